What follows belongs to an exercise in optimizing a design on an open flow for small area, a short achievable clock period and few clock cycles; a production flow would make more cautious choices.
At most, simulation tests tie the RTL to the original design; equivalence was not proved.
Runs are listed by start time; runs that overlapped did not see each other's results, and the first one shown may already differ from the original design.
The series may have gaps, and a smaller design here may also do less where the tests do not look.
No functional check of the RTL was part of runs 3, 5 to 11, 16, 22 to 25, 28 and 29.

[flow/run.sh]
#!/bin/bash
# synth_recipe.tcl (not shown) runs the flow's synth.tcl, then flattens the netlist and writes it again
# the make line also repeats each setting of config.mk as NAME=value (left out here)
make -C /OpenROAD-flow-scripts/flow DESIGN_CONFIG=/design/flow/config.mk WORK_HOME=/design/flow/orfs CLKGATE_MAP_FILE= SYNTH_SCRIPT=/design/flow/synth_recipe.tcl finish
[flow/config.mk]
export PLATFORM = sky130hd
export DESIGN_NAME = systolic_ws_stream
export DESIGN_NICKNAME = systolic_ws_stream
export VERILOG_FILES = /design/flow/design.v
export SDC_FILE = /design/flow/constraint.sdc
export NUM_CORES = 4
export LEC_CHECK = 0
export CAP_MARGIN = 20
export CORE_MARGIN = 2
export CORE_UTILIZATION = 40
export SLEW_MARGIN = 20
[flow/constraint.sdc]
create_clock -name core_clock -period 7.0 [get_ports {clk}]
set_input_delay 1.4000 -clock core_clock [delete_from_list [all_inputs] [get_ports {clk}]]
set_output_delay 1.4000 -clock core_clock [all_outputs]
set_load 0.01 [all_outputs]
[flow/design.v]
package systolic_ws_pkg;
    typedef enum logic [2:0] {
        IDLE    = 3'd0,
        LOAD    = 3'd1,
        COMPUTE = 3'd2,
        DRAIN   = 3'd3,
        DONE    = 3'd4
    } state_t;
    localparam int DEF_ROWS = 4;
    localparam int DEF_COLS = 4;
    localparam int LAT      = DEF_ROWS + DEF_COLS;
    localparam int EXT_W = 64;
endpackage
import systolic_ws_pkg::*;
module pe_ws_acc #(
    parameter int D_W    = 8,
    parameter int ACC_W  = 18,
    parameter bit SIGNED = 1'b1
) (
    input  logic             clk,
    input  logic             rst,
    input  logic             w_load_i,
    input  logic [D_W-1:0]   w_i,
    output logic [D_W-1:0]   w_o,
    input  logic [D_W-1:0]   act_i,
    output logic [D_W-1:0]   act_o,
    input  logic [ACC_W-1:0] sum_i,
    output logic [ACC_W-1:0] sum_o
);
    function automatic logic [EXT_W-1:0] acc_ext(input logic [EXT_W-1:0] x,
                                                 input int unsigned      xw,
                                                 input logic            isSigned);
        logic [EXT_W-1:0] mask;
        logic [EXT_W-1:0] shifted;
        mask    = (EXT_W'(1) << xw) - EXT_W'(1);
        shifted = x >> (xw - 1);
        acc_ext = x & mask;
        if (isSigned && shifted[0]) begin
            acc_ext = acc_ext | ~mask;
        end
    endfunction
    logic [D_W-1:0]   w_q;
    logic [D_W-1:0]   act_q;
    logic [ACC_W-1:0] sum_q;
    logic [ACC_W-1:0] actExt;
    logic [ACC_W-1:0] wExt;
    assign actExt = ACC_W'(acc_ext(EXT_W'(act_i), D_W, SIGNED));
    assign wExt   = ACC_W'(acc_ext(EXT_W'(w_q), D_W, SIGNED));
    always_ff @(posedge clk or posedge rst) begin
        if (rst) begin
            w_q   <= '0;
            act_q <= '0;
            sum_q <= '0;
        end else begin
            if (w_load_i) begin
                w_q <= w_i;
            end
            act_q <= act_i;
            sum_q <= sum_i + actExt * wExt;
        end
    end
    assign w_o   = w_q;
    assign act_o = act_q;
    assign sum_o = sum_q;
endmodule
import systolic_ws_pkg::*;
module systolic_ws_stream #(
    parameter int D_W    = 8,
    parameter int ROWS   = DEF_ROWS,
    parameter int COLS   = DEF_COLS,
    parameter int ACC_W  = 18,
    parameter bit SIGNED = 1'b1
) (
    input  logic                  clk,
    input  logic                  rst,
    input  logic                  start_i,
    input  logic                  reuse_w_i,
    input  logic                  w_valid_i,
    input  logic [COLS*D_W-1:0]   w_data_i,
    output logic                  w_ready_o,
    input  logic                  a_valid_i,
    input  logic [ROWS*D_W-1:0]   a_data_i,
    input  logic                  a_last_i,
    output logic                  a_ready_o,
    output logic                  o_valid_o,
    output logic [COLS*ACC_W-1:0] o_data_o,
    output logic                  busy_o,
    output logic                  done_o
);
    localparam int LatCycles = ROWS + COLS;
    localparam int CntW      = $clog2(LatCycles + 1);
    localparam int BeatW     = $clog2(ROWS + 1);
    systolic_ws_pkg::state_t state_q, state_d;
    logic [BeatW-1:0] beatCnt_q, beatCnt_d;
    logic [CntW-1:0]  drainCnt_q, drainCnt_d;
    logic             wReady_q, aReady_q, busy_q, done_q;
    logic             wBeat, aBeat;
    logic [LatCycles-1:0]   tag_q;
    logic                   oValid_q;
    logic [COLS*ACC_W-1:0]  oData_q;
    logic [D_W-1:0]   skewOut   [ROWS];
    logic [ACC_W-1:0] deskewOut [COLS];
    logic [D_W-1:0]   actBus    [ROWS][COLS+1];
    logic [ACC_W-1:0] sumBus    [ROWS+1][COLS];
    logic [D_W-1:0]   wBus      [ROWS+1][COLS];
    logic             unusedEdge;
    assign wBeat = w_valid_i & wReady_q;
    assign aBeat = a_valid_i & aReady_q;
    always_comb begin
        state_d    = state_q;
        beatCnt_d  = beatCnt_q;
        drainCnt_d = drainCnt_q;
        unique case (state_q)
            IDLE: begin
                if (start_i) begin
                    beatCnt_d = '0;
                    state_d   = reuse_w_i ? COMPUTE : LOAD;
                end
            end
            LOAD: begin
                if (wBeat) begin
                    beatCnt_d = beatCnt_q + BeatW'(1);
                    if (beatCnt_q == BeatW'(ROWS - 1)) begin
                        state_d = COMPUTE;
                    end
                end
            end
            COMPUTE: begin
                if (aBeat && a_last_i) begin
                    drainCnt_d = '0;
                    state_d    = DRAIN;
                end
            end
            DRAIN: begin
                if (drainCnt_q == CntW'(LatCycles)) begin
                    state_d = DONE;
                end else begin
                    drainCnt_d = drainCnt_q + CntW'(1);
                end
            end
            DONE: begin
                state_d = IDLE;
            end
            default: begin
                state_d = IDLE;
            end
        endcase
    end
    always_ff @(posedge clk or posedge rst) begin
        if (rst) begin
            state_q    <= IDLE;
            beatCnt_q  <= '0;
            drainCnt_q <= '0;
            wReady_q   <= 1'b0;
            aReady_q   <= 1'b0;
            busy_q     <= 1'b0;
            done_q     <= 1'b0;
        end else begin
            state_q    <= state_d;
            beatCnt_q  <= beatCnt_d;
            drainCnt_q <= drainCnt_d;
            wReady_q   <= (state_d == LOAD);
            aReady_q   <= (state_d == COMPUTE);
            busy_q     <= (state_d != IDLE);
            done_q     <= (state_d == DONE);
        end
    end
    for (genvar r = 0; r < ROWS; r++) begin : gSkew
        logic [D_W-1:0] chain_q [0:r];
        always_ff @(posedge clk or posedge rst) begin
            if (rst) begin
                for (int k = 0; k <= r; k++) begin
                    chain_q[k] <= '0;
                end
            end else begin
                chain_q[0] <= aBeat ? a_data_i[r*D_W +: D_W] : '0;
                for (int k = 1; k <= r; k++) begin
                    chain_q[k] <= chain_q[k-1];
                end
            end
        end
        assign skewOut[r]   = chain_q[r];
        assign actBus[r][0] = skewOut[r];
    end
    for (genvar c = 0; c < COLS; c++) begin : gTopEdge
        assign sumBus[0][c] = '0;
        assign wBus[0][c]   = w_data_i[c*D_W +: D_W];
    end
    for (genvar r = 0; r < ROWS; r++) begin : gRow
        for (genvar c = 0; c < COLS; c++) begin : gCol
            pe_ws_acc #(
                .D_W    (D_W),
                .ACC_W  (ACC_W),
                .SIGNED (SIGNED)
            ) uPe (
                .clk      (clk),
                .rst      (rst),
                .w_load_i (wBeat),
                .w_i      (wBus[r][c]),
                .w_o      (wBus[r+1][c]),
                .act_i    (actBus[r][c]),
                .act_o    (actBus[r][c+1]),
                .sum_i    (sumBus[r][c]),
                .sum_o    (sumBus[r+1][c])
            );
        end
    end
    for (genvar c = 0; c < COLS; c++) begin : gDeskew
        localparam int Depth = COLS - 1 - c;
        if (Depth == 0) begin : gPass
            assign deskewOut[c] = sumBus[ROWS][c];
        end else begin : gDelay
            logic [ACC_W-1:0] chain_q [0:Depth-1];
            always_ff @(posedge clk or posedge rst) begin
                if (rst) begin
                    for (int k = 0; k < Depth; k++) begin
                        chain_q[k] <= '0;
                    end
                end else begin
                    chain_q[0] <= sumBus[ROWS][c];
                    for (int k = 1; k < Depth; k++) begin
                        chain_q[k] <= chain_q[k-1];
                    end
                end
            end
            assign deskewOut[c] = chain_q[Depth-1];
        end
    end
    always_ff @(posedge clk or posedge rst) begin
        if (rst) begin
            tag_q    <= '0;
            oValid_q <= 1'b0;
            oData_q  <= '0;
        end else begin
            tag_q    <= {tag_q[LatCycles-2:0], aBeat};
            oValid_q <= tag_q[LatCycles-1];
            for (int c = 0; c < COLS; c++) begin
                oData_q[c*ACC_W +: ACC_W] <= deskewOut[c];
            end
        end
    end
    always_comb begin
        unusedEdge = 1'b0;
        for (int r = 0; r < ROWS; r++) begin
            unusedEdge = unusedEdge ^ (^actBus[r][COLS]);
        end
        for (int c = 0; c < COLS; c++) begin
            unusedEdge = unusedEdge ^ (^wBus[ROWS][c]);
        end
    end
    assign w_ready_o = wReady_q;
    assign a_ready_o = aReady_q;
    assign busy_o    = busy_q;
    assign done_o    = done_q;
    assign o_valid_o = oValid_q;
    assign o_data_o  = oData_q;
endmodule
==> results.cfg, run 1 <==
[outcome]
status = complete, no violations

[placed_design]
gp_congestion = 0.872
dp_slack_ps = 1330
port-buffer-count = 147
place_hpwl_mm = 151
dp.cells = 11600

[yosys]
synth_mux_area_share_pct = 1.62
synthXorXnorAreaFrac_pct = 4.84
synthSimpleGateAreaFrac_pct = 9.23
synth_cells = 8654
synth_cell_types = 61
synth_compound_area_share_pct = 3.87
syn_avg_cell_area_um2 = 10.4
syn_nets = 11300
ys.flop_type = dfrtp_1
synth_seq_cells = 795
netlist_area_um2 = 90300
synth_edf_count = 0
synthAdderAreaFrac_pct = 47.5
synthArstFlopShare_pct = 100
yosysWarnings = 26
seq_area_frac_synth_pct = 22.0
synth_comb_area_leader = adder cells

[timing]
maxSlewHeadroom_pct = 26.5
tightest_slew_ps = 1100
fin_tns_setup_ps = 0
setup_slack_ps = 1310
hold-worst-slack_ps = 340
hold_viol_final = 0
max_freq_mhz = 176
period_share_pct = 81.2
skew_ps = 51.7
period_needed_ps = 5690
slew_violations = 0
setup_viol = 0
rsz0062_at_grt = no

[drt]
finalWirelength_mm = 180
wl_per_cell_um = 15.2
drt_pass1_iterations = 5
drc = 0
avgViaCountPerCell = 4.54
ant_nets = 0
drt_iter0_drc = 2418
vias = 53700

[setup_path]
startpoint_type = flip-flop
worst-endpoint-arrival_ps = 6370
crit_path_max_fanout = 9
rr_startpoint = gRow[1].gCol[0].uPe.act_q[7]
path_class = flip-flop to flip-flop
cp_data_required_time_ps = 7690
cp-end-kind = flip-flop
startpoint = gRow[1].gCol[0].uPe.act_q[7]

[grt]
grt_max_degree = 159
track_usage_pct = 16.4
grt_pass1_wl_mm = 310
gr-total-overflow = 0
grt_pass1_vias = 60200
antenna_found_initial = 12

[cts]
cts_sinks = 795
clk_latency_ps = 770
cts_tree = done
cts_setup_buffers = 0
hold_buffers = 0
cts_resized = 0
clock-root-buffer = clkbuf_16
cts_made_buffers = 99
htreeDepth = 3
clk_pin_slew_ps = 60
clockBufferDepth = 3

[floorplanning]
dieWidth_um = 479
dieArea_um2 = 229000
start_util_pct = 40.2
io_pins = 148
row_count = 174
die_height_um = 479
coreArea_um2 = 225000

[worst_hold_path]
worstHoldStart = gDeskew[0].gDelay.chain_q[1][3]
hp-class = flip-flop to flip-flop

[layout]
fin_cells = 11800
drive_gt1_share_pct = 4.17
fill_cells = 21300
final_nets = 11400
syn2layout_area_growth_pct = 9.13

[run]
maxCapViolations = 0
-- state kept, by name, indices dropped and copies added, names as in the netlist, 3 cells and up --
register                cells
gRow.gCol.uPe.w_q         128
drainCnt_q                  4
gRow.gCol.uPe.act_q        96
oData_q                    72
state_q                     3
tag_q                       8
beatCnt_q                   3
gSkew.chain_q              80
gDeskew.gDelay.chain_q    108
gRow.gCol.uPe.sum_q       288
-- logic make-up (layout without fill, tap and decap cells) --
logic type / after synthesis / after routing
xor gates and xnor gates: 499 / 499
other: 0 / 15
adders and majority gates: 2546 / 2546
AOI/OAI and AO/OA: 528 / 528
muxes: 130 / 130
and+or+nand+nor: 1550 / 1550
DFF: 795 / 795
buffers and inverters: 2606 / 2773
-- through the flow --
step / instance area [um^2] / utilization, %
2_1_floorplan: 90300 / -
4_1_cts: 98500 / 43.8
3_3_place_gp: 95000 / 42.3
5_1_grt: 98500 / 43.8
6_report: 98500 / 43.8
3_5_place_dp: 95000 / 42.3
-- critical path, cell delays in order (launching register included) --
cell and delay, ps:
dfrtp_1 520, and2_1 290, fa_1 640, fa_1 750, fa_1 500, fa_1 520
fa_1 580, inv_1 60, fa_1 470, inv_1 40, ha_1 310, o21a_1 200
o21ai_0 150, a31oi_1 90, a21o_1 200, a21oi_1 160, xnor2_1 140
-- synth_stat cells (all sizes together) (107+ instances only) --
cell,n,area (um^2)
dfrtp,795,19900
xnor2,370,3240
fa,1474,29500
o21ai,107,558
nor2,124,465
nand2,435,1630
mux2,129,1450
and2,775,4850
inv,2436,9140
ha,1072,13400
clkbuf,158,593
a21oi,172,895
xor2,129,1130
-- worst paths after layout --
kind	depth (start not counted)	slack (ps)	endpoint
min reg2reg	0	340	gDeskew[0].gDelay.chain_q[2][3]
max in group asynchronous	4	4370	gRow[0].gCol[1].uPe.sum_q[12]
min in group asynchronous	2	1130	gRow[2].gCol[3].uPe.sum_q[3]
max	16	1310	gRow[1].gCol[1].uPe.sum_q[17]
max reg2reg	16	1310	gRow[1].gCol[1].uPe.sum_q[17]
min	0	340	gDeskew[0].gDelay.chain_q[2][3]
-- layout by cell type (no fill, tap or decap), types with 15 or more instances in the layout --
cell / instances
clkdlybuf4s50_1: 147
o21a_1: 57
a21o_1: 71
clkbuf_16: 100
nand2b_1: 72
o21ai_1: 19
a31oi_1: 20
ha_1: 1072
o21ai_0: 82
inv_1: 2435
nor3_1: 25
nor2_1: 124
a21oi_1: 163
mux2_2: 129
nand3_1: 18
and2_1: 773
xor2_1: 129
fa_1: 1474
xnor2_1: 370
nor2b_1: 22
diode_2: 15
o31a_1: 20
dfrtp_1: 795
a211oi_1: 16
nand2_1: 434
and3_1: 46
-- metal layers --
layer / track usage (%) / vias up / wire [um]
met4: 3.64 / 8 / 3850
met2: 27.1 / 499 / 83700
li1: - / 25800 / -
met1: 23.2 / 27300 / 87200
met5: 0 / - / 46
met3: 1.97 / 183 / 4790
-- layout make-up --
cell class | instances | area (um^2) | share of cell area [%]
flip-flops and latches | 795 | 19900 | 20.2
diodes | 15 | 37.5 | 0.0381
inverters | 2436 | 9150 | 9.29
repair buffers | 161 | 1650 | 1.68
well taps | 2992 | 3740 | 3.80
clock inverters | 52 | 733 | 0.744
multi-input cells | 5253 | 60600 | 61.5
clock buffers | 124 | 2710 | 2.75
Testbench counts, summed over its fixed seeds: cycles 5,831.
Power of run 1 is not shown: the default activity estimate is doubtful for this run.
==> run 2: too many edits to list; what changed since run 1 <==
flow/design.v: 257 -> 3337 lines; modules unchanged: 0
  systolic_ws_stream: edited, 191 -> 3318 lines, shown in part
  ws_fa: new, 10 lines
  ws_ha: new, 9 lines
  removed: pe_ws_acc
  code outside the modules changed too, not shown
==> module systolic_ws_stream, changes in run 2, first 47 of 3494 lines <==
@@ -1,173 +1,90 @@
-module systolic_ws_stream #(
-    parameter int D_W    = 8,
-    parameter int ROWS   = DEF_ROWS,
-    parameter int COLS   = DEF_COLS,
-    parameter int ACC_W  = 18,
-    parameter bit SIGNED = 1'b1
-) (
-    input  logic                  clk,
-    input  logic                  rst,
-    input  logic                  start_i,
-    input  logic                  reuse_w_i,
-    input  logic                  w_valid_i,
-    input  logic [COLS*D_W-1:0]   w_data_i,
-    output logic                  w_ready_o,
-    input  logic                  a_valid_i,
-    input  logic [ROWS*D_W-1:0]   a_data_i,
-    input  logic                  a_last_i,
-    output logic                  a_ready_o,
-    output logic                  o_valid_o,
-    output logic [COLS*ACC_W-1:0] o_data_o,
-    output logic                  busy_o,
-    output logic                  done_o
+module systolic_ws_stream (
+    input  logic        clk,
+    input  logic        rst,
+    input  logic        start_i,
+    input  logic        reuse_w_i,
+    input  logic        w_valid_i,
+    input  logic [31:0] w_data_i,
+    output logic        w_ready_o,
+    input  logic        a_valid_i,
+    input  logic [31:0] a_data_i,
+    input  logic        a_last_i,
+    output logic        a_ready_o,
+    output logic        o_valid_o,
+    output logic [71:0] o_data_o,
+    output logic        busy_o,
+    output logic        done_o
 );
-    localparam int LatCycles = ROWS + COLS;
-    localparam int CntW      = $clog2(LatCycles + 1);
-    localparam int BeatW     = $clog2(ROWS + 1);
-    systolic_ws_pkg::state_t state_q, state_d;
-    logic [BeatW-1:0] beatCnt_q, beatCnt_d;
-    logic [CntW-1:0]  drainCnt_q, drainCnt_d;
-    logic             wReady_q, aReady_q, busy_q, done_q;
==> module ws_fa as of run 2 <==
module ws_fa (
    input  logic a,
    input  logic b,
    input  logic ci,
    output logic s,
    output logic co
);
    assign s  = a ^ b ^ ci;
    assign co = (a & b) | (a & ci) | (b & ci);
endmodule
==> module ws_ha as of run 2 <==
module ws_ha (
    input  logic a,
    input  logic b,
    output logic s,
    output logic co
);
    assign s  = a ^ b;
    assign co = a & b;
endmodule
--- a/flow/config.mk
+++ b/flow/config.mk
@@ -11 +11,2 @@
 export SLEW_MARGIN = 20
+export SYNTH_HIERARCHICAL = 1
==> results.cfg, run 2 <==
[floorplanning]
die_height_um = 303
dieArea_um2 = 91600
dieWidth_um = 303
start_util_pct = 40.4
io_pins = 148
row_count = 109
coreArea_um2 = 88400

[timing]
hold-worst-slack_ps = 339
slew_violations = 0
period_needed_ps = 3730
rsz0062_at_grt = no
max_freq_mhz = 268
fin_tns_setup_ps = 0
hold_viol_final = 0
skew_ps = 35.1
setup_viol = 0
maxSlewHeadroom_pct = 19.7
period_share_pct = 53.3
tightest_slew_ps = 1200

[cts]
hold_buffers = 0
clock-root-buffer = clkbuf_16
clk_latency_ps = 630
cts_tree = done
cts_resized = 0
htreeDepth = 2
cts_sinks = 448
cts_made_buffers = 54
clk_pin_slew_ps = 60
cts_setup_buffers = 0
clockBufferDepth = 3

[yosys]
synth_top_area_share_pct = 28.9
synth_seq_cells = 448
yosysTopAreaCell = fa_1
netlist_area_um2 = 35700
synth_edf_count = 128
seq_area_frac_synth_pct = 28.9
synth_cells = 3048
synth.most_common_cell = xnor2_1
syn_avg_cell_area_um2 = 11.7
syn_nets = 3792
synth_area_leaders = fa_1, dfxtp_1, xnor2_1, edfxtp_1, a22oi_1
ys.flop_type = dfxtp_1
ys_top_cells_by_count = xnor2_1, fa_1, a22oi_1, dfxtp_1, ha_1
synth_cell_types = 59
yosysWarnings = 15
synthArstFlopShare_pct = 2.68

[setup_path]
path_class = flip-flop to flip-flop
crit_path_max_fanout = 21
startpoint_type = flip-flop
worst-endpoint-arrival_ps = 4230
cp-end-kind = flip-flop
cp_data_required_time_ps = 7500

[grt]
track_usage_pct = 23.0
antenna_found_initial = 1
grt_pass1_vias = 25100
grt_max_degree = 91
grt_pass1_wl_mm = 158
gr-total-overflow = 0

[outcome]
status = complete, no violations

[placed_design]
gp_congestion = 0.871
place_hpwl_mm = 70.1
port-buffer-count = 147

[drt]
drt_pass1_iterations = 6
finalWirelength_mm = 105
vias = 24100
drc = 0
drt_iter0_drc = 2691
ant_nets = 0
wl_per_cell_um = 25.0
avgViaCountPerCell = 5.76

[layout]
fill_cells = 8240
largestRegisters = wgt_q: 128 flops, oData_q: 72 flops
syn2layout_area_growth_pct = 10.6
final_common_cell = xnor2_1
final_cell_mix = xnor2_1, fa_1, a22oi_1
drive_gt1_share_pct = 5.68
regMostFlops = wgt_q
antenna-diode-count = 0
largest_register_ffs = 128
final_nets = 3726

[run]
maxCapViolations = 0

[worst_hold_path]
hp-class = flip-flop to flip-flop
[run 2: cell types whose count changed after synthesis, sizes merged, moves of 308 or more]
| cell | previous run | this run |
|---|---|---|
| nand2 | 435 | 104 |
| a22oi | 1 | 450 |
| fa | 1474 | 516 |
| and2 | 775 | 44 |
| dfxtp | 0 | 308 |
| inv | 2436 | 81 |
| dfrtp | 795 | 12 |
| ha | 1072 | 157 |
[run 2: logic make-up (layout without fill, tap and decap cells)]
kind of cell | Yosys count | after routing | share of synthesized area (%)
multiplexers | 1 | 1 | 0.0315
flip-flops | 448 | 448 | 28.9
adder cells (fa/ha/maj) | 673 | 673 | 34.4
XOR/XNOR | 639 | 639 | 15.7
AND/OR/NAND/NOR | 261 | 261 | 3.58
buffers and inverters | 377 | 355 | 4.36
AO/OA/AOI/OAI | 649 | 649 | 13.0
[run 2: path summary, 6_finish.rpt]
| kind | startpoint | end | slack (ps) | cells past startpoint |
|---|---|---|---|---|
| max in group asynchronous | rst | wOk_q | 5560 | 2 |
| worst min register to register | l1_q | done_q | 340 | 0 |
| min in group asynchronous | rst | done_q | 1090 | 2 |
| worst min-delay path | l1_q | done_q | 340 | 0 |
| worst max register to register | neg_q[6] | cut1_p6_2_q | 3270 | 6 |
| worst max-delay path | neg_q[6] | cut1_p6_2_q | 3270 | 6 |
[run 2: modules after synthesis, one instance, submodules excluded]
module | cells inside | cell area (um^2) | flip-flops and latches
ws_fa | 1 | 20.0 | 0
systolic_ws_stream | 2492 | 24900 | 448
ws_ha | 1 | 12.5 | 0
[run 2: layout make-up]
cell class	instances	area [um^2]	area share (%)
tap	1165	1460	3.69
sequential	448	10400	26.2
clock buffer	77	1620	4.11
multi-input combinational	2223	23800	60.3
inverter	81	309	0.783
clock inverter	23	235	0.596
timing repair buffer	174	1670	4.24
[run 2: layer usage]
layer  global-route usage [%]  share of wire, %
met5                        0                 0
met4                     8.70               3.9
met3                     5.55                11
met2                     35.3                44
met1                     31.5                41
[run 2: metrics by stage]
stage | cells | instance area, um^2 | setup WS, ps | util (%)
5_1_grt | 4191 | 39500 | 3100 | 44.7
4_1_cts | 4191 | 39500 | 3280 | 44.7
6_report | 4191 | 39500 | 3270 | 44.7
3_3_place_gp | 4091 | 37600 | 3200 | 42.6
2_1_floorplan | 3048 | 35700 | 2440 | -
3_5_place_dp | 4091 | 37600 | 3190 | 42.6
[run 2: critical path, stage by stage (launching register included)]
cell	delay, ps
dfxtp_2	840
buf_4	590
xnor2_1	260
fa_1	550
fa_1	460
fa_1	450
fa_1	420
Testbench counts for the RTL of run 2, summed over its fixed seeds: cycles 4,487.
Power of run 2 is not shown: the default activity estimate is doubtful for this run.
--- run 3: outline of the changes from run 2 ---
flow/design.v: 3337 -> 3886 lines; modules unchanged: 2
  systolic_ws_stream: edited, 3318 -> 3867 lines, shown in part
==> module systolic_ws_stream, changes in run 3, first 73 of 3403 lines <==
@@ -19,3 +19,4 @@
     logic [1:0] wCnt_q;
-    logic       v0_q, l0_q, v1_q, l1_q, oValid_q;
+    logic       oValid_q;
+    logic [2:0] vPipe_q, lPipe_q;
     logic       startEv, wBeat, aBeat, wLast;
@@ -32,6 +33,4 @@
             wOk_q    <= 1'b0;
-            v0_q     <= 1'b0;
-            l0_q     <= 1'b0;
-            v1_q     <= 1'b0;
-            l1_q     <= 1'b0;
+            vPipe_q  <= '0;
+            lPipe_q  <= '0;
             oValid_q <= 1'b0;
@@ -52,8 +51,6 @@
             end
-            v0_q     <= aBeat;
-            l0_q     <= aBeat & a_last_i;
-            v1_q     <= v0_q;
-            l1_q     <= l0_q;
-            oValid_q <= v1_q;
-            done_q   <= l1_q;
+            vPipe_q  <= {vPipe_q[1:0], aBeat};
+            lPipe_q  <= {lPipe_q[1:0], aBeat & a_last_i};
+            oValid_q <= vPipe_q[2];
+            done_q   <= lPipe_q[2];
         end
@@ -396,68 +393,2 @@
     logic c0a_304;
-    logic c0a_305;
-    logic c0a_306;
-    logic c0a_307;
-    logic c0a_308;
-    logic c0a_309;
-    logic c0a_310;
-    logic c0a_311;
-    logic c0a_312;
-    logic c0a_313;
-    logic c0a_314;
-    logic c0a_315;
-    logic c0a_316;
-    logic c0a_317;
-    logic c0a_318;
-    logic c0a_319;
-    logic c0a_320;
-    logic c0a_321;
-    logic c0a_322;
-    logic c0a_323;
-    logic c0a_324;
-    logic c0a_325;
-    logic c0a_326;
-    logic c0a_327;
-    logic c0a_328;
-    logic c0a_329;
-    logic c0a_330;
-    logic c0a_331;
-    logic c0a_332;
-    logic c0a_333;
-    logic c0a_334;
-    logic c0a_335;
-    logic c0a_336;
-    logic c0a_337;
-    logic c0a_338;
-    logic c0a_339;
-    logic c0a_340;
-    logic c0a_341;
-    logic c0a_342;
-    logic c0a_343;
-    logic c0a_344;
-    logic c0a_345;
-    logic c0a_346;
-    logic c0a_347;
--- a/flow/config.mk
+++ b/flow/config.mk
@@ -10,2 +10,3 @@
 export CORE_UTILIZATION = 40
+export SETUP_SLACK_MARGIN = 4.6
 export SLEW_MARGIN = 20
==> results.cfg, run 3 <==
[outcome]
status = complete, no violations

[drt]
vias = 25400
highest_layer = met5
wl_met1_mm = 43.4
drc = 0
finalWirelength_mm = 107
wl_met2_mm = 50.5
wl_per_cell_um = 22.7
wl_met3_mm = 9.27
drt_pass1_iterations = 6
ant_nets = 0
drt_iter0_drc = 2540
avgViaCountPerCell = 5.40

[timing]
setup_viol = 0
rsz0062_at_grt = yes
maxSlewHeadroom_pct = 51.1
period_share_pct = 39.7
skew_ps = 22.8
slew_violations = 0
hold_viol_final = 0
hold-worst-slack_ps = 327
setup_slack_ps = 4220
period_needed_ps = 2780
tightest_slew_ps = 733
max_freq_mhz = 360
fin_tns_setup_ps = 0

[yosys]
synth_cells = 3275
synth_edf_count = 128
synth_cell_types = 63
synthAdderAreaFrac_pct = 29.9
synth_seq_cells = 722
ys.flop_type = dfxtp_1
synth_area_leaders = dfxtp_1, fa_1, xnor2_1, edfxtp_1, a22oi_1
synth_top_area_share_pct = 28.4
synth.most_common_cell = dfxtp_1
yosysTopAreaCell = dfxtp_1
synthXorXnorAreaFrac_pct = 13.7
synth_compound_area_share_pct = 11.0
yosysWarnings = 15
synthArstFlopShare_pct = 1.94
netlist_area_um2 = 40900
seq_area_frac_synth_pct = 38.6
syn_avg_cell_area_um2 = 12.5
synth_comb_area_leader = adder cells
ys_top_cells_by_count = dfxtp_1, xnor2_1, fa_1, a22oi_1, ha_1
synthSimpleGateAreaFrac_pct = 2.92
synth_mux_area_share_pct = 0.0275
syn_nets = 4011

[grt]
track_usage_pct = 20.3
gr-total-overflow = 0
antenna_found_initial = 2
grt_pass1_vias = 26600
grt_max_degree = 66
grt_pass1_wl_mm = 161

[run]
maxCapViolations = 0

[cts]
clockBufferDepth = 3
clock-root-buffer = clkbuf_16
clk_latency_ps = 650
hold_buffers = 0
clk_pin_slew_ps = 60
cts_tree = done
cts_made_buffers = 81
htreeDepth = 3
cts_sinks = 722

[floorplanning]
row_count = 117
start_util_pct = 40.3
die_height_um = 324
dieWidth_um = 324
coreArea_um2 = 102000
io_pins = 148
dieArea_um2 = 105000

[layout]
final_cell_mix = xnor2_1, fa_1, dfxtp_1
antenna-diode-count = 0
final_nets = 4010
final_area_um2 = 47000
regMostFlops = wgt_q
largestRegisters = wgt_q: 128 flops, oData_q: 72 flops
syn2layout_area_growth_pct = 15.0
largest_register_ffs = 128
final_common_cell = xnor2_1
drive_gt1_share_pct = 14.0
fill_cells = 9219

[setup_path]
worst-endpoint-arrival_ps = 3290
slowest_stage = fa_1
crit_family = adder cells
path_class = flip-flop to flip-flop
crit_path_max_fanout = 4
r2r_cells = 13
max_stage_delay_ps = 500
cp_cell_sequence = fa_2, fa_1, inv_2, ha_4, inv_2, ha_4, a21oi_4, buf_6, buf_6, nor2b_4, a41oi_2, and2b_2, xnor2_2
startpoint_type = flip-flop
r2r-end = oData_q[49]
reg2reg_slack_ps = 4220
startpoint = cut2c2_p10_0_q
cp_data_required_time_ps = 7510
critPathBufInv = 4
cp-end-kind = flip-flop
rr_startpoint = cut2c2_p10_0_q

[placed_design]
dp_slack_ps = 3780
port-buffer-count = 147
gp_congestion = 0.825
place_hpwl_mm = 69.5
placed_area_um2 = 43400

[worst_hold_path]
min_to = cut2c0_p0_0_q
hp-class = flip-flop to flip-flop
worstHoldStart = cut1c0_p0_0_q
hold-path-cell-count = 0
run 3: layer usage:
layer / track usage (%) / up-vias
met5: 0 / -
met3: 3.76 / 206
li1: - / 11000
met4: 7.90 / 2
met2: 32.5 / 1198
met1: 27.4 / 13000
run 3: worst max-delay path by stage:
stage / end / slack (ps) / depth (start not counted)
floorplan: wgt_q[0][0] / 3260 / 2
global placement: wgt_q[1][2] / 3800 / 4
detailed placement: aRdy_q / 3780 / 6
CTS: oData_q[69] / 4200 / 11
global route: oData_q[49] / 4140 / 13
finish: oData_q[49] / 4220 / 13
run 3: repair_timing:
action | in CTS | in global routing
gates cloned | 1 | 0
setup buffers | 14 | 16
setup endpoints to repair | 426 | 206
gates resized for setup | 441 | 92
pin swaps | 36 | 36
run 3: through the flow:
| step | utilization, % | cells |
|---|---|---|
| 2_1_floorplan | - | 3275 |
| 3_3_place_gp | 42.7 | 4527 |
| 3_5_place_dp | 42.7 | 4527 |
| 4_1_cts | 45.7 | 4690 |
| 5_1_grt | 46.3 | 4707 |
| 6_report | 46.3 | 4707 |
run 3: per-module statistics from Yosys, one instance, submodules excluded:
module              cells  times used  flops+latches  cell area (um^2)
ws_fa                   1         520              0              20.0
systolic_ws_stream   2719           1            722             30000
ws_ha                   1          36              0              12.5
run 3: cell type report:
cell class	count	area (um^2)	share of cell area (%)
Multi-Input combinational cell	2183	24200	51.5
Sequential cell	722	16000	33.9
Clock buffer	109	2400	5.10
Timing Repair Buffer	208	2070	4.40
Tap cell	1368	1710	3.64
Clock inverter	39	362	0.769
Inverter	78	297	0.630
run 3: cells by family (layout without fill, tap and decap cells):
logic type | Yosys count | count (layout)
buffers and inverters | 370 | 434
AND/OR/NAND/NOR | 246 | 246
flip-flops | 722 | 722
XOR/XNOR | 638 | 638
adder cells (fa/ha/maj) | 665 | 665
AO/OA/AOI/OAI | 633 | 633
multiplexers | 1 | 1
Power of run 3 is not shown: the default activity estimate is doubtful for this run.
==> run 4, diff against run 3 <==
==> flow/design.v: back to that of run 2 <==
--- a/flow/config.mk
+++ b/flow/config.mk
@@ -10,3 +10,3 @@
 export CORE_UTILIZATION = 40
-export SETUP_SLACK_MARGIN = 4.6
+export SETUP_SLACK_MARGIN = 4.3
 export SLEW_MARGIN = 20
==> results.cfg, run 4 <==
[outcome]
status = complete, no violations

[layout]
final_nets = 4220
regMostFlops = wgt_q
fin_util_pct = 57.6
final_common_cell = xnor2_1
final_cell_mix = xnor2_1, fa_2, dfxtp_1
largest_register_ffs = 128
largestRegisters = wgt_q: 128 flops, oData_q: 72 flops
syn2layout_area_growth_pct = 42.6
drive_gt1_share_pct = 42.9

[drt]
avgViaCountPerCell = 6.49
wl_per_cell_um = 34.4
vias = 30500
finalWirelength_mm = 161
ant_nets = 0
drt_pass1_iterations = 12
drc = 0
drt_iter0_drc = 4530

[grt]
grt_pass1_wl_mm = 221
grt_max_degree = 63
grt_pass1_vias = 31100
track_usage_pct = 34.4
antenna_found_initial = 8
gr-total-overflow = 0

[run]
maxCapViolations = 0

[yosys]
syn_nets = 3792
synth_area_leaders = fa_1, dfxtp_1, xnor2_1, edfxtp_1, a22oi_1
netlist_area_um2 = 35700
synth.most_common_cell = xnor2_1
synth_seq_cells = 448
yosysTopAreaCell = fa_1
seq_area_frac_synth_pct = 28.9
synth_cell_types = 59
ys.flop_type = dfxtp_1
synth_top_area_share_pct = 28.9
synthArstFlopShare_pct = 2.68
yosysWarnings = 15
ys_top_cells_by_count = xnor2_1, fa_1, a22oi_1, dfxtp_1, ha_1
synth_edf_count = 128
syn_avg_cell_area_um2 = 11.7
synth_cells = 3048

[setup_path]
crit_path_max_fanout = 4
path_class = flip-flop to flip-flop
worst-endpoint-arrival_ps = 3920
cp-end-kind = flip-flop
cp_data_required_time_ps = 7530
startpoint_type = flip-flop

[cts]
clk_pin_slew_ps = 60
hold_buffers = 0
cts_tree = done
clk_latency_ps = 700
htreeDepth = 2
clock-root-buffer = clkbuf_16
cts_sinks = 448
cts_made_buffers = 53
clockBufferDepth = 3

[timing]
rsz0062_at_grt = yes
max_freq_mhz = 295
slew_violations = 0
skew_ps = 67.4
fin_tns_setup_ps = 0
hold_viol_final = 0
setup_viol = 0
period_needed_ps = 3390
period_share_pct = 48.4
tightest_slew_ps = 696
maxSlewHeadroom_pct = 53.6

[floorplanning]
io_pins = 148
dieWidth_um = 303
coreArea_um2 = 88400
start_util_pct = 40.4
row_count = 109
die_height_um = 303
dieArea_um2 = 91600

[placed_design]
port-buffer-count = 147
gp_congestion = 0.866
place_hpwl_mm = 70.3

[worst_hold_path]
hp-class = flip-flop to flip-flop
-- run 4: cell count changes after synthesis, sizes merged, moves of 6 or more --
cell    before  now
dfxtp      580  308
ha         145  157
clkbuf     233  244
a21oi       34   27
a221oi       2    9
buf         59   52
xor2        90   97
xnor2      548  542
-- run 4: final timing paths --
| path | startpoint | endpoint | slack (ps) | depth (start not counted) |
|---|---|---|---|---|
| max | cut2_p10_2_q | oData_q[51] | 3610 | 13 |
| min | v0_q | v1_q | 350 | 0 |
| max reg2reg | cut2_p10_2_q | oData_q[51] | 3610 | 13 |
| min reg2reg | v0_q | v1_q | 350 | 0 |
| max in group asynchronous | rst | wOk_q | 5660 | 2 |
| min in group asynchronous | rst | wCnt_q[1] | 1010 | 2 |
-- run 4: through the flow --
| step | area [um^2] | hold WS [ps] | setup slack (ps) | instances |
|---|---|---|---|---|
| 6_report | 50900 | 345 | 3610 | 4693 |
| 5_1_grt | 50900 | 351 | 3490 | 4688 |
| 4_1_cts | 49000 | 346 | 3650 | 4597 |
| 3_5_place_dp | 39400 | 337 | 3400 | 4092 |
| 3_3_place_gp | 39400 | 337 | 3450 | 4092 |
| 2_1_floorplan | 38700 | 331 | 3260 | 3048 |
-- run 4: area by class of cell --
class	count	area, um^2
well taps	1165	1460
repair buffers	669	8690
diodes	7	17.5
clock buffers	71	1520
inverters	81	313
multi-input cells	2223	28100
fillers	6731	37500
flip-flops and latches	448	10500
clock inverters	29	360
-- run 4: cell families after synthesis --
group	share of synthesized area, %
fa+ha+maj	34.4
compound gates	13.0
xor+xnor	15.7
flops	28.9
buf+inv	4.36
simple gates	3.58
mux	0.0315
-- run 4: timing repair --
item                       in CTS  in global routing
cloned                         50                  6
setup buffers                 355                 83
resized for setup             678                213
setup endpoints to repair     395                181
pin swaps                     327                245
-- run 4: layer usage --
layer,global-route usage [%],wire (um)
met1,39.3,52600
met2,47.2,64400
met3,20.7,27700
met4,24.3,16000
met5,1.76,727
-- run 4: critical path: stages (launching register included) --
cell and delay, ps:
dfxtp_2 320, fa_1 490, fa_2 350, fa_1 500, inv_2 50, ha_4 250
inv_2 40, ha_4 270, and4_4 240, buf_6 100, a31o_4 130, a21oi_2 40
a311o_1 380, xnor2_1 130
-- run 4: modules after synthesis, one instance, submodules excluded --
module,cell area [um^2],copies in the design,cells
systolic_ws_stream,24900,1,2492
ws_ha,12.5,40,1
ws_fa,20.0,516,1
Testbench counts for the RTL of run 4, summed over its fixed seeds: cycles 4,487.
Power of run 4 is not shown: the default activity estimate is doubtful for this run.
==> run 5: too many edits to list; what changed since run 4 <==
flow/design.v: 3337 -> 3592 lines; modules unchanged: 2
  systolic_ws_stream: edited, 3318 -> 3573 lines, shown in part
==> module systolic_ws_stream, changes in run 5, first 66 of 3540 lines <==
@@ -19,3 +19,4 @@
     logic [1:0] wCnt_q;
-    logic       v0_q, l0_q, v1_q, l1_q, oValid_q;
+    logic       oValid_q;
+    logic [2:0] vPipe_q, lPipe_q;
     logic       startEv, wBeat, aBeat, wLast;
@@ -32,6 +33,4 @@
             wOk_q    <= 1'b0;
-            v0_q     <= 1'b0;
-            l0_q     <= 1'b0;
-            v1_q     <= 1'b0;
-            l1_q     <= 1'b0;
+            vPipe_q  <= '0;
+            lPipe_q  <= '0;
             oValid_q <= 1'b0;
@@ -52,8 +51,6 @@
             end
-            v0_q     <= aBeat;
-            l0_q     <= aBeat & a_last_i;
-            v1_q     <= v0_q;
-            l1_q     <= l0_q;
-            oValid_q <= v1_q;
-            done_q   <= l1_q;
+            vPipe_q  <= {vPipe_q[1:0], aBeat};
+            lPipe_q  <= {lPipe_q[1:0], aBeat & a_last_i};
+            oValid_q <= vPipe_q[2];
+            done_q   <= lPipe_q[2];
         end
@@ -76,2 +73,5 @@
     end
+    logic negN_q [4][4];
+    logic oneN_q [4][4];
+    logic twoN_q [4][4];
     logic neg_q [4][4];
@@ -89,2 +89,5 @@
                 two_q[r][k] <= (b2 & ~b1 & ~b0) | (~b2 & b1 & b0);
+                negN_q[r][k] <= ~b2;
+                oneN_q[r][k] <= ~(b1 ^ b0);
+                twoN_q[r][k] <= ~((b2 & ~b1 & ~b0) | (~b2 & b1 & b0));
             end
@@ -92,2 +95,38 @@
     end
+    logic nsum_1;
+    logic nsum_2;
+    logic nsum_3;
+    logic nsum_4;
+    logic nsum_5;
+    logic nsum_6;
+    logic nsum_7;
+    logic nsum_8;
+    logic nsum_9;
+    logic nsum_10;
+    logic nsum_11;
+    logic nsum_12;
+    logic nsum_13;
+    logic nsum_14;
+    logic nsum_15;
+    logic nsum_16;
+    logic nsum_17;
+    logic nsum_18;
+    logic nsum_19;
+    logic nsum_20;
+    logic nsum_21;
+    logic nsum_22;
+    logic nsum_23;
+    logic nsum_24;
--- a/flow/config.mk
+++ b/flow/config.mk
@@ -10,3 +10,3 @@
 export CORE_UTILIZATION = 40
-export SETUP_SLACK_MARGIN = 4.3
+export SETUP_SLACK_MARGIN = 4.5
 export SLEW_MARGIN = 20
==> results.cfg, run 5 <==
[outcome]
status = complete, no violations

[layout]
seqCellArea_um2 = 14500
drive_gt1_share_pct = 29.1
multi_input_area_um2 = 24200
final_cell_mix = xnor2_1, dfxtp_1, fa_1
fill_cells = 8049
final_common_cell = xnor2_1
largest_register_ffs = 128
syn2layout_area_growth_pct = 24.6
final_nets = 4095
regMostFlops = wgt_q
antenna-diode-count = 0
largestRegisters = wgt_q: 128 flops, oData_q: 72 flops

[drt]
vias = 25000
drt_pass1_iterations = 5
finalWirelength_mm = 108
drc = 0
ant_nets = 0
drt_iter0_drc = 2505
wl_per_cell_um = 22.8
avgViaCountPerCell = 5.28

[cts]
hold_buffers = 0
htreeDepth = 3
clk_pin_slew_ps = 60
clockBufferDepth = 3
clk_latency_ps = 640
clock-root-buffer = clkbuf_16
cts_tree = done
cts_sinks = 641
cts_made_buffers = 71

[yosys]
synth_area_leaders = fa_1, dfxtp_1, xnor2_1, edfxtp_1, a22oi_1
synthXorXnorAreaFrac_pct = 14.6
ys_top_cells_by_count = xnor2_1, fa_1, dfxtp_1, o22ai_1, a22oi_1
netlist_area_um2 = 38000
synth_top_area_share_pct = 27.1
synth_seq_cells = 641
synth_comb_area_leader = adder cells
synthSimpleGateAreaFrac_pct = 2.99
synth_compound_area_share_pct = 10.3
yosysWarnings = 21
synth_cells = 3148
synthArstFlopShare_pct = 2.18
yosysTopAreaCell = fa_1
synth.most_common_cell = xnor2_1
synthAdderAreaFrac_pct = 30.3
seq_area_frac_synth_pct = 37.3
synth_cell_types = 54
synth_edf_count = 128
synth_mux_area_share_pct = 0.0296
syn_nets = 3832
syn_avg_cell_area_um2 = 12.1
ys.flop_type = dfxtp_1

[setup_path]
max_stage_delay_ps = 500
cp-end-kind = flip-flop
path_class = flip-flop to flip-flop
cp_cell_sequence = buf_12, fa_1, ha_2, ha_4, fa_2, ha_4, fa_2, ha_4, fa_2, ha_4
crit_top_cell = ha_4
critPathBufInv = 1
slowest_stage = fa_1
cp_data_required_time_ps = 7530
startpoint_type = flip-flop
crit_path_max_fanout = 2
worst-endpoint-arrival_ps = 3580
crit_family = adder cells

[grt]
grt_pass1_wl_mm = 157
gr-total-overflow = 0
grt_pass1_vias = 24400
grt_max_degree = 66
track_usage_pct = 21.3
antenna_found_initial = 5

[floorplanning]
coreArea_um2 = 94600
row_count = 113
io_pins = 148
die_height_um = 312
dieArea_um2 = 97600
start_util_pct = 40.2
dieWidth_um = 312

[timing]
skew_ps = 19.1
rsz0062_at_grt = yes
fin_tns_setup_ps = 0
setup_viol = 0
maxSlewHeadroom_pct = 61.2
slew_violations = 0
hold_viol_final = 0
period_needed_ps = 3050
max_freq_mhz = 328
tightest_slew_ps = 581
period_share_pct = 43.6

[run]
maxCapViolations = 0

[placed_design]
gp_congestion = 0.889
port-buffer-count = 147
place_hpwl_mm = 78.2

[worst_hold_path]
hp-class = flip-flop to flip-flop
==> run 5: cell types whose count changed in the layout (fill, tap and decap cells not counted), moves of 69 or more <==
cell | before | now
inv_1 | 64 | 133
buf_12 | 141 | 13
dfxtp_1 | 253 | 383
o22ai_1 | 3 | 148
fa_1 | 208 | 372
a22oi_2 | 235 | 40
fa_2 | 308 | 143
==> run 5: kinds of logic (layout without fill, tap and decap cells) <==
| group | Yosys count | after routing |
|---|---|---|
| xor gates and xnor gates | 634 | 634 |
| muxes | 1 | 1 |
| AOI/OAI and AO/OA | 580 | 580 |
| and+or+nand+nor | 262 | 262 |
| buffers and inverters | 417 | 738 |
| DFF | 641 | 641 |
| adders and majority gates | 613 | 613 |
==> run 5: final cells by class <==
type                    count  area share [%]
well taps                1265            3.34
repair buffers            411            8.01
multi-input cells        2090            51.1
flip-flops and latches    641            30.6
clock buffers              93            4.33
clock inverters            38           0.887
inverters                 196            1.76
==> run 5: per-layer routing <==
metal	vias to the layer above	global-route usage (%)	share of wire, %
li1	11100	-	-
met1	12500	32.9	46
met2	1248	28.8	41
met3	165	6.63	11
met4	6	4.52	1.8
met5	-	0	0.029
==> run 5: what timing repair did <==
item | in CTS | in global routing
endpoints found under the setup margin | 389 | 169
resized for setup | 748 | 363
gates cloned | 1 | 0
setup buffers | 116 | 124
pin swaps | 114 | 246
==> run 5: per-module statistics from Yosys, one instance, submodules excluded <==
module              cells  copies in the design  area (um^2)
systolic_ws_stream   2620                     1        27600
ws_ha                   1                    17         12.5
ws_fa                   1                   511         20.0
==> run 5: worst paths after layout <==
check	from	to	slack, ps	cells past startpoint
min	cut1c0_p0_0_q	cut2c0_p0_0_q	330	0
max	neg_q[0]	cut1c0_p7_5_q	3950	10
max reg2reg	neg_q[0]	cut1c0_p7_5_q	3950	10
min reg2reg	cut1c0_p0_0_q	cut2c0_p0_0_q	330	0
min in group asynchronous	rst	vPipe_q[0]	1100	2
max in group asynchronous	rst	wRdy_q	5520	2
==> run 5: stage by stage <==
stage	hold slack [ps]	instance area (um^2)	util (%)	setup WS (ps)	std cells
global placement	311	40400	42.7	3650	4362
floorplan	310	38300	-	3260	3148
detailed placement	312	40400	42.7	3640	4362
CTS	326	44600	47.2	3970	4610
global route	332	47400	50.1	3910	4734
finish	326	47400	50.1	3950	4734
Power of run 5 is not shown: the default activity estimate is doubtful for this run.
--- run 6: outline of the changes from run 5 ---
flow/design.v: 3592 -> 3652 lines; modules unchanged: 2
  systolic_ws_stream: edited, 3573 -> 3633 lines, shown in part
==> module systolic_ws_stream, changes in run 6, first 50 of 2187 lines <==
@@ -95,38 +95,2 @@
     end
-    logic nsum_1;
-    logic nsum_2;
-    logic nsum_3;
-    logic nsum_4;
-    logic nsum_5;
-    logic nsum_6;
-    logic nsum_7;
-    logic nsum_8;
-    logic nsum_9;
-    logic nsum_10;
-    logic nsum_11;
-    logic nsum_12;
-    logic nsum_13;
-    logic nsum_14;
-    logic nsum_15;
-    logic nsum_16;
-    logic nsum_17;
-    logic nsum_18;
-    logic nsum_19;
-    logic nsum_20;
-    logic nsum_21;
-    logic nsum_22;
-    logic nsum_23;
-    logic nsum_24;
-    ws_fa u_nsum_1 (.a(neg_q[0][0]), .b(neg_q[1][0]), .ci(neg_q[2][0]), .s(nsum_1), .co(nsum_2));
-    ws_ha u_nsum_3 (.a(neg_q[3][0]), .b(nsum_1), .s(nsum_3), .co(nsum_4));
-    ws_ha u_nsum_5 (.a(nsum_2), .b(nsum_4), .s(nsum_5), .co(nsum_6));
-    ws_fa u_nsum_7 (.a(neg_q[0][1]), .b(neg_q[1][1]), .ci(neg_q[2][1]), .s(nsum_7), .co(nsum_8));
-    ws_fa u_nsum_9 (.a(neg_q[3][1]), .b(nsum_7), .ci(nsum_6), .s(nsum_9), .co(nsum_10));
-    ws_ha u_nsum_11 (.a(nsum_8), .b(nsum_10), .s(nsum_11), .co(nsum_12));
-    ws_fa u_nsum_13 (.a(neg_q[0][2]), .b(neg_q[1][2]), .ci(neg_q[2][2]), .s(nsum_13), .co(nsum_14));
-    ws_fa u_nsum_15 (.a(neg_q[3][2]), .b(nsum_13), .ci(nsum_12), .s(nsum_15), .co(nsum_16));
-    ws_ha u_nsum_17 (.a(nsum_14), .b(nsum_16), .s(nsum_17), .co(nsum_18));
-    ws_fa u_nsum_19 (.a(neg_q[0][3]), .b(neg_q[1][3]), .ci(neg_q[2][3]), .s(nsum_19), .co(nsum_20));
-    ws_fa u_nsum_21 (.a(neg_q[3][3]), .b(nsum_19), .ci(nsum_18), .s(nsum_21), .co(nsum_22));
-    ws_ha u_nsum_23 (.a(nsum_20), .b(nsum_22), .s(nsum_23), .co(nsum_24));
     logic c0a_1;
@@ -459,2 +423,22 @@
     logic c0a_328;
+    logic c0a_329;
+    logic c0a_330;
+    logic c0a_331;
+    logic c0a_332;
+    logic c0a_333;
+    logic c0a_334;
+    logic c0a_335;
+    logic c0a_336;
+    logic c0a_337;
==> results.cfg, run 6 <==
[grt]
grt_pass1_vias = 27400
gr-total-overflow = 0
antenna_found_initial = 14
grt_max_degree = 66
track_usage_pct = 22.3
grt_pass1_wl_mm = 168

[floorplanning]
dieArea_um2 = 99900
coreArea_um2 = 96600
dieWidth_um = 316
die_height_um = 316
row_count = 114
start_util_pct = 40.3
io_pins = 148

[setup_path]
r2r-end = cut1c3_p5_2_q
crit_path_max_fanout = 6
startpoint_type = flip-flop
path_class = flip-flop to flip-flop
worst-endpoint-arrival_ps = 3140
startpoint = wgt_q[11][0]
cp-end-kind = flip-flop
reg2reg_slack_ps = 4360
cp_data_required_time_ps = 7500
rr_startpoint = wgt_q[11][0]
r2r_cells = 6

[drt]
vias = 26300
drc = 0
finalWirelength_mm = 113
wl_per_cell_um = 23.2
ant_nets = 0
avgViaCountPerCell = 5.41
drt_pass1_iterations = 6
drt_iter0_drc = 2633

[layout]
final_area_um2 = 48700
drive_gt1_share_pct = 28.4
final_cell_mix = xnor2_1, fa_1, dfxtp_1
largest_register_ffs = 128
largestRegisters = wgt_q: 128 flops, oData_q: 72 flops
final_common_cell = xnor2_1
regMostFlops = wgt_q
syn2layout_area_growth_pct = 25.0
fin_cells = 4871
final_nets = 4245

[placed_design]
port-buffer-count = 147
gp_congestion = 0.862
placed_area_um2 = 41400
place_hpwl_mm = 77.4
dp.cells = 4468

[timing]
hold-worst-slack_ps = 324
maxSlewHeadroom_pct = 65.0
slew_violations = 0
fin_tns_setup_ps = 0
tightest_slew_ps = 524
rsz0062_at_grt = yes
skew_ps = 36.5
setup_viol = 0
hold_viol_final = 0
period_needed_ps = 2640
period_share_pct = 37.6
max_freq_mhz = 379

[run]
maxCapViolations = 0

[worst_hold_path]
hold-path-cell-count = 0
hp-class = flip-flop to flip-flop
worstHoldStart = cut1c1_p0_1_q
min_to = cut2c1_p0_1_q

[yosys]
synth_seq_cells = 650
syn_avg_cell_area_um2 = 12.1
syn_nets = 3939
netlist_area_um2 = 38900
synth_cells = 3227
yosysWarnings = 21
yosysTopAreaCell = fa_1
ys.flop_type = dfxtp_1
synth_area_leaders = fa_1, dfxtp_1, xnor2_1, edfxtp_1, a22oi_1
synthArstFlopShare_pct = 2.15
synth_top_area_share_pct = 27.4
synth_cell_types = 58
synth.most_common_cell = xnor2_1
seq_area_frac_synth_pct = 36.9
synth_edf_count = 128
ys_top_cells_by_count = xnor2_1, fa_1, dfxtp_1, o22ai_1, a22oi_1

[outcome]
status = complete, no violations

[cts]
clockBufferDepth = 3
clk_latency_ps = 660
htreeDepth = 3
clk_pin_slew_ps = 60
cts_tree = done
clock-root-buffer = clkbuf_16
cts_sinks = 650
cts_made_buffers = 73
hold_buffers = 0
run 6: Yosys stat by module (local to each module, per instance):
module	cell area (um^2)	times used
systolic_ws_stream	28000	1
ws_fa	20.0	532
ws_ha	12.5	24
run 6: logic make-up after synthesis:
family / after synthesis / synth area share, %
flops: 650 / 36.9
mux: 3 / 0.0803
xor+xnor: 641 / 14.4
buf+inv: 425 / 4.42
simple gates: 280 / 3.23
fa+ha+maj: 641 / 30.9
compound gates: 587 / 10.1
run 6: timing repair:
| action | 4_1_cts | 5_1_grt |
|---|---|---|
| setup buffers | 138 | 127 |
| setup endpoints to repair | 305 | 146 |
| pin swaps | 109 | 209 |
| cloned | 1 | 0 |
| resized for setup | 709 | 340 |
run 6: how the worst max path moves through the flow:
stage / to / depth (start not counted) / slack, ps
after detailed placement: aRdy_q / 6 / 3740
final: cut1c3_p5_2_q / 6 / 4360
after global routing: cut1c3_p8_3_q / 6 / 4320
after global placement: aRdy_q / 6 / 3810
after CTS: cut1c3_p5_2_q / 6 / 4370
after floorplan: wgt_q[0][0] / 2 / 3260
run 6: stage by stage:
step	worst slack, ps	utilization, %
3_5_place_dp	3740	42.9
5_1_grt	4320	50.4
2_1_floorplan	3260	-
3_3_place_gp	3810	42.9
4_1_cts	4370	47.6
6_report	4360	50.4
run 6: layer usage:
layer / wire, um / GRT usage (%) / vias to the layer above
met1: 48500 / 32.1 / 13200
met5: 90 / 0.189 / -
li1: - / - / 11400
met4: 3540 / 7.42 / 14
met3: 12100 / 5.88 / 265
met2: 48700 / 32.7 / 1483
run 6: final cells by class:
cell class / instances / area (um^2)
repair buffers: 456 / 4480
diodes: 1 / 2.50
well taps: 1276 / 1600
flip-flops and latches: 650 / 14600
clock inverters: 32 / 338
clock buffers: 104 / 2130
fillers: 8199 / 47900
inverters: 200 / 883
multi-input cells: 2152 / 24600
run 6: critical path: stages (launching register included):
cell and delay, ps:
edfxtp_1 400, clkinvlp_4 270, o22ai_2 260, xnor2_2 140
fa_1 460, fa_1 550, fa_1 430
Power of run 6 is not shown: the default activity estimate is doubtful for this run.
==> run 7, diff against run 6 <==
--- a/flow/config.mk
+++ b/flow/config.mk
@@ -10,3 +10,2 @@
 export CORE_UTILIZATION = 40
-export SETUP_SLACK_MARGIN = 4.5
 export SLEW_MARGIN = 20
==> results.cfg, run 7 <==
[yosys]
syn_nets = 3939
syn_avg_cell_area_um2 = 12.1
netlist_area_um2 = 38900
ys.flop_type = dfxtp_1
synth.most_common_cell = xnor2_1
synthAdderAreaFrac_pct = 30.9
synthSimpleGateAreaFrac_pct = 3.23
synth_compound_area_share_pct = 10.1
synth_seq_cells = 650
synthArstFlopShare_pct = 2.15
synth_cells = 3227
synth_comb_area_leader = adder cells
synth_mux_area_share_pct = 0.0803
ys_top_cells_by_count = xnor2_1, fa_1, dfxtp_1, o22ai_1, a22oi_1
synth_cell_types = 58
synth_edf_count = 128
synthXorXnorAreaFrac_pct = 14.4
yosysTopAreaCell = fa_1
synth_area_leaders = fa_1, dfxtp_1, xnor2_1, edfxtp_1, a22oi_1
seq_area_frac_synth_pct = 36.9
yosysWarnings = 21
synth_top_area_share_pct = 27.4

[timing]
rsz0062_at_grt = no
max_freq_mhz = 312
period_share_pct = 45.8
tightest_slew_ps = 1160
setup_viol = 0
slew_violations = 0
hold_viol_final = 0
period_needed_ps = 3200
skew_ps = 35.6
maxSlewHeadroom_pct = 22.6
fin_tns_setup_ps = 0

[cts]
clk_pin_slew_ps = 60
clockBufferDepth = 3
cts_sinks = 650
cts_tree = done
cts_resized = 0
htreeDepth = 3
cts_made_buffers = 71
clock-root-buffer = clkbuf_16
cts_setup_buffers = 0
hold_buffers = 0
clk_latency_ps = 650

[layout]
final_nets = 3969
drive_gt1_share_pct = 5.34
largest_register_ffs = 128
final_common_cell = xnor2_1
final_area_um2 = 43700
final_cell_mix = xnor2_1, fa_1, dfxtp_1
fin_cells = 4592
regMostFlops = wgt_q
largestRegisters = wgt_q: 128 flops, oData_q: 72 flops
syn2layout_area_growth_pct = 12.2

[setup_path]
critPathBufInv = 0
reg2reg_slack_ps = 3800
crit_top_cell = fa_1
r2r-end = cut1c0_p11_3_q
startpoint_type = flip-flop
cp_data_required_time_ps = 7510
crit_family = adder cells
slowest_stage = dfxtp_1
r2r_cells = 5
path_class = flip-flop to flip-flop
worst-endpoint-arrival_ps = 3710
max_stage_delay_ps = 1030
rr_startpoint = one_q[1]
cp_cell_sequence = o21ai_0, xor2_1, fa_1, fa_1, fa_1
crit_path_max_fanout = 18
cp-end-kind = flip-flop

[placed_design]
dp.cells = 4460
placed_area_um2 = 41300
gp_congestion = 0.865
place_hpwl_mm = 77.3
port-buffer-count = 147

[drt]
avgViaCountPerCell = 5.43
wl_per_cell_um = 23.2
drt_pass1_iterations = 5
vias = 24900
drc = 0
ant_nets = 0
finalWirelength_mm = 107
drt_iter0_drc = 2608

[grt]
grt_pass1_wl_mm = 163
grt_max_degree = 90
grt_pass1_vias = 26100
gr-total-overflow = 0
antenna_found_initial = 9
track_usage_pct = 21.7

[worst_hold_path]
hp-class = flip-flop to flip-flop
worstHoldStart = cut1c3_p1_0_q
min_to = cut2c3_p1_0_q
hold-path-cell-count = 0

[outcome]
status = complete, no violations

[floorplanning]
start_util_pct = 40.3
die_height_um = 316
coreArea_um2 = 96600
dieArea_um2 = 99900
io_pins = 148
row_count = 114
dieWidth_um = 316

[run]
maxCapViolations = 0
[run 7: cell counts after synthesis]
Identical to the previous run, type by type.
[run 7: Yosys stat by module (local to each module, per instance)]
module | times used | flip-flops and latches | area [um^2] | cells inside
ws_ha | 24 | 0 | 12.5 | 1
ws_fa | 532 | 0 | 20.0 | 1
systolic_ws_stream | 1 | 650 | 28000 | 2671
[run 7: through the flow]
stage	setup slack (ps)	util [%]	hold WS, ps
global placement	3260	42.8	312
finish	3800	45.2	326
CTS	3870	45.2	326
detailed placement	3230	42.8	312
global route	3720	45.2	331
floorplan	2440	-	310
[run 7: cells by family after synthesis]
group,after synthesis
xor+xnor,641
fa+ha+maj,641
simple gates,280
flops,650
buf+inv,425
compound gates,587
mux,3
[run 7: final cells by class]
cell class              instances  area, um^2
fillers                      8751       52900
multi-input cells            2152       22900
flip-flops and latches        650       14400
clock buffers                  93        1940
repair buffers                182        1730
well taps                    1276        1600
inverters                     200         756
clock inverters                38         445
diodes                          1        2.50
[run 7: worst max-delay path by stage]
stage,startpoint,to,slack [ps],cells past startpoint
after detailed placement,w_valid_i,wgt_q[12][2],3230,4
final,one_q[1],cut1c0_p11_3_q,3800,5
after floorplan,w_valid_i,aRdy_q,2440,4
after global routing,one_q[5],cut1c1_p9_4_q,3720,5
after global placement,w_valid_i,wgt_q[12][2],3260,4
after CTS,one_q[1],cut1c0_p9_4_q,3870,5
[run 7: routing by layer]
metal  track usage [%]  part of all wire (%)
met2              31.2                    42
met1              31.6                    44
met4              7.10                   2.9
met3              5.77                    10
met5                 0                 0.083
Power of run 7 is not shown: the default activity estimate is doubtful for this run.
==> run 8, diff against run 7 <==
--- a/flow/config.mk
+++ b/flow/config.mk
@@ -10,2 +10,3 @@
 export CORE_UTILIZATION = 40
+export SETUP_SLACK_MARGIN = 4.0
 export SLEW_MARGIN = 20
==> results.cfg, run 8 <==
[drt]
avgViaCountPerCell = 5.46
drc = 0
vias = 25100
finalWirelength_mm = 108
drt_iter0_drc = 2606
drt_pass1_iterations = 6
ant_nets = 0
wl_per_cell_um = 23.4

[grt]
grt_max_degree = 48
gr-total-overflow = 0
track_usage_pct = 21.8
antenna_found_initial = 12
grt_pass1_wl_mm = 164
grt_pass1_vias = 26500

[layout]
largestRegisters = wgt_q: 128 flops, oData_q: 72 flops
final_area_um2 = 43900
regMostFlops = wgt_q
drive_gt1_share_pct = 7.23
largest_register_ffs = 128
syn2layout_area_growth_pct = 12.6
final_common_cell = xnor2_1
fill_cells = 8794
final_cell_mix = xnor2_1, fa_1, dfxtp_1
final_nets = 3975

[yosys]
yosysWarnings = 21
synth_cell_types = 58
synth_seq_cells = 650
synth.most_common_cell = xnor2_1
syn_avg_cell_area_um2 = 12.1
synth_top_area_share_pct = 27.4
yosysTopAreaCell = fa_1
synth_cells = 3227
syn_nets = 3939
ys_top_cells_by_count = xnor2_1, fa_1, dfxtp_1, o22ai_1, a22oi_1
ys.flop_type = dfxtp_1
synth_area_leaders = fa_1, dfxtp_1, xnor2_1, edfxtp_1, a22oi_1
seq_area_frac_synth_pct = 36.9
synth_edf_count = 128
synthArstFlopShare_pct = 2.15
netlist_area_um2 = 38900

[setup_path]
critPathBufInv = 0
startpoint_type = flip-flop
r2r-end = cut1c2_p9_4_q
worst-endpoint-arrival_ps = 3480
cp_cell_sequence = o22ai_1, xnor2_1, fa_1, fa_1, fa_1
max_stage_delay_ps = 900
crit_path_max_fanout = 15
slowest_stage = dfxtp_1
r2r_cells = 5
path_class = flip-flop to flip-flop
crit_top_cell = fa_1
cp-end-kind = flip-flop
reg2reg_slack_ps = 4030
crit_family = adder cells
rr_startpoint = twoN_q[7]
cp_data_required_time_ps = 7510

[cts]
htreeDepth = 3
cts_made_buffers = 71
clk_latency_ps = 660
clock-root-buffer = clkbuf_16
cts_sinks = 650
clockBufferDepth = 3
hold_buffers = 0
clk_pin_slew_ps = 70
cts_tree = done
cts_setup_buffers = 0

[placed_design]
gp_congestion = 0.867
port-buffer-count = 147
placed_area_um2 = 41400
place_hpwl_mm = 77.7

[worst_hold_path]
hold-path-cell-count = 0
min_to = cut2c3_p0_0_q
hp-class = flip-flop to flip-flop
worstHoldStart = cut1c3_p0_0_q

[outcome]
status = complete, no violations

[floorplanning]
dieArea_um2 = 99900
coreArea_um2 = 96600
start_util_pct = 40.3
io_pins = 148
row_count = 114
die_height_um = 316
dieWidth_um = 316

[timing]
maxSlewHeadroom_pct = 39.6
hold_viol_final = 0
rsz0062_at_grt = no
period_needed_ps = 2970
fin_tns_setup_ps = 0
slew_violations = 0
period_share_pct = 42.4
setup_viol = 0
tightest_slew_ps = 904
max_freq_mhz = 337
skew_ps = 33.1

[run]
maxCapViolations = 0
## run 8: cell counts after synthesis
No cell type changed its count.
## run 8: logic make-up after synthesis
family | count (synthesis) | share of synthesized area, %
DFF | 650 | 36.9
buffers and inverters | 425 | 4.42
xor gates and xnor gates | 641 | 14.4
adders and majority gates | 641 | 30.9
and+or+nand+nor | 280 | 3.23
AOI/OAI and AO/OA | 587 | 10.1
muxes | 3 | 0.0803
## run 8: timing repair
| action | CTS | global route |
|---|---|---|
| setup endpoints to repair | 119 | 130 |
| pin swaps | 0 | 0 |
| resized for setup | 16 | 42 |
| gates cloned | 1 | 0 |
## run 8: worst reg2reg max path, stage by stage, from the launching register on
cell     delay [ps]
dfxtp_1         900
o22ai_1         250
xnor2_1         210
fa_1            490
fa_1            570
fa_1            420
## run 8: layer usage
layer	vias to the layer above	global-route usage (%)	routed length, um
met4	16	6.82	2970
met5	-	0	108
met1	12600	31.8	47600
met3	238	5.39	11000
met2	1373	31.9	45900
li1	10800	-	-
## run 8: metrics by stage
stage / setup WS, ps / hold slack [ps] / utilization, % / cells
5_1_grt: 4010 / 330 / 45.4 / 4596
3_5_place_dp: 3010 / 312 / 42.8 / 4465
6_report: 4030 / 324 / 45.4 / 4597
4_1_cts: 3800 / 322 / 45.4 / 4596
2_1_floorplan: 3260 / 310 / - / 3227
3_3_place_gp: 3010 / 311 / 42.8 / 4465
## run 8: how the worst max path moves through the flow
stage                   start            end  slack, ps  cells after the start
detailed placement  w_valid_i   wgt_q[12][3]       3010                      4
CTS                 w_valid_i    wgt_q[3][6]       3800                      3
finish              twoN_q[7]  cut1c2_p9_4_q       4030                      5
global route        two_q[15]  cut1c1_p9_4_q       4010                      5
floorplan           w_valid_i    wgt_q[0][0]       3260                      2
global placement    w_valid_i   wgt_q[12][3]       3010                      4
## run 8: Yosys stat by module (local to each module, per instance)
module | copies in the design | flip-flops and latches | cells
ws_fa | 532 | 0 | 1
ws_ha | 24 | 0 | 1
systolic_ws_stream | 1 | 650 | 2671
## run 8: final cells by class
| cell class | count | area (um^2) | share of cell area [%] |
|---|---|---|---|
| clock inverters | 39 | 415 | 0.947 |
| diodes | 1 | 2.50 | 0.00571 |
| clock buffers | 91 | 2010 | 4.57 |
| well taps | 1276 | 1600 | 3.64 |
| inverters | 200 | 754 | 1.72 |
| repair inverters | 1 | 7.51 | 0.0171 |
| flip-flops and latches | 650 | 14400 | 32.9 |
| repair buffers | 187 | 1780 | 4.05 |
| multi-input cells | 2152 | 22900 | 52.1 |
Power of run 8 is not shown: the default activity estimate is doubtful for this run.
==> run 9, diff against run 8 <==
--- a/flow/config.mk
+++ b/flow/config.mk
@@ -10,3 +10,5 @@
 export CORE_UTILIZATION = 40
-export SETUP_SLACK_MARGIN = 4.0
+export CTS_BUF_LIST = sky130_fd_sc_hd__clkbuf_8
+export CTS_CLUSTER_SIZE = 30
+export SETUP_SLACK_MARGIN = 4.5
 export SLEW_MARGIN = 20
==> results.cfg, run 9 <==
[outcome]
status = complete, no violations

[placed_design]
place_hpwl_mm = 77.4
gp_congestion = 0.862
port-buffer-count = 147
placed_area_um2 = 41400

[drt]
wl_per_cell_um = 23.2
drt_pass1_iterations = 5
drt_iter0_drc = 2513
avgViaCountPerCell = 5.40
finalWirelength_mm = 116
ant_nets = 0
vias = 26900
drc = 0

[floorplanning]
start_util_pct = 40.3
dieWidth_um = 316
row_count = 114
dieArea_um2 = 99900
die_height_um = 316
io_pins = 148
coreArea_um2 = 96600

[cts]
clk_latency_ps = 770
clk_pin_slew_ps = 60
cts_sinks = 650
clock-root-buffer = clkbuf_8
cts_made_buffers = 109
cts_tree = done
clockBufferDepth = 3
htreeDepth = 3

[setup_path]
cp-end-kind = flip-flop
path_class = flip-flop to flip-flop
crit_path_max_fanout = 6
worst-endpoint-arrival_ps = 3360
startpoint_type = flip-flop
cp_data_required_time_ps = 7640

[layout]
fin_util_pct = 51.4
regMostFlops = wgt_q
final_nets = 4318
syn2layout_area_growth_pct = 27.4
drive_gt1_share_pct = 32.4
final_area_um2 = 49600
final_cell_mix = xnor2_1, dfxtp_1, fa_1
fill_cells = 8138
final_common_cell = xnor2_1
largestRegisters = wgt_q: 128 flops, oData_q: 72 flops
largest_register_ffs = 128

[timing]
rsz0062_at_grt = yes
setup_viol = 0
maxSlewHeadroom_pct = 65.7
tightest_slew_ps = 514
skew_ps = 51.8
max_freq_mhz = 368
period_share_pct = 38.8
period_needed_ps = 2720
hold-worst-slack_ps = 320
fin_tns_setup_ps = 0
hold_viol_final = 0
slew_violations = 0

[yosys]
synth_top_area_share_pct = 27.4
seq_area_frac_synth_pct = 36.9
syn_avg_cell_area_um2 = 12.1
synth_cell_types = 58
ys_top_cells_by_count = xnor2_1, fa_1, dfxtp_1, o22ai_1, a22oi_1
synth_seq_cells = 650
yosysTopAreaCell = fa_1
netlist_area_um2 = 38900
synth_edf_count = 128
synth_area_leaders = fa_1, dfxtp_1, xnor2_1, edfxtp_1, a22oi_1
synthArstFlopShare_pct = 2.15
yosysWarnings = 21
ys.flop_type = dfxtp_1
synth_cells = 3227
syn_nets = 3939
synth.most_common_cell = xnor2_1

[run]
maxCapViolations = 0

[grt]
grt_pass1_vias = 27900
track_usage_pct = 22.4
antenna_found_initial = 12
grt_max_degree = 130
gr-total-overflow = 0
grt_pass1_wl_mm = 169

[worst_hold_path]
hp-class = flip-flop to flip-flop
==> run 9: cell counts after synthesis <==
No cell type changed its count.
==> run 9: path summary, 6_finish.rpt <==
kind | startpoint | to | slack (ps) | cells past startpoint
max in group asynchronous | rst | wRdy_q | 5660 | 2
setup / recovery | wgt_q[3][1] | cut1c3_p4_2_q | 4280 | 8
hold reg to reg | cut1c2_p1_0_q | cut2c2_p1_0_q | 320 | 0
min in group asynchronous | rst | wCnt_q[1] | 970 | 2
hold / removal | cut1c2_p1_0_q | cut2c2_p1_0_q | 320 | 0
setup reg to reg | wgt_q[3][1] | cut1c3_p4_2_q | 4280 | 8
==> run 9: cell type report <==
cell class	count	area [um^2]	share of cell area [%]
multi-input combinational	2152	25100	50.5
sequential	650	14600	29.5
timing repair buffer	493	4950	9.98
clock buffer	128	1760	3.55
tap	1276	1600	3.22
inverter	200	882	1.78
clock inverter	74	722	1.46
antenna	3	7.51	0.0151
==> run 9: timing repair <==
action	4_1_cts	5_1_grt
hold buffers	0	0
pin swaps	153	255
setup buffers	154	147
gates resized for setup	769	421
gates cloned	0	2
setup endpoints to repair	264	209
==> run 9: layer usage <==
metal / track usage [%] / routed length [um] / vias to the layer above
li1: - / - / 11600
met1: 32.1 / 49000 / 13400
met2: 32.7 / 49600 / 1579
met3: 5.80 / 12800 / 324
met4: 8.10 / 4070 / 12
met5: 0.331 / 76 / -
==> run 9: stage by stage <==
stage	setup slack [ps]	std cells
2_1_floorplan	3260	3227
3_3_place_gp	3810	4468
3_5_place_dp	3740	4468
4_1_cts	4240	4824
5_1_grt	4250	4975
6_report	4280	4976
==> run 9: per-module statistics from Yosys (local to each module, per instance) <==
module              cells inside  area [um^2]
systolic_ws_stream          2671        28000
ws_fa                          1         20.0
ws_ha                          1         12.5
==> run 9: logic make-up (layout without fill, tap and decap cells) <==
kind of cell             Yosys count  in the layout  synth area share, %
AND/OR/NAND/NOR                  280            280                 3.23
AO/OA/AOI/OAI                    587            587                 10.1
XOR/XNOR                         641            641                 14.4
buffers and inverters            425            895                 4.42
other                              0              3                    0
adder cells (fa/ha/maj)          641            641                 30.9
flip-flops                       650            650                 36.9
multiplexers                       3              3               0.0803
==> run 9: critical path: stages, from the launching register on <==
cell,delay (ps)
edfxtp_1,510
inv_4,120
buf_4,150
buf_4,130
o22ai_1,190
xnor2_1,140
fa_2,400
fa_2,550
fa_2,440
Power of run 9 is not shown: the default activity estimate is doubtful for this run.
## Run 10: large edit since run 9, in outline
flow/design.v: 3652 -> 3844 lines; modules unchanged: 2
  systolic_ws_stream: edited, 3633 -> 3825 lines, shown in part
==> module systolic_ws_stream as of run 10, first 52 of 3825 lines <==
module systolic_ws_stream (
    input  logic        clk,
    input  logic        rst,
    input  logic        start_i,
    input  logic        reuse_w_i,
    input  logic        w_valid_i,
    input  logic [31:0] w_data_i,
    output logic        w_ready_o,
    input  logic        a_valid_i,
    input  logic [31:0] a_data_i,
    input  logic        a_last_i,
    output logic        a_ready_o,
    output logic        o_valid_o,
    output logic [71:0] o_data_o,
    output logic        busy_o,
    output logic        done_o
);
    logic       busy_q, wRdy_q, aRdy_q, wOk_q, done_q;
    logic [1:0] wCnt_q;
    logic       oValid_q;
    logic [2:0] vPipe_q, lPipe_q;
    logic       startEv, wBeat, aBeat, wLast;
    assign startEv = start_i & ~busy_q;
    assign wBeat   = w_valid_i & wRdy_q;
    assign aBeat   = a_valid_i & aRdy_q;
    assign wLast   = wBeat & (wCnt_q == 2'd3);
    always_ff @(posedge clk or posedge rst) begin
        if (rst) begin
            busy_q   <= 1'b0;
            wRdy_q   <= 1'b0;
            aRdy_q   <= 1'b0;
            wCnt_q   <= 2'd0;
            wOk_q    <= 1'b0;
            vPipe_q  <= '0;
            lPipe_q  <= '0;
            oValid_q <= 1'b0;
            done_q   <= 1'b0;
        end else begin
            if (startEv) begin
                busy_q <= 1'b1;
            end else if (done_q) begin
                busy_q <= 1'b0;
            end
            wRdy_q <= startEv ? ~reuse_w_i : (wRdy_q & ~wLast);
            aRdy_q <= startEv ? reuse_w_i : ((aRdy_q & ~(aBeat & a_last_i)) | wLast);
            if (wBeat) begin
                wCnt_q <= wCnt_q + 2'd1;
            end
            if (wLast) begin
                wOk_q <= 1'b1;
            end
            vPipe_q  <= {vPipe_q[1:0], aBeat};
--- a/flow/config.mk
+++ b/flow/config.mk
@@ -12,3 +12,3 @@
 export CTS_CLUSTER_SIZE = 30
-export SETUP_SLACK_MARGIN = 4.5
+export SETUP_SLACK_MARGIN = 4.4
 export SLEW_MARGIN = 20
==> results.cfg, run 10 <==
[drt]
avgViaCountPerCell = 5.28
vias = 26000
wl_per_cell_um = 22.8
drc = 0
ant_nets = 0
finalWirelength_mm = 112
drt_iter0_drc = 2157
drt_pass1_iterations = 6

[setup_path]
path_class = flip-flop to primary output
critPathBufInv = 1
max_stage_delay_ps = 410
cp_cell_sequence = buf_2
rr_startpoint = cut2c1_p6_0_q
worst-endpoint-arrival_ps = 1350
cp-end-kind = primary output
crit_family = flip-flops
r2r-end = oData_q[33]
reg2reg_slack_ps = 4340
startpoint_type = flip-flop
r2r_cells = 9
crit_path_max_fanout = 3
slowest_stage = dfrtp_1
cp_data_required_time_ps = 5600

[layout]
final_cell_mix = xnor2_1, fa_1, dfxtp_1
drive_gt1_share_pct = 13.1
fill_cells = 9349
seqCellArea_um2 = 16400
largest_register_ffs = 128
syn2layout_area_growth_pct = 14.0
final_nets = 4177
fin_util_pct = 46.0
final_common_cell = xnor2_1
multi_input_area_um2 = 23200
largestRegisters = wgt_q: 128 flops, oData_q: 72 flops
regMostFlops = wgt_q

[cts]
cts_sinks = 746
htreeDepth = 4
hold_buffers = 0
cts_tree = done
clockBufferDepth = 3
clk_pin_slew_ps = 60
clk_latency_ps = 810
clock-root-buffer = clkbuf_8
cts_made_buffers = 134

[grt]
track_usage_pct = 21.9
grt_pass1_wl_mm = 172
grt_pass1_vias = 27900
gr-total-overflow = 0
grt_max_degree = 130
antenna_found_initial = 16

[yosys]
ys.flop_type = dfxtp_1
ys_top_cells_by_count = dfxtp_1, xnor2_1, fa_1, a22oi_1, o22ai_1
synth_seq_cells = 746
synth_cell_types = 55
netlist_area_um2 = 41000
seq_area_frac_synth_pct = 39.8
yosysTopAreaCell = dfxtp_1
synthArstFlopShare_pct = 1.88
synth.most_common_cell = dfxtp_1
synth_area_leaders = dfxtp_1, fa_1, xnor2_1, edfxtp_1, a22oi_1
synth_edf_count = 128
syn_nets = 4075
synth_top_area_share_pct = 29.5
syn_avg_cell_area_um2 = 12.2
synth_cells = 3347
yosysWarnings = 21

[outcome]
status = complete, no violations

[worst_hold_path]
min_to = cut2c1_p0_0_q
worstHoldStart = cut1c1_p0_0_q
hp-class = flip-flop to flip-flop
hold-path-cell-count = 0

[timing]
setup_slack_ps = 4250
fin_tns_setup_ps = 0
skew_ps = 39.0
hold-worst-slack_ps = 325
period_needed_ps = 2750
slew_violations = 0
hold_viol_final = 0
max_freq_mhz = 364
maxSlewHeadroom_pct = 34.7
period_share_pct = 39.3
setup_viol = 0
rsz0062_at_grt = yes
tightest_slew_ps = 979

[placed_design]
gp_congestion = 0.856
dp_slack_ps = 3740
port-buffer-count = 147
place_hpwl_mm = 80.0

[floorplanning]
coreArea_um2 = 102000
io_pins = 148
dieWidth_um = 324
row_count = 117
dieArea_um2 = 105000
die_height_um = 324
start_util_pct = 40.3

[run]
maxCapViolations = 0
==> run 10: area by class of cell <==
| cell class | instances | area share [%] |
|---|---|---|
| Antenna cell | 2 | 0.0107 |
| Clock inverter | 80 | 1.39 |
| Timing Repair Buffer | 188 | 3.72 |
| Clock buffer | 158 | 4.66 |
| Tap cell | 1368 | 3.67 |
| Multi-Input combinational cell | 2169 | 49.7 |
| Sequential cell | 746 | 35.1 |
| Inverter | 210 | 1.70 |
==> run 10: cell families (layout without fill, tap and decap cells) <==
logic type,Yosys count,in the layout,share of synthesized area (%)
multiplexers,3,3,0.0794
adder cells (fa/ha/maj),657,657,29.7
buffers and inverters,432,636,4.15
AO/OA/AOI/OAI,594,594,9.71
XOR/XNOR,639,639,13.7
other,0,2,0
flip-flops,746,746,39.8
AND/OR/NAND/NOR,276,276,2.95
==> run 10: layer usage <==
metal	up-vias	GRT usage, %	routed length (um)
met5	-	0	170
met4	30	8.81	3220
met3	246	6.44	11000
met2	1246	31.6	48100
met1	13100	30.8	49700
li1	11400	-	-
==> run 10: repair_timing <==
action	in CTS	in global routing
setup buffers	6	4
resized for setup	414	78
endpoints found under the setup margin	103	147
pin swaps	8	12
==> run 10: worst max-delay path by stage <==
stage | start | slack [ps] | endpoint | cells past startpoint
2_1_floorplan | w_valid_i | 3260 | wgt_q[0][0] | 2
3_3_place_gp | w_valid_i | 3790 | wgt_q[2][7] | 4
3_5_place_dp | w_valid_i | 3740 | aRdy_q | 6
4_1_cts | aRdy_q | 4160 | a_ready_o | 1
5_1_grt | aRdy_q | 4190 | a_ready_o | 1
6_report | aRdy_q | 4250 | a_ready_o | 1
==> run 10: per-module statistics from Yosys (local to each module, per instance) <==
module              times used  cell area, um^2
ws_ha                       32             12.5
systolic_ws_stream           1            30100
ws_fa                      524             20.0
==> run 10: per-stage QoR <==
stage | instance area [um^2] | cells
after floorplan | 41000 | 3347
after global placement | 43500 | 4671
after detailed placement | 43500 | 4671
after CTS | 46400 | 4915
after global routing | 46700 | 4920
final | 46700 | 4921
Power of run 10 is not shown: the default activity estimate is doubtful for this run.
==> run 11, diff against run 10 <==
--- a/flow/config.mk
+++ b/flow/config.mk
@@ -10,4 +10,2 @@
 export CORE_UTILIZATION = 40
-export CTS_BUF_LIST = sky130_fd_sc_hd__clkbuf_8
-export CTS_CLUSTER_SIZE = 30
 export SETUP_SLACK_MARGIN = 4.4
==> results.cfg, run 11 <==
[timing]
tightest_slew_ps = 1000
maxSlewHeadroom_pct = 33.1
setup_viol = 0
rsz0062_at_grt = yes
period_needed_ps = 2620
max_freq_mhz = 382
skew_ps = 33.0
hold_viol_final = 0
hold-worst-slack_ps = 326
period_share_pct = 37.4
fin_tns_setup_ps = 0
slew_violations = 0

[drt]
vias = 25700
drt_iter0_drc = 2123
avgViaCountPerCell = 5.32
drc = 0
ant_nets = 0
drt_pass1_iterations = 6
finalWirelength_mm = 112
wl_per_cell_um = 23.3

[placed_design]
place_hpwl_mm = 80.0
port-buffer-count = 147
placed_area_um2 = 43500
gp_congestion = 0.856

[cts]
clock-root-buffer = clkbuf_16
cts_sinks = 746
htreeDepth = 3
cts_made_buffers = 82
clockBufferDepth = 3
clk_latency_ps = 650
cts_tree = done
clk_pin_slew_ps = 60

[setup_path]
path_class = flip-flop to flip-flop
cp-end-kind = flip-flop
worst-endpoint-arrival_ps = 3100
crit_path_max_fanout = 15
cp_data_required_time_ps = 7480
startpoint_type = flip-flop

[yosys]
syn_avg_cell_area_um2 = 12.2
synth_top_area_share_pct = 29.5
synth_edf_count = 128
synthArstFlopShare_pct = 1.88
yosysWarnings = 21
yosysTopAreaCell = dfxtp_1
synth.most_common_cell = dfxtp_1
seq_area_frac_synth_pct = 39.8
ys_top_cells_by_count = dfxtp_1, xnor2_1, fa_1, a22oi_1, o22ai_1
netlist_area_um2 = 41000
synth_cell_types = 55
synth_area_leaders = dfxtp_1, fa_1, xnor2_1, edfxtp_1, a22oi_1
synth_cells = 3347
synth_seq_cells = 746
syn_nets = 4075
ys.flop_type = dfxtp_1

[outcome]
status = complete, no violations

[floorplanning]
dieArea_um2 = 105000
row_count = 117
io_pins = 148
start_util_pct = 40.3
dieWidth_um = 324
die_height_um = 324
coreArea_um2 = 102000

[layout]
fin_util_pct = 45.8
final_nets = 4127
regMostFlops = wgt_q
largest_register_ffs = 128
syn2layout_area_growth_pct = 13.6
final_area_um2 = 46500
multi_input_area_um2 = 23300
drive_gt1_share_pct = 10.2
final_cell_mix = xnor2_1, dfxtp_1, fa_1
fill_cells = 9309
seqCellArea_um2 = 16300
final_common_cell = xnor2_1
largestRegisters = wgt_q: 128 flops, oData_q: 72 flops

[grt]
antenna_found_initial = 15
grt_max_degree = 130
grt_pass1_vias = 27500
gr-total-overflow = 0
grt_pass1_wl_mm = 172
track_usage_pct = 21.8

[run]
maxCapViolations = 0

[worst_hold_path]
hp-class = flip-flop to flip-flop
## run 11: cell types whose count changed in the layout (fill, tap and decap cells not counted), moves of 6 or more
cell	change
clkbuf_8	-152
clkbuf_16	+90
buf_6	-51
dfxtp_1	+45
dfxtp_2	-45
buf_2	+33
inv_1	-32
clkbuf_1	+17
clkdlybuf4s15_2	+10
clkinv_2	-9
ha_1	-6
ha_4	+6
## run 11: area by class of cell
class                           instances  area share [%]
Tap cell                             1368            3.68
Multi-Input combinational cell       2169            50.1
Clock buffer                          112            5.10
Antenna cell                            2          0.0108
Timing Repair Buffer                  190            3.32
Inverter                              210            1.70
Sequential cell                       746            35.1
Clock inverter                         37           0.960
## run 11: per-stage QoR
stage / worst slack, ps / instances
6_report: 4380 / 4834
5_1_grt: 4340 / 4832
4_1_cts: 4350 / 4826
3_5_place_dp: 3740 / 4671
3_3_place_gp: 3790 / 4671
2_1_floorplan: 3260 / 3347
## run 11: routing by layer
| metal | up-vias | track usage (%) | routed length, um | part of all wire, % |
|---|---|---|---|---|
| met5 | - | 0 | 170 | 0.15 |
| met4 | 28 | 7.45 | 3020 | 2.7 |
| met3 | 251 | 6.30 | 10900 | 9.7 |
| met2 | 1160 | 32.1 | 48300 | 43 |
| met1 | 13000 | 30.7 | 50100 | 45 |
| li1 | 11300 | - | - | - |
## run 11: path summary, 6_finish.rpt
path	startpoint	to	slack, ps	cells after the start
max	twoN_q[6]	cut1c2_p9_5_q	4380	4
min	cut1c2_p0_1_q	cut2c2_p0_1_q	330	0
max reg2reg	twoN_q[6]	cut1c2_p9_5_q	4380	4
min reg2reg	cut1c2_p0_1_q	cut2c2_p0_1_q	330	0
max in group asynchronous	rst	wRdy_q	5540	2
min in group asynchronous	rst	wOk_q	1090	2
## run 11: worst max-delay path, cell delays in order (launching register included)
cell,delay [ps]
dfxtp_1,940
o22ai_1,230
xnor2_1,250
fa_1,480
fa_1,560
## run 11: Yosys stat by module, one instance, submodules excluded
module | flops+latches | cells inside | times used | cell area [um^2]
ws_ha | 0 | 1 | 32 | 12.5
systolic_ws_stream | 746 | 2791 | 1 | 30100
ws_fa | 0 | 1 | 524 | 20.0
## run 11: repair_timing
| action | CTS | global route |
|---|---|---|
| hold buffers | 0 | 0 |
| endpoints found under the hold margin | 0 | 0 |
| cloned | 0 | 1 |
| resized for setup | 317 | 61 |
| setup buffers | 6 | 5 |
| endpoints found under the setup margin | 103 | 180 |
| pin swaps | 8 | 15 |
## run 11: logic make-up (layout without fill, tap and decap cells)
| logic type | Yosys count | after routing | synth area share (%) |
|---|---|---|---|
| flip-flops | 746 | 746 | 39.8 |
| adder cells (fa/ha/maj) | 657 | 657 | 29.7 |
| AND/OR/NAND/NOR | 276 | 276 | 2.95 |
| buffers and inverters | 432 | 549 | 4.15 |
| AO/OA/AOI/OAI | 594 | 594 | 9.71 |
| XOR/XNOR | 639 | 639 | 13.7 |
| other | 0 | 2 | 0 |
| multiplexers | 3 | 3 | 0.0794 |
Power of run 11 is not shown: the default activity estimate is doubtful for this run.
--- run 12: outline of the changes from run 11 ---
flow/design.v: 3844 -> 3951 lines; modules unchanged: 2
  systolic_ws_stream: edited, 3825 -> 3914 lines, shown in part
  ws_booth_enc: new, 18 lines
==> module systolic_ws_stream, changes in run 12, first 48 of 2374 lines <==
@@ -73,21 +73,26 @@
     end
-    logic negN_q [4][4];
-    logic oneN_q [4][4];
-    logic twoN_q [4][4];
-    logic neg_q [4][4];
-    logic one_q [4][4];
-    logic two_q [4][4];
+    logic [31:0] aGated;
+    assign aGated = a_data_i & {32{wOk_q}};
+    logic [3:0] encNeg [2][4];
+    logic [3:0] encOne [2][4];
+    logic [3:0] encTwo [2][4];
+    logic [3:0] neg_q  [2][4];
+    logic [3:0] one_q  [2][4];
+    logic [3:0] two_q  [2][4];
+    for (genvar cp = 0; cp < 2; cp++) begin : gEnc
+        for (genvar r = 0; r < 4; r++) begin : gRow
+            ws_booth_enc uEnc (
+                .a   (aGated[8*r +: 8]),
+                .neg (encNeg[cp][r]),
+                .one (encOne[cp][r]),
+                .two (encTwo[cp][r])
+            );
+        end
+    end
     always_ff @(posedge clk) begin
-        for (int r = 0; r < 4; r++) begin
-            for (int k = 0; k < 4; k++) begin
-                logic b2, b1, b0;
-                b2 = a_data_i[8*r + 2*k + 1] & wOk_q;
-                b1 = a_data_i[8*r + 2*k] & wOk_q;
-                b0 = (k == 0) ? 1'b0 : (a_data_i[8*r + 2*k - 1] & wOk_q);
-                neg_q[r][k] <= b2;
-                one_q[r][k] <= b1 ^ b0;
-                two_q[r][k] <= (b2 & ~b1 & ~b0) | (~b2 & b1 & b0);
-                negN_q[r][k] <= ~b2;
-                oneN_q[r][k] <= ~(b1 ^ b0);
-                twoN_q[r][k] <= ~((b2 & ~b1 & ~b0) | (~b2 & b1 & b0));
+        for (int cp = 0; cp < 2; cp++) begin
+            for (int r = 0; r < 4; r++) begin
+                neg_q[cp][r] <= encNeg[cp][r];
+                one_q[cp][r] <= encOne[cp][r];
+                two_q[cp][r] <= encTwo[cp][r];
             end
@@ -401,148 +406,148 @@
     logic c0a_306;
-    assign c0a_1 = (one_q[0][0] & wgt_q[0][0][0]) ^ neg_q[0][0];
==> module ws_booth_enc as of run 12 <==
module ws_booth_enc (
    input  logic [7:0] a,
    output logic [3:0] neg,
    output logic [3:0] one,
    output logic [3:0] two
);
    always_comb begin
        for (int k = 0; k < 4; k++) begin
            logic b2, b1, b0;
            b2 = a[2*k + 1];
            b1 = a[2*k];
            b0 = (k == 0) ? 1'b0 : a[2*k - 1];
            neg[k] = b2;
            one[k] = b1 ^ b0;
            two[k] = (b2 & ~b1 & ~b0) | (~b2 & b1 & b0);
        end
    end
endmodule
--- a/flow/config.mk
+++ b/flow/config.mk
@@ -10,2 +10,4 @@
 export CORE_UTILIZATION = 40
+export CTS_CLUSTER_DIAMETER = 60
+export CTS_CLUSTER_SIZE = 40
 export SETUP_SLACK_MARGIN = 4.4
==> results.cfg, run 12 <==
[placed_design]
placed_area_um2 = 44500
gp_congestion = 0.865
port-buffer-count = 147
place_hpwl_mm = 80.5

[drt]
wl_per_cell_um = 23.2
ant_nets = 0
drt_pass1_iterations = 18
vias = 26700
drc = 0
drt_iter0_drc = 2799
finalWirelength_mm = 113
avgViaCountPerCell = 5.49

[setup_path]
cp_data_required_time_ps = 5600
cp-end-kind = primary output
r2r-end = cut1c3_p8_8_q
r2r_cells = 4
worst-endpoint-arrival_ps = 1210
slowest_stage = dfrtp_1
crit_end = a_ready_o
critPathBufInv = 1
crit_path_max_fanout = 3
path_depth = 1
cp_cell_sequence = buf_2
path_class = flip-flop to primary output
crit_family = flip-flops
startpoint_type = flip-flop
reg2reg_slack_ps = 4410
rr_startpoint = two_q[5][2]
startpoint = aRdy_q
max_stage_delay_ps = 400

[cts]
hold_buffers = 0
clk_pin_slew_ps = 70
clock-root-buffer = clkbuf_16
clk_latency_ps = 670
htreeDepth = 3
cts_tree = done
clockBufferDepth = 3
cts_sinks = 762
cts_made_buffers = 81

[timing]
period_share_pct = 37.3
rsz0062_at_grt = yes
tightest_slew_ps = 1030
period_needed_ps = 2610
skew_ps = 38.3
hold_viol_final = 0
setup_viol = 0
maxSlewHeadroom_pct = 31.4
max_freq_mhz = 383
fin_tns_setup_ps = 0
slew_violations = 0

[layout]
final_common_cell = dfxtp_1
final_cell_mix = dfxtp_1, xnor2_1, fa_1
largestRegisters = wgt_q: 128 flops, oData_q: 72 flops
antenna-diode-count = 0
final_area_um2 = 47200
final_nets = 4116
regMostFlops = wgt_q
largest_register_ffs = 128
drive_gt1_share_pct = 9.26
syn2layout_area_growth_pct = 10.9

[yosys]
synth_cells = 3486
synth_cell_types = 70
synth.most_common_cell = dfxtp_1
synth_seq_cells = 762
yosysTopAreaCell = dfxtp_1
syn_nets = 4194
synthArstFlopShare_pct = 1.84
synth_area_leaders = dfxtp_1, fa_1, xnor2_1, edfxtp_1, a22oi_1
yosysWarnings = 19
ys_top_cells_by_count = dfxtp_1, xnor2_1, fa_1, a22oi_1, clkbuf_1
synth_top_area_share_pct = 29.2
ys.flop_type = dfxtp_1
netlist_area_um2 = 42600
syn_avg_cell_area_um2 = 12.2
synth_edf_count = 128
seq_area_frac_synth_pct = 39.0

[grt]
track_usage_pct = 21.0
gr-total-overflow = 0
grt_pass1_vias = 27900
grt_max_degree = 130
grt_pass1_wl_mm = 172
antenna_found_initial = 6

[floorplanning]
coreArea_um2 = 105000
start_util_pct = 40.4
row_count = 119
dieArea_um2 = 109000
die_height_um = 330
io_pins = 148
dieWidth_um = 330

[worst_hold_path]
hp-class = flip-flop to flip-flop

[outcome]
status = complete, no violations

[run]
maxCapViolations = 0
[run 12: cell types whose count changed after synthesis, sizes merged, moves of 18 or more]
cell	previous run	this run
a22oi	224	448
o22ai	224	10
inv	210	84
clkbuf	171	250
o21ai	60	122
nand2	152	110
xor2	65	103
buf	51	80
nand2b	3	30
a21oi	32	57
xnor2	574	549
nor2	57	37
nand3b	0	19
and2	15	33
[run 12: per-layer routing]
layer / wire, um / track usage [%]
met5: 29 / 0
met4: 3990 / 8.40
met3: 11600 / 5.00
met2: 48300 / 30.6
met1: 49100 / 29.9
[run 12: logic make-up after synthesis]
logic type / Yosys count / share of synthesized area [%]
flip-flops: 762 / 39.0
multiplexers: 2 / 0.0500
AO/OA/AOI/OAI: 734 / 12.1
buffers and inverters: 414 / 4.32
AND/OR/NAND/NOR: 285 / 3.37
XOR/XNOR: 652 / 13.4
adder cells (fa/ha/maj): 637 / 27.8
[run 12: worst min path at each step]
stage / from / end / cells past startpoint
floorplan: cut1c0_p0_0_q / cut2c0_p0_0_q / 0
detailed placement: cut1c0_p1_2_q / cut2c0_p1_1_q / 0
global placement: cut1c3_p1_2_q / cut2c3_p1_1_q / 0
global route: cut1c0_p0_1_q / cut2c0_p0_1_q / 0
CTS: cut1c1_p0_0_q / cut2c1_p0_0_q / 0
finish: cut1c2_p0_0_q / cut2c2_p0_0_q / 0
[run 12: repair_timing]
action	in CTS	in global routing
gates resized for setup	319	37
pin swaps	0	0
endpoints found under the hold margin	0	0
setup endpoints to repair	82	121
setup buffers	1	1
gates cloned	0	0
[run 12: modules after synthesis, one instance, submodules excluded]
| module | cells | copies in the design | flip-flops and latches | area, um^2 |
|---|---|---|---|---|
| systolic_ws_stream | 2790 | 1 | 762 | 30800 |
| ws_fa | 1 | 508 | 0 | 20.0 |
| ws_ha | 1 | 44 | 0 | 12.5 |
| ws_booth_enc | 18 | 8 | 0 | 124 |
[run 12: stage by stage]
stage	util (%)	hold slack, ps	worst slack (ps)	cells
after detailed placement	42.2	312	3730	4714
after floorplan	-	310	3260	3486
after global routing	44.8	334	4330	4867
final	44.8	328	4390	4867
after CTS	44.7	332	4330	4866
after global placement	42.2	314	3780	4714
[run 12: final cells by class]
class	instances	area (um^2)
inverters	84	319
well taps	1391	1740
flip-flops and latches	762	16700
clock buffers	89	2140
repair buffers	169	1280
clock inverters	62	900
multi-input cells	2310	24100
fillers	9647	58200
Testbench counts for the RTL of run 12, summed over its fixed seeds: cycles 4,679.
Power of run 12 is not shown: the default activity estimate is doubtful for this run.
==> run 13, diff against run 12 <==
--- a/flow/config.mk
+++ b/flow/config.mk
@@ -10,4 +10,4 @@
 export CORE_UTILIZATION = 40
-export CTS_CLUSTER_DIAMETER = 60
-export CTS_CLUSTER_SIZE = 40
+export CTS_CLUSTER_DIAMETER = 120
+export CTS_CLUSTER_SIZE = 25
 export SETUP_SLACK_MARGIN = 4.4
==> results.cfg, run 13 <==
[outcome]
status = complete, no violations

[grt]
grt_max_degree = 130
track_usage_pct = 20.7
gr-total-overflow = 0
grt_pass1_wl_mm = 171
grt_pass1_vias = 27300
antenna_found_initial = 6

[drt]
drc = 0
drt_pass1_iterations = 17
avgViaCountPerCell = 5.51
ant_nets = 0
vias = 26300
wl_per_cell_um = 23.5
drt_iter0_drc = 2919
finalWirelength_mm = 112

[yosys]
seq_area_frac_synth_pct = 39.0
synth_seq_cells = 762
synthArstFlopShare_pct = 1.84
synth_edf_count = 128
ys_top_cells_by_count = dfxtp_1, xnor2_1, fa_1, a22oi_1, clkbuf_1
ys.flop_type = dfxtp_1
synth.most_common_cell = dfxtp_1
netlist_area_um2 = 42600
synth_cell_types = 70
syn_nets = 4194
synth_area_leaders = dfxtp_1, fa_1, xnor2_1, edfxtp_1, a22oi_1
syn_avg_cell_area_um2 = 12.2
yosysTopAreaCell = dfxtp_1
synth_top_area_share_pct = 29.2
synth_cells = 3486
yosysWarnings = 19

[floorplanning]
die_height_um = 330
row_count = 119
io_pins = 148
dieWidth_um = 330
dieArea_um2 = 109000
coreArea_um2 = 105000
start_util_pct = 40.4

[timing]
max_freq_mhz = 387
slew_violations = 0
skew_ps = 40.7
rsz0062_at_grt = yes
maxSlewHeadroom_pct = 36.1
setup_viol = 0
period_needed_ps = 2580
fin_tns_setup_ps = 0
hold_viol_final = 0
period_share_pct = 36.9
tightest_slew_ps = 958

[cts]
clk_pin_slew_ps = 110
hold_buffers = 0
htreeDepth = 2
cts_made_buffers = 38
clk_latency_ps = 640
cts_tree = done
clock-root-buffer = clkbuf_16
cts_sinks = 762
clockBufferDepth = 3

[layout]
syn2layout_area_growth_pct = 6.74
final_cell_mix = xnor2_1, dfxtp_1, fa_1
antenna-diode-count = 0
drive_gt1_share_pct = 6.88
final_nets = 4073
fill_cells = 9849
fin_util_pct = 43.1
largest_register_ffs = 128
final_common_cell = xnor2_1
largestRegisters = wgt_q: 128 flops, oData_q: 72 flops
regMostFlops = wgt_q

[setup_path]
cp_data_required_time_ps = 7450
startpoint_type = flip-flop
cp-end-kind = flip-flop
path_class = flip-flop to flip-flop
worst-endpoint-arrival_ps = 3040
crit_path_max_fanout = 16

[placed_design]
gp_congestion = 0.865
place_hpwl_mm = 80.5
port-buffer-count = 147

[worst_hold_path]
hp-class = flip-flop to flip-flop

[run]
maxCapViolations = 0
-- run 13: cells by family after synthesis --
| logic type | synth area share, % |
|---|---|
| flip-flops | 39.0 |
| AO/OA/AOI/OAI | 12.1 |
| XOR/XNOR | 13.4 |
| adder cells (fa/ha/maj) | 27.8 |
| buffers and inverters | 4.32 |
| AND/OR/NAND/NOR | 3.37 |
| multiplexers | 0.0500 |
-- run 13: layout make-up --
| type | instances | area, um^2 | area share [%] |
|---|---|---|---|
| clock buffer | 55 | 1040 | 2.28 |
| clock inverter | 7 | 87.6 | 0.193 |
| tap | 1391 | 1740 | 3.83 |
| sequential | 762 | 16700 | 36.8 |
| multi-input combinational | 2310 | 24100 | 53.1 |
| timing repair buffer | 169 | 1400 | 3.08 |
| inverter | 84 | 319 | 0.702 |
-- run 13: stage by stage --
stage	hold WS, ps	setup WS [ps]	instances	cell area, um^2
finish	335	4420	4778	45400
global route	350	4350	4778	45400
CTS	335	4360	4777	45400
detailed placement	312	3730	4714	44500
global placement	314	3780	4714	44500
floorplan	310	3260	3486	42600
-- run 13: worst paths after layout --
kind,depth (start not counted),start,to,slack (ps)
max,4,two_q[4][0],cut1c3_p4_2_q,4420
min,0,cut1c0_p1_2_q,cut2c0_p1_1_q,330
max reg2reg,4,two_q[4][0],cut1c3_p4_2_q,4420
min reg2reg,0,cut1c0_p1_2_q,cut2c0_p1_1_q,330
max in group asynchronous,2,rst,wRdy_q,5540
min in group asynchronous,2,rst,vPipe_q[0],1100
-- run 13: worst max-delay path, stage by stage (launching register included) --
cell and delay [ps]:
dfxtp_1 820, a22oi_1 240, xnor2_1 300, fa_1 500
fa_1 550
-- run 13: timing repair --
| action | 4_1_cts | 5_1_grt |
|---|---|---|
| gates resized for setup | 265 | 69 |
| endpoints found under the setup margin | 85 | 153 |
| setup buffers | 1 | 1 |
-- run 13: routing by layer --
metal	global-route usage [%]	wire, um
met3	4.55	10900
met2	30.6	48300
met4	6.82	3470
met1	30.0	49400
met5	0	33
-- run 13: Yosys stat by module (local to each module, per instance) --
module              copies in the design  cell area, um^2
systolic_ws_stream                     1            30800
ws_booth_enc                           8              124
ws_fa                                508             20.0
ws_ha                                 44             12.5
Power of run 13 is not shown: the default activity estimate is doubtful for this run.
==> run 14, diff against run 13 <==
--- a/flow/config.mk
+++ b/flow/config.mk
@@ -12,3 +12,3 @@
 export CTS_CLUSTER_SIZE = 25
-export SETUP_SLACK_MARGIN = 4.4
+export SETUP_SLACK_MARGIN = 4.55
 export SLEW_MARGIN = 20
==> results.cfg, run 14 <==
[layout]
antenna-diode-count = 0
fill_cells = 9826
syn2layout_area_growth_pct = 7.31
largest_register_ffs = 128
regMostFlops = wgt_q
final_nets = 4081
final_area_um2 = 45700
drive_gt1_share_pct = 8.42
fin_util_pct = 43.3
largestRegisters = wgt_q: 128 flops, oData_q: 72 flops
final_cell_mix = xnor2_1, dfxtp_1, fa_1
final_common_cell = xnor2_1
multi_input_area_um2 = 24200
seqCellArea_um2 = 16700

[yosys]
syn_nets = 4194
synthArstFlopShare_pct = 1.84
ys.flop_type = dfxtp_1
ys_top_cells_by_count = dfxtp_1, xnor2_1, fa_1, a22oi_1, clkbuf_1
netlist_area_um2 = 42600
yosysTopAreaCell = dfxtp_1
yosysWarnings = 19
synth_top_area_share_pct = 29.2
synth_area_leaders = dfxtp_1, fa_1, xnor2_1, edfxtp_1, a22oi_1
synth_cell_types = 70
seq_area_frac_synth_pct = 39.0
synth_cells = 3486
synth_edf_count = 128
synth_seq_cells = 762
synth.most_common_cell = dfxtp_1
syn_avg_cell_area_um2 = 12.2

[cts]
cts_made_buffers = 38
clockBufferDepth = 3
cts_sinks = 762
htreeDepth = 2
clk_latency_ps = 640
clock-root-buffer = clkbuf_16
clk_pin_slew_ps = 100
cts_tree = done

[timing]
period_share_pct = 36.9
fin_tns_setup_ps = 0
tightest_slew_ps = 945
period_needed_ps = 2580
setup_viol = 0
slew_violations = 0
max_freq_mhz = 387
hold_viol_final = 0
skew_ps = 41.0
maxSlewHeadroom_pct = 37.0
rsz0062_at_grt = yes

[drt]
vias = 26400
wl_per_cell_um = 23.5
finalWirelength_mm = 113
avgViaCountPerCell = 5.52
drc = 0
drt_pass1_iterations = 17
drt_iter0_drc = 2736
ant_nets = 0

[placed_design]
gp_congestion = 0.865
port-buffer-count = 147
place_hpwl_mm = 80.5
placed_area_um2 = 44500

[floorplanning]
dieArea_um2 = 109000
coreArea_um2 = 105000
io_pins = 148
row_count = 119
start_util_pct = 40.4
die_height_um = 330
dieWidth_um = 330

[setup_path]
cp_data_required_time_ps = 5600
critPathBufInv = 1
slowest_stage = dfrtp_1
startpoint_type = flip-flop
crit_path_max_fanout = 3
cp-end-kind = primary output
max_stage_delay_ps = 410
crit_family = flip-flops
worst-endpoint-arrival_ps = 1180
path_class = flip-flop to primary output
cp_cell_sequence = buf_2

[run]
maxCapViolations = 0

[grt]
track_usage_pct = 20.8
grt_pass1_vias = 27300
grt_pass1_wl_mm = 171
grt_max_degree = 66
gr-total-overflow = 0
antenna_found_initial = 5

[worst_hold_path]
hp-class = flip-flop to flip-flop

[outcome]
status = complete, no violations
==> run 14: cell counts after synthesis <==
Identical to the previous run, type by type.
==> run 14: cell type report <==
cell class	count	area share, %
multi-input combinational	2310	52.9
inverter	84	0.699
clock buffer	55	2.27
timing repair buffer	177	3.41
tap	1391	3.81
sequential	762	36.7
clock inverter	7	0.192
==> run 14: logic make-up after synthesis <==
kind of cell	Yosys count	share of synthesized area, %
flops	762	39.0
compound gates	734	12.1
xor+xnor	652	13.4
fa+ha+maj	637	27.8
buf+inv	414	4.32
simple gates	285	3.37
mux	2	0.0500
==> run 14: Yosys stat by module (local to each module, per instance) <==
module              area [um^2]  flops+latches
systolic_ws_stream        30800            762
ws_ha                      12.5              0
ws_booth_enc                124              0
ws_fa                      20.0              0
==> run 14: per-layer routing <==
layer | GRT usage [%] | share of wire [%]
met5 | 0 | 0.029
met4 | 6.79 | 3.1
met3 | 4.68 | 9.9
met2 | 30.6 | 43
met1 | 30.2 | 44
==> run 14: path summary, 6_finish.rpt <==
path / from / endpoint / slack, ps / cells past startpoint
max in group asynchronous: rst / wRdy_q / 5540 / 2
min in group asynchronous: rst / lPipe_q[2] / 1100 / 2
max reg2reg: neg_q[6][2] / cut1c3_p4_3_q / 4620 / 3
max: aRdy_q / a_ready_o / 4420 / 1
min: cut1c0_p1_2_q / cut2c0_p1_1_q / 330 / 0
min reg2reg: cut1c0_p1_2_q / cut2c0_p1_1_q / 330 / 0
==> run 14: stage by stage <==
step	hold WS (ps)	cells	setup slack (ps)
floorplan	310	3486	3260
global placement	314	4714	3780
detailed placement	312	4714	3730
CTS	335	4778	4360
global route	345	4786	4350
finish	335	4786	4420
==> run 14: timing repair <==
item | 4_1_cts | 5_1_grt
gates cloned | 1 | 0
setup endpoints to repair | 335 | 192
setup buffers | 1 | 8
gates resized for setup | 389 | 58
hold buffers | 0 | 0
pin swaps | 0 | 6
Power of run 14 is not shown: the default activity estimate is doubtful for this run.
==> run 15, diff against run 14 <==
--- a/flow/config.mk
+++ b/flow/config.mk
@@ -9,6 +9,7 @@
 export CORE_MARGIN = 2
-export CORE_UTILIZATION = 40
+export CORE_UTILIZATION = 55
 export CTS_CLUSTER_DIAMETER = 120
 export CTS_CLUSTER_SIZE = 25
-export SETUP_SLACK_MARGIN = 4.55
+export PLACE_DENSITY = 0.72
+export SETUP_SLACK_MARGIN = 4.4
 export SLEW_MARGIN = 20
==> results.cfg, run 15 <==
[yosys]
synth_seq_cells = 762
synth_cells = 3486
synthArstFlopShare_pct = 1.84
synth_top_area_share_pct = 29.2
netlist_area_um2 = 42600
synth.most_common_cell = dfxtp_1
synth_area_leaders = dfxtp_1, fa_1, xnor2_1, edfxtp_1, a22oi_1
synth_cell_types = 70
yosysWarnings = 19
ys.flop_type = dfxtp_1
seq_area_frac_synth_pct = 39.0
syn_nets = 4194
syn_avg_cell_area_um2 = 12.2
ys_top_cells_by_count = dfxtp_1, xnor2_1, fa_1, a22oi_1, clkbuf_1
synth_edf_count = 128
yosysTopAreaCell = dfxtp_1

[setup_path]
cp-end-kind = flip-flop
worst-endpoint-arrival_ps = 3100
cp_data_required_time_ps = 7480
crit_path_max_fanout = 18
reg2reg_slack_ps = 4390
rr_startpoint = one_q[3][2]
r2r_cells = 4
startpoint = one_q[3][2]
r2r-end = cut1c0_p5_5_q
path_class = flip-flop to flip-flop
startpoint_type = flip-flop

[grt]
grt_max_degree = 48
grt_pass1_vias = 27300
grt_pass1_wl_mm = 165
gr-total-overflow = 0
track_usage_pct = 27.4
antenna_found_initial = 3

[timing]
rsz0062_at_grt = yes
skew_ps = 48.1
fin_tns_setup_ps = 0
period_share_pct = 37.3
tightest_slew_ps = 1090
period_needed_ps = 2610
maxSlewHeadroom_pct = 27.5
slew_violations = 0
hold_viol_final = 0
setup_slack_ps = 4390
setup_viol = 0
max_freq_mhz = 383
hold-worst-slack_ps = 327

[cts]
cts_sinks = 762
hold_buffers = 0
clk_pin_slew_ps = 100
cts_made_buffers = 36
cts_tree = done
clock-root-buffer = clkbuf_16
clockBufferDepth = 3
clk_latency_ps = 630
htreeDepth = 2

[outcome]
status = complete, no violations

[layout]
final_cell_mix = dfxtp_1, xnor2_1, fa_1
largest_register_ffs = 128
antenna-diode-count = 0
regMostFlops = wgt_q
largestRegisters = wgt_q: 128 flops, oData_q: 72 flops
fill_cells = 6313
seqCellArea_um2 = 16700
multi_input_area_um2 = 24100
syn2layout_area_growth_pct = 5.63
final_common_cell = dfxtp_1
final_nets = 4085
drive_gt1_share_pct = 5.83

[placed_design]
gp_congestion = 0.900
port-buffer-count = 147
place_hpwl_mm = 77.2
dp_slack_ps = 3220

[floorplanning]
coreArea_um2 = 77100
io_pins = 148
start_util_pct = 55.2
dieWidth_um = 282
row_count = 102
die_height_um = 282
dieArea_um2 = 79600

[drt]
drt_iter0_drc = 3317
drc = 0
avgViaCountPerCell = 6.04
wl_per_cell_um = 24.2
ant_nets = 0
drt_pass1_iterations = 7
finalWirelength_mm = 107
vias = 26800

[worst_hold_path]
worstHoldStart = cut1c3_p15_0_q
hp-class = flip-flop to flip-flop
hold-path-cell-count = 0
min_to = cut2c3_p16_1_q

[run]
maxCapViolations = 0
[run 15: per-stage QoR]
stage / instances / instance area (um^2) / util (%)
floorplan: 3486 / 42600 / -
global placement: 4374 / 44100 / 57.2
detailed placement: 4374 / 44100 / 57.2
CTS: 4434 / 45100 / 58.5
global route: 4434 / 45000 / 58.3
finish: 4434 / 45000 / 58.3
[run 15: cell type report]
cell class	instances	area share, %
Clock buffer	51	2.18
Timing Repair Buffer	182	3.38
Inverter	84	0.710
Sequential cell	762	37.1
Multi-Input combinational cell	2310	53.7
Tap cell	1040	2.89
Timing Repair inverter	1	0.0167
Clock inverter	4	0.0724
[run 15: cells by family (layout without fill, tap and decap cells)]
kind of cell    after synthesis  after routing  synth area share [%]
compound gates              734            734                  12.1
xor+xnor                    652            652                  13.4
fa+ha+maj                   637            637                  27.8
buf+inv                     414            322                  4.32
flops                       762            762                  39.0
mux                           2              2                0.0500
simple gates                285            285                  3.37
[run 15: per-layer routing]
metal,track usage (%),wire [um],share of wire (%)
met1,40.3,45100,42
met2,40.1,45500,42
met3,6.71,13000,12
met4,8.86,3580,3.3
met5,0.0611,13,0.012
[run 15: worst max-delay path by stage]
stage                     to  slack, ps  cells after the start
2_1_floorplan    wgt_q[0][0]       3260                      2
3_3_place_gp    wgt_q[13][0]       3280                      4
3_5_place_dp     wgt_q[1][1]       3220                      4
4_1_cts         o_data_o[59]       4400                      1
5_1_grt        cut1c1_p8_8_q       4380                      4
6_report       cut1c0_p5_5_q       4390                      4
[run 15: repair_timing]
item	in CTS	in global routing
setup buffers	4	0
resized for setup	180	88
endpoints found under the setup margin	215	106
gates cloned	1	0
[run 15: modules after synthesis (local to each module, per instance)]
module              cells  cell area, um^2  flip-flops and latches  times used
systolic_ws_stream   2790            30800                     762           1
ws_fa                   1             20.0                       0         508
ws_booth_enc           18              124                       0           8
ws_ha                   1             12.5                       0          44
[run 15: critical path: stages, from the launching register on]
cell	delay, ps
dfxtp_1	1050
a22oi_1	220
xnor2_1	260
fa_1	460
fa_1	470
Power of run 15 is not shown: the default activity estimate is doubtful for this run.
## Run 16: large edit since run 15, in outline
flow/design.v: 3951 -> 3775 lines; modules unchanged: 3
  systolic_ws_stream: edited, 3914 -> 3738 lines, shown in part
==> module systolic_ws_stream, changes in run 16, first 68 of 3170 lines <==
@@ -75,9 +75,9 @@
     assign aGated = a_data_i & {32{wOk_q}};
-    logic [3:0] encNeg [2][4];
-    logic [3:0] encOne [2][4];
-    logic [3:0] encTwo [2][4];
-    logic [3:0] neg_q  [2][4];
-    logic [3:0] one_q  [2][4];
-    logic [3:0] two_q  [2][4];
-    for (genvar cp = 0; cp < 2; cp++) begin : gEnc
+    logic [3:0] encNeg [1][4];
+    logic [3:0] encOne [1][4];
+    logic [3:0] encTwo [1][4];
+    logic [3:0] neg_q  [1][4];
+    logic [3:0] one_q  [1][4];
+    logic [3:0] two_q  [1][4];
+    for (genvar cp = 0; cp < 1; cp++) begin : gEnc
         for (genvar r = 0; r < 4; r++) begin : gRow
@@ -92,3 +92,3 @@
     always_ff @(posedge clk) begin
-        for (int cp = 0; cp < 2; cp++) begin
+        for (int cp = 0; cp < 1; cp++) begin
             for (int r = 0; r < 4; r++) begin
@@ -406,2 +406,44 @@
     logic c0a_306;
+    logic c0a_307;
+    logic c0a_308;
+    logic c0a_309;
+    logic c0a_310;
+    logic c0a_311;
+    logic c0a_312;
+    logic c0a_313;
+    logic c0a_314;
+    logic c0a_315;
+    logic c0a_316;
+    logic c0a_317;
+    logic c0a_318;
+    logic c0a_319;
+    logic c0a_320;
+    logic c0a_321;
+    logic c0a_322;
+    logic c0a_323;
+    logic c0a_324;
+    logic c0a_325;
+    logic c0a_326;
+    logic c0a_327;
+    logic c0a_328;
+    logic c0a_329;
+    logic c0a_330;
+    logic c0a_331;
+    logic c0a_332;
+    logic c0a_333;
+    logic c0a_334;
+    logic c0a_335;
+    logic c0a_336;
+    logic c0a_337;
+    logic c0a_338;
+    logic c0a_339;
+    logic c0a_340;
+    logic c0a_341;
+    logic c0a_342;
+    logic c0a_343;
+    logic c0a_344;
+    logic c0a_345;
+    logic c0a_346;
+    logic c0a_347;
+    logic c0a_348;
     assign c0a_1 = (one_q[0][0][0] & wgt_q[0][0][0]) ^ neg_q[0][0][0];
@@ -555,78 +597,99 @@
--- a/flow/config.mk
+++ b/flow/config.mk
@@ -9,7 +9,6 @@
 export CORE_MARGIN = 2
-export CORE_UTILIZATION = 55
+export CORE_UTILIZATION = 40
 export CTS_CLUSTER_DIAMETER = 120
 export CTS_CLUSTER_SIZE = 25
-export PLACE_DENSITY = 0.72
-export SETUP_SLACK_MARGIN = 4.4
+export SETUP_SLACK_MARGIN = 4.55
 export SLEW_MARGIN = 20
==> results.cfg, run 16 <==
[outcome]
status = complete, no violations

[setup_path]
max_stage_delay_ps = 550
cp_cell_sequence = buf_12, buf_12, buf_16, a22oi_2, xnor2_2, fa_2, fa_2, fa_2
worst-endpoint-arrival_ps = 3250
r2r_cells = 8
cp_data_required_time_ps = 7530
crit_top_cell = fa_2
slowest_stage = fa_2
path_class = flip-flop to flip-flop
crit_path_max_fanout = 6
startpoint_type = flip-flop
cp-end-kind = flip-flop

[floorplanning]
io_pins = 148
start_util_pct = 40.3
coreArea_um2 = 96600
dieWidth_um = 316
row_count = 114
die_height_um = 316
dieArea_um2 = 99900

[yosys]
synth_area_leaders = fa_1, dfxtp_1, xnor2_1, edfxtp_1, a22oi_1
yosysWarnings = 19
ys.flop_type = dfxtp_1
synth.most_common_cell = xnor2_1
synth_seq_cells = 626
syn_avg_cell_area_um2 = 12.1
synth_top_area_share_pct = 26.5
synthArstFlopShare_pct = 2.24
ys_top_cells_by_count = xnor2_1, fa_1, dfxtp_1, a22oi_1, clkbuf_1
syn_nets = 3911
yosysTopAreaCell = fa_1
synth_cells = 3211
netlist_area_um2 = 38900
synth_edf_count = 128
synth_cell_types = 57
seq_area_frac_synth_pct = 35.7

[grt]
gr-total-overflow = 0
grt_pass1_vias = 28800
grt_pass1_wl_mm = 188
antenna_found_initial = 6
track_usage_pct = 25.8
grt_max_degree = 52

[placed_design]
gp_congestion = 0.845
dp.cells = 4342
place_hpwl_mm = 68.3
placed_area_um2 = 41000
port-buffer-count = 147

[layout]
final_common_cell = xnor2_1
regMostFlops = wgt_q
drive_gt1_share_pct = 31.8
final_nets = 4182
fin_cells = 4777
largestRegisters = wgt_q: 128 flops, oData_q: 72 flops
largest_register_ffs = 128
final_cell_mix = xnor2_1, dfxtp_1, fa_1
syn2layout_area_growth_pct = 26.3
final_area_um2 = 49200

[timing]
maxSlewHeadroom_pct = 49.3
skew_ps = 31.0
slew_violations = 0
period_share_pct = 38.9
hold_viol_final = 0
fin_tns_setup_ps = 0
max_freq_mhz = 367
setup_viol = 0
rsz0062_at_grt = yes
tightest_slew_ps = 760
period_needed_ps = 2730

[cts]
clock-root-buffer = clkbuf_16
cts_made_buffers = 31
clockBufferDepth = 3
hold_buffers = 0
cts_tree = done
clk_latency_ps = 670
htreeDepth = 1
cts_sinks = 626
clk_pin_slew_ps = 100

[drt]
drc = 0
finalWirelength_mm = 134
avgViaCountPerCell = 5.93
drt_iter0_drc = 3899
ant_nets = 0
vias = 28300
wl_per_cell_um = 28.1
drt_pass1_iterations = 9

[worst_hold_path]
hold-path-cell-count = 0
hp-class = flip-flop to flip-flop

[run]
maxCapViolations = 0
==> run 16: changes by cell type after synthesis, sizes merged, moves of 7 or more <==
cell    previous run  this run
a21oi             57        50
buf               80        71
dfxtp            620       484
ha               125       113
inv               84        54
nand2            110        98
nand2b            30        17
nand3b            19        12
nor2b             20        10
o21a              13         6
o21ai            122       107
xor2             103        92
==> run 16: worst max-delay path: cells and delay by family, from the launching register on <==
kind            cells  cell delay [ps]
fa+ha+maj           3             1390
buf+inv             3              430
compound gates      1              220
flops               1              450
xor+xnor            1              100
==> run 16: timing repair <==
action / CTS / global route
endpoints found under the setup margin: 404 / 284
pin swaps: 206 / 175
cloned: 33 / 8
setup buffers: 290 / 52
gates resized for setup: 804 / 254
==> run 16: kinds of logic after synthesis <==
group | count (synthesis) | share of synthesized area [%]
AOI/OAI and AO/OA | 701 | 12.6
xor gates and xnor gates | 639 | 14.4
adders and majority gates | 629 | 30.2
DFF | 626 | 35.7
buffers and inverters | 373 | 4.14
and+or+nand+nor | 241 | 3.01
muxes | 2 | 0.0546
==> run 16: worst paths after layout <==
path                                  end  slack [ps]           from
min in group asynchronous      vPipe_q[0]        1070            rst
min                         cut2c0_p2_1_q         330  cut1c0_p2_2_q
max in group asynchronous          wRdy_q        5550            rst
max                        cut1c0_p12_3_q        4270    one_q[0][2]
max reg2reg                cut1c0_p12_3_q        4270    one_q[0][2]
min reg2reg                 cut2c0_p2_1_q         330  cut1c0_p2_2_q
==> run 16: per-layer routing <==
metal / routed length (um) / track usage, % / share of wire, %
met1: 47300 / 32.7 / 35
met2: 57800 / 38.7 / 43
met3: 20200 / 9.60 / 15
met4: 8660 / 12.8 / 6.5
met5: 92 / 0 / 0.069
==> run 16: per-module statistics from Yosys, one instance, submodules excluded <==
module,flops+latches,times used
systolic_ws_stream,626,1
ws_booth_enc,0,4
ws_fa,0,516
ws_ha,0,36
==> run 16: final cells by class <==
cell class / instances / area, um^2
antenna: 4 / 10.0
clock buffer: 40 / 852
clock inverter: 8 / 87.6
fill: 8108 / 47400
inverter: 54 / 206
multi-input combinational: 2212 / 25700
sequential: 626 / 14100
tap: 1276 / 1600
timing repair buffer: 556 / 6680
timing repair inverter: 1 / 7.51
==> run 16: stage by stage <==
stage	setup WS (ps)	hold WS (ps)	util [%]
2_1_floorplan	3260	310	-
3_3_place_gp	3420	310	42.5
3_5_place_dp	3390	312	42.5
4_1_cts	4330	322	49.1
5_1_grt	4260	328	50.9
6_report	4270	325	50.9
Power of run 16 is not shown: the default activity estimate is doubtful for this run.
--- run 17: outline of the changes from run 16 ---
flow/design.v: 3775 -> 3951 lines; modules unchanged: 3
  systolic_ws_stream: edited, 3738 -> 3914 lines, shown in part
==> module systolic_ws_stream as of run 17, first 52 of 3914 lines <==
module systolic_ws_stream (
    input  logic        clk,
    input  logic        rst,
    input  logic        start_i,
    input  logic        reuse_w_i,
    input  logic        w_valid_i,
    input  logic [31:0] w_data_i,
    output logic        w_ready_o,
    input  logic        a_valid_i,
    input  logic [31:0] a_data_i,
    input  logic        a_last_i,
    output logic        a_ready_o,
    output logic        o_valid_o,
    output logic [71:0] o_data_o,
    output logic        busy_o,
    output logic        done_o
);
    logic       busy_q, wRdy_q, aRdy_q, wOk_q, done_q;
    logic [1:0] wCnt_q;
    logic       oValid_q;
    logic [2:0] vPipe_q, lPipe_q;
    logic       startEv, wBeat, aBeat, wLast;
    assign startEv = start_i & ~busy_q;
    assign wBeat   = w_valid_i & wRdy_q;
    assign aBeat   = a_valid_i & aRdy_q;
    assign wLast   = wBeat & (wCnt_q == 2'd3);
    always_ff @(posedge clk or posedge rst) begin
        if (rst) begin
            busy_q   <= 1'b0;
            wRdy_q   <= 1'b0;
            aRdy_q   <= 1'b0;
            wCnt_q   <= 2'd0;
            wOk_q    <= 1'b0;
            vPipe_q  <= '0;
            lPipe_q  <= '0;
            oValid_q <= 1'b0;
            done_q   <= 1'b0;
        end else begin
            if (startEv) begin
                busy_q <= 1'b1;
            end else if (done_q) begin
                busy_q <= 1'b0;
            end
            wRdy_q <= startEv ? ~reuse_w_i : (wRdy_q & ~wLast);
            aRdy_q <= startEv ? reuse_w_i : ((aRdy_q & ~(aBeat & a_last_i)) | wLast);
            if (wBeat) begin
                wCnt_q <= wCnt_q + 2'd1;
            end
            if (wLast) begin
                wOk_q <= 1'b1;
            end
            vPipe_q  <= {vPipe_q[1:0], aBeat};
==> results.cfg, run 17 <==
[cts]
cts_sinks = 714
clockBufferDepth = 3
clk_latency_ps = 620
cts_tree = done
hold_buffers = 0
htreeDepth = 2
clk_pin_slew_ps = 100
clock-root-buffer = clkbuf_16
cts_made_buffers = 35

[layout]
drive_gt1_share_pct = 8.62
final_common_cell = xnor2_1
regMostFlops = wgt_q
final_nets = 4008
antenna-diode-count = 0
final_cell_mix = xnor2_1, fa_1, dfxtp_1
syn2layout_area_growth_pct = 8.59
fin_cells = 4686
largest_register_ffs = 128
largestRegisters = wgt_q: 128 flops, oData_q: 72 flops

[drt]
wl_per_cell_um = 24.6
vias = 25900
wl_met2_mm = 54.1
drt_iter0_drc = 2962
drt_pass1_iterations = 7
wl_met3_mm = 10.5
avgViaCountPerCell = 5.52
ant_nets = 0
finalWirelength_mm = 115
highest_layer = met4
wl_met1_mm = 46.4
drc = 0

[grt]
antenna_found_initial = 2
grt_pass1_vias = 27500
gr-total-overflow = 0
track_usage_pct = 21.5
grt_max_degree = 42
grt_pass1_wl_mm = 173

[yosys]
syn_avg_cell_area_um2 = 12.2
synth_top_area_share_pct = 27.8
ys.flop_type = dfxtp_1
seq_area_frac_synth_pct = 38.0
yosysTopAreaCell = dfxtp_1
syn_nets = 4090
synth.most_common_cell = dfxtp_1
synth_edf_count = 128
synth_area_leaders = dfxtp_1, fa_1, xnor2_1, edfxtp_1, a22oi_1
ys_top_cells_by_count = dfxtp_1, xnor2_1, fa_1, a22oi_1, clkbuf_1
synth_seq_cells = 714
netlist_area_um2 = 41200
synthArstFlopShare_pct = 1.96
synth_cells = 3382
yosysWarnings = 19
synth_cell_types = 70

[floorplanning]
io_pins = 148
die_height_um = 325
start_util_pct = 40.4
row_count = 117
coreArea_um2 = 102000
dieWidth_um = 325
dieArea_um2 = 106000

[timing]
hold_viol_final = 0
skew_ps = 49.3
tightest_slew_ps = 1050
max_freq_mhz = 389
period_needed_ps = 2570
fin_tns_setup_ps = 0
setup_viol = 0
rsz0062_at_grt = yes
maxSlewHeadroom_pct = 29.8
slew_violations = 0
period_share_pct = 36.7

[setup_path]
worst-endpoint-arrival_ps = 1170
slowest_stage = dfrtp_1
cp_cell_sequence = buf_2
max_stage_delay_ps = 410
crit_path_max_fanout = 2
cp_data_required_time_ps = 5600
crit_family = flip-flops
path_class = flip-flop to primary output
cp-end-kind = primary output
startpoint_type = flip-flop
critPathBufInv = 1

[outcome]
status = complete, no violations

[placed_design]
place_hpwl_mm = 75.3
gp_congestion = 0.830
port-buffer-count = 147
dp.cells = 4601

[run]
maxCapViolations = 0

[worst_hold_path]
hp-class = flip-flop to flip-flop
-- run 17: cell types whose count changed in the layout (fill, tap and decap cells not counted), moves of 30 or more --
cell and change:
fa_2 -211, inv_1 +30, buf_16 -37, fa_1 +207, dfxtp_1 +79, buf_4 -196
xnor2_1 +78, buf_12 -90, xnor2_2 -75, a22oi_2 -185, a22oi_1 +185
-- run 17: modules after synthesis, one instance, submodules excluded --
module / flip-flops and latches / area [um^2] / times used
systolic_ws_stream: 714 / 30000 / 1
ws_fa: 0 / 20.0 / 508
ws_ha: 0 / 12.5 / 44
ws_booth_enc: 0 / 124 / 4
-- run 17: cell families after synthesis --
group	Yosys count	synth area share [%]
XOR/XNOR	640	13.6
flip-flops	714	38.0
AO/OA/AOI/OAI	722	12.3
adder cells (fa/ha/maj)	637	28.7
buffers and inverters	410	4.39
AND/OR/NAND/NOR	257	3.05
multiplexers	2	0.0516
-- run 17: through the flow --
| step | cell area [um^2] | hold WS, ps | util, % | setup WS (ps) |
|---|---|---|---|---|
| 2_1_floorplan | 41200 | 310 | - | 3260 |
| 3_3_place_gp | 43200 | 311 | 42.3 | 3120 |
| 3_5_place_dp | 43200 | 312 | 42.3 | 3060 |
| 4_1_cts | 44400 | 332 | 43.5 | 4390 |
| 5_1_grt | 44800 | 340 | 43.9 | 4370 |
| 6_report | 44800 | 328 | 43.9 | 4430 |
-- run 17: what timing repair did --
action                     in CTS  in global routing
hold endpoints to repair        0                  0
setup endpoints to repair     436                115
gates resized for setup       441                 37
pin swaps                       0                  2
setup buffers                   4                 24
gates cloned                    2                  0
-- run 17: layer usage --
layer | GRT usage (%) | vias to the layer above
li1 | - | 11200
met4 | 7.95 | 0
met3 | 3.81 | 232
met5 | 0 | -
met1 | 28.5 | 13100
met2 | 35.3 | 1332
-- run 17: final cells by class --
cell class                 instances  area (um^2)
clock buffer                      50          953
inverter                          84          319
timing repair inverter             1         7.51
timing repair buffer             206         2090
sequential                       714        15800
multi-input combinational       2258        23800
tap                             1368         1710
fill                            9516        57300
clock inverter                     5         66.3
-- run 17: path summary, 6_finish.rpt --
| check | from | to | slack [ps] | cells after the start |
|---|---|---|---|---|
| worst max register to register | wgt_q[3][4] | cut1c3_p9_4_q | 4570 | 4 |
| worst min register to register | cut1c3_p1_2_q | cut2c3_p1_1_q | 330 | 0 |
| min in group asynchronous | rst | wCnt_q[1] | 1110 | 2 |
| worst min-delay path | cut1c3_p1_2_q | cut2c3_p1_1_q | 330 | 0 |
| max in group asynchronous | rst | wRdy_q | 5540 | 2 |
| worst max-delay path | done_q | done_o | 4430 | 1 |
Testbench counts for the RTL of run 17, summed over its fixed seeds: cycles 4,679.
Power of run 17 is not shown: the default activity estimate is doubtful for this run.
==> run 18, diff against run 17 <==
==> flow/flow/run.sh (new file) <==
#!/bin/bash
# Own layout flow: the standard ORFS flow (standard.sh, which also runs the
# standard synthesis unchanged), with one change: the buffers that ORFS puts on
# every input and output port are sky130_fd_sc_hd__buf_2 cells instead of the
# delay buffers it picks by default. Each make run logs to its own file here.
set -euo pipefail
bash standard.sh synth > synth.log 2>&1
bash standard.sh "BUFFER_PORTS_ARGS=-buffer_cell sky130_fd_sc_hd__buf_2" finish > layout.log 2>&1
==> flow/standard.sh (new file) <==
#!/bin/bash
# synth_recipe.tcl (not shown) runs the flow's synth.tcl, then flattens the netlist and writes it again
# the make line also repeats each setting of config.mk as NAME=value (left out here)
make -C /OpenROAD-flow-scripts/flow DESIGN_CONFIG=/design/flow/config.mk WORK_HOME=/design/flow/orfs CLKGATE_MAP_FILE= SYNTH_SCRIPT=/design/flow/synth_recipe.tcl "${@:-finish}"
removed: flow/run.sh
==> results.cfg, run 18 <==
[outcome]
status = complete, no violations

[setup_path]
cp_cell_sequence = buf_6
startpoint_type = flip-flop
slowest_stage = dfrtp_1
worst-endpoint-arrival_ps = 1140
path_class = flip-flop to primary output
crit_path_max_fanout = 2
crit_family = flip-flops
max_stage_delay_ps = 410
cp_data_required_time_ps = 5600
cp-end-kind = primary output
critPathBufInv = 1

[timing]
rsz0062_at_grt = yes
fin_tns_setup_ps = 0
max_freq_mhz = 393
slew_violations = 0
period_needed_ps = 2540
tightest_slew_ps = 1020
skew_ps = 57.5
hold_viol_final = 0
maxSlewHeadroom_pct = 31.7
setup_viol = 0
period_share_pct = 36.3

[cts]
clk_pin_slew_ps = 100
htreeDepth = 2
clock-root-buffer = clkbuf_16
clockBufferDepth = 3
hold_buffers = 0
cts_tree = done
cts_made_buffers = 35
cts_sinks = 714
clk_latency_ps = 630

[floorplanning]
io_pins = 148
row_count = 117
dieArea_um2 = 106000
start_util_pct = 40.4
dieWidth_um = 325
die_height_um = 325
coreArea_um2 = 102000

[grt]
grt_pass1_vias = 27700
gr-total-overflow = 0
grt_max_degree = 130
antenna_found_initial = 8
track_usage_pct = 21.9
grt_pass1_wl_mm = 176

[drt]
vias = 26100
wl_per_cell_um = 24.9
ant_nets = 0
finalWirelength_mm = 116
drc = 0
avgViaCountPerCell = 5.59
drt_iter0_drc = 2716
drt_pass1_iterations = 6

[layout]
final_cell_mix = xnor2_1, fa_1, dfxtp_1
fin_cells = 4665
fill_cells = 9544
final_common_cell = xnor2_1
regMostFlops = wgt_q
largestRegisters = wgt_q: 128 flops, oData_q: 72 flops
final_nets = 3988
syn2layout_area_growth_pct = 6.93
final_area_um2 = 44100
largest_register_ffs = 128
drive_gt1_share_pct = 9.86

[yosys]
synth_cell_types = 70
synthArstFlopShare_pct = 1.96
synth_top_area_share_pct = 27.8
seq_area_frac_synth_pct = 38.0
synth_seq_cells = 714
yosysTopAreaCell = dfxtp_1
synth_area_leaders = dfxtp_1, fa_1, xnor2_1, edfxtp_1, a22oi_1
yosysWarnings = 19
syn_nets = 4090
synth_cells = 3382
synth.most_common_cell = dfxtp_1
netlist_area_um2 = 41200
synth_edf_count = 128
syn_avg_cell_area_um2 = 12.2
ys_top_cells_by_count = dfxtp_1, xnor2_1, fa_1, a22oi_1, clkbuf_1
ys.flop_type = dfxtp_1

[placed_design]
dp.cells = 4601
placed_area_um2 = 42500
port-buffer-count = 147
gp_congestion = 0.851
place_hpwl_mm = 76.0

[run]
maxCapViolations = 0

[worst_hold_path]
hp-class = flip-flop to flip-flop
-- run 18: cell counts after synthesis --
Identical to the previous run, type by type.
-- run 18: worst paths after layout --
kind	cells past startpoint	slack, ps	start	end
worst min register to register	0	330	cut1c0_p1_2_q	cut2c0_p1_1_q
worst min-delay path	0	330	cut1c0_p1_2_q	cut2c0_p1_1_q
worst max-delay path	1	4460	aRdy_q	a_ready_o
min in group asynchronous	2	810	rst	vPipe_q[0]
max in group asynchronous	2	5830	rst	vPipe_q[2]
worst max register to register	5	4560	two_q[0][1]	cut1c1_p9_4_q
-- run 18: cell type report --
| class | count | area [um^2] | area share [%] |
|---|---|---|---|
| antenna | 1 | 2.50 | 0.00568 |
| clock buffer | 48 | 926 | 2.10 |
| clock inverter | 5 | 57.6 | 0.131 |
| inverter | 84 | 319 | 0.724 |
| multi-input combinational | 2258 | 23800 | 54.0 |
| sequential | 714 | 15800 | 35.8 |
| tap | 1368 | 1710 | 3.88 |
| timing repair buffer | 187 | 1470 | 3.32 |
-- run 18: per-layer routing --
| metal | vias up | part of all wire, % | GRT usage, % | wire, um |
|---|---|---|---|---|
| met5 | - | 0.062 | 0 | 72 |
| met4 | 10 | 3.9 | 8.03 | 4570 |
| met3 | 250 | 9.3 | 4.20 | 10800 |
| met2 | 1393 | 46 | 35.2 | 54000 |
| met1 | 13300 | 40 | 29.5 | 46800 |
| li1 | 11200 | - | - | - |
-- run 18: cells by family after synthesis --
kind of cell    Yosys count  synth area share [%]
flops                   714                  38.0
simple gates            257                  3.05
compound gates          722                  12.3
buf+inv                 410                  4.39
xor+xnor                640                  13.6
mux                       2                0.0516
fa+ha+maj               637                  28.7
-- run 18: stage by stage --
| stage | util, % | worst slack (ps) | hold WS (ps) |
|---|---|---|---|
| 6_report | 43.2 | 4460 | 333 |
| 3_3_place_gp | 41.6 | 4260 | 311 |
| 3_5_place_dp | 41.6 | 4220 | 312 |
| 2_1_floorplan | - | 3260 | 310 |
| 5_1_grt | 43.2 | 4400 | 340 |
| 4_1_cts | 43.0 | 4420 | 335 |
-- run 18: per-module statistics from Yosys, one instance, submodules excluded --
module	cell area (um^2)	cells inside	flip-flops and latches
ws_booth_enc	124	18	0
ws_fa	20.0	1	0
ws_ha	12.5	1	0
systolic_ws_stream	30000	2758	714
-- run 18: timing repair --
item | CTS | global route
setup buffers | 2 | 8
hold endpoints to repair | 0 | 0
pin swaps | 0 | 1
setup endpoints to repair | 307 | 154
gates resized for setup | 101 | 38
Power of run 18 is not shown: the default activity estimate is doubtful for this run.
==> run 19, diff against run 18 <==
--- a/flow/config.mk
+++ b/flow/config.mk
@@ -12,3 +12,3 @@
 export CTS_CLUSTER_SIZE = 25
-export SETUP_SLACK_MARGIN = 4.55
+export SETUP_SLACK_MARGIN = 4.47
 export SLEW_MARGIN = 20
==> results.cfg, run 19 <==
[cts]
clk_latency_ps = 600
clk_pin_slew_ps = 100
hold_buffers = 0
clock-root-buffer = clkbuf_16
cts_made_buffers = 36
cts_sinks = 714
cts_tree = done
htreeDepth = 2
clockBufferDepth = 3

[grt]
gr-total-overflow = 0
antenna_found_initial = 5
track_usage_pct = 21.5
grt_max_degree = 125
grt_pass1_wl_mm = 173
grt_pass1_vias = 27300

[floorplanning]
dieWidth_um = 325
io_pins = 148
row_count = 117
coreArea_um2 = 102000
die_height_um = 325
start_util_pct = 40.4
dieArea_um2 = 106000

[yosys]
syn_nets = 4090
synth_edf_count = 128
synthSimpleGateAreaFrac_pct = 3.05
ys_top_cells_by_count = dfxtp_1, xnor2_1, fa_1, a22oi_1, clkbuf_1
seq_area_frac_synth_pct = 38.0
synth_cells = 3382
yosysWarnings = 19
synth_compound_area_share_pct = 12.3
synth_cell_types = 70
ys.flop_type = dfxtp_1
synth_mux_area_share_pct = 0.0516
synthArstFlopShare_pct = 1.96
synth_top_area_share_pct = 27.8
synth_comb_area_leader = adder cells
synth.most_common_cell = dfxtp_1
synth_seq_cells = 714
synthAdderAreaFrac_pct = 28.7
synth_area_leaders = dfxtp_1, fa_1, xnor2_1, edfxtp_1, a22oi_1
syn_avg_cell_area_um2 = 12.2
yosysTopAreaCell = dfxtp_1
netlist_area_um2 = 41200
synthXorXnorAreaFrac_pct = 13.6

[timing]
rsz0062_at_grt = yes
hold_viol_final = 0
tightest_slew_ps = 995
maxSlewHeadroom_pct = 33.6
max_freq_mhz = 395
fin_tns_setup_ps = 0
skew_ps = 19.5
period_needed_ps = 2530
setup_viol = 0
slew_violations = 0
period_share_pct = 36.2
setup_slack_ps = 4470

[drt]
ant_nets = 0
wl_per_cell_um = 24.4
drt_pass1_iterations = 6
avgViaCountPerCell = 5.57
finalWirelength_mm = 114
drc = 0
vias = 26000
drt_iter0_drc = 2651

[setup_path]
startpoint = done_q
cp_data_required_time_ps = 5600
path_depth = 1
startpoint_type = flip-flop
crit_family = flip-flops
slowest_stage = dfrtp_1
cp-end-kind = primary output
r2r_cells = 4
critPathBufInv = 1
rr_startpoint = neg_q[2][0]
path_class = flip-flop to primary output
max_stage_delay_ps = 410
crit_path_max_fanout = 2
worst-endpoint-arrival_ps = 1130
cp_cell_sequence = buf_6

[layout]
final_cell_mix = xnor2_1, dfxtp_1, fa_1
syn2layout_area_growth_pct = 6.06
largest_register_ffs = 128
fill_cells = 9460
drive_gt1_share_pct = 8.59
largestRegisters = wgt_q: 128 flops, oData_q: 72 flops
final_common_cell = xnor2_1
final_nets = 3982
regMostFlops = wgt_q

[outcome]
status = complete, no violations

[placed_design]
port-buffer-count = 147
dp_slack_ps = 4100
gp_congestion = 0.845
place_hpwl_mm = 75.4

[worst_hold_path]
hp-class = flip-flop to flip-flop
worstHoldStart = cut1c3_p0_0_q
hold-path-cell-count = 0

[run]
maxCapViolations = 0
run 19: repair_timing:
item | 4_1_cts | 5_1_grt
resized for setup | 28 | 21
hold endpoints to repair | 0 | 0
setup buffers | 2 | 1
cloned | 0 | 0
setup endpoints to repair | 173 | 50
run 19: per-stage QoR:
| stage | area [um^2] | utilization, % | hold slack, ps | std cells |
|---|---|---|---|---|
| global placement | 42500 | 41.6 | 310 | 4601 |
| floorplan | 41200 | - | 310 | 3382 |
| global route | 43700 | 42.8 | 337 | 4662 |
| CTS | 43600 | 42.8 | 336 | 4660 |
| finish | 43700 | 42.9 | 335 | 4663 |
| detailed placement | 42500 | 41.6 | 314 | 4601 |
run 19: logic make-up after synthesis:
logic type      after synthesis
flops                       714
mux                           2
buf+inv                     410
compound gates              722
fa+ha+maj                   637
simple gates                257
xor+xnor                    640
run 19: worst reg2reg max path: cells and delay by family (launching register included):
family	cells	cell delay, ps
xor+xnor	1	300
fa+ha+maj	2	1090
buf+inv	1	650
flops	1	330
run 19: final timing paths:
| path | slack (ps) | endpoint |
|---|---|---|
| setup / recovery | 4470 | done_o |
| hold / removal | 330 | cut2c3_p0_0_q |
| setup reg to reg | 4520 | cut1c3_p6_6_q |
| hold reg to reg | 330 | cut2c3_p0_0_q |
| max in group asynchronous | 5780 | wRdy_q |
| min in group asynchronous | 840 | wOk_q |
run 19: per-module statistics from Yosys, one instance, submodules excluded:
module,cell area (um^2),copies in the design,flops+latches
ws_fa,20.0,508,0
ws_booth_enc,124,4,0
systolic_ws_stream,30000,1,714
ws_ha,12.5,44,0
run 19: layout make-up:
type	instances	area [um^2]	share of cell area [%]
antenna	2	5.00	0.0114
clock buffer	51	1000	2.29
clock inverter	6	71.3	0.163
inverter	84	319	0.730
multi-input combinational	2258	23800	54.4
sequential	714	15700	36.0
tap	1368	1710	3.91
timing repair buffer	180	1070	2.45
run 19: per-layer routing:
layer  track usage (%)  share of wire (%)  routed length (um)  vias up
li1                  -                  -                   -    11100
met1              28.8                 41               46100    13300
met2              35.2                 47               53500     1331
met3              3.95                8.9               10100      237
met4              7.16                3.6                4090        4
met5                 0              0.021                  24        -
Power of run 19 is not shown: the default activity estimate is doubtful for this run.
==> run 20, diff against run 19 <==
--- a/flow/config.mk
+++ b/flow/config.mk
@@ -12,3 +12,3 @@
 export CTS_CLUSTER_SIZE = 25
-export SETUP_SLACK_MARGIN = 4.47
+export SETUP_SLACK_MARGIN = 4.42
 export SLEW_MARGIN = 20
==> results.cfg, run 20 <==
[timing]
fin_tns_setup_ps = 0
max_freq_mhz = 394
slew_violations = 0
setup_slack_ps = 4460
period_needed_ps = 2540
tightest_slew_ps = 1010
skew_ps = 20.3
maxSlewHeadroom_pct = 32.6
setup_viol = 0
hold_viol_final = 0
period_share_pct = 36.3
rsz0062_at_grt = no

[yosys]
synth_cell_types = 70
synth_top_area_share_pct = 27.8
syn_nets = 4090
synth_cells = 3382
netlist_area_um2 = 41200
yosysTopAreaCell = dfxtp_1
ys_top_cells_by_count = dfxtp_1, xnor2_1, fa_1, a22oi_1, clkbuf_1
synthArstFlopShare_pct = 1.96
synth.most_common_cell = dfxtp_1
yosysWarnings = 19
ys.flop_type = dfxtp_1
synth_seq_cells = 714
synth_edf_count = 128
synth_area_leaders = dfxtp_1, fa_1, xnor2_1, edfxtp_1, a22oi_1
syn_avg_cell_area_um2 = 12.2
seq_area_frac_synth_pct = 38.0

[layout]
multi_input_area_um2 = 23800
seqCellArea_um2 = 15700
largestRegisters = wgt_q: 128 flops, oData_q: 72 flops
largest_register_ffs = 128
fill_cells = 9473
drive_gt1_share_pct = 8.35
regMostFlops = wgt_q
final_common_cell = xnor2_1
final_nets = 3981
syn2layout_area_growth_pct = 5.91
fin_util_pct = 42.8
final_cell_mix = xnor2_1, dfxtp_1, fa_1
fin_cells = 4662

[cts]
clock-root-buffer = clkbuf_16
cts_made_buffers = 36
cts_sinks = 714
htreeDepth = 2
cts_tree = done
clk_latency_ps = 600
clockBufferDepth = 3
clk_pin_slew_ps = 100

[drt]
avgViaCountPerCell = 5.57
drc = 0
wl_per_cell_um = 24.4
vias = 26000
finalWirelength_mm = 114
drt_pass1_iterations = 6
ant_nets = 0
drt_iter0_drc = 2716

[placed_design]
gp_congestion = 0.845
dp.cells = 4601
dp_slack_ps = 4100
place_hpwl_mm = 75.4
port-buffer-count = 147

[setup_path]
slowest_stage = dfrtp_1
critPathBufInv = 1
path_class = flip-flop to primary output
max_stage_delay_ps = 420
crit_path_max_fanout = 2
worst-endpoint-arrival_ps = 1140
crit_family = flip-flops
cp-end-kind = primary output
cp_data_required_time_ps = 5600
startpoint_type = flip-flop
cp_cell_sequence = buf_6

[grt]
antenna_found_initial = 5
track_usage_pct = 21.5
grt_max_degree = 125
gr-total-overflow = 0
grt_pass1_vias = 27300
grt_pass1_wl_mm = 173

[floorplanning]
coreArea_um2 = 102000
dieWidth_um = 325
start_util_pct = 40.4
io_pins = 148
row_count = 117
dieArea_um2 = 106000
die_height_um = 325

[outcome]
status = complete, no violations

[worst_hold_path]
hp-class = flip-flop to flip-flop

[run]
maxCapViolations = 0
run 20: final timing paths:
kind                          startpoint             to  slack [ps]  depth (start not counted)
hold / removal             cut1c0_p1_2_q  cut2c0_p1_1_q         330                          0
max in group asynchronous            rst         wRdy_q        5770                          2
setup / recovery                  done_q         done_o        4460                          1
hold reg to reg            cut1c0_p1_2_q  cut2c0_p1_1_q         330                          0
setup reg to reg             neg_q[0][2]  cut1c2_p6_5_q        4470                          4
min in group asynchronous            rst          wOk_q         840                          2
run 20: metal layers:
layer / part of all wire (%) / up-vias / GRT usage, %
met5: 0.021 / - / 0
met4: 3.5 / 4 / 7.16
met3: 9.4 / 233 / 3.95
met2: 47 / 1373 / 35.2
met1: 40 / 13200 / 28.8
li1: - / 11100 / -
run 20: logic make-up (layout without fill, tap and decap cells):
family          after synthesis  after routing  synth area share (%)
simple gates                257            257                  3.05
other cells                   0              2                     0
mux                           2              2                0.0516
xor+xnor                    640            640                  13.6
buf+inv                     410            320                  4.39
flops                       714            714                  38.0
compound gates              722            722                  12.3
fa+ha+maj                   637            637                  28.7
run 20: repair_timing:
action / CTS / global route
hold buffers: 0 / 0
endpoints found under the setup margin: 122 / 38
resized for setup: 21 / 8
setup buffers: 2 / 0
run 20: stage by stage:
| step | area (um^2) | hold WS (ps) |
|---|---|---|
| floorplan | 41200 | 310 |
| global placement | 42500 | 310 |
| detailed placement | 42500 | 314 |
| CTS | 43600 | 336 |
| global route | 43700 | 337 |
| finish | 43700 | 335 |
run 20: Yosys stat by module (local to each module, per instance):
module | cells inside | area (um^2) | flops+latches | copies in the design
ws_fa | 1 | 20.0 | 0 | 508
ws_booth_enc | 18 | 124 | 0 | 4
systolic_ws_stream | 2758 | 30000 | 714 | 1
ws_ha | 1 | 12.5 | 0 | 44
run 20: layout make-up:
cell class              count  share of cell area, %
clock inverters             6                  0.163
multi-input cells        2258                   54.5
clock buffers              51                   2.29
inverters                  84                  0.731
flip-flops and latches    714                   36.1
repair buffers            179                   2.34
diodes                      2                 0.0115
well taps                1368                   3.92
Power of run 20 is not shown: the default activity estimate is doubtful for this run.
==> run 21, diff against run 20 <==
--- a/flow/design.v
+++ b/flow/design.v
@@ -913,2 +913,3 @@
     logic c0s2_122;
+    logic [6:0] c0Lo;
     ws_ha u_c0s2_1 (.a(cut1c0_p6_0_q), .b(cut1c0_p6_1_q), .s(c0s2_1), .co(c0s2_2));
@@ -978,14 +979,11 @@
     ws_fa u_c0s2_121 (.a(cut1c0_p15_1_q), .b(c0s2_91), .ci(c0s2_90), .s(c0s2_121), .co(c0s2_122));
+    assign c0Lo = {1'b0, c0s2_100, c0s2_98, c0s2_96, c0s2_94, c0s2_93, cut1c0_p0_0_q} + {1'b0, c0s2_101, c0s2_99, c0s2_97, c0s2_95, cut1c0_p1_2_q, cut1c0_p0_1_q};
+    logic cut2c0_cin_q;
+    always_ff @(posedge clk) cut2c0_cin_q <= c0Lo[6];
     logic cut2c0_p0_0_q;
-    logic cut2c0_p0_1_q;
     logic cut2c0_p1_0_q;
-    logic cut2c0_p1_1_q;
     logic cut2c0_p2_0_q;
-    logic cut2c0_p2_1_q;
     logic cut2c0_p3_0_q;
-    logic cut2c0_p3_1_q;
     logic cut2c0_p4_0_q;
-    logic cut2c0_p4_1_q;
     logic cut2c0_p5_0_q;
-    logic cut2c0_p5_1_q;
     logic cut2c0_p6_0_q;
@@ -1013,14 +1011,8 @@
     always_ff @(posedge clk) begin
-        cut2c0_p0_0_q <= cut1c0_p0_0_q;
-        cut2c0_p0_1_q <= cut1c0_p0_1_q;
-        cut2c0_p1_0_q <= c0s2_93;
-        cut2c0_p1_1_q <= cut1c0_p1_2_q;
-        cut2c0_p2_0_q <= c0s2_94;
-        cut2c0_p2_1_q <= c0s2_95;
-        cut2c0_p3_0_q <= c0s2_96;
-        cut2c0_p3_1_q <= c0s2_97;
-        cut2c0_p4_0_q <= c0s2_98;
-        cut2c0_p4_1_q <= c0s2_99;
-        cut2c0_p5_0_q <= c0s2_100;
-        cut2c0_p5_1_q <= c0s2_101;
+        cut2c0_p0_0_q <= c0Lo[0];
+        cut2c0_p1_0_q <= c0Lo[1];
+        cut2c0_p2_0_q <= c0Lo[2];
+        cut2c0_p3_0_q <= c0Lo[3];
+        cut2c0_p4_0_q <= c0Lo[4];
+        cut2c0_p5_0_q <= c0Lo[5];
         cut2c0_p6_0_q <= c0s2_102;
@@ -1861,2 +1853,3 @@
     logic c1s2_122;
+    logic [6:0] c1Lo;
     ws_ha u_c1s2_1 (.a(cut1c1_p6_0_q), .b(cut1c1_p6_1_q), .s(c1s2_1), .co(c1s2_2));
@@ -1926,14 +1919,11 @@
     ws_fa u_c1s2_121 (.a(cut1c1_p15_1_q), .b(c1s2_91), .ci(c1s2_90), .s(c1s2_121), .co(c1s2_122));
+    assign c1Lo = {1'b0, c1s2_100, c1s2_98, c1s2_96, c1s2_94, c1s2_93, cut1c1_p0_0_q} + {1'b0, c1s2_101, c1s2_99, c1s2_97, c1s2_95, cut1c1_p1_2_q, cut1c1_p0_1_q};
+    logic cut2c1_cin_q;
+    always_ff @(posedge clk) cut2c1_cin_q <= c1Lo[6];
     logic cut2c1_p0_0_q;
-    logic cut2c1_p0_1_q;
     logic cut2c1_p1_0_q;
-    logic cut2c1_p1_1_q;
     logic cut2c1_p2_0_q;
-    logic cut2c1_p2_1_q;
     logic cut2c1_p3_0_q;
-    logic cut2c1_p3_1_q;
     logic cut2c1_p4_0_q;
-    logic cut2c1_p4_1_q;
     logic cut2c1_p5_0_q;
-    logic cut2c1_p5_1_q;
     logic cut2c1_p6_0_q;
@@ -1961,14 +1951,8 @@
     always_ff @(posedge clk) begin
-        cut2c1_p0_0_q <= cut1c1_p0_0_q;
-        cut2c1_p0_1_q <= cut1c1_p0_1_q;
-        cut2c1_p1_0_q <= c1s2_93;
-        cut2c1_p1_1_q <= cut1c1_p1_2_q;
-        cut2c1_p2_0_q <= c1s2_94;
-        cut2c1_p2_1_q <= c1s2_95;
-        cut2c1_p3_0_q <= c1s2_96;
-        cut2c1_p3_1_q <= c1s2_97;
-        cut2c1_p4_0_q <= c1s2_98;
-        cut2c1_p4_1_q <= c1s2_99;
-        cut2c1_p5_0_q <= c1s2_100;
-        cut2c1_p5_1_q <= c1s2_101;
+        cut2c1_p0_0_q <= c1Lo[0];
+        cut2c1_p1_0_q <= c1Lo[1];
+        cut2c1_p2_0_q <= c1Lo[2];
+        cut2c1_p3_0_q <= c1Lo[3];
+        cut2c1_p4_0_q <= c1Lo[4];
+        cut2c1_p5_0_q <= c1Lo[5];
         cut2c1_p6_0_q <= c1s2_102;
@@ -2809,2 +2793,3 @@
     logic c2s2_122;
+    logic [6:0] c2Lo;
     ws_ha u_c2s2_1 (.a(cut1c2_p6_0_q), .b(cut1c2_p6_1_q), .s(c2s2_1), .co(c2s2_2));
@@ -2874,14 +2859,11 @@
     ws_fa u_c2s2_121 (.a(cut1c2_p15_1_q), .b(c2s2_91), .ci(c2s2_90), .s(c2s2_121), .co(c2s2_122));
+    assign c2Lo = {1'b0, c2s2_100, c2s2_98, c2s2_96, c2s2_94, c2s2_93, cut1c2_p0_0_q} + {1'b0, c2s2_101, c2s2_99, c2s2_97, c2s2_95, cut1c2_p1_2_q, cut1c2_p0_1_q};
+    logic cut2c2_cin_q;
+    always_ff @(posedge clk) cut2c2_cin_q <= c2Lo[6];
     logic cut2c2_p0_0_q;
-    logic cut2c2_p0_1_q;
     logic cut2c2_p1_0_q;
-    logic cut2c2_p1_1_q;
     logic cut2c2_p2_0_q;
-    logic cut2c2_p2_1_q;
     logic cut2c2_p3_0_q;
-    logic cut2c2_p3_1_q;
     logic cut2c2_p4_0_q;
-    logic cut2c2_p4_1_q;
     logic cut2c2_p5_0_q;
-    logic cut2c2_p5_1_q;
     logic cut2c2_p6_0_q;
@@ -2909,14 +2891,8 @@
     always_ff @(posedge clk) begin
-        cut2c2_p0_0_q <= cut1c2_p0_0_q;
-        cut2c2_p0_1_q <= cut1c2_p0_1_q;
-        cut2c2_p1_0_q <= c2s2_93;
-        cut2c2_p1_1_q <= cut1c2_p1_2_q;
-        cut2c2_p2_0_q <= c2s2_94;
-        cut2c2_p2_1_q <= c2s2_95;
-        cut2c2_p3_0_q <= c2s2_96;
-        cut2c2_p3_1_q <= c2s2_97;
-        cut2c2_p4_0_q <= c2s2_98;
-        cut2c2_p4_1_q <= c2s2_99;
-        cut2c2_p5_0_q <= c2s2_100;
-        cut2c2_p5_1_q <= c2s2_101;
+        cut2c2_p0_0_q <= c2Lo[0];
+        cut2c2_p1_0_q <= c2Lo[1];
+        cut2c2_p2_0_q <= c2Lo[2];
+        cut2c2_p3_0_q <= c2Lo[3];
+        cut2c2_p4_0_q <= c2Lo[4];
+        cut2c2_p5_0_q <= c2Lo[5];
         cut2c2_p6_0_q <= c2s2_102;
@@ -3757,2 +3733,3 @@
     logic c3s2_122;
+    logic [6:0] c3Lo;
     ws_ha u_c3s2_1 (.a(cut1c3_p6_0_q), .b(cut1c3_p6_1_q), .s(c3s2_1), .co(c3s2_2));
@@ -3822,14 +3799,11 @@
     ws_fa u_c3s2_121 (.a(cut1c3_p15_1_q), .b(c3s2_91), .ci(c3s2_90), .s(c3s2_121), .co(c3s2_122));
+    assign c3Lo = {1'b0, c3s2_100, c3s2_98, c3s2_96, c3s2_94, c3s2_93, cut1c3_p0_0_q} + {1'b0, c3s2_101, c3s2_99, c3s2_97, c3s2_95, cut1c3_p1_2_q, cut1c3_p0_1_q};
+    logic cut2c3_cin_q;
+    always_ff @(posedge clk) cut2c3_cin_q <= c3Lo[6];
     logic cut2c3_p0_0_q;
-    logic cut2c3_p0_1_q;
     logic cut2c3_p1_0_q;
-    logic cut2c3_p1_1_q;
     logic cut2c3_p2_0_q;
-    logic cut2c3_p2_1_q;
     logic cut2c3_p3_0_q;
-    logic cut2c3_p3_1_q;
     logic cut2c3_p4_0_q;
-    logic cut2c3_p4_1_q;
     logic cut2c3_p5_0_q;
-    logic cut2c3_p5_1_q;
     logic cut2c3_p6_0_q;
@@ -3857,14 +3831,8 @@
     always_ff @(posedge clk) begin
-        cut2c3_p0_0_q <= cut1c3_p0_0_q;
-        cut2c3_p0_1_q <= cut1c3_p0_1_q;
-        cut2c3_p1_0_q <= c3s2_93;
-        cut2c3_p1_1_q <= cut1c3_p1_2_q;
-        cut2c3_p2_0_q <= c3s2_94;
-        cut2c3_p2_1_q <= c3s2_95;
-        cut2c3_p3_0_q <= c3s2_96;
-        cut2c3_p3_1_q <= c3s2_97;
-        cut2c3_p4_0_q <= c3s2_98;
-        cut2c3_p4_1_q <= c3s2_99;
-        cut2c3_p5_0_q <= c3s2_100;
-        cut2c3_p5_1_q <= c3s2_101;
+        cut2c3_p0_0_q <= c3Lo[0];
+        cut2c3_p1_0_q <= c3Lo[1];
+        cut2c3_p2_0_q <= c3Lo[2];
+        cut2c3_p3_0_q <= c3Lo[3];
+        cut2c3_p4_0_q <= c3Lo[4];
+        cut2c3_p5_0_q <= c3Lo[5];
         cut2c3_p6_0_q <= c3s2_102;
@@ -3894,16 +3862,16 @@
     assign c0X = {1'b1, cut2c0_p16_0_q, cut2c0_p15_0_q, cut2c0_p14_0_q, cut2c0_p13_0_q, cut2c0_p12_0_q, cut2c0_p11_0_q, cut2c0_p10_0_q, cut2c0_p9_0_q, cut2c0_p8_0_q, cut2c0_p7_0_q, cut2c0_p6_0_q, cut2c0_p5_0_q, cut2c0_p4_0_q, cut2c0_p3_0_q, cut2c0_p2_0_q, cut2c0_p1_0_q, cut2c0_p0_0_q};
-    assign c0Y = {1'b0, cut2c0_p16_1_q, cut2c0_p15_1_q, cut2c0_p14_1_q, cut2c0_p13_1_q, cut2c0_p12_1_q, cut2c0_p11_1_q, cut2c0_p10_1_q, cut2c0_p9_1_q, cut2c0_p8_1_q, cut2c0_p7_1_q, cut2c0_p6_1_q, cut2c0_p5_1_q, cut2c0_p4_1_q, cut2c0_p3_1_q, cut2c0_p2_1_q, cut2c0_p1_1_q, cut2c0_p0_1_q};
-    assign c0S = c0X + c0Y;
+    assign c0Y = {1'b0, cut2c0_p16_1_q, cut2c0_p15_1_q, cut2c0_p14_1_q, cut2c0_p13_1_q, cut2c0_p12_1_q, cut2c0_p11_1_q, cut2c0_p10_1_q, cut2c0_p9_1_q, cut2c0_p8_1_q, cut2c0_p7_1_q, cut2c0_p6_1_q, 1'b0, 1'b0, 1'b0, 1'b0, 1'b0, 1'b0};
+    assign c0S = {c0X[17:6] + c0Y[17:6] + {11'd0, cut2c0_cin_q}, c0X[5:0]};
     logic [17:0] c1X, c1Y, c1S;
     assign c1X = {1'b1, cut2c1_p16_0_q, cut2c1_p15_0_q, cut2c1_p14_0_q, cut2c1_p13_0_q, cut2c1_p12_0_q, cut2c1_p11_0_q, cut2c1_p10_0_q, cut2c1_p9_0_q, cut2c1_p8_0_q, cut2c1_p7_0_q, cut2c1_p6_0_q, cut2c1_p5_0_q, cut2c1_p4_0_q, cut2c1_p3_0_q, cut2c1_p2_0_q, cut2c1_p1_0_q, cut2c1_p0_0_q};
-    assign c1Y = {1'b0, cut2c1_p16_1_q, cut2c1_p15_1_q, cut2c1_p14_1_q, cut2c1_p13_1_q, cut2c1_p12_1_q, cut2c1_p11_1_q, cut2c1_p10_1_q, cut2c1_p9_1_q, cut2c1_p8_1_q, cut2c1_p7_1_q, cut2c1_p6_1_q, cut2c1_p5_1_q, cut2c1_p4_1_q, cut2c1_p3_1_q, cut2c1_p2_1_q, cut2c1_p1_1_q, cut2c1_p0_1_q};
-    assign c1S = c1X + c1Y;
+    assign c1Y = {1'b0, cut2c1_p16_1_q, cut2c1_p15_1_q, cut2c1_p14_1_q, cut2c1_p13_1_q, cut2c1_p12_1_q, cut2c1_p11_1_q, cut2c1_p10_1_q, cut2c1_p9_1_q, cut2c1_p8_1_q, cut2c1_p7_1_q, cut2c1_p6_1_q, 1'b0, 1'b0, 1'b0, 1'b0, 1'b0, 1'b0};
+    assign c1S = {c1X[17:6] + c1Y[17:6] + {11'd0, cut2c1_cin_q}, c1X[5:0]};
     logic [17:0] c2X, c2Y, c2S;
     assign c2X = {1'b1, cut2c2_p16_0_q, cut2c2_p15_0_q, cut2c2_p14_0_q, cut2c2_p13_0_q, cut2c2_p12_0_q, cut2c2_p11_0_q, cut2c2_p10_0_q, cut2c2_p9_0_q, cut2c2_p8_0_q, cut2c2_p7_0_q, cut2c2_p6_0_q, cut2c2_p5_0_q, cut2c2_p4_0_q, cut2c2_p3_0_q, cut2c2_p2_0_q, cut2c2_p1_0_q, cut2c2_p0_0_q};
-    assign c2Y = {1'b0, cut2c2_p16_1_q, cut2c2_p15_1_q, cut2c2_p14_1_q, cut2c2_p13_1_q, cut2c2_p12_1_q, cut2c2_p11_1_q, cut2c2_p10_1_q, cut2c2_p9_1_q, cut2c2_p8_1_q, cut2c2_p7_1_q, cut2c2_p6_1_q, cut2c2_p5_1_q, cut2c2_p4_1_q, cut2c2_p3_1_q, cut2c2_p2_1_q, cut2c2_p1_1_q, cut2c2_p0_1_q};
-    assign c2S = c2X + c2Y;
+    assign c2Y = {1'b0, cut2c2_p16_1_q, cut2c2_p15_1_q, cut2c2_p14_1_q, cut2c2_p13_1_q, cut2c2_p12_1_q, cut2c2_p11_1_q, cut2c2_p10_1_q, cut2c2_p9_1_q, cut2c2_p8_1_q, cut2c2_p7_1_q, cut2c2_p6_1_q, 1'b0, 1'b0, 1'b0, 1'b0, 1'b0, 1'b0};
+    assign c2S = {c2X[17:6] + c2Y[17:6] + {11'd0, cut2c2_cin_q}, c2X[5:0]};
     logic [17:0] c3X, c3Y, c3S;
     assign c3X = {1'b1, cut2c3_p16_0_q, cut2c3_p15_0_q, cut2c3_p14_0_q, cut2c3_p13_0_q, cut2c3_p12_0_q, cut2c3_p11_0_q, cut2c3_p10_0_q, cut2c3_p9_0_q, cut2c3_p8_0_q, cut2c3_p7_0_q, cut2c3_p6_0_q, cut2c3_p5_0_q, cut2c3_p4_0_q, cut2c3_p3_0_q, cut2c3_p2_0_q, cut2c3_p1_0_q, cut2c3_p0_0_q};
-    assign c3Y = {1'b0, cut2c3_p16_1_q, cut2c3_p15_1_q, cut2c3_p14_1_q, cut2c3_p13_1_q, cut2c3_p12_1_q, cut2c3_p11_1_q, cut2c3_p10_1_q, cut2c3_p9_1_q, cut2c3_p8_1_q, cut2c3_p7_1_q, cut2c3_p6_1_q, cut2c3_p5_1_q, cut2c3_p4_1_q, cut2c3_p3_1_q, cut2c3_p2_1_q, cut2c3_p1_1_q, cut2c3_p0_1_q};
-    assign c3S = c3X + c3Y;
+    assign c3Y = {1'b0, cut2c3_p16_1_q, cut2c3_p15_1_q, cut2c3_p14_1_q, cut2c3_p13_1_q, cut2c3_p12_1_q, cut2c3_p11_1_q, cut2c3_p10_1_q, cut2c3_p9_1_q, cut2c3_p8_1_q, cut2c3_p7_1_q, cut2c3_p6_1_q, 1'b0, 1'b0, 1'b0, 1'b0, 1'b0, 1'b0};
+    assign c3S = {c3X[17:6] + c3Y[17:6] + {11'd0, cut2c3_cin_q}, c3X[5:0]};
     logic [71:0] oData_q;
--- a/flow/config.mk
+++ b/flow/config.mk
@@ -12,3 +12,3 @@
 export CTS_CLUSTER_SIZE = 25
-export SETUP_SLACK_MARGIN = 4.42
+export SETUP_SLACK_MARGIN = 4.47
 export SLEW_MARGIN = 20
==> results.cfg, run 21 <==
[placed_design]
port-buffer-count = 147
place_hpwl_mm = 71.1
gp_congestion = 0.824

[layout]
largestRegisters = wgt_q: 128 flops, oData_q: 72 flops
syn2layout_area_growth_pct = 5.99
regMostFlops = wgt_q
multi_input_area_um2 = 23100
fin_util_pct = 42.6
largest_register_ffs = 128
fill_cells = 9168
final_cell_mix = xnor2_1, fa_1, dfxtp_1
final_common_cell = xnor2_1
drive_gt1_share_pct = 9.15
final_nets = 3828
seqCellArea_um2 = 15400

[cts]
clk_latency_ps = 620
cts_tree = done
clockBufferDepth = 3
clk_pin_slew_ps = 100
cts_sinks = 694
hold_buffers = 0
cts_made_buffers = 34
clock-root-buffer = clkbuf_16
htreeDepth = 2

[timing]
rsz0062_at_grt = yes
tightest_slew_ps = 995
slew_violations = 0
setup_viol = 0
maxSlewHeadroom_pct = 33.7
fin_tns_setup_ps = 0
period_needed_ps = 2550
hold_viol_final = 0
period_share_pct = 36.4
max_freq_mhz = 392
skew_ps = 32.4

[yosys]
ys_top_cells_by_count = xnor2_1, dfxtp_1, fa_1, a22oi_1, clkbuf_1
ys.flop_type = dfxtp_1
synth_edf_count = 128
synth_top_area_share_pct = 27.6
yosysWarnings = 19
syn_nets = 3923
synth_cells = 3211
synth_area_leaders = dfxtp_1, fa_1, xnor2_1, edfxtp_1, a22oi_1
synth.most_common_cell = xnor2_1
synth_cell_types = 58
synthArstFlopShare_pct = 2.02
syn_avg_cell_area_um2 = 12.5
netlist_area_um2 = 40100
yosysTopAreaCell = dfxtp_1
seq_area_frac_synth_pct = 38.0
synth_seq_cells = 694

[run]
maxCapViolations = 0

[setup_path]
startpoint_type = flip-flop
cp-end-kind = primary output
max_stage_delay_ps = 420
crit_path_max_fanout = 2
critPathBufInv = 1
path_depth = 1
cp_cell_sequence = buf_6
slowest_stage = dfrtp_2
crit_family = flip-flops
path_class = flip-flop to primary output
worst-endpoint-arrival_ps = 1150
cp_data_required_time_ps = 5600
r2r_cells = 4

[drt]
avgViaCountPerCell = 5.55
drt_iter0_drc = 2672
drc = 0
drt_pass1_iterations = 7
finalWirelength_mm = 109
vias = 24600
wl_per_cell_um = 24.7
ant_nets = 0

[floorplanning]
dieWidth_um = 321
row_count = 116
die_height_um = 321
io_pins = 148
start_util_pct = 40.2
dieArea_um2 = 103000
coreArea_um2 = 99700

[grt]
antenna_found_initial = 9
grt_pass1_wl_mm = 166
grt_pass1_vias = 25900
grt_max_degree = 105
track_usage_pct = 21.4
gr-total-overflow = 0

[worst_hold_path]
hp-class = flip-flop to flip-flop
hold-path-cell-count = 0

[outcome]
status = complete, no violations
==> run 21: per-stage QoR <==
| stage | instance area [um^2] | setup slack [ps] | std cells | hold WS [ps] |
|---|---|---|---|---|
| 3_3_place_gp | 41300 | 3890 | 4372 | 314 |
| 3_5_place_dp | 41300 | 3860 | 4372 | 312 |
| 5_1_grt | 42500 | 4400 | 4435 | 337 |
| 4_1_cts | 42400 | 4420 | 4432 | 330 |
| 6_report | 42500 | 4450 | 4436 | 325 |
| 2_1_floorplan | 40100 | 3260 | 3211 | 310 |
==> run 21: final cells by class <==
cell class                      count  area share [%]
Timing Repair inverter              1          0.0118
Clock inverter                      6           0.124
Clock buffer                       51            2.20
Inverter                           92           0.821
Multi-Input combinational cell   2112            54.4
Sequential cell                   694            36.1
Tap cell                         1298            3.82
Antenna cell                        1         0.00589
Timing Repair Buffer              181            2.52
==> run 21: path summary, 6_finish.rpt <==
| path | startpoint | endpoint | slack (ps) |
|---|---|---|---|
| setup reg to reg | neg_q[2][3] | cut1c1_p6_6_q | 4520 |
| min in group asynchronous | rst | wCnt_q[0] | 800 |
| setup / recovery | wRdy_q | w_ready_o | 4450 |
| max in group asynchronous | rst | wRdy_q | 5830 |
| hold reg to reg | cut2c3_p5_0_q | oData_q[59] | 330 |
| hold / removal | cut2c3_p5_0_q | oData_q[59] | 330 |
==> run 21: what timing repair did <==
| item | 4_1_cts | 5_1_grt |
|---|---|---|
| gates cloned | 0 | 1 |
| setup buffers | 3 | 2 |
| endpoints found under the setup margin | 197 | 122 |
| resized for setup | 24 | 15 |
==> run 21: Yosys stat by module (local to each module, per instance) <==
module / copies in the design / flops+latches / cells
ws_fa: 508 / 0 / 1
systolic_ws_stream: 1 / 694 / 2587
ws_booth_enc: 4 / 0 / 18
ws_ha: 44 / 0 / 1
==> run 21: cell families after synthesis <==
kind of cell | count (synthesis) | synth area share [%]
compound gates | 643 | 11.5
simple gates | 188 | 2.36
xor+xnor | 638 | 13.9
flops | 694 | 38.0
fa+ha+maj | 641 | 29.7
buf+inv | 405 | 4.40
mux | 2 | 0.0530
==> run 21: metal layers <==
layer	wire length [um]	global-route usage, %	vias up
met5	39	0	-
met2	50700	34.5	1311
met1	44100	28.9	12500
met3	10600	4.16	238
met4	3890	7.28	6
li1	-	-	10500
Testbench counts for the RTL of run 21, summed over its fixed seeds: cycles 4,679.
Power of run 21 is not shown: the default activity estimate is doubtful for this run.
==> run 22, diff against run 21 <==
--- a/flow/design.v
+++ b/flow/design.v
@@ -913,3 +913,3 @@
     logic c0s2_122;
-    logic [6:0] c0Lo;
+    logic [8:0] c0Lo;
     ws_ha u_c0s2_1 (.a(cut1c0_p6_0_q), .b(cut1c0_p6_1_q), .s(c0s2_1), .co(c0s2_2));
@@ -979,5 +979,5 @@
     ws_fa u_c0s2_121 (.a(cut1c0_p15_1_q), .b(c0s2_91), .ci(c0s2_90), .s(c0s2_121), .co(c0s2_122));
-    assign c0Lo = {1'b0, c0s2_100, c0s2_98, c0s2_96, c0s2_94, c0s2_93, cut1c0_p0_0_q} + {1'b0, c0s2_101, c0s2_99, c0s2_97, c0s2_95, cut1c0_p1_2_q, cut1c0_p0_1_q};
+    assign c0Lo = {1'b0, c0s2_104, c0s2_102, c0s2_100, c0s2_98, c0s2_96, c0s2_94, c0s2_93, cut1c0_p0_0_q} + {1'b0, c0s2_105, c0s2_103, c0s2_101, c0s2_99, c0s2_97, c0s2_95, cut1c0_p1_2_q, cut1c0_p0_1_q};
     logic cut2c0_cin_q;
-    always_ff @(posedge clk) cut2c0_cin_q <= c0Lo[6];
+    always_ff @(posedge clk) cut2c0_cin_q <= c0Lo[8];
     logic cut2c0_p0_0_q;
@@ -989,5 +989,3 @@
     logic cut2c0_p6_0_q;
-    logic cut2c0_p6_1_q;
     logic cut2c0_p7_0_q;
-    logic cut2c0_p7_1_q;
     logic cut2c0_p8_0_q;
@@ -1017,6 +1015,4 @@
         cut2c0_p5_0_q <= c0Lo[5];
-        cut2c0_p6_0_q <= c0s2_102;
-        cut2c0_p6_1_q <= c0s2_103;
-        cut2c0_p7_0_q <= c0s2_104;
-        cut2c0_p7_1_q <= c0s2_105;
+        cut2c0_p6_0_q <= c0Lo[6];
+        cut2c0_p7_0_q <= c0Lo[7];
         cut2c0_p8_0_q <= c0s2_106;
@@ -1853,3 +1849,3 @@
     logic c1s2_122;
-    logic [6:0] c1Lo;
+    logic [8:0] c1Lo;
     ws_ha u_c1s2_1 (.a(cut1c1_p6_0_q), .b(cut1c1_p6_1_q), .s(c1s2_1), .co(c1s2_2));
@@ -1919,5 +1915,5 @@
     ws_fa u_c1s2_121 (.a(cut1c1_p15_1_q), .b(c1s2_91), .ci(c1s2_90), .s(c1s2_121), .co(c1s2_122));
-    assign c1Lo = {1'b0, c1s2_100, c1s2_98, c1s2_96, c1s2_94, c1s2_93, cut1c1_p0_0_q} + {1'b0, c1s2_101, c1s2_99, c1s2_97, c1s2_95, cut1c1_p1_2_q, cut1c1_p0_1_q};
+    assign c1Lo = {1'b0, c1s2_104, c1s2_102, c1s2_100, c1s2_98, c1s2_96, c1s2_94, c1s2_93, cut1c1_p0_0_q} + {1'b0, c1s2_105, c1s2_103, c1s2_101, c1s2_99, c1s2_97, c1s2_95, cut1c1_p1_2_q, cut1c1_p0_1_q};
     logic cut2c1_cin_q;
-    always_ff @(posedge clk) cut2c1_cin_q <= c1Lo[6];
+    always_ff @(posedge clk) cut2c1_cin_q <= c1Lo[8];
     logic cut2c1_p0_0_q;
@@ -1929,5 +1925,3 @@
     logic cut2c1_p6_0_q;
-    logic cut2c1_p6_1_q;
     logic cut2c1_p7_0_q;
-    logic cut2c1_p7_1_q;
     logic cut2c1_p8_0_q;
@@ -1957,6 +1951,4 @@
         cut2c1_p5_0_q <= c1Lo[5];
-        cut2c1_p6_0_q <= c1s2_102;
-        cut2c1_p6_1_q <= c1s2_103;
-        cut2c1_p7_0_q <= c1s2_104;
-        cut2c1_p7_1_q <= c1s2_105;
+        cut2c1_p6_0_q <= c1Lo[6];
+        cut2c1_p7_0_q <= c1Lo[7];
         cut2c1_p8_0_q <= c1s2_106;
@@ -2793,3 +2785,3 @@
     logic c2s2_122;
-    logic [6:0] c2Lo;
+    logic [8:0] c2Lo;
     ws_ha u_c2s2_1 (.a(cut1c2_p6_0_q), .b(cut1c2_p6_1_q), .s(c2s2_1), .co(c2s2_2));
@@ -2859,5 +2851,5 @@
     ws_fa u_c2s2_121 (.a(cut1c2_p15_1_q), .b(c2s2_91), .ci(c2s2_90), .s(c2s2_121), .co(c2s2_122));
-    assign c2Lo = {1'b0, c2s2_100, c2s2_98, c2s2_96, c2s2_94, c2s2_93, cut1c2_p0_0_q} + {1'b0, c2s2_101, c2s2_99, c2s2_97, c2s2_95, cut1c2_p1_2_q, cut1c2_p0_1_q};
+    assign c2Lo = {1'b0, c2s2_104, c2s2_102, c2s2_100, c2s2_98, c2s2_96, c2s2_94, c2s2_93, cut1c2_p0_0_q} + {1'b0, c2s2_105, c2s2_103, c2s2_101, c2s2_99, c2s2_97, c2s2_95, cut1c2_p1_2_q, cut1c2_p0_1_q};
     logic cut2c2_cin_q;
-    always_ff @(posedge clk) cut2c2_cin_q <= c2Lo[6];
+    always_ff @(posedge clk) cut2c2_cin_q <= c2Lo[8];
     logic cut2c2_p0_0_q;
@@ -2869,5 +2861,3 @@
     logic cut2c2_p6_0_q;
-    logic cut2c2_p6_1_q;
     logic cut2c2_p7_0_q;
-    logic cut2c2_p7_1_q;
     logic cut2c2_p8_0_q;
@@ -2897,6 +2887,4 @@
         cut2c2_p5_0_q <= c2Lo[5];
-        cut2c2_p6_0_q <= c2s2_102;
-        cut2c2_p6_1_q <= c2s2_103;
-        cut2c2_p7_0_q <= c2s2_104;
-        cut2c2_p7_1_q <= c2s2_105;
+        cut2c2_p6_0_q <= c2Lo[6];
+        cut2c2_p7_0_q <= c2Lo[7];
         cut2c2_p8_0_q <= c2s2_106;
@@ -3733,3 +3721,3 @@
     logic c3s2_122;
-    logic [6:0] c3Lo;
+    logic [8:0] c3Lo;
     ws_ha u_c3s2_1 (.a(cut1c3_p6_0_q), .b(cut1c3_p6_1_q), .s(c3s2_1), .co(c3s2_2));
@@ -3799,5 +3787,5 @@
     ws_fa u_c3s2_121 (.a(cut1c3_p15_1_q), .b(c3s2_91), .ci(c3s2_90), .s(c3s2_121), .co(c3s2_122));
-    assign c3Lo = {1'b0, c3s2_100, c3s2_98, c3s2_96, c3s2_94, c3s2_93, cut1c3_p0_0_q} + {1'b0, c3s2_101, c3s2_99, c3s2_97, c3s2_95, cut1c3_p1_2_q, cut1c3_p0_1_q};
+    assign c3Lo = {1'b0, c3s2_104, c3s2_102, c3s2_100, c3s2_98, c3s2_96, c3s2_94, c3s2_93, cut1c3_p0_0_q} + {1'b0, c3s2_105, c3s2_103, c3s2_101, c3s2_99, c3s2_97, c3s2_95, cut1c3_p1_2_q, cut1c3_p0_1_q};
     logic cut2c3_cin_q;
-    always_ff @(posedge clk) cut2c3_cin_q <= c3Lo[6];
+    always_ff @(posedge clk) cut2c3_cin_q <= c3Lo[8];
     logic cut2c3_p0_0_q;
@@ -3809,5 +3797,3 @@
     logic cut2c3_p6_0_q;
-    logic cut2c3_p6_1_q;
     logic cut2c3_p7_0_q;
-    logic cut2c3_p7_1_q;
     logic cut2c3_p8_0_q;
@@ -3837,6 +3823,4 @@
         cut2c3_p5_0_q <= c3Lo[5];
-        cut2c3_p6_0_q <= c3s2_102;
-        cut2c3_p6_1_q <= c3s2_103;
-        cut2c3_p7_0_q <= c3s2_104;
-        cut2c3_p7_1_q <= c3s2_105;
+        cut2c3_p6_0_q <= c3Lo[6];
+        cut2c3_p7_0_q <= c3Lo[7];
         cut2c3_p8_0_q <= c3s2_106;
@@ -3862,16 +3846,16 @@
     assign c0X = {1'b1, cut2c0_p16_0_q, cut2c0_p15_0_q, cut2c0_p14_0_q, cut2c0_p13_0_q, cut2c0_p12_0_q, cut2c0_p11_0_q, cut2c0_p10_0_q, cut2c0_p9_0_q, cut2c0_p8_0_q, cut2c0_p7_0_q, cut2c0_p6_0_q, cut2c0_p5_0_q, cut2c0_p4_0_q, cut2c0_p3_0_q, cut2c0_p2_0_q, cut2c0_p1_0_q, cut2c0_p0_0_q};
-    assign c0Y = {1'b0, cut2c0_p16_1_q, cut2c0_p15_1_q, cut2c0_p14_1_q, cut2c0_p13_1_q, cut2c0_p12_1_q, cut2c0_p11_1_q, cut2c0_p10_1_q, cut2c0_p9_1_q, cut2c0_p8_1_q, cut2c0_p7_1_q, cut2c0_p6_1_q, 1'b0, 1'b0, 1'b0, 1'b0, 1'b0, 1'b0};
-    assign c0S = {c0X[17:6] + c0Y[17:6] + {11'd0, cut2c0_cin_q}, c0X[5:0]};
+    assign c0Y = {1'b0, cut2c0_p16_1_q, cut2c0_p15_1_q, cut2c0_p14_1_q, cut2c0_p13_1_q, cut2c0_p12_1_q, cut2c0_p11_1_q, cut2c0_p10_1_q, cut2c0_p9_1_q, cut2c0_p8_1_q, 1'b0, 1'b0, 1'b0, 1'b0, 1'b0, 1'b0, 1'b0, 1'b0};
+    assign c0S = {c0X[17:8] + c0Y[17:8] + {9'd0, cut2c0_cin_q}, c0X[7:0]};
     logic [17:0] c1X, c1Y, c1S;
     assign c1X = {1'b1, cut2c1_p16_0_q, cut2c1_p15_0_q, cut2c1_p14_0_q, cut2c1_p13_0_q, cut2c1_p12_0_q, cut2c1_p11_0_q, cut2c1_p10_0_q, cut2c1_p9_0_q, cut2c1_p8_0_q, cut2c1_p7_0_q, cut2c1_p6_0_q, cut2c1_p5_0_q, cut2c1_p4_0_q, cut2c1_p3_0_q, cut2c1_p2_0_q, cut2c1_p1_0_q, cut2c1_p0_0_q};
-    assign c1Y = {1'b0, cut2c1_p16_1_q, cut2c1_p15_1_q, cut2c1_p14_1_q, cut2c1_p13_1_q, cut2c1_p12_1_q, cut2c1_p11_1_q, cut2c1_p10_1_q, cut2c1_p9_1_q, cut2c1_p8_1_q, cut2c1_p7_1_q, cut2c1_p6_1_q, 1'b0, 1'b0, 1'b0, 1'b0, 1'b0, 1'b0};
-    assign c1S = {c1X[17:6] + c1Y[17:6] + {11'd0, cut2c1_cin_q}, c1X[5:0]};
+    assign c1Y = {1'b0, cut2c1_p16_1_q, cut2c1_p15_1_q, cut2c1_p14_1_q, cut2c1_p13_1_q, cut2c1_p12_1_q, cut2c1_p11_1_q, cut2c1_p10_1_q, cut2c1_p9_1_q, cut2c1_p8_1_q, 1'b0, 1'b0, 1'b0, 1'b0, 1'b0, 1'b0, 1'b0, 1'b0};
+    assign c1S = {c1X[17:8] + c1Y[17:8] + {9'd0, cut2c1_cin_q}, c1X[7:0]};
     logic [17:0] c2X, c2Y, c2S;
     assign c2X = {1'b1, cut2c2_p16_0_q, cut2c2_p15_0_q, cut2c2_p14_0_q, cut2c2_p13_0_q, cut2c2_p12_0_q, cut2c2_p11_0_q, cut2c2_p10_0_q, cut2c2_p9_0_q, cut2c2_p8_0_q, cut2c2_p7_0_q, cut2c2_p6_0_q, cut2c2_p5_0_q, cut2c2_p4_0_q, cut2c2_p3_0_q, cut2c2_p2_0_q, cut2c2_p1_0_q, cut2c2_p0_0_q};
-    assign c2Y = {1'b0, cut2c2_p16_1_q, cut2c2_p15_1_q, cut2c2_p14_1_q, cut2c2_p13_1_q, cut2c2_p12_1_q, cut2c2_p11_1_q, cut2c2_p10_1_q, cut2c2_p9_1_q, cut2c2_p8_1_q, cut2c2_p7_1_q, cut2c2_p6_1_q, 1'b0, 1'b0, 1'b0, 1'b0, 1'b0, 1'b0};
-    assign c2S = {c2X[17:6] + c2Y[17:6] + {11'd0, cut2c2_cin_q}, c2X[5:0]};
+    assign c2Y = {1'b0, cut2c2_p16_1_q, cut2c2_p15_1_q, cut2c2_p14_1_q, cut2c2_p13_1_q, cut2c2_p12_1_q, cut2c2_p11_1_q, cut2c2_p10_1_q, cut2c2_p9_1_q, cut2c2_p8_1_q, 1'b0, 1'b0, 1'b0, 1'b0, 1'b0, 1'b0, 1'b0, 1'b0};
+    assign c2S = {c2X[17:8] + c2Y[17:8] + {9'd0, cut2c2_cin_q}, c2X[7:0]};
     logic [17:0] c3X, c3Y, c3S;
     assign c3X = {1'b1, cut2c3_p16_0_q, cut2c3_p15_0_q, cut2c3_p14_0_q, cut2c3_p13_0_q, cut2c3_p12_0_q, cut2c3_p11_0_q, cut2c3_p10_0_q, cut2c3_p9_0_q, cut2c3_p8_0_q, cut2c3_p7_0_q, cut2c3_p6_0_q, cut2c3_p5_0_q, cut2c3_p4_0_q, cut2c3_p3_0_q, cut2c3_p2_0_q, cut2c3_p1_0_q, cut2c3_p0_0_q};
-    assign c3Y = {1'b0, cut2c3_p16_1_q, cut2c3_p15_1_q, cut2c3_p14_1_q, cut2c3_p13_1_q, cut2c3_p12_1_q, cut2c3_p11_1_q, cut2c3_p10_1_q, cut2c3_p9_1_q, cut2c3_p8_1_q, cut2c3_p7_1_q, cut2c3_p6_1_q, 1'b0, 1'b0, 1'b0, 1'b0, 1'b0, 1'b0};
-    assign c3S = {c3X[17:6] + c3Y[17:6] + {11'd0, cut2c3_cin_q}, c3X[5:0]};
+    assign c3Y = {1'b0, cut2c3_p16_1_q, cut2c3_p15_1_q, cut2c3_p14_1_q, cut2c3_p13_1_q, cut2c3_p12_1_q, cut2c3_p11_1_q, cut2c3_p10_1_q, cut2c3_p9_1_q, cut2c3_p8_1_q, 1'b0, 1'b0, 1'b0, 1'b0, 1'b0, 1'b0, 1'b0, 1'b0};
+    assign c3S = {c3X[17:8] + c3Y[17:8] + {9'd0, cut2c3_cin_q}, c3X[7:0]};
     logic [71:0] oData_q;
==> results.cfg, run 22 <==
[cts]
clock-root-buffer = clkbuf_16
htreeDepth = 2
cts_made_buffers = 34
clk_pin_slew_ps = 100
clk_latency_ps = 620
cts_tree = done
clockBufferDepth = 3
cts_sinks = 686

[timing]
slew_violations = 0
tightest_slew_ps = 1010
period_needed_ps = 2670
setup_viol = 0
skew_ps = 37.2
maxSlewHeadroom_pct = 32.9
hold_viol_final = 0
fin_tns_setup_ps = 0
max_freq_mhz = 374
rsz0062_at_grt = yes
period_share_pct = 38.2

[yosys]
ys_top_cells_by_count = dfxtp_1, xnor2_1, fa_1, a22oi_1, clkbuf_1
synth_cell_types = 51
netlist_area_um2 = 39900
synth_area_leaders = dfxtp_1, fa_1, xnor2_1, edfxtp_1, a22oi_1
yosysWarnings = 19
ys.flop_type = dfxtp_1
synth_top_area_share_pct = 27.3
synth.most_common_cell = dfxtp_1
syn_avg_cell_area_um2 = 12.4
seq_area_frac_synth_pct = 37.8
synth_edf_count = 128
synth_seq_cells = 686
synthArstFlopShare_pct = 2.04
syn_nets = 3933
synth_cells = 3221
yosysTopAreaCell = dfxtp_1

[grt]
gr-total-overflow = 0
grt_pass1_wl_mm = 167
antenna_found_initial = 9
grt_max_degree = 129
track_usage_pct = 21.6
grt_pass1_vias = 26100

[floorplanning]
dieArea_um2 = 102000
coreArea_um2 = 98700
io_pins = 148
row_count = 115
start_util_pct = 40.4
dieWidth_um = 320
die_height_um = 320

[placed_design]
port-buffer-count = 147
place_hpwl_mm = 72.3
gp_congestion = 0.844

[setup_path]
cp-end-kind = flip-flop
cp_data_required_time_ps = 7510
crit_path_max_fanout = 2
worst-endpoint-arrival_ps = 3180
path_class = flip-flop to flip-flop
r2r_cells = 8
startpoint_type = flip-flop

[layout]
final_nets = 3835
regMostFlops = wgt_q
drive_gt1_share_pct = 10.3
fill_cells = 9153
syn2layout_area_growth_pct = 7.04
largestRegisters = wgt_q: 128 flops, oData_q: 72 flops
fin_util_pct = 43.3
final_common_cell = xnor2_1
largest_register_ffs = 128
final_cell_mix = xnor2_1, fa_1, dfxtp_1

[drt]
finalWirelength_mm = 110
wl_per_cell_um = 24.7
drt_pass1_iterations = 6
vias = 24500
ant_nets = 0
drc = 0
drt_iter0_drc = 2496
avgViaCountPerCell = 5.53

[worst_hold_path]
hold-path-cell-count = 0
hp-class = flip-flop to flip-flop

[outcome]
status = complete, no violations

[run]
maxCapViolations = 0
## run 22: cell count changes in the layout (fill, tap and decap cells not counted), moves of 7 or more
cell,change
dfxtp_4,+7
nor2_1,+18
dfxtp_1,-16
xor2_1,+10
a21oi_2,+8
ha_1,-17
inv_1,+8
xnor2_1,-13
ha_4,+15
a21oi_1,-11
## run 22: cell families (layout without fill, tap and decap cells)
| family | Yosys count | in the layout | share of synthesized area, % |
|---|---|---|---|
| other cells | 0 | 3 | 0 |
| flops | 686 | 686 | 37.8 |
| simple gates | 218 | 218 | 2.72 |
| mux | 1 | 1 | 0.0282 |
| compound gates | 630 | 630 | 11.1 |
| buf+inv | 409 | 332 | 4.48 |
| fa+ha+maj | 641 | 641 | 29.9 |
| xor+xnor | 636 | 636 | 14.0 |
## run 22: worst paths after layout
| check | slack (ps) | from | endpoint |
|---|---|---|---|
| max | 4330 | cut1c3_p6_0_q | cut2c3_cin_q |
| min | 330 | cut2c2_p1_0_q | oData_q[37] |
| max reg2reg | 4330 | cut1c3_p6_0_q | cut2c3_cin_q |
| min reg2reg | 330 | cut2c2_p1_0_q | oData_q[37] |
| max in group asynchronous | 5800 | rst | wRdy_q |
| min in group asynchronous | 820 | rst | wCnt_q[0] |
## run 22: per-stage QoR
step | instances | cell area [um^2] | hold WS [ps] | setup slack (ps)
floorplan | 3221 | 39900 | 310 | 3260
global placement | 4368 | 41100 | 310 | 4250
detailed placement | 4368 | 41100 | 312 | 4240
CTS | 4427 | 42400 | 335 | 4310
global route | 4431 | 42700 | 342 | 4220
finish | 4434 | 42700 | 334 | 4330
## run 22: critical path, stage by stage (launching register included)
cell	delay (ps)
dfxtp_1	310
ha_1	300
fa_2	340
fa_1	500
fa_1	420
ha_2	180
or3_1	310
a211oi_2	150
a21oi_1	50
## run 22: modules after synthesis, one instance, submodules excluded
module | cells inside | cell area [um^2] | flip-flops and latches | copies in the design
ws_booth_enc | 18 | 124 | 0 | 4
ws_fa | 1 | 20.0 | 0 | 508
ws_ha | 1 | 12.5 | 0 | 44
systolic_ws_stream | 2597 | 28700 | 686 | 1
## run 22: metal layers
layer | global-route usage, % | up-vias | routed length [um]
li1 | - | 10500 | -
met5 | 0 | - | 0
met3 | 4.60 | 197 | 10000
met2 | 34.0 | 1197 | 50400
met1 | 29.7 | 12600 | 45600
met4 | 7.24 | 0 | 3660
## run 22: what timing repair did
action	4_1_cts	5_1_grt
gates resized for setup	51	47
hold buffers	0	0
pin swaps	8	22
setup endpoints to repair	215	58
setup buffers	2	4
## run 22: final cells by class
| type | instances | area (um^2) | area share (%) |
|---|---|---|---|
| flip-flops and latches | 686 | 15200 | 35.6 |
| inverters | 98 | 372 | 0.870 |
| multi-input cells | 2126 | 23400 | 54.7 |
| repair buffers | 177 | 1070 | 2.50 |
| well taps | 1287 | 1610 | 3.77 |
| clock inverters | 5 | 65.1 | 0.152 |
| diodes | 3 | 7.51 | 0.0176 |
| clock buffers | 52 | 1000 | 2.35 |
Power of run 22 is not shown: the default activity estimate is doubtful for this run.
==> run 23, diff against run 22 <==
--- a/flow/design.v
+++ b/flow/design.v
@@ -17,3 +17,5 @@
 );
-    logic       busy_q, wRdy_q, aRdy_q, wOk_q, done_q;
+    logic       busy_q, wRdy_q, aRdy_q, done_q;
+    logic       busyN_q, wRdyN_q, aRdyN_q, doneN_q;
+    logic       wOk_q;
     logic [1:0] wCnt_q;
@@ -21,7 +23,16 @@
     logic [2:0] vPipe_q, lPipe_q;
+    logic       busy, wRdy, aRdy, done;
     logic       startEv, wBeat, aBeat, wLast;
-    assign startEv = start_i & ~busy_q;
-    assign wBeat   = w_valid_i & wRdy_q;
-    assign aBeat   = a_valid_i & aRdy_q;
+    logic       busyNext, wRdyNext, aRdyNext;
+    assign busy    = ~busyN_q;
+    assign wRdy    = ~wRdyN_q;
+    assign aRdy    = ~aRdyN_q;
+    assign done    = ~doneN_q;
+    assign startEv = start_i & ~busy;
+    assign wBeat   = w_valid_i & wRdy;
+    assign aBeat   = a_valid_i & aRdy;
     assign wLast   = wBeat & (wCnt_q == 2'd3);
+    assign busyNext = startEv | (busy & ~done);
+    assign wRdyNext = startEv ? ~reuse_w_i : (wRdy & ~wLast);
+    assign aRdyNext = startEv ? reuse_w_i : ((aRdy & ~(aBeat & a_last_i)) | wLast);
     always_ff @(posedge clk or posedge rst) begin
@@ -31,2 +42,3 @@
             aRdy_q   <= 1'b0;
+            done_q   <= 1'b0;
             wCnt_q   <= 2'd0;
@@ -36,11 +48,7 @@
             oValid_q <= 1'b0;
-            done_q   <= 1'b0;
         end else begin
-            if (startEv) begin
-                busy_q <= 1'b1;
-            end else if (done_q) begin
-                busy_q <= 1'b0;
-            end
-            wRdy_q <= startEv ? ~reuse_w_i : (wRdy_q & ~wLast);
-            aRdy_q <= startEv ? reuse_w_i : ((aRdy_q & ~(aBeat & a_last_i)) | wLast);
+            busy_q   <= busyNext;
+            wRdy_q   <= wRdyNext;
+            aRdy_q   <= aRdyNext;
+            done_q   <= lPipe_q[2];
             if (wBeat) begin
@@ -54,3 +62,15 @@
             oValid_q <= vPipe_q[2];
-            done_q   <= lPipe_q[2];
+        end
+    end
+    always_ff @(posedge clk or posedge rst) begin
+        if (rst) begin
+            busyN_q <= 1'b1;
+            wRdyN_q <= 1'b1;
+            aRdyN_q <= 1'b1;
+            doneN_q <= 1'b1;
+        end else begin
+            busyN_q <= ~busyNext;
+            wRdyN_q <= ~wRdyNext;
+            aRdyN_q <= ~aRdyNext;
+            doneN_q <= ~lPipe_q[2];
         end
@@ -913,3 +933,3 @@
     logic c0s2_122;
-    logic [8:0] c0Lo;
+    logic [6:0] c0Lo;
     ws_ha u_c0s2_1 (.a(cut1c0_p6_0_q), .b(cut1c0_p6_1_q), .s(c0s2_1), .co(c0s2_2));
@@ -979,5 +999,5 @@
     ws_fa u_c0s2_121 (.a(cut1c0_p15_1_q), .b(c0s2_91), .ci(c0s2_90), .s(c0s2_121), .co(c0s2_122));
-    assign c0Lo = {1'b0, c0s2_104, c0s2_102, c0s2_100, c0s2_98, c0s2_96, c0s2_94, c0s2_93, cut1c0_p0_0_q} + {1'b0, c0s2_105, c0s2_103, c0s2_101, c0s2_99, c0s2_97, c0s2_95, cut1c0_p1_2_q, cut1c0_p0_1_q};
+    assign c0Lo = {1'b0, c0s2_100, c0s2_98, c0s2_96, c0s2_94, c0s2_93, cut1c0_p0_0_q} + {1'b0, c0s2_101, c0s2_99, c0s2_97, c0s2_95, cut1c0_p1_2_q, cut1c0_p0_1_q};
     logic cut2c0_cin_q;
-    always_ff @(posedge clk) cut2c0_cin_q <= c0Lo[8];
+    always_ff @(posedge clk) cut2c0_cin_q <= c0Lo[6];
     logic cut2c0_p0_0_q;
@@ -989,3 +1009,5 @@
     logic cut2c0_p6_0_q;
+    logic cut2c0_p6_1_q;
     logic cut2c0_p7_0_q;
+    logic cut2c0_p7_1_q;
     logic cut2c0_p8_0_q;
@@ -1015,4 +1037,6 @@
         cut2c0_p5_0_q <= c0Lo[5];
-        cut2c0_p6_0_q <= c0Lo[6];
-        cut2c0_p7_0_q <= c0Lo[7];
+        cut2c0_p6_0_q <= c0s2_102;
+        cut2c0_p6_1_q <= c0s2_103;
+        cut2c0_p7_0_q <= c0s2_104;
+        cut2c0_p7_1_q <= c0s2_105;
         cut2c0_p8_0_q <= c0s2_106;
@@ -1849,3 +1873,3 @@
     logic c1s2_122;
-    logic [8:0] c1Lo;
+    logic [6:0] c1Lo;
     ws_ha u_c1s2_1 (.a(cut1c1_p6_0_q), .b(cut1c1_p6_1_q), .s(c1s2_1), .co(c1s2_2));
@@ -1915,5 +1939,5 @@
     ws_fa u_c1s2_121 (.a(cut1c1_p15_1_q), .b(c1s2_91), .ci(c1s2_90), .s(c1s2_121), .co(c1s2_122));
-    assign c1Lo = {1'b0, c1s2_104, c1s2_102, c1s2_100, c1s2_98, c1s2_96, c1s2_94, c1s2_93, cut1c1_p0_0_q} + {1'b0, c1s2_105, c1s2_103, c1s2_101, c1s2_99, c1s2_97, c1s2_95, cut1c1_p1_2_q, cut1c1_p0_1_q};
+    assign c1Lo = {1'b0, c1s2_100, c1s2_98, c1s2_96, c1s2_94, c1s2_93, cut1c1_p0_0_q} + {1'b0, c1s2_101, c1s2_99, c1s2_97, c1s2_95, cut1c1_p1_2_q, cut1c1_p0_1_q};
     logic cut2c1_cin_q;
-    always_ff @(posedge clk) cut2c1_cin_q <= c1Lo[8];
+    always_ff @(posedge clk) cut2c1_cin_q <= c1Lo[6];
     logic cut2c1_p0_0_q;
@@ -1925,3 +1949,5 @@
     logic cut2c1_p6_0_q;
+    logic cut2c1_p6_1_q;
     logic cut2c1_p7_0_q;
+    logic cut2c1_p7_1_q;
     logic cut2c1_p8_0_q;
@@ -1951,4 +1977,6 @@
         cut2c1_p5_0_q <= c1Lo[5];
-        cut2c1_p6_0_q <= c1Lo[6];
-        cut2c1_p7_0_q <= c1Lo[7];
+        cut2c1_p6_0_q <= c1s2_102;
+        cut2c1_p6_1_q <= c1s2_103;
+        cut2c1_p7_0_q <= c1s2_104;
+        cut2c1_p7_1_q <= c1s2_105;
         cut2c1_p8_0_q <= c1s2_106;
@@ -2785,3 +2813,3 @@
     logic c2s2_122;
-    logic [8:0] c2Lo;
+    logic [6:0] c2Lo;
     ws_ha u_c2s2_1 (.a(cut1c2_p6_0_q), .b(cut1c2_p6_1_q), .s(c2s2_1), .co(c2s2_2));
@@ -2851,5 +2879,5 @@
     ws_fa u_c2s2_121 (.a(cut1c2_p15_1_q), .b(c2s2_91), .ci(c2s2_90), .s(c2s2_121), .co(c2s2_122));
-    assign c2Lo = {1'b0, c2s2_104, c2s2_102, c2s2_100, c2s2_98, c2s2_96, c2s2_94, c2s2_93, cut1c2_p0_0_q} + {1'b0, c2s2_105, c2s2_103, c2s2_101, c2s2_99, c2s2_97, c2s2_95, cut1c2_p1_2_q, cut1c2_p0_1_q};
+    assign c2Lo = {1'b0, c2s2_100, c2s2_98, c2s2_96, c2s2_94, c2s2_93, cut1c2_p0_0_q} + {1'b0, c2s2_101, c2s2_99, c2s2_97, c2s2_95, cut1c2_p1_2_q, cut1c2_p0_1_q};
     logic cut2c2_cin_q;
-    always_ff @(posedge clk) cut2c2_cin_q <= c2Lo[8];
+    always_ff @(posedge clk) cut2c2_cin_q <= c2Lo[6];
     logic cut2c2_p0_0_q;
@@ -2861,3 +2889,5 @@
     logic cut2c2_p6_0_q;
+    logic cut2c2_p6_1_q;
     logic cut2c2_p7_0_q;
+    logic cut2c2_p7_1_q;
     logic cut2c2_p8_0_q;
@@ -2887,4 +2917,6 @@
         cut2c2_p5_0_q <= c2Lo[5];
-        cut2c2_p6_0_q <= c2Lo[6];
-        cut2c2_p7_0_q <= c2Lo[7];
+        cut2c2_p6_0_q <= c2s2_102;
+        cut2c2_p6_1_q <= c2s2_103;
+        cut2c2_p7_0_q <= c2s2_104;
+        cut2c2_p7_1_q <= c2s2_105;
         cut2c2_p8_0_q <= c2s2_106;
@@ -3721,3 +3753,3 @@
     logic c3s2_122;
-    logic [8:0] c3Lo;
+    logic [6:0] c3Lo;
     ws_ha u_c3s2_1 (.a(cut1c3_p6_0_q), .b(cut1c3_p6_1_q), .s(c3s2_1), .co(c3s2_2));
@@ -3787,5 +3819,5 @@
     ws_fa u_c3s2_121 (.a(cut1c3_p15_1_q), .b(c3s2_91), .ci(c3s2_90), .s(c3s2_121), .co(c3s2_122));
-    assign c3Lo = {1'b0, c3s2_104, c3s2_102, c3s2_100, c3s2_98, c3s2_96, c3s2_94, c3s2_93, cut1c3_p0_0_q} + {1'b0, c3s2_105, c3s2_103, c3s2_101, c3s2_99, c3s2_97, c3s2_95, cut1c3_p1_2_q, cut1c3_p0_1_q};
+    assign c3Lo = {1'b0, c3s2_100, c3s2_98, c3s2_96, c3s2_94, c3s2_93, cut1c3_p0_0_q} + {1'b0, c3s2_101, c3s2_99, c3s2_97, c3s2_95, cut1c3_p1_2_q, cut1c3_p0_1_q};
     logic cut2c3_cin_q;
-    always_ff @(posedge clk) cut2c3_cin_q <= c3Lo[8];
+    always_ff @(posedge clk) cut2c3_cin_q <= c3Lo[6];
     logic cut2c3_p0_0_q;
@@ -3797,3 +3829,5 @@
     logic cut2c3_p6_0_q;
+    logic cut2c3_p6_1_q;
     logic cut2c3_p7_0_q;
+    logic cut2c3_p7_1_q;
     logic cut2c3_p8_0_q;
@@ -3823,4 +3857,6 @@
         cut2c3_p5_0_q <= c3Lo[5];
-        cut2c3_p6_0_q <= c3Lo[6];
-        cut2c3_p7_0_q <= c3Lo[7];
+        cut2c3_p6_0_q <= c3s2_102;
+        cut2c3_p6_1_q <= c3s2_103;
+        cut2c3_p7_0_q <= c3s2_104;
+        cut2c3_p7_1_q <= c3s2_105;
         cut2c3_p8_0_q <= c3s2_106;
@@ -3846,16 +3882,16 @@
     assign c0X = {1'b1, cut2c0_p16_0_q, cut2c0_p15_0_q, cut2c0_p14_0_q, cut2c0_p13_0_q, cut2c0_p12_0_q, cut2c0_p11_0_q, cut2c0_p10_0_q, cut2c0_p9_0_q, cut2c0_p8_0_q, cut2c0_p7_0_q, cut2c0_p6_0_q, cut2c0_p5_0_q, cut2c0_p4_0_q, cut2c0_p3_0_q, cut2c0_p2_0_q, cut2c0_p1_0_q, cut2c0_p0_0_q};
-    assign c0Y = {1'b0, cut2c0_p16_1_q, cut2c0_p15_1_q, cut2c0_p14_1_q, cut2c0_p13_1_q, cut2c0_p12_1_q, cut2c0_p11_1_q, cut2c0_p10_1_q, cut2c0_p9_1_q, cut2c0_p8_1_q, 1'b0, 1'b0, 1'b0, 1'b0, 1'b0, 1'b0, 1'b0, 1'b0};
-    assign c0S = {c0X[17:8] + c0Y[17:8] + {9'd0, cut2c0_cin_q}, c0X[7:0]};
+    assign c0Y = {1'b0, cut2c0_p16_1_q, cut2c0_p15_1_q, cut2c0_p14_1_q, cut2c0_p13_1_q, cut2c0_p12_1_q, cut2c0_p11_1_q, cut2c0_p10_1_q, cut2c0_p9_1_q, cut2c0_p8_1_q, cut2c0_p7_1_q, cut2c0_p6_1_q, 1'b0, 1'b0, 1'b0, 1'b0, 1'b0, 1'b0};
+    assign c0S = {c0X[17:6] + c0Y[17:6] + {11'd0, cut2c0_cin_q}, c0X[5:0]};
     logic [17:0] c1X, c1Y, c1S;
     assign c1X = {1'b1, cut2c1_p16_0_q, cut2c1_p15_0_q, cut2c1_p14_0_q, cut2c1_p13_0_q, cut2c1_p12_0_q, cut2c1_p11_0_q, cut2c1_p10_0_q, cut2c1_p9_0_q, cut2c1_p8_0_q, cut2c1_p7_0_q, cut2c1_p6_0_q, cut2c1_p5_0_q, cut2c1_p4_0_q, cut2c1_p3_0_q, cut2c1_p2_0_q, cut2c1_p1_0_q, cut2c1_p0_0_q};
-    assign c1Y = {1'b0, cut2c1_p16_1_q, cut2c1_p15_1_q, cut2c1_p14_1_q, cut2c1_p13_1_q, cut2c1_p12_1_q, cut2c1_p11_1_q, cut2c1_p10_1_q, cut2c1_p9_1_q, cut2c1_p8_1_q, 1'b0, 1'b0, 1'b0, 1'b0, 1'b0, 1'b0, 1'b0, 1'b0};
-    assign c1S = {c1X[17:8] + c1Y[17:8] + {9'd0, cut2c1_cin_q}, c1X[7:0]};
+    assign c1Y = {1'b0, cut2c1_p16_1_q, cut2c1_p15_1_q, cut2c1_p14_1_q, cut2c1_p13_1_q, cut2c1_p12_1_q, cut2c1_p11_1_q, cut2c1_p10_1_q, cut2c1_p9_1_q, cut2c1_p8_1_q, cut2c1_p7_1_q, cut2c1_p6_1_q, 1'b0, 1'b0, 1'b0, 1'b0, 1'b0, 1'b0};
+    assign c1S = {c1X[17:6] + c1Y[17:6] + {11'd0, cut2c1_cin_q}, c1X[5:0]};
     logic [17:0] c2X, c2Y, c2S;
     assign c2X = {1'b1, cut2c2_p16_0_q, cut2c2_p15_0_q, cut2c2_p14_0_q, cut2c2_p13_0_q, cut2c2_p12_0_q, cut2c2_p11_0_q, cut2c2_p10_0_q, cut2c2_p9_0_q, cut2c2_p8_0_q, cut2c2_p7_0_q, cut2c2_p6_0_q, cut2c2_p5_0_q, cut2c2_p4_0_q, cut2c2_p3_0_q, cut2c2_p2_0_q, cut2c2_p1_0_q, cut2c2_p0_0_q};
-    assign c2Y = {1'b0, cut2c2_p16_1_q, cut2c2_p15_1_q, cut2c2_p14_1_q, cut2c2_p13_1_q, cut2c2_p12_1_q, cut2c2_p11_1_q, cut2c2_p10_1_q, cut2c2_p9_1_q, cut2c2_p8_1_q, 1'b0, 1'b0, 1'b0, 1'b0, 1'b0, 1'b0, 1'b0, 1'b0};
-    assign c2S = {c2X[17:8] + c2Y[17:8] + {9'd0, cut2c2_cin_q}, c2X[7:0]};
+    assign c2Y = {1'b0, cut2c2_p16_1_q, cut2c2_p15_1_q, cut2c2_p14_1_q, cut2c2_p13_1_q, cut2c2_p12_1_q, cut2c2_p11_1_q, cut2c2_p10_1_q, cut2c2_p9_1_q, cut2c2_p8_1_q, cut2c2_p7_1_q, cut2c2_p6_1_q, 1'b0, 1'b0, 1'b0, 1'b0, 1'b0, 1'b0};
+    assign c2S = {c2X[17:6] + c2Y[17:6] + {11'd0, cut2c2_cin_q}, c2X[5:0]};
     logic [17:0] c3X, c3Y, c3S;
     assign c3X = {1'b1, cut2c3_p16_0_q, cut2c3_p15_0_q, cut2c3_p14_0_q, cut2c3_p13_0_q, cut2c3_p12_0_q, cut2c3_p11_0_q, cut2c3_p10_0_q, cut2c3_p9_0_q, cut2c3_p8_0_q, cut2c3_p7_0_q, cut2c3_p6_0_q, cut2c3_p5_0_q, cut2c3_p4_0_q, cut2c3_p3_0_q, cut2c3_p2_0_q, cut2c3_p1_0_q, cut2c3_p0_0_q};
-    assign c3Y = {1'b0, cut2c3_p16_1_q, cut2c3_p15_1_q, cut2c3_p14_1_q, cut2c3_p13_1_q, cut2c3_p12_1_q, cut2c3_p11_1_q, cut2c3_p10_1_q, cut2c3_p9_1_q, cut2c3_p8_1_q, 1'b0, 1'b0, 1'b0, 1'b0, 1'b0, 1'b0, 1'b0, 1'b0};
-    assign c3S = {c3X[17:8] + c3Y[17:8] + {9'd0, cut2c3_cin_q}, c3X[7:0]};
+    assign c3Y = {1'b0, cut2c3_p16_1_q, cut2c3_p15_1_q, cut2c3_p14_1_q, cut2c3_p13_1_q, cut2c3_p12_1_q, cut2c3_p11_1_q, cut2c3_p10_1_q, cut2c3_p9_1_q, cut2c3_p8_1_q, cut2c3_p7_1_q, cut2c3_p6_1_q, 1'b0, 1'b0, 1'b0, 1'b0, 1'b0, 1'b0};
+    assign c3S = {c3X[17:6] + c3Y[17:6] + {11'd0, cut2c3_cin_q}, c3X[5:0]};
     logic [71:0] oData_q;
==> results.cfg, run 23 <==
[setup_path]
crit_path_max_fanout = 1
crit_family = flip-flops
slowest_stage = dfrtp_1
max_stage_delay_ps = 390
crit_end = done_o
worst-endpoint-arrival_ps = 1130
path_depth = 1
r2r_cells = 4
cp-end-kind = primary output
critPathBufInv = 1
path_class = flip-flop to primary output
cp_data_required_time_ps = 5600
rr_startpoint = neg_q[3][2]
startpoint_type = flip-flop
r2r-end = cut1c2_p9_5_q
cp_cell_sequence = buf_2
reg2reg_slack_ps = 4500
startpoint = done_q

[placed_design]
place_hpwl_mm = 73.1
dp_slack_ps = 4080
dp.cells = 4394
port-buffer-count = 147
gp_congestion = 0.833

[timing]
period_share_pct = 36.2
hold_viol_final = 0
skew_ps = 28.3
fin_tns_setup_ps = 0
rsz0062_at_grt = yes
slew_violations = 0
setup_viol = 0
maxSlewHeadroom_pct = 29.9
max_freq_mhz = 395
setup_slack_ps = 4470
tightest_slew_ps = 1050
period_needed_ps = 2530

[yosys]
netlist_area_um2 = 40300
synth_top_area_share_pct = 27.4
synthXorXnorAreaFrac_pct = 13.7
yosysTopAreaCell = dfxtp_1
seq_area_frac_synth_pct = 38.1
synth_mux_area_share_pct = 0.0776
synth_seq_cells = 698
synth_edf_count = 128
synthArstFlopShare_pct = 2.58
ys_top_cells_by_count = dfxtp_1, xnor2_1, fa_1, a22oi_1, clkbuf_1
yosysWarnings = 19
synth_compound_area_share_pct = 11.6
syn_nets = 3949
synth_cells = 3237
synth_cell_types = 59
synthSimpleGateAreaFrac_pct = 2.55
synth.most_common_cell = dfxtp_1
ys.flop_type = dfxtp_1
synth_area_leaders = dfxtp_1, fa_1, xnor2_1, edfxtp_1, a22oi_1
synth_comb_area_leader = adder cells
syn_avg_cell_area_um2 = 12.5
synthAdderAreaFrac_pct = 29.6

[floorplanning]
coreArea_um2 = 100000
row_count = 116
die_height_um = 321
dieArea_um2 = 103000
dieWidth_um = 321
io_pins = 148
start_util_pct = 40.3

[drt]
drc = 0
avgViaCountPerCell = 5.53
vias = 24600
ant_nets = 0
finalWirelength_mm = 111
wl_per_cell_um = 24.8
drt_pass1_iterations = 6
drt_iter0_drc = 2459

[grt]
antenna_found_initial = 6
grt_pass1_vias = 26200
grt_pass1_wl_mm = 170
track_usage_pct = 21.8
gr-total-overflow = 0
grt_max_degree = 132

[layout]
drive_gt1_share_pct = 8.91
final_common_cell = xnor2_1
largest_register_ffs = 128
regMostFlops = wgt_q
final_cell_mix = xnor2_1, fa_1, dfxtp_1
largestRegisters = wgt_q: 128 flops, oData_q: 72 flops
final_nets = 3845
syn2layout_area_growth_pct = 5.90
fin_cells = 4453

[cts]
clock-root-buffer = clkbuf_16
cts_tree = done
clk_latency_ps = 600
clk_pin_slew_ps = 100
cts_setup_buffers = 0
cts_resized = 23
htreeDepth = 2
clockBufferDepth = 3
hold_buffers = 0
cts_sinks = 698
cts_made_buffers = 35

[worst_hold_path]
hp-class = flip-flop to flip-flop
hold-path-cell-count = 0

[run]
maxCapViolations = 0

[outcome]
status = complete, no violations
[run 23: worst min-delay path by stage]
| stage | start | endpoint |
|---|---|---|
| 2_1_floorplan | cut2c0_p0_0_q | oData_q[0] |
| 3_3_place_gp | cut2c0_p2_0_q | oData_q[2] |
| 3_5_place_dp | cut2c0_p4_0_q | oData_q[4] |
| 4_1_cts | cut2c0_p1_0_q | oData_q[1] |
| 5_1_grt | cut2c2_p2_0_q | oData_q[38] |
| 6_report | cut2c0_p1_0_q | oData_q[1] |
[run 23: final cells by class]
class | instances | area [um^2]
Fill cell | 9262 | 57300
Clock inverter | 6 | 60.1
Timing Repair Buffer | 176 | 1010
Inverter | 93 | 349
Tap cell | 1298 | 1620
Sequential cell | 698 | 15500
Multi-Input combinational cell | 2129 | 23200
Antenna cell | 2 | 5.00
Clock buffer | 51 | 1000
[run 23: routing by layer]
metal | up-vias | track usage [%] | share of wire [%]
li1 | 10600 | - | -
met1 | 12600 | 31.1 | 43
met2 | 1254 | 34.3 | 45
met3 | 171 | 3.62 | 8.9
met4 | 0 | 6.03 | 2.7
met5 | - | 0 | 0
[run 23: through the flow]
| step | util (%) | hold slack (ps) | area (um^2) |
|---|---|---|---|
| floorplan | - | 310 | 40300 |
| detailed placement | 41.5 | 312 | 41500 |
| global route | 42.7 | 339 | 42700 |
| finish | 42.7 | 330 | 42700 |
| global placement | 41.5 | 313 | 41500 |
| CTS | 42.7 | 332 | 42700 |
[run 23: modules after synthesis (local to each module, per instance)]
| module | cells | flip-flops and latches |
|---|---|---|
| systolic_ws_stream | 2613 | 698 |
| ws_booth_enc | 18 | 0 |
| ws_fa | 1 | 0 |
| ws_ha | 1 | 0 |
[run 23: logic make-up after synthesis]
kind of cell / Yosys count
simple gates: 200
flops: 698
compound gates: 653
fa+ha+maj: 641
buf+inv: 410
xor+xnor: 632
mux: 3
Power of run 23 is not shown: default switching activity piles up to over one toggle a cycle in this logic, so the estimate is an artifact.
==> run 24, diff against run 23 <==
--- a/flow/config.mk
+++ b/flow/config.mk
@@ -12,3 +12,3 @@
 export CTS_CLUSTER_SIZE = 25
-export SETUP_SLACK_MARGIN = 4.47
+export SETUP_SLACK_MARGIN = 4.52
 export SLEW_MARGIN = 20
==> results.cfg, run 24 <==
[floorplanning]
io_pins = 148
die_height_um = 321
coreArea_um2 = 100000
start_util_pct = 40.3
row_count = 116
dieWidth_um = 321
dieArea_um2 = 103000

[cts]
clk_latency_ps = 600
cts_sinks = 698
clk_pin_slew_ps = 100
clock-root-buffer = clkbuf_16
htreeDepth = 2
cts_tree = done
clockBufferDepth = 3
cts_made_buffers = 35

[drt]
avgViaCountPerCell = 5.55
drt_iter0_drc = 2600
drt_pass1_iterations = 6
wl_per_cell_um = 24.9
drc = 0
vias = 24700
ant_nets = 0
finalWirelength_mm = 111

[yosys]
synth_compound_area_share_pct = 11.6
syn_nets = 3949
syn_avg_cell_area_um2 = 12.5
synth_seq_cells = 698
yosysWarnings = 19
netlist_area_um2 = 40300
synthArstFlopShare_pct = 2.58
synthSimpleGateAreaFrac_pct = 2.55
synth.most_common_cell = dfxtp_1
synth_area_leaders = dfxtp_1, fa_1, xnor2_1, edfxtp_1, a22oi_1
synth_comb_area_leader = adder cells
synth_cell_types = 59
synth_cells = 3237
synthAdderAreaFrac_pct = 29.6
synth_mux_area_share_pct = 0.0776
synth_edf_count = 128
synth_top_area_share_pct = 27.4
synthXorXnorAreaFrac_pct = 13.7
ys_top_cells_by_count = dfxtp_1, xnor2_1, fa_1, a22oi_1, clkbuf_1
seq_area_frac_synth_pct = 38.1
ys.flop_type = dfxtp_1
yosysTopAreaCell = dfxtp_1

[placed_design]
port-buffer-count = 147
place_hpwl_mm = 73.1
placed_area_um2 = 41500
dp_slack_ps = 4080
gp_congestion = 0.833

[setup_path]
rr_startpoint = cut1c0_p8_0_q
path_class = flip-flop to primary output
slowest_stage = dfrtp_1
startpoint_type = flip-flop
path_depth = 1
max_stage_delay_ps = 390
cp_cell_sequence = buf_2
crit_path_max_fanout = 1
reg2reg_slack_ps = 4560
crit_end = done_o
cp_data_required_time_ps = 5600
startpoint = done_q
r2r_cells = 4
worst-endpoint-arrival_ps = 1130
crit_family = flip-flops
cp-end-kind = primary output
r2r-end = cut2c0_p9_1_q
critPathBufInv = 1

[timing]
maxSlewHeadroom_pct = 32.7
setup_viol = 0
rsz0062_at_grt = yes
hold_viol_final = 0
tightest_slew_ps = 1010
fin_tns_setup_ps = 0
setup_slack_ps = 4470
period_needed_ps = 2530
max_freq_mhz = 395
slew_violations = 0
period_share_pct = 36.1
skew_ps = 26.8

[layout]
largest_register_ffs = 128
fill_cells = 9238
final_area_um2 = 42900
largestRegisters = wgt_q: 128 flops, oData_q: 72 flops
fin_util_pct = 42.9
drive_gt1_share_pct = 9.86
final_nets = 3846
regMostFlops = wgt_q
syn2layout_area_growth_pct = 6.49
final_cell_mix = xnor2_1, fa_1, dfxtp_1
final_common_cell = xnor2_1

[grt]
gr-total-overflow = 0
grt_pass1_wl_mm = 170
antenna_found_initial = 5
track_usage_pct = 21.8
grt_pass1_vias = 26200
grt_max_degree = 132

[worst_hold_path]
hp-class = flip-flop to flip-flop

[run]
maxCapViolations = 0

[outcome]
status = complete, no violations
[run 24: cell counts after synthesis]
No cell type changed its count.
[run 24: cell type report]
type	instances	area, um^2	area share, %
antenna	3	7.51	0.0175
clock inverter	6	60.1	0.140
tap	1298	1620	3.78
multi-input combinational	2129	23200	54.0
inverter	93	349	0.813
clock buffer	51	1000	2.33
sequential	698	15500	36.1
timing repair buffer	177	1210	2.81
[run 24: worst min-delay path by stage]
| stage | endpoint | cells after the start | slack, ps | start |
|---|---|---|---|---|
| global placement | oData_q[2] | 0 | 310 | cut2c0_p2_0_q |
| finish | oData_q[1] | 0 | 330 | cut2c0_p1_0_q |
| global route | oData_q[38] | 0 | 340 | cut2c2_p2_0_q |
| floorplan | oData_q[0] | 0 | 310 | cut2c0_p0_0_q |
| CTS | oData_q[1] | 0 | 330 | cut2c0_p1_0_q |
| detailed placement | oData_q[4] | 0 | 310 | cut2c0_p4_0_q |
[run 24: per-layer routing]
layer  GRT usage (%)  wire length (um)  vias to the layer above  part of all wire, %
li1                -                 -                    10600                    -
met4            6.04              3040                        0                  2.7
met2            34.3             50400                     1260                   45
met1            31.1             47700                    12700                   43
met3            3.62              9840                      186                  8.9
met5               0                 0                        -                    0
[run 24: per-module statistics from Yosys (local to each module, per instance)]
module / copies in the design / flops+latches / area [um^2]
systolic_ws_stream: 1 / 698 / 29100
ws_booth_enc: 4 / 0 / 124
ws_fa: 508 / 0 / 20.0
ws_ha: 44 / 0 / 12.5
[run 24: through the flow]
step / hold slack, ps / instances
floorplan: 310 / 3237
global placement: 313 / 4394
detailed placement: 312 / 4394
CTS: 332 / 4451
global route: 339 / 4452
finish: 330 / 4455
[run 24: cell families after synthesis]
logic type,Yosys count
mux,3
compound gates,653
simple gates,200
xor+xnor,632
fa+ha+maj,641
flops,698
buf+inv,410
[run 24: what timing repair did]
action / in CTS / in global routing
gates resized for setup: 47 / 52
pin swaps: 0 / 0
hold buffers: 0 / 0
hold endpoints to repair: 0 / 0
setup endpoints to repair: 197 / 76
setup buffers: 0 / 1
Power of run 24 is left out for the same reason.
==> run 25, diff against run 24 <==
--- a/flow/config.mk
+++ b/flow/config.mk
@@ -7,3 +7,3 @@
 export LEC_CHECK = 0
-export CAP_MARGIN = 20
+export CAP_MARGIN = 5
 export CORE_MARGIN = 2
@@ -12,4 +12,4 @@
 export CTS_CLUSTER_SIZE = 25
-export SETUP_SLACK_MARGIN = 4.52
-export SLEW_MARGIN = 20
+export SETUP_SLACK_MARGIN = 4.47
+export SLEW_MARGIN = 5
 export SYNTH_HIERARCHICAL = 1
==> results.cfg, run 25 <==
[outcome]
status = complete, no violations

[setup_path]
startpoint_type = flip-flop
path_depth = 1
cp_data_required_time_ps = 5600
crit_path_max_fanout = 1
crit_end = done_o
crit_family = flip-flops
critPathBufInv = 1
reg2reg_slack_ps = 4500
startpoint = done_q
r2r-end = cut1c2_p9_5_q
worst-endpoint-arrival_ps = 1130
rr_startpoint = neg_q[3][2]
r2r_cells = 4
path_class = flip-flop to primary output
slowest_stage = dfrtp_1
max_stage_delay_ps = 390
cp-end-kind = primary output
cp_cell_sequence = buf_2

[drt]
avgViaCountPerCell = 5.53
drc = 0
drt_pass1_iterations = 6
ant_nets = 0
wl_per_cell_um = 24.8
drt_iter0_drc = 2459
vias = 24600
finalWirelength_mm = 111

[yosys]
synth_seq_cells = 698
syn_nets = 3949
yosysTopAreaCell = dfxtp_1
ys_top_cells_by_count = dfxtp_1, xnor2_1, fa_1, a22oi_1, clkbuf_1
synthArstFlopShare_pct = 2.58
netlist_area_um2 = 40300
synth_cells = 3237
synth_edf_count = 128
synth_area_leaders = dfxtp_1, fa_1, xnor2_1, edfxtp_1, a22oi_1
synth_top_area_share_pct = 27.4
syn_avg_cell_area_um2 = 12.5
seq_area_frac_synth_pct = 38.1
yosysWarnings = 19
synth.most_common_cell = dfxtp_1
synth_cell_types = 59
ys.flop_type = dfxtp_1

[timing]
max_freq_mhz = 395
period_needed_ps = 2530
tightest_slew_ps = 1050
maxSlewHeadroom_pct = 29.9
fin_tns_setup_ps = 0
setup_viol = 0
hold_viol_final = 0
skew_ps = 28.3
slew_violations = 0
rsz0062_at_grt = yes
period_share_pct = 36.2

[floorplanning]
io_pins = 148
coreArea_um2 = 100000
row_count = 116
dieWidth_um = 321
start_util_pct = 40.3
die_height_um = 321
dieArea_um2 = 103000

[cts]
htreeDepth = 2
clk_latency_ps = 600
cts_sinks = 698
hold_buffers = 0
clock-root-buffer = clkbuf_16
clk_pin_slew_ps = 100
cts_made_buffers = 35
cts_tree = done
clockBufferDepth = 3

[layout]
largestRegisters = wgt_q: 128 flops, oData_q: 72 flops
drive_gt1_share_pct = 8.91
regMostFlops = wgt_q
final_common_cell = xnor2_1
syn2layout_area_growth_pct = 5.90
largest_register_ffs = 128
final_nets = 3845
final_cell_mix = xnor2_1, fa_1, dfxtp_1
fill_cells = 9262

[grt]
grt_pass1_wl_mm = 170
gr-total-overflow = 0
track_usage_pct = 21.8
grt_max_degree = 132
grt_pass1_vias = 26200
antenna_found_initial = 6

[placed_design]
place_hpwl_mm = 73.1
port-buffer-count = 147
gp_congestion = 0.833

[run]
maxCapViolations = 0

[worst_hold_path]
hp-class = flip-flop to flip-flop
run 25: worst register-to-register path, cell delays in order (launching register included):
cell,delay [ps]
dfxtp_2,320
buf_4,750
xnor2_1,320
fa_1,570
fa_1,420
run 25: metal layers:
| layer | share of wire [%] | track usage [%] | vias up |
|---|---|---|---|
| met5 | 0 | 0 | - |
| met4 | 2.7 | 6.03 | 0 |
| met3 | 8.9 | 3.62 | 171 |
| met2 | 45 | 34.3 | 1254 |
| met1 | 43 | 31.1 | 12600 |
| li1 | - | - | 10600 |
run 25: layout make-up:
cell class | instances | area [um^2] | share of cell area (%)
Multi-Input combinational cell | 2129 | 23200 | 54.3
Sequential cell | 698 | 15500 | 36.2
Tap cell | 1298 | 1620 | 3.80
Timing Repair Buffer | 176 | 1010 | 2.37
Clock buffer | 51 | 1000 | 2.34
Inverter | 93 | 349 | 0.818
Clock inverter | 6 | 60.1 | 0.141
Antenna cell | 2 | 5.00 | 0.0117
run 25: kinds of logic (layout without fill, tap and decap cells):
family                   count (synthesis)  count (layout)  synth area share [%]
buffers and inverters                  410             326                  4.42
adder cells (fa/ha/maj)                641             641                  29.6
other                                    0               2                     0
XOR/XNOR                               632             632                  13.7
flip-flops                             698             698                  38.1
multiplexers                             3               3                0.0776
AO/OA/AOI/OAI                          653             653                  11.6
AND/OR/NAND/NOR                        200             200                  2.55
run 25: worst min-delay path by stage:
stage | from | to | cells after the start
after floorplan | cut2c0_p0_0_q | oData_q[0] | 0
after global placement | cut2c0_p2_0_q | oData_q[2] | 0
after detailed placement | cut2c0_p4_0_q | oData_q[4] | 0
after CTS | cut2c0_p1_0_q | oData_q[1] | 0
after global routing | cut2c2_p2_0_q | oData_q[38] | 0
final | cut2c0_p1_0_q | oData_q[1] | 0
run 25: stage by stage:
stage / utilization, % / instances / area (um^2) / worst slack, ps / hold slack [ps]
after detailed placement: 41.5 / 4394 / 41500 / 4080 / 312
after CTS: 42.7 / 4451 / 42700 / 4430 / 332
after global routing: 42.7 / 4451 / 42700 / 4430 / 339
after floorplan: - / 3237 / 40300 / 3010 / 310
after global placement: 41.5 / 4394 / 41500 / 4110 / 313
final: 42.7 / 4453 / 42700 / 4470 / 330
run 25: per-module statistics from Yosys, one instance, submodules excluded:
module              area (um^2)  cells inside  flip-flops and latches
ws_fa                      20.0             1                       0
systolic_ws_stream        29100          2613                     698
ws_booth_enc                124            18                       0
ws_ha                      12.5             1                       0
run 25: repair_timing:
item | CTS | global route
setup buffers | 0 | 0
setup endpoints to repair | 132 | 37
resized for setup | 23 | 9
Power of run 25 is left out for the same reason.
==> run 26, diff against run 25 <==
--- a/flow/design.v
+++ b/flow/design.v
@@ -111,2 +111,8 @@
     end
+    logic [3:0] negN_q [4];
+    always_ff @(posedge clk) begin
+        for (int r = 0; r < 4; r++) begin
+            negN_q[r] <= ~encNeg[0][r];
+        end
+    end
     always_ff @(posedge clk) begin
@@ -2306,146 +2312,146 @@
     logic c2a_306;
-    assign c2a_1 = (one_q[0][0][0] & wgt_q[0][2][0]) ^ neg_q[0][0][0];
-    assign c2a_2 = ((one_q[0][0][0] & wgt_q[0][2][1]) | (two_q[0][0][0] & wgt_q[0][2][0])) ^ neg_q[0][0][0];
-    assign c2a_3 = ((one_q[0][0][0] & wgt_q[0][2][2]) | (two_q[0][0][0] & wgt_q[0][2][1])) ^ neg_q[0][0][0];
-    assign c2a_4 = ((one_q[0][0][0] & wgt_q[0][2][3]) | (two_q[0][0][0] & wgt_q[0][2][2])) ^ neg_q[0][0][0];
-    assign c2a_5 = ((one_q[0][0][0] & wgt_q[0][2][4]) | (two_q[0][0][0] & wgt_q[0][2][3])) ^ neg_q[0][0][0];
-    assign c2a_6 = ((one_q[0][0][0] & wgt_q[0][2][5]) | (two_q[0][0][0] & wgt_q[0][2][4])) ^ neg_q[0][0][0];
-    assign c2a_7 = ((one_q[0][0][0] & wgt_q[0][2][6]) | (two_q[0][0][0] & wgt_q[0][2][5])) ^ neg_q[0][0][0];
-    assign c2a_8 = ((one_q[0][0][0] & wgt_q[0][2][7]) | (two_q[0][0][0] & wgt_q[0][2][6])) ^ neg_q[0][0][0];
-    assign c2a_9 = ~(((one_q[0][0][0] & wgt_q[0][2][7]) | (two_q[0][0][0] & wgt_q[0][2][7])) ^ neg_q[0][0][0]);
-    assign c2a_10 = (one_q[0][0][1] & wgt_q[0][2][0]) ^ neg_q[0][0][1];
-    assign c2a_11 = ((one_q[0][0][1] & wgt_q[0][2][1]) | (two_q[0][0][1] & wgt_q[0][2][0])) ^ neg_q[0][0][1];
-    assign c2a_12 = ((one_q[0][0][1] & wgt_q[0][2][2]) | (two_q[0][0][1] & wgt_q[0][2][1])) ^ neg_q[0][0][1];
-    assign c2a_13 = ((one_q[0][0][1] & wgt_q[0][2][3]) | (two_q[0][0][1] & wgt_q[0][2][2])) ^ neg_q[0][0][1];
-    assign c2a_14 = ((one_q[0][0][1] & wgt_q[0][2][4]) | (two_q[0][0][1] & wgt_q[0][2][3])) ^ neg_q[0][0][1];
-    assign c2a_15 = ((one_q[0][0][1] & wgt_q[0][2][5]) | (two_q[0][0][1] & wgt_q[0][2][4])) ^ neg_q[0][0][1];
-    assign c2a_16 = ((one_q[0][0][1] & wgt_q[0][2][6]) | (two_q[0][0][1] & wgt_q[0][2][5])) ^ neg_q[0][0][1];
-    assign c2a_17 = ((one_q[0][0][1] & wgt_q[0][2][7]) | (two_q[0][0][1] & wgt_q[0][2][6])) ^ neg_q[0][0][1];
-    assign c2a_18 = ~(((one_q[0][0][1] & wgt_q[0][2][7]) | (two_q[0][0][1] & wgt_q[0][2][7])) ^ neg_q[0][0][1]);
-    assign c2a_19 = (one_q[0][0][2] & wgt_q[0][2][0]) ^ neg_q[0][0][2];
-    assign c2a_20 = ((one_q[0][0][2] & wgt_q[0][2][1]) | (two_q[0][0][2] & wgt_q[0][2][0])) ^ neg_q[0][0][2];
-    assign c2a_21 = ((one_q[0][0][2] & wgt_q[0][2][2]) | (two_q[0][0][2] & wgt_q[0][2][1])) ^ neg_q[0][0][2];
-    assign c2a_22 = ((one_q[0][0][2] & wgt_q[0][2][3]) | (two_q[0][0][2] & wgt_q[0][2][2])) ^ neg_q[0][0][2];
-    assign c2a_23 = ((one_q[0][0][2] & wgt_q[0][2][4]) | (two_q[0][0][2] & wgt_q[0][2][3])) ^ neg_q[0][0][2];
-    assign c2a_24 = ((one_q[0][0][2] & wgt_q[0][2][5]) | (two_q[0][0][2] & wgt_q[0][2][4])) ^ neg_q[0][0][2];
-    assign c2a_25 = ((one_q[0][0][2] & wgt_q[0][2][6]) | (two_q[0][0][2] & wgt_q[0][2][5])) ^ neg_q[0][0][2];
-    assign c2a_26 = ((one_q[0][0][2] & wgt_q[0][2][7]) | (two_q[0][0][2] & wgt_q[0][2][6])) ^ neg_q[0][0][2];
-    assign c2a_27 = ~(((one_q[0][0][2] & wgt_q[0][2][7]) | (two_q[0][0][2] & wgt_q[0][2][7])) ^ neg_q[0][0][2]);
-    assign c2a_28 = (one_q[0][0][3] & wgt_q[0][2][0]) ^ neg_q[0][0][3];
-    assign c2a_29 = ((one_q[0][0][3] & wgt_q[0][2][1]) | (two_q[0][0][3] & wgt_q[0][2][0])) ^ neg_q[0][0][3];
-    assign c2a_30 = ((one_q[0][0][3] & wgt_q[0][2][2]) | (two_q[0][0][3] & wgt_q[0][2][1])) ^ neg_q[0][0][3];
-    assign c2a_31 = ((one_q[0][0][3] & wgt_q[0][2][3]) | (two_q[0][0][3] & wgt_q[0][2][2])) ^ neg_q[0][0][3];
-    assign c2a_32 = ((one_q[0][0][3] & wgt_q[0][2][4]) | (two_q[0][0][3] & wgt_q[0][2][3])) ^ neg_q[0][0][3];
-    assign c2a_33 = ((one_q[0][0][3] & wgt_q[0][2][5]) | (two_q[0][0][3] & wgt_q[0][2][4])) ^ neg_q[0][0][3];
-    assign c2a_34 = ((one_q[0][0][3] & wgt_q[0][2][6]) | (two_q[0][0][3] & wgt_q[0][2][5])) ^ neg_q[0][0][3];
-    assign c2a_35 = ((one_q[0][0][3] & wgt_q[0][2][7]) | (two_q[0][0][3] & wgt_q[0][2][6])) ^ neg_q[0][0][3];
-    assign c2a_36 = ~(((one_q[0][0][3] & wgt_q[0][2][7]) | (two_q[0][0][3] & wgt_q[0][2][7])) ^ neg_q[0][0][3]);
-    assign c2a_37 = (one_q[0][1][0] & wgt_q[1][2][0]) ^ neg_q[0][1][0];
-    assign c2a_38 = ((one_q[0][1][0] & wgt_q[1][2][1]) | (two_q[0][1][0] & wgt_q[1][2][0])) ^ neg_q[0][1][0];
-    assign c2a_39 = ((one_q[0][1][0] & wgt_q[1][2][2]) | (two_q[0][1][0] & wgt_q[1][2][1])) ^ neg_q[0][1][0];
-    assign c2a_40 = ((one_q[0][1][0] & wgt_q[1][2][3]) | (two_q[0][1][0] & wgt_q[1][2][2])) ^ neg_q[0][1][0];
-    assign c2a_41 = ((one_q[0][1][0] & wgt_q[1][2][4]) | (two_q[0][1][0] & wgt_q[1][2][3])) ^ neg_q[0][1][0];
-    assign c2a_42 = ((one_q[0][1][0] & wgt_q[1][2][5]) | (two_q[0][1][0] & wgt_q[1][2][4])) ^ neg_q[0][1][0];
-    assign c2a_43 = ((one_q[0][1][0] & wgt_q[1][2][6]) | (two_q[0][1][0] & wgt_q[1][2][5])) ^ neg_q[0][1][0];
-    assign c2a_44 = ((one_q[0][1][0] & wgt_q[1][2][7]) | (two_q[0][1][0] & wgt_q[1][2][6])) ^ neg_q[0][1][0];
-    assign c2a_45 = ~(((one_q[0][1][0] & wgt_q[1][2][7]) | (two_q[0][1][0] & wgt_q[1][2][7])) ^ neg_q[0][1][0]);
-    assign c2a_46 = (one_q[0][1][1] & wgt_q[1][2][0]) ^ neg_q[0][1][1];
-    assign c2a_47 = ((one_q[0][1][1] & wgt_q[1][2][1]) | (two_q[0][1][1] & wgt_q[1][2][0])) ^ neg_q[0][1][1];
-    assign c2a_48 = ((one_q[0][1][1] & wgt_q[1][2][2]) | (two_q[0][1][1] & wgt_q[1][2][1])) ^ neg_q[0][1][1];
-    assign c2a_49 = ((one_q[0][1][1] & wgt_q[1][2][3]) | (two_q[0][1][1] & wgt_q[1][2][2])) ^ neg_q[0][1][1];
-    assign c2a_50 = ((one_q[0][1][1] & wgt_q[1][2][4]) | (two_q[0][1][1] & wgt_q[1][2][3])) ^ neg_q[0][1][1];
-    assign c2a_51 = ((one_q[0][1][1] & wgt_q[1][2][5]) | (two_q[0][1][1] & wgt_q[1][2][4])) ^ neg_q[0][1][1];
-    assign c2a_52 = ((one_q[0][1][1] & wgt_q[1][2][6]) | (two_q[0][1][1] & wgt_q[1][2][5])) ^ neg_q[0][1][1];
-    assign c2a_53 = ((one_q[0][1][1] & wgt_q[1][2][7]) | (two_q[0][1][1] & wgt_q[1][2][6])) ^ neg_q[0][1][1];
-    assign c2a_54 = ~(((one_q[0][1][1] & wgt_q[1][2][7]) | (two_q[0][1][1] & wgt_q[1][2][7])) ^ neg_q[0][1][1]);
-    assign c2a_55 = (one_q[0][1][2] & wgt_q[1][2][0]) ^ neg_q[0][1][2];
-    assign c2a_56 = ((one_q[0][1][2] & wgt_q[1][2][1]) | (two_q[0][1][2] & wgt_q[1][2][0])) ^ neg_q[0][1][2];
-    assign c2a_57 = ((one_q[0][1][2] & wgt_q[1][2][2]) | (two_q[0][1][2] & wgt_q[1][2][1])) ^ neg_q[0][1][2];
-    assign c2a_58 = ((one_q[0][1][2] & wgt_q[1][2][3]) | (two_q[0][1][2] & wgt_q[1][2][2])) ^ neg_q[0][1][2];
-    assign c2a_59 = ((one_q[0][1][2] & wgt_q[1][2][4]) | (two_q[0][1][2] & wgt_q[1][2][3])) ^ neg_q[0][1][2];
-    assign c2a_60 = ((one_q[0][1][2] & wgt_q[1][2][5]) | (two_q[0][1][2] & wgt_q[1][2][4])) ^ neg_q[0][1][2];
-    assign c2a_61 = ((one_q[0][1][2] & wgt_q[1][2][6]) | (two_q[0][1][2] & wgt_q[1][2][5])) ^ neg_q[0][1][2];
-    assign c2a_62 = ((one_q[0][1][2] & wgt_q[1][2][7]) | (two_q[0][1][2] & wgt_q[1][2][6])) ^ neg_q[0][1][2];
-    assign c2a_63 = ~(((one_q[0][1][2] & wgt_q[1][2][7]) | (two_q[0][1][2] & wgt_q[1][2][7])) ^ neg_q[0][1][2]);
-    assign c2a_64 = (one_q[0][1][3] & wgt_q[1][2][0]) ^ neg_q[0][1][3];
-    assign c2a_65 = ((one_q[0][1][3] & wgt_q[1][2][1]) | (two_q[0][1][3] & wgt_q[1][2][0])) ^ neg_q[0][1][3];
-    assign c2a_66 = ((one_q[0][1][3] & wgt_q[1][2][2]) | (two_q[0][1][3] & wgt_q[1][2][1])) ^ neg_q[0][1][3];
-    assign c2a_67 = ((one_q[0][1][3] & wgt_q[1][2][3]) | (two_q[0][1][3] & wgt_q[1][2][2])) ^ neg_q[0][1][3];
-    assign c2a_68 = ((one_q[0][1][3] & wgt_q[1][2][4]) | (two_q[0][1][3] & wgt_q[1][2][3])) ^ neg_q[0][1][3];
-    assign c2a_69 = ((one_q[0][1][3] & wgt_q[1][2][5]) | (two_q[0][1][3] & wgt_q[1][2][4])) ^ neg_q[0][1][3];
-    assign c2a_70 = ((one_q[0][1][3] & wgt_q[1][2][6]) | (two_q[0][1][3] & wgt_q[1][2][5])) ^ neg_q[0][1][3];
-    assign c2a_71 = ((one_q[0][1][3] & wgt_q[1][2][7]) | (two_q[0][1][3] & wgt_q[1][2][6])) ^ neg_q[0][1][3];
-    assign c2a_72 = ~(((one_q[0][1][3] & wgt_q[1][2][7]) | (two_q[0][1][3] & wgt_q[1][2][7])) ^ neg_q[0][1][3]);
-    assign c2a_73 = (one_q[0][2][0] & wgt_q[2][2][0]) ^ neg_q[0][2][0];
-    assign c2a_74 = ((one_q[0][2][0] & wgt_q[2][2][1]) | (two_q[0][2][0] & wgt_q[2][2][0])) ^ neg_q[0][2][0];
-    assign c2a_75 = ((one_q[0][2][0] & wgt_q[2][2][2]) | (two_q[0][2][0] & wgt_q[2][2][1])) ^ neg_q[0][2][0];
-    assign c2a_76 = ((one_q[0][2][0] & wgt_q[2][2][3]) | (two_q[0][2][0] & wgt_q[2][2][2])) ^ neg_q[0][2][0];
-    assign c2a_77 = ((one_q[0][2][0] & wgt_q[2][2][4]) | (two_q[0][2][0] & wgt_q[2][2][3])) ^ neg_q[0][2][0];
-    assign c2a_78 = ((one_q[0][2][0] & wgt_q[2][2][5]) | (two_q[0][2][0] & wgt_q[2][2][4])) ^ neg_q[0][2][0];
-    assign c2a_79 = ((one_q[0][2][0] & wgt_q[2][2][6]) | (two_q[0][2][0] & wgt_q[2][2][5])) ^ neg_q[0][2][0];
-    assign c2a_80 = ((one_q[0][2][0] & wgt_q[2][2][7]) | (two_q[0][2][0] & wgt_q[2][2][6])) ^ neg_q[0][2][0];
-    assign c2a_81 = ~(((one_q[0][2][0] & wgt_q[2][2][7]) | (two_q[0][2][0] & wgt_q[2][2][7])) ^ neg_q[0][2][0]);
-    assign c2a_82 = (one_q[0][2][1] & wgt_q[2][2][0]) ^ neg_q[0][2][1];
-    assign c2a_83 = ((one_q[0][2][1] & wgt_q[2][2][1]) | (two_q[0][2][1] & wgt_q[2][2][0])) ^ neg_q[0][2][1];
-    assign c2a_84 = ((one_q[0][2][1] & wgt_q[2][2][2]) | (two_q[0][2][1] & wgt_q[2][2][1])) ^ neg_q[0][2][1];
-    assign c2a_85 = ((one_q[0][2][1] & wgt_q[2][2][3]) | (two_q[0][2][1] & wgt_q[2][2][2])) ^ neg_q[0][2][1];
-    assign c2a_86 = ((one_q[0][2][1] & wgt_q[2][2][4]) | (two_q[0][2][1] & wgt_q[2][2][3])) ^ neg_q[0][2][1];
-    assign c2a_87 = ((one_q[0][2][1] & wgt_q[2][2][5]) | (two_q[0][2][1] & wgt_q[2][2][4])) ^ neg_q[0][2][1];
-    assign c2a_88 = ((one_q[0][2][1] & wgt_q[2][2][6]) | (two_q[0][2][1] & wgt_q[2][2][5])) ^ neg_q[0][2][1];
-    assign c2a_89 = ((one_q[0][2][1] & wgt_q[2][2][7]) | (two_q[0][2][1] & wgt_q[2][2][6])) ^ neg_q[0][2][1];
-    assign c2a_90 = ~(((one_q[0][2][1] & wgt_q[2][2][7]) | (two_q[0][2][1] & wgt_q[2][2][7])) ^ neg_q[0][2][1]);
-    assign c2a_91 = (one_q[0][2][2] & wgt_q[2][2][0]) ^ neg_q[0][2][2];
-    assign c2a_92 = ((one_q[0][2][2] & wgt_q[2][2][1]) | (two_q[0][2][2] & wgt_q[2][2][0])) ^ neg_q[0][2][2];
-    assign c2a_93 = ((one_q[0][2][2] & wgt_q[2][2][2]) | (two_q[0][2][2] & wgt_q[2][2][1])) ^ neg_q[0][2][2];
-    assign c2a_94 = ((one_q[0][2][2] & wgt_q[2][2][3]) | (two_q[0][2][2] & wgt_q[2][2][2])) ^ neg_q[0][2][2];
-    assign c2a_95 = ((one_q[0][2][2] & wgt_q[2][2][4]) | (two_q[0][2][2] & wgt_q[2][2][3])) ^ neg_q[0][2][2];
-    assign c2a_96 = ((one_q[0][2][2] & wgt_q[2][2][5]) | (two_q[0][2][2] & wgt_q[2][2][4])) ^ neg_q[0][2][2];
-    assign c2a_97 = ((one_q[0][2][2] & wgt_q[2][2][6]) | (two_q[0][2][2] & wgt_q[2][2][5])) ^ neg_q[0][2][2];
-    assign c2a_98 = ((one_q[0][2][2] & wgt_q[2][2][7]) | (two_q[0][2][2] & wgt_q[2][2][6])) ^ neg_q[0][2][2];
-    assign c2a_99 = ~(((one_q[0][2][2] & wgt_q[2][2][7]) | (two_q[0][2][2] & wgt_q[2][2][7])) ^ neg_q[0][2][2]);
-    assign c2a_100 = (one_q[0][2][3] & wgt_q[2][2][0]) ^ neg_q[0][2][3];
-    assign c2a_101 = ((one_q[0][2][3] & wgt_q[2][2][1]) | (two_q[0][2][3] & wgt_q[2][2][0])) ^ neg_q[0][2][3];
-    assign c2a_102 = ((one_q[0][2][3] & wgt_q[2][2][2]) | (two_q[0][2][3] & wgt_q[2][2][1])) ^ neg_q[0][2][3];
-    assign c2a_103 = ((one_q[0][2][3] & wgt_q[2][2][3]) | (two_q[0][2][3] & wgt_q[2][2][2])) ^ neg_q[0][2][3];
-    assign c2a_104 = ((one_q[0][2][3] & wgt_q[2][2][4]) | (two_q[0][2][3] & wgt_q[2][2][3])) ^ neg_q[0][2][3];
-    assign c2a_105 = ((one_q[0][2][3] & wgt_q[2][2][5]) | (two_q[0][2][3] & wgt_q[2][2][4])) ^ neg_q[0][2][3];
-    assign c2a_106 = ((one_q[0][2][3] & wgt_q[2][2][6]) | (two_q[0][2][3] & wgt_q[2][2][5])) ^ neg_q[0][2][3];
-    assign c2a_107 = ((one_q[0][2][3] & wgt_q[2][2][7]) | (two_q[0][2][3] & wgt_q[2][2][6])) ^ neg_q[0][2][3];
-    assign c2a_108 = ~(((one_q[0][2][3] & wgt_q[2][2][7]) | (two_q[0][2][3] & wgt_q[2][2][7])) ^ neg_q[0][2][3]);
-    assign c2a_109 = (one_q[0][3][0] & wgt_q[3][2][0]) ^ neg_q[0][3][0];
-    assign c2a_110 = ((one_q[0][3][0] & wgt_q[3][2][1]) | (two_q[0][3][0] & wgt_q[3][2][0])) ^ neg_q[0][3][0];
-    assign c2a_111 = ((one_q[0][3][0] & wgt_q[3][2][2]) | (two_q[0][3][0] & wgt_q[3][2][1])) ^ neg_q[0][3][0];
-    assign c2a_112 = ((one_q[0][3][0] & wgt_q[3][2][3]) | (two_q[0][3][0] & wgt_q[3][2][2])) ^ neg_q[0][3][0];
-    assign c2a_113 = ((one_q[0][3][0] & wgt_q[3][2][4]) | (two_q[0][3][0] & wgt_q[3][2][3])) ^ neg_q[0][3][0];
-    assign c2a_114 = ((one_q[0][3][0] & wgt_q[3][2][5]) | (two_q[0][3][0] & wgt_q[3][2][4])) ^ neg_q[0][3][0];
-    assign c2a_115 = ((one_q[0][3][0] & wgt_q[3][2][6]) | (two_q[0][3][0] & wgt_q[3][2][5])) ^ neg_q[0][3][0];
-    assign c2a_116 = ((one_q[0][3][0] & wgt_q[3][2][7]) | (two_q[0][3][0] & wgt_q[3][2][6])) ^ neg_q[0][3][0];
-    assign c2a_117 = ~(((one_q[0][3][0] & wgt_q[3][2][7]) | (two_q[0][3][0] & wgt_q[3][2][7])) ^ neg_q[0][3][0]);
-    assign c2a_118 = (one_q[0][3][1] & wgt_q[3][2][0]) ^ neg_q[0][3][1];
-    assign c2a_119 = ((one_q[0][3][1] & wgt_q[3][2][1]) | (two_q[0][3][1] & wgt_q[3][2][0])) ^ neg_q[0][3][1];
-    assign c2a_120 = ((one_q[0][3][1] & wgt_q[3][2][2]) | (two_q[0][3][1] & wgt_q[3][2][1])) ^ neg_q[0][3][1];
-    assign c2a_121 = ((one_q[0][3][1] & wgt_q[3][2][3]) | (two_q[0][3][1] & wgt_q[3][2][2])) ^ neg_q[0][3][1];
-    assign c2a_122 = ((one_q[0][3][1] & wgt_q[3][2][4]) | (two_q[0][3][1] & wgt_q[3][2][3])) ^ neg_q[0][3][1];
-    assign c2a_123 = ((one_q[0][3][1] & wgt_q[3][2][5]) | (two_q[0][3][1] & wgt_q[3][2][4])) ^ neg_q[0][3][1];
-    assign c2a_124 = ((one_q[0][3][1] & wgt_q[3][2][6]) | (two_q[0][3][1] & wgt_q[3][2][5])) ^ neg_q[0][3][1];
-    assign c2a_125 = ((one_q[0][3][1] & wgt_q[3][2][7]) | (two_q[0][3][1] & wgt_q[3][2][6])) ^ neg_q[0][3][1];
-    assign c2a_126 = ~(((one_q[0][3][1] & wgt_q[3][2][7]) | (two_q[0][3][1] & wgt_q[3][2][7])) ^ neg_q[0][3][1]);
-    assign c2a_127 = (one_q[0][3][2] & wgt_q[3][2][0]) ^ neg_q[0][3][2];
-    assign c2a_128 = ((one_q[0][3][2] & wgt_q[3][2][1]) | (two_q[0][3][2] & wgt_q[3][2][0])) ^ neg_q[0][3][2];
-    assign c2a_129 = ((one_q[0][3][2] & wgt_q[3][2][2]) | (two_q[0][3][2] & wgt_q[3][2][1])) ^ neg_q[0][3][2];
-    assign c2a_130 = ((one_q[0][3][2] & wgt_q[3][2][3]) | (two_q[0][3][2] & wgt_q[3][2][2])) ^ neg_q[0][3][2];
-    assign c2a_131 = ((one_q[0][3][2] & wgt_q[3][2][4]) | (two_q[0][3][2] & wgt_q[3][2][3])) ^ neg_q[0][3][2];
-    assign c2a_132 = ((one_q[0][3][2] & wgt_q[3][2][5]) | (two_q[0][3][2] & wgt_q[3][2][4])) ^ neg_q[0][3][2];
-    assign c2a_133 = ((one_q[0][3][2] & wgt_q[3][2][6]) | (two_q[0][3][2] & wgt_q[3][2][5])) ^ neg_q[0][3][2];
-    assign c2a_134 = ((one_q[0][3][2] & wgt_q[3][2][7]) | (two_q[0][3][2] & wgt_q[3][2][6])) ^ neg_q[0][3][2];
-    assign c2a_135 = ~(((one_q[0][3][2] & wgt_q[3][2][7]) | (two_q[0][3][2] & wgt_q[3][2][7])) ^ neg_q[0][3][2]);
-    assign c2a_136 = (one_q[0][3][3] & wgt_q[3][2][0]) ^ neg_q[0][3][3];
-    assign c2a_137 = ((one_q[0][3][3] & wgt_q[3][2][1]) | (two_q[0][3][3] & wgt_q[3][2][0])) ^ neg_q[0][3][3];
-    assign c2a_138 = ((one_q[0][3][3] & wgt_q[3][2][2]) | (two_q[0][3][3] & wgt_q[3][2][1])) ^ neg_q[0][3][3];
-    assign c2a_139 = ((one_q[0][3][3] & wgt_q[3][2][3]) | (two_q[0][3][3] & wgt_q[3][2][2])) ^ neg_q[0][3][3];
-    assign c2a_140 = ((one_q[0][3][3] & wgt_q[3][2][4]) | (two_q[0][3][3] & wgt_q[3][2][3])) ^ neg_q[0][3][3];
-    assign c2a_141 = ((one_q[0][3][3] & wgt_q[3][2][5]) | (two_q[0][3][3] & wgt_q[3][2][4])) ^ neg_q[0][3][3];
-    assign c2a_142 = ((one_q[0][3][3] & wgt_q[3][2][6]) | (two_q[0][3][3] & wgt_q[3][2][5])) ^ neg_q[0][3][3];
-    assign c2a_143 = ((one_q[0][3][3] & wgt_q[3][2][7]) | (two_q[0][3][3] & wgt_q[3][2][6])) ^ neg_q[0][3][3];
-    assign c2a_144 = ~(((one_q[0][3][3] & wgt_q[3][2][7]) | (two_q[0][3][3] & wgt_q[3][2][7])) ^ neg_q[0][3][3]);
+    assign c2a_1 = (one_q[0][0][0] & wgt_q[0][2][0]) ^ ~negN_q[0][0];
+    assign c2a_2 = ((one_q[0][0][0] & wgt_q[0][2][1]) | (two_q[0][0][0] & wgt_q[0][2][0])) ^ ~negN_q[0][0];
+    assign c2a_3 = ((one_q[0][0][0] & wgt_q[0][2][2]) | (two_q[0][0][0] & wgt_q[0][2][1])) ^ ~negN_q[0][0];
+    assign c2a_4 = ((one_q[0][0][0] & wgt_q[0][2][3]) | (two_q[0][0][0] & wgt_q[0][2][2])) ^ ~negN_q[0][0];
+    assign c2a_5 = ((one_q[0][0][0] & wgt_q[0][2][4]) | (two_q[0][0][0] & wgt_q[0][2][3])) ^ ~negN_q[0][0];
+    assign c2a_6 = ((one_q[0][0][0] & wgt_q[0][2][5]) | (two_q[0][0][0] & wgt_q[0][2][4])) ^ ~negN_q[0][0];
+    assign c2a_7 = ((one_q[0][0][0] & wgt_q[0][2][6]) | (two_q[0][0][0] & wgt_q[0][2][5])) ^ ~negN_q[0][0];
+    assign c2a_8 = ((one_q[0][0][0] & wgt_q[0][2][7]) | (two_q[0][0][0] & wgt_q[0][2][6])) ^ ~negN_q[0][0];
+    assign c2a_9 = ~(((one_q[0][0][0] & wgt_q[0][2][7]) | (two_q[0][0][0] & wgt_q[0][2][7])) ^ ~negN_q[0][0]);
+    assign c2a_10 = (one_q[0][0][1] & wgt_q[0][2][0]) ^ ~negN_q[0][1];
+    assign c2a_11 = ((one_q[0][0][1] & wgt_q[0][2][1]) | (two_q[0][0][1] & wgt_q[0][2][0])) ^ ~negN_q[0][1];
+    assign c2a_12 = ((one_q[0][0][1] & wgt_q[0][2][2]) | (two_q[0][0][1] & wgt_q[0][2][1])) ^ ~negN_q[0][1];
+    assign c2a_13 = ((one_q[0][0][1] & wgt_q[0][2][3]) | (two_q[0][0][1] & wgt_q[0][2][2])) ^ ~negN_q[0][1];
+    assign c2a_14 = ((one_q[0][0][1] & wgt_q[0][2][4]) | (two_q[0][0][1] & wgt_q[0][2][3])) ^ ~negN_q[0][1];
+    assign c2a_15 = ((one_q[0][0][1] & wgt_q[0][2][5]) | (two_q[0][0][1] & wgt_q[0][2][4])) ^ ~negN_q[0][1];
+    assign c2a_16 = ((one_q[0][0][1] & wgt_q[0][2][6]) | (two_q[0][0][1] & wgt_q[0][2][5])) ^ ~negN_q[0][1];
+    assign c2a_17 = ((one_q[0][0][1] & wgt_q[0][2][7]) | (two_q[0][0][1] & wgt_q[0][2][6])) ^ ~negN_q[0][1];
+    assign c2a_18 = ~(((one_q[0][0][1] & wgt_q[0][2][7]) | (two_q[0][0][1] & wgt_q[0][2][7])) ^ ~negN_q[0][1]);
+    assign c2a_19 = (one_q[0][0][2] & wgt_q[0][2][0]) ^ ~negN_q[0][2];
+    assign c2a_20 = ((one_q[0][0][2] & wgt_q[0][2][1]) | (two_q[0][0][2] & wgt_q[0][2][0])) ^ ~negN_q[0][2];
+    assign c2a_21 = ((one_q[0][0][2] & wgt_q[0][2][2]) | (two_q[0][0][2] & wgt_q[0][2][1])) ^ ~negN_q[0][2];
+    assign c2a_22 = ((one_q[0][0][2] & wgt_q[0][2][3]) | (two_q[0][0][2] & wgt_q[0][2][2])) ^ ~negN_q[0][2];
+    assign c2a_23 = ((one_q[0][0][2] & wgt_q[0][2][4]) | (two_q[0][0][2] & wgt_q[0][2][3])) ^ ~negN_q[0][2];
+    assign c2a_24 = ((one_q[0][0][2] & wgt_q[0][2][5]) | (two_q[0][0][2] & wgt_q[0][2][4])) ^ ~negN_q[0][2];
+    assign c2a_25 = ((one_q[0][0][2] & wgt_q[0][2][6]) | (two_q[0][0][2] & wgt_q[0][2][5])) ^ ~negN_q[0][2];
+    assign c2a_26 = ((one_q[0][0][2] & wgt_q[0][2][7]) | (two_q[0][0][2] & wgt_q[0][2][6])) ^ ~negN_q[0][2];
+    assign c2a_27 = ~(((one_q[0][0][2] & wgt_q[0][2][7]) | (two_q[0][0][2] & wgt_q[0][2][7])) ^ ~negN_q[0][2]);
+    assign c2a_28 = (one_q[0][0][3] & wgt_q[0][2][0]) ^ ~negN_q[0][3];
+    assign c2a_29 = ((one_q[0][0][3] & wgt_q[0][2][1]) | (two_q[0][0][3] & wgt_q[0][2][0])) ^ ~negN_q[0][3];
+    assign c2a_30 = ((one_q[0][0][3] & wgt_q[0][2][2]) | (two_q[0][0][3] & wgt_q[0][2][1])) ^ ~negN_q[0][3];
+    assign c2a_31 = ((one_q[0][0][3] & wgt_q[0][2][3]) | (two_q[0][0][3] & wgt_q[0][2][2])) ^ ~negN_q[0][3];
+    assign c2a_32 = ((one_q[0][0][3] & wgt_q[0][2][4]) | (two_q[0][0][3] & wgt_q[0][2][3])) ^ ~negN_q[0][3];
+    assign c2a_33 = ((one_q[0][0][3] & wgt_q[0][2][5]) | (two_q[0][0][3] & wgt_q[0][2][4])) ^ ~negN_q[0][3];
+    assign c2a_34 = ((one_q[0][0][3] & wgt_q[0][2][6]) | (two_q[0][0][3] & wgt_q[0][2][5])) ^ ~negN_q[0][3];
+    assign c2a_35 = ((one_q[0][0][3] & wgt_q[0][2][7]) | (two_q[0][0][3] & wgt_q[0][2][6])) ^ ~negN_q[0][3];
+    assign c2a_36 = ~(((one_q[0][0][3] & wgt_q[0][2][7]) | (two_q[0][0][3] & wgt_q[0][2][7])) ^ ~negN_q[0][3]);
+    assign c2a_37 = (one_q[0][1][0] & wgt_q[1][2][0]) ^ ~negN_q[1][0];
+    assign c2a_38 = ((one_q[0][1][0] & wgt_q[1][2][1]) | (two_q[0][1][0] & wgt_q[1][2][0])) ^ ~negN_q[1][0];
+    assign c2a_39 = ((one_q[0][1][0] & wgt_q[1][2][2]) | (two_q[0][1][0] & wgt_q[1][2][1])) ^ ~negN_q[1][0];
+    assign c2a_40 = ((one_q[0][1][0] & wgt_q[1][2][3]) | (two_q[0][1][0] & wgt_q[1][2][2])) ^ ~negN_q[1][0];
+    assign c2a_41 = ((one_q[0][1][0] & wgt_q[1][2][4]) | (two_q[0][1][0] & wgt_q[1][2][3])) ^ ~negN_q[1][0];
+    assign c2a_42 = ((one_q[0][1][0] & wgt_q[1][2][5]) | (two_q[0][1][0] & wgt_q[1][2][4])) ^ ~negN_q[1][0];
+    assign c2a_43 = ((one_q[0][1][0] & wgt_q[1][2][6]) | (two_q[0][1][0] & wgt_q[1][2][5])) ^ ~negN_q[1][0];
+    assign c2a_44 = ((one_q[0][1][0] & wgt_q[1][2][7]) | (two_q[0][1][0] & wgt_q[1][2][6])) ^ ~negN_q[1][0];
+    assign c2a_45 = ~(((one_q[0][1][0] & wgt_q[1][2][7]) | (two_q[0][1][0] & wgt_q[1][2][7])) ^ ~negN_q[1][0]);
+    assign c2a_46 = (one_q[0][1][1] & wgt_q[1][2][0]) ^ ~negN_q[1][1];
+    assign c2a_47 = ((one_q[0][1][1] & wgt_q[1][2][1]) | (two_q[0][1][1] & wgt_q[1][2][0])) ^ ~negN_q[1][1];
+    assign c2a_48 = ((one_q[0][1][1] & wgt_q[1][2][2]) | (two_q[0][1][1] & wgt_q[1][2][1])) ^ ~negN_q[1][1];
+    assign c2a_49 = ((one_q[0][1][1] & wgt_q[1][2][3]) | (two_q[0][1][1] & wgt_q[1][2][2])) ^ ~negN_q[1][1];
+    assign c2a_50 = ((one_q[0][1][1] & wgt_q[1][2][4]) | (two_q[0][1][1] & wgt_q[1][2][3])) ^ ~negN_q[1][1];
+    assign c2a_51 = ((one_q[0][1][1] & wgt_q[1][2][5]) | (two_q[0][1][1] & wgt_q[1][2][4])) ^ ~negN_q[1][1];
+    assign c2a_52 = ((one_q[0][1][1] & wgt_q[1][2][6]) | (two_q[0][1][1] & wgt_q[1][2][5])) ^ ~negN_q[1][1];
+    assign c2a_53 = ((one_q[0][1][1] & wgt_q[1][2][7]) | (two_q[0][1][1] & wgt_q[1][2][6])) ^ ~negN_q[1][1];
+    assign c2a_54 = ~(((one_q[0][1][1] & wgt_q[1][2][7]) | (two_q[0][1][1] & wgt_q[1][2][7])) ^ ~negN_q[1][1]);
+    assign c2a_55 = (one_q[0][1][2] & wgt_q[1][2][0]) ^ ~negN_q[1][2];
+    assign c2a_56 = ((one_q[0][1][2] & wgt_q[1][2][1]) | (two_q[0][1][2] & wgt_q[1][2][0])) ^ ~negN_q[1][2];
+    assign c2a_57 = ((one_q[0][1][2] & wgt_q[1][2][2]) | (two_q[0][1][2] & wgt_q[1][2][1])) ^ ~negN_q[1][2];
+    assign c2a_58 = ((one_q[0][1][2] & wgt_q[1][2][3]) | (two_q[0][1][2] & wgt_q[1][2][2])) ^ ~negN_q[1][2];
+    assign c2a_59 = ((one_q[0][1][2] & wgt_q[1][2][4]) | (two_q[0][1][2] & wgt_q[1][2][3])) ^ ~negN_q[1][2];
+    assign c2a_60 = ((one_q[0][1][2] & wgt_q[1][2][5]) | (two_q[0][1][2] & wgt_q[1][2][4])) ^ ~negN_q[1][2];
+    assign c2a_61 = ((one_q[0][1][2] & wgt_q[1][2][6]) | (two_q[0][1][2] & wgt_q[1][2][5])) ^ ~negN_q[1][2];
+    assign c2a_62 = ((one_q[0][1][2] & wgt_q[1][2][7]) | (two_q[0][1][2] & wgt_q[1][2][6])) ^ ~negN_q[1][2];
+    assign c2a_63 = ~(((one_q[0][1][2] & wgt_q[1][2][7]) | (two_q[0][1][2] & wgt_q[1][2][7])) ^ ~negN_q[1][2]);
+    assign c2a_64 = (one_q[0][1][3] & wgt_q[1][2][0]) ^ ~negN_q[1][3];
+    assign c2a_65 = ((one_q[0][1][3] & wgt_q[1][2][1]) | (two_q[0][1][3] & wgt_q[1][2][0])) ^ ~negN_q[1][3];
+    assign c2a_66 = ((one_q[0][1][3] & wgt_q[1][2][2]) | (two_q[0][1][3] & wgt_q[1][2][1])) ^ ~negN_q[1][3];
+    assign c2a_67 = ((one_q[0][1][3] & wgt_q[1][2][3]) | (two_q[0][1][3] & wgt_q[1][2][2])) ^ ~negN_q[1][3];
+    assign c2a_68 = ((one_q[0][1][3] & wgt_q[1][2][4]) | (two_q[0][1][3] & wgt_q[1][2][3])) ^ ~negN_q[1][3];
+    assign c2a_69 = ((one_q[0][1][3] & wgt_q[1][2][5]) | (two_q[0][1][3] & wgt_q[1][2][4])) ^ ~negN_q[1][3];
+    assign c2a_70 = ((one_q[0][1][3] & wgt_q[1][2][6]) | (two_q[0][1][3] & wgt_q[1][2][5])) ^ ~negN_q[1][3];
+    assign c2a_71 = ((one_q[0][1][3] & wgt_q[1][2][7]) | (two_q[0][1][3] & wgt_q[1][2][6])) ^ ~negN_q[1][3];
+    assign c2a_72 = ~(((one_q[0][1][3] & wgt_q[1][2][7]) | (two_q[0][1][3] & wgt_q[1][2][7])) ^ ~negN_q[1][3]);
+    assign c2a_73 = (one_q[0][2][0] & wgt_q[2][2][0]) ^ ~negN_q[2][0];
+    assign c2a_74 = ((one_q[0][2][0] & wgt_q[2][2][1]) | (two_q[0][2][0] & wgt_q[2][2][0])) ^ ~negN_q[2][0];
+    assign c2a_75 = ((one_q[0][2][0] & wgt_q[2][2][2]) | (two_q[0][2][0] & wgt_q[2][2][1])) ^ ~negN_q[2][0];
+    assign c2a_76 = ((one_q[0][2][0] & wgt_q[2][2][3]) | (two_q[0][2][0] & wgt_q[2][2][2])) ^ ~negN_q[2][0];
+    assign c2a_77 = ((one_q[0][2][0] & wgt_q[2][2][4]) | (two_q[0][2][0] & wgt_q[2][2][3])) ^ ~negN_q[2][0];
+    assign c2a_78 = ((one_q[0][2][0] & wgt_q[2][2][5]) | (two_q[0][2][0] & wgt_q[2][2][4])) ^ ~negN_q[2][0];
+    assign c2a_79 = ((one_q[0][2][0] & wgt_q[2][2][6]) | (two_q[0][2][0] & wgt_q[2][2][5])) ^ ~negN_q[2][0];
+    assign c2a_80 = ((one_q[0][2][0] & wgt_q[2][2][7]) | (two_q[0][2][0] & wgt_q[2][2][6])) ^ ~negN_q[2][0];
+    assign c2a_81 = ~(((one_q[0][2][0] & wgt_q[2][2][7]) | (two_q[0][2][0] & wgt_q[2][2][7])) ^ ~negN_q[2][0]);
+    assign c2a_82 = (one_q[0][2][1] & wgt_q[2][2][0]) ^ ~negN_q[2][1];
+    assign c2a_83 = ((one_q[0][2][1] & wgt_q[2][2][1]) | (two_q[0][2][1] & wgt_q[2][2][0])) ^ ~negN_q[2][1];
+    assign c2a_84 = ((one_q[0][2][1] & wgt_q[2][2][2]) | (two_q[0][2][1] & wgt_q[2][2][1])) ^ ~negN_q[2][1];
+    assign c2a_85 = ((one_q[0][2][1] & wgt_q[2][2][3]) | (two_q[0][2][1] & wgt_q[2][2][2])) ^ ~negN_q[2][1];
+    assign c2a_86 = ((one_q[0][2][1] & wgt_q[2][2][4]) | (two_q[0][2][1] & wgt_q[2][2][3])) ^ ~negN_q[2][1];
+    assign c2a_87 = ((one_q[0][2][1] & wgt_q[2][2][5]) | (two_q[0][2][1] & wgt_q[2][2][4])) ^ ~negN_q[2][1];
+    assign c2a_88 = ((one_q[0][2][1] & wgt_q[2][2][6]) | (two_q[0][2][1] & wgt_q[2][2][5])) ^ ~negN_q[2][1];
+    assign c2a_89 = ((one_q[0][2][1] & wgt_q[2][2][7]) | (two_q[0][2][1] & wgt_q[2][2][6])) ^ ~negN_q[2][1];
+    assign c2a_90 = ~(((one_q[0][2][1] & wgt_q[2][2][7]) | (two_q[0][2][1] & wgt_q[2][2][7])) ^ ~negN_q[2][1]);
+    assign c2a_91 = (one_q[0][2][2] & wgt_q[2][2][0]) ^ ~negN_q[2][2];
+    assign c2a_92 = ((one_q[0][2][2] & wgt_q[2][2][1]) | (two_q[0][2][2] & wgt_q[2][2][0])) ^ ~negN_q[2][2];
+    assign c2a_93 = ((one_q[0][2][2] & wgt_q[2][2][2]) | (two_q[0][2][2] & wgt_q[2][2][1])) ^ ~negN_q[2][2];
+    assign c2a_94 = ((one_q[0][2][2] & wgt_q[2][2][3]) | (two_q[0][2][2] & wgt_q[2][2][2])) ^ ~negN_q[2][2];
+    assign c2a_95 = ((one_q[0][2][2] & wgt_q[2][2][4]) | (two_q[0][2][2] & wgt_q[2][2][3])) ^ ~negN_q[2][2];
+    assign c2a_96 = ((one_q[0][2][2] & wgt_q[2][2][5]) | (two_q[0][2][2] & wgt_q[2][2][4])) ^ ~negN_q[2][2];
+    assign c2a_97 = ((one_q[0][2][2] & wgt_q[2][2][6]) | (two_q[0][2][2] & wgt_q[2][2][5])) ^ ~negN_q[2][2];
+    assign c2a_98 = ((one_q[0][2][2] & wgt_q[2][2][7]) | (two_q[0][2][2] & wgt_q[2][2][6])) ^ ~negN_q[2][2];
+    assign c2a_99 = ~(((one_q[0][2][2] & wgt_q[2][2][7]) | (two_q[0][2][2] & wgt_q[2][2][7])) ^ ~negN_q[2][2]);
+    assign c2a_100 = (one_q[0][2][3] & wgt_q[2][2][0]) ^ ~negN_q[2][3];
+    assign c2a_101 = ((one_q[0][2][3] & wgt_q[2][2][1]) | (two_q[0][2][3] & wgt_q[2][2][0])) ^ ~negN_q[2][3];
+    assign c2a_102 = ((one_q[0][2][3] & wgt_q[2][2][2]) | (two_q[0][2][3] & wgt_q[2][2][1])) ^ ~negN_q[2][3];
+    assign c2a_103 = ((one_q[0][2][3] & wgt_q[2][2][3]) | (two_q[0][2][3] & wgt_q[2][2][2])) ^ ~negN_q[2][3];
+    assign c2a_104 = ((one_q[0][2][3] & wgt_q[2][2][4]) | (two_q[0][2][3] & wgt_q[2][2][3])) ^ ~negN_q[2][3];
+    assign c2a_105 = ((one_q[0][2][3] & wgt_q[2][2][5]) | (two_q[0][2][3] & wgt_q[2][2][4])) ^ ~negN_q[2][3];
+    assign c2a_106 = ((one_q[0][2][3] & wgt_q[2][2][6]) | (two_q[0][2][3] & wgt_q[2][2][5])) ^ ~negN_q[2][3];
+    assign c2a_107 = ((one_q[0][2][3] & wgt_q[2][2][7]) | (two_q[0][2][3] & wgt_q[2][2][6])) ^ ~negN_q[2][3];
+    assign c2a_108 = ~(((one_q[0][2][3] & wgt_q[2][2][7]) | (two_q[0][2][3] & wgt_q[2][2][7])) ^ ~negN_q[2][3]);
+    assign c2a_109 = (one_q[0][3][0] & wgt_q[3][2][0]) ^ ~negN_q[3][0];
+    assign c2a_110 = ((one_q[0][3][0] & wgt_q[3][2][1]) | (two_q[0][3][0] & wgt_q[3][2][0])) ^ ~negN_q[3][0];
+    assign c2a_111 = ((one_q[0][3][0] & wgt_q[3][2][2]) | (two_q[0][3][0] & wgt_q[3][2][1])) ^ ~negN_q[3][0];
+    assign c2a_112 = ((one_q[0][3][0] & wgt_q[3][2][3]) | (two_q[0][3][0] & wgt_q[3][2][2])) ^ ~negN_q[3][0];
+    assign c2a_113 = ((one_q[0][3][0] & wgt_q[3][2][4]) | (two_q[0][3][0] & wgt_q[3][2][3])) ^ ~negN_q[3][0];
+    assign c2a_114 = ((one_q[0][3][0] & wgt_q[3][2][5]) | (two_q[0][3][0] & wgt_q[3][2][4])) ^ ~negN_q[3][0];
+    assign c2a_115 = ((one_q[0][3][0] & wgt_q[3][2][6]) | (two_q[0][3][0] & wgt_q[3][2][5])) ^ ~negN_q[3][0];
+    assign c2a_116 = ((one_q[0][3][0] & wgt_q[3][2][7]) | (two_q[0][3][0] & wgt_q[3][2][6])) ^ ~negN_q[3][0];
+    assign c2a_117 = ~(((one_q[0][3][0] & wgt_q[3][2][7]) | (two_q[0][3][0] & wgt_q[3][2][7])) ^ ~negN_q[3][0]);
+    assign c2a_118 = (one_q[0][3][1] & wgt_q[3][2][0]) ^ ~negN_q[3][1];
+    assign c2a_119 = ((one_q[0][3][1] & wgt_q[3][2][1]) | (two_q[0][3][1] & wgt_q[3][2][0])) ^ ~negN_q[3][1];
+    assign c2a_120 = ((one_q[0][3][1] & wgt_q[3][2][2]) | (two_q[0][3][1] & wgt_q[3][2][1])) ^ ~negN_q[3][1];
+    assign c2a_121 = ((one_q[0][3][1] & wgt_q[3][2][3]) | (two_q[0][3][1] & wgt_q[3][2][2])) ^ ~negN_q[3][1];
+    assign c2a_122 = ((one_q[0][3][1] & wgt_q[3][2][4]) | (two_q[0][3][1] & wgt_q[3][2][3])) ^ ~negN_q[3][1];
+    assign c2a_123 = ((one_q[0][3][1] & wgt_q[3][2][5]) | (two_q[0][3][1] & wgt_q[3][2][4])) ^ ~negN_q[3][1];
+    assign c2a_124 = ((one_q[0][3][1] & wgt_q[3][2][6]) | (two_q[0][3][1] & wgt_q[3][2][5])) ^ ~negN_q[3][1];
+    assign c2a_125 = ((one_q[0][3][1] & wgt_q[3][2][7]) | (two_q[0][3][1] & wgt_q[3][2][6])) ^ ~negN_q[3][1];
+    assign c2a_126 = ~(((one_q[0][3][1] & wgt_q[3][2][7]) | (two_q[0][3][1] & wgt_q[3][2][7])) ^ ~negN_q[3][1]);
+    assign c2a_127 = (one_q[0][3][2] & wgt_q[3][2][0]) ^ ~negN_q[3][2];
+    assign c2a_128 = ((one_q[0][3][2] & wgt_q[3][2][1]) | (two_q[0][3][2] & wgt_q[3][2][0])) ^ ~negN_q[3][2];
+    assign c2a_129 = ((one_q[0][3][2] & wgt_q[3][2][2]) | (two_q[0][3][2] & wgt_q[3][2][1])) ^ ~negN_q[3][2];
+    assign c2a_130 = ((one_q[0][3][2] & wgt_q[3][2][3]) | (two_q[0][3][2] & wgt_q[3][2][2])) ^ ~negN_q[3][2];
+    assign c2a_131 = ((one_q[0][3][2] & wgt_q[3][2][4]) | (two_q[0][3][2] & wgt_q[3][2][3])) ^ ~negN_q[3][2];
+    assign c2a_132 = ((one_q[0][3][2] & wgt_q[3][2][5]) | (two_q[0][3][2] & wgt_q[3][2][4])) ^ ~negN_q[3][2];
+    assign c2a_133 = ((one_q[0][3][2] & wgt_q[3][2][6]) | (two_q[0][3][2] & wgt_q[3][2][5])) ^ ~negN_q[3][2];
+    assign c2a_134 = ((one_q[0][3][2] & wgt_q[3][2][7]) | (two_q[0][3][2] & wgt_q[3][2][6])) ^ ~negN_q[3][2];
+    assign c2a_135 = ~(((one_q[0][3][2] & wgt_q[3][2][7]) | (two_q[0][3][2] & wgt_q[3][2][7])) ^ ~negN_q[3][2]);
+    assign c2a_136 = (one_q[0][3][3] & wgt_q[3][2][0]) ^ ~negN_q[3][3];
+    assign c2a_137 = ((one_q[0][3][3] & wgt_q[3][2][1]) | (two_q[0][3][3] & wgt_q[3][2][0])) ^ ~negN_q[3][3];
+    assign c2a_138 = ((one_q[0][3][3] & wgt_q[3][2][2]) | (two_q[0][3][3] & wgt_q[3][2][1])) ^ ~negN_q[3][3];
+    assign c2a_139 = ((one_q[0][3][3] & wgt_q[3][2][3]) | (two_q[0][3][3] & wgt_q[3][2][2])) ^ ~negN_q[3][3];
+    assign c2a_140 = ((one_q[0][3][3] & wgt_q[3][2][4]) | (two_q[0][3][3] & wgt_q[3][2][3])) ^ ~negN_q[3][3];
+    assign c2a_141 = ((one_q[0][3][3] & wgt_q[3][2][5]) | (two_q[0][3][3] & wgt_q[3][2][4])) ^ ~negN_q[3][3];
+    assign c2a_142 = ((one_q[0][3][3] & wgt_q[3][2][6]) | (two_q[0][3][3] & wgt_q[3][2][5])) ^ ~negN_q[3][3];
+    assign c2a_143 = ((one_q[0][3][3] & wgt_q[3][2][7]) | (two_q[0][3][3] & wgt_q[3][2][6])) ^ ~negN_q[3][3];
+    assign c2a_144 = ~(((one_q[0][3][3] & wgt_q[3][2][7]) | (two_q[0][3][3] & wgt_q[3][2][7])) ^ ~negN_q[3][3]);
     ws_fa u_c2a_145 (.a(neg_q[0][0][0]), .b(neg_q[0][1][0]), .ci(neg_q[0][2][0]), .s(c2a_145), .co(c2a_146));
@@ -3246,146 +3252,146 @@
     logic c3a_306;
-    assign c3a_1 = (one_q[0][0][0] & wgt_q[0][3][0]) ^ neg_q[0][0][0];
-    assign c3a_2 = ((one_q[0][0][0] & wgt_q[0][3][1]) | (two_q[0][0][0] & wgt_q[0][3][0])) ^ neg_q[0][0][0];
-    assign c3a_3 = ((one_q[0][0][0] & wgt_q[0][3][2]) | (two_q[0][0][0] & wgt_q[0][3][1])) ^ neg_q[0][0][0];
-    assign c3a_4 = ((one_q[0][0][0] & wgt_q[0][3][3]) | (two_q[0][0][0] & wgt_q[0][3][2])) ^ neg_q[0][0][0];
-    assign c3a_5 = ((one_q[0][0][0] & wgt_q[0][3][4]) | (two_q[0][0][0] & wgt_q[0][3][3])) ^ neg_q[0][0][0];
-    assign c3a_6 = ((one_q[0][0][0] & wgt_q[0][3][5]) | (two_q[0][0][0] & wgt_q[0][3][4])) ^ neg_q[0][0][0];
-    assign c3a_7 = ((one_q[0][0][0] & wgt_q[0][3][6]) | (two_q[0][0][0] & wgt_q[0][3][5])) ^ neg_q[0][0][0];
-    assign c3a_8 = ((one_q[0][0][0] & wgt_q[0][3][7]) | (two_q[0][0][0] & wgt_q[0][3][6])) ^ neg_q[0][0][0];
-    assign c3a_9 = ~(((one_q[0][0][0] & wgt_q[0][3][7]) | (two_q[0][0][0] & wgt_q[0][3][7])) ^ neg_q[0][0][0]);
-    assign c3a_10 = (one_q[0][0][1] & wgt_q[0][3][0]) ^ neg_q[0][0][1];
-    assign c3a_11 = ((one_q[0][0][1] & wgt_q[0][3][1]) | (two_q[0][0][1] & wgt_q[0][3][0])) ^ neg_q[0][0][1];
-    assign c3a_12 = ((one_q[0][0][1] & wgt_q[0][3][2]) | (two_q[0][0][1] & wgt_q[0][3][1])) ^ neg_q[0][0][1];
-    assign c3a_13 = ((one_q[0][0][1] & wgt_q[0][3][3]) | (two_q[0][0][1] & wgt_q[0][3][2])) ^ neg_q[0][0][1];
-    assign c3a_14 = ((one_q[0][0][1] & wgt_q[0][3][4]) | (two_q[0][0][1] & wgt_q[0][3][3])) ^ neg_q[0][0][1];
-    assign c3a_15 = ((one_q[0][0][1] & wgt_q[0][3][5]) | (two_q[0][0][1] & wgt_q[0][3][4])) ^ neg_q[0][0][1];
-    assign c3a_16 = ((one_q[0][0][1] & wgt_q[0][3][6]) | (two_q[0][0][1] & wgt_q[0][3][5])) ^ neg_q[0][0][1];
-    assign c3a_17 = ((one_q[0][0][1] & wgt_q[0][3][7]) | (two_q[0][0][1] & wgt_q[0][3][6])) ^ neg_q[0][0][1];
-    assign c3a_18 = ~(((one_q[0][0][1] & wgt_q[0][3][7]) | (two_q[0][0][1] & wgt_q[0][3][7])) ^ neg_q[0][0][1]);
-    assign c3a_19 = (one_q[0][0][2] & wgt_q[0][3][0]) ^ neg_q[0][0][2];
-    assign c3a_20 = ((one_q[0][0][2] & wgt_q[0][3][1]) | (two_q[0][0][2] & wgt_q[0][3][0])) ^ neg_q[0][0][2];
-    assign c3a_21 = ((one_q[0][0][2] & wgt_q[0][3][2]) | (two_q[0][0][2] & wgt_q[0][3][1])) ^ neg_q[0][0][2];
-    assign c3a_22 = ((one_q[0][0][2] & wgt_q[0][3][3]) | (two_q[0][0][2] & wgt_q[0][3][2])) ^ neg_q[0][0][2];
-    assign c3a_23 = ((one_q[0][0][2] & wgt_q[0][3][4]) | (two_q[0][0][2] & wgt_q[0][3][3])) ^ neg_q[0][0][2];
-    assign c3a_24 = ((one_q[0][0][2] & wgt_q[0][3][5]) | (two_q[0][0][2] & wgt_q[0][3][4])) ^ neg_q[0][0][2];
-    assign c3a_25 = ((one_q[0][0][2] & wgt_q[0][3][6]) | (two_q[0][0][2] & wgt_q[0][3][5])) ^ neg_q[0][0][2];
-    assign c3a_26 = ((one_q[0][0][2] & wgt_q[0][3][7]) | (two_q[0][0][2] & wgt_q[0][3][6])) ^ neg_q[0][0][2];
-    assign c3a_27 = ~(((one_q[0][0][2] & wgt_q[0][3][7]) | (two_q[0][0][2] & wgt_q[0][3][7])) ^ neg_q[0][0][2]);
-    assign c3a_28 = (one_q[0][0][3] & wgt_q[0][3][0]) ^ neg_q[0][0][3];
-    assign c3a_29 = ((one_q[0][0][3] & wgt_q[0][3][1]) | (two_q[0][0][3] & wgt_q[0][3][0])) ^ neg_q[0][0][3];
-    assign c3a_30 = ((one_q[0][0][3] & wgt_q[0][3][2]) | (two_q[0][0][3] & wgt_q[0][3][1])) ^ neg_q[0][0][3];
-    assign c3a_31 = ((one_q[0][0][3] & wgt_q[0][3][3]) | (two_q[0][0][3] & wgt_q[0][3][2])) ^ neg_q[0][0][3];
-    assign c3a_32 = ((one_q[0][0][3] & wgt_q[0][3][4]) | (two_q[0][0][3] & wgt_q[0][3][3])) ^ neg_q[0][0][3];
-    assign c3a_33 = ((one_q[0][0][3] & wgt_q[0][3][5]) | (two_q[0][0][3] & wgt_q[0][3][4])) ^ neg_q[0][0][3];
-    assign c3a_34 = ((one_q[0][0][3] & wgt_q[0][3][6]) | (two_q[0][0][3] & wgt_q[0][3][5])) ^ neg_q[0][0][3];
-    assign c3a_35 = ((one_q[0][0][3] & wgt_q[0][3][7]) | (two_q[0][0][3] & wgt_q[0][3][6])) ^ neg_q[0][0][3];
-    assign c3a_36 = ~(((one_q[0][0][3] & wgt_q[0][3][7]) | (two_q[0][0][3] & wgt_q[0][3][7])) ^ neg_q[0][0][3]);
-    assign c3a_37 = (one_q[0][1][0] & wgt_q[1][3][0]) ^ neg_q[0][1][0];
-    assign c3a_38 = ((one_q[0][1][0] & wgt_q[1][3][1]) | (two_q[0][1][0] & wgt_q[1][3][0])) ^ neg_q[0][1][0];
-    assign c3a_39 = ((one_q[0][1][0] & wgt_q[1][3][2]) | (two_q[0][1][0] & wgt_q[1][3][1])) ^ neg_q[0][1][0];
-    assign c3a_40 = ((one_q[0][1][0] & wgt_q[1][3][3]) | (two_q[0][1][0] & wgt_q[1][3][2])) ^ neg_q[0][1][0];
-    assign c3a_41 = ((one_q[0][1][0] & wgt_q[1][3][4]) | (two_q[0][1][0] & wgt_q[1][3][3])) ^ neg_q[0][1][0];
-    assign c3a_42 = ((one_q[0][1][0] & wgt_q[1][3][5]) | (two_q[0][1][0] & wgt_q[1][3][4])) ^ neg_q[0][1][0];
-    assign c3a_43 = ((one_q[0][1][0] & wgt_q[1][3][6]) | (two_q[0][1][0] & wgt_q[1][3][5])) ^ neg_q[0][1][0];
-    assign c3a_44 = ((one_q[0][1][0] & wgt_q[1][3][7]) | (two_q[0][1][0] & wgt_q[1][3][6])) ^ neg_q[0][1][0];
-    assign c3a_45 = ~(((one_q[0][1][0] & wgt_q[1][3][7]) | (two_q[0][1][0] & wgt_q[1][3][7])) ^ neg_q[0][1][0]);
-    assign c3a_46 = (one_q[0][1][1] & wgt_q[1][3][0]) ^ neg_q[0][1][1];
-    assign c3a_47 = ((one_q[0][1][1] & wgt_q[1][3][1]) | (two_q[0][1][1] & wgt_q[1][3][0])) ^ neg_q[0][1][1];
-    assign c3a_48 = ((one_q[0][1][1] & wgt_q[1][3][2]) | (two_q[0][1][1] & wgt_q[1][3][1])) ^ neg_q[0][1][1];
-    assign c3a_49 = ((one_q[0][1][1] & wgt_q[1][3][3]) | (two_q[0][1][1] & wgt_q[1][3][2])) ^ neg_q[0][1][1];
-    assign c3a_50 = ((one_q[0][1][1] & wgt_q[1][3][4]) | (two_q[0][1][1] & wgt_q[1][3][3])) ^ neg_q[0][1][1];
-    assign c3a_51 = ((one_q[0][1][1] & wgt_q[1][3][5]) | (two_q[0][1][1] & wgt_q[1][3][4])) ^ neg_q[0][1][1];
-    assign c3a_52 = ((one_q[0][1][1] & wgt_q[1][3][6]) | (two_q[0][1][1] & wgt_q[1][3][5])) ^ neg_q[0][1][1];
-    assign c3a_53 = ((one_q[0][1][1] & wgt_q[1][3][7]) | (two_q[0][1][1] & wgt_q[1][3][6])) ^ neg_q[0][1][1];
-    assign c3a_54 = ~(((one_q[0][1][1] & wgt_q[1][3][7]) | (two_q[0][1][1] & wgt_q[1][3][7])) ^ neg_q[0][1][1]);
-    assign c3a_55 = (one_q[0][1][2] & wgt_q[1][3][0]) ^ neg_q[0][1][2];
-    assign c3a_56 = ((one_q[0][1][2] & wgt_q[1][3][1]) | (two_q[0][1][2] & wgt_q[1][3][0])) ^ neg_q[0][1][2];
-    assign c3a_57 = ((one_q[0][1][2] & wgt_q[1][3][2]) | (two_q[0][1][2] & wgt_q[1][3][1])) ^ neg_q[0][1][2];
-    assign c3a_58 = ((one_q[0][1][2] & wgt_q[1][3][3]) | (two_q[0][1][2] & wgt_q[1][3][2])) ^ neg_q[0][1][2];
-    assign c3a_59 = ((one_q[0][1][2] & wgt_q[1][3][4]) | (two_q[0][1][2] & wgt_q[1][3][3])) ^ neg_q[0][1][2];
-    assign c3a_60 = ((one_q[0][1][2] & wgt_q[1][3][5]) | (two_q[0][1][2] & wgt_q[1][3][4])) ^ neg_q[0][1][2];
-    assign c3a_61 = ((one_q[0][1][2] & wgt_q[1][3][6]) | (two_q[0][1][2] & wgt_q[1][3][5])) ^ neg_q[0][1][2];
-    assign c3a_62 = ((one_q[0][1][2] & wgt_q[1][3][7]) | (two_q[0][1][2] & wgt_q[1][3][6])) ^ neg_q[0][1][2];
-    assign c3a_63 = ~(((one_q[0][1][2] & wgt_q[1][3][7]) | (two_q[0][1][2] & wgt_q[1][3][7])) ^ neg_q[0][1][2]);
-    assign c3a_64 = (one_q[0][1][3] & wgt_q[1][3][0]) ^ neg_q[0][1][3];
-    assign c3a_65 = ((one_q[0][1][3] & wgt_q[1][3][1]) | (two_q[0][1][3] & wgt_q[1][3][0])) ^ neg_q[0][1][3];
-    assign c3a_66 = ((one_q[0][1][3] & wgt_q[1][3][2]) | (two_q[0][1][3] & wgt_q[1][3][1])) ^ neg_q[0][1][3];
-    assign c3a_67 = ((one_q[0][1][3] & wgt_q[1][3][3]) | (two_q[0][1][3] & wgt_q[1][3][2])) ^ neg_q[0][1][3];
-    assign c3a_68 = ((one_q[0][1][3] & wgt_q[1][3][4]) | (two_q[0][1][3] & wgt_q[1][3][3])) ^ neg_q[0][1][3];
-    assign c3a_69 = ((one_q[0][1][3] & wgt_q[1][3][5]) | (two_q[0][1][3] & wgt_q[1][3][4])) ^ neg_q[0][1][3];
-    assign c3a_70 = ((one_q[0][1][3] & wgt_q[1][3][6]) | (two_q[0][1][3] & wgt_q[1][3][5])) ^ neg_q[0][1][3];
-    assign c3a_71 = ((one_q[0][1][3] & wgt_q[1][3][7]) | (two_q[0][1][3] & wgt_q[1][3][6])) ^ neg_q[0][1][3];
-    assign c3a_72 = ~(((one_q[0][1][3] & wgt_q[1][3][7]) | (two_q[0][1][3] & wgt_q[1][3][7])) ^ neg_q[0][1][3]);
-    assign c3a_73 = (one_q[0][2][0] & wgt_q[2][3][0]) ^ neg_q[0][2][0];
-    assign c3a_74 = ((one_q[0][2][0] & wgt_q[2][3][1]) | (two_q[0][2][0] & wgt_q[2][3][0])) ^ neg_q[0][2][0];
-    assign c3a_75 = ((one_q[0][2][0] & wgt_q[2][3][2]) | (two_q[0][2][0] & wgt_q[2][3][1])) ^ neg_q[0][2][0];
-    assign c3a_76 = ((one_q[0][2][0] & wgt_q[2][3][3]) | (two_q[0][2][0] & wgt_q[2][3][2])) ^ neg_q[0][2][0];
-    assign c3a_77 = ((one_q[0][2][0] & wgt_q[2][3][4]) | (two_q[0][2][0] & wgt_q[2][3][3])) ^ neg_q[0][2][0];
-    assign c3a_78 = ((one_q[0][2][0] & wgt_q[2][3][5]) | (two_q[0][2][0] & wgt_q[2][3][4])) ^ neg_q[0][2][0];
-    assign c3a_79 = ((one_q[0][2][0] & wgt_q[2][3][6]) | (two_q[0][2][0] & wgt_q[2][3][5])) ^ neg_q[0][2][0];
-    assign c3a_80 = ((one_q[0][2][0] & wgt_q[2][3][7]) | (two_q[0][2][0] & wgt_q[2][3][6])) ^ neg_q[0][2][0];
-    assign c3a_81 = ~(((one_q[0][2][0] & wgt_q[2][3][7]) | (two_q[0][2][0] & wgt_q[2][3][7])) ^ neg_q[0][2][0]);
-    assign c3a_82 = (one_q[0][2][1] & wgt_q[2][3][0]) ^ neg_q[0][2][1];
-    assign c3a_83 = ((one_q[0][2][1] & wgt_q[2][3][1]) | (two_q[0][2][1] & wgt_q[2][3][0])) ^ neg_q[0][2][1];
-    assign c3a_84 = ((one_q[0][2][1] & wgt_q[2][3][2]) | (two_q[0][2][1] & wgt_q[2][3][1])) ^ neg_q[0][2][1];
-    assign c3a_85 = ((one_q[0][2][1] & wgt_q[2][3][3]) | (two_q[0][2][1] & wgt_q[2][3][2])) ^ neg_q[0][2][1];
-    assign c3a_86 = ((one_q[0][2][1] & wgt_q[2][3][4]) | (two_q[0][2][1] & wgt_q[2][3][3])) ^ neg_q[0][2][1];
-    assign c3a_87 = ((one_q[0][2][1] & wgt_q[2][3][5]) | (two_q[0][2][1] & wgt_q[2][3][4])) ^ neg_q[0][2][1];
-    assign c3a_88 = ((one_q[0][2][1] & wgt_q[2][3][6]) | (two_q[0][2][1] & wgt_q[2][3][5])) ^ neg_q[0][2][1];
-    assign c3a_89 = ((one_q[0][2][1] & wgt_q[2][3][7]) | (two_q[0][2][1] & wgt_q[2][3][6])) ^ neg_q[0][2][1];
-    assign c3a_90 = ~(((one_q[0][2][1] & wgt_q[2][3][7]) | (two_q[0][2][1] & wgt_q[2][3][7])) ^ neg_q[0][2][1]);
-    assign c3a_91 = (one_q[0][2][2] & wgt_q[2][3][0]) ^ neg_q[0][2][2];
-    assign c3a_92 = ((one_q[0][2][2] & wgt_q[2][3][1]) | (two_q[0][2][2] & wgt_q[2][3][0])) ^ neg_q[0][2][2];
-    assign c3a_93 = ((one_q[0][2][2] & wgt_q[2][3][2]) | (two_q[0][2][2] & wgt_q[2][3][1])) ^ neg_q[0][2][2];
-    assign c3a_94 = ((one_q[0][2][2] & wgt_q[2][3][3]) | (two_q[0][2][2] & wgt_q[2][3][2])) ^ neg_q[0][2][2];
-    assign c3a_95 = ((one_q[0][2][2] & wgt_q[2][3][4]) | (two_q[0][2][2] & wgt_q[2][3][3])) ^ neg_q[0][2][2];
-    assign c3a_96 = ((one_q[0][2][2] & wgt_q[2][3][5]) | (two_q[0][2][2] & wgt_q[2][3][4])) ^ neg_q[0][2][2];
-    assign c3a_97 = ((one_q[0][2][2] & wgt_q[2][3][6]) | (two_q[0][2][2] & wgt_q[2][3][5])) ^ neg_q[0][2][2];
-    assign c3a_98 = ((one_q[0][2][2] & wgt_q[2][3][7]) | (two_q[0][2][2] & wgt_q[2][3][6])) ^ neg_q[0][2][2];
-    assign c3a_99 = ~(((one_q[0][2][2] & wgt_q[2][3][7]) | (two_q[0][2][2] & wgt_q[2][3][7])) ^ neg_q[0][2][2]);
-    assign c3a_100 = (one_q[0][2][3] & wgt_q[2][3][0]) ^ neg_q[0][2][3];
-    assign c3a_101 = ((one_q[0][2][3] & wgt_q[2][3][1]) | (two_q[0][2][3] & wgt_q[2][3][0])) ^ neg_q[0][2][3];
-    assign c3a_102 = ((one_q[0][2][3] & wgt_q[2][3][2]) | (two_q[0][2][3] & wgt_q[2][3][1])) ^ neg_q[0][2][3];
-    assign c3a_103 = ((one_q[0][2][3] & wgt_q[2][3][3]) | (two_q[0][2][3] & wgt_q[2][3][2])) ^ neg_q[0][2][3];
-    assign c3a_104 = ((one_q[0][2][3] & wgt_q[2][3][4]) | (two_q[0][2][3] & wgt_q[2][3][3])) ^ neg_q[0][2][3];
-    assign c3a_105 = ((one_q[0][2][3] & wgt_q[2][3][5]) | (two_q[0][2][3] & wgt_q[2][3][4])) ^ neg_q[0][2][3];
-    assign c3a_106 = ((one_q[0][2][3] & wgt_q[2][3][6]) | (two_q[0][2][3] & wgt_q[2][3][5])) ^ neg_q[0][2][3];
-    assign c3a_107 = ((one_q[0][2][3] & wgt_q[2][3][7]) | (two_q[0][2][3] & wgt_q[2][3][6])) ^ neg_q[0][2][3];
-    assign c3a_108 = ~(((one_q[0][2][3] & wgt_q[2][3][7]) | (two_q[0][2][3] & wgt_q[2][3][7])) ^ neg_q[0][2][3]);
-    assign c3a_109 = (one_q[0][3][0] & wgt_q[3][3][0]) ^ neg_q[0][3][0];
-    assign c3a_110 = ((one_q[0][3][0] & wgt_q[3][3][1]) | (two_q[0][3][0] & wgt_q[3][3][0])) ^ neg_q[0][3][0];
-    assign c3a_111 = ((one_q[0][3][0] & wgt_q[3][3][2]) | (two_q[0][3][0] & wgt_q[3][3][1])) ^ neg_q[0][3][0];
-    assign c3a_112 = ((one_q[0][3][0] & wgt_q[3][3][3]) | (two_q[0][3][0] & wgt_q[3][3][2])) ^ neg_q[0][3][0];
-    assign c3a_113 = ((one_q[0][3][0] & wgt_q[3][3][4]) | (two_q[0][3][0] & wgt_q[3][3][3])) ^ neg_q[0][3][0];
-    assign c3a_114 = ((one_q[0][3][0] & wgt_q[3][3][5]) | (two_q[0][3][0] & wgt_q[3][3][4])) ^ neg_q[0][3][0];
-    assign c3a_115 = ((one_q[0][3][0] & wgt_q[3][3][6]) | (two_q[0][3][0] & wgt_q[3][3][5])) ^ neg_q[0][3][0];
-    assign c3a_116 = ((one_q[0][3][0] & wgt_q[3][3][7]) | (two_q[0][3][0] & wgt_q[3][3][6])) ^ neg_q[0][3][0];
-    assign c3a_117 = ~(((one_q[0][3][0] & wgt_q[3][3][7]) | (two_q[0][3][0] & wgt_q[3][3][7])) ^ neg_q[0][3][0]);
-    assign c3a_118 = (one_q[0][3][1] & wgt_q[3][3][0]) ^ neg_q[0][3][1];
-    assign c3a_119 = ((one_q[0][3][1] & wgt_q[3][3][1]) | (two_q[0][3][1] & wgt_q[3][3][0])) ^ neg_q[0][3][1];
-    assign c3a_120 = ((one_q[0][3][1] & wgt_q[3][3][2]) | (two_q[0][3][1] & wgt_q[3][3][1])) ^ neg_q[0][3][1];
-    assign c3a_121 = ((one_q[0][3][1] & wgt_q[3][3][3]) | (two_q[0][3][1] & wgt_q[3][3][2])) ^ neg_q[0][3][1];
-    assign c3a_122 = ((one_q[0][3][1] & wgt_q[3][3][4]) | (two_q[0][3][1] & wgt_q[3][3][3])) ^ neg_q[0][3][1];
-    assign c3a_123 = ((one_q[0][3][1] & wgt_q[3][3][5]) | (two_q[0][3][1] & wgt_q[3][3][4])) ^ neg_q[0][3][1];
-    assign c3a_124 = ((one_q[0][3][1] & wgt_q[3][3][6]) | (two_q[0][3][1] & wgt_q[3][3][5])) ^ neg_q[0][3][1];
-    assign c3a_125 = ((one_q[0][3][1] & wgt_q[3][3][7]) | (two_q[0][3][1] & wgt_q[3][3][6])) ^ neg_q[0][3][1];
-    assign c3a_126 = ~(((one_q[0][3][1] & wgt_q[3][3][7]) | (two_q[0][3][1] & wgt_q[3][3][7])) ^ neg_q[0][3][1]);
-    assign c3a_127 = (one_q[0][3][2] & wgt_q[3][3][0]) ^ neg_q[0][3][2];
-    assign c3a_128 = ((one_q[0][3][2] & wgt_q[3][3][1]) | (two_q[0][3][2] & wgt_q[3][3][0])) ^ neg_q[0][3][2];
-    assign c3a_129 = ((one_q[0][3][2] & wgt_q[3][3][2]) | (two_q[0][3][2] & wgt_q[3][3][1])) ^ neg_q[0][3][2];
-    assign c3a_130 = ((one_q[0][3][2] & wgt_q[3][3][3]) | (two_q[0][3][2] & wgt_q[3][3][2])) ^ neg_q[0][3][2];
-    assign c3a_131 = ((one_q[0][3][2] & wgt_q[3][3][4]) | (two_q[0][3][2] & wgt_q[3][3][3])) ^ neg_q[0][3][2];
-    assign c3a_132 = ((one_q[0][3][2] & wgt_q[3][3][5]) | (two_q[0][3][2] & wgt_q[3][3][4])) ^ neg_q[0][3][2];
-    assign c3a_133 = ((one_q[0][3][2] & wgt_q[3][3][6]) | (two_q[0][3][2] & wgt_q[3][3][5])) ^ neg_q[0][3][2];
-    assign c3a_134 = ((one_q[0][3][2] & wgt_q[3][3][7]) | (two_q[0][3][2] & wgt_q[3][3][6])) ^ neg_q[0][3][2];
-    assign c3a_135 = ~(((one_q[0][3][2] & wgt_q[3][3][7]) | (two_q[0][3][2] & wgt_q[3][3][7])) ^ neg_q[0][3][2]);
-    assign c3a_136 = (one_q[0][3][3] & wgt_q[3][3][0]) ^ neg_q[0][3][3];
-    assign c3a_137 = ((one_q[0][3][3] & wgt_q[3][3][1]) | (two_q[0][3][3] & wgt_q[3][3][0])) ^ neg_q[0][3][3];
-    assign c3a_138 = ((one_q[0][3][3] & wgt_q[3][3][2]) | (two_q[0][3][3] & wgt_q[3][3][1])) ^ neg_q[0][3][3];
-    assign c3a_139 = ((one_q[0][3][3] & wgt_q[3][3][3]) | (two_q[0][3][3] & wgt_q[3][3][2])) ^ neg_q[0][3][3];
-    assign c3a_140 = ((one_q[0][3][3] & wgt_q[3][3][4]) | (two_q[0][3][3] & wgt_q[3][3][3])) ^ neg_q[0][3][3];
-    assign c3a_141 = ((one_q[0][3][3] & wgt_q[3][3][5]) | (two_q[0][3][3] & wgt_q[3][3][4])) ^ neg_q[0][3][3];
-    assign c3a_142 = ((one_q[0][3][3] & wgt_q[3][3][6]) | (two_q[0][3][3] & wgt_q[3][3][5])) ^ neg_q[0][3][3];
-    assign c3a_143 = ((one_q[0][3][3] & wgt_q[3][3][7]) | (two_q[0][3][3] & wgt_q[3][3][6])) ^ neg_q[0][3][3];
-    assign c3a_144 = ~(((one_q[0][3][3] & wgt_q[3][3][7]) | (two_q[0][3][3] & wgt_q[3][3][7])) ^ neg_q[0][3][3]);
+    assign c3a_1 = (one_q[0][0][0] & wgt_q[0][3][0]) ^ ~negN_q[0][0];
+    assign c3a_2 = ((one_q[0][0][0] & wgt_q[0][3][1]) | (two_q[0][0][0] & wgt_q[0][3][0])) ^ ~negN_q[0][0];
+    assign c3a_3 = ((one_q[0][0][0] & wgt_q[0][3][2]) | (two_q[0][0][0] & wgt_q[0][3][1])) ^ ~negN_q[0][0];
+    assign c3a_4 = ((one_q[0][0][0] & wgt_q[0][3][3]) | (two_q[0][0][0] & wgt_q[0][3][2])) ^ ~negN_q[0][0];
+    assign c3a_5 = ((one_q[0][0][0] & wgt_q[0][3][4]) | (two_q[0][0][0] & wgt_q[0][3][3])) ^ ~negN_q[0][0];
+    assign c3a_6 = ((one_q[0][0][0] & wgt_q[0][3][5]) | (two_q[0][0][0] & wgt_q[0][3][4])) ^ ~negN_q[0][0];
+    assign c3a_7 = ((one_q[0][0][0] & wgt_q[0][3][6]) | (two_q[0][0][0] & wgt_q[0][3][5])) ^ ~negN_q[0][0];
+    assign c3a_8 = ((one_q[0][0][0] & wgt_q[0][3][7]) | (two_q[0][0][0] & wgt_q[0][3][6])) ^ ~negN_q[0][0];
+    assign c3a_9 = ~(((one_q[0][0][0] & wgt_q[0][3][7]) | (two_q[0][0][0] & wgt_q[0][3][7])) ^ ~negN_q[0][0]);
+    assign c3a_10 = (one_q[0][0][1] & wgt_q[0][3][0]) ^ ~negN_q[0][1];
+    assign c3a_11 = ((one_q[0][0][1] & wgt_q[0][3][1]) | (two_q[0][0][1] & wgt_q[0][3][0])) ^ ~negN_q[0][1];
+    assign c3a_12 = ((one_q[0][0][1] & wgt_q[0][3][2]) | (two_q[0][0][1] & wgt_q[0][3][1])) ^ ~negN_q[0][1];
+    assign c3a_13 = ((one_q[0][0][1] & wgt_q[0][3][3]) | (two_q[0][0][1] & wgt_q[0][3][2])) ^ ~negN_q[0][1];
+    assign c3a_14 = ((one_q[0][0][1] & wgt_q[0][3][4]) | (two_q[0][0][1] & wgt_q[0][3][3])) ^ ~negN_q[0][1];
+    assign c3a_15 = ((one_q[0][0][1] & wgt_q[0][3][5]) | (two_q[0][0][1] & wgt_q[0][3][4])) ^ ~negN_q[0][1];
+    assign c3a_16 = ((one_q[0][0][1] & wgt_q[0][3][6]) | (two_q[0][0][1] & wgt_q[0][3][5])) ^ ~negN_q[0][1];
+    assign c3a_17 = ((one_q[0][0][1] & wgt_q[0][3][7]) | (two_q[0][0][1] & wgt_q[0][3][6])) ^ ~negN_q[0][1];
+    assign c3a_18 = ~(((one_q[0][0][1] & wgt_q[0][3][7]) | (two_q[0][0][1] & wgt_q[0][3][7])) ^ ~negN_q[0][1]);
+    assign c3a_19 = (one_q[0][0][2] & wgt_q[0][3][0]) ^ ~negN_q[0][2];
+    assign c3a_20 = ((one_q[0][0][2] & wgt_q[0][3][1]) | (two_q[0][0][2] & wgt_q[0][3][0])) ^ ~negN_q[0][2];
+    assign c3a_21 = ((one_q[0][0][2] & wgt_q[0][3][2]) | (two_q[0][0][2] & wgt_q[0][3][1])) ^ ~negN_q[0][2];
+    assign c3a_22 = ((one_q[0][0][2] & wgt_q[0][3][3]) | (two_q[0][0][2] & wgt_q[0][3][2])) ^ ~negN_q[0][2];
+    assign c3a_23 = ((one_q[0][0][2] & wgt_q[0][3][4]) | (two_q[0][0][2] & wgt_q[0][3][3])) ^ ~negN_q[0][2];
+    assign c3a_24 = ((one_q[0][0][2] & wgt_q[0][3][5]) | (two_q[0][0][2] & wgt_q[0][3][4])) ^ ~negN_q[0][2];
+    assign c3a_25 = ((one_q[0][0][2] & wgt_q[0][3][6]) | (two_q[0][0][2] & wgt_q[0][3][5])) ^ ~negN_q[0][2];
+    assign c3a_26 = ((one_q[0][0][2] & wgt_q[0][3][7]) | (two_q[0][0][2] & wgt_q[0][3][6])) ^ ~negN_q[0][2];
+    assign c3a_27 = ~(((one_q[0][0][2] & wgt_q[0][3][7]) | (two_q[0][0][2] & wgt_q[0][3][7])) ^ ~negN_q[0][2]);
+    assign c3a_28 = (one_q[0][0][3] & wgt_q[0][3][0]) ^ ~negN_q[0][3];
+    assign c3a_29 = ((one_q[0][0][3] & wgt_q[0][3][1]) | (two_q[0][0][3] & wgt_q[0][3][0])) ^ ~negN_q[0][3];
+    assign c3a_30 = ((one_q[0][0][3] & wgt_q[0][3][2]) | (two_q[0][0][3] & wgt_q[0][3][1])) ^ ~negN_q[0][3];
+    assign c3a_31 = ((one_q[0][0][3] & wgt_q[0][3][3]) | (two_q[0][0][3] & wgt_q[0][3][2])) ^ ~negN_q[0][3];
+    assign c3a_32 = ((one_q[0][0][3] & wgt_q[0][3][4]) | (two_q[0][0][3] & wgt_q[0][3][3])) ^ ~negN_q[0][3];
+    assign c3a_33 = ((one_q[0][0][3] & wgt_q[0][3][5]) | (two_q[0][0][3] & wgt_q[0][3][4])) ^ ~negN_q[0][3];
+    assign c3a_34 = ((one_q[0][0][3] & wgt_q[0][3][6]) | (two_q[0][0][3] & wgt_q[0][3][5])) ^ ~negN_q[0][3];
+    assign c3a_35 = ((one_q[0][0][3] & wgt_q[0][3][7]) | (two_q[0][0][3] & wgt_q[0][3][6])) ^ ~negN_q[0][3];
+    assign c3a_36 = ~(((one_q[0][0][3] & wgt_q[0][3][7]) | (two_q[0][0][3] & wgt_q[0][3][7])) ^ ~negN_q[0][3]);
+    assign c3a_37 = (one_q[0][1][0] & wgt_q[1][3][0]) ^ ~negN_q[1][0];
+    assign c3a_38 = ((one_q[0][1][0] & wgt_q[1][3][1]) | (two_q[0][1][0] & wgt_q[1][3][0])) ^ ~negN_q[1][0];
+    assign c3a_39 = ((one_q[0][1][0] & wgt_q[1][3][2]) | (two_q[0][1][0] & wgt_q[1][3][1])) ^ ~negN_q[1][0];
+    assign c3a_40 = ((one_q[0][1][0] & wgt_q[1][3][3]) | (two_q[0][1][0] & wgt_q[1][3][2])) ^ ~negN_q[1][0];
+    assign c3a_41 = ((one_q[0][1][0] & wgt_q[1][3][4]) | (two_q[0][1][0] & wgt_q[1][3][3])) ^ ~negN_q[1][0];
+    assign c3a_42 = ((one_q[0][1][0] & wgt_q[1][3][5]) | (two_q[0][1][0] & wgt_q[1][3][4])) ^ ~negN_q[1][0];
+    assign c3a_43 = ((one_q[0][1][0] & wgt_q[1][3][6]) | (two_q[0][1][0] & wgt_q[1][3][5])) ^ ~negN_q[1][0];
+    assign c3a_44 = ((one_q[0][1][0] & wgt_q[1][3][7]) | (two_q[0][1][0] & wgt_q[1][3][6])) ^ ~negN_q[1][0];
+    assign c3a_45 = ~(((one_q[0][1][0] & wgt_q[1][3][7]) | (two_q[0][1][0] & wgt_q[1][3][7])) ^ ~negN_q[1][0]);
+    assign c3a_46 = (one_q[0][1][1] & wgt_q[1][3][0]) ^ ~negN_q[1][1];
+    assign c3a_47 = ((one_q[0][1][1] & wgt_q[1][3][1]) | (two_q[0][1][1] & wgt_q[1][3][0])) ^ ~negN_q[1][1];
+    assign c3a_48 = ((one_q[0][1][1] & wgt_q[1][3][2]) | (two_q[0][1][1] & wgt_q[1][3][1])) ^ ~negN_q[1][1];
+    assign c3a_49 = ((one_q[0][1][1] & wgt_q[1][3][3]) | (two_q[0][1][1] & wgt_q[1][3][2])) ^ ~negN_q[1][1];
+    assign c3a_50 = ((one_q[0][1][1] & wgt_q[1][3][4]) | (two_q[0][1][1] & wgt_q[1][3][3])) ^ ~negN_q[1][1];
+    assign c3a_51 = ((one_q[0][1][1] & wgt_q[1][3][5]) | (two_q[0][1][1] & wgt_q[1][3][4])) ^ ~negN_q[1][1];
+    assign c3a_52 = ((one_q[0][1][1] & wgt_q[1][3][6]) | (two_q[0][1][1] & wgt_q[1][3][5])) ^ ~negN_q[1][1];
+    assign c3a_53 = ((one_q[0][1][1] & wgt_q[1][3][7]) | (two_q[0][1][1] & wgt_q[1][3][6])) ^ ~negN_q[1][1];
+    assign c3a_54 = ~(((one_q[0][1][1] & wgt_q[1][3][7]) | (two_q[0][1][1] & wgt_q[1][3][7])) ^ ~negN_q[1][1]);
+    assign c3a_55 = (one_q[0][1][2] & wgt_q[1][3][0]) ^ ~negN_q[1][2];
+    assign c3a_56 = ((one_q[0][1][2] & wgt_q[1][3][1]) | (two_q[0][1][2] & wgt_q[1][3][0])) ^ ~negN_q[1][2];
+    assign c3a_57 = ((one_q[0][1][2] & wgt_q[1][3][2]) | (two_q[0][1][2] & wgt_q[1][3][1])) ^ ~negN_q[1][2];
+    assign c3a_58 = ((one_q[0][1][2] & wgt_q[1][3][3]) | (two_q[0][1][2] & wgt_q[1][3][2])) ^ ~negN_q[1][2];
+    assign c3a_59 = ((one_q[0][1][2] & wgt_q[1][3][4]) | (two_q[0][1][2] & wgt_q[1][3][3])) ^ ~negN_q[1][2];
+    assign c3a_60 = ((one_q[0][1][2] & wgt_q[1][3][5]) | (two_q[0][1][2] & wgt_q[1][3][4])) ^ ~negN_q[1][2];
+    assign c3a_61 = ((one_q[0][1][2] & wgt_q[1][3][6]) | (two_q[0][1][2] & wgt_q[1][3][5])) ^ ~negN_q[1][2];
+    assign c3a_62 = ((one_q[0][1][2] & wgt_q[1][3][7]) | (two_q[0][1][2] & wgt_q[1][3][6])) ^ ~negN_q[1][2];
+    assign c3a_63 = ~(((one_q[0][1][2] & wgt_q[1][3][7]) | (two_q[0][1][2] & wgt_q[1][3][7])) ^ ~negN_q[1][2]);
+    assign c3a_64 = (one_q[0][1][3] & wgt_q[1][3][0]) ^ ~negN_q[1][3];
+    assign c3a_65 = ((one_q[0][1][3] & wgt_q[1][3][1]) | (two_q[0][1][3] & wgt_q[1][3][0])) ^ ~negN_q[1][3];
+    assign c3a_66 = ((one_q[0][1][3] & wgt_q[1][3][2]) | (two_q[0][1][3] & wgt_q[1][3][1])) ^ ~negN_q[1][3];
+    assign c3a_67 = ((one_q[0][1][3] & wgt_q[1][3][3]) | (two_q[0][1][3] & wgt_q[1][3][2])) ^ ~negN_q[1][3];
+    assign c3a_68 = ((one_q[0][1][3] & wgt_q[1][3][4]) | (two_q[0][1][3] & wgt_q[1][3][3])) ^ ~negN_q[1][3];
+    assign c3a_69 = ((one_q[0][1][3] & wgt_q[1][3][5]) | (two_q[0][1][3] & wgt_q[1][3][4])) ^ ~negN_q[1][3];
+    assign c3a_70 = ((one_q[0][1][3] & wgt_q[1][3][6]) | (two_q[0][1][3] & wgt_q[1][3][5])) ^ ~negN_q[1][3];
+    assign c3a_71 = ((one_q[0][1][3] & wgt_q[1][3][7]) | (two_q[0][1][3] & wgt_q[1][3][6])) ^ ~negN_q[1][3];
+    assign c3a_72 = ~(((one_q[0][1][3] & wgt_q[1][3][7]) | (two_q[0][1][3] & wgt_q[1][3][7])) ^ ~negN_q[1][3]);
+    assign c3a_73 = (one_q[0][2][0] & wgt_q[2][3][0]) ^ ~negN_q[2][0];
+    assign c3a_74 = ((one_q[0][2][0] & wgt_q[2][3][1]) | (two_q[0][2][0] & wgt_q[2][3][0])) ^ ~negN_q[2][0];
+    assign c3a_75 = ((one_q[0][2][0] & wgt_q[2][3][2]) | (two_q[0][2][0] & wgt_q[2][3][1])) ^ ~negN_q[2][0];
+    assign c3a_76 = ((one_q[0][2][0] & wgt_q[2][3][3]) | (two_q[0][2][0] & wgt_q[2][3][2])) ^ ~negN_q[2][0];
+    assign c3a_77 = ((one_q[0][2][0] & wgt_q[2][3][4]) | (two_q[0][2][0] & wgt_q[2][3][3])) ^ ~negN_q[2][0];
+    assign c3a_78 = ((one_q[0][2][0] & wgt_q[2][3][5]) | (two_q[0][2][0] & wgt_q[2][3][4])) ^ ~negN_q[2][0];
+    assign c3a_79 = ((one_q[0][2][0] & wgt_q[2][3][6]) | (two_q[0][2][0] & wgt_q[2][3][5])) ^ ~negN_q[2][0];
+    assign c3a_80 = ((one_q[0][2][0] & wgt_q[2][3][7]) | (two_q[0][2][0] & wgt_q[2][3][6])) ^ ~negN_q[2][0];
+    assign c3a_81 = ~(((one_q[0][2][0] & wgt_q[2][3][7]) | (two_q[0][2][0] & wgt_q[2][3][7])) ^ ~negN_q[2][0]);
+    assign c3a_82 = (one_q[0][2][1] & wgt_q[2][3][0]) ^ ~negN_q[2][1];
+    assign c3a_83 = ((one_q[0][2][1] & wgt_q[2][3][1]) | (two_q[0][2][1] & wgt_q[2][3][0])) ^ ~negN_q[2][1];
+    assign c3a_84 = ((one_q[0][2][1] & wgt_q[2][3][2]) | (two_q[0][2][1] & wgt_q[2][3][1])) ^ ~negN_q[2][1];
+    assign c3a_85 = ((one_q[0][2][1] & wgt_q[2][3][3]) | (two_q[0][2][1] & wgt_q[2][3][2])) ^ ~negN_q[2][1];
+    assign c3a_86 = ((one_q[0][2][1] & wgt_q[2][3][4]) | (two_q[0][2][1] & wgt_q[2][3][3])) ^ ~negN_q[2][1];
+    assign c3a_87 = ((one_q[0][2][1] & wgt_q[2][3][5]) | (two_q[0][2][1] & wgt_q[2][3][4])) ^ ~negN_q[2][1];
+    assign c3a_88 = ((one_q[0][2][1] & wgt_q[2][3][6]) | (two_q[0][2][1] & wgt_q[2][3][5])) ^ ~negN_q[2][1];
+    assign c3a_89 = ((one_q[0][2][1] & wgt_q[2][3][7]) | (two_q[0][2][1] & wgt_q[2][3][6])) ^ ~negN_q[2][1];
+    assign c3a_90 = ~(((one_q[0][2][1] & wgt_q[2][3][7]) | (two_q[0][2][1] & wgt_q[2][3][7])) ^ ~negN_q[2][1]);
+    assign c3a_91 = (one_q[0][2][2] & wgt_q[2][3][0]) ^ ~negN_q[2][2];
+    assign c3a_92 = ((one_q[0][2][2] & wgt_q[2][3][1]) | (two_q[0][2][2] & wgt_q[2][3][0])) ^ ~negN_q[2][2];
+    assign c3a_93 = ((one_q[0][2][2] & wgt_q[2][3][2]) | (two_q[0][2][2] & wgt_q[2][3][1])) ^ ~negN_q[2][2];
+    assign c3a_94 = ((one_q[0][2][2] & wgt_q[2][3][3]) | (two_q[0][2][2] & wgt_q[2][3][2])) ^ ~negN_q[2][2];
+    assign c3a_95 = ((one_q[0][2][2] & wgt_q[2][3][4]) | (two_q[0][2][2] & wgt_q[2][3][3])) ^ ~negN_q[2][2];
+    assign c3a_96 = ((one_q[0][2][2] & wgt_q[2][3][5]) | (two_q[0][2][2] & wgt_q[2][3][4])) ^ ~negN_q[2][2];
+    assign c3a_97 = ((one_q[0][2][2] & wgt_q[2][3][6]) | (two_q[0][2][2] & wgt_q[2][3][5])) ^ ~negN_q[2][2];
+    assign c3a_98 = ((one_q[0][2][2] & wgt_q[2][3][7]) | (two_q[0][2][2] & wgt_q[2][3][6])) ^ ~negN_q[2][2];
+    assign c3a_99 = ~(((one_q[0][2][2] & wgt_q[2][3][7]) | (two_q[0][2][2] & wgt_q[2][3][7])) ^ ~negN_q[2][2]);
+    assign c3a_100 = (one_q[0][2][3] & wgt_q[2][3][0]) ^ ~negN_q[2][3];
+    assign c3a_101 = ((one_q[0][2][3] & wgt_q[2][3][1]) | (two_q[0][2][3] & wgt_q[2][3][0])) ^ ~negN_q[2][3];
+    assign c3a_102 = ((one_q[0][2][3] & wgt_q[2][3][2]) | (two_q[0][2][3] & wgt_q[2][3][1])) ^ ~negN_q[2][3];
+    assign c3a_103 = ((one_q[0][2][3] & wgt_q[2][3][3]) | (two_q[0][2][3] & wgt_q[2][3][2])) ^ ~negN_q[2][3];
+    assign c3a_104 = ((one_q[0][2][3] & wgt_q[2][3][4]) | (two_q[0][2][3] & wgt_q[2][3][3])) ^ ~negN_q[2][3];
+    assign c3a_105 = ((one_q[0][2][3] & wgt_q[2][3][5]) | (two_q[0][2][3] & wgt_q[2][3][4])) ^ ~negN_q[2][3];
+    assign c3a_106 = ((one_q[0][2][3] & wgt_q[2][3][6]) | (two_q[0][2][3] & wgt_q[2][3][5])) ^ ~negN_q[2][3];
+    assign c3a_107 = ((one_q[0][2][3] & wgt_q[2][3][7]) | (two_q[0][2][3] & wgt_q[2][3][6])) ^ ~negN_q[2][3];
+    assign c3a_108 = ~(((one_q[0][2][3] & wgt_q[2][3][7]) | (two_q[0][2][3] & wgt_q[2][3][7])) ^ ~negN_q[2][3]);
+    assign c3a_109 = (one_q[0][3][0] & wgt_q[3][3][0]) ^ ~negN_q[3][0];
+    assign c3a_110 = ((one_q[0][3][0] & wgt_q[3][3][1]) | (two_q[0][3][0] & wgt_q[3][3][0])) ^ ~negN_q[3][0];
+    assign c3a_111 = ((one_q[0][3][0] & wgt_q[3][3][2]) | (two_q[0][3][0] & wgt_q[3][3][1])) ^ ~negN_q[3][0];
+    assign c3a_112 = ((one_q[0][3][0] & wgt_q[3][3][3]) | (two_q[0][3][0] & wgt_q[3][3][2])) ^ ~negN_q[3][0];
+    assign c3a_113 = ((one_q[0][3][0] & wgt_q[3][3][4]) | (two_q[0][3][0] & wgt_q[3][3][3])) ^ ~negN_q[3][0];
+    assign c3a_114 = ((one_q[0][3][0] & wgt_q[3][3][5]) | (two_q[0][3][0] & wgt_q[3][3][4])) ^ ~negN_q[3][0];
+    assign c3a_115 = ((one_q[0][3][0] & wgt_q[3][3][6]) | (two_q[0][3][0] & wgt_q[3][3][5])) ^ ~negN_q[3][0];
+    assign c3a_116 = ((one_q[0][3][0] & wgt_q[3][3][7]) | (two_q[0][3][0] & wgt_q[3][3][6])) ^ ~negN_q[3][0];
+    assign c3a_117 = ~(((one_q[0][3][0] & wgt_q[3][3][7]) | (two_q[0][3][0] & wgt_q[3][3][7])) ^ ~negN_q[3][0]);
+    assign c3a_118 = (one_q[0][3][1] & wgt_q[3][3][0]) ^ ~negN_q[3][1];
+    assign c3a_119 = ((one_q[0][3][1] & wgt_q[3][3][1]) | (two_q[0][3][1] & wgt_q[3][3][0])) ^ ~negN_q[3][1];
+    assign c3a_120 = ((one_q[0][3][1] & wgt_q[3][3][2]) | (two_q[0][3][1] & wgt_q[3][3][1])) ^ ~negN_q[3][1];
+    assign c3a_121 = ((one_q[0][3][1] & wgt_q[3][3][3]) | (two_q[0][3][1] & wgt_q[3][3][2])) ^ ~negN_q[3][1];
+    assign c3a_122 = ((one_q[0][3][1] & wgt_q[3][3][4]) | (two_q[0][3][1] & wgt_q[3][3][3])) ^ ~negN_q[3][1];
+    assign c3a_123 = ((one_q[0][3][1] & wgt_q[3][3][5]) | (two_q[0][3][1] & wgt_q[3][3][4])) ^ ~negN_q[3][1];
+    assign c3a_124 = ((one_q[0][3][1] & wgt_q[3][3][6]) | (two_q[0][3][1] & wgt_q[3][3][5])) ^ ~negN_q[3][1];
+    assign c3a_125 = ((one_q[0][3][1] & wgt_q[3][3][7]) | (two_q[0][3][1] & wgt_q[3][3][6])) ^ ~negN_q[3][1];
+    assign c3a_126 = ~(((one_q[0][3][1] & wgt_q[3][3][7]) | (two_q[0][3][1] & wgt_q[3][3][7])) ^ ~negN_q[3][1]);
+    assign c3a_127 = (one_q[0][3][2] & wgt_q[3][3][0]) ^ ~negN_q[3][2];
+    assign c3a_128 = ((one_q[0][3][2] & wgt_q[3][3][1]) | (two_q[0][3][2] & wgt_q[3][3][0])) ^ ~negN_q[3][2];
+    assign c3a_129 = ((one_q[0][3][2] & wgt_q[3][3][2]) | (two_q[0][3][2] & wgt_q[3][3][1])) ^ ~negN_q[3][2];
+    assign c3a_130 = ((one_q[0][3][2] & wgt_q[3][3][3]) | (two_q[0][3][2] & wgt_q[3][3][2])) ^ ~negN_q[3][2];
+    assign c3a_131 = ((one_q[0][3][2] & wgt_q[3][3][4]) | (two_q[0][3][2] & wgt_q[3][3][3])) ^ ~negN_q[3][2];
+    assign c3a_132 = ((one_q[0][3][2] & wgt_q[3][3][5]) | (two_q[0][3][2] & wgt_q[3][3][4])) ^ ~negN_q[3][2];
+    assign c3a_133 = ((one_q[0][3][2] & wgt_q[3][3][6]) | (two_q[0][3][2] & wgt_q[3][3][5])) ^ ~negN_q[3][2];
+    assign c3a_134 = ((one_q[0][3][2] & wgt_q[3][3][7]) | (two_q[0][3][2] & wgt_q[3][3][6])) ^ ~negN_q[3][2];
+    assign c3a_135 = ~(((one_q[0][3][2] & wgt_q[3][3][7]) | (two_q[0][3][2] & wgt_q[3][3][7])) ^ ~negN_q[3][2]);
+    assign c3a_136 = (one_q[0][3][3] & wgt_q[3][3][0]) ^ ~negN_q[3][3];
+    assign c3a_137 = ((one_q[0][3][3] & wgt_q[3][3][1]) | (two_q[0][3][3] & wgt_q[3][3][0])) ^ ~negN_q[3][3];
+    assign c3a_138 = ((one_q[0][3][3] & wgt_q[3][3][2]) | (two_q[0][3][3] & wgt_q[3][3][1])) ^ ~negN_q[3][3];
+    assign c3a_139 = ((one_q[0][3][3] & wgt_q[3][3][3]) | (two_q[0][3][3] & wgt_q[3][3][2])) ^ ~negN_q[3][3];
+    assign c3a_140 = ((one_q[0][3][3] & wgt_q[3][3][4]) | (two_q[0][3][3] & wgt_q[3][3][3])) ^ ~negN_q[3][3];
+    assign c3a_141 = ((one_q[0][3][3] & wgt_q[3][3][5]) | (two_q[0][3][3] & wgt_q[3][3][4])) ^ ~negN_q[3][3];
+    assign c3a_142 = ((one_q[0][3][3] & wgt_q[3][3][6]) | (two_q[0][3][3] & wgt_q[3][3][5])) ^ ~negN_q[3][3];
+    assign c3a_143 = ((one_q[0][3][3] & wgt_q[3][3][7]) | (two_q[0][3][3] & wgt_q[3][3][6])) ^ ~negN_q[3][3];
+    assign c3a_144 = ~(((one_q[0][3][3] & wgt_q[3][3][7]) | (two_q[0][3][3] & wgt_q[3][3][7])) ^ ~negN_q[3][3]);
     ws_fa u_c3a_145 (.a(neg_q[0][0][0]), .b(neg_q[0][1][0]), .ci(neg_q[0][2][0]), .s(c3a_145), .co(c3a_146));
--- a/flow/config.mk
+++ b/flow/config.mk
@@ -7,3 +7,3 @@
 export LEC_CHECK = 0
-export CAP_MARGIN = 5
+export CAP_MARGIN = 20
 export CORE_MARGIN = 2
@@ -13,3 +13,3 @@
 export SETUP_SLACK_MARGIN = 4.47
-export SLEW_MARGIN = 5
+export SLEW_MARGIN = 20
 export SYNTH_HIERARCHICAL = 1
==> results.cfg, run 26 <==
[yosys]
syn_nets = 3971
yosysTopAreaCell = dfxtp_1
synth_seq_cells = 714
ys_top_cells_by_count = dfxtp_1, fa_1, a22oi_1, xnor2_1, xor2_1
synth.most_common_cell = dfxtp_1
synthArstFlopShare_pct = 2.52
seq_area_frac_synth_pct = 38.5
yosysWarnings = 21
ys.flop_type = dfxtp_1
syn_avg_cell_area_um2 = 12.5
synth_area_leaders = dfxtp_1, fa_1, edfxtp_1, a22oi_1, xnor2_1
synth_cells = 3259
synth_edf_count = 128
synth_top_area_share_pct = 28.0
synth_cell_types = 58
netlist_area_um2 = 40700

[layout]
final_cell_mix = dfxtp_1, fa_1, a22oi_1
multi_input_area_um2 = 23100
syn2layout_area_growth_pct = 6.04
largest_register_ffs = 128
seqCellArea_um2 = 15800
regMostFlops = wgt_q
final_nets = 3882
fill_cells = 9461
final_area_um2 = 43100
fin_util_pct = 42.9
final_common_cell = dfxtp_1
drive_gt1_share_pct = 8.75
largestRegisters = wgt_q: 128 flops, oData_q: 72 flops

[grt]
track_usage_pct = 20.4
gr-total-overflow = 0
grt_pass1_wl_mm = 160
grt_pass1_vias = 25500
grt_max_degree = 129
antenna_found_initial = 0

[floorplanning]
coreArea_um2 = 100000
row_count = 116
dieArea_um2 = 104000
start_util_pct = 40.5
die_height_um = 323
io_pins = 148
dieWidth_um = 323

[setup_path]
cp-end-kind = primary output
crit_path_max_fanout = 1
r2r_cells = 5
r2r-end = cut1c2_p7_7_q
max_stage_delay_ps = 400
critPathBufInv = 1
path_class = flip-flop to primary output
slowest_stage = dfrtp_1
crit_family = flip-flops
worst-endpoint-arrival_ps = 1110
rr_startpoint = one_q[3][0]
reg2reg_slack_ps = 4580
startpoint_type = flip-flop
cp_cell_sequence = buf_6
cp_data_required_time_ps = 5600

[cts]
clk_pin_slew_ps = 100
cts_made_buffers = 35
cts_tree = done
cts_sinks = 714
clk_latency_ps = 600
clockBufferDepth = 3
cts_setup_buffers = 0
htreeDepth = 2
clock-root-buffer = clkbuf_16

[timing]
fin_tns_setup_ps = 0
period_needed_ps = 2510
maxSlewHeadroom_pct = 39.2
rsz0062_at_grt = yes
skew_ps = 32.9
period_share_pct = 35.8
max_freq_mhz = 399
hold_viol_final = 0
tightest_slew_ps = 913
slew_violations = 0
setup_viol = 0

[drt]
avgViaCountPerCell = 5.35
drt_iter0_drc = 2720
finalWirelength_mm = 105
drc = 0
drt_pass1_iterations = 6
ant_nets = 0
vias = 24300
wl_per_cell_um = 23.0

[placed_design]
placed_area_um2 = 42000
port-buffer-count = 147
gp_congestion = 0.838
place_hpwl_mm = 71.2

[worst_hold_path]
min_to = oData_q[55]
worstHoldStart = cut2c3_p1_0_q
hp-class = flip-flop to flip-flop
hold-path-cell-count = 0

[outcome]
status = complete, no violations

[run]
maxCapViolations = 0
-- run 26: cell count changes after synthesis, moves of 5 or more --
cell      before  now
clkbuf_2      64   94
xnor2_1      540  323
clkbuf_1     150  136
buf_1         13    0
dfxtp_1      552  568
inv_1         93  109
buf_2         70   65
xor2_1        92  312
-- run 26: metal layers --
layer | up-vias | GRT usage [%] | wire length [um]
met5 | - | 0 | 0
met4 | 0 | 5.86 | 2880
met3 | 132 | 3.88 | 8940
met2 | 1173 | 32.4 | 48800
met1 | 12400 | 28.5 | 44000
li1 | 10700 | - | -
-- run 26: timing repair --
item,4_1_cts,5_1_grt
gates resized for setup,16,7
endpoints found under the hold margin,0,0
pin swaps,0,0
setup endpoints to repair,67,128
hold buffers,0,0
-- run 26: cells by family (layout without fill, tap and decap cells) --
family                   count (synthesis)  count (layout)  share of synthesized area, %
AND/OR/NAND/NOR                        193             193                          2.41
multiplexers                             3               3                        0.0769
buffers and inverters                  425             356                          4.60
flip-flops                             714             714                          38.5
adder cells (fa/ha/maj)                641             641                          29.3
XOR/XNOR                               635             635                          13.7
AO/OA/AOI/OAI                          648             648                          11.4
other                                    0               1                             0
-- run 26: layout make-up --
type	count	share of cell area, %
flip-flops and latches	714	36.5
clock inverters	4	0.0986
multi-input cells	2120	53.7
well taps	1357	3.94
clock buffers	53	2.33
repair buffers	189	2.49
diodes	1	0.00580
inverters	110	0.957
-- run 26: worst reg2reg max path: stages (launching register included) --
cell and delay (ps):
dfxtp_1 320, buf_4 500, a22oi_1 250, xor2_1 200, fa_1 600, fa_1 420
-- run 26: how the worst max path moves through the flow --
stage / startpoint / endpoint / slack, ps / depth (start not counted)
after floorplan: w_valid_i / wRdy_q / 3010 / 5
after global placement: w_valid_i / wgt_q[2][1] / 4260 / 3
after detailed placement: w_valid_i / wgt_q[2][0] / 4250 / 3
after CTS: oValid_q / o_valid_o / 4440 / 1
after global routing: oValid_q / o_valid_o / 4440 / 1
final: oValid_q / o_valid_o / 4490 / 1
-- run 26: metrics by stage --
stage / std cells / setup WS [ps] / hold slack [ps]
CTS: 4547 / 4440 / 328
global placement: 4490 / 4260 / 310
finish: 4548 / 4490 / 326
floorplan: 3259 / 3010 / 310
detailed placement: 4490 / 4250 / 312
global route: 4547 / 4440 / 331
-- run 26: Yosys stat by module (local to each module, per instance) --
module	cells inside	times used	flip-flops and latches	cell area (um^2)
ws_ha	1	44	0	12.5
systolic_ws_stream	2635	1	714	29500
ws_booth_enc	18	4	0	124
ws_fa	1	508	0	20.0
Testbench counts for the RTL of run 26, summed over its fixed seeds: cycles 4,679.
Power of run 26 is left out for the same reason.
==> run 27, diff against run 26 <==
--- a/flow/config.mk
+++ b/flow/config.mk
@@ -12,3 +12,3 @@
 export CTS_CLUSTER_SIZE = 25
-export SETUP_SLACK_MARGIN = 4.47
+export SETUP_SLACK_MARGIN = 4.43
 export SLEW_MARGIN = 20
==> results.cfg, run 27 <==
[outcome]
status = complete, no violations

[drt]
vias = 24500
finalWirelength_mm = 105
drc = 0
drt_pass1_iterations = 8
ant_nets = 0
drt_iter0_drc = 2732
wl_per_cell_um = 23.0
avgViaCountPerCell = 5.38

[yosys]
synth_top_area_share_pct = 28.0
syn_avg_cell_area_um2 = 12.5
seq_area_frac_synth_pct = 38.5
synth_cell_types = 58
synth_cells = 3259
ys_top_cells_by_count = dfxtp_1, fa_1, a22oi_1, xnor2_1, xor2_1
syn_nets = 3971
synthArstFlopShare_pct = 2.52
yosysTopAreaCell = dfxtp_1
yosysWarnings = 21
netlist_area_um2 = 40700
synth_edf_count = 128
ys.flop_type = dfxtp_1
synth_seq_cells = 714
synth.most_common_cell = dfxtp_1
synth_area_leaders = dfxtp_1, fa_1, edfxtp_1, a22oi_1, xnor2_1

[timing]
setup_viol = 0
skew_ps = 33.7
period_needed_ps = 2510
slew_violations = 0
hold_viol_final = 0
maxSlewHeadroom_pct = 36.2
hold-worst-slack_ps = 328
rsz0062_at_grt = no
fin_tns_setup_ps = 0
tightest_slew_ps = 956
max_freq_mhz = 398
period_share_pct = 35.9

[layout]
fill_cells = 9463
drive_gt1_share_pct = 8.75
largestRegisters = wgt_q: 128 flops, oData_q: 72 flops
fin_cells = 4548
syn2layout_area_growth_pct = 6.00
regMostFlops = wgt_q
final_common_cell = dfxtp_1
final_cell_mix = dfxtp_1, fa_1, a22oi_1
final_nets = 3882
fin_util_pct = 42.9
largest_register_ffs = 128

[run]
maxCapViolations = 0

[grt]
grt_pass1_vias = 25500
antenna_found_initial = 0
gr-total-overflow = 0
grt_max_degree = 129
track_usage_pct = 20.4
grt_pass1_wl_mm = 160

[setup_path]
startpoint_type = flip-flop
worst-endpoint-arrival_ps = 1110
cp-end-kind = primary output
path_class = flip-flop to primary output
crit_path_max_fanout = 1
cp_data_required_time_ps = 5600
crit_family = flip-flops
critPathBufInv = 1
slowest_stage = dfrtp_1
cp_cell_sequence = buf_2
max_stage_delay_ps = 380

[placed_design]
port-buffer-count = 147
gp_congestion = 0.838
dp.cells = 4490
place_hpwl_mm = 71.2

[floorplanning]
die_height_um = 323
dieArea_um2 = 104000
coreArea_um2 = 100000
dieWidth_um = 323
start_util_pct = 40.5
io_pins = 148
row_count = 116

[cts]
clockBufferDepth = 3
cts_tree = done
cts_sinks = 714
clk_pin_slew_ps = 100
cts_setup_buffers = 0
htreeDepth = 2
cts_made_buffers = 35
clock-root-buffer = clkbuf_16
clk_latency_ps = 600

[worst_hold_path]
hp-class = flip-flop to flip-flop
[run 27: cell counts after synthesis]
No cell type changed its count.
[run 27: modules after synthesis (local to each module, per instance)]
module	copies in the design	flip-flops and latches	area, um^2
ws_fa	508	0	20.0
ws_ha	44	0	12.5
ws_booth_enc	4	0	124
systolic_ws_stream	1	714	29500
[run 27: cell families after synthesis]
logic type               count (synthesis)  synth area share, %
XOR/XNOR                               635                 13.7
multiplexers                             3               0.0769
AO/OA/AOI/OAI                          648                 11.4
buffers and inverters                  425                 4.60
adder cells (fa/ha/maj)                641                 29.3
AND/OR/NAND/NOR                        193                 2.41
flip-flops                             714                 38.5
[run 27: path summary, 6_finish.rpt]
kind | startpoint | endpoint | slack [ps] | cells after the start
setup reg to reg | two_q[3][2] | cut1c2_p5_5_q | 4520 | 4
min in group asynchronous | rst | wOk_q | 880 | 2
hold / removal | cut2c3_p1_0_q | oData_q[55] | 330 | 0
setup / recovery | oValid_q | o_valid_o | 4490 | 1
max in group asynchronous | rst | oValid_q | 5700 | 2
hold reg to reg | cut2c3_p1_0_q | oData_q[55] | 330 | 0
[run 27: repair_timing]
| action | 4_1_cts | 5_1_grt |
|---|---|---|
| hold buffers | 0 | 0 |
| setup endpoints to repair | 18 | 105 |
| resized for setup | 6 | 13 |
[run 27: cell type report]
class                           instances  area, um^2  share of cell area [%]
Inverter                              110         413                   0.958
Sequential cell                       714       15700                    36.5
Antenna cell                            1        2.50                 0.00580
Tap cell                             1357        1700                    3.94
Clock buffer                           53        1010                    2.33
Multi-Input combinational cell       2120       23100                    53.7
Clock inverter                          4        42.5                  0.0987
Timing Repair Buffer                  189        1060                    2.47
[run 27: per-stage QoR]
step / cell area, um^2 / setup slack (ps)
4_1_cts: 43100 / 4430
6_report: 43100 / 4490
3_3_place_gp: 42000 / 4260
5_1_grt: 43100 / 4430
2_1_floorplan: 40700 / 3010
3_5_place_dp: 42000 / 4250
[run 27: routing by layer]
| layer | track usage, % | routed length, um | vias up |
|---|---|---|---|
| met1 | 28.5 | 43900 | 12500 |
| met4 | 6.02 | 3100 | 0 |
| li1 | - | - | 10700 |
| met5 | 0 | 0 | - |
| met2 | 32.3 | 48600 | 1210 |
| met3 | 3.88 | 9130 | 143 |
Power of run 27 is left out for the same reason.
## Run 28: large edit since run 27, in outline
flow/design.v: 3945 -> 3441 lines; modules unchanged: 3
  systolic_ws_stream: edited, 3908 -> 3404 lines, shown in part
==> module systolic_ws_stream, changes in run 28, first 74 of 3107 lines <==
@@ -22,3 +22,3 @@
     logic       oValid_q;
-    logic [2:0] vPipe_q, lPipe_q;
+    logic [1:0] vPipe_q, lPipe_q;
     logic       busy, wRdy, aRdy, done;
@@ -52,3 +52,3 @@
             aRdy_q   <= aRdyNext;
-            done_q   <= lPipe_q[2];
+            done_q   <= lPipe_q[1];
             if (wBeat) begin
@@ -59,5 +59,5 @@
             end
-            vPipe_q  <= {vPipe_q[1:0], aBeat};
-            lPipe_q  <= {lPipe_q[1:0], aBeat & a_last_i};
-            oValid_q <= vPipe_q[2];
+            vPipe_q  <= {vPipe_q[0:0], aBeat};
+            lPipe_q  <= {lPipe_q[0:0], aBeat & a_last_i};
+            oValid_q <= vPipe_q[1];
         end
@@ -74,3 +74,3 @@
             aRdyN_q <= ~aRdyNext;
-            doneN_q <= ~lPipe_q[2];
+            doneN_q <= ~lPipe_q[1];
         end
@@ -432,2 +432,74 @@
     logic c0a_306;
+    logic c0a_307;
+    logic c0a_308;
+    logic c0a_309;
+    logic c0a_310;
+    logic c0a_311;
+    logic c0a_312;
+    logic c0a_313;
+    logic c0a_314;
+    logic c0a_315;
+    logic c0a_316;
+    logic c0a_317;
+    logic c0a_318;
+    logic c0a_319;
+    logic c0a_320;
+    logic c0a_321;
+    logic c0a_322;
+    logic c0a_323;
+    logic c0a_324;
+    logic c0a_325;
+    logic c0a_326;
+    logic c0a_327;
+    logic c0a_328;
+    logic c0a_329;
+    logic c0a_330;
+    logic c0a_331;
+    logic c0a_332;
+    logic c0a_333;
+    logic c0a_334;
+    logic c0a_335;
+    logic c0a_336;
+    logic c0a_337;
+    logic c0a_338;
+    logic c0a_339;
+    logic c0a_340;
+    logic c0a_341;
+    logic c0a_342;
+    logic c0a_343;
+    logic c0a_344;
+    logic c0a_345;
+    logic c0a_346;
+    logic c0a_347;
+    logic c0a_348;
+    logic c0a_349;
+    logic c0a_350;
+    logic c0a_351;
+    logic c0a_352;
+    logic c0a_353;
+    logic c0a_354;
--- a/flow/config.mk
+++ b/flow/config.mk
@@ -12,3 +12,3 @@
 export CTS_CLUSTER_SIZE = 25
-export SETUP_SLACK_MARGIN = 4.43
+export SETUP_SLACK_MARGIN = 4.2
 export SLEW_MARGIN = 20
==> results.cfg, run 28 <==
[outcome]
status = complete, no violations

[setup_path]
cp_data_required_time_ps = 7520
reg2reg_slack_ps = 3880
path_class = flip-flop to flip-flop
startpoint_type = flip-flop
crit_path_max_fanout = 6
worst-endpoint-arrival_ps = 3640
r2r_cells = 8
cp-end-kind = flip-flop

[drt]
avgViaCountPerCell = 6.06
vias = 27500
finalWirelength_mm = 139
drc = 0
wl_per_cell_um = 30.7
drt_pass1_iterations = 7
ant_nets = 0
drt_iter0_drc = 3812

[timing]
fin_tns_setup_ps = 0
tightest_slew_ps = 935
rsz0062_at_grt = yes
maxSlewHeadroom_pct = 37.7
max_freq_mhz = 320
period_share_pct = 44.6
skew_ps = 53.4
period_needed_ps = 3120
slew_violations = 0
hold_viol_final = 0
setup_viol = 0

[grt]
track_usage_pct = 28.8
grt_pass1_vias = 28400
antenna_found_initial = 3
grt_max_degree = 132
grt_pass1_wl_mm = 191
gr-total-overflow = 0

[cts]
cts_tree = done
clockBufferDepth = 3
hold_buffers = 0
cts_made_buffers = 26
clock-root-buffer = clkbuf_16
clk_pin_slew_ps = 110
htreeDepth = 1
clk_latency_ps = 660
cts_sinks = 468

[floorplanning]
coreArea_um2 = 88400
dieArea_um2 = 91500
start_util_pct = 40.3
row_count = 109
dieWidth_um = 303
die_height_um = 303
io_pins = 148

[placed_design]
port-buffer-count = 147
placed_area_um2 = 37600
place_hpwl_mm = 73.9
gp_congestion = 0.913

[yosys]
synth_seq_cells = 468
synth_cell_types = 59
ys.flop_type = dfxtp_1
synth_top_area_share_pct = 28.7
seq_area_frac_synth_pct = 30.1
ys_top_cells_by_count = fa_1, a22oi_1, xnor2_1, dfxtp_1, xor2_1
synthXorXnorAreaFrac_pct = 15.9
syn_nets = 3727
yosysTopAreaCell = fa_1
synthAdderAreaFrac_pct = 33.0
netlist_area_um2 = 35700
synth_edf_count = 128
synth_comb_area_leader = adder cells
synth_area_leaders = fa_1, dfxtp_1, edfxtp_1, a22oi_1, xnor2_1
synth_compound_area_share_pct = 13.2
synth_cells = 3023
synth_mux_area_share_pct = 0.0877
synth.most_common_cell = fa_1
syn_avg_cell_area_um2 = 11.8
synthSimpleGateAreaFrac_pct = 3.04
yosysWarnings = 21
synthArstFlopShare_pct = 3.42

[layout]
final_cell_mix = xor2_1, xnor2_1, dfxtp_1
final_area_um2 = 46400
largestRegisters = wgt_q: 128 flops, oData_q: 72 flops
fin_util_pct = 52.5
final_nets = 4058
drive_gt1_share_pct = 40.4
final_common_cell = xor2_1
regMostFlops = wgt_q
largest_register_ffs = 128
syn2layout_area_growth_pct = 30.2

[worst_hold_path]
hold-path-cell-count = 0
hp-class = flip-flop to flip-flop

[run]
maxCapViolations = 0
run 28: critical path, cell delays in order, from the launching register on:
cell and delay (ps):
dfxtp_4 440, clkbuf_16 210, buf_12 140, a22oi_2 210, xnor2_2 160, fa_2 470
fa_2 380, fa_2 550, fa_2 420
run 28: cells by family (layout without fill, tap and decap cells):
group           after synthesis  count (layout)
simple gates                220             220
compound gates              666             666
flops                       468             468
buf+inv                     387             738
other cells                   0               1
mux                           3               3
xor+xnor                    646             646
fa+ha+maj                   633             633
run 28: path summary, 6_finish.rpt:
kind / from / to
max in group asynchronous: rst / wOk_q
max: one_q[0][0] / cut1c0_p6_2_q
min: vPipe_q[0] / vPipe_q[1]
max reg2reg: one_q[0][0] / cut1c0_p6_2_q
min in group asynchronous: rst / wCnt_q[1]
min reg2reg: vPipe_q[0] / vPipe_q[1]
run 28: timing repair:
item	CTS	global route
setup buffers	279	108
resized for setup	335	394
pin swaps	120	312
gates cloned	25	14
endpoints found under the setup margin	188	129
run 28: modules after synthesis (local to each module, per instance):
module / cells inside / times used
systolic_ws_stream: 2399 / 1
ws_fa: 1 / 512
ws_ha: 1 / 40
ws_booth_enc: 18 / 4
run 28: metal layers:
layer	vias to the layer above	track usage, %	wire (um)
li1	10900	-	-
met1	13800	35.8	48300
met2	2198	43.4	59200
met3	638	10.2	20700
met4	9	16.9	11100
met5	-	0	183
run 28: area by class of cell:
type                       instances  area, um^2
antenna                            1        2.50
tap                             1165        1460
clock buffer                      36         709
fill                            7311       42000
multi-input combinational       2168       26200
sequential                       468       10900
inverter                          76         285
timing repair buffer             614        6660
clock inverter                    12         180
run 28: per-stage QoR:
| step | hold WS (ps) | cells | setup slack, ps |
|---|---|---|---|
| final | 355 | 4540 | 3880 |
| after global routing | 364 | 4540 | 3830 |
| after CTS | 358 | 4417 | 3950 |
| after detailed placement | 336 | 4065 | 3180 |
| after global placement | 334 | 4065 | 3260 |
| after floorplan | 331 | 3023 | 3010 |
Power of run 28 is left out for the same reason.
==> run 29, diff against run 28 <==
--- a/flow/config.mk
+++ b/flow/config.mk
@@ -12,3 +12,3 @@
 export CTS_CLUSTER_SIZE = 25
-export SETUP_SLACK_MARGIN = 4.2
+export SETUP_SLACK_MARGIN = 4.0
 export SLEW_MARGIN = 20
==> results.cfg, run 29 <==
[cts]
clk_pin_slew_ps = 110
cts_made_buffers = 25
clockBufferDepth = 3
clock-root-buffer = clkbuf_16
hold_buffers = 0
clk_latency_ps = 630
cts_tree = done
cts_sinks = 468
htreeDepth = 1

[drt]
drt_iter0_drc = 2887
finalWirelength_mm = 117
wl_per_cell_um = 26.2
drc = 0
ant_nets = 0
avgViaCountPerCell = 5.78
vias = 25700
drt_pass1_iterations = 6

[yosys]
synth_edf_count = 128
netlist_area_um2 = 35700
synth_top_area_share_pct = 28.7
synth_area_leaders = fa_1, dfxtp_1, edfxtp_1, a22oi_1, xnor2_1
synth_cell_types = 59
synth_cells = 3023
yosysWarnings = 21
ys.flop_type = dfxtp_1
seq_area_frac_synth_pct = 30.1
yosysTopAreaCell = fa_1
syn_avg_cell_area_um2 = 11.8
synth.most_common_cell = fa_1
syn_nets = 3727
ys_top_cells_by_count = fa_1, a22oi_1, xnor2_1, dfxtp_1, xor2_1
synthArstFlopShare_pct = 3.42
synth_seq_cells = 468

[setup_path]
cp_data_required_time_ps = 7500
path_class = flip-flop to flip-flop
worst-endpoint-arrival_ps = 3590
startpoint_type = flip-flop
cp-end-kind = flip-flop
crit_path_max_fanout = 9

[timing]
rsz0062_at_grt = yes
maxSlewHeadroom_pct = 37.7
setup_slack_ps = 3920
tightest_slew_ps = 934
max_freq_mhz = 324
hold_viol_final = 0
setup_viol = 0
skew_ps = 30.0
fin_tns_setup_ps = 0
period_share_pct = 44.0
slew_violations = 0
period_needed_ps = 3080

[outcome]
status = complete, no violations

[run]
maxCapViolations = 0

[grt]
grt_pass1_wl_mm = 161
grt_max_degree = 132
antenna_found_initial = 1
track_usage_pct = 23.6
gr-total-overflow = 0
grt_pass1_vias = 25600

[floorplanning]
io_pins = 148
coreArea_um2 = 88400
row_count = 109
dieWidth_um = 303
dieArea_um2 = 91500
die_height_um = 303
start_util_pct = 40.3

[placed_design]
dp_slack_ps = 3520
port-buffer-count = 147
gp_congestion = 0.856
placed_area_um2 = 36800
place_hpwl_mm = 69.0

[layout]
drive_gt1_share_pct = 30.1
syn2layout_area_growth_pct = 21.9
final_common_cell = fa_1
regMostFlops = wgt_q
final_cell_mix = fa_1, xnor2_1, a22oi_1
largest_register_ffs = 128
final_area_um2 = 43500
final_nets = 3976
largestRegisters = wgt_q: 128 flops, oData_q: 72 flops

[worst_hold_path]
hp-class = flip-flop to flip-flop
-- run 29: repair_timing --
item	in CTS	in global routing
endpoints found under the hold margin	0	0
gates cloned	3	15
resized for setup	170	374
setup endpoints to repair	138	73
setup buffers	165	163
pin swaps	39	213
-- run 29: per-stage QoR --
stage	instances	util [%]	hold slack (ps)
after floorplan	3023	-	331
after global placement	4064	41.7	336
after detailed placement	4064	41.7	335
after CTS	4276	45.4	359
after global routing	4454	49.2	372
final	4455	49.2	358
-- run 29: worst max-delay path, cell delays in order (launching register included) --
cell       delay, ps
dfxtp_4          420
clkbuf_16        200
a22oi_2          270
xor2_2           210
fa_1             490
fa_2             440
fa_1             510
fa_1             410
-- run 29: final timing paths --
kind                        startpoint            end  slack [ps]  cells after the start
setup reg to reg           one_q[0][1]  cut1c2_p9_3_q        3920                      7
hold reg to reg             vPipe_q[1]       oValid_q         360                      0
min in group asynchronous          rst      wCnt_q[0]         840                      2
setup / recovery           one_q[0][1]  cut1c2_p9_3_q        3920                      7
hold / removal              vPipe_q[1]       oValid_q         360                      0
max in group asynchronous          rst          wOk_q        5720                      2
-- run 29: Yosys stat by module (local to each module, per instance) --
module | area, um^2 | cells inside
ws_ha | 12.5 | 1
systolic_ws_stream | 24400 | 2399
ws_booth_enc | 124 | 18
ws_fa | 20.0 | 1
-- run 29: layer usage --
layer	part of all wire [%]	global-route usage, %
met5	0.12	0
met4	5.3	9.28
met3	12	5.28
met2	45	37.4
met1	38	31.5
-- run 29: final cells by class --
| class | count | area, um^2 |
|---|---|---|
| Timing Repair Buffer | 533 | 5020 |
| Clock inverter | 7 | 110 |
| Multi-Input combinational cell | 2168 | 25000 |
| Inverter | 76 | 285 |
| Fill cell | 7824 | 44900 |
| Antenna cell | 1 | 2.50 |
| Clock buffer | 37 | 692 |
| Tap cell | 1165 | 1460 |
| Sequential cell | 468 | 10900 |
-- run 29: logic make-up (layout without fill, tap and decap cells) --
family	after synthesis	count (layout)	share of synthesized area (%)
AND/OR/NAND/NOR	220	220	3.04
AO/OA/AOI/OAI	666	666	13.2
multiplexers	3	3	0.0877
buffers and inverters	387	653	4.72
other	0	1	0
flip-flops	468	468	30.1
XOR/XNOR	646	646	15.9
adder cells (fa/ha/maj)	633	633	33.0
Power of run 29 is left out for the same reason.
==> run 30, diff against run 29 <==
==> flow/design.v: back to that of run 26 <==
--- a/flow/config.mk
+++ b/flow/config.mk
@@ -9,6 +9,6 @@
 export CORE_MARGIN = 2
-export CORE_UTILIZATION = 40
+export CORE_UTILIZATION = 30
 export CTS_CLUSTER_DIAMETER = 120
 export CTS_CLUSTER_SIZE = 25
-export SETUP_SLACK_MARGIN = 4.0
+export SETUP_SLACK_MARGIN = 4.47
 export SLEW_MARGIN = 20
==> results.cfg, run 30 <==
[setup_path]
cp_cell_sequence = buf_2
crit_family = flip-flops
crit_path_max_fanout = 1
cp-end-kind = primary output
worst-endpoint-arrival_ps = 1140
critPathBufInv = 1
max_stage_delay_ps = 400
cp_data_required_time_ps = 5600
startpoint_type = flip-flop
slowest_stage = dfrtp_1
path_class = flip-flop to primary output
r2r_cells = 5
path_depth = 1

[outcome]
status = complete, no violations

[cts]
hold_buffers = 0
clk_latency_ps = 620
cts_resized = 62
clockBufferDepth = 3
cts_made_buffers = 34
cts_setup_buffers = 0
clk_pin_slew_ps = 100
clock-root-buffer = clkbuf_16
htreeDepth = 2
cts_sinks = 714
cts_tree = done

[worst_hold_path]
hp-class = flip-flop to flip-flop
hold-path-cell-count = 0

[timing]
hold_viol_final = 0
setup_viol = 0
max_freq_mhz = 393
period_needed_ps = 2540
period_share_pct = 36.3
rsz0062_at_grt = yes
maxSlewHeadroom_pct = 37.5
skew_ps = 35.8
fin_tns_setup_ps = 0
tightest_slew_ps = 938
slew_violations = 0

[yosys]
yosysWarnings = 21
yosysTopAreaCell = dfxtp_1
ys_top_cells_by_count = dfxtp_1, fa_1, a22oi_1, xnor2_1, xor2_1
synth_cells = 3259
ys.flop_type = dfxtp_1
synthArstFlopShare_pct = 2.52
synth_cell_types = 58
seq_area_frac_synth_pct = 38.5
syn_avg_cell_area_um2 = 12.5
netlist_area_um2 = 40700
synth.most_common_cell = dfxtp_1
syn_nets = 3971
synth_top_area_share_pct = 28.0
synth_seq_cells = 714
synth_edf_count = 128
synth_area_leaders = dfxtp_1, fa_1, edfxtp_1, a22oi_1, xnor2_1

[drt]
drt_iter0_drc = 2560
wl_per_cell_um = 21.6
vias = 24600
finalWirelength_mm = 107
ant_nets = 0
drt_pass1_iterations = 6
drc = 0
avgViaCountPerCell = 4.94

[layout]
regMostFlops = wgt_q
largestRegisters = wgt_q: 128 flops, oData_q: 72 flops
fill_cells = 13400
drive_gt1_share_pct = 9.81
final_common_cell = fa_1
final_cell_mix = fa_1, dfxtp_1, a22oi_1
largest_register_ffs = 128
final_nets = 3883
syn2layout_area_growth_pct = 7.61

[floorplanning]
dieWidth_um = 372
row_count = 135
dieArea_um2 = 139000
die_height_um = 372
start_util_pct = 30.1
coreArea_um2 = 135000
io_pins = 148

[placed_design]
port-buffer-count = 147
gp_congestion = 0.840
place_hpwl_mm = 75.0

[grt]
antenna_found_initial = 4
grt_max_degree = 132
grt_pass1_wl_mm = 164
grt_pass1_vias = 26200
track_usage_pct = 15.6
gr-total-overflow = 0

[run]
maxCapViolations = 0
run 30: cell count changes after synthesis, sizes merged, moves of 9 or more:
cell,delta
inv,+34
dfxtp,+244
a31oi,-9
nand3,-11
clkbuf,-17
buf,+21
nor2,-14
run 30: final timing paths:
check                                   start       endpoint  slack (ps)
worst max-delay path                   wRdy_q      w_ready_o        4460
worst min-delay path            cut2c0_p5_0_q     oData_q[5]         330
worst max register to register    one_q[3][2]  cut1c1_p9_5_q        4570
worst min register to register  cut2c0_p5_0_q     oData_q[5]         330
max in group asynchronous                 rst      wCnt_q[0]        5720
min in group asynchronous                 rst         busy_q         870
run 30: logic make-up after synthesis:
family	synth area share, %
multiplexers	0.0769
buffers and inverters	4.60
AND/OR/NAND/NOR	2.41
adder cells (fa/ha/maj)	29.3
flip-flops	38.5
XOR/XNOR	13.7
AO/OA/AOI/OAI	11.4
run 30: stage by stage:
| stage | std cells | instance area, um^2 | worst slack [ps] | utilization [%] | hold WS, ps |
|---|---|---|---|---|---|
| after floorplan | 3259 | 40700 | 3010 | - | 310 |
| after CTS | 4972 | 43700 | 4420 | 32.4 | 330 |
| after detailed placement | 4916 | 42600 | 4090 | 31.5 | 312 |
| after global placement | 4916 | 42600 | 4080 | 31.5 | 313 |
| final | 4973 | 43800 | 4460 | 32.4 | 330 |
| after global routing | 4972 | 43800 | 4420 | 32.4 | 336 |
run 30: Yosys stat by module (local to each module, per instance):
module,times used,flip-flops and latches,cells inside,area (um^2)
ws_ha,44,0,1,12.5
systolic_ws_stream,1,714,2635,29500
ws_booth_enc,4,0,18,124
ws_fa,508,0,1,20.0
run 30: cell type report:
class	count	area (um^2)	area share [%]
Clock buffer	55	993	2.27
Sequential cell	714	15800	36.1
Inverter	110	413	0.943
Multi-Input combinational cell	2120	23100	52.9
Timing Repair Buffer	191	1170	2.68
Clock inverter	1	16.3	0.0372
Tap cell	1781	2230	5.09
Antenna cell	1	2.50	0.00572
run 30: metal layers:
layer	track usage (%)	routed length (um)	up-vias
li1	-	-	10700
met1	21.5	45000	12600
met2	25.2	50300	1212
met3	3.10	9700	121
met4	3.95	2500	4
met5	0	20	-
Testbench counts for the RTL of run 30, summed over its fixed seeds: cycles 4,679.
Power of run 30 is left out for the same reason.
==> run 31, diff against run 30 <==
--- a/flow/config.mk
+++ b/flow/config.mk
@@ -9,3 +9,3 @@
 export CORE_MARGIN = 2
-export CORE_UTILIZATION = 30
+export CORE_UTILIZATION = 50
 export CTS_CLUSTER_DIAMETER = 120
==> results.cfg, run 31 <==
[placed_design]
gp_congestion = 0.846
place_hpwl_mm = 71.8
port-buffer-count = 147

[cts]
cts_sinks = 714
clockBufferDepth = 3
htreeDepth = 2
cts_made_buffers = 35
clock-root-buffer = clkbuf_16
cts_setup_buffers = 0
hold_buffers = 0
cts_tree = done
clk_latency_ps = 600
clk_pin_slew_ps = 110

[grt]
grt_pass1_vias = 26300
antenna_found_initial = 2
grt_max_degree = 132
gr-total-overflow = 0
grt_pass1_wl_mm = 160
track_usage_pct = 25.7

[setup_path]
slowest_stage = dfrtp_1
max_stage_delay_ps = 380
critPathBufInv = 1
crit_family = flip-flops
r2r-end = cut1c0_p9_5_q
r2r_cells = 5
startpoint = oValid_q
path_class = flip-flop to primary output
reg2reg_slack_ps = 4610
rr_startpoint = one_q[3][2]
cp_data_required_time_ps = 5600
crit_path_max_fanout = 1
crit_end = o_valid_o
path_depth = 1
cp-end-kind = primary output
startpoint_type = flip-flop
cp_cell_sequence = buf_2
worst-endpoint-arrival_ps = 1120

[layout]
final_cell_mix = dfxtp_1, fa_1, a22oi_1
regMostFlops = wgt_q
syn2layout_area_growth_pct = 4.96
largest_register_ffs = 128
final_common_cell = dfxtp_1
multi_input_area_um2 = 23100
largestRegisters = wgt_q: 128 flops, oData_q: 72 flops
fill_cells = 6951
antenna-diode-count = 0
drive_gt1_share_pct = 8.72
final_nets = 3873
seqCellArea_um2 = 15800

[timing]
tightest_slew_ps = 867
period_share_pct = 36.0
setup_viol = 0
slew_violations = 0
skew_ps = 24.7
maxSlewHeadroom_pct = 42.2
period_needed_ps = 2520
max_freq_mhz = 397
hold_viol_final = 0
rsz0062_at_grt = yes
fin_tns_setup_ps = 0

[yosys]
synth_cells = 3259
synth_comb_area_leader = adder cells
netlist_area_um2 = 40700
yosysTopAreaCell = dfxtp_1
synthAdderAreaFrac_pct = 29.3
synth_top_area_share_pct = 28.0
seq_area_frac_synth_pct = 38.5
synth.most_common_cell = dfxtp_1
synthSimpleGateAreaFrac_pct = 2.41
synthArstFlopShare_pct = 2.52
synth_compound_area_share_pct = 11.4
syn_avg_cell_area_um2 = 12.5
syn_nets = 3971
ys.flop_type = dfxtp_1
synth_edf_count = 128
ys_top_cells_by_count = dfxtp_1, fa_1, a22oi_1, xnor2_1, xor2_1
synth_cell_types = 58
synth_area_leaders = dfxtp_1, fa_1, edfxtp_1, a22oi_1, xnor2_1
synth_seq_cells = 714
yosysWarnings = 21
synthXorXnorAreaFrac_pct = 13.7
synth_mux_area_share_pct = 0.0769

[drt]
drt_iter0_drc = 2502
drc = 0
vias = 24700
finalWirelength_mm = 105
ant_nets = 0
avgViaCountPerCell = 5.82
drt_pass1_iterations = 6
wl_per_cell_um = 24.8

[outcome]
status = complete, no violations

[floorplanning]
die_height_um = 289
dieWidth_um = 289
dieArea_um2 = 83600
io_pins = 148
coreArea_um2 = 80500
row_count = 104
start_util_pct = 50.5

[worst_hold_path]
hp-class = flip-flop to flip-flop
hold-path-cell-count = 0

[run]
maxCapViolations = 0
run 31: layout make-up:
type	instances	share of cell area, %
clock buffer	50	2.31
clock inverter	4	0.0908
inverter	110	0.967
multi-input combinational	2120	54.2
sequential	714	37.0
tap	1060	3.11
timing repair buffer	180	2.35
run 31: per-layer routing:
| metal | up-vias | GRT usage (%) | part of all wire (%) |
|---|---|---|---|
| met5 | - | 0 | 0.016 |
| met4 | 4 | 10.8 | 4.7 |
| met3 | 225 | 4.94 | 8.7 |
| met2 | 1282 | 40.7 | 47 |
| met1 | 12500 | 34.8 | 40 |
| li1 | 10600 | - | - |
run 31: repair_timing:
item	CTS	global route
endpoints found under the setup margin	111	119
hold endpoints to repair	0	0
gates resized for setup	22	10
run 31: how the worst min path moves through the flow:
stage | start | endpoint | slack (ps)
finish | cut2c2_p2_0_q | oData_q[38] | 320
CTS | cut2c2_p2_0_q | oData_q[38] | 320
global route | cut2c1_p1_0_q | oData_q[19] | 340
detailed placement | cut2c3_p3_0_q | oData_q[57] | 310
floorplan | cut2c0_p0_0_q | oData_q[0] | 310
global placement | cut2c2_p0_0_q | oData_q[36] | 310
run 31: worst reg2reg max path, stage by stage (launching register included):
cell and delay (ps):
dfxtp_4 560, buf_4 410, a22oi_1 150, xnor2_1 180, fa_1 560, fa_1 420
run 31: kinds of logic after synthesis:
family | after synthesis
xor+xnor | 635
simple gates | 193
fa+ha+maj | 641
flops | 714
mux | 3
buf+inv | 425
compound gates | 648
run 31: per-module statistics from Yosys, one instance, submodules excluded:
| module | cell area [um^2] | cells inside | copies in the design | flops+latches |
|---|---|---|---|---|
| ws_fa | 20.0 | 1 | 508 | 0 |
| ws_ha | 12.5 | 1 | 44 | 0 |
| ws_booth_enc | 124 | 18 | 4 | 0 |
| systolic_ws_stream | 29500 | 2635 | 1 | 714 |
run 31: through the flow:
stage               setup WS (ps)  utilization, %  hold slack [ps]  instances  instance area [um^2]
floorplan                    3010               -              310       3259                 40700
global route                 4440            53.0              341       4238                 42700
finish                       4480            53.0              322       4238                 42700
CTS                          4450            53.0              325       4238                 42700
detailed placement           4140            51.6              312       4184                 41600
global placement             4180            51.6              310       4184                 41600
Power of run 31 is left out for the same reason.

[what the ideal ports hide]
No port has a modelled driver above. Below, the same layouts with a new extraction and two added sets of constraints.
Step 1 (the two cells are an assumption about what drives the block):
set clk [get_ports {clk}]
set_driving_cell -lib_cell sky130_fd_sc_hd__clkbuf_16 $clk
set_driving_cell -lib_cell sky130_fd_sc_hd__buf_2 [delete_from_list [all_inputs] $clk]
Step 2 times the ports against the registers' clock, not the clock port: input delays grow and output delays shrink by t, the midpoint of the rising clock arrivals with the driver on.
Slacks: ideal / step 1 / step 2; pairs: ideal / step 1.
| run | shift t [ns] | slack for setup (ns) | latest minus earliest clock arrival (ns) | worst slew at a driven data input, ns |
|---|---|---|---|---|
| run 1 | 0.824 | 1.313 / 1.313 / 1.313 | 0.054 / 0.054 | 0.10 |
| run 2 | 0.671 | 3.268 / 3.268 / 3.216 | 0.035 / 0.035 | 0.07 |
| run 3 | 0.706 | 4.222 / 4.222 / 3.977 | 0.024 / 0.023 | 0.09 |
| run 4 | 0.740 | 3.614 / 3.614 / 3.614 | 0.067 / 0.067 | 0.06 |
| run 5 | 0.693 | 3.948 / 3.948 / 3.942 | 0.021 / 0.021 | 0.14 |
| run 6 | 0.703 | 4.365 / 4.351 / 3.884 | 0.040 / 0.039 | 0.13 |
| run 7 | 0.705 | 3.795 / 3.795 / 3.219 | 0.038 / 0.037 | 0.11 |
| run 8 | 0.704 | 4.030 / 4.000 / 3.382 | 0.033 / 0.034 | 0.14 |
| run 9 | 0.808 | 4.281 / 4.236 / 3.955 | 0.056 / 0.055 | 0.11 |
| run 10 | 0.851 | 4.250 / 4.185 / 3.746 | 0.045 / 0.045 | 0.14 |
| run 11 | 0.700 | 4.382 / 4.338 / 3.888 | 0.033 / 0.033 | 0.13 |
| run 12 | 0.712 | 4.391 / 4.323 / 3.786 | 0.050 / 0.050 | 0.08 |
| run 13 | 0.681 | 4.417 / 4.351 / 3.794 | 0.044 / 0.044 | 0.08 |
| run 14 | 0.681 | 4.418 / 4.351 / 3.948 | 0.045 / 0.044 | 0.08 |
| run 15 | 0.671 | 4.386 / 4.362 / 3.907 | 0.051 / 0.051 | 0.13 |
| run 16 | 0.724 | 4.274 / 4.274 / 3.903 | 0.031 / 0.032 | 0.08 |
| run 17 | 0.665 | 4.431 / 4.364 / 3.994 | 0.050 / 0.051 | 0.05 |
| run 18 | 0.666 | 4.458 / 4.394 / 4.222 | 0.061 / 0.061 | 0.16 |
| run 19 | 0.659 | 4.469 / 4.403 / 4.147 | 0.023 / 0.023 | 0.10 |
| run 20 | 0.659 | 4.462 / 4.396 / 4.160 | 0.022 / 0.022 | 0.10 |
| run 21 | 0.677 | 4.451 / 4.381 / 4.042 | 0.035 / 0.036 | 0.12 |
| run 22 | 0.668 | 4.326 / 4.326 / 4.277 | 0.037 / 0.038 | 0.10 |
| run 23 | 0.660 | 4.468 / 4.396 / 4.198 | 0.031 / 0.030 | 0.15 |
| run 24 | 0.659 | 4.471 / 4.399 / 4.204 | 0.030 / 0.030 | 0.15 |
| run 25 | 0.660 | 4.468 / 4.396 / 4.198 | 0.031 / 0.030 | 0.15 |
| run 26 | 0.656 | 4.493 / 4.425 / 4.181 | 0.043 / 0.042 | 0.04 |
| run 27 | 0.659 | 4.488 / 4.419 / 4.162 | 0.045 / 0.045 | 0.04 |
| run 28 | 0.703 | 3.876 / 3.876 / 3.876 | 0.056 / 0.055 | 0.04 |
| run 29 | 0.673 | 3.918 / 3.918 / 3.918 | 0.036 / 0.036 | 0.06 |
| run 30 | 0.672 | 4.458 / 4.387 / 4.184 | 0.047 / 0.047 | 0.12 |
| run 31 | 0.662 | 4.482 / 4.415 / 4.267 | 0.032 / 0.032 | 0.08 |
After both steps setup and hold are still met in every run listed. The setup slack of run 8, which loses most, moves by -0.030 ns with the drivers and by -0.648 ns with both steps.
